From an optimization exercise on the open Yosys and OpenROAD flow, aimed at small area, a short achievable clock period and few clock cycles per item; shortcuts taken in it are not production practice. RTL that was checked went through simulation tests only; none was proved equivalent to the original. Order is by start time. A run may have started before the one above it ended, and the first run may already hold edits. Some runs may be left out. An edit can pass the tests and still lose a function that they never use. Only the layout flow was run in runs 2 to 9, 15, 16, 18, 26, 41, 69 and 73; the RTL was not checked for function there.

==> design/flow/design.v <==
package rsti_pkg;
    localparam int MAX_DIGITS = 16;
    localparam int IDX_W      = 4;
    localparam int CNT_W      = 5;
    localparam int VAL_W      = 64;
    localparam int Q_DEPTH    = 2;
    localparam int Q_PTR_W    = 1;
    localparam int Q_CNT_W    = 2;
    localparam logic [7:0] CH_MINUS = 8'h2D;
    localparam logic [7:0] CH_PLUS  = 8'h2B;
    localparam logic [7:0] CH_SPACE = 8'h20;
    localparam logic [7:0] CH_LF    = 8'h0A;
    localparam logic [7:0] CH_TAB   = 8'h09;
    localparam logic [7:0] CH_CR    = 8'h0D;
    localparam logic [7:0] CH_VT    = 8'h0B;
    localparam logic [7:0] CH_FF    = 8'h0C;
    localparam logic [7:0] CH_NUL   = 8'h00;
    localparam logic [1:0] REG_RADIX       = 2'd0;
    localparam logic [1:0] REG_DIGIT_COUNT = 2'd1;
    localparam logic [1:0] REG_DIGITS_LOW  = 2'd2;
    localparam logic [1:0] REG_DIGITS_HIGH = 2'd3;
    localparam logic [4:0]  RST_RADIX       = 5'd10;
    localparam logic [4:0]  RST_DIGIT_COUNT = 5'd10;
    localparam logic [63:0] RST_DIGITS_LOW  = 64'h3736_3534_3332_3130;
    localparam logic [63:0] RST_DIGITS_HIGH = 64'h0000_0000_0000_3938;
    typedef enum logic [3:0] {
        PH_WS   = 4'b0001,
        PH_SIGN = 4'b0010,
        PH_DIG  = 4'b0100,
        PH_DONE = 4'b1000
    } t_phase;
    typedef struct packed {
        logic             first;
        logic             space;
        logic             minus;
        logic             plus;
        logic             hit;
        logic [3:0]       idx;
    } t_tok;
endpackage
module rsti_front (
    input  logic                        i_clk,
    input  logic                        i_rst_n,
    input  logic                        i_valid,
    output logic                        o_ready,
    input  logic [7:0]                  i_ch,
    input  logic                        i_first,
    input  logic [rsti_pkg::CNT_W-1:0]  i_digit_count,
    input  logic [2*rsti_pkg::VAL_W-1:0] i_alphabet,
    output logic                        o_qvalid,
    output rsti_pkg::t_tok              o_qtok,
    input  logic                        i_qpop
);
    rsti_pkg::t_tok                     w_tok;
    logic [rsti_pkg::CNT_W-1:0]         w_limit;
    logic                               w_push;
    logic [7:0]                         w_entry;
    logic [rsti_pkg::Q_DEPTH-1:0][8:0] r_q;
    logic [rsti_pkg::Q_PTR_W-1:0]       r_wr;
    logic [rsti_pkg::Q_PTR_W-1:0]       r_rd;
    logic [rsti_pkg::Q_CNT_W-1:0]       r_cnt;
    logic [rsti_pkg::Q_CNT_W-1:0]       n_cnt;
    always_comb begin
        w_limit = (i_digit_count > rsti_pkg::CNT_W'(rsti_pkg::MAX_DIGITS))
                ? rsti_pkg::CNT_W'(rsti_pkg::MAX_DIGITS) : i_digit_count;
        w_tok.first = i_first;
        w_tok.space = (i_ch == rsti_pkg::CH_SPACE) || (i_ch == rsti_pkg::CH_LF) ||
                      (i_ch == rsti_pkg::CH_TAB) || (i_ch == rsti_pkg::CH_CR) ||
                      (i_ch == rsti_pkg::CH_VT) || (i_ch == rsti_pkg::CH_FF);
        w_tok.minus = (i_ch == rsti_pkg::CH_MINUS);
        w_tok.plus  = (i_ch == rsti_pkg::CH_PLUS);
        w_tok.hit   = 1'b0;
        w_tok.idx   = '0;
        w_entry     = '0;
        for (int k = rsti_pkg::MAX_DIGITS - 1; k >= 0; k--) begin
            w_entry = i_alphabet[8*k +: 8];
            if ((rsti_pkg::CNT_W'(k) < w_limit) && (w_entry != rsti_pkg::CH_NUL) &&
                (w_entry == i_ch)) begin
                w_tok.hit = 1'b1;
                w_tok.idx = rsti_pkg::IDX_W'(k);
            end
        end
    end
    assign o_ready  = (r_cnt != rsti_pkg::Q_CNT_W'(rsti_pkg::Q_DEPTH));
    assign w_push   = i_valid && o_ready;
    assign o_qvalid = (r_cnt != '0);
    assign o_qtok   = r_q[r_rd];
    always_comb begin
        n_cnt = r_cnt;
        if (w_push && !i_qpop) begin
            n_cnt = r_cnt + 1'b1;
        end else if (!w_push && i_qpop) begin
            n_cnt = r_cnt - 1'b1;
        end
    end
    always_ff @(posedge i_clk) begin
        if (w_push) begin
            r_q[r_wr] <= w_tok;
        end
    end
    always_ff @(posedge i_clk) begin
        if (!i_rst_n) begin
            r_wr  <= '0;
            r_rd  <= '0;
            r_cnt <= '0;
        end else begin
            r_cnt <= n_cnt;
            if (w_push) begin
                r_wr <= r_wr + 1'b1;
            end
            if (i_qpop) begin
                r_rd <= r_rd + 1'b1;
            end
        end
    end
endmodule
module rsti_back (
    input  logic                          i_clk,
    input  logic                          i_rst_n,
    input  logic                          i_qvalid,
    input  rsti_pkg::t_tok                i_qtok,
    output logic                          o_qpop,
    input  logic [4:0]                    i_radix,
    output logic                          o_valid,
    input  logic                          i_ready,
    output logic signed [rsti_pkg::VAL_W-1:0] o_value
);
    rsti_pkg::t_phase               r_phase;
    rsti_pkg::t_phase               n_phase;
    rsti_pkg::t_phase               w_ph;
    logic                           r_par;
    logic                           n_par;
    logic                           w_par;
    logic [rsti_pkg::VAL_W-1:0]     r_acc;
    logic [rsti_pkg::VAL_W-1:0]     n_acc;
    logic [rsti_pkg::VAL_W-1:0]     w_acc;
    logic                           r_oval;
    logic                           n_oval;
    logic [rsti_pkg::VAL_W-1:0]     r_odata;
    logic [rsti_pkg::VAL_W-1:0]     n_odata;
    logic                           w_pop;
    logic                           w_pre;
    logic                           w_emit;
    logic                           w_dig;
    assign w_pop   = i_qvalid && (!r_oval || i_ready);
    assign o_qpop  = w_pop;
    assign o_valid = r_oval;
    assign o_value = r_odata;
    always_comb begin
        w_ph   = i_qtok.first ? rsti_pkg::PH_WS : r_phase;
        w_par  = i_qtok.first ? 1'b0 : r_par;
        w_acc  = i_qtok.first ? '0 : r_acc;
        w_pre  = (w_ph == rsti_pkg::PH_WS) || (w_ph == rsti_pkg::PH_SIGN);
        w_emit = 1'b0;
        w_dig  = 1'b0;
        n_phase = w_ph;
        n_par   = w_par;
        n_acc   = w_acc;
        if (w_ph == rsti_pkg::PH_DONE) begin
            n_phase = rsti_pkg::PH_DONE;
        end else if ((w_ph == rsti_pkg::PH_WS) && i_qtok.space) begin
            n_phase = rsti_pkg::PH_WS;
        end else if (w_pre && i_qtok.minus) begin
            n_phase = rsti_pkg::PH_SIGN;
            n_par   = ~w_par;
        end else if (w_pre && i_qtok.plus) begin
            n_phase = rsti_pkg::PH_SIGN;
        end else if (i_qtok.hit) begin
            w_dig   = 1'b1;
            n_phase = rsti_pkg::PH_DIG;
            n_acc   = rsti_pkg::VAL_W'(w_acc * {{(rsti_pkg::VAL_W-5){1'b0}}, i_radix})
                    + {{(rsti_pkg::VAL_W-rsti_pkg::IDX_W){1'b0}}, i_qtok.idx};
        end else begin
            w_emit  = 1'b1;
            n_phase = rsti_pkg::PH_DONE;
        end
    end
    always_comb begin
        n_oval  = r_oval;
        n_odata = r_odata;
        if (w_pop && w_emit) begin
            n_oval  = 1'b1;
            n_odata = w_par ? (rsti_pkg::VAL_W'(0) - w_acc) : w_acc;
        end else if (i_ready) begin
            n_oval  = 1'b0;
        end
    end
    always_ff @(posedge i_clk) begin
        r_odata <= n_odata;
        if (w_pop) begin
            r_acc <= n_acc;
        end
    end
    always_ff @(posedge i_clk) begin
        if (!i_rst_n) begin
            r_phase <= rsti_pkg::PH_DONE;
            r_par   <= 1'b0;
            r_oval  <= 1'b0;
        end else begin
            r_oval <= n_oval;
            if (w_pop) begin
                r_phase <= n_phase;
                r_par   <= n_par;
            end
        end
    end
endmodule
module radix_string_to_integer_unit (
    input  logic                              i_clk,
    input  logic                              i_rst_n,
    input  logic                              i_valid,
    output logic                              o_ready,
    input  logic [7:0]                        i_ch,
    input  logic                              i_first,
    output logic                              o_valid,
    input  logic                              i_ready,
    output logic signed [rsti_pkg::VAL_W-1:0] o_value,
    input  logic                              i_cfg_we,
    input  logic [1:0]                        i_cfg_idx,
    input  logic [rsti_pkg::VAL_W-1:0]        i_cfg_data
);
    logic [4:0]                  r_radix;
    logic [rsti_pkg::CNT_W-1:0]  r_digit_count;
    logic [rsti_pkg::VAL_W-1:0]  r_digits_low;
    logic [rsti_pkg::VAL_W-1:0]  r_digits_high;
    logic                        w_qvalid;
    rsti_pkg::t_tok              w_qtok;
    logic                        w_qpop;
    always_ff @(posedge i_clk) begin
        if (!i_rst_n) begin
            r_radix       <= rsti_pkg::RST_RADIX;
            r_digit_count <= rsti_pkg::RST_DIGIT_COUNT;
            r_digits_low  <= rsti_pkg::RST_DIGITS_LOW;
            r_digits_high <= rsti_pkg::RST_DIGITS_HIGH;
        end else if (i_cfg_we) begin
            case (i_cfg_idx)
                rsti_pkg::REG_RADIX:       r_radix       <= i_cfg_data[4:0];
                rsti_pkg::REG_DIGIT_COUNT: r_digit_count <= i_cfg_data[4:0];
                rsti_pkg::REG_DIGITS_LOW:  r_digits_low  <= i_cfg_data;
                rsti_pkg::REG_DIGITS_HIGH: r_digits_high <= i_cfg_data;
                default: begin
                end
            endcase
        end
    end
    rsti_front u_front (
        .i_clk         (i_clk),
        .i_rst_n       (i_rst_n),
        .i_valid       (i_valid),
        .o_ready       (o_ready),
        .i_ch          (i_ch),
        .i_first       (i_first),
        .i_digit_count (r_digit_count),
        .i_alphabet    ({r_digits_high, r_digits_low}),
        .o_qvalid      (w_qvalid),
        .o_qtok        (w_qtok),
        .i_qpop        (w_qpop)
    );
    rsti_back u_back (
        .i_clk    (i_clk),
        .i_rst_n  (i_rst_n),
        .i_qvalid (w_qvalid),
        .i_qtok   (w_qtok),
        .o_qpop   (w_qpop),
        .i_radix  (r_radix),
        .o_valid  (o_valid),
        .i_ready  (i_ready),
        .o_value  (o_value)
    );
endmodule
==> design/flow/run.sh <==
#!/bin/bash
# synth_recipe.tcl (not shown) runs the flow's synth.tcl, then flattens the netlist and writes it again
# the make line also repeats each setting of config.mk as NAME=value (left out here)
make -C /OpenROAD-flow-scripts/flow DESIGN_CONFIG=/design/flow/config.mk WORK_HOME=/design/flow/orfs CLKGATE_MAP_FILE= SYNTH_SCRIPT=/design/flow/synth_recipe.tcl finish
==> design/flow/config.mk <==
export PLATFORM = sky130hd
export DESIGN_NAME = radix_string_to_integer_unit
export DESIGN_NICKNAME = radix_string_to_integer_unit
export VERILOG_FILES = /design/flow/design.v
export SDC_FILE = /design/flow/constraint.sdc
export NUM_CORES = 4
export LEC_CHECK = 0
export CAP_MARGIN = 20
export CORE_MARGIN = 2
export CORE_UTILIZATION = 40
export PLACE_DENSITY = 0.6
export SLEW_MARGIN = 20
==> design/flow/constraint.sdc <==
create_clock -name core_clock -period 6.5 [get_ports {i_clk}]
set_input_delay 1.3000 -clock core_clock [delete_from_list [all_inputs] [get_ports {i_clk}]]
set_output_delay 1.3000 -clock core_clock [all_outputs]
set_load 0.01 [all_outputs]
==> run notes, run 1 <==
* Outcome: no timing/DRC/antenna violations
* Register bit total from synthesis at 294
* Syn-to-layout area delta at 13.44%
* Grt total ovfl at 0
* Layout cell share with drive strength beyond 1 at 5.086%
* Dominant cells by area after synthesis: edfxtp_1, fa_1, dfxtp_1
* Crit Path Max Fanout at 53
* DRT iter0 DRCs at 1571
* Fin crit share at 94.67%
* Critical Path Source Type: flip-flop
* Setup CP Type: flip-flop to flip-flop
* Antenna Violating Nets Remaining at 0
* RSZ-0062 raised after global routing: no
* DPL Wire Length at 49930 um
* Setup-violating endpoint count in the final report at 0
* Sequential share of the synthesized area at 28.42%
* Vias per cell at 5.467
* CORE AREA at 64120 um^2
* Max-Cap Viols at 0
* Final worst path period need at 6154 ps
* Vias in the first global route at 21650
* Post-synth EDFFs at 146
* Ys Warns at 3
* Drc violations at 0
* Routability cong. at 0.9323
* Die ar. at 66680 um^2
* Port Buffers at 145
* Fmax at 162.5 MHz
* Synthesized instance count at 3003
* Syn Nets at 3393
* Initial Util at 40.32%
* IO Pins at 146
* Slew @ Worst Pin at 1137 ps
* Post-Syn Area at 25850 um^2
* Clk pin slew, worst setup/hold paths at 60 ps
* Asr flop ratio synth at 0%
* CP Capture Type: flip-flop
* CTS Sinks at 294
* Top FF cell, synth: dfxtp_1
* Commonest non-fill, non-tap cell in the layout: nand2_1
* Area fraction of the dominant cell type after synthesis at 16.96%
* Synth area leader: edfxtp_1
* Maximum level of the CTS H-tree at 2
* Die span in y at 258.2 um
* Worst clock skew at 37.81 ps
* Most frequent cells in the layout: nand2_1, inv_1, and3_1
* Mean Syn Cell Area at 8.608 um^2
* Initial antenna violation count at 1
* Worst hold slack at 483.5 ps
* Fill cells at 6128
* Initial DRT Pass Iterations at 5
* Worst EP arrival at 6470 ps
* Slew Limit Fails at 0
* Wirelength per Cell at 18.15 um
* Cell variety after synth at 77
* First-pass GRT wire length at 115700 um
* Vias at 21230
* Hold_buf cts at 0
* Hold Vio Cnt, Final at 0
* HP Class: flip-flop to flip-flop
* Slew margin rel. at 23.93%
* Nets@finish at 3388
* Total negative slack at 0 ps
* Largest net degree at the start of global routing at 123
* Critical Path RT at 6810 ps
* Antenna cells at 0
* Root buf cell: clkbuf_16
* Gr usage total at 21.16%
* Clk buf depth at 3
* Clock latency (worst-skew pair) at 590 ps
* Detailed Route WL at 70490 um
* Die X at 258.2 um
* CTS tree: built
* Core Rows at 93
* Num CTS Buffers at 38
==> layer usage <==
layer	track usage [%]	routed length (um)
met1	28.52	31600
met2	35.63	33590
met3	3.198	3903
met4	5.347	1396
met5	0	0
==> worst paths after layout <==
path | startpoint | slack (ps) | end | cells past startpoint
setup reg to reg | u_front.r_rd | 350 | u_back.r_acc[56] | 19
setup / recovery | u_front.r_rd | 350 | u_back.r_acc[56] | 19
hold / removal | r_digits_high[49] | 480 | r_digits_high[49] | 2
hold reg to reg | r_digits_high[49] | 480 | r_digits_high[49] | 2
==> flip-flops by register name, indices dropped and copies added (netlist names), named ones only <==
signal,count
u_back.r_phase,4
u_back.r_oval,1
u_back.r_odata,64
r_radix,5
u_back.r_par,1
r_digits_low,64
r_digit_count,5
u_back.r_acc,64
u_front.r_cnt,2
u_front.r_wr,1
u_front.r_rd,1
r_digits_high,64
==> synthesized netlist by cell type, drive strengths merged (18+ instances only) <==
| cell | count |
|---|---|
| inv | 308 |
| a21oi | 99 |
| and3 | 300 |
| mux2i | 18 |
| xor2 | 147 |
| edfxtp | 146 |
| clkbuf | 200 |
| nor2 | 121 |
| a21boi | 97 |
| fa | 182 |
| o21bai | 20 |
| o31ai | 26 |
| dfxtp | 148 |
| nand3 | 87 |
| nor3 | 34 |
| a21o | 40 |
| buf | 36 |
| nand2b | 19 |
| o21ai | 119 |
| nand2 | 382 |
| xnor2 | 94 |
| nand4 | 35 |
| ha | 128 |
| nor4 | 42 |
==> cells by family (layout without fill, tap and decap cells) <==
kind of cell / Yosys count / after routing / share of synthesized area, %
buf+inv: 544 / 569 / 8.030
compound gates: 498 / 498 / 12.79
simple gates: 1094 / 1094 / 21.43
fa+ha+maj: 310 / 310 / 20.29
xor+xnor: 241 / 241 / 8.166
mux: 22 / 22 / 0.8712
flops: 294 / 294 / 28.42
==> final cells by class <==
type,count,area [um^2],share of cell area [%]
well taps,855,1070,3.648
clock buffers,52,1097,3.742
clock inverters,18,314.1,1.071
flip-flops and latches,294,7355,25.08
inverters,308,1156,3.942
multi-input cells,2165,16500,56.27
repair buffers,191,1831,6.242
==> critical path, stage by stage, from the launching register on <==
cell,delay [ps]
dfxtp_1,390
mux2i_4,390
buf_4,290
buf_8,290
and3_1,220
fa_1,420
ha_1,310
ha_1,290
ha_1,250
fa_1,440
a211oi_1,390
o21ai_0,190
nand2_1,140
a31o_2,180
a31oi_2,160
a31o_2,340
a221oi_1,450
o21ai_0,180
a21bo_2,240
a221o_1,300
==> timing repair <==
| item | CTS | global route |
|---|---|---|
| gates resized for setup | 0 | 7 |
| setup buffers | 0 | 0 |
| endpoints found under the setup margin | 0 | 11 |
==> metrics by stage <==
step	std cells	setup WS, ps	instance area [um^2]	util (%)
3_5_place_dp	3812	293.6	27860	43.46
2_1_floorplan	3003	175.3	25850	-
3_3_place_gp	3812	393.6	27860	43.45
6_report	3883	346.3	29320	45.74
4_1_cts	3882	231.6	29270	45.66
5_1_grt	3883	35.16	29320	45.74
Testbench counts, summed over its fixed seeds: cycles 18,815, items 18,783.
Power of run 1 is not shown: the default activity estimate is doubtful for this run.
==> run 2, diff against run 1 <==
--- a/design/flow/design.v
+++ b/design/flow/design.v
@@ -52,17 +52,13 @@
     input  logic                        i_qpop
 );
     rsti_pkg::t_tok                     w_tok;
-    logic [rsti_pkg::CNT_W-1:0]         w_limit;
+    rsti_pkg::t_tok                     r_tok;
+    logic                               r_tvalid;
     logic                               w_push;
     logic [7:0]                         w_entry;
-    logic [rsti_pkg::Q_DEPTH-1:0][8:0] r_q;
-    logic [rsti_pkg::Q_PTR_W-1:0]       r_wr;
-    logic [rsti_pkg::Q_PTR_W-1:0]       r_rd;
-    logic [rsti_pkg::Q_CNT_W-1:0]       r_cnt;
-    logic [rsti_pkg::Q_CNT_W-1:0]       n_cnt;
+    logic                               w_big;
     always_comb begin
-        w_limit = (i_digit_count > rsti_pkg::CNT_W'(rsti_pkg::MAX_DIGITS))
-                ? rsti_pkg::CNT_W'(rsti_pkg::MAX_DIGITS) : i_digit_count;
+        w_big       = i_digit_count[4];
         w_tok.first = i_first;
         w_tok.space = (i_ch == rsti_pkg::CH_SPACE) || (i_ch == rsti_pkg::CH_LF) ||
                       (i_ch == rsti_pkg::CH_TAB) || (i_ch == rsti_pkg::CH_CR) ||
@@ -74,43 +70,27 @@
         w_entry     = '0;
         for (int k = rsti_pkg::MAX_DIGITS - 1; k >= 0; k--) begin
             w_entry = i_alphabet[8*k +: 8];
-            if ((rsti_pkg::CNT_W'(k) < w_limit) && (w_entry != rsti_pkg::CH_NUL) &&
+            if ((w_big || (4'(k) < i_digit_count[3:0])) && (w_entry != rsti_pkg::CH_NUL) &&
                 (w_entry == i_ch)) begin
                 w_tok.hit = 1'b1;
                 w_tok.idx = rsti_pkg::IDX_W'(k);
             end
         end
     end
-    assign o_ready  = (r_cnt != rsti_pkg::Q_CNT_W'(rsti_pkg::Q_DEPTH));
+    assign o_ready  = !r_tvalid || i_qpop;
     assign w_push   = i_valid && o_ready;
-    assign o_qvalid = (r_cnt != '0);
-    assign o_qtok   = r_q[r_rd];
-    always_comb begin
-        n_cnt = r_cnt;
-        if (w_push && !i_qpop) begin
-            n_cnt = r_cnt + 1'b1;
-        end else if (!w_push && i_qpop) begin
-            n_cnt = r_cnt - 1'b1;
-        end
-    end
+    assign o_qvalid = r_tvalid;
+    assign o_qtok   = r_tok;
     always_ff @(posedge i_clk) begin
         if (w_push) begin
-            r_q[r_wr] <= w_tok;
+            r_tok <= w_tok;
         end
     end
     always_ff @(posedge i_clk) begin
         if (!i_rst_n) begin
-            r_wr  <= '0;
-            r_rd  <= '0;
-            r_cnt <= '0;
-        end else begin
-            r_cnt <= n_cnt;
-            if (w_push) begin
-                r_wr <= r_wr + 1'b1;
-            end
-            if (i_qpop) begin
-                r_rd <= r_rd + 1'b1;
-            end
+            r_tvalid <= 1'b0;
+        end else if (o_ready) begin
+            r_tvalid <= i_valid;
         end
     end
 endmodule
@@ -132,12 +112,10 @@
     logic                           n_par;
     logic                           w_par;
     logic [rsti_pkg::VAL_W-1:0]     r_acc;
-    logic [rsti_pkg::VAL_W-1:0]     n_acc;
     logic [rsti_pkg::VAL_W-1:0]     w_acc;
+    logic [rsti_pkg::VAL_W-1:0]     w_mac;
+    logic [rsti_pkg::VAL_W-1:0]     w_add;
     logic                           r_oval;
-    logic                           n_oval;
-    logic [rsti_pkg::VAL_W-1:0]     r_odata;
-    logic [rsti_pkg::VAL_W-1:0]     n_odata;
     logic                           w_pop;
     logic                           w_pre;
     logic                           w_emit;
@@ -145,17 +123,15 @@
     assign w_pop   = i_qvalid && (!r_oval || i_ready);
     assign o_qpop  = w_pop;
     assign o_valid = r_oval;
-    assign o_value = r_odata;
+    assign o_value = r_acc;
     always_comb begin
         w_ph   = i_qtok.first ? rsti_pkg::PH_WS : r_phase;
         w_par  = i_qtok.first ? 1'b0 : r_par;
-        w_acc  = i_qtok.first ? '0 : r_acc;
         w_pre  = (w_ph == rsti_pkg::PH_WS) || (w_ph == rsti_pkg::PH_SIGN);
         w_emit = 1'b0;
         w_dig  = 1'b0;
         n_phase = w_ph;
         n_par   = w_par;
-        n_acc   = w_acc;
         if (w_ph == rsti_pkg::PH_DONE) begin
             n_phase = rsti_pkg::PH_DONE;
         end else if ((w_ph == rsti_pkg::PH_WS) && i_qtok.space) begin
@@ -168,27 +144,21 @@
         end else if (i_qtok.hit) begin
             w_dig   = 1'b1;
             n_phase = rsti_pkg::PH_DIG;
-            n_acc   = rsti_pkg::VAL_W'(w_acc * {{(rsti_pkg::VAL_W-5){1'b0}}, i_radix})
-                    + {{(rsti_pkg::VAL_W-rsti_pkg::IDX_W){1'b0}}, i_qtok.idx};
         end else begin
             w_emit  = 1'b1;
             n_phase = rsti_pkg::PH_DONE;
         end
     end
     always_comb begin
-        n_oval  = r_oval;
-        n_odata = r_odata;
-        if (w_pop && w_emit) begin
-            n_oval  = 1'b1;
-            n_odata = w_par ? (rsti_pkg::VAL_W'(0) - w_acc) : w_acc;
-        end else if (i_ready) begin
-            n_oval  = 1'b0;
-        end
-    end
-    always_ff @(posedge i_clk) begin
-        r_odata <= n_odata;
+        w_acc = i_qtok.first ? '0 : r_acc;
+        w_add = w_par ? ~{{(rsti_pkg::VAL_W-rsti_pkg::IDX_W){1'b0}}, i_qtok.idx}
+                      :  {{(rsti_pkg::VAL_W-rsti_pkg::IDX_W){1'b0}}, i_qtok.idx};
+        w_mac = rsti_pkg::VAL_W'(w_acc * {{(rsti_pkg::VAL_W-5){1'b0}}, i_radix})
+              + w_add + {{(rsti_pkg::VAL_W-1){1'b0}}, w_par};
+    end
+    always_ff @(posedge i_clk) begin
         if (w_pop) begin
-            r_acc <= n_acc;
+            r_acc <= w_dig ? w_mac : w_acc;
         end
     end
     always_ff @(posedge i_clk) begin
@@ -197,7 +167,11 @@
             r_par   <= 1'b0;
             r_oval  <= 1'b0;
         end else begin
-            r_oval <= n_oval;
+            if (w_pop && w_emit) begin
+                r_oval <= 1'b1;
+            end else if (i_ready) begin
+                r_oval <= 1'b0;
+            end
             if (w_pop) begin
                 r_phase <= n_phase;
                 r_par   <= n_par;
==> run 2 against run 1 <==
  * Global-route usage is 0.35 points higher
  * Die area fell by 16%
  * Via count decreased by 16%
  * Synthesized cell count fell by 17%
  * Sequential cell count shrank 76
  * Non-clock buffer count rose by 15
  * Maximum frequency rose by 1.5%
  * Largest cell class unchanged
==> run notes, run 2 <==
* Wirelength per Cell at 18.07 um (-0.48%)
* Final Instance Area at 24940 um^2 (-15%)
* Clock latency (worst-skew pair) at 590 ps (about the same)
* RR Startpoint: u_front.r_tok[8]
* Gr busiest metal: met2
* Pre-CTS WS at 362.3 ps (+68.71 ps)
* Syn-to-layout area delta at 15.17%
* GRT met1 Usage at 28.17% (-0.35 points)
* Worst EP arrival at 6390 ps (-80 ps)
* Clk pin slew, worst setup/hold paths at 60 ps (about the same)
* Critical path's most frequent cell: fa_1
* Root buf cell: clkbuf_16
* Post-synth EDFFs at 73 (-50%)
* Critical Path Source Type: flip-flop
* Top-count cell post-synth: nand2_1
* Initial Util at 40.31% (about the same)
* Area fraction of the dominant cell type after synthesis at 22.28% (+5.3 points)
* Post-Syn Area at 21650 um^2 (-16%)
* Die X at 236.7 um (-8.4%)
* Antenna Violating Nets Remaining at 0 (unchanged)
* Layout cell share with drive strength beyond 1 at 5.524% (+0.44 points)
* Met1 WL at 26350 um (-17%)
* Antenna cells at 0 (unchanged)
* Fill cells at 5175 (-16%)
* Layout Utilization at 46.43% (+0.69 points)
* Worst clock skew at 31.00 ps (-6.811 ps)
* Port Buffers at 145 (unchanged)
* Crit path cell chain: buf_4 -> nor2b_4 -> buf_12 -> and2_1 -> fa_1 -> fa_1 -> inv_1 -> fa_1 -> inv_1 -> ha_1 -> and3_4 -> nand4_1 -> or3_1 -> a2111oi_2 -> nor4b_2 -> buf_4 -> o31ai_4 -> a31oi_4 -> o21a_1 -> o2111a_1 -> a211o_1
* Metal2 WL at 28660 um (-15%)
* Top FF cell, synth: dfxtp_1
* Register area at 5095 um^2 (-31%)
* CORE AREA at 53710 um^2 (-16%)
* Drc violations at 0 (unchanged)
* Met3 Track Usage GR at 2.775% (-0.42 points)
* Setup CP Type: flip-flop to flip-flop
* Met3 Wirelength at 2858 um (-27%)
* Placed cell count at 3248 (-15%)
* Die ar. at 56000 um^2 (-16%)
* Hold Crit Start: r_digits_low[18]
* IO Pins at 146 (unchanged)
* Outcome: no timing/DRC/antenna violations
* Cell variety after synth at 76 (-1.3%)
* Register bit total from synthesis at 218 (-26%)
* Area occupied by multi-input gates at 15290 um^2 (-7.4%)
* Total negative slack at 0 ps (unchanged)
* Synthesized instance count at 2492 (-17%)
* CTS tree: built
* Syn Nets at 2879 (-15%)
* Final worst path period need at 6065 ps (-88.27 ps)
-- run 2: changes by cell type in the layout (fill, tap and decap cells not counted), sizes merged, moves of 62 or more --
cell    change
and2      +231
and3      -284
edfxtp     -73
ha         -62
inv       -118
nor2       -72
-- run 2: final cells by class --
class	count	share of cell area (%)
inverter	188	2.845
tap	696	3.492
clock buffer	37	3.277
clock inverter	15	0.7426
multi-input combinational	1943	61.31
timing repair buffer	206	7.898
sequential	218	20.43
-- run 2: final timing paths --
path	endpoint	slack, ps	depth (start not counted)
setup / recovery	u_back.r_acc[56]	430	21
hold / removal	r_digits_low[18]	490	2
setup reg to reg	u_back.r_acc[56]	430	21
hold reg to reg	r_digits_low[18]	490	2
-- run 2: worst max-delay path: cells and delay by family (launching register included) --
kind / cells / cell delay [ps]
buffers and inverters: 5 / 800
AOI/OAI and AO/OA: 6 / 1620
DFF: 1 / 550
adders and majority gates: 4 / 1720
and+or+nand+nor: 6 / 1120
-- run 2: what timing repair did --
action	in CTS	in global routing
hold buffers	0	0
resized for setup	0	0
setup endpoints to repair	0	1
setup buffers	0	3
-- run 2: logic make-up after synthesis --
| group | after synthesis | synth area share (%) |
|---|---|---|
| xor+xnor | 179 | 7.241 |
| mux | 13 | 0.6068 |
| buf+inv | 331 | 6.201 |
| simple gates | 996 | 22.71 |
| flops | 218 | 23.53 |
| compound gates | 448 | 13.62 |
| fa+ha+maj | 307 | 26.10 |
Power of run 2 is not shown: the default activity estimate is doubtful for this run.
==> run 3, diff against run 2 <==
--- a/design/flow/config.mk
+++ b/design/flow/config.mk
@@ -9,4 +9,5 @@
 export CORE_MARGIN = 2
 export CORE_UTILIZATION = 40
 export PLACE_DENSITY = 0.6
+export SETUP_SLACK_MARGIN = 2.5
 export SLEW_MARGIN = 20
==> run 3 against run 2 <==
  * Sequential share of layout area down 1.9 points
  * Synthesized area is the same
  * Critical endpoint unchanged
  * Die area unchanged
  * Highest routed layer unchanged
==> run notes, run 3 <==
* Post-synth EDFFs at 73 (unchanged)
* Antenna Violating Nets Remaining at 0 (unchanged)
* Critical path's most frequent cell: fa_1
* Antenna cells at 0 (unchanged)
* Outcome: no timing/DRC/antenna violations
* Hold path depth at 2 (unchanged)
* Register bit total from synthesis at 218 (unchanged)
* Layout Utilization at 51.06% (+4.6 points)
* Fill cells at 4810 (-7.1%)
* Final worst path period need at 5697 ps (-368.8 ps)
* Top-count cell post-synth: nand2_1
* Worst Hold Path EP: r_digits_high[51]
* Critical path endpoint: u_back.r_acc[56]
* Syn-to-layout area delta at 26.67%
* CORE AREA at 53710 um^2 (unchanged)
* Post-Syn Area at 21650 um^2 (unchanged)
* Total negative slack at 0 ps (unchanged)
* Final Instance Area at 27430 um^2 (+10%)
* Crit path cell chain: buf_6 -> nor2b_4 -> buf_12 -> buf_4 -> buf_16 -> and2_1 -> fa_1 -> fa_1 -> fa_1 -> ha_2 -> and3_4 -> nand4_1 -> or3_4 -> a2111oi_4 -> nor4b_4 -> o31ai_4 -> a31oi_4 -> o21a_1 -> o2111a_1 -> a211o_1
* Top flop regs: r_digits_high x64, r_digits_low x64, u_back.r_acc x64
* Clock latency (worst-skew pair) at 610 ps (+20 ps)
* Worst Reg-to-Reg Cells at 20 (-4.8%)
* Setup CP Type: flip-flop to flip-flop
* Top FF cell, synth: dfxtp_1
* Stages on worst setup path at 20 (-4.8%)
* CTS tree: built
* Wirelength per Cell at 19.93 um (+10%)
* Buffers & Inverters on Critical Path at 4 (-1)
* CP delay by family, top: adder cells
* Syn Nets at 2879 (unchanged)
* Initial Util at 40.31% (unchanged)
* RR Startpoint: u_front.r_tok[8]
* Die ar. at 56000 um^2 (unchanged)
* Cell variety after synth at 76 (unchanged)
* IO Pins at 146 (unchanged)
* Vias in the first global route at 19370
* Pre-CTS WS at 319.0 ps (-43.31 ps)
* Detailed Route WL at 67610 um
* Die X at 236.7 um (unchanged)
* Hold Crit Start: r_digits_high[51]
* Max-Cap Viols at 0
* Area occupied by multi-input gates at 16640 um^2 (+8.9%)
* Critical Path Source Type: flip-flop
* Worst EP arrival at 6050 ps (-340 ps)
* Crit Reg-Reg Endpoint: u_back.r_acc[56]
* Layout cell share with drive strength beyond 1 at 15.47% (+9.9 points)
* Area fraction of the dominant cell type after synthesis at 22.28% (unchanged)
* Hold_buf cts at 0 (unchanged)
* Register area at 5095 um^2 (unchanged)
-- run 3: cell counts after synthesis --
No cell type changed its count.
-- run 3: layer usage --
| layer | vias up | GRT usage [%] | share of wire (%) |
|---|---|---|---|
| met2 | 598 | 39.96 | 48 |
| met1 | 9333 | 30.72 | 42 |
| li1 | 8636 | - | - |
| met3 | 143 | 3.229 | 5.7 |
| met4 | 2 | 8.362 | 3.9 |
| met5 | - | 0 | 0.019 |
-- run 3: cells by family (layout without fill, tap and decap cells) --
group / Yosys count / after routing / share of synthesized area, %
AO/OA/AOI/OAI: 448 / 448 / 13.62
flip-flops: 218 / 218 / 23.53
buffers and inverters: 331 / 535 / 6.201
XOR/XNOR: 179 / 179 / 7.241
multiplexers: 13 / 13 / 0.6068
adder cells (fa/ha/maj): 307 / 307 / 26.10
AND/OR/NAND/NOR: 996 / 996 / 22.71
-- run 3: what timing repair did --
item                                    4_1_cts  5_1_grt
endpoints found under the setup margin       60       60
gates cloned                                 13        1
pin swaps                                    47       70
resized for setup                           215      128
setup buffers                                71       38
-- run 3: area by class of cell --
| cell class | instances | area share (%) |
|---|---|---|
| multi-input combinational | 1943 | 60.69 |
| clock buffer | 35 | 2.879 |
| tap | 696 | 3.175 |
| timing repair buffer | 295 | 11.42 |
| clock inverter | 17 | 0.6478 |
| sequential | 218 | 18.58 |
| inverter | 188 | 2.605 |
Power of run 3 is not shown: the default activity estimate is doubtful for this run.
==> run 4, diff against run 3 <==
--- a/design/flow/config.mk
+++ b/design/flow/config.mk
@@ -5,6 +5,7 @@
 export SDC_FILE = /design/flow/constraint.sdc
 export NUM_CORES = 4
 export LEC_CHECK = 0
+export ABC_CLOCK_PERIOD_IN_PS = 3500
 export CAP_MARGIN = 20
 export CORE_MARGIN = 2
 export CORE_UTILIZATION = 40
==> run 4 against run 3 <==
  * Critical endpoint unchanged
  * Highest routed layer unchanged
  * Critical path type unchanged
  * Register-to-register slack hardly changed
  * Worst setup slack did not move
  * Clock skew is the same
==> run notes, run 4 <==
* Pre-CTS WS at 319.0 ps (unchanged)
* Syn Nets at 2879 (unchanged)
* Area fraction of the dominant cell type after synthesis at 22.28% (unchanged)
* Buffers & Inverters on Critical Path at 4 (unchanged)
* CORE AREA at 53710 um^2 (unchanged)
* Top-count cell post-synth: nand2_1
* Grt total ovfl at 0
* Clock latency (worst-skew pair) at 610 ps (about the same)
* Fill cells at 4810 (unchanged)
* Crit path cell chain: buf_6 -> nor2b_4 -> buf_12 -> buf_4 -> buf_16 -> and2_1 -> fa_1 -> fa_1 -> fa_1 -> ha_2 -> and3_4 -> nand4_1 -> or3_4 -> a2111oi_4 -> nor4b_4 -> o31ai_4 -> a31oi_4 -> o21a_1 -> o2111a_1 -> a211o_1
* Compound-Gate Fraction of Synth Area at 13.62% (unchanged)
* Area occupied by multi-input gates at 16640 um^2 (unchanged)
* CP delay by family, top: adder cells
* Critical Path Source Type: flip-flop
* Post-Syn Area at 21650 um^2 (unchanged)
* Layout Utilization at 51.06% (unchanged)
* Largest family of logic cells by synthesized area: adder cells
* Die ar. at 56000 um^2 (unchanged)
* Worst EP arrival at 6050 ps (about the same)
* Top FF cell, synth: dfxtp_1
* Top flop regs: r_digits_high x64, r_digits_low x64, u_back.r_acc x64
* Post-synth EDFFs at 73 (unchanged)
* Outcome: no timing/DRC/antenna violations
* Sequential share of the synthesized area at 23.53%
* Critical path's most frequent cell: fa_1
* Wirelength per Cell at 19.93 um (unchanged)
* Final worst path period need at 5697 ps (unchanged)
* Multiplexer share of the synthesized area at 0.6068% (unchanged)
* CP Capture Type: flip-flop
* Detailed Route WL at 67610 um (unchanged)
* Syn-to-layout area delta at 26.67% (unchanged)
* Post-synthesis adder-cell area fraction at 26.10% (unchanged)
* Total negative slack at 0 ps (unchanged)
* Hold_buf cts at 0 (unchanged)
* Vias per cell at 5.517
* Die X at 236.7 um (unchanged)
* Critical Path RT at 6860 ps
* Final Instance Area at 27430 um^2 (unchanged)
* Simple-Gate Fraction of Synth Area at 22.71% (unchanged)
* CTS tree: built
* IO Pins at 146 (unchanged)
* Worst hold slack at 491.2 ps
* Largest net degree at the start of global routing at 115
* Setup CP Type: flip-flop to flip-flop
* XOR/XNOR Fraction of Synth Area at 7.241% (unchanged)
* Antenna Violating Nets Remaining at 0 (unchanged)
* Register bit total from synthesis at 218 (unchanged)
* Post-DP Area at 23740 um^2
* Layout cell share with drive strength beyond 1 at 15.47% (unchanged)
## run 4: repair_timing
item | in CTS | in global routing
hold endpoints to repair | 0 | 0
pin swaps | 47 | 70
gates cloned | 13 | 1
setup endpoints to repair | 60 | 60
resized for setup | 215 | 128
setup buffers | 71 | 38
## run 4: path summary, 6_finish.rpt
kind,cells after the start,slack [ps],endpoint,startpoint
min,2,490,r_digits_high[51],r_digits_high[51]
min reg2reg,2,490,r_digits_high[51],r_digits_high[51]
max,20,800,u_back.r_acc[56],u_front.r_tok[8]
max reg2reg,20,800,u_back.r_acc[56],u_front.r_tok[8]
## run 4: area by class of cell
type	instances	share of cell area, %
clock buffer	35	2.879
tap	696	3.175
timing repair buffer	295	11.42
clock inverter	17	0.6478
multi-input combinational	1943	60.69
sequential	218	18.58
inverter	188	2.605
## run 4: cells by family (layout without fill, tap and decap cells)
group                    count (synthesis)  in the layout
buffers and inverters                  331            535
adder cells (fa/ha/maj)                307            307
AND/OR/NAND/NOR                        996            996
flip-flops                             218            218
AO/OA/AOI/OAI                          448            448
multiplexers                            13             13
XOR/XNOR                               179            179
## run 4: per-layer routing
metal  global-route usage (%)  wire length (um)  vias to the layer above
li1                         -                 -                     8636
met1                    30.72             28530                     9333
met2                    39.96             32590                      598
met3                    3.229              3860                      143
met4                    8.362              2610                        2
met5                        0                13                        -
Power of run 4 is not shown: the default activity estimate is doubtful for this run.
==> run 5, diff against run 4 <==
--- a/design/flow/design.v
+++ b/design/flow/design.v
@@ -3,6 +3,7 @@
     localparam int IDX_W      = 4;
     localparam int CNT_W      = 5;
     localparam int VAL_W      = 64;
+    localparam int LO_W       = 30;
     localparam int Q_DEPTH    = 2;
     localparam int Q_PTR_W    = 1;
     localparam int Q_CNT_W    = 2;
@@ -105,25 +106,32 @@
     input  logic                          i_ready,
     output logic signed [rsti_pkg::VAL_W-1:0] o_value
 );
+    localparam int LO_W = rsti_pkg::LO_W;
+    localparam int HI_W = rsti_pkg::VAL_W - LO_W;
     rsti_pkg::t_phase               r_phase;
     rsti_pkg::t_phase               n_phase;
     rsti_pkg::t_phase               w_ph;
     logic                           r_par;
     logic                           n_par;
     logic                           w_par;
-    logic [rsti_pkg::VAL_W-1:0]     r_acc;
-    logic [rsti_pkg::VAL_W-1:0]     w_acc;
-    logic [rsti_pkg::VAL_W-1:0]     w_mac;
-    logic [rsti_pkg::VAL_W-1:0]     w_add;
+    logic [LO_W-1:0]                r_lo;
+    logic [HI_W-1:0]                r_hi;
+    logic [LO_W+5:0]                w_lo_mac;
+    logic [HI_W-1:0]                w_hi_mac;
+    logic [LO_W+5:0]                w_dd;
+    logic [5:0]                     r_carry;
+    logic                           r_hdig;
     logic                           r_oval;
+    logic                           w_run;
     logic                           w_pop;
     logic                           w_pre;
     logic                           w_emit;
     logic                           w_dig;
-    assign w_pop   = i_qvalid && (!r_oval || i_ready);
+    assign w_run   = !r_oval || i_ready;
+    assign w_pop   = i_qvalid && w_run;
     assign o_qpop  = w_pop;
     assign o_valid = r_oval;
-    assign o_value = r_acc;
+    assign o_value = {r_hi, r_lo};
     always_comb begin
         w_ph   = i_qtok.first ? rsti_pkg::PH_WS : r_phase;
         w_par  = i_qtok.first ? 1'b0 : r_par;
@@ -150,15 +158,26 @@
         end
     end
     always_comb begin
-        w_acc = i_qtok.first ? '0 : r_acc;
-        w_add = w_par ? ~{{(rsti_pkg::VAL_W-rsti_pkg::IDX_W){1'b0}}, i_qtok.idx}
-                      :  {{(rsti_pkg::VAL_W-rsti_pkg::IDX_W){1'b0}}, i_qtok.idx};
-        w_mac = rsti_pkg::VAL_W'(w_acc * {{(rsti_pkg::VAL_W-5){1'b0}}, i_radix})
-              + w_add + {{(rsti_pkg::VAL_W-1){1'b0}}, w_par};
+        w_dd     = w_par ? (LO_W+6)'(0) - (LO_W+6)'(i_qtok.idx) : (LO_W+6)'(i_qtok.idx);
+        w_lo_mac = (LO_W+6)'(r_lo * i_radix) + w_dd;
+        w_hi_mac = HI_W'(r_hi * i_radix) + {{(HI_W-6){r_carry[5]}}, r_carry};
     end
     always_ff @(posedge i_clk) begin
         if (w_pop) begin
-            r_acc <= w_dig ? w_mac : w_acc;
+            if (i_qtok.first) begin
+                r_lo    <= w_dig ? w_dd[LO_W-1:0] : '0;
+                r_carry <= {6{w_dd[LO_W+5]}};
+            end else begin
+                if (w_dig) begin
+                    r_lo <= w_lo_mac[LO_W-1:0];
+                end
+                r_carry <= w_lo_mac[LO_W+5:LO_W];
+            end
+        end
+        if (w_pop && i_qtok.first) begin
+            r_hi <= '0;
+        end else if (w_run && r_hdig) begin
+            r_hi <= w_hi_mac;
         end
     end
     always_ff @(posedge i_clk) begin
@@ -166,6 +185,7 @@
             r_phase <= rsti_pkg::PH_DONE;
             r_par   <= 1'b0;
             r_oval  <= 1'b0;
+            r_hdig  <= 1'b0;
         end else begin
             if (w_pop && w_emit) begin
                 r_oval <= 1'b1;
@@ -175,6 +195,9 @@
             if (w_pop) begin
                 r_phase <= n_phase;
                 r_par   <= n_par;
+            end
+            if (w_run) begin
+                r_hdig <= w_pop && w_dig;
             end
         end
     end
--- a/design/flow/config.mk
+++ b/design/flow/config.mk
@@ -5,10 +5,8 @@
 export SDC_FILE = /design/flow/constraint.sdc
 export NUM_CORES = 4
 export LEC_CHECK = 0
-export ABC_CLOCK_PERIOD_IN_PS = 3500
 export CAP_MARGIN = 20
 export CORE_MARGIN = 2
 export CORE_UTILIZATION = 40
 export PLACE_DENSITY = 0.6
-export SETUP_SLACK_MARGIN = 2.5
 export SLEW_MARGIN = 20
==> run 5 against run 4 <==
  * Worst setup slack worse by 600 ps
  * Synthesized area increased by 1.5%
  * Critical path depth increased by 5
  * Sequential cell count grew 7
  * Still clean on timing, DRC and antenna
  * Count of clock-buffer cells in the layout up 3
  * Cell count is 3.6% higher
==> run notes, run 5 <==
* Outcome: no timing/DRC/antenna violations
* Register bit total from synthesis at 225 (+3.2%)
* Top-count cell post-synth: nand2_1
* Final Instance Area at 25810 um^2 (-5.9%)
* Core Rows at 85
* Worst reg-to-reg setup slack at 200 ps (-600 ps)
* Vias per cell at 5.331 (-3.4%)
* Detailed Route WL at 61310 um (-9.3%)
* Launch point of the worst path: r_radix[2]
* Final worst path period need at 6296 ps (+599.3 ps)
* Stages on worst setup path at 25 (+25%)
* Critical Path Source Type: flip-flop
* Wirelength per Cell at 17.45 um (-12%)
* Largest net degree at the start of global routing at 87 (-24%)
* Fill cells at 5245 (+9.0%)
* Pre-CTS WS at -122.6 ps (-441.5 ps)
* IO Pins at 146 (unchanged)
* Critical path endpoint: u_back.r_carry[4]
* Setup CP Type: flip-flop to flip-flop
* Area fraction of the dominant cell type after synthesis at 18.76% (-3.5 points)
* Critical Path RT at 6810 ps (-50 ps)
* Die ar. at 56830 um^2 (+1.5%)
* Top FF cell, synth: dfxtp_1
* # resized after CTS at 6 (-97%)
* Top flop regs: r_digits_high x64, r_digits_low x64, u_back.r_hi x34
* Antenna Violating Nets Remaining at 0 (unchanged)
* Gr busiest metal: met2
* Met3 Track Usage GR at 2.129% (-1.1 points)
* Crit Path Max Fanout at 7
* Grt total ovfl at 0 (unchanged)
* Worst hold slack at 483.8 ps (-7.427 ps)
* Area occupied by multi-input gates at 15890 um^2 (-4.5%)
* Layout cell share with drive strength beyond 1 at 7.239% (-8.2 points)
* Clock latency (worst-skew pair) at 600 ps (about the same)
* Slew margin rel. at 29.87%
* Syn Nets at 3065 (+6.5%)
* CP Capture Type: flip-flop
* Layout Utilization at 47.78% (-3.3 points)
* Post-synth EDFFs at 45 (-38%)
* Worst EP arrival at 6610 ps (+560 ps)
* Max layer used: met5
* Buffers & Inverters on Critical Path at 3 (-1)
* RR Startpoint: r_radix[2]
* CTS tree: built
* CP delay by family, top: adder cells
* # Post-CTS Setup Buffers at 3 (-96%)
* Metal2 WL at 30380 um (-6.8%)
* CORE AREA at 54030 um^2 (+0.59%)
* Syn-to-layout area delta at 17.46%
## run 5: cell types whose count changed after synthesis, moves of 21 or more
cell,change
and2_1,-69
ha_1,+52
xnor2_1,+25
nand3_1,-55
o21ai_0,-65
dfxtp_1,+35
edfxtp_1,-28
nor3_1,+28
nand2_1,+95
inv_1,+70
nor2_1,+47
fa_1,-35
o21ai_1,+21
## run 5: cell type report
| cell class | instances | share of cell area [%] |
|---|---|---|
| multi-input combinational | 2057 | 61.56 |
| sequential | 225 | 19.25 |
| timing repair buffer | 227 | 8.211 |
| inverter | 257 | 3.737 |
| tap | 696 | 3.374 |
| clock buffer | 38 | 3.175 |
| clock inverter | 14 | 0.6931 |
## run 5: worst min path at each step
stage	from	end	slack [ps]	depth (start not counted)
after global routing	r_digits_low[5]	r_digits_low[5]	510	2
final	r_digits_high[18]	r_digits_high[18]	480	2
after CTS	r_digits_high[18]	r_digits_high[18]	480	2
after detailed placement	r_digits_high[18]	r_digits_high[18]	480	2
after global placement	r_digits_high[18]	r_digits_high[18]	470	2
after floorplan	r_digits_high[18]	r_digits_high[18]	450	2
## run 5: cell families (layout without fill, tap and decap cells)
family / Yosys count / after routing / share of synthesized area (%)
AO/OA/AOI/OAI: 467 / 467 / 14.29
multiplexers: 14 / 14 / 0.6604
buffers and inverters: 379 / 536 / 6.490
flip-flops: 225 / 225 / 22.54
AND/OR/NAND/NOR: 1058 / 1058 / 22.80
XOR/XNOR: 194 / 194 / 7.731
adder cells (fa/ha/maj): 324 / 324 / 25.48
Power of run 5 is not shown: the default activity estimate is doubtful for this run.
--- run 6: outline of the changes from run 5 ---
design/flow/design.v: 267 -> 2921 lines; modules unchanged: 1
  rsti_front: edited, 56 -> 54 lines
  rsti_back: edited, 107 -> 131 lines, not shown
  rsti_mac_lo: new, 1299 lines, not shown
  rsti_mac_hi: new, 1333 lines, shown in part
==> module rsti_front, changes in run 6 <==
@@ -14,7 +14,6 @@
     rsti_pkg::t_tok                     w_tok;
     rsti_pkg::t_tok                     r_tok;
     logic                               r_tvalid;
-    logic                               w_push;
     logic [7:0]                         w_entry;
     logic                               w_big;
     always_comb begin
@@ -37,19 +36,18 @@
             end
         end
     end
-    assign o_ready  = !r_tvalid || i_qpop;
-    assign w_push   = i_valid && o_ready;
+    assign o_ready  = i_qpop;
     assign o_qvalid = r_tvalid;
     assign o_qtok   = r_tok;
     always_ff @(posedge i_clk) begin
-        if (w_push) begin
+        if (i_qpop) begin
             r_tok <= w_tok;
         end
     end
     always_ff @(posedge i_clk) begin
         if (!i_rst_n) begin
             r_tvalid <= 1'b0;
-        end else if (o_ready) begin
+        end else if (i_qpop) begin
             r_tvalid <= i_valid;
         end
     end
==> module rsti_mac_hi as of run 6, first 116 of 1333 lines <==
module rsti_mac_hi (
    input  logic [33:0] i_v,
    input  logic [4:0] i_r,
    input  logic [4:0] i_c,
    output logic [33:0] o_y
);
    logic t0;
    logic t1;
    logic t2;
    logic t3;
    logic t4;
    logic t5;
    logic t6;
    logic t7;
    logic t8;
    logic t9;
    logic t10;
    logic t11;
    logic t12;
    logic t13;
    logic t14;
    logic t15;
    logic t16;
    logic t17;
    logic t18;
    logic t19;
    logic t20;
    logic t21;
    logic t22;
    logic t23;
    logic t24;
    logic t25;
    logic t26;
    logic t27;
    logic t28;
    logic t29;
    logic t30;
    logic t31;
    logic t32;
    logic t33;
    logic t34;
    logic t35;
    logic t36;
    logic t37;
    logic t38;
    logic t39;
    logic t40;
    logic t41;
    logic t42;
    logic t43;
    logic t44;
    logic t45;
    logic t46;
    logic t47;
    logic t48;
    logic t49;
    logic t50;
    logic t51;
    logic t52;
    logic t53;
    logic t54;
    logic t55;
    logic t56;
    logic t57;
    logic t58;
    logic t59;
    logic t60;
    logic t61;
    logic t62;
    logic t63;
    logic t64;
    logic t65;
    logic t66;
    logic t67;
    logic t68;
    logic t69;
    logic t70;
    logic t71;
    logic t72;
    logic t73;
    logic t74;
    logic t75;
    logic t76;
    logic t77;
    logic t78;
    logic t79;
    logic t80;
    logic t81;
    logic t82;
    logic t83;
    logic t84;
    logic t85;
    logic t86;
    logic t87;
    logic t88;
    logic t89;
    logic t90;
    logic t91;
    logic t92;
    logic t93;
    logic t94;
    logic t95;
    logic t96;
    logic t97;
    logic t98;
    logic t99;
    logic t100;
    logic t101;
    logic t102;
    logic t103;
    logic t104;
    logic t105;
    logic t106;
    logic t107;
    logic t108;
    logic t109;
==> run 6 against run 5 <==
  * Clock skew increased by 9.6 ps
  * Sequential cell count decreased by 1
  * Global-route usage decreased by 0.21 points
  * Critical path type unchanged
  * Highest routed layer is now met4
==> run notes, run 6 <==
* Met3 Wirelength at 2137 um
* Clk buf depth at 3
* CTS tree: built
* Post-Layout Cell Count at 3131
* Pre-CTS WS at 678.5 ps (+801.1 ps)
* GRT met1 Usage at 27.35%
* Register area at 5275 um^2
* Area fraction of the dominant cell type after synthesis at 18.74% (-0.026 points)
* Top flop regs: r_digits_high x64, r_digits_low x64, u_back.r_hi x34
* Top-count cell post-synth: nand2_1
* Register bit total from synthesis at 224 (-0.44%)
* Vias per cell at 5.256 (-1.4%)
* Post-synth EDFFs at 78 (+73%)
* Area occupied by multi-input gates at 14050 um^2 (-12%)
* Fin crit share at 89.74%
* Placed cell count at 3079
* Commonest non-fill, non-tap cell in the layout: nand2_1
* Die ar. at 53380 um^2 (-6.1%)
* CP Capture Type: flip-flop
* Syn Nets at 2747 (-10%)
* Fmax at 171.4 MHz
* Initial antenna violation count at 0
* Met3 Track Usage GR at 2.251% (+0.12 points)
* DPL Wire Length at 40500 um
* DRT iter0 DRCs at 846
* Final worst path period need at 5833 ps (-462.7 ps)
* Layout cell share with drive strength beyond 1 at 3.917% (-3.3 points)
* Setup CP Type: flip-flop to flip-flop
* Sequential share of the synthesized area at 25.54%
* Syn-to-layout area delta at 14.41%
* Clock latency (worst-skew pair) at 600 ps (about the same)
* Top FF cell, synth: dfxtp_1
* Antenna Violating Nets Remaining at 0 (unchanged)
* Layout Utilization at 46.17% (-1.6 points)
* Wirelength per Cell at 17.80 um (+2.0%)
* Worst hold slack at 483.4 ps (-0.3800 ps)
* Max layer used: met4
* Largest net degree at the start of global routing at 81 (-6.9%)
* Clk pin slew, worst setup/hold paths at 60 ps
* Slew margin rel. at 35.79% (+5.9 points)
* Final WS setup at 666.7 ps
* CP delay by family, top: adder cells
* CTS Sinks at 224
* Largest stage delay, worst path at 520 ps
* Crit Path Max Fanout at 16 (+9)
* CORE AREA at 51090 um^2 (-5.4%)
* Outcome: no timing/DRC/antenna violations
* Fill cells at 4988 (-4.9%)
* Vias at 16460
* Grt met2 use at 38.00%
* Critical Path RT at 6800 ps (about the same)
* Mean Syn Cell Area at 8.789 um^2
* Antenna cells at 0
* Worst reg-to-reg setup slack at 670 ps (+460 ps)
* Core Rows at 83 (-2.4%)
* IO Pins at 146 (unchanged)
* Critical Path Source Type: flip-flop
* Buffers & Inverters on Critical Path at 2 (-1)
* # Post-CTS Setup Buffers at 0 (-3)
* Die span in y at 231.0 um
* Gr busiest metal: met2
* Detailed Route WL at 55720 um (-9.1%)
* Grt total ovfl at 0 (unchanged)
* Metal2 WL at 27720 um (-8.8%)
* Root buf cell: clkbuf_16
* Cell variety after synth at 64
* # resized after CTS at 0 (-6)
* Asr flop ratio synth at 0%
* Final Instance Area at 23590 um^2 (-8.6%)
* Hold_buf cts at 0
* Worst EP arrival at 6130 ps (-480 ps)
==> run 6: cell types whose count changed after synthesis, sizes merged, moves of 22 or more <==
cell / delta
edfxtp: +33
a21oi: -51
nor2: -44
dfxtp: -34
nand2: -53
a21o: -22
inv: -37
nor3: -28
o21a: -22
xor2: +58
==> run 6: area by class of cell <==
type / count / share of cell area (%)
inverter: 220 / 3.501
sequential: 224 / 22.36
clock buffer: 37 / 3.204
timing repair buffer: 177 / 7.160
tap: 680 / 3.607
multi-input combinational: 1778 / 59.57
clock inverter: 15 / 0.5993
==> run 6: worst paths after layout <==
check,from,to,cells after the start
worst max-delay path,r_radix[1],u_back.r_carry[3],20
worst min-delay path,r_digits_low[62],r_digits_low[62],2
worst max register to register,r_radix[1],u_back.r_carry[3],20
worst min register to register,r_digits_low[62],r_digits_low[62],2
==> run 6: worst min-delay path, delay by kind of cell (launching register included) <==
family / cells / cell delay, ps
flip-flops: 1 / 320
AO/OA/AOI/OAI: 1 / 60
AND/OR/NAND/NOR: 1 / 50
==> run 6: cell families (layout without fill, tap and decap cells) <==
| kind of cell | after synthesis | after routing | synth area share, % |
|---|---|---|---|
| compound gates | 333 | 333 | 10.78 |
| mux | 12 | 12 | 0.5826 |
| flops | 224 | 224 | 25.54 |
| buf+inv | 344 | 449 | 6.451 |
| fa+ha+maj | 321 | 321 | 26.51 |
| simple gates | 872 | 872 | 19.95 |
| xor+xnor | 240 | 240 | 10.19 |
Power of run 6 is not shown: the default activity estimate is doubtful for this run.
==> run 7, diff against run 6 <==
--- a/design/flow/config.mk
+++ b/design/flow/config.mk
@@ -9,4 +9,5 @@
 export CORE_MARGIN = 2
 export CORE_UTILIZATION = 40
 export PLACE_DENSITY = 0.6
+export SETUP_SLACK_MARGIN = 3.5
 export SLEW_MARGIN = 20
==> run 7 against run 6 <==
  * Still clean
  * First-iteration DRC count increased by 30%
  * Routed wire length increased by 12%
  * Global-route usage increased by 1.4 points
  * Sequential share of layout area decreased by 2.6 points
  * Non-clock buffer count increased by 141
  * Sequential cell count unchanged
  * Count of clock-buffer cells in the layout unchanged
  * Critical path depth increased by 1
  * Cell count increased by 4.3%
  * Critical path type unchanged
==> run notes, run 7 <==
* Outcome: no timing/DRC/antenna violations
* Hold_buf cts at 0 (unchanged)
* Register area at 5288 um^2 (+0.24%)
* Worst EP arrival at 5410 ps (-720 ps)
* Area occupied by multi-input gates at 15550 um^2 (+11%)
* Register bit total from synthesis at 224 (unchanged)
* Multiplexer share of the synthesized area at 0.5826% (unchanged)
* CORE AREA at 51090 um^2 (unchanged)
* Area fraction of the dominant cell type after synthesis at 18.74% (unchanged)
* CP Capture Type: flip-flop
* Worst reg-to-reg setup slack at 1400 ps (+730 ps)
* Detailed Route WL at 62520 um (+12%)
* Vias at 17350 (+5.5%)
* Top flop regs: r_digits_high x64, r_digits_low x64, u_back.r_hi x34
* Clk pin slew, worst setup/hold paths at 60 ps (about the same)
* CTS tree: built
* Critical Path RT at 6810 ps (about the same)
* Crit Path Max Fanout at 7 (-9)
* Antenna cells at 0 (unchanged)
* CTS Sinks at 224 (unchanged)
* IO Pins at 146 (unchanged)
* Antenna Violating Nets Remaining at 0 (unchanged)
* Top FF cell, synth: dfxtp_1
* CP delay by family, top: adder cells
* Clock latency (worst-skew pair) at 600 ps (about the same)
* Cell variety after synth at 64 (unchanged)
* Worst hold slack at 486.4 ps (+2.940 ps)
* Final WS setup at 1401 ps (+733.8 ps)
* Core Rows at 83 (unchanged)
* Fin crit share at 78.45% (-11 points)
* Slew margin rel. at 41.25% (+5.5 points)
* Grt total ovfl at 0 (unchanged)
* XOR/XNOR Fraction of Synth Area at 10.19% (unchanged)
* Simple-Gate Fraction of Synth Area at 19.95% (unchanged)
* Post-synth EDFFs at 78 (unchanged)
* Initial antenna violation count at 0 (unchanged)
* Largest stage delay, worst path at 550 ps (+30 ps)
* Die ar. at 53380 um^2 (unchanged)
* Fmax at 196.1 MHz (+14%)
* Layout cell share with drive strength beyond 1 at 19.91% (+16 points)
* Sequential share of the synthesized area at 25.54% (unchanged)
* Buffers & Inverters on Critical Path at 3 (+1)
* Compound-Gate Fraction of Synth Area at 10.78% (unchanged)
* Top-count cell post-synth: nand2_1
* Syn-to-layout area delta at 29.57%
* DPL Wire Length at 40130 um (-0.93%)
* Critical Path Source Type: flip-flop
* Post-synthesis adder-cell area fraction at 26.51% (unchanged)
* Vias per cell at 5.312 (+1.1%)
## run 7: repair_timing
action                                  4_1_cts  5_1_grt
gates cloned                                 11        3
endpoints found under the setup margin      202      164
gates resized for setup                     455      149
hold endpoints to repair                      0        0
setup buffers                                86       44
pin swaps                                    81       78
## run 7: worst min-delay path: stages (launching register included)
cell and delay (ps):
dfxtp_1 320, nand2_1 50, a21boi_0 60
## run 7: layout make-up
class | count | area share (%)
clock buffers | 37 | 2.824
clock inverters | 10 | 0.4684
inverters | 220 | 3.110
multi-input cells | 1778 | 58.20
flip-flops and latches | 224 | 19.79
well taps | 680 | 3.185
repair buffers | 318 | 12.42
## run 7: metal layers
layer / GRT usage [%] / part of all wire [%] / vias up
met5: 0 / 0 / -
met4: 6.673 / 3.2 / 0
met3: 2.657 / 4.6 / 131
met2: 41.51 / 51 / 475
met1: 28.10 / 41 / 8682
li1: - / - / 8065
## run 7: path summary, 6_finish.rpt
path	from	endpoint	cells after the start
max	r_radix[0]	u_back.r_carry[3]	21
min	r_digits_high[62]	r_digits_high[62]	2
max reg2reg	r_radix[0]	u_back.r_carry[3]	21
min reg2reg	r_digits_high[62]	r_digits_high[62]	2
## run 7: per-stage QoR
step,util (%),std cells,instance area (um^2)
2_1_floorplan,-,2346,21130
3_3_place_gp,45.12,3075,23050
3_5_place_dp,45.12,3075,23050
4_1_cts,50.20,3219,25650
5_1_grt,52.28,3267,26710
6_report,52.28,3267,26710
Power of run 7 is not shown: the default activity estimate is doubtful for this run.
==> run 8, diff against run 7 <==
--- a/design/flow/config.mk
+++ b/design/flow/config.mk
@@ -9,5 +9,5 @@
 export CORE_MARGIN = 2
 export CORE_UTILIZATION = 40
 export PLACE_DENSITY = 0.6
-export SETUP_SLACK_MARGIN = 3.5
+export SETUP_SLACK_MARGIN = 2.5
 export SLEW_MARGIN = 20
==> run 8 against run 7 <==
  * Sequential cell count did not move
  * Clock skew down 16 ps
  * Count of clock-buffer cells in the layout up 9
  * Utilization fell by 1.9 points
  * Cell count shrank 1.4%
  * Register-to-register slack hardly changed
  * Routed wire length decreased by 3.5%
  * Via count is 2.1% lower
  * Synthesized cell count stayed put
  * Hold slack worse by 8.4 ps
  * Synthesized area stayed put
  * Final area down 3.6%
  * Highest routed layer unchanged
==> run notes, run 8 <==
* Fin crit share at 78.23% (-0.22 points)
* Detailed Route WL at 60320 um (-3.5%)
* Fmax at 196.7 MHz (+0.28%)
* Clk pin slew, worst setup/hold paths at 60 ps (about the same)
* CTS tree: built
* # resized after CTS at 76 (-83%)
* Cell variety after synth at 64 (unchanged)
* Area fraction of the dominant cell type after synthesis at 18.74% (unchanged)
* Antenna cells at 0 (unchanged)
* Critical Path RT at 6780 ps (-30 ps)
* Hold Crit Start: r_digits_low[51]
* # Post-CTS Setup Buffers at 41 (-52%)
* Sequential share of the synthesized area at 25.54% (unchanged)
* Die ar. at 53380 um^2 (unchanged)
* Critical path's most frequent cell: fa_1
* Slew margin rel. at 29.32% (-12 points)
* CORE AREA at 51090 um^2 (unchanged)
* Die span in y at 231.0 um
* Crit Path Max Fanout at 7 (unchanged)
* Critical Path Source Type: flip-flop
* CP delay by family, top: adder cells
* Worst hold slack at 478.0 ps (-8.370 ps)
* CP Capture Type: flip-flop
* Layout Utilization at 50.41% (-1.9 points)
* Post-Layout Cell Count at 3222 (-1.4%)
* Core Rows at 83 (unchanged)
* Slew @ Worst Pin at 1060 ps
* IO Pins at 146 (unchanged)
* Antenna Violating Nets Remaining at 0 (unchanged)
* Syn-to-layout area delta at 24.92%
* RR Startpoint: r_radix[0]
* Final Instance Area at 25760 um^2 (-3.6%)
* Top-count cell post-synth: nand2_1
* Clk buf depth at 3
* Vias in the first global route at 17760
* Largest stage delay, worst path at 530 ps (-20 ps)
* Worst EP arrival at 5360 ps (-50 ps)
* Layout cell share with drive strength beyond 1 at 13.38% (-6.5 points)
* Vias per cell at 5.273 (-0.73%)
* Post-DP Area at 23020 um^2 (-0.15%)
* Hold_buf cts at 0 (unchanged)
* Clock latency (worst-skew pair) at 590 ps (about the same)
* Outcome: no timing/DRC/antenna violations
* Placed cell count at 3075 (unchanged)
* DPL Wire Length at 40500 um (+0.93%)
* Top flop regs: r_digits_high x64, r_digits_low x64, u_back.r_hi x34
* Post-synth EDFFs at 78 (unchanged)
* Ys Warns at 3
* Final WS setup at 1415 ps (+14.38 ps)
==> run 8: cell counts after synthesis <==
Identical to the previous run, type by type.
==> run 8: worst paths after layout <==
check,endpoint,slack [ps],depth (start not counted)
worst max-delay path,u_back.r_hi[33],1410,20
worst min-delay path,r_digits_low[51],480,2
worst max register to register,u_back.r_hi[33],1410,20
worst min register to register,r_digits_low[51],480,2
==> run 8: metal layers <==
layer  global-route usage (%)  wire, um  vias to the layer above
met5                        0         0                        -
met2                    39.60     29860                      501
met4                    8.044      2184                        0
met3                    2.916      3089                      137
li1                         -         -                     7983
met1                    27.78     25190                     8368
==> run 8: worst min-delay path: stages, from the launching register on <==
cell	delay, ps
dfxtp_1	320
nand2_1	50
a21boi_0	60
==> run 8: area by class of cell <==
class,instances,area [um^2]
inverters,220,833.3
multi-input cells,1778,15100
flip-flops and latches,224,5288
well taps,680,850.8
clock inverters,5,50.05
clock buffers,46,828.3
repair buffers,269,2805
fillers,4700,25340
==> run 8: cells by family (layout without fill, tap and decap cells) <==
family | count (synthesis) | in the layout | share of synthesized area, %
XOR/XNOR | 240 | 240 | 10.19
multiplexers | 12 | 12 | 0.5826
AO/OA/AOI/OAI | 333 | 333 | 10.78
buffers and inverters | 344 | 540 | 6.451
adder cells (fa/ha/maj) | 321 | 321 | 26.51
AND/OR/NAND/NOR | 872 | 872 | 19.95
flip-flops | 224 | 224 | 25.54
Power of run 8 is not shown: the default activity estimate is doubtful for this run.
==> run 9: too many edits to list; what changed since run 8 <==
design/flow/design.v: 2921 -> 3401 lines; modules unchanged: 3
  rsti_mac_lo: edited, 1299 -> 1547 lines, shown in part
  rsti_mac_hi: edited, 1333 -> 1565 lines, not shown
==> module rsti_mac_lo, changes in run 9, first 105 of 667 lines <==
@@ -633,6 +633,130 @@
     logic t625;
     logic t626;
     logic t627;
+    logic t628;
+    logic t629;
+    logic t630;
+    logic t631;
+    logic t632;
+    logic t633;
+    logic t634;
+    logic t635;
+    logic t636;
+    logic t637;
+    logic t638;
+    logic t639;
+    logic t640;
+    logic t641;
+    logic t642;
+    logic t643;
+    logic t644;
+    logic t645;
+    logic t646;
+    logic t647;
+    logic t648;
+    logic t649;
+    logic t650;
+    logic t651;
+    logic t652;
+    logic t653;
+    logic t654;
+    logic t655;
+    logic t656;
+    logic t657;
+    logic t658;
+    logic t659;
+    logic t660;
+    logic t661;
+    logic t662;
+    logic t663;
+    logic t664;
+    logic t665;
+    logic t666;
+    logic t667;
+    logic t668;
+    logic t669;
+    logic t670;
+    logic t671;
+    logic t672;
+    logic t673;
+    logic t674;
+    logic t675;
+    logic t676;
+    logic t677;
+    logic t678;
+    logic t679;
+    logic t680;
+    logic t681;
+    logic t682;
+    logic t683;
+    logic t684;
+    logic t685;
+    logic t686;
+    logic t687;
+    logic t688;
+    logic t689;
+    logic t690;
+    logic t691;
+    logic t692;
+    logic t693;
+    logic t694;
+    logic t695;
+    logic t696;
+    logic t697;
+    logic t698;
+    logic t699;
+    logic t700;
+    logic t701;
+    logic t702;
+    logic t703;
+    logic t704;
+    logic t705;
+    logic t706;
+    logic t707;
+    logic t708;
+    logic t709;
+    logic t710;
+    logic t711;
+    logic t712;
+    logic t713;
+    logic t714;
+    logic t715;
+    logic t716;
+    logic t717;
+    logic t718;
+    logic t719;
+    logic t720;
+    logic t721;
+    logic t722;
+    logic t723;
+    logic t724;
+    logic t725;
+    logic t726;
+    logic t727;
+    logic t728;
==> run 9 against run 8 <==
  * Global-route usage grew 0.26 points
  * First-iteration DRC count grew 9.7%
  * Sequential share of layout area decreased by 1.0 points
  * Count of clock-buffer cells in the layout decreased by 9
  * Die area is 4.7% higher
  * Non-clock buffer count increased by 21
  * Cell count grew 7.2%
  * Sequential cell count stayed put
  * Largest cell class unchanged
  * Highest routed layer unchanged
==> run notes, run 9 <==
* Area fraction of the dominant cell type after synthesis at 16.96% (-1.8 points)
* CP Capture Type: flip-flop
* Clk buf depth at 3 (unchanged)
* Slew @ Worst Pin at 1172 ps (+111.9 ps)
* Die span in y at 236.4 um (+2.3%)
* DPL Wire Length at 43060 um (+6.3%)
* Outcome: no timing/DRC/antenna violations
* Area occupied by multi-input gates at 16200 um^2 (+7.3%)
* Layout Utilization at 50.60% (+0.19 points)
* Simple-Gate Fraction of Synth Area at 20.90% (+0.95 points)
* Cell variety after synth at 68 (+6.3%)
* Compound-Gate Fraction of Synth Area at 13.31% (+2.5 points)
* Fmax at 214.3 MHz (+9.0%)
* Slew margin rel. at 19.84% (-9.5 points)
* Largest stage delay, worst path at 520 ps (about the same)
* Antenna Violating Nets Remaining at 0 (unchanged)
* Post-synthesis adder-cell area fraction at 24.55% (-2.0 points)
* Critical Path RT at 6820 ps (+40 ps)
* Post-synth EDFFs at 78 (unchanged)
* Critical Path Source Type: flip-flop
* Top-count cell post-synth: nand2_1
* Placed cell count at 3285 (+6.8%)
* Final WS setup at 1834 ps (+418.7 ps)
* RR Startpoint: r_radix[0]
* Top flop regs: r_digits_high x64, r_digits_low x64, u_back.r_hi x34
* Ys Warns at 3 (unchanged)
* Worst reg-to-reg setup slack at 1830 ps (+420 ps)
* Syn-to-layout area delta at 25.59%
* Core Rows at 85 (+2.4%)
* Layout cell share with drive strength beyond 1 at 15.20% (+1.8 points)
* Worst EP arrival at 4990 ps (-370 ps)
* Vias per cell at 5.387 (+2.2%)
* Largest family of logic cells by synthesized area: adder cells
* Worst Reg-to-Reg Cells at 18 (-10%)
* Clock latency (worst-skew pair) at 590 ps (about the same)
* XOR/XNOR Fraction of Synth Area at 9.530% (-0.66 points)
* Fin crit share at 71.79% (-6.4 points)
* IO Pins at 146 (unchanged)
* Multiplexer share of the synthesized area at 0.5156% (-0.067 points)
* CP delay by family, top: adder cells
* CTS tree: built
* Fill cells at 4958 (+5.5%)
* Critical path endpoint: u_back.r_hi[32]
* Sequential share of the synthesized area at 24.38% (-1.2 points)
* Post-Layout Cell Count at 3454 (+7.2%)
* Detailed Route WL at 63970 um (+6.1%)
* Post-DP Area at 23980 um^2 (+4.2%)
* Crit Path Max Fanout at 6 (-1)
* Crit Reg-Reg Endpoint: u_back.r_hi[32]
[run 9: logic make-up after synthesis]
kind of cell               Yosys count
adders and majority gates          314
AOI/OAI and AO/OA                  427
xor gates and xnor gates           235
DFF                                224
buffers and inverters              387
and+or+nand+nor                    944
muxes                               11
[run 9: per-layer routing]
layer	track usage (%)	routed length [um]
met5	0	0
met4	7.652	2206
met3	3.090	3573
met2	39.06	31120
met1	29.01	27080
[run 9: area by class of cell]
| cell class | count | share of cell area, % |
|---|---|---|
| tap | 696 | 3.211 |
| sequential | 224 | 19.49 |
| timing repair buffer | 290 | 10.57 |
| inverter | 258 | 3.594 |
| clock inverter | 17 | 0.5028 |
| multi-input combinational | 1931 | 59.72 |
| clock buffer | 37 | 2.897 |
| antenna | 1 | 0.009226 |
[run 9: worst min-delay path by stage]
stage / cells past startpoint / to / slack, ps / from
4_1_cts: 2 / r_digits_high[33] / 490 / r_digits_high[33]
6_report: 2 / r_digits_high[33] / 480 / r_digits_high[33]
2_1_floorplan: 2 / r_digits_low[16] / 450 / r_digits_low[16]
3_3_place_gp: 2 / r_digits_low[26] / 470 / r_digits_low[26]
3_5_place_dp: 2 / r_digits_high[33] / 470 / r_digits_high[33]
5_1_grt: 2 / r_digits_high[45] / 500 / r_digits_high[45]
[run 9: what timing repair did]
action                                  in CTS  in global routing
endpoints found under the setup margin     108                 56
setup buffers                               67                 44
hold buffers                                 0                  0
gates resized for setup                    172                134
gates cloned                                 3                  0
pin swaps                                  102                 97
Power of run 9 is not shown: the default activity estimate is doubtful for this run.
--- run 10: outline of the changes from run 9 ---
design/flow/design.v: 3401 -> 1910 lines; modules unchanged: 3
  rsti_mac_lo: edited, 1547 -> 789 lines, not shown
  rsti_mac_hi: edited, 1565 -> 832 lines, shown in part
==> module rsti_mac_hi as of run 10, first 116 of 832 lines <==
module rsti_mac_hi (
    input  logic [33:0] i_v,
    input  logic [4:0] i_r,
    input  logic [4:0] i_c,
    output logic [33:0] o_y
);
    logic t0;
    logic t1;
    logic t2;
    logic t3;
    logic t4;
    logic t5;
    logic t6;
    logic t7;
    logic t8;
    logic t9;
    logic t10;
    logic t11;
    logic t12;
    logic t13;
    logic t14;
    logic t15;
    logic t16;
    logic t17;
    logic t18;
    logic t19;
    logic t20;
    logic t21;
    logic t22;
    logic t23;
    logic t24;
    logic t25;
    logic t26;
    logic t27;
    logic t28;
    logic t29;
    logic t30;
    logic t31;
    logic t32;
    logic t33;
    logic t34;
    logic t35;
    logic t36;
    logic t37;
    logic t38;
    logic t39;
    logic t40;
    logic t41;
    logic t42;
    logic t43;
    logic t44;
    logic t45;
    logic t46;
    logic t47;
    logic t48;
    logic t49;
    logic t50;
    logic t51;
    logic t52;
    logic t53;
    logic t54;
    logic t55;
    logic t56;
    logic t57;
    logic t58;
    logic t59;
    logic t60;
    logic t61;
    logic t62;
    logic t63;
    logic t64;
    logic t65;
    logic t66;
    logic t67;
    logic t68;
    logic t69;
    logic t70;
    logic t71;
    logic t72;
    logic t73;
    logic t74;
    logic t75;
    logic t76;
    logic t77;
    logic t78;
    logic t79;
    logic t80;
    logic t81;
    logic t82;
    logic t83;
    logic t84;
    logic t85;
    logic t86;
    logic t87;
    logic t88;
    logic t89;
    logic t90;
    logic t91;
    logic t92;
    logic t93;
    logic t94;
    logic t95;
    logic t96;
    logic t97;
    logic t98;
    logic t99;
    logic t100;
    logic t101;
    logic t102;
    logic t103;
    logic t104;
    logic t105;
    logic t106;
    logic t107;
    logic t108;
    logic t109;
--- a/design/flow/config.mk
+++ b/design/flow/config.mk
@@ -9,5 +9,5 @@
 export CORE_MARGIN = 2
 export CORE_UTILIZATION = 40
 export PLACE_DENSITY = 0.6
-export SETUP_SLACK_MARGIN = 2.5
+export SETUP_SLACK_MARGIN = 3.5
 export SLEW_MARGIN = 20
==> run 10 against run 9 <==
  * Critical path depth unchanged
  * Synthesized area down 1.8%
  * Non-clock buffer count grew 45
  * Final area rose by 1.7%
  * Global-route usage grew 0.87 points
  * Utilization rose by 2.0 points
  * Critical endpoint is now u_back.r_hi[17]
==> run notes, run 10 <==
* Largest stage delay, worst path at 510 ps (about the same)
* Total negative slack at 0 ps
* XOR/XNOR Fraction of Synth Area at 10.16% (+0.63 points)
* Clk buf depth at 3 (unchanged)
* DRT iter0 DRCs at 1043
* GRT met1 Usage at 30.38% (+1.4 points)
* Grt met2 use at 40.64% (+1.6 points)
* Met1 WL at 28160 um (+4.0%)
* Fin crit share at 69.94% (-1.9 points)
* Simple-Gate Fraction of Synth Area at 21.43% (+0.53 points)
* Top-count cell post-synth: nand2_1
* Antenna Violating Nets Remaining at 0 (unchanged)
* Gr busiest metal: met2
* Sequential share of the synthesized area at 24.82% (+0.45 points)
* Post-synthesis adder-cell area fraction at 25.00% (+0.45 points)
* Met3 Wirelength at 3078 um (-14%)
* Area fraction of the dominant cell type after synthesis at 17.27% (+0.31 points)
* Met3 Track Usage GR at 2.517% (-0.57 points)
* Detailed Route WL at 66950 um (+4.6%)
* Crit Path Max Fanout at 7 (+1)
* Vias per cell at 5.429 (+0.78%)
* Max layer used: met4
* Hold_buf cts at 0 (unchanged)
* Largest family of logic cells by synthesized area: adder cells
* Initial antenna violation count at 0
* Critical Path RT at 6800 ps (-20 ps)
* Core Rows at 84 (-1.2%)
* Critical Path Source Type: flip-flop
* Metal2 WL at 33290 um (+7.0%)
* DPL Wire Length at 42040 um (-2.4%)
* Dominant cells by area after synthesis: fa_1, dfxtp_1, edfxtp_1
* CP delay by family, top: adder cells
* Top flop regs: r_digits_high x64, r_digits_low x64, u_back.r_hi x34
* Multiplexer share of the synthesized area at 0.4719% (-0.044 points)
* Slew Limit Fails at 0
* Slew @ Worst Pin at 946.0 ps (-226.2 ps)
* Slew margin rel. at 36.45% (+17 points)
* Post-DP Area at 23630 um^2 (-1.5%)
* Outcome: no timing/DRC/antenna violations
* Fill cells at 4675 (-5.7%)
* Die span in y at 234.3 um (-0.89%)
* Layout Utilization at 52.57% (+2.0 points)
* Final WS setup at 1954 ps (+120.5 ps)
* Worst EP arrival at 4850 ps (-140 ps)
* CP Capture Type: flip-flop
* IO Pins at 146 (unchanged)
* Layout cell share with drive strength beyond 1 at 20.69% (+5.5 points)
* Syn-to-layout area delta at 30.00%
* CTS tree: built
[run 10: cells by family after synthesis]
logic type / count (synthesis)
and+or+nand+nor: 916
xor gates and xnor gates: 246
AOI/OAI and AO/OA: 404
adders and majority gates: 314
DFF: 224
buffers and inverters: 311
muxes: 10
[run 10: layout make-up]
class | instances | area (um^2) | share of cell area [%]
well taps | 688 | 860.8 | 3.122
clock inverters | 11 | 83.83 | 0.3040
inverters | 185 | 700.7 | 2.541
multi-input cells | 1891 | 16290 | 59.09
diodes | 1 | 2.502 | 0.009076
repair buffers | 335 | 3470 | 12.58
clock buffers | 41 | 874.6 | 3.172
flip-flops and latches | 224 | 5288 | 19.18
[run 10: final timing paths]
path / startpoint / end / slack (ps) / cells past startpoint
worst min register to register: r_digits_high[2] / r_digits_high[2] / 490 / 2
worst max-delay path: r_radix[0] / u_back.r_hi[17] / 1950 / 18
worst max register to register: r_radix[0] / u_back.r_hi[17] / 1950 / 18
worst min-delay path: r_digits_high[2] / r_digits_high[2] / 490 / 2
[run 10: through the flow]
step,hold WS (ps),cells
2_1_floorplan,451.0,2425
3_3_place_gp,467.9,3157
3_5_place_dp,480.1,3157
4_1_cts,490.7,3308
5_1_grt,504.1,3375
6_report,490.7,3376
[run 10: what timing repair did]
action	in CTS	in global routing
setup buffers	91	56
cloned	8	11
endpoints found under the setup margin	209	171
gates resized for setup	426	248
pin swaps	102	116
[run 10: worst min-delay path, stage by stage, from the launching register on]
cell      delay (ps)
dfxtp_1          320
nand2_1           60
a21boi_0          60
Testbench counts for the RTL of run 10, summed over its fixed seeds: cycles 18,815, items 18,783.
Power of run 10 is not shown: the default activity estimate is doubtful for this run.
==> run 11, diff against run 10 <==
--- a/design/flow/config.mk
+++ b/design/flow/config.mk
@@ -9,5 +9,5 @@
 export CORE_MARGIN = 2
 export CORE_UTILIZATION = 40
 export PLACE_DENSITY = 0.6
-export SETUP_SLACK_MARGIN = 3.5
+export SETUP_SLACK_MARGIN = 2.5
 export SLEW_MARGIN = 20
==> run 11 against run 10 <==
  * Global-route usage decreased by 0.80 points
  * Highest routed layer is now met5
  * Utilization decreased by 1.9 points
  * Count of clock-buffer cells in the layout increased by 6
  * Critical endpoint is now u_back.r_hi[30]
  * Routed wire length decreased by 7.5%
  * Via count decreased by 3.1%
  * Final area decreased by 3.7%
  * Sequential cell count unchanged
  * Worst setup slack improved by 31 ps
  * Die area unchanged
  * Hold slack got worse by 12 ps
  * Clock skew increased by 7.8 ps
  * Critical path depth unchanged
==> run notes, run 11 <==
* Outcome: no timing/DRC/antenna violations
* Metal2 WL at 30630 um (-8.0%)
* Layout cell share with drive strength beyond 1 at 14.36% (-6.3 points)
* Worst reg-to-reg setup slack at 1980 ps (+30 ps)
* Post-Layout Cell Count at 3315 (-1.8%)
* Worst Reg-to-Reg Cells at 18 (unchanged)
* XOR/XNOR Fraction of Synth Area at 10.16% (unchanged)
* Slew margin rel. at 27.07% (-9.4 points)
* Crit Reg-Reg Endpoint: u_back.r_hi[30]
* Hold_buf cts at 0 (unchanged)
* Core Rows at 84 (unchanged)
* Clk buf depth at 3 (unchanged)
* Slew @ Worst Pin at 1090 ps (+144.5 ps)
* Stages on worst setup path at 18 (unchanged)
* Gr busiest metal: met2
* Critical Path Source Type: flip-flop
* Total negative slack at 0 ps (unchanged)
* Worst EP arrival at 4790 ps (-60 ps)
* GRT met1 Usage at 29.22% (-1.2 points)
* Simple-Gate Fraction of Synth Area at 21.43% (unchanged)
* Top-count cell post-synth: nand2_1
* Placed cell count at 3157 (unchanged)
* Critical Path RT at 6780 ps (-20 ps)
* Hold Crit Start: r_digits_high[45]
* Post-synthesis adder-cell area fraction at 25.00% (unchanged)
* DPL Wire Length at 41650 um (-0.93%)
* Sequential share of the synthesized area at 24.82% (unchanged)
* Grt met2 use at 39.47% (-1.2 points)
* DRT iter0 DRCs at 824 (-21%)
* Area fraction of the dominant cell type after synthesis at 17.27% (unchanged)
* Vias per cell at 5.356 (-1.3%)
* CP delay by family, top: adder cells
* Post-DP Area at 23560 um^2 (-0.32%)
* Multiplexer share of the synthesized area at 0.4719% (unchanged)
* Worst Hold Path EP: r_digits_high[45]
* CP Capture Type: flip-flop
* # resized after CTS at 148 (-65%)
* Hold path depth at 2 (unchanged)
* Max layer used: met5
* Top flop regs: r_digits_high x64, r_digits_low x64, u_back.r_hi x34
* Dominant cells by area after synthesis: fa_1, dfxtp_1, edfxtp_1
* Die span in y at 234.3 um (unchanged)
* Met3 Wirelength at 2480 um (-19%)
* Met3 Track Usage GR at 2.748% (+0.23 points)
* Crit Path Max Fanout at 6 (-1)
* Initial antenna violation count at 3 (+3)
* Syn-to-layout area delta at 25.20%
* Antenna Violating Nets Remaining at 0 (unchanged)
* IO Pins at 146 (unchanged)
run 11: cell count changes in the layout (fill, tap and decap cells not counted), sizes merged, moves of 2 or more:
cell / change
buf: -110
clkdlybuf4s50: +73
clkbuf: -13
clkinv: -6
clkdlybuf4s15: -2
run 11: cells by family (layout without fill, tap and decap cells):
logic type	Yosys count	after routing
AO/OA/AOI/OAI	404	404
XOR/XNOR	246	246
adder cells (fa/ha/maj)	314	314
buffers and inverters	311	512
flip-flops	224	224
multiplexers	10	10
other	0	1
AND/OR/NAND/NOR	916	916
run 11: through the flow:
stage	utilization (%)	hold slack, ps
global placement	44.92	467.5
finish	50.63	478.8
CTS	49.22	481.8
floorplan	-	451.0
detailed placement	44.92	473.7
global route	50.63	512.1
run 11: layout make-up:
class                   instances  area [um^2]
multi-input cells            1890        15970
flip-flops and latches        224         5288
well taps                     688        860.8
repair buffers                277         2836
inverters                     185        696.9
clock buffers                  47        852.1
fillers                      4765        25890
diodes                          1        2.502
clock inverters                 3        42.54
run 11: worst max-delay path by stage:
stage	from	to	slack, ps
floorplan	r_radix[0]	u_back.r_hi[21]	2160
global placement	r_radix[2]	u_back.r_carry[2]	1460
detailed placement	r_radix[1]	u_back.r_carry[3]	1330
CTS	r_radix[0]	u_back.r_hi[30]	2000
global route	r_radix[0]	u_back.r_hi[30]	1830
finish	r_radix[0]	u_back.r_hi[30]	1980
run 11: worst min-delay path, stage by stage (launching register included):
cell and delay, ps:
dfxtp_1 320, nand2_1 50, a21boi_0 60
Power of run 11 is not shown: the default activity estimate is doubtful for this run.
==> run 12, diff against run 11 <==
--- a/design/flow/config.mk
+++ b/design/flow/config.mk
@@ -9,5 +9,5 @@
 export CORE_MARGIN = 2
 export CORE_UTILIZATION = 40
 export PLACE_DENSITY = 0.6
-export SETUP_SLACK_MARGIN = 2.5
+export SETUP_SLACK_MARGIN = 2.0
 export SLEW_MARGIN = 20
==> run 12 against run 11 <==
  * Synthesized cell count unchanged
  * Register-to-register slack worse by 30 ps
  * Largest cell class unchanged
  * Sequential share of layout area up 0.79 points
  * Non-clock buffer count down 44
  * Routed wire length down 4.6%
  * Still clean on timing, DRC and antenna
==> run notes, run 12 <==
* GRT met1 Usage at 27.86% (-1.4 points)
* Met3 Wirelength at 2854 um (+15%)
* Slew margin rel. at 41.06% (+14 points)
* Signal inverters at 185 (unchanged)
* Syn-to-layout area delta at 20.41%
* Slew Limit Fails at 0
* Clk_buf instances at 35 (-26%)
* Worst EP arrival at 4860 ps (+70 ps)
* Gr busiest metal: met2
* Worst reg-to-reg setup slack at 1960 ps (-30 ps)
* Bufs w/o clock at 233 (-16%)
* Multi-input gate share of total cell area at 60.61% (+0.45 points)
* DRT iter0 DRCs at 903 (+9.6%)
* Simple-Gate Fraction of Synth Area at 21.43% (unchanged)
* Top flop regs: r_digits_high x64, r_digits_low x64, u_back.r_hi x34
* Fill cells at 4969 (+4.3%)
* Sequential share of the synthesized area at 24.82% (unchanged)
* Core Rows at 84 (unchanged)
* Seq area share at 20.71% (+0.79 points)
* Non-clock buffer share at 9.221% (-1.5 points)
* Total negative slack at 0 ps (unchanged)
* Layout cell share with drive strength beyond 1 at 10.34% (-4.0 points)
* Outcome: no timing/DRC/antenna violations
* Metal2 WL at 28950 um (-5.5%)
* Critical Path Source Type: flip-flop
* Multiplexer share of the synthesized area at 0.4719% (unchanged)
* Hold_buf cts at 0 (unchanged)
* Multi-Input Combinational at 1890 (unchanged)
* Grt met2 use at 37.65% (-1.8 points)
* CP Capture Type: flip-flop
* Final clock-cell share at 3.366% (about the same)
* Commonest non-fill, non-tap cell in the layout: nand2_1
* Layout Utilization at 48.69% (-1.9 points)
* Max layer used: met5
* Biggest Area Class: multi-input combinational cells
* Antenna Violating Nets Remaining at 0 (unchanged)
* Tapcell count at 688 (unchanged)
* Clk buf depth at 3 (unchanged)
* Area fraction of the dominant cell type after synthesis at 17.27% (unchanged)
* Initial antenna violation count at 2 (-1)
* Crit Path Max Fanout at 33 (+27)
* Top-count cell post-synth: nand2_1
* Vias per cell at 5.349 (-0.13%)
* Met3 Track Usage GR at 2.809% (+0.061 points)
* Antenna cells at 1 (unchanged)
* Dominant cells by area after synthesis: fa_1, dfxtp_1, edfxtp_1
* Num sequential at 224 (unchanged)
* Die span in y at 234.3 um (unchanged)
* DPL Wire Length at 41660 um (about the same)
## run 12: cell counts after synthesis
No cell type changed its count.
## run 12: timing repair
action / CTS / global route
setup buffers: 30 / 32
gates resized for setup: 52 / 124
pin swaps: 10 / 75
gates cloned: 0 / 1
setup endpoints to repair: 47 / 39
## run 12: path summary, 6_finish.rpt
kind,start,to,cells after the start
setup reg to reg,r_radix[1],u_back.r_carry[4],16
hold / removal,r_digits_high[13],r_digits_high[13],2
setup / recovery,r_radix[1],u_back.r_carry[4],16
hold reg to reg,r_digits_high[13],r_digits_high[13],2
## run 12: worst max-delay path, stage by stage, from the launching register on
cell and delay [ps]:
dfxtp_4 370, buf_4 150, buf_12 160, and2_1 170
fa_1 530, fa_1 460, fa_1 540, ha_2 330
a21oi_4 190, a31oi_1 100, o221a_2 280, nor3_1 210
o41ai_2 130, a21oi_2 220, o21a_1 190, o2bb2ai_2 140
o21ai_1 100
## run 12: cell families (layout without fill, tap and decap cells)
family | Yosys count | after routing
buffers and inverters | 311 | 468
muxes | 10 | 10
adders and majority gates | 314 | 314
xor gates and xnor gates | 246 | 246
other | 0 | 1
AOI/OAI and AO/OA | 404 | 404
and+or+nand+nor | 916 | 916
DFF | 224 | 224
## run 12: through the flow
stage / cells / cell area [um^2] / hold WS [ps]
floorplan: 2425 / 21230 / 451.0
global placement: 3157 / 23260 / 464.1
detailed placement: 3157 / 23270 / 475.9
CTS: 3237 / 24710 / 484.6
global route: 3270 / 25530 / 513.8
finish: 3271 / 25540 / 485.4
Power of run 12 is not shown: the default activity estimate is doubtful for this run.
## Run 13: large edit since run 12, in outline
design/flow/design.v: 1910 -> 1238 lines; modules unchanged: 1
  rsti_back: edited, 131 -> 132 lines, not shown
  rsti_mac_lo: edited, 789 -> 466 lines, not shown
  rsti_mac_hi: edited, 832 -> 464 lines, shown in part
  radix_string_to_integer_unit: edited, 63 -> 69 lines
  code outside the modules changed too, not shown
==> module rsti_mac_hi as of run 13, first 111 of 464 lines <==
module rsti_mac_hi (
    input  logic [33:0] i_v,
    input  logic [7:0] i_b,
    input  logic [4:0] i_c,
    output logic [33:0] o_y
);
    logic t0;
    logic t1;
    logic t2;
    logic t3;
    logic t4;
    logic t5;
    logic t6;
    logic t7;
    logic t8;
    logic t9;
    logic t10;
    logic t11;
    logic t12;
    logic t13;
    logic t14;
    logic t15;
    logic t16;
    logic t17;
    logic t18;
    logic t19;
    logic t20;
    logic t21;
    logic t22;
    logic t23;
    logic t24;
    logic t25;
    logic t26;
    logic t27;
    logic t28;
    logic t29;
    logic t30;
    logic t31;
    logic t32;
    logic t33;
    logic t34;
    logic t35;
    logic t36;
    logic t37;
    logic t38;
    logic t39;
    logic t40;
    logic t41;
    logic t42;
    logic t43;
    logic t44;
    logic t45;
    logic t46;
    logic t47;
    logic t48;
    logic t49;
    logic t50;
    logic t51;
    logic t52;
    logic t53;
    logic t54;
    logic t55;
    logic t56;
    logic t57;
    logic t58;
    logic t59;
    logic t60;
    logic t61;
    logic t62;
    logic t63;
    logic t64;
    logic t65;
    logic t66;
    logic t67;
    logic t68;
    logic t69;
    logic t70;
    logic t71;
    logic t72;
    logic t73;
    logic t74;
    logic t75;
    logic t76;
    logic t77;
    logic t78;
    logic t79;
    logic t80;
    logic t81;
    logic t82;
    logic t83;
    logic t84;
    logic t85;
    logic t86;
    logic t87;
    logic t88;
    logic t89;
    logic t90;
    logic t91;
    logic t92;
    logic t93;
    logic t94;
    logic t95;
    logic t96;
    logic t97;
    logic t98;
    logic t99;
    logic t100;
    logic t101;
    logic t102;
    logic t103;
    logic t104;
==> module radix_string_to_integer_unit, changes in run 13 <==
@@ -12,7 +12,8 @@
     input  logic [1:0]                        i_cfg_idx,
     input  logic [rsti_pkg::VAL_W-1:0]        i_cfg_data
 );
-    logic [4:0]                  r_radix;
+    logic [7:0]                  r_booth;
+    logic [4:0]                  r_rm1;
     logic [rsti_pkg::CNT_W-1:0]  r_digit_count;
     logic [rsti_pkg::VAL_W-1:0]  r_digits_low;
     logic [rsti_pkg::VAL_W-1:0]  r_digits_high;
@@ -21,13 +22,17 @@
     logic                        w_qpop;
     always_ff @(posedge i_clk) begin
         if (!i_rst_n) begin
-            r_radix       <= rsti_pkg::RST_RADIX;
+            r_booth       <= rsti_pkg::booth(rsti_pkg::RST_RADIX);
+            r_rm1         <= rsti_pkg::RST_RADIX - 5'd1;
             r_digit_count <= rsti_pkg::RST_DIGIT_COUNT;
             r_digits_low  <= rsti_pkg::RST_DIGITS_LOW;
             r_digits_high <= rsti_pkg::RST_DIGITS_HIGH;
         end else if (i_cfg_we) begin
             case (i_cfg_idx)
-                rsti_pkg::REG_RADIX:       r_radix       <= i_cfg_data[4:0];
+                rsti_pkg::REG_RADIX: begin
+                    r_booth <= rsti_pkg::booth(i_cfg_data[4:0]);
+                    r_rm1   <= i_cfg_data[4:0] - 5'd1;
+                end
                 rsti_pkg::REG_DIGIT_COUNT: r_digit_count <= i_cfg_data[4:0];
                 rsti_pkg::REG_DIGITS_LOW:  r_digits_low  <= i_cfg_data;
                 rsti_pkg::REG_DIGITS_HIGH: r_digits_high <= i_cfg_data;
@@ -55,7 +60,8 @@
         .i_qvalid (w_qvalid),
         .i_qtok   (w_qtok),
         .o_qpop   (w_qpop),
-        .i_radix  (r_radix),
+        .i_booth  (r_booth),
+        .i_rm1    (r_rm1),
         .o_valid  (o_valid),
         .i_ready  (i_ready),
         .o_value  (o_value)
==> run 13 against run 12 <==
  * Critical path depth rose by 1
  * Non-clock buffer count fell by 17
  * Synthesized cell count rose by 0.54%
  * Worst setup slack improved by 240 ps
  * Register-to-register slack improved by 240 ps
  * Routed wire length rose by 3.8%
  * Sequential cell count rose by 8
  * Cell count fell by 2.9%
  * Largest cell class unchanged
==> run notes, run 13 <==
* Non-clock buffer share at 8.992% (-0.23 points)
* Core Rows at 82 (-2.4%)
* Fill cells at 4841 (-2.6%)
* Biggest Area Class: multi-input combinational cells
* Initial antenna violation count at 0 (-2)
* RR Startpoint: u_back.r_hi[2]
* Syn-to-layout area delta at 16.12%
* Register area at 5459 um^2
* Clk_buf instances at 46 (+31%)
* Signal inverters at 173 (-6.5%)
* Placed cell count at 3080 (-2.4%)
* Worst hold slack at 477.0 ps (-8.398 ps)
* Antenna Violating Nets Remaining at 0 (unchanged)
* Routability cong. at 0.8689
* Final clock-cell share at 3.995% (+0.63 points)
* Post-Layout Cell Count at 3175 (-2.9%)
* Launch point of the worst path: u_back.r_hi[2]
* Final Instance Area at 23740 um^2 (-7.0%)
* Multi-input gate share of total cell area at 57.74% (-2.9 points)
* Top-count cell post-synth: nand2_1
* Top flop regs: r_digits_high x64, r_digits_low x64, u_back.r_hi x34
* Layout cell share with drive strength beyond 1 at 6.712% (-3.6 points)
* Hold_buf cts at 0 (unchanged)
* Crit Reg-Reg Endpoint: u_back.r_hi[33]
* Worst reg-to-reg setup slack at 2200 ps (+240 ps)
* Largest stage delay, worst path at 540 ps (about the same)
* Area fraction of the dominant cell type after synthesis at 15.08% (-2.2 points)
* Vias per cell at 5.650 (+5.6%)
* Critical path endpoint: u_back.r_hi[33]
* Slew Limit Fails at 0 (unchanged)
* CP max-delay cell: fa_1
* Commonest non-fill, non-tap cell in the layout: nand2_1
* Hold path depth at 2 (unchanged)
* Critical Path Source Type: flip-flop
* Crit path cell chain: a22oi_2 -> xnor2_1 -> fa_1 -> inv_1 -> fa_1 -> inv_1 -> ha_1 -> o211ai_1 -> a211oi_2 -> o21ai_2 -> a31oi_4 -> a2111oi_4 -> buf_4 -> o31ai_4 -> o22ai_2 -> xnor2_1 -> o21ai_2
* Crit Path Max Fanout at 5 (-85%)
* Sequential share of the synthesized area at 26.54% (+1.7 points)
* Bufs w/o clock at 216 (-7.3%)
* Multi-Input Combinational at 1827 (-3.3%)
* Worst Reg-to-Reg Cells at 17 (+1)
* Num sequential at 232 (+3.6%)
* Outcome: no timing/DRC/antenna violations
* Total negative slack at 0 ps (unchanged)
* DPL Wire Length at 41480 um (-0.43%)
* Antenna cells at 0 (-1)
* Seq area share at 23.00% (+2.3 points)
* Post-DP Area at 22210 um^2 (-4.5%)
* Dominant cells by area after synthesis: dfxtp_1, edfxtp_1, xnor2_1
* Layout Utilization at 47.22% (-1.5 points)
==> run 13: critical path: cells and delay by family, from the launching register on <==
kind | cells | cell delay (ps)
xor gates and xnor gates | 2 | 310
buffers and inverters | 3 | 290
adders and majority gates | 3 | 1400
AOI/OAI and AO/OA | 9 | 1570
DFF | 1 | 460
==> run 13: what timing repair did <==
action                     4_1_cts  5_1_grt
setup buffers                   12       28
pin swaps                        1       12
gates resized for setup          8       26
setup endpoints to repair       35       28
==> run 13: how the worst min path moves through the flow <==
| stage | startpoint | to |
|---|---|---|
| after floorplan | r_rm1[3] | r_rm1[3] |
| after global placement | r_rm1[3] | r_rm1[3] |
| after detailed placement | r_rm1[3] | r_rm1[3] |
| after CTS | r_rm1[3] | r_rm1[3] |
| after global routing | r_digits_low[53] | r_digits_low[53] |
| final | r_rm1[3] | r_rm1[3] |
==> run 13: routing by layer <==
layer | wire length [um] | global-route usage, % | vias up
met4 | 1867 | 6.815 | 0
met5 | 0 | 0 | -
met2 | 28980 | 38.08 | 620
met1 | 26900 | 30.36 | 8740
met3 | 3600 | 3.051 | 113
li1 | - | - | 8465
==> run 13: logic make-up after synthesis <==
kind of cell / count (synthesis) / share of synthesized area, %
mux: 5 / 0.2448
buf+inv: 379 / 7.082
simple gates: 635 / 14.22
fa+ha+maj: 209 / 15.28
compound gates: 600 / 20.44
flops: 232 / 26.54
xor+xnor: 378 / 16.20
Testbench counts for the RTL of run 13, summed over its fixed seeds: cycles 18,815, items 18,783.
Power of run 13 is not shown: the default activity estimate is doubtful for this run.
==> run 14, diff against run 13 <==
--- a/design/flow/config.mk
+++ b/design/flow/config.mk
@@ -9,5 +9,5 @@
 export CORE_MARGIN = 2
 export CORE_UTILIZATION = 40
 export PLACE_DENSITY = 0.6
-export SETUP_SLACK_MARGIN = 2.0
+export SETUP_SLACK_MARGIN = 2.6
 export SLEW_MARGIN = 20
==> run 14 against run 13 <==
  * Still clean
  * Utilization increased by 3.9 points
  * Routed wire length is 6.9% higher
  * First-iteration DRC count increased by 1.5%
  * Global-route usage up 0.65 points
  * Worst setup slack gained 190 ps
==> run notes, run 14 <==
* Vias per cell at 5.666 (+0.29%)
* Critical Path Source Type: flip-flop
* Crit path cell chain: buf_6 -> buf_16 -> a22oi_2 -> xnor2_1 -> ha_1 -> inv_2 -> fa_1 -> inv_2 -> ha_4 -> a21o_1 -> a21oi_2 -> o211ai_1 -> a21oi_2 -> o21ai_2 -> a31oi_4 -> nor3_4 -> o41a_1 -> xor2_1
* Syn-to-layout area delta at 25.70%
* Crit Path Max Fanout at 5 (unchanged)
* Post-DP Area at 22360 um^2 (+0.68%)
* DPL Wire Length at 41410 um (-0.17%)
* Worst Reg-to-Reg Cells at 18 (+1)
* Commonest non-fill, non-tap cell in the layout: nand2_1
* Dominant cells by area after synthesis: dfxtp_1, edfxtp_1, xnor2_1
* Wirelength per Cell at 20.16 um
* Hold Crit Start: r_digits_high[21]
* Layout cell share with drive strength beyond 1 at 15.97% (+9.3 points)
* Antenna Violating Nets Remaining at 0 (unchanged)
* Fill cells at 4589 (-5.2%)
* Worst hold slack at 487.6 ps (+10.60 ps)
* Routability cong. at 0.8747 (+0.67%)
* Total negative slack at 0 ps (unchanged)
* Slew Limit Fails at 0 (unchanged)
* First-pass GRT wire length at 100500 um
* Met3 Track Usage GR at 3.075% (+0.025 points)
* Placed cell count at 3080 (unchanged)
* Crit Reg-Reg Endpoint: u_back.r_carry[3]
* CORE AREA at 50270 um^2
* Launch point of the worst path: r_booth[1]
* Hold path depth at 2 (unchanged)
* Antenna cells at 0 (unchanged)
* Final Instance Area at 25700 um^2 (+8.2%)
* Sequential share of the synthesized area at 26.54% (unchanged)
* Layout Utilization at 51.11% (+3.9 points)
* Hold_buf cts at 0 (unchanged)
* Area fraction of the dominant cell type after synthesis at 15.08% (unchanged)
* Post-Layout Cell Count at 3252 (+2.4%)
* Asr flop ratio synth at 0%
* GRT met1 Usage at 29.02% (-1.3 points)
* RR Startpoint: r_booth[1]
* Initial antenna violation count at 3 (+3)
* Cell variety after synth at 78
* Worst Hold Path EP: r_digits_high[21]
* Largest stage delay, worst path at 540 ps (about the same)
* Top flop regs: r_digits_high x64, r_digits_low x64, u_back.r_hi x34
* Buffers & Inverters on Critical Path at 4 (+1)
* CP delay by family, top: compound AO/OA/AOI/OAI gates
* Gr busiest metal: met2
* CP max-delay cell: fa_1
* Outcome: no timing/DRC/antenna violations
* Largest net degree at the start of global routing at 107
* Core Rows at 82 (unchanged)
* Worst reg-to-reg setup slack at 2390 ps (+190 ps)
==> run 14: how the worst max path moves through the flow <==
| stage | end | cells after the start |
|---|---|---|
| 5_1_grt | u_back.r_hi[33] | 19 |
| 3_3_place_gp | u_back.r_hi[33] | 16 |
| 2_1_floorplan | u_back.r_carry[3] | 21 |
| 3_5_place_dp | u_back.r_hi[33] | 16 |
| 6_report | u_back.r_carry[3] | 18 |
| 4_1_cts | u_back.r_hi[33] | 18 |
==> run 14: cell type report <==
| cell class | instances | area, um^2 | area share [%] |
|---|---|---|---|
| sequential | 232 | 5459 | 21.24 |
| multi-input combinational | 1827 | 14670 | 57.09 |
| clock buffer | 45 | 910.9 | 3.545 |
| inverter | 173 | 649.4 | 2.527 |
| timing repair buffer | 292 | 3080 | 11.99 |
| clock inverter | 11 | 85.08 | 0.3311 |
| tap | 672 | 840.8 | 3.272 |
==> run 14: cell families after synthesis <==
family          count (synthesis)  share of synthesized area, %
buf+inv                       379                         7.082
fa+ha+maj                     209                         15.28
flops                         232                         26.54
mux                             5                        0.2448
xor+xnor                      378                         16.20
simple gates                  635                         14.22
compound gates                600                         20.44
==> run 14: timing repair <==
item,in CTS,in global routing
setup buffers,69,36
setup endpoints to repair,93,42
resized for setup,124,115
pin swaps,33,57
cloned,6,5
==> run 14: metal layers <==
metal	wire length (um)	share of wire [%]	vias up
met3	3956	6.0	137
met2	32270	49	670
li1	-	-	8609
met1	27020	41	9007
met4	2292	3.5	4
met5	24	0.037	-
Power of run 14 is not shown: the default activity estimate is doubtful for this run.
--- run 15: outline of the changes from run 14 ---
design/flow/design.v: 1238 -> 1255 lines; modules unchanged: 2
  rsti_back: edited, 132 -> 144 lines
  rsti_mac_lo: edited, 466 -> 499 lines, shown in part
  rsti_mac_hi: edited, 464 -> 436 lines, not shown
  code outside the modules changed too, not shown
==> module rsti_back, changes in run 15 <==
@@ -20,12 +20,18 @@
     logic                           w_par;
     logic [LO_W-1:0]                r_lo;
     logic [HI_W-1:0]                r_hi;
-    logic [LO_W+4:0]                w_lo_mac;
+    logic [LO_W-1:0]                w_lo_mac;
+    logic                           w_lo_c;
+    logic [4:0]                     w_lo_ca;
+    logic [4:0]                     w_lo_cb;
+    logic [4:0]                     w_carry;
     logic [HI_W-1:0]                w_hi_mac;
     logic [5:0]                     w_f;
     logic [LO_W-1:0]                w_lo_ld;
     logic [HI_W-1:0]                w_hi_ld;
-    logic [4:0]                     r_carry;
+    logic [4:0]                     r_ca;
+    logic [4:0]                     r_cb;
+    logic                           r_c;
     logic                           r_hmac;
     logic                           r_oval;
     logic                           w_run;
@@ -85,22 +91,28 @@
         .i_v (r_lo),
         .i_b (i_booth),
         .i_f (w_f),
-        .o_y (w_lo_mac)
+        .o_y (w_lo_mac),
+        .o_c (w_lo_c),
+        .o_ca (w_lo_ca),
+        .o_cb (w_lo_cb)
     );
+    assign w_carry = r_ca + r_cb + 5'(r_c);
     rsti_mac_hi u_mac_hi (
         .i_v (r_hi),
         .i_b (i_booth),
-        .i_c (r_carry),
+        .i_c (w_carry),
         .o_y (w_hi_mac)
     );
     always_ff @(posedge i_clk) begin
         if (w_pop && w_load) begin
             r_lo <= w_lo_ld;
         end else if (w_pop && w_mac) begin
-            r_lo <= w_lo_mac[LO_W-1:0];
+            r_lo <= w_lo_mac;
         end
         if (w_pop && w_mac) begin
-            r_carry <= w_lo_mac[LO_W+4:LO_W];
+            r_ca <= w_lo_ca;
+            r_cb <= w_lo_cb;
+            r_c  <= w_lo_c;
         end
         if (w_pop && w_load) begin
             r_hi <= w_hi_ld;
==> module rsti_mac_lo, changes in run 15, first 47 of 456 lines <==
@@ -1,8 +1,11 @@
 module rsti_mac_lo (
-    input  logic [29:0] i_v,
+    input  logic [31:0] i_v,
     input  logic [7:0] i_b,
     input  logic [5:0] i_f,
-    output logic [34:0] o_y
+    output logic [31:0] o_y,
+    output logic o_c,
+    output logic [4:0] o_ca,
+    output logic [4:0] o_cb
 );
     logic t0;
     logic t1;
@@ -233,6 +236,20 @@
     logic t226;
     logic t227;
     logic t228;
+    logic t229;
+    logic t230;
+    logic t231;
+    logic t232;
+    logic t233;
+    logic t234;
+    logic t235;
+    logic t236;
+    logic t237;
+    logic t238;
+    logic t239;
+    logic t240;
+    logic t241;
+    logic t242;
     assign t0 = ((i_b[0] & i_v[0])) ^ i_b[2];
     assign t1 = ((i_b[0] & i_v[1]) | (i_b[1] & i_v[0])) ^ i_b[2];
     assign t2 = ((i_b[0] & i_v[2]) | (i_b[1] & i_v[1])) ^ i_b[2];
@@ -263,204 +280,220 @@
     assign t27 = ((i_b[0] & i_v[27]) | (i_b[1] & i_v[26])) ^ i_b[2];
     assign t28 = ((i_b[0] & i_v[28]) | (i_b[1] & i_v[27])) ^ i_b[2];
     assign t29 = ((i_b[0] & i_v[29]) | (i_b[1] & i_v[28])) ^ i_b[2];
-    assign t30 = ((i_b[1] & i_v[29])) ^ i_b[2];
-    assign t31 = ((i_b[3] & i_v[0])) ^ i_b[5];
-    assign t32 = ((i_b[3] & i_v[1]) | (i_b[4] & i_v[0])) ^ i_b[5];
-    assign t33 = ((i_b[3] & i_v[2]) | (i_b[4] & i_v[1])) ^ i_b[5];
-    assign t34 = ((i_b[3] & i_v[3]) | (i_b[4] & i_v[2])) ^ i_b[5];
-    assign t35 = ((i_b[3] & i_v[4]) | (i_b[4] & i_v[3])) ^ i_b[5];
-    assign t36 = ((i_b[3] & i_v[5]) | (i_b[4] & i_v[4])) ^ i_b[5];
-    assign t37 = ((i_b[3] & i_v[6]) | (i_b[4] & i_v[5])) ^ i_b[5];
--- a/design/flow/config.mk
+++ b/design/flow/config.mk
@@ -9,5 +9,5 @@
 export CORE_MARGIN = 2
 export CORE_UTILIZATION = 40
 export PLACE_DENSITY = 0.6
-export SETUP_SLACK_MARGIN = 2.6
+export SETUP_SLACK_MARGIN = 1.5
 export SLEW_MARGIN = 20
==> run 15 against run 14 <==
  * Synthesized cell count fell by 5.7%
  * Still clean
  * Worst setup slack got worse by 700 ps
  * Cell count fell by 7.7%
  * Critical endpoint is now u_back.r_lo[31]
  * Non-clock buffer count fell by 111
  * Final area fell by 11%
  * Synthesized area fell by 1.4%
  * Critical path type unchanged
  * Maximum frequency fell by 14%
==> run notes, run 15 <==
* Worst reg-to-reg setup slack at 1700 ps (-700 ps)
* Crit Path Max Fanout at 42 (+37)
* Worst hold slack at 490.9 ps (+3.318 ps)
* Layout cell share with drive strength beyond 1 at 5.369% (-11 points)
* RR Startpoint: r_booth[6]
* Critical Path Source Type: flip-flop
* Outcome: no timing/DRC/antenna violations
* Antenna cells at 0 (unchanged)
* Fmax at 208.2 MHz
* DPL Wire Length at 40150 um (-3.1%)
* Commonest non-fill, non-tap cell in the layout: nand2_1
* Core Rows at 82 (unchanged)
* Worst clock skew at 21.33 ps
* Launch point of the worst path: r_booth[6]
* Hold Crit Start: r_digits_low[27]
* Clock latency (worst-skew pair) at 570 ps
* Syn-to-layout area delta at 13.84%
* Worst EP arrival at 5080 ps
* Crit Reg-Reg Endpoint: u_back.r_lo[31]
* Post-Syn Area at 20170 um^2
* Slew Limit Fails at 0 (unchanged)
* Worst Hold Path EP: r_digits_low[27]
* Worst Reg-to-Reg Cells at 14 (-4)
* Asr flop ratio synth at 0% (unchanged)
* Gr busiest metal: met2
* Cell variety after synth at 83 (+6.4%)
* Critical path endpoint: u_back.r_lo[31]
* Wirelength per Cell at 18.86 um (-6.5%)
* Metal2 WL at 27940 um (-13%)
* Top flop regs: r_digits_high x64, r_digits_low x64
* Hold path depth at 2 (unchanged)
* CORE AREA at 49970 um^2 (-0.61%)
* Dominant cells by area after synthesis: dfxtp_1, edfxtp_1, xnor2_1
* Met3 Wirelength at 2951 um (-25%)
* Met3 Track Usage GR at 2.819% (-0.26 points)
* Total negative slack at 0 ps (unchanged)
* Met1 WL at 24690 um (-8.6%)
* Setup CP Type: flip-flop to flip-flop
* Vias per cell at 5.663 (about the same)
* First-pass GRT wire length at 90690 um (-9.8%)
* Area fraction of the dominant cell type after synthesis at 15.09% (about the same)
* Max layer used: met4
* GRT met1 Usage at 26.67% (-2.3 points)
* Slew @ Worst Pin at 1048 ps
* Initial antenna violation count at 0 (-3)
* Largest net degree at the start of global routing at 112 (+4.7%)
* Antenna Violating Nets Remaining at 0 (unchanged)
* Routability cong. at 0.8408 (-3.9%)
* Ys Warns at 3
## run 15: cell types whose count changed in the layout (fill, tap and decap cells not counted), moves of 35 or more
cell | before | now
buf_4 | 98 | 36
o21ai_1 | 62 | 1
ha_1 | 102 | 139
a22oi_2 | 35 | 0
o21ai_0 | 31 | 94
inv_1 | 158 | 55
## run 15: area by class of cell
cell class | instances | area, um^2
multi-input cells | 1803 | 13630
well taps | 672 | 840.8
clock buffers | 45 | 877.1
flip-flops and latches | 236 | 5594
repair buffers | 181 | 1727
fillers | 4861 | 27010
inverters | 56 | 214.0
clock inverters | 7 | 76.32
## run 15: repair_timing
item                       CTS  global route
resized for setup            1             5
hold endpoints to repair     0             0
setup buffers                0             3
setup endpoints to repair    5            23
## run 15: metrics by stage
step	area [um^2]	instances	util (%)
floorplan	20170	2300	-
global placement	21950	2945	43.93
detailed placement	21950	2945	43.93
CTS	22910	2997	45.85
global route	22960	3000	45.94
finish	22960	3000	45.94
## run 15: logic make-up after synthesis
family          Yosys count  share of synthesized area (%)
compound gates          616                          21.78
xor+xnor                373                          16.20
fa+ha+maj               209                          15.57
buf+inv                 261                          5.007
flops                   236                          27.60
mux                       5                         0.2482
simple gates            600                          13.59
## run 15: critical path, cell delays in order (launching register included)
cell      delay [ps]
dfxtp_2         1020
nand2_1          160
fa_1             460
fa_1             550
inv_1             50
ha_1             230
a21o_1           200
and3_1           180
a211oi_1         390
a31o_2           270
a31oi_1          160
a311o_1          390
a31oi_1          200
xor2_1           150
o21ai_0           90
Power of run 15 is not shown: the default activity estimate is doubtful for this run.
==> run 16, diff against run 15 <==
--- a/design/flow/config.mk
+++ b/design/flow/config.mk
@@ -9,5 +9,5 @@
 export CORE_MARGIN = 2
 export CORE_UTILIZATION = 40
 export PLACE_DENSITY = 0.6
-export SETUP_SLACK_MARGIN = 1.5
+export SETUP_SLACK_MARGIN = 2.0
 export SLEW_MARGIN = 20
==> run 16 against run 15 <==
  * Still clean on timing, DRC and antenna
  * Worst setup slack better by 430 ps
  * Sequential share of layout area is 1.0 points lower
  * Count of clock-buffer cells in the layout is 7 lower
  * Utilization grew 2.0 points
  * Critical path depth up 2
  * Maximum frequency rose by 9.8%
  * Routed wire length rose by 5.4%
  * Final area increased by 4.3%
  * Synthesized cell count is the same
  * Cell count increased by 2.2%
  * Critical path type unchanged
  * Critical endpoint is now u_back.r_lo[30]
  * Highest routed layer unchanged
==> run notes, run 16 <==
* Outcome: no timing/DRC/antenna violations
* Total negative slack at 0 ps (unchanged)
* Wirelength per Cell at 19.44 um (+3.1%)
* # resized after CTS at 31 (+30)
* Root buf cell: clkbuf_16
* Asr flop ratio synth at 0% (unchanged)
* Antenna cells at 0 (unchanged)
* Worst EP arrival at 4690 ps (-390 ps)
* DPL Wire Length at 40530 um (+0.96%)
* CTS Sinks at 236
* Crit path cell chain: and2_1 -> ha_1 -> inv_1 -> fa_2 -> inv_1 -> ha_1 -> fa_2 -> a21o_1 -> a21o_1 -> a211oi_2 -> o21ai_4 -> a21o_4 -> a2111oi_4 -> o21bai_2 -> and4b_1 -> or3_1
* Worst clock skew at 28.34 ps (+7.009 ps)
* Crit Path Max Fanout at 5 (-88%)
* Commonest non-fill, non-tap cell in the layout: nand2_1
* Slew Limit Fails at 0 (unchanged)
* Port Buffers at 145
* Critical Path RT at 6810 ps
* Routability cong. at 0.8476 (+0.81%)
* CORE AREA at 49970 um^2 (unchanged)
* CP max-delay cell: fa_2
* Hold_buf cts at 0
* RR Startpoint: u_back.r_par
* # Post-CTS Setup Buffers at 25 (+25)
* Clock latency (worst-skew pair) at 590 ps (+20 ps)
* Clk buf depth at 3
* Largest net degree at the start of global routing at 78 (-30%)
* Critical Path Source Type: flip-flop
* Worst hold slack at 483.4 ps (-7.455 ps)
* Hold Crit Start: r_rm1[3]
* Top flop regs: r_digits_high x64, r_digits_low x64
* Syn-to-layout area delta at 18.78%
* Buffers & Inverters on Critical Path at 2 (+1)
* Largest stage delay, worst path at 540 ps (-480 ps)
* Slew @ Worst Pin at 1099 ps (+51.50 ps)
* Initial Util at 40.36%
* Dominant cells by area after synthesis: dfxtp_1, edfxtp_1, xnor2_1
* Fmax at 228.5 MHz (+9.8%)
* Synth area leader: dfxtp_1
* Layout cell share with drive strength beyond 1 at 10.11% (+4.7 points)
* Area fraction of the dominant cell type after synthesis at 15.09% (unchanged)
* Ys Warns at 3 (unchanged)
* Final worst path period need at 4377 ps
* First-pass GRT wire length at 93620 um (+3.2%)
* Core Rows at 82 (unchanged)
* Launch point of the worst path: u_back.r_par
* CP delay by family, top: compound AO/OA/AOI/OAI gates
* Setup CP Type: flip-flop to flip-flop
* Cell variety after synth at 83 (unchanged)
* Antenna Violating Nets Remaining at 0 (unchanged)
-- run 16: path summary, 6_finish.rpt --
check                    endpoint  slack [ps]  depth (start not counted)
setup / recovery  u_back.r_lo[30]        2120                         16
hold / removal           r_rm1[3]         480                          2
setup reg to reg  u_back.r_lo[30]        2120                         16
hold reg to reg          r_rm1[3]         480                          2
-- run 16: layout make-up --
type / count / area, um^2
Inverter: 56 / 211.5
Fill cell: 4761 / 26010
Sequential cell: 236 / 5597
Tap cell: 672 / 840.8
Clock inverter: 16 / 180.2
Multi-Input combinational cell: 1803 / 13930
Timing Repair Buffer: 245 / 2341
Clock buffer: 38 / 857.1
-- run 16: metal layers --
metal	up-vias	global-route usage, %	share of wire, %	routed length (um)
li1	8242	-	-	-
met1	8398	27.54	43	25570
met2	516	38.54	49	29240
met3	110	3.393	5.4	3201
met4	0	6.944	2.7	1599
met5	-	0	0	0
-- run 16: through the flow --
step	std cells	utilization [%]	area, um^2
finish	3066	47.94	23950
global route	3066	47.94	23950
CTS	3026	46.89	23430
detailed placement	2947	43.96	21970
global placement	2947	43.96	21970
floorplan	2300	-	20180
-- run 16: cells by family (layout without fill, tap and decap cells) --
kind of cell    count (synthesis)  in the layout  synth area share (%)
compound gates                616            616                 21.78
xor+xnor                      373            373                 16.20
fa+ha+maj                     209            209                 15.57
buf+inv                       261            355                 5.007
flops                         236            236                 27.60
mux                             5              5                0.2482
simple gates                  600            600                 13.59
Power of run 16 is not shown: the default activity estimate is doubtful for this run.
==> run 17, diff against run 16 <==
--- a/design/flow/design.v
+++ b/design/flow/design.v
@@ -149,6 +149,13 @@
     logic                           w_rz;
     logic                           w_mac;
     logic                           w_load;
+    logic                           w_lo_load;
+    logic                           w_lo_step;
+    logic                           w_lo_keep;
+    logic                           w_hi_step;
+    logic                           w_hi_keep;
+    logic [LO_W-1:0]                w_lo_next;
+    logic [HI_W-1:0]                w_hi_next;
     assign w_run   = !r_oval || i_ready;
     assign w_pop   = i_qvalid && w_run;
     assign o_qpop  = w_run;
@@ -210,22 +217,23 @@
         .i_c (w_carry),
         .o_y (w_hi_mac)
     );
+    always_comb begin
+        w_lo_load = w_pop && w_load;
+        w_lo_step = w_pop && w_mac;
+        w_lo_keep = !(w_lo_load || w_lo_step);
+        w_hi_step = r_hmac && !w_lo_load;
+        w_hi_keep = !(w_lo_load || w_hi_step);
+        w_lo_next = ({LO_W{w_lo_load}} & w_lo_ld) | ({LO_W{w_lo_step}} & w_lo_mac) |
+                    ({LO_W{w_lo_keep}} & r_lo);
+        w_hi_next = ({HI_W{w_lo_load}} & w_hi_ld) | ({HI_W{w_hi_step}} & w_hi_mac) |
+                    ({HI_W{w_hi_keep}} & r_hi);
+    end
     always_ff @(posedge i_clk) begin
-        if (w_pop && w_load) begin
-            r_lo <= w_lo_ld;
-        end else if (w_pop && w_mac) begin
-            r_lo <= w_lo_mac;
-        end
-        if (w_pop && w_mac) begin
-            r_ca <= w_lo_ca;
-            r_cb <= w_lo_cb;
-            r_c  <= w_lo_c;
-        end
-        if (w_pop && w_load) begin
-            r_hi <= w_hi_ld;
-        end else if (w_run && r_hmac) begin
-            r_hi <= w_hi_mac;
-        end
+        r_lo <= w_lo_next;
+        r_hi <= w_hi_next;
+        r_ca <= w_lo_ca;
+        r_cb <= w_lo_cb;
+        r_c  <= w_lo_c;
     end
     always_ff @(posedge i_clk) begin
         if (!i_rst_n) begin
@@ -243,9 +251,7 @@
                 r_phase <= n_phase;
                 r_par   <= n_par;
             end
-            if (w_run) begin
-                r_hmac <= w_pop && w_mac;
-            end
+            r_hmac <= w_pop && w_mac;
         end
     end
 endmodule
==> run 17 against run 16 <==
  * Cell count rose by 1.3%
  * Final area fell by 3.8%
  * Sequential cell count did not move
  * Synthesized area fell by 0.53%
  * Critical path depth fell by 2
  * First-iteration DRC count rose by 40%
  * Via count rose by 3.5%
  * Synthesized cell count rose by 5.2%
  * Register-to-register slack improved by 60 ps
  * Maximum frequency rose by 1.3%
  * Clock skew rose by 7.5 ps
  * Hold slack got worse by 1.2 ps
  * Critical path type unchanged
  * Critical endpoint is now u_back.r_hi[31]
  * Largest cell class unchanged
==> run notes, run 17 <==
* Outcome: no timing/DRC/antenna violations
* Largest family of logic cells by synthesized area: compound AO/OA/AOI/OAI gates
* Critical Path Source Type: flip-flop
* Asr flop ratio synth at 0% (unchanged)
* Final worst path period need at 4322 ps (-55.31 ps)
* Clock latency (worst-skew pair) at 600 ps (about the same)
* Hold_buf cts at 0 (unchanged)
* Largest stage delay, worst path at 520 ps (-20 ps)
* Antenna cells at 0 (unchanged)
* Initial Util at 40.23% (-0.13 points)
* First-pass GRT wire length at 97810 um (+4.5%)
* Clk buf depth at 3 (unchanged)
* Grt total ovfl at 0
* Critical Path RT at 6960 ps (+150 ps)
* Fmax at 231.4 MHz (+1.3%)
* Commonest non-fill, non-tap cell in the layout: nand2_1
* Met3 Wirelength at 4148 um (+30%)
* Cell variety after synth at 77 (-7.2%)
* CP max-delay cell: dfxtp_4
* Crit Path Max Fanout at 25 (+20)
* Layout cell share with drive strength beyond 1 at 6.324% (-3.8 points)
* Dominant cells by area after synthesis: dfxtp_1, xnor2_1, ha_1
* Antenna Violating Nets Remaining at 0 (unchanged)
* Setup CP Type: flip-flop to flip-flop
* Wirelength per Cell at 19.74 um (+1.6%)
* GRT met1 Usage at 31.03% (+3.5 points)
* Grt met2 use at 38.37% (-0.18 points)
* Core Rows at 82 (unchanged)
* Met3 Track Usage GR at 2.913% (-0.48 points)
* Total negative slack at 0 ps (unchanged)
* Syn-to-layout area delta at 14.86%
* CTS Sinks at 236 (unchanged)
* Max layer used: met4
* Area fraction of the dominant cell type after synthesis at 22.66% (+7.6 points)
* Routability cong. at 0.8805 (+3.9%)
* Compound-Gate Fraction of Synth Area at 22.74% (+0.96 points)
* Port Buffers at 145 (unchanged)
* Gr busiest metal: met2
* Crit path cell chain: buf_6 -> xnor2_1 -> ha_1 -> fa_1 -> ha_1 -> and3_1 -> a221oi_1 -> o21bai_1 -> nor4_2 -> nor2_1 -> a221oi_2 -> a21oi_1 -> xnor2_1 -> o21ai_0
* DPL Wire Length at 42440 um (+4.7%)
* CP Capture Type: flip-flop
* XOR/XNOR Fraction of Synth Area at 16.29% (+0.087 points)
* Metal2 WL at 28720 um (-1.8%)
* Post-synthesis adder-cell area fraction at 15.66% (+0.084 points)
* Synth area leader: dfxtp_1
* Worst EP arrival at 4790 ps (+100 ps)
* Slew @ Worst Pin at 1049 ps (-50.12 ps)
* Ys Warns at 3 (unchanged)
* Simple-Gate Fraction of Synth Area at 14.59% (+1.0 points)
[run 17: worst paths after layout]
check / start / endpoint / slack (ps) / cells after the start
min: r_digits_high[34] / r_digits_high[34] / 480 / 2
min reg2reg: r_digits_high[34] / r_digits_high[34] / 480 / 2
max: r_booth[5] / u_back.r_hi[31] / 2180 / 14
max reg2reg: r_booth[5] / u_back.r_hi[31] / 2180 / 14
[run 17: layout make-up]
cell class	instances	area, um^2
Fill cell	4905	26820
Multi-Input combinational cell	1892	14270
Sequential cell	236	4846
Timing Repair Buffer	187	1842
Tap cell	672	840.8
Clock buffer	38	809.5
Inverter	67	251.5
Clock inverter	15	182.7
[run 17: worst max-delay path, delay by kind of cell, from the launching register on]
| kind | cells | cell delay (ps) |
|---|---|---|
| AO/OA/AOI/OAI | 5 | 1050 |
| AND/OR/NAND/NOR | 3 | 850 |
| buffers and inverters | 1 | 350 |
| flip-flops | 1 | 520 |
| XOR/XNOR | 2 | 320 |
| adder cells (fa/ha/maj) | 3 | 1100 |
[run 17: stage by stage]
step	instance area [um^2]	utilization [%]	cells	hold slack, ps
after floorplan	20060	-	2419	447.0
after global placement	21760	43.64	3045	469.3
after detailed placement	21760	43.64	3045	478.2
after CTS	22900	45.92	3102	484.9
after global routing	23040	46.21	3107	503.5
final	23040	46.21	3107	482.2
[run 17: what timing repair did]
item                       CTS  global route
pin swaps                    0             4
resized for setup           17            20
setup endpoints to repair   36            35
hold endpoints to repair     0             0
setup buffers                4             5
Testbench counts for the RTL of run 17, summed over its fixed seeds: cycles 18,815, items 18,783.
Power of run 17 is not shown: the default activity estimate is doubtful for this run.
==> run 18, diff against run 17 <==
--- a/design/flow/design.v
+++ b/design/flow/design.v
@@ -149,13 +149,6 @@
     logic                           w_rz;
     logic                           w_mac;
     logic                           w_load;
-    logic                           w_lo_load;
-    logic                           w_lo_step;
-    logic                           w_lo_keep;
-    logic                           w_hi_step;
-    logic                           w_hi_keep;
-    logic [LO_W-1:0]                w_lo_next;
-    logic [HI_W-1:0]                w_hi_next;
     assign w_run   = !r_oval || i_ready;
     assign w_pop   = i_qvalid && w_run;
     assign o_qpop  = w_run;
@@ -217,23 +210,22 @@
         .i_c (w_carry),
         .o_y (w_hi_mac)
     );
-    always_comb begin
-        w_lo_load = w_pop && w_load;
-        w_lo_step = w_pop && w_mac;
-        w_lo_keep = !(w_lo_load || w_lo_step);
-        w_hi_step = r_hmac && !w_lo_load;
-        w_hi_keep = !(w_lo_load || w_hi_step);
-        w_lo_next = ({LO_W{w_lo_load}} & w_lo_ld) | ({LO_W{w_lo_step}} & w_lo_mac) |
-                    ({LO_W{w_lo_keep}} & r_lo);
-        w_hi_next = ({HI_W{w_lo_load}} & w_hi_ld) | ({HI_W{w_hi_step}} & w_hi_mac) |
-                    ({HI_W{w_hi_keep}} & r_hi);
-    end
     always_ff @(posedge i_clk) begin
-        r_lo <= w_lo_next;
-        r_hi <= w_hi_next;
-        r_ca <= w_lo_ca;
-        r_cb <= w_lo_cb;
-        r_c  <= w_lo_c;
+        if (w_pop && w_load) begin
+            r_lo <= w_lo_ld;
+        end else if (w_pop && w_mac) begin
+            r_lo <= w_lo_mac;
+        end
+        if (w_pop && w_mac) begin
+            r_ca <= w_lo_ca;
+            r_cb <= w_lo_cb;
+            r_c  <= w_lo_c;
+        end
+        if (w_pop && w_load) begin
+            r_hi <= w_hi_ld;
+        end else if (w_run && r_hmac) begin
+            r_hi <= w_hi_mac;
+        end
     end
     always_ff @(posedge i_clk) begin
         if (!i_rst_n) begin
@@ -251,7 +243,9 @@
                 r_phase <= n_phase;
                 r_par   <= n_par;
             end
-            r_hmac <= w_pop && w_mac;
+            if (w_run) begin
+                r_hmac <= w_pop && w_mac;
+            end
         end
     end
 endmodule
--- a/design/flow/config.mk
+++ b/design/flow/config.mk
@@ -8,6 +8,7 @@
 export CAP_MARGIN = 20
 export CORE_MARGIN = 2
 export CORE_UTILIZATION = 40
+export CTS_BUF_LIST = sky130_fd_sc_hd__clkbuf_4 sky130_fd_sc_hd__clkbuf_8
 export PLACE_DENSITY = 0.6
 export SETUP_SLACK_MARGIN = 2.0
 export SLEW_MARGIN = 20
==> run 18 against run 17 <==
  * First-iteration DRC count fell by 20%
  * Largest cell class unchanged
  * Hold slack improved by 1.3 ps
  * Clock skew rose by 19 ps
  * Critical endpoint is now u_back.r_hi[30]
  * Sequential cell count did not move
  * Global-route usage fell by 0.74 points
  * Synthesized cell count fell by 4.9%
  * Register-to-register slack got worse by 80 ps
  * Highest routed layer unchanged
  * Critical path type unchanged
  * Cell count fell by 0.58%
  * Maximum frequency fell by 1.7%
  * Still clean on timing, DRC and antenna
  * Routed wire length fell by 2.2%
  * Worst setup slack got worse by 76 ps
  * Die area rose by 0.53%
==> run notes, run 18 <==
* Grt total ovfl at 0 (unchanged)
* Critical path endpoint: u_back.r_hi[30]
* # resized after CTS at 30 (+13)
* Ys Warns at 3 (unchanged)
* Asr flop ratio synth at 0% (unchanged)
* Worst hold slack at 483.6 ps (+1.322 ps)
* Syn-to-layout area delta at 18.76%
* Fill cells at 4770 (-2.8%)
* Hold Crit Start: r_digits_low[18]
* Placed cell count at 2947 (-3.2%)
* Routability cong. at 0.8476 (-3.7%)
* DPL Wire Length at 40530 um (-4.5%)
* Fmax at 227.4 MHz (-1.7%)
* Cell variety after synth at 83 (+7.8%)
* # Post-CTS Setup Buffers at 19 (+15)
* Layout cell share with drive strength beyond 1 at 11.09% (+4.8 points)
* Hold_buf cts at 0 (unchanged)
* Outcome: no timing/DRC/antenna violations
* Worst Reg-to-Reg Cells at 18 (+4)
* CP Capture Type: flip-flop
* Stages on worst setup path at 18 (+4)
* Crit Reg-Reg Endpoint: u_back.r_hi[30]
* CP max-delay cell: fa_2
* Dominant cells by area after synthesis: dfxtp_1, edfxtp_1, xnor2_1
* Crit Path Max Fanout at 4 (-84%)
* Wirelength per Cell at 19.42 um (-1.6%)
* Synth area leader: dfxtp_1
* Critical Path Source Type: flip-flop
* Worst Hold Path EP: r_digits_low[18]
* RR Startpoint: u_back.r_c
* Clk buf depth at 3 (unchanged)
* Final WS setup at 2103 ps
* Initial Util at 40.36% (+0.13 points)
* Slew @ Worst Pin at 1101 ps (+51.62 ps)
* Buffers & Inverters on Critical Path at 2 (+1)
* Port Buffers at 145 (unchanged)
* Final Instance Area at 23950 um^2 (+3.9%)
* Clock latency (worst-skew pair) at 660 ps (+60 ps)
* Final worst path period need at 4397 ps (+75.58 ps)
* Post-Layout Cell Count at 3089 (-0.58%)
* Largest stage delay, worst path at 510 ps (about the same)
* Commonest non-fill, non-tap cell in the layout: nand2_1
* Launch point of the worst path: u_back.r_c
* Worst EP arrival at 4760 ps (-30 ps)
* CTS Sinks at 236 (unchanged)
* Setup CP Type: flip-flop to flip-flop
* Worst reg-to-reg setup slack at 2100 ps (-80 ps)
* Area fraction of the dominant cell type after synthesis at 15.09% (-7.6 points)
* Crit path cell chain: fa_2 -> inv_2 -> fa_2 -> inv_1 -> a21o_1 -> a21oi_2 -> xnor2_2 -> fa_2 -> ha_4 -> o21ai_2 -> nor2_4 -> o41ai_4 -> a221o_2 -> a211oi_4 -> a211oi_2 -> o41a_1 -> xor2_1 -> o21ai_1
==> run 18: cell count changes after synthesis, moves of 11 or more <==
cell,previous run,this run
o211ai_1,22,9
xor2_1,140,169
a21oi_1,113,88
edfxtp_1,9,84
dfxtp_1,227,152
mux2i_1,20,5
xnor2_1,233,204
nand2_1,342,327
inv_1,66,55
nand3_1,81,53
buf_1,37,26
==> run 18: per-layer routing <==
metal  wire, um  share of wire, %  global-route usage (%)  vias up
li1           -                 -                       -     8266
met1      25350                42                   27.70     8470
met2      29230                49                   38.43      585
met3       3499               5.8                   3.930      127
met4       1908               3.2                   8.252        0
met5          0                 0                       0        -
==> run 18: logic make-up (layout without fill, tap and decap cells) <==
logic type,count (synthesis),count (layout),synth area share (%)
flip-flops,236,236,27.60
adder cells (fa/ha/maj),209,209,15.57
XOR/XNOR,373,373,16.20
multiplexers,5,5,0.2482
AO/OA/AOI/OAI,616,616,21.78
buffers and inverters,261,378,5.007
AND/OR/NAND/NOR,600,600,13.59
==> run 18: cell type report <==
type | instances | area (um^2) | area share [%]
multi-input combinational | 1803 | 13950 | 58.26
sequential | 236 | 5597 | 23.37
timing repair buffer | 240 | 2290 | 9.561
tap | 672 | 840.8 | 3.511
clock buffer | 64 | 812.0 | 3.391
clock inverter | 18 | 246.5 | 1.029
inverter | 56 | 211.5 | 0.8829
Power of run 18 is not shown: the default activity estimate is doubtful for this run.
==> run 19, diff against run 18 <==
--- a/design/flow/design.v
+++ b/design/flow/design.v
@@ -149,6 +149,13 @@
     logic                           w_rz;
     logic                           w_mac;
     logic                           w_load;
+    logic                           w_lo_load;
+    logic                           w_lo_step;
+    logic                           w_lo_keep;
+    logic                           w_hi_step;
+    logic                           w_hi_keep;
+    logic [LO_W-1:0]                w_lo_next;
+    logic [HI_W-1:0]                w_hi_next;
     assign w_run   = !r_oval || i_ready;
     assign w_pop   = i_qvalid && w_run;
     assign o_qpop  = w_run;
@@ -210,22 +217,23 @@
         .i_c (w_carry),
         .o_y (w_hi_mac)
     );
+    always_comb begin
+        w_lo_load = w_pop && w_load;
+        w_lo_step = w_pop && w_mac;
+        w_lo_keep = !(w_lo_load || w_lo_step);
+        w_hi_step = r_hmac && !w_lo_load;
+        w_hi_keep = !(w_lo_load || w_hi_step);
+        w_lo_next = ({LO_W{w_lo_load}} & w_lo_ld) | ({LO_W{w_lo_step}} & w_lo_mac) |
+                    ({LO_W{w_lo_keep}} & r_lo);
+        w_hi_next = ({HI_W{w_lo_load}} & w_hi_ld) | ({HI_W{w_hi_step}} & w_hi_mac) |
+                    ({HI_W{w_hi_keep}} & r_hi);
+    end
     always_ff @(posedge i_clk) begin
-        if (w_pop && w_load) begin
-            r_lo <= w_lo_ld;
-        end else if (w_pop && w_mac) begin
-            r_lo <= w_lo_mac;
-        end
-        if (w_pop && w_mac) begin
-            r_ca <= w_lo_ca;
-            r_cb <= w_lo_cb;
-            r_c  <= w_lo_c;
-        end
-        if (w_pop && w_load) begin
-            r_hi <= w_hi_ld;
-        end else if (w_run && r_hmac) begin
-            r_hi <= w_hi_mac;
-        end
+        r_lo <= w_lo_next;
+        r_hi <= w_hi_next;
+        r_ca <= w_lo_ca;
+        r_cb <= w_lo_cb;
+        r_c  <= w_lo_c;
     end
     always_ff @(posedge i_clk) begin
         if (!i_rst_n) begin
@@ -243,9 +251,7 @@
                 r_phase <= n_phase;
                 r_par   <= n_par;
             end
-            if (w_run) begin
-                r_hmac <= w_pop && w_mac;
-            end
+            r_hmac <= w_pop && w_mac;
         end
     end
 endmodule
--- a/design/flow/config.mk
+++ b/design/flow/config.mk
@@ -8,7 +8,6 @@
 export CAP_MARGIN = 20
 export CORE_MARGIN = 2
 export CORE_UTILIZATION = 40
-export CTS_BUF_LIST = sky130_fd_sc_hd__clkbuf_4 sky130_fd_sc_hd__clkbuf_8
 export PLACE_DENSITY = 0.6
-export SETUP_SLACK_MARGIN = 2.0
+export SETUP_SLACK_MARGIN = 2.4
 export SLEW_MARGIN = 20
==> run 19 against run 18 <==
  * Largest cell class unchanged
  * Still clean on timing, DRC and antenna
  * Non-clock buffer count is 17 lower
  * Synthesized area down 0.53%
  * Sequential cell count is the same
==> run notes, run 19 <==
* Worst Reg-to-Reg Cells at 16 (-2)
* Compound-Gate Fraction of Synth Area at 22.74% (+0.96 points)
* Placed cell count at 3045 (+3.3%)
* Dominant cells by area after synthesis: dfxtp_1, xnor2_1, ha_1
* Slew Limit Fails at 0
* HP Class: flip-flop to flip-flop
* Clock latency (worst-skew pair) at 600 ps (-60 ps)
* RR Startpoint: r_booth[3]
* Wirelength per Cell at 19.60 um (+0.93%)
* Clk buf depth at 3 (unchanged)
* Largest stage delay, worst path at 560 ps (+50 ps)
* CP max-delay cell: fa_2
* Slew @ Worst Pin at 1018 ps (-82.41 ps)
* Crit Reg-Reg Endpoint: u_back.r_hi[25]
* Critical Path RT at 6970 ps
* Cell variety after synth at 77 (-7.2%)
* Worst hold slack at 481.9 ps (-1.699 ps)
* Top flop regs: r_digits_high x64, r_digits_low x64
* Hold Crit Start: r_digits_high[34]
* Most frequent cells in the layout: nand2_1, xnor2_1, dfxtp_1
* Multiplexer share of the synthesized area at 0.9981% (+0.75 points)
* Syn-to-layout area delta at 19.66%
* Asr flop ratio synth at 0% (unchanged)
* CTS Sinks at 236 (unchanged)
* Layout cell share with drive strength beyond 1 at 10.72% (-0.37 points)
* Ys Warns at 3 (unchanged)
* Outcome: no timing/DRC/antenna violations
* DPL Wire Length at 42360 um (+4.5%)
* Worst reg-to-reg setup slack at 2370 ps (+270 ps)
* Buffers & Inverters on Critical Path at 3 (+1)
* CP Capture Type: flip-flop
* Grt total ovfl at 0 (unchanged)
* Crit path cell chain: buf_4 -> a22oi_1 -> xnor2_1 -> fa_1 -> fa_2 -> inv_2 -> ha_4 -> nand4_1 -> a311oi_4 -> nor4_4 -> buf_4 -> o31ai_4 -> o31ai_1 -> xnor2_1 -> mux2i_1 -> o21ai_2
* Largest family of logic cells by synthesized area: compound AO/OA/AOI/OAI gates
* Worst EP arrival at 4600 ps (-160 ps)
* Critical Path Source Type: flip-flop
* Final worst path period need at 4128 ps (-269.3 ps)
* Post-synthesis adder-cell area fraction at 15.66% (+0.084 points)
* Crit Path Max Fanout at 11 (+7)
* Setup CP Type: flip-flop to flip-flop
* XOR/XNOR Fraction of Synth Area at 16.29% (+0.087 points)
* Commonest non-fill, non-tap cell in the layout: nand2_1
* Port Buffers at 145 (unchanged)
* Initial Util at 40.23% (-0.13 points)
* Post-Layout Cell Count at 3144 (+1.8%)
* Area fraction of the dominant cell type after synthesis at 22.66% (+7.6 points)
* Gr usage total at 23.03%
* Simple-Gate Fraction of Synth Area at 14.59% (+1.0 points)
* Fmax at 242.2 MHz (+6.5%)
## run 19: changes by cell type after synthesis, sizes merged, moves of 7 or more
cell    before  now
xor2       169  140
xnor2      204  233
mux2i        5   20
nand2b      10   18
nand4       11   21
edfxtp      84    9
buf         35   56
inv         55   67
nand2      327  343
a21oi       88  114
nand3       53   81
dfxtp      152  227
a21o        37   30
o211ai       9   28
## run 19: final cells by class
cell class	count	area [um^2]
Clock buffer	43	889.6
Inverter	67	251.5
Sequential cell	236	4862
Timing Repair Buffer	223	2271
Clock inverter	11	186.4
Tap cell	672	840.8
Fill cell	4783	25860
Multi-Input combinational cell	1892	14700
## run 19: per-layer routing
layer  track usage, %  up-vias  routed length, um
met5                0        -                 19
met4            7.230        2               1867
met3            3.012      115               3996
met2            38.45      652              28550
met1            30.89     8798              27190
li1                 -     8542                  -
## run 19: how the worst max path moves through the flow
stage,from,to,slack [ps],depth (start not counted)
4_1_cts,r_booth[3],u_back.r_hi[31],2360,16
3_3_place_gp,r_booth[0],u_back.r_hi[31],1630,14
6_report,r_booth[3],u_back.r_hi[25],2370,16
3_5_place_dp,r_booth[3],u_back.r_lo[29],1590,15
5_1_grt,u_back.r_par,u_back.r_lo[29],2200,19
2_1_floorplan,r_booth[2],u_back.r_hi[14],2420,16
## run 19: repair_timing
item	in CTS	in global routing
setup buffers	30	12
endpoints found under the setup margin	49	40
cloned	3	0
resized for setup	84	68
pin swaps	42	51
hold buffers	0	0
endpoints found under the hold margin	0	0
Testbench counts for the RTL of run 19, summed over its fixed seeds: cycles 18,815, items 18,783.
Power of run 19 is not shown: the default activity estimate is doubtful for this run.
==> run 20, diff against run 19 <==
--- a/design/flow/config.mk
+++ b/design/flow/config.mk
@@ -9,5 +9,5 @@
 export CORE_MARGIN = 2
 export CORE_UTILIZATION = 40
 export PLACE_DENSITY = 0.6
-export SETUP_SLACK_MARGIN = 2.4
+export SETUP_SLACK_MARGIN = 2.8
 export SLEW_MARGIN = 20
==> run 20 against run 19 <==
  * Critical endpoint is now u_back.r_hi[27]
  * Cell count grew 1.2%
  * Highest routed layer unchanged
  * Synthesized cell count is the same
  * Die area unchanged
  * Critical path type unchanged
  * Still clean
==> run notes, run 20 <==
* Multiplexer share of the synthesized area at 0.9981% (unchanged)
* CORE AREA at 49860 um^2
* Sequential share of the synthesized area at 24.00%
* Cell variety after synth at 77 (unchanged)
* Syn-to-layout area delta at 23.74%
* Total negative slack at 0 ps
* Fill cells at 4697 (-1.8%)
* HP Class: flip-flop to flip-flop
* GRT met1 Usage at 31.38% (+0.49 points)
* Largest family of logic cells by synthesized area: compound AO/OA/AOI/OAI gates
* Simple-Gate Fraction of Synth Area at 14.59% (unchanged)
* Area fraction of the dominant cell type after synthesis at 22.66% (unchanged)
* Routability cong. at 0.8805
* Worst Reg-to-Reg Cells at 15 (-1)
* Gr usage total at 23.61% (+0.58 points)
* Grt met2 use at 39.13% (+0.68 points)
* Port Buffers at 145 (unchanged)
* Post-Layout Cell Count at 3182 (+1.2%)
* CP max-delay cell: fa_2
* Dominant cells by area after synthesis: dfxtp_1, xnor2_1, ha_1
* Worst EP arrival at 4520 ps (-80 ps)
* Outcome: no timing/DRC/antenna violations
* Met3 Track Usage GR at 3.988% (+0.98 points)
* First-pass GRT wire length at 100400 um
* CP Capture Type: flip-flop
* Wirelength per Cell at 20.18 um (+3.0%)
* Final worst path period need at 4060 ps (-68.33 ps)
* Layout cell share with drive strength beyond 1 at 15.03% (+4.3 points)
* Placed cell count at 3039 (-0.20%)
* Asr flop ratio synth at 0% (unchanged)
* Compound-Gate Fraction of Synth Area at 22.74% (unchanged)
* Synthesized instance count at 2419
* Buffers & Inverters on Critical Path at 2 (-1)
* XOR/XNOR Fraction of Synth Area at 16.29% (unchanged)
* Crit path cell chain: buf_6 -> a22oi_1 -> xnor2_1 -> fa_1 -> fa_2 -> inv_2 -> ha_4 -> nand4_1 -> a311oi_4 -> nor4_4 -> nor2_2 -> nand4_1 -> a21oi_2 -> xnor2_1 -> o21ai_1
* Initial Util at 40.23% (unchanged)
* Largest stage delay, worst path at 570 ps (about the same)
* Stages on worst setup path at 15 (-1)
* Clk buf depth at 3 (unchanged)
* Gr busiest metal: met2
* Root buf cell: clkbuf_16
* Setup CP Type: flip-flop to flip-flop
* Clk pin slew, worst setup/hold paths at 60 ps
* Critical Path RT at 6960 ps (about the same)
* Clock latency (worst-skew pair) at 600 ps (about the same)
* Grt total ovfl at 0 (unchanged)
* Post-synthesis adder-cell area fraction at 15.66% (unchanged)
* Slew @ Worst Pin at 1023 ps (+4.920 ps)
* Crit Path Max Fanout at 11 (unchanged)
==> run 20: final timing paths <==
path	start	end	slack, ps
worst min-delay path	r_digits_low[10]	r_digits_low[10]	480
worst min register to register	r_digits_low[10]	r_digits_low[10]	480
worst max-delay path	r_booth[4]	u_back.r_hi[27]	2440
worst max register to register	r_booth[4]	u_back.r_hi[27]	2440
==> run 20: through the flow <==
stage,hold slack [ps],cell area [um^2],worst slack [ps],util (%)
floorplan,447.0,20370,2587,-
global placement,466.3,21880,1754,43.87
detailed placement,473.8,21880,1680,43.87
CTS,482.1,24110,2510,48.36
global route,513.2,24820,2328,49.77
finish,481.6,24820,2440,49.78
==> run 20: final cells by class <==
type,count,area [um^2],share of cell area (%)
clock inverters,13,163.9,0.6604
repair buffers,261,2643,10.65
well taps,672,840.8,3.388
diodes,1,2.502,0.01008
clock buffers,40,827.0,3.332
multi-input cells,1892,15220,61.34
flip-flops and latches,236,4867,19.61
inverters,67,251.5,1.013
==> run 20: routing by layer <==
layer / vias up / part of all wire (%)
li1: 8628 / -
met5: - / 0.020
met1: 8988 / 43
met4: 2 / 3.3
met2: 655 / 46
met3: 131 / 6.7
==> run 20: worst min-delay path, stage by stage, from the launching register on <==
cell and delay, ps:
dfxtp_1 320, nand2_1 50, a21boi_0 60
==> run 20: what timing repair did <==
item,in CTS,in global routing
setup buffers,61,26
pin swaps,77,53
endpoints found under the hold margin,0,0
gates cloned,0,2
resized for setup,143,96
endpoints found under the setup margin,104,59
hold buffers,0,0
Power of run 20 is not shown: the default activity estimate is doubtful for this run.
==> run 21, diff against run 20 <==
--- a/design/flow/config.mk
+++ b/design/flow/config.mk
@@ -5,9 +5,9 @@
 export SDC_FILE = /design/flow/constraint.sdc
 export NUM_CORES = 4
 export LEC_CHECK = 0
-export CAP_MARGIN = 20
+export CAP_MARGIN = 5
 export CORE_MARGIN = 2
 export CORE_UTILIZATION = 40
 export PLACE_DENSITY = 0.6
-export SETUP_SLACK_MARGIN = 2.8
-export SLEW_MARGIN = 20
+export SETUP_SLACK_MARGIN = 2.4
+export SLEW_MARGIN = 5
==> run 21 against run 20 <==
  * Die area is the same
  * Still clean on timing, DRC and antenna
  * Synthesized cell count unchanged
  * Sequential share of layout area increased by 0.65 points
  * Sequential cell count is the same
  * Non-clock buffer count down 38
  * Final area shrank 3.3%
  * Clock skew down 5.8 ps
  * Critical path type unchanged
  * Routed wire length is 4.1% lower
  * Cell count down 1.2%
  * Synthesized area unchanged
  * Count of clock-buffer cells in the layout increased by 3
  * Critical path depth is 1 higher
==> run notes, run 21 <==
* Outcome: no timing/DRC/antenna violations
* Grt met2 use at 38.45% (-0.68 points)
* CP max-delay cell: fa_2
* Launch point of the worst path: r_booth[3]
* Initial Util at 40.23% (unchanged)
* Gr usage total at 23.03% (-0.58 points)
* Worst reg-to-reg setup slack at 2370 ps (-70 ps)
* Compound-Gate Fraction of Synth Area at 22.74% (unchanged)
* Fill cells at 4783 (+1.8%)
* Stages on worst setup path at 16 (+1)
* Final worst path period need at 4128 ps (+68.33 ps)
* Post-synthesis adder-cell area fraction at 15.66% (unchanged)
* Worst EP arrival at 4600 ps (+80 ps)
* Area fraction of the dominant cell type after synthesis at 22.66% (unchanged)
* Largest family of logic cells by synthesized area: compound AO/OA/AOI/OAI gates
* Critical path endpoint: u_back.r_hi[25]
* Slew @ Worst Pin at 1018 ps (-4.920 ps)
* Simple-Gate Fraction of Synth Area at 14.59% (unchanged)
* Dominant cells by area after synthesis: dfxtp_1, xnor2_1, ha_1
* Largest stage delay, worst path at 560 ps (about the same)
* Crit path cell chain: buf_4 -> a22oi_1 -> xnor2_1 -> fa_1 -> fa_2 -> inv_2 -> ha_4 -> nand4_1 -> a311oi_4 -> nor4_4 -> buf_4 -> o31ai_4 -> o31ai_1 -> xnor2_1 -> mux2i_1 -> o21ai_2
* Grt total ovfl at 0 (unchanged)
* Met3 Track Usage GR at 3.012% (-0.98 points)
* Crit Reg-Reg Endpoint: u_back.r_hi[25]
* GRT met1 Usage at 30.89% (-0.49 points)
* Multiplexer share of the synthesized area at 0.9981% (unchanged)
* Final WS setup at 2372 ps (-68.33 ps)
* Hold_buf cts at 0 (unchanged)
* CP Capture Type: flip-flop
* First-pass GRT wire length at 98130 um (-2.2%)
* Post-Layout Cell Count at 3144 (-1.2%)
* Total negative slack at 0 ps (unchanged)
* Cell variety after synth at 77 (unchanged)
* Worst Reg-to-Reg Cells at 16 (+1)
* Crit Path Max Fanout at 11 (unchanged)
* Clk buf depth at 3 (unchanged)
* Routability cong. at 0.8989 (+2.1%)
* CORE AREA at 49860 um^2 (unchanged)
* Sequential share of the synthesized area at 24.00% (unchanged)
* Root buf cell: clkbuf_16
* Worst Hold Path EP: r_digits_high[34]
* XOR/XNOR Fraction of Synth Area at 16.29% (unchanged)
* Synthesized instance count at 2419 (unchanged)
* Post-DP Area at 21790 um^2 (-0.41%)
* HP Class: flip-flop to flip-flop
* Port Buffers at 145 (unchanged)
* Final Instance Area at 24000 um^2 (-3.3%)
* Antenna cells at 0 (-1)
* Placed cell count at 3045 (+0.20%)
-- run 21: cell count changes in the layout (fill, tap and decap cells not counted), moves of 10 or more --
cell / previous run / this run
buf_4: 81 / 59
a21oi_2: 24 / 10
a21oi_1: 87 / 102
o21ai_1: 25 / 14
ha_1: 115 / 125
o21ai_0: 54 / 71
-- run 21: routing by layer --
metal	vias to the layer above	share of wire, %
met2	652	46
met4	2	3.0
met5	-	0.031
met3	115	6.5
met1	8798	44
li1	8542	-
-- run 21: worst reg2reg max path, stage by stage, from the launching register on --
cell,delay (ps)
dfxtp_4,360
buf_4,180
a22oi_1,270
xnor2_1,200
fa_1,490
fa_2,560
inv_2,40
ha_4,290
nand4_1,170
a311oi_4,410
nor4_4,80
buf_4,180
o31ai_4,260
o31ai_1,140
xnor2_1,140
mux2i_1,170
o21ai_2,60
-- run 21: area by class of cell --
| type | count | area, um^2 | share of cell area [%] |
|---|---|---|---|
| multi-input cells | 1892 | 14700 | 61.24 |
| flip-flops and latches | 236 | 4862 | 20.26 |
| repair buffers | 223 | 2271 | 9.462 |
| clock buffers | 43 | 889.6 | 3.707 |
| well taps | 672 | 840.8 | 3.503 |
| inverters | 67 | 251.5 | 1.048 |
| clock inverters | 11 | 186.4 | 0.7768 |
-- run 21: what timing repair did --
action                                  4_1_cts  5_1_grt
gates resized for setup                      84       68
endpoints found under the setup margin       49       40
gates cloned                                  3        0
pin swaps                                    42       51
setup buffers                                30       12
Power of run 21 is not shown: the default activity estimate is doubtful for this run.
==> run 22, diff against run 21 <==
--- a/design/flow/design.v
+++ b/design/flow/design.v
@@ -69,8 +69,10 @@
     logic                               r_tvalid;
     logic [7:0]                         w_entry;
     logic                               w_big;
+    logic                               w_nul;
     always_comb begin
         w_big       = i_digit_count[4];
+        w_nul       = (i_ch == rsti_pkg::CH_NUL);
         w_tok.first = i_first;
         w_tok.space = (i_ch == rsti_pkg::CH_SPACE) || (i_ch == rsti_pkg::CH_LF) ||
                       (i_ch == rsti_pkg::CH_TAB) || (i_ch == rsti_pkg::CH_CR) ||
@@ -82,8 +84,7 @@
         w_entry     = '0;
         for (int k = rsti_pkg::MAX_DIGITS - 1; k >= 0; k--) begin
             w_entry = i_alphabet[8*k +: 8];
-            if ((w_big || (4'(k) < i_digit_count[3:0])) && (w_entry != rsti_pkg::CH_NUL) &&
-                (w_entry == i_ch)) begin
+            if ((w_big || (4'(k) < i_digit_count[3:0])) && !w_nul && (w_entry == i_ch)) begin
                 w_tok.hit = 1'b1;
                 w_tok.idx = rsti_pkg::IDX_W'(k);
             end
==> design/flow/config.mk (replaced) <==
export PLATFORM = sky130hd
export DESIGN_NAME = radix_string_to_integer_unit
export DESIGN_NICKNAME = radix_string_to_integer_unit
export VERILOG_FILES = /design/flow/design.v
export SDC_FILE = /design/flow/constraint.sdc
export NUM_CORES = 4
export LEC_CHECK = 0
export CAP_MARGIN = 20
export CORE_MARGIN = 2
export CORE_UTILIZATION = 70
export PLACE_DENSITY = 0.85
export SETUP_SLACK_MARGIN = 2.4
export SLEW_MARGIN = 20
==> run 22 against run 21 <==
  * Sequential cell count did not move
  * Sequential share of layout area rose by 0.54 points
  * Routed wire length fell by 1.1%
  * Synthesized cell count fell by 0.50%
  * Still clean on timing, DRC and antenna
  * Count of clock-buffer cells in the layout fell by 7
  * Synthesized area fell by 0.42%
  * Critical endpoint unchanged
  * Critical path depth did not move
==> run notes, run 22 <==
* Port Buffers at 145 (unchanged)
* First-pass GRT wire length at 93230 um (-5.0%)
* XOR/XNOR Fraction of Synth Area at 16.71% (+0.42 points)
* Worst EP arrival at 4880 ps (+280 ps)
* Area fraction of the dominant cell type after synthesis at 22.75% (+0.097 points)
* Antenna cells at 0 (unchanged)
* Critical path endpoint: u_back.r_hi[25]
* Die X at 172.9 um
* Largest stage delay, worst path at 630 ps (+70 ps)
* Initial Util at 71.50% (+31 points)
* Sequential share of the synthesized area at 24.11% (+0.10 points)
* Synthesized instance count at 2407 (-0.50%)
* Stages on worst setup path at 16 (unchanged)
* Root buf cell: clkbuf_16
* HP Class: flip-flop to flip-flop
* Grt total ovfl at 0 (unchanged)
* Multiplexer share of the synthesized area at 1.009% (+0.011 points)
* Worst Reg-to-Reg Cells at 16 (unchanged)
* Launch point of the worst path: u_back.r_hi[2]
* Final WS setup at 2128 ps (-243.8 ps)
* Dominant cells by area after synthesis: dfxtp_1, xnor2_1, ha_1
* Nets@finish at 2719
* Slew @ Worst Pin at 1205 ps (+186.4 ps)
* Crit Reg-Reg Endpoint: u_back.r_hi[25]
* Worst Hold Path EP: r_digits_low[35]
* Synth area leader: dfxtp_1
* Routability cong. at 0.9704 (+8.0%)
* CP max-delay cell: dfxtp_1
* Fill cells at 1711 (-64%)
* Cell variety after synth at 72 (-6.5%)
* Maximum level of the CTS H-tree at 1
* Largest family of logic cells by synthesized area: compound AO/OA/AOI/OAI gates
* Post-synthesis adder-cell area fraction at 15.72% (+0.067 points)
* CORE AREA at 27930 um^2 (-44%)
* Worst reg-to-reg setup slack at 2130 ps (-240 ps)
* CP Capture Type: flip-flop
* Layout cell share with drive strength beyond 1 at 9.755%
* Num CTS Buffers at 28
* Simple-Gate Fraction of Synth Area at 14.27% (-0.32 points)
* Total negative slack at 0 ps (unchanged)
* Final worst path period need at 4372 ps (+243.8 ps)
* Hold_buf cts at 0 (unchanged)
* Crit Path Max Fanout at 8 (-3)
* # Post-CTS Setup Buffers at 27 (-10%)
* Clk buf depth at 3 (unchanged)
* Compound-Gate Fraction of Synth Area at 22.66% (-0.085 points)
* Outcome: no timing/DRC/antenna violations
* Gr usage total at 37.66% (+15 points)
* Most frequent cells in the layout: nand2_1, xnor2_1, dfxtp_1
==> run 22: changes by cell type after synthesis, sizes merged, moves of 11 or more <==
cell,delta
xnor2,+11
a21oi,-31
nor2,+17
nor4,-16
a31oi,+11
a21o,+14
==> run 22: cell type report <==
class	instances	area, um^2	area share [%]
multi-input cells	1882	14600	62.48
inverters	62	240.2	1.028
repair buffers	220	2233	9.560
flip-flops and latches	236	4858	20.80
well taps	378	473.0	2.025
clock inverters	14	167.7	0.7177
clock buffers	36	792.0	3.390
==> run 22: worst register-to-register path: cells and delay by family, from the launching register on <==
kind	cells	cell delay, ps
AO/OA/AOI/OAI	7	1520
XOR/XNOR	1	180
adder cells (fa/ha/maj)	3	1200
buffers and inverters	2	130
flip-flops	1	630
AND/OR/NAND/NOR	3	660
==> run 22: per-stage QoR <==
| stage | utilization [%] | cells | hold WS [ps] | area, um^2 |
|---|---|---|---|---|
| finish | 83.63 | 2828 | 475.3 | 23360 |
| global route | 83.63 | 2828 | 492.6 | 23360 |
| CTS | 82.01 | 2810 | 477.7 | 22910 |
| global placement | 76.43 | 2731 | 463.3 | 21350 |
| detailed placement | 76.43 | 2731 | 469.8 | 21350 |
| floorplan | - | 2407 | 447.0 | 20110 |
==> run 22: per-layer routing <==
layer | GRT usage, % | share of wire, % | vias to the layer above
met1 | 43.81 | 37 | 9008
met3 | 5.255 | 8.4 | 323
met4 | 22.28 | 6.4 | 0
li1 | - | - | 8417
met2 | 66.08 | 48 | 1155
met5 | 0 | 0 | -
Testbench counts for the RTL of run 22, summed over its fixed seeds: cycles 18,815, items 18,783.
Power of run 22 is not shown: the default activity estimate is doubtful for this run.
==> run 23, diff against run 22 <==
--- a/design/flow/config.mk
+++ b/design/flow/config.mk
@@ -7,7 +7,8 @@
 export LEC_CHECK = 0
 export CAP_MARGIN = 20
 export CORE_MARGIN = 2
-export CORE_UTILIZATION = 70
-export PLACE_DENSITY = 0.85
+export CORE_UTILIZATION = 60
+export PLACE_DENSITY = 0.75
 export SETUP_SLACK_MARGIN = 2.4
 export SLEW_MARGIN = 20
+export TNS_END_PERCENT = 10
==> run 23 against run 22 <==
  * Global-route usage shrank 7.1 points
  * Critical path type unchanged
  * Count of clock-buffer cells in the layout rose by 1
  * Critical endpoint is now u_back.r_lo[16]
  * Worst setup slack better by 160 ps
  * Clock skew is 1.6 ps lower
  * Still clean on timing, DRC and antenna
  * Synthesized area stayed put
  * Sequential cell count unchanged
  * Largest cell class unchanged
  * Die area is 16% higher
  * Routed wire length shrank 8.2%
  * Non-clock buffer count fell by 5
  * Via count shrank 5.3%
==> run notes, run 23 <==
* Outcome: no timing/DRC/antenna violations
* Clk_buf instances at 37 (+2.8%)
* Antenna cells at 0 (unchanged)
* Routability cong. at 0.9170 (-5.5%)
* Num sequential at 236 (unchanged)
* HP Class: flip-flop to flip-flop
* Most frequent cells in the layout: nand2_1, xnor2_1, dfxtp_1
* Wirelength per Cell at 19.38 um
* Worst EP arrival at 4650 ps (-230 ps)
* Final clock-cell share at 4.441% (+0.33 points)
* Final WS setup at 2285 ps (+156.6 ps)
* Port Buffers at 145 (unchanged)
* Dominant cells by area after synthesis: dfxtp_1, xnor2_1, ha_1
* Fill cells at 2551 (+49%)
* Area fraction of the dominant cell type after synthesis at 22.75% (unchanged)
* CP Capture Type: flip-flop
* CP max-delay cell: fa_1
* Grt total ovfl at 0 (unchanged)
* Register area at 4858 um^2 (unchanged)
* Maximum level of the CTS H-tree at 1 (unchanged)
* Multi-Input Combinational at 1882 (unchanged)
* Sequential share of the synthesized area at 24.11% (unchanged)
* Multi-input gate share of total cell area at 62.00% (-0.49 points)
* # Post-CTS Setup Buffers at 29 (+7.4%)
* Biggest Area Class: multi-input combinational cells
* Signal inverters at 62 (unchanged)
* Total negative slack at 0 ps (unchanged)
* Hold Vio Cnt, Final at 0
* Vias in the first global route at 17480
* Final worst path period need at 4215 ps (-156.6 ps)
* Pre-CTS WS at 1604 ps
* Num CTS Buffers at 28 (unchanged)
* Seq area share at 21.01% (+0.21 points)
* Layout cell share with drive strength beyond 1 at 8.095% (-1.7 points)
* Root buf cell: clkbuf_16
* Initial Util at 61.23% (-10 points)
* Area occupied by multi-input gates at 14340 um^2 (-1.8%)
* Worst clock skew at 18.26 ps
* Cell variety after synth at 72 (unchanged)
* First-pass GRT wire length at 88710 um (-4.8%)
* Crit Path Max Fanout at 5 (-3)
* Die X at 186.5 um (+7.8%)
* Nets@finish at 2714 (-0.18%)
* Bufs w/o clock at 215 (-2.3%)
* Gr usage total at 30.56% (-7.1 points)
* Non-clock buffer share at 9.159% (-0.40 points)
* Synthesized instance count at 2407 (unchanged)
* Synth area leader: dfxtp_1
* IO Pins at 146
## run 23: final timing paths
check / start / to / slack (ps) / depth (start not counted)
max: u_back.r_par / u_back.r_lo[16] / 2280 / 20
min: r_digits_high[9] / r_digits_high[9] / 480 / 2
max reg2reg: u_back.r_par / u_back.r_lo[16] / 2280 / 20
min reg2reg: r_digits_high[9] / r_digits_high[9] / 480 / 2
## run 23: per-layer routing
| metal | routed length, um | vias up | track usage [%] |
|---|---|---|---|
| li1 | - | 8410 | - |
| met1 | 23030 | 8668 | 37.42 |
| met2 | 27350 | 671 | 54.46 |
| met3 | 3518 | 148 | 4.382 |
| met4 | 2076 | 0 | 11.36 |
| met5 | 0 | - | 0 |
## run 23: worst min-delay path: stages, from the launching register on
cell	delay [ps]
dfxtp_1	310
nand2_1	50
a21boi_0	60
## run 23: through the flow
stage               area [um^2]  instances  util [%]  hold WS [ps]
floorplan                 20110       2407         -         447.0
global placement          21440       2795     65.72         463.0
detailed placement        21440       2795     65.72         470.7
CTS                       22860       2875     70.08         478.5
global route              23130       2888     70.91         497.3
finish                    23130       2888     70.91         475.2
## run 23: cell families after synthesis
kind of cell / Yosys count / share of synthesized area [%]
muxes: 20 / 1.009
adders and majority gates: 209 / 15.72
AOI/OAI and AO/OA: 639 / 22.66
and+or+nand+nor: 633 / 14.27
buffers and inverters: 289 / 5.525
xor gates and xnor gates: 381 / 16.71
DFF: 236 / 24.11
Power of run 23 is not shown: the default activity estimate is doubtful for this run.
==> run 24, diff against run 23 <==
--- a/design/flow/design.v
+++ b/design/flow/design.v
@@ -69,10 +69,8 @@
     logic                               r_tvalid;
     logic [7:0]                         w_entry;
     logic                               w_big;
-    logic                               w_nul;
     always_comb begin
         w_big       = i_digit_count[4];
-        w_nul       = (i_ch == rsti_pkg::CH_NUL);
         w_tok.first = i_first;
         w_tok.space = (i_ch == rsti_pkg::CH_SPACE) || (i_ch == rsti_pkg::CH_LF) ||
                       (i_ch == rsti_pkg::CH_TAB) || (i_ch == rsti_pkg::CH_CR) ||
@@ -84,7 +82,8 @@
         w_entry     = '0;
         for (int k = rsti_pkg::MAX_DIGITS - 1; k >= 0; k--) begin
             w_entry = i_alphabet[8*k +: 8];
-            if ((w_big || (4'(k) < i_digit_count[3:0])) && !w_nul && (w_entry == i_ch)) begin
+            if ((w_big || (4'(k) < i_digit_count[3:0])) && (w_entry != rsti_pkg::CH_NUL) &&
+                (w_entry == i_ch)) begin
                 w_tok.hit = 1'b1;
                 w_tok.idx = rsti_pkg::IDX_W'(k);
             end
--- a/design/flow/config.mk
+++ b/design/flow/config.mk
@@ -11,4 +11,3 @@
 export PLACE_DENSITY = 0.75
 export SETUP_SLACK_MARGIN = 2.4
 export SLEW_MARGIN = 20
-export TNS_END_PERCENT = 10
==> run 24 against run 23 <==
  * Worst setup slack improved by 180 ps
  * Via count grew 3.9%
  * Synthesized cell count is 0.50% higher
  * Register-to-register slack improved by 180 ps
  * Maximum frequency rose by 4.4%
  * Non-clock buffer count decreased by 16
  * Critical endpoint is now u_back.r_hi[23]
  * Synthesized area is 0.43% higher
  * Cell count shrank 0.21%
  * Sequential share of layout area barely moved
  * Still clean on timing, DRC and antenna
==> run notes, run 24 <==
* Outcome: no timing/DRC/antenna violations
* Hold path depth at 2 (unchanged)
* Stages on worst setup path at 16 (-20%)
* Wirelength per Cell at 20.54 um (+6.0%)
* Vias in the first global route at 18170 (+4.0%)
* Synthesized instance count at 2419 (+0.50%)
* Synth area leader: dfxtp_1
* Cell variety after synth at 77 (+6.9%)
* Crit Reg-Reg Endpoint: u_back.r_hi[23]
* Launch point of the worst path: r_booth[2]
* Worst clock skew at 14.51 ps (-3.746 ps)
* Num CTS Buffers at 27 (-3.6%)
* Nets@finish at 2712 (-0.074%)
* CP Capture Type: flip-flop
* IO Pins at 146 (unchanged)
* Final worst path period need at 4039 ps (-175.9 ps)
* Maximum level of the CTS H-tree at 1 (unchanged)
* Crit Path Max Fanout at 13 (+8)
* Worst Reg-to-Reg Cells at 16 (-20%)
* Sequential share of the synthesized area at 24.00% (-0.10 points)
* Top flop regs: r_digits_high x64, r_digits_low x64
* Port Buffers at 145 (unchanged)
* Layout cell share with drive strength beyond 1 at 8.402% (+0.31 points)
* DRT iter0 DRCs at 1735
* Antenna cells at 0 (unchanged)
* Final Instance Area at 23090 um^2 (-0.15%)
* CP max-delay cell: dfxtp_4
* Most frequent cells in the layout: nand2_1, xnor2_1, dfxtp_1
* Post-DP Area at 21480 um^2 (+0.19%)
* Fill cells at 2586 (+1.4%)
* Hold Crit Start: r_digits_low[26]
* RR Startpoint: r_booth[2]
* Worst EP arrival at 4450 ps (-200 ps)
* Dominant cells by area after synthesis: dfxtp_1, xnor2_1, ha_1
* Critical path endpoint: u_back.r_hi[23]
* Worst Hold Path EP: r_digits_low[26]
* Grt total ovfl at 0 (unchanged)
* Gr usage total at 32.81% (+2.3 points)
* Final WS setup at 2461 ps (+175.9 ps)
* First-pass GRT wire length at 95210 um (+7.3%)
* Hold Vio Cnt, Final at 0 (unchanged)
* Area fraction of the dominant cell type after synthesis at 22.66% (-0.097 points)
* Layout Utilization at 70.62% (-0.29 points)
* Pre-CTS WS at 1632 ps (+28.45 ps)
* Worst reg-to-reg setup slack at 2460 ps (+180 ps)
* Initial Util at 61.34% (+0.11 points)
* Routability cong. at 0.9316 (+1.6%)
* Max-Cap Viols at 0
* Total negative slack at 0 ps (unchanged)
==> run 24: changes by cell type after synthesis, moves of 6 or more <==
cell | before | now
a21o_1 | 44 | 30
a21oi_1 | 82 | 113
a31oi_1 | 30 | 19
buf_1 | 46 | 37
nor2_1 | 68 | 50
nor3_1 | 20 | 29
nor4_1 | 15 | 30
o21a_1 | 15 | 8
o21ai_1 | 0 | 6
xnor2_1 | 244 | 233
==> run 24: metal layers <==
layer  GRT usage, %  wire length [um]  part of all wire [%]
met5              0                 0                     0
met4          16.85              3061                   5.2
met3          5.197              4865                   8.2
met2          54.66             27540                    47
met1          41.18             23740                    40
==> run 24: area by class of cell <==
class                   count  area (um^2)  share of cell area, %
flip-flops and latches    236         4853                  21.02
well taps                 442        553.0                  2.395
inverters                  67        251.5                  1.089
clock inverters             8        73.82                 0.3197
multi-input cells        1892        14560                  63.07
repair buffers            199         2039                  8.831
clock buffers              38        758.2                  3.283
==> run 24: logic make-up (layout without fill, tap and decap cells) <==
kind of cell | Yosys count | count (layout) | synth area share (%)
simple gates | 638 | 638 | 14.59
xor+xnor | 373 | 373 | 16.29
fa+ha+maj | 209 | 209 | 15.66
compound gates | 652 | 652 | 22.74
mux | 20 | 20 | 0.9981
buf+inv | 291 | 312 | 5.720
flops | 236 | 236 | 24.00
==> run 24: stage by stage <==
step	std cells	hold WS [ps]
after floorplan	2419	447.0
after global placement	2811	467.7
after detailed placement	2811	474.0
after CTS	2878	482.8
after global routing	2882	501.5
final	2882	484.5
Testbench counts for the RTL of run 24, summed over its fixed seeds: cycles 18,815, items 18,783.
Power of run 24 is not shown: the default activity estimate is doubtful for this run.
==> run 25, diff against run 24 <==
--- a/design/flow/design.v
+++ b/design/flow/design.v
@@ -69,8 +69,10 @@
     logic                               r_tvalid;
     logic [7:0]                         w_entry;
     logic                               w_big;
+    logic                               w_nul;
     always_comb begin
         w_big       = i_digit_count[4];
+        w_nul       = (i_ch == rsti_pkg::CH_NUL);
         w_tok.first = i_first;
         w_tok.space = (i_ch == rsti_pkg::CH_SPACE) || (i_ch == rsti_pkg::CH_LF) ||
                       (i_ch == rsti_pkg::CH_TAB) || (i_ch == rsti_pkg::CH_CR) ||
@@ -82,8 +84,7 @@
         w_entry     = '0;
         for (int k = rsti_pkg::MAX_DIGITS - 1; k >= 0; k--) begin
             w_entry = i_alphabet[8*k +: 8];
-            if ((w_big || (4'(k) < i_digit_count[3:0])) && (w_entry != rsti_pkg::CH_NUL) &&
-                (w_entry == i_ch)) begin
+            if ((w_big || (4'(k) < i_digit_count[3:0])) && !w_nul && (w_entry == i_ch)) begin
                 w_tok.hit = 1'b1;
                 w_tok.idx = rsti_pkg::IDX_W'(k);
             end
==> design/flow/flow/run.sh (new file) <==
#!/bin/bash
# Own flow: the standard layout, with the one change that synthesis
# leaves adders to abc instead of mapping them to the library's full- and
# half-adder cells (ADDER_MAP_FILE empty). Everything else, including the
# registers, their names and cell types, is the standard flow's.
set -euo pipefail
bash standard.sh ADDER_MAP_FILE= finish > standard.log 2>&1
==> design/flow/standard.sh (new file) <==
#!/bin/bash
# synth_recipe.tcl (not shown) runs the flow's synth.tcl, then flattens the netlist and writes it again
# the make line also repeats each setting of config.mk as NAME=value (left out here)
make -C /OpenROAD-flow-scripts/flow DESIGN_CONFIG=/design/flow/config.mk WORK_HOME=/design/flow/orfs CLKGATE_MAP_FILE= SYNTH_SCRIPT=/design/flow/synth_recipe.tcl "${@:-finish}"
removed: design/flow/run.sh
==> run 25 against run 24 <==
  * Worst setup slack lost 230 ps
  * Utilization is 2.9 points higher
  * Routed wire length grew 3.6%
  * First-iteration DRC count down 7.1%
==> run notes, run 25 <==
* DRT iter0 DRCs at 1612 (-7.1%)
* Simple-Gate Fraction of Synth Area at 17.55% (+3.0 points)
* Maximum level of the CTS H-tree at 1 (unchanged)
* Placed cell count at 3041 (+8.2%)
* Area fraction of the dominant cell type after synthesis at 22.11% (-0.54 points)
* Routability cong. at 0.9096 (-2.4%)
* Port Buffers at 145 (unchanged)
* IO Pins at 146 (unchanged)
* Total negative slack at 0 ps (unchanged)
* CP max-delay cell: xor3_2
* Met3 Track Usage GR at 4.764% (-0.43 points)
* Worst EP arrival at 4710 ps (+260 ps)
* CP Capture Type: flip-flop
* Met1 WL at 23830 um (+0.40%)
* Most frequent cells in the layout: nand2_1, xnor2_1, dfxtp_1
* Fill cells at 2481 (-4.1%)
* Sequential share of the synthesized area at 23.43% (-0.57 points)
* XOR/XNOR Fraction of Synth Area at 27.89% (+12 points)
* First-pass GRT wire length at 95420 um (+0.22%)
* Wirelength per Cell at 19.30 um (-6.0%)
* Post-Layout Cell Count at 3178 (+10%)
* Max-Cap Viols at 0 (unchanged)
* Critical Path Source Type: flip-flop
* Worst clock skew at 16.58 ps (+2.073 ps)
* Nets@finish at 2789 (+2.8%)
* Grt met2 use at 58.17% (+3.5 points)
* Final worst path period need at 4269 ps (+230.1 ps)
* Outcome: no timing/DRC/antenna violations
* Compound-Gate Fraction of Synth Area at 20.51% (-2.2 points)
* Grt total ovfl at 0 (unchanged)
* Antenna cells at 0 (unchanged)
* Initial Util at 61.13% (-0.21 points)
* GRT met1 Usage at 37.00% (-4.2 points)
* Layout cell share with drive strength beyond 1 at 15.16% (+6.8 points)
* Gr busiest metal: met2
* Gr usage total at 32.33% (-0.48 points)
* Hold Vio Cnt, Final at 0 (unchanged)
* Num CTS Buffers at 28 (+3.7%)
* Max layer used: met4
* Cell variety after synth at 96 (+25%)
* Synth area leader: dfxtp_1
* Drc violations at 0
* Post-Syn Area at 20550 um^2
* Worst reg-to-reg setup slack at 2230 ps (-230 ps)
* Detailed Route WL at 61350 um
* Vias in the first global route at 19290 (+6.2%)
* Dominant cells by area after synthesis: dfxtp_1, xnor2_1, nand2_1
* Largest family of logic cells by synthesized area: XOR/XNOR gates
* Multiplexer share of the synthesized area at 0.8829% (-0.12 points)
run 25: cell types whose count changed in the layout (fill, tap and decap cells not counted), moves of 54 or more:
cell | before | now
nor2_1 | 48 | 102
maj3_1 | 0 | 56
a21boi_0 | 97 | 32
xnor2_1 | 232 | 357
fa_1 | 66 | 0
nand2_1 | 341 | 437
ha_1 | 125 | 0
run 25: per-stage QoR:
step	instance area (um^2)	hold WS, ps	util [%]	setup WS, ps
2_1_floorplan	20550	448.1	-	2467
3_3_place_gp	21780	454.0	64.80	1397
3_5_place_dp	21780	458.4	64.80	1247
4_1_cts	23860	466.5	70.98	2234
5_1_grt	24700	480.4	73.49	2050
6_report	24700	468.0	73.49	2231
run 25: cell type report:
class,instances,area [um^2],share of cell area [%]
clock buffers,36,792.0,3.206
multi-input cells,2140,15480,62.68
flip-flops and latches,236,4870,19.71
repair buffers,264,2645,10.71
well taps,448,560.5,2.269
inverters,39,146.4,0.5926
clock inverters,15,205.2,0.8306
run 25: final timing paths:
| check | start | end | cells after the start |
|---|---|---|---|
| max | r_booth[0] | u_back.r_lo[30] | 20 |
| min | r_digits_low[0] | r_digits_low[0] | 2 |
| max reg2reg | r_booth[0] | u_back.r_lo[30] | 20 |
| min reg2reg | r_digits_low[0] | r_digits_low[0] | 2 |
run 25: repair_timing:
item	CTS	global route
setup buffers	64	21
setup endpoints to repair	43	38
cloned	0	1
pin swaps	50	50
resized for setup	111	147
Testbench counts for the RTL of run 25, summed over its fixed seeds: cycles 18,815, items 18,783.
Power of run 25 is not shown: the default activity estimate is doubtful for this run.
==> run 26, diff against run 25 <==
--- a/design/flow/design.v
+++ b/design/flow/design.v
@@ -113,6 +113,7 @@
     input  rsti_pkg::t_tok                i_qtok,
     output logic                          o_qpop,
     input  logic [7:0]                    i_booth,
+    input  logic [7:0]                    i_booth_hi,
     input  logic [4:0]                    i_rm1,
     output logic                          o_valid,
     input  logic                          i_ready,
@@ -214,7 +215,7 @@
     assign w_carry = r_ca + r_cb + 5'(r_c);
     rsti_mac_hi u_mac_hi (
         .i_v (r_hi),
-        .i_b (i_booth),
+        .i_b (i_booth_hi),
         .i_c (w_carry),
         .o_y (w_hi_mac)
     );
@@ -1206,6 +1207,7 @@
     input  logic [rsti_pkg::VAL_W-1:0]        i_cfg_data
 );
     logic [7:0]                  r_booth;
+    logic [7:0]                  r_booth_hn;
     logic [4:0]                  r_rm1;
     logic [rsti_pkg::CNT_W-1:0]  r_digit_count;
     logic [rsti_pkg::VAL_W-1:0]  r_digits_low;
@@ -1216,6 +1218,7 @@
     always_ff @(posedge i_clk) begin
         if (!i_rst_n) begin
             r_booth       <= rsti_pkg::booth(rsti_pkg::RST_RADIX);
+            r_booth_hn    <= ~rsti_pkg::booth(rsti_pkg::RST_RADIX);
             r_rm1         <= rsti_pkg::RST_RADIX - 5'd1;
             r_digit_count <= rsti_pkg::RST_DIGIT_COUNT;
             r_digits_low  <= rsti_pkg::RST_DIGITS_LOW;
@@ -1223,7 +1226,8 @@
         end else if (i_cfg_we) begin
             case (i_cfg_idx)
                 rsti_pkg::REG_RADIX: begin
-                    r_booth <= rsti_pkg::booth(i_cfg_data[4:0]);
+                    r_booth    <= rsti_pkg::booth(i_cfg_data[4:0]);
+                    r_booth_hn <= ~rsti_pkg::booth(i_cfg_data[4:0]);
                     r_rm1   <= i_cfg_data[4:0] - 5'd1;
                 end
                 rsti_pkg::REG_DIGIT_COUNT: r_digit_count <= i_cfg_data[4:0];
@@ -1254,6 +1258,7 @@
         .i_qtok   (w_qtok),
         .o_qpop   (w_qpop),
         .i_booth  (r_booth),
+        .i_booth_hi (~r_booth_hn),
         .i_rm1    (r_rm1),
         .o_valid  (o_valid),
         .i_ready  (i_ready),
==> design/flow/run.sh (new file) <==
#!/bin/bash
# synth_recipe.tcl (not shown) runs the flow's synth.tcl, then flattens the netlist and writes it again
# the make line also repeats each setting of config.mk as NAME=value (left out here)
make -C /OpenROAD-flow-scripts/flow DESIGN_CONFIG=/design/flow/config.mk WORK_HOME=/design/flow/orfs CLKGATE_MAP_FILE= SYNTH_SCRIPT=/design/flow/synth_recipe.tcl finish
removed: design/flow/flow/run.sh
removed: design/flow/standard.sh
==> run 26 against run 25 <==
  * Still clean on timing, DRC and antenna
  * Via count decreased by 9.7%
  * Sequential share of layout area is 1.7 points higher
  * Register-to-register slack improved by 30 ps
==> run notes, run 26 <==
* Gr busiest metal: met2
* Worst EP arrival at 4710 ps (about the same)
* Most frequent cells in the layout: nand2_1, xnor2_1, dfxtp_1
* Hold Crit Start: r_digits_high[61]
* Grt total ovfl at 0 (unchanged)
* Antenna cells at 0 (unchanged)
* Max layer used: met5
* Worst hold slack at 475.7 ps (+7.725 ps)
* Fill cells at 2552 (+2.9%)
* Largest family of logic cells by synthesized area: compound AO/OA/AOI/OAI gates
* Num CTS Buffers at 29 (+3.6%)
* Compound-Gate Fraction of Synth Area at 21.09% (+0.58 points)
* Total negative slack at 0 ps (unchanged)
* Nets@finish at 2723 (-2.4%)
* Post-Syn Area at 19920 um^2 (-3.1%)
* Outcome: no timing/DRC/antenna violations
* Slew Limit Fails at 0
* Hold path depth at 2 (unchanged)
* Initial Util at 61.05% (-0.076 points)
* Port Buffers at 145 (unchanged)
* Worst clock skew at 18.30 ps (+1.713 ps)
* Synth area leader: dfxtp_1
* Worst reg-to-reg setup slack at 2260 ps (+30 ps)
* Setup-violating endpoint count in the final report at 0
* Syn Nets at 2675
* DRT iter0 DRCs at 1469 (-8.9%)
* Register area at 5001 um^2 (+2.7%)
* Maximum level of the CTS H-tree at 1 (unchanged)
* Crit Reg-Reg Endpoint: u_back.r_hi[27]
* Vias in the first global route at 17010 (-12%)
* Critical Path Source Type: flip-flop
* Grt met2 use at 54.20% (-4.0 points)
* CP Capture Type: flip-flop
* Worst Reg-to-Reg Cells at 18 (-10%)
* Drc violations at 0 (unchanged)
* Met1 WL at 22820 um (-4.2%)
* IO Pins at 146 (unchanged)
* Layout cell share with drive strength beyond 1 at 10.09% (-5.1 points)
* Sequential share of the synthesized area at 24.88% (+1.4 points)
* Layout Utilization at 71.47% (-2.0 points)
* Simple-Gate Fraction of Synth Area at 14.25% (-3.3 points)
* RR Startpoint: r_booth_hn[0]
* Wirelength per Cell at 19.11 um (-1.0%)
* Area fraction of the dominant cell type after synthesis at 23.52% (+1.4 points)
* Met3 Track Usage GR at 3.952% (-0.81 points)
* Detailed Route WL at 55410 um (-9.7%)
* Gr usage total at 31.19% (-1.1 points)
* Cell variety after synth at 85 (-11%)
* CP max-delay cell: fa_1
## run 26: cell type report
class	instances	share of cell area, %
flip-flops and latches	243	21.45
clock inverters	14	0.8909
inverters	84	1.352
repair buffers	214	8.866
multi-input cells	1862	61.39
clock buffers	40	3.682
well taps	442	2.372
## run 26: worst max-delay path by stage
stage	startpoint	endpoint	cells past startpoint
6_report	r_booth_hn[0]	u_back.r_hi[27]	18
5_1_grt	u_back.r_c	u_back.r_hi[27]	20
4_1_cts	u_back.r_ca[0]	u_back.r_hi[30]	19
3_5_place_dp	r_booth_hn[3]	u_back.r_hi[30]	15
3_3_place_gp	r_booth_hn[3]	u_back.r_hi[30]	15
2_1_floorplan	u_back.r_par	u_back.r_lo[17]	22
## run 26: cell families after synthesis
| family | after synthesis |
|---|---|
| XOR/XNOR | 389 |
| adder cells (fa/ha/maj) | 209 |
| AND/OR/NAND/NOR | 634 |
| AO/OA/AOI/OAI | 609 |
| multiplexers | 21 |
| flip-flops | 243 |
| buffers and inverters | 281 |
## run 26: metrics by stage
step	instances	instance area, um^2	setup slack (ps)
after floorplan	2386	19980	2401
after global placement	2810	21370	1778
after detailed placement	2810	21370	1646
after CTS	2885	22900	2302
after global routing	2899	23310	2137
final	2899	23310	2261
## run 26: repair_timing
action,4_1_cts,5_1_grt
pin swaps,28,58
gates resized for setup,61,86
setup buffers,20,14
endpoints found under the setup margin,48,34
hold endpoints to repair,0,0
gates cloned,1,0
Power of run 26 is not shown: the default activity estimate is doubtful for this run.
==> run 27, diff against run 26 <==
--- a/design/flow/design.v
+++ b/design/flow/design.v
@@ -113,7 +113,6 @@
     input  rsti_pkg::t_tok                i_qtok,
     output logic                          o_qpop,
     input  logic [7:0]                    i_booth,
-    input  logic [7:0]                    i_booth_hi,
     input  logic [4:0]                    i_rm1,
     output logic                          o_valid,
     input  logic                          i_ready,
@@ -215,7 +214,7 @@
     assign w_carry = r_ca + r_cb + 5'(r_c);
     rsti_mac_hi u_mac_hi (
         .i_v (r_hi),
-        .i_b (i_booth_hi),
+        .i_b (i_booth),
         .i_c (w_carry),
         .o_y (w_hi_mac)
     );
@@ -1207,7 +1206,6 @@
     input  logic [rsti_pkg::VAL_W-1:0]        i_cfg_data
 );
     logic [7:0]                  r_booth;
-    logic [7:0]                  r_booth_hn;
     logic [4:0]                  r_rm1;
     logic [rsti_pkg::CNT_W-1:0]  r_digit_count;
     logic [rsti_pkg::VAL_W-1:0]  r_digits_low;
@@ -1218,7 +1216,6 @@
     always_ff @(posedge i_clk) begin
         if (!i_rst_n) begin
             r_booth       <= rsti_pkg::booth(rsti_pkg::RST_RADIX);
-            r_booth_hn    <= ~rsti_pkg::booth(rsti_pkg::RST_RADIX);
             r_rm1         <= rsti_pkg::RST_RADIX - 5'd1;
             r_digit_count <= rsti_pkg::RST_DIGIT_COUNT;
             r_digits_low  <= rsti_pkg::RST_DIGITS_LOW;
@@ -1226,8 +1223,7 @@
         end else if (i_cfg_we) begin
             case (i_cfg_idx)
                 rsti_pkg::REG_RADIX: begin
-                    r_booth    <= rsti_pkg::booth(i_cfg_data[4:0]);
-                    r_booth_hn <= ~rsti_pkg::booth(i_cfg_data[4:0]);
+                    r_booth <= rsti_pkg::booth(i_cfg_data[4:0]);
                     r_rm1   <= i_cfg_data[4:0] - 5'd1;
                 end
                 rsti_pkg::REG_DIGIT_COUNT: r_digit_count <= i_cfg_data[4:0];
@@ -1258,7 +1254,6 @@
         .i_qtok   (w_qtok),
         .o_qpop   (w_qpop),
         .i_booth  (r_booth),
-        .i_booth_hi (~r_booth_hn),
         .i_rm1    (r_rm1),
         .o_valid  (o_valid),
         .i_ready  (i_ready),
==> design/flow/flow/run.sh (new file) <==
#!/bin/bash
# Own flow: the standard layout (standard.sh, unchanged synthesis), with
# one change: every input and output port still gets its own buffer, but a
# plain sky130_fd_sc_hd__buf_2 rather than the delay cell buffer_ports picks
# by itself. standard.sh's output goes to standard.log; each ORFS step keeps
# its own log under orfs/logs/.
set -euo pipefail
bash standard.sh "BUFFER_PORTS_ARGS=-buffer_cell sky130_fd_sc_hd__buf_2" finish > standard.log 2>&1
==> design/flow/standard.sh (new file) <==
#!/bin/bash
# synth_recipe.tcl (not shown) runs the flow's synth.tcl, then flattens the netlist and writes it again
# the make line also repeats each setting of config.mk as NAME=value (left out here)
make -C /OpenROAD-flow-scripts/flow DESIGN_CONFIG=/design/flow/config.mk WORK_HOME=/design/flow/orfs CLKGATE_MAP_FILE= SYNTH_SCRIPT=/design/flow/synth_recipe.tcl "${@:-finish}"
removed: design/flow/run.sh
==> run 27 against run 26 <==
  * Still clean
  * Non-clock buffer count up 7
  * Clock skew up 7.5 ps
  * Global-route usage is 0.25 points lower
  * Sequential cell count fell by 7
  * Critical path depth up 1
  * Via count grew 1.2%
  * Routed wire length is 2.3% higher
  * Worst setup slack got worse by 82 ps
  * Count of clock-buffer cells in the layout down 3
==> run notes, run 27 <==
* Detailed Route WL at 56700 um (+2.3%)
* Slew @ Worst Pin at 1143 ps
* CP delay by family, top: compound AO/OA/AOI/OAI gates
* Root buf cell: clkbuf_16
* Largest net degree at the start of global routing at 104
* Initial Util at 61.23% (+0.18 points)
* Max-Cap Viols at 0
* Die span in y at 186.5 um
* Clk buf depth at 3
* # Post-CTS Setup Buffers at 37 (+85%)
* Hold Vio Cnt, Final at 0
* Hold_buf cts at 0
* Worst Reg-to-Reg Cells at 19 (+1)
* DRT iter0 DRCs at 1491 (+1.5%)
* Syn Nets at 2696 (+0.79%)
* Initial DRT Pass Iterations at 8
* Final worst path period need at 4321 ps
* RR Startpoint: u_back.r_ca[0]
* Vias in the first global route at 17390 (+2.3%)
* Post-Syn Area at 19970 um^2 (+0.29%)
* First-pass GRT wire length at 88840 um
* Wirelength per Cell at 19.58 um (+2.4%)
* Most frequent cells in the layout: nand2_1, xnor2_1, dfxtp_1
* HP Class: flip-flop to flip-flop
* Hold Crit Start: r_digits_low[22]
* Hold path depth at 2 (unchanged)
* Stages on worst setup path at 19 (+1)
* Core Rows at 66
* Crit Path Max Fanout at 3
* Top post-synthesis cells by count: nand2_1, xnor2_1, dfxtp_1
* Sequential share of the synthesized area at 24.11% (-0.77 points)
* Port Buffers at 145 (unchanged)
* Maximum level of the CTS H-tree at 1 (unchanged)
* Launch point of the worst path: u_back.r_ca[0]
* Antenna Violating Nets Remaining at 0
* Num CTS Buffers at 28 (-3.4%)
* CP Capture Type: flip-flop
* Worst EP arrival at 4830 ps (+120 ps)
* Dominant cells by area after synthesis: dfxtp_1, xnor2_1, ha_1
* Crit Reg-Reg Endpoint: u_back.r_hi[25]
* Synth area leader: dfxtp_1
* Largest stage delay, worst path at 530 ps
* Vias per cell at 6.201
* Register area at 4852 um^2 (-3.0%)
* Asr flop ratio synth at 0%
* Critical path's most frequent cell: inv_2
* Cell variety after synth at 72 (-15%)
* Drc violations at 0 (unchanged)
* CORE AREA at 32620 um^2
* Critical Path Source Type: flip-flop
* Post-synth EDFFs at 9
* Grt total ovfl at 0 (unchanged)
* # resized after CTS at 52 (-15%)
* Slew Limit Fails at 0 (unchanged)
* Outcome: no timing/DRC/antenna violations
* Clock latency (worst-skew pair) at 590 ps
* Critical path endpoint: u_back.r_hi[25]
* IO Pins at 146 (unchanged)
* CP max-delay cell: fa_1
* Worst clock skew at 25.77 ps (+7.468 ps)
* Area fraction of the dominant cell type after synthesis at 22.75% (-0.77 points)
* Gr usage total at 30.93% (-0.25 points)
* Die X at 186.5 um
* Setup-violating endpoint count in the final report at 0 (unchanged)
* Fill cells at 2590 (+1.5%)
* Nets@finish at 2720 (-0.11%)
* Total negative slack at 0 ps (unchanged)
* CTS Sinks at 236
* Die ar. at 34760 um^2
* Worst reg-to-reg setup slack at 2180 ps (-80 ps)
* Layout cell share with drive strength beyond 1 at 15.42% (+5.3 points)
[run 27: stage by stage]
stage	util [%]	instance area (um^2)	setup slack [ps]	std cells	hold slack, ps
2_1_floorplan	-	20110	2398	2407	447.0
3_3_place_gp	63.30	20650	1624	2787	463.1
3_5_place_dp	63.30	20650	1510	2787	471.2
4_1_cts	67.79	22110	2300	2875	478.9
5_1_grt	69.35	22620	1995	2894	492.2
6_report	69.37	22630	2179	2896	476.9
[run 27: metal layers]
| layer | vias up | share of wire (%) | GRT usage [%] |
|---|---|---|---|
| li1 | 8434 | - | - |
| met1 | 8615 | 41 | 39.18 |
| met2 | 734 | 48 | 52.86 |
| met3 | 168 | 7.0 | 4.514 |
| met4 | 6 | 4.1 | 12.94 |
| met5 | - | 0.069 | 0 |
[run 27: kinds of logic after synthesis]
logic type	share of synthesized area, %
AOI/OAI and AO/OA	22.66
and+or+nand+nor	14.27
xor gates and xnor gates	16.71
buffers and inverters	5.525
DFF	24.11
adders and majority gates	15.72
muxes	1.009
[run 27: layout make-up]
type	count	area share, %
diodes	2	0.02212
clock buffers	37	3.423
clock inverters	14	0.6359
inverters	62	1.029
multi-input cells	1882	64.55
flip-flops and latches	236	21.44
well taps	442	2.444
repair buffers	221	6.453
Testbench counts for the RTL of run 27, summed over its fixed seeds: cycles 18,815, items 18,783.
Power of run 27 is not shown: the default activity estimate is doubtful for this run.
==> run 28, diff against run 27 <==
==> design/flow/flow/run.sh (replaced) <==
#!/bin/bash
# Own flow: the standard layout (standard.sh, unchanged synthesis), with
# one change: every input and output port still gets its own buffer, but a
# plain sky130_fd_sc_hd__buf_1 rather than the delay cell buffer_ports picks
# by itself. standard.sh's output goes to standard.log; each ORFS step keeps
# its own log under orfs/logs/.
set -euo pipefail
bash standard.sh "BUFFER_PORTS_ARGS=-buffer_cell sky130_fd_sc_hd__buf_1" finish > standard.log 2>&1
==> run 28 against run 27 <==
  * Count of clock-buffer cells in the layout grew 1
  * Synthesized area did not move
  * Highest routed layer unchanged
  * Synthesized cell count is the same
  * Critical path type unchanged
  * Sequential cell count did not move
==> run notes, run 28 <==
* Outcome: no timing/DRC/antenna violations
* Post-Syn Area at 19970 um^2 (unchanged)
* Metal2 WL at 27720 um (+1.4%)
* Largest net degree at the start of global routing at 78 (-25%)
* CORE AREA at 32620 um^2 (unchanged)
* CP Capture Type: flip-flop
* Initial Util at 61.23% (unchanged)
* Max layer used: met5
* First-pass GRT wire length at 89990 um (+1.3%)
* Die ar. at 34760 um^2 (unchanged)
* Final Instance Area at 22480 um^2 (-0.66%)
* Met3 Track Usage GR at 4.533% (+0.019 points)
* Asr flop ratio synth at 0% (unchanged)
* Fill cells at 2653 (+2.4%)
* GRT met1 Usage at 39.39% (+0.21 points)
* Die X at 186.5 um (unchanged)
* Cell variety after synth at 72 (unchanged)
* Critical Path Source Type: flip-flop
* Layout Utilization at 68.91% (-0.46 points)
* Drc violations at 0 (unchanged)
* Grt met2 use at 53.90% (+1.0 points)
* Layout cell share with drive strength beyond 1 at 9.466% (-6.0 points)
* Nets@finish at 2719 (-0.037%)
* Maximum level of the CTS H-tree at 1 (unchanged)
* Core Rows at 66 (unchanged)
* Port Buffers at 145 (unchanged)
* Hold_buf cts at 0 (unchanged)
* Post-DP Area at 20530 um^2 (-0.58%)
* Most frequent cells in the layout: nand2_1, xnor2_1, dfxtp_1
* Vias per cell at 6.241 (+0.66%)
* IO Pins at 146 (unchanged)
* Syn Nets at 2696 (unchanged)
* Gr busiest metal: met2
* Wirelength per Cell at 19.64 um (+0.30%)
* Slew @ Worst Pin at 1125 ps (-17.72 ps)
* Met3 Wirelength at 4000 um (+0.40%)
* Final worst path period need at 4211 ps (-109.6 ps)
* Vias in the first global route at 17440 (+0.26%)
* Simple-Gate Fraction of Synth Area at 14.27% (unchanged)
* Die span in y at 186.5 um (unchanged)
* Largest family of logic cells by synthesized area: compound AO/OA/AOI/OAI gates
* Initial DRT Pass Iterations at 8 (unchanged)
* Clock latency (worst-skew pair) at 600 ps (about the same)
* Area fraction of the dominant cell type after synthesis at 22.75% (unchanged)
* Hold Vio Cnt, Final at 0 (unchanged)
* Slew Limit Fails at 0 (unchanged)
* Setup-violating endpoint count in the final report at 0 (unchanged)
* # Post-CTS Setup Buffers at 24 (-35%)
* XOR/XNOR Fraction of Synth Area at 16.71% (unchanged)
-- run 28: cell count changes in the layout (fill, tap and decap cells not counted), sizes merged, moves of 2 or more --
cell      delta
buf          -3
clkbuf       +3
clkinvlp     -2
diode        -2
-- run 28: critical path, stage by stage, from the launching register on --
cell and delay [ps]:
dfxtp_1 600, a22oi_2 120, xnor2_1 210, fa_1 460, fa_1 540, inv_2 50, ha_4 280, nand2_4 50
o311a_1 310, or3_4 360, and4_4 220, o21bai_4 150, a21boi_2 90, o311a_1 330, o31ai_2 230, a21o_1 140
-- run 28: metrics by stage --
stage	instances	hold WS, ps	setup WS, ps
floorplan	2407	447.0	2398
global placement	2794	463.4	1722
detailed placement	2794	470.7	1577
CTS	2869	481.2	2337
global route	2893	497.8	2150
finish	2893	477.5	2289
-- run 28: path summary, 6_finish.rpt --
path | startpoint | end | slack (ps) | cells past startpoint
hold / removal | r_digits_low[19] | r_digits_low[19] | 480 | 2
hold reg to reg | r_digits_low[19] | r_digits_low[19] | 480 | 2
setup reg to reg | u_back.r_hi[3] | u_back.r_hi[25] | 2290 | 15
setup / recovery | u_back.r_hi[3] | u_back.r_hi[25] | 2290 | 15
-- run 28: layout make-up --
type                            instances  area share, %
Clock buffer                           38          3.513
Inverter                               62          1.035
Clock inverter                         13         0.6736
Sequential cell                       236          21.59
Timing Repair Buffer                  220          5.734
Tap cell                              442          2.460
Multi-Input combinational cell       1882          64.99
Power of run 28 is not shown: the default activity estimate is doubtful for this run.
==> run 29, diff against run 28 <==
--- a/design/flow/config.mk
+++ b/design/flow/config.mk
@@ -8,6 +8,7 @@
 export CAP_MARGIN = 20
 export CORE_MARGIN = 2
 export CORE_UTILIZATION = 60
+export GPL_TIMING_DRIVEN = 1
 export PLACE_DENSITY = 0.75
 export SETUP_SLACK_MARGIN = 2.4
 export SLEW_MARGIN = 20
==> run 29 against run 28 <==
  * Still clean
  * Clock skew did not move
  * Sequential cell count did not move
  * Register-to-register slack barely moved
  * Die area did not move
  * Critical path depth did not move
  * Global-route usage did not move
  * Maximum frequency did not move
  * Via count did not move
  * Count of clock-buffer cells in the layout did not move
  * Worst setup slack did not move
  * Utilization did not move
==> run notes, run 29 <==
* Outcome: no timing/DRC/antenna violations
* Hold Crit Start: r_digits_low[19]
* Met3 Wirelength at 4000 um (unchanged)
* Non-clock buffer share at 5.734% (unchanged)
* Hold_buf cts at 0 (unchanged)
* CP delay by family, top: compound AO/OA/AOI/OAI gates
* Fill cells at 2653 (unchanged)
* Die span in y at 186.5 um (unchanged)
* Metal2 WL at 27720 um (unchanged)
* Biggest Area Class: multi-input combinational cells
* # Post-CTS Setup Buffers at 24 (unchanged)
* Vias in the first global route at 17440 (unchanged)
* Largest net degree at the start of global routing at 78 (unchanged)
* Critical Path Source Type: flip-flop
* Nets@finish at 2719 (unchanged)
* Worst Reg-to-Reg Cells at 15 (unchanged)
* Asr flop ratio synth at 0% (unchanged)
* Buffers & Inverters on Critical Path at 1 (unchanged)
* Largest stage delay, worst path at 600 ps (about the same)
* Maximum level of the CTS H-tree at 1 (unchanged)
* Met3 Track Usage GR at 4.533% (unchanged)
* Die ar. at 34760 um^2 (unchanged)
* Wirelength per Cell at 19.64 um (unchanged)
* Final worst path period need at 4211 ps (unchanged)
* Core Rows at 66 (unchanged)
* Hold path depth at 2 (unchanged)
* Vias per cell at 6.241 (unchanged)
* Setup-violating endpoint count in the final report at 0 (unchanged)
* Post-Syn Area at 19970 um^2 (unchanged)
* Port Buffers at 145 (unchanged)
* Worst Hold Path EP: r_digits_low[19]
* Clock latency (worst-skew pair) at 600 ps (about the same)
* RR Startpoint: u_back.r_hi[3]
* CP Capture Type: flip-flop
* CP max-delay cell: dfxtp_1
* Initial Util at 61.23% (unchanged)
* Area fraction of the dominant cell type after synthesis at 22.75% (unchanged)
* Max layer used: met5
* Multi-input gate share of total cell area at 64.99% (unchanged)
* Num sequential at 236 (unchanged)
* Most frequent cells in the layout: nand2_1, xnor2_1, dfxtp_1
* Tapcell count at 442 (unchanged)
* First-pass GRT wire length at 89990 um (unchanged)
* Hold Vio Cnt, Final at 0 (unchanged)
* Clk_buf instances at 38 (unchanged)
* CORE AREA at 32620 um^2 (unchanged)
* Gr busiest metal: met2
* Die X at 186.5 um (unchanged)
* Layout cell share with drive strength beyond 1 at 9.466% (unchanged)
==> run 29: cell counts after synthesis <==
No cell type changed its count.
==> run 29: logic make-up (layout without fill, tap and decap cells) <==
kind of cell               Yosys count  count (layout)  share of synthesized area [%]
AOI/OAI and AO/OA                  639             639                          22.66
and+or+nand+nor                    633             633                          14.27
xor gates and xnor gates           381             381                          16.71
buffers and inverters              289             333                          5.525
DFF                                236             236                          24.11
adders and majority gates          209             209                          15.72
muxes                               20              20                          1.009
==> run 29: metrics by stage <==
stage | cells | util (%) | worst slack [ps] | hold slack [ps] | instance area, um^2
after CTS | 2869 | 67.02 | 2337 | 481.2 | 21860
after floorplan | 2407 | - | 2398 | 447.0 | 20110
final | 2893 | 68.91 | 2289 | 477.5 | 22480
after global routing | 2893 | 68.91 | 2150 | 497.8 | 22480
after detailed placement | 2794 | 62.93 | 1577 | 470.7 | 20530
after global placement | 2794 | 62.93 | 1722 | 463.4 | 20530
==> run 29: how the worst max path moves through the flow <==
stage                   start              end  slack, ps  cells after the start
6_report       u_back.r_hi[3]  u_back.r_hi[25]       2290                     15
5_1_grt        u_back.r_ca[0]  u_back.r_hi[25]       2150                     19
4_1_cts        u_back.r_ca[0]  u_back.r_hi[25]       2340                     19
3_5_place_dp       r_booth[1]  u_back.r_hi[24]       1580                     17
3_3_place_gp       r_booth[1]  u_back.r_hi[24]       1720                     17
2_1_floorplan    u_back.r_par  u_back.r_lo[16]       2400                     22
Power of run 29 is not shown: the default activity estimate is doubtful for this run.
==> run 30, diff against run 29 <==
--- a/design/flow/config.mk
+++ b/design/flow/config.mk
@@ -8,7 +8,6 @@
 export CAP_MARGIN = 20
 export CORE_MARGIN = 2
 export CORE_UTILIZATION = 60
-export GPL_TIMING_DRIVEN = 1
 export PLACE_DENSITY = 0.75
-export SETUP_SLACK_MARGIN = 2.4
+export SETUP_SLACK_MARGIN = 2.6
 export SLEW_MARGIN = 20
==> run 30 against run 29 <==
  * Still clean on timing, DRC and antenna
  * Synthesized area stayed put
  * Count of clock-buffer cells in the layout decreased by 2
  * Critical path depth is 4 higher
==> run notes, run 30 <==
* Outcome: no timing/DRC/antenna violations
* GRT met1 Usage at 39.49%
* Initial Util at 61.23% (unchanged)
* Placed cell count at 2797 (+0.11%)
* Slew Limit Fails at 0
* Final Instance Area at 22680 um^2 (+0.91%)
* Fmax at 240.8 MHz
* Synthesized instance count at 2407
* Gr busiest metal: met2
* Num CTS Buffers at 28
* CP delay by family, top: compound AO/OA/AOI/OAI gates
* Slew margin rel. at 31.42%
* Met1 WL at 22890 um
* Layout Utilization at 69.54% (+0.63 points)
* CORE AREA at 32620 um^2 (unchanged)
* Fin crit share at 63.90%
* Post-Layout Cell Count at 2903 (+0.35%)
* Area fraction of the dominant cell type after synthesis at 22.75% (unchanged)
* Core Rows at 66 (unchanged)
* Post-synth EDFFs at 9
* Vias per cell at 6.221 (-0.32%)
* Die X at 186.5 um (unchanged)
* DRT iter0 DRCs at 1307
* Pre-CTS WS at 1592 ps (+14.78 ps)
* Max layer used: met4
* Commonest non-fill, non-tap cell in the layout: nand2_1
* First-pass GRT wire length at 90780 um (+0.88%)
* Synth area leader: dfxtp_1
* CTS tree: built
* Metal2 WL at 27400 um (-1.1%)
* CP Capture Type: flip-flop
* Clk buf depth at 3
* Largest stage delay, worst path at 500 ps (-100 ps)
* Post-DP Area at 20560 um^2 (+0.18%)
* Layout cell share with drive strength beyond 1 at 10.65% (+1.2 points)
* HP Class: flip-flop to flip-flop
* Setup-violating endpoint count in the final report at 0 (unchanged)
* Mean Syn Cell Area at 8.298 um^2
* Asr flop ratio synth at 0% (unchanged)
* Top-count cell post-synth: nand2_1
* Antenna Violating Nets Remaining at 0
* Worst hold slack at 476.2 ps (-1.304 ps)
* Cell variety after synth at 72
* Final WS setup at 2347 ps (+58.06 ps)
* Met3 Wirelength at 3736 um (-6.6%)
* Drc violations at 0
* Wirelength per Cell at 19.41 um (-1.1%)
* RSZ-0062 raised after global routing: yes
* Final worst path period need at 4153 ps (-58.06 ps)
* Critical Path Source Type: flip-flop
* Gr usage total at 31.32%
* IO Pins at 146
* Maximum level of the CTS H-tree at 1 (unchanged)
* Clk pin slew, worst setup/hold paths at 70 ps
* Most frequent cells in the layout: nand2_1, xnor2_1, dfxtp_1
* Vias at 18060
* Fill cells at 2547 (-4.0%)
* Clock latency (worst-skew pair) at 570 ps (-30 ps)
* Buffers & Inverters on Critical Path at 3 (+2)
* Met3 Track Usage GR at 3.686% (-0.85 points)
* Die ar. at 34760 um^2 (unchanged)
* Post-Syn Area at 19970 um^2 (unchanged)
* Vias in the first global route at 17760 (+1.9%)
* Top post-synthesis cells by count: nand2_1, xnor2_1, dfxtp_1
* DPL Wire Length at 36340 um
* Nets@finish at 2729 (+0.37%)
* Die span in y at 186.5 um (unchanged)
* CP max-delay cell: fa_1
* Largest net degree at the start of global routing at 82 (+5.1%)
* Port Buffers at 145 (unchanged)
* Hold Vio Cnt, Final at 0 (unchanged)
run 30: cell type report:
| class | instances | area [um^2] | area share, % |
|---|---|---|---|
| inverters | 62 | 232.7 | 1.026 |
| multi-input cells | 1882 | 14690 | 64.78 |
| clock inverters | 15 | 192.7 | 0.8495 |
| flip-flops and latches | 236 | 4861 | 21.43 |
| repair buffers | 230 | 1368 | 6.029 |
| well taps | 442 | 553.0 | 2.438 |
| clock buffers | 36 | 780.7 | 3.442 |
run 30: cells by family (layout without fill, tap and decap cells):
family / Yosys count / after routing / share of synthesized area [%]
AOI/OAI and AO/OA: 639 / 639 / 22.66
xor gates and xnor gates: 381 / 381 / 16.71
adders and majority gates: 209 / 209 / 15.72
buffers and inverters: 289 / 343 / 5.525
DFF: 236 / 236 / 24.11
muxes: 20 / 20 / 1.009
and+or+nand+nor: 633 / 633 / 14.27
run 30: repair_timing:
item | in CTS | in global routing
setup buffers | 37 | 18
pin swaps | 38 | 58
endpoints found under the setup margin | 51 | 39
hold buffers | 0 | 0
gates resized for setup | 72 | 90
gates cloned | 0 | 0
run 30: path summary, 6_finish.rpt:
kind / end / depth (start not counted) / slack (ps) / startpoint
max: u_back.r_hi[25] / 19 / 2350 / u_back.r_c
min: r_digits_low[11] / 2 / 480 / r_digits_low[11]
max reg2reg: u_back.r_hi[25] / 19 / 2350 / u_back.r_c
min reg2reg: r_digits_low[11] / 2 / 480 / r_digits_low[11]
Power of run 30 is not shown: the default activity estimate is doubtful for this run.
==> run 31, diff against run 30 <==
--- a/design/flow/config.mk
+++ b/design/flow/config.mk
@@ -9,5 +9,5 @@
 export CORE_MARGIN = 2
 export CORE_UTILIZATION = 60
 export PLACE_DENSITY = 0.75
-export SETUP_SLACK_MARGIN = 2.6
+export SETUP_SLACK_MARGIN = 2.2
 export SLEW_MARGIN = 20
==> run 31 against run 30 <==
  * Cell count decreased by 0.76%
  * Hold slack better by 0.75 ps
  * Maximum frequency decreased by 2.1%
  * Synthesized area unchanged
==> run notes, run 31 <==
* Post-DP Area at 20480 um^2 (-0.39%)
* Met1 WL at 22830 um (-0.25%)
* Num CTS Buffers at 28 (unchanged)
* # resized after CTS at 34 (-53%)
* Outcome: no timing/DRC/antenna violations
* Final WS setup at 2260 ps (-87.03 ps)
* DPL Wire Length at 37140 um (+2.2%)
* Layout Utilization at 67.99% (-1.5 points)
* Critical Path Source Type: flip-flop
* CTS tree: built
* Die X at 186.5 um (unchanged)
* # Post-CTS Setup Buffers at 17 (-54%)
* Pre-CTS WS at 1562 ps (-29.78 ps)
* Post-Layout Cell Count at 2881 (-0.76%)
* Slew margin rel. at 24.99% (-6.4 points)
* Synth area leader: dfxtp_1
* Largest net degree at the start of global routing at 80 (-2.4%)
* Drc violations at 0 (unchanged)
* Worst hold slack at 476.9 ps (+0.7540 ps)
* Clk buf depth at 3 (unchanged)
* Top-count cell post-synth: nand2_1
* Initial Util at 61.23% (unchanged)
* Setup-violating endpoint count in the final report at 0 (unchanged)
* IO Pins at 146 (unchanged)
* Max layer used: met5
* Maximum level of the CTS H-tree at 1 (unchanged)
* Vias at 17810 (-1.4%)
* Antenna Violating Nets Remaining at 0 (unchanged)
* Gr usage total at 30.56% (-0.76 points)
* Top post-synthesis cells by count: nand2_1, xnor2_1, dfxtp_1
* Nets@finish at 2708 (-0.77%)
* Post-synth EDFFs at 9 (unchanged)
* Hold Vio Cnt, Final at 0 (unchanged)
* Gr busiest metal: met2
* Post-Syn Area at 19970 um^2 (unchanged)
* Clk pin slew, worst setup/hold paths at 60 ps (about the same)
* HP Class: flip-flop to flip-flop
* Layout cell share with drive strength beyond 1 at 7.872% (-2.8 points)
* RSZ-0062 raised after global routing: yes
* DRT iter0 DRCs at 1498 (+15%)
* Synthesized instance count at 2407 (unchanged)
* Fmax at 235.8 MHz (-2.1%)
* Die span in y at 186.5 um (unchanged)
* Asr flop ratio synth at 0% (unchanged)
* Met3 Track Usage GR at 4.721% (+1.0 points)
* Final Instance Area at 22180 um^2 (-2.2%)
* Vias per cell at 6.183 (-0.61%)
* Clock latency (worst-skew pair) at 590 ps (+20 ps)
* Vias in the first global route at 17500 (-1.5%)
run 31: cell counts after synthesis:
No cell type changed its count.
run 31: cells by family after synthesis:
kind of cell | Yosys count | share of synthesized area (%)
AND/OR/NAND/NOR | 633 | 14.27
adder cells (fa/ha/maj) | 209 | 15.72
multiplexers | 20 | 1.009
buffers and inverters | 289 | 5.525
AO/OA/AOI/OAI | 639 | 22.66
XOR/XNOR | 381 | 16.71
flip-flops | 236 | 24.11
run 31: critical path, cell delays in order (launching register included):
cell	delay, ps
dfxtp_4	390
buf_12	170
a22oi_2	180
xnor2_1	150
fa_1	460
fa_1	540
inv_2	50
ha_4	280
nand2_2	60
o311a_1	390
or3_4	350
and4_4	220
o21bai_4	180
nand2_2	90
a311oi_2	340
o31ai_2	80
a21o_1	180
run 31: path summary, 6_finish.rpt:
check / start / endpoint / slack [ps] / cells after the start
max reg2reg: r_booth[3] / u_back.r_hi[25] / 2260 / 16
min: r_digits_high[27] / r_digits_high[27] / 480 / 2
min reg2reg: r_digits_high[27] / r_digits_high[27] / 480 / 2
max: r_booth[3] / u_back.r_hi[25] / 2260 / 16
run 31: final cells by class:
type | count | area (um^2)
Clock buffer | 39 | 813.3
Clock inverter | 11 | 182.7
Fill cell | 2696 | 10440
Inverter | 62 | 232.7
Multi-Input combinational cell | 1882 | 14330
Sequential cell | 236 | 4853
Tap cell | 442 | 553.0
Timing Repair Buffer | 209 | 1210
Power of run 31 is not shown: the default activity estimate is doubtful for this run.
==> run 32, diff against run 31 <==
--- a/design/flow/config.mk
+++ b/design/flow/config.mk
@@ -7,7 +7,7 @@
 export LEC_CHECK = 0
 export CAP_MARGIN = 20
 export CORE_MARGIN = 2
-export CORE_UTILIZATION = 60
-export PLACE_DENSITY = 0.75
-export SETUP_SLACK_MARGIN = 2.2
+export CORE_UTILIZATION = 50
+export PLACE_DENSITY = 0.7
+export SETUP_SLACK_MARGIN = 2.4
 export SLEW_MARGIN = 20
==> run 32 against run 31 <==
  * Register-to-register slack better by 40 ps
  * Non-clock buffer count is 8 higher
  * Synthesized area stayed put
  * First-iteration DRC count is 14% lower
  * Synthesized cell count stayed put
  * Worst setup slack better by 40 ps
  * Utilization is 11 points lower
  * Clock skew is 18 ps lower
  * Largest cell class unchanged
  * Highest routed layer is now met4
==> run notes, run 32 <==
* CP max-delay cell: fa_1
* Largest stage delay, worst path at 500 ps (-40 ps)
* Buffers & Inverters on Critical Path at 3 (+1)
* Setup-violating endpoint count in the final report at 0 (unchanged)
* Largest net degree at the start of global routing at 84 (+5.0%)
* Num CTS Buffers at 29 (+3.6%)
* Met1 WL at 23810 um (+4.3%)
* Fmax at 238.1 MHz (+0.96%)
* Clk pin slew, worst setup/hold paths at 60 ps (about the same)
* Synth area leader: dfxtp_1
* Initial Util at 50.50% (-11 points)
* Slew margin rel. at 32.80% (+7.8 points)
* Final WS setup at 2300 ps (+40.48 ps)
* Worst hold slack at 478.1 ps (+1.118 ps)
* Top post-synthesis cells by count: nand2_1, xnor2_1, dfxtp_1
* Layout cell share with drive strength beyond 1 at 9.751% (+1.9 points)
* Antenna Violating Nets Remaining at 0 (unchanged)
* Post-Syn Area at 19970 um^2 (unchanged)
* CTS tree: built
* Vias per cell at 5.975 (-3.4%)
* HP Class: flip-flop to flip-flop
* Die span in y at 203.9 um (+9.3%)
* Vias in the first global route at 17260 (-1.4%)
* Gr busiest metal: met2
* Post-DP Area at 20640 um^2 (+0.78%)
* DPL Wire Length at 37520 um (+1.0%)
* Hold Vio Cnt, Final at 0 (unchanged)
* CP delay by family, top: compound AO/OA/AOI/OAI gates
* Fill cells at 3529 (+31%)
* Top-count cell post-synth: nand2_1
* Vias at 17780 (-0.19%)
* Post-Layout Cell Count at 2976 (+3.3%)
* Asr flop ratio synth at 0% (unchanged)
* Maximum level of the CTS H-tree at 1 (unchanged)
* Gr usage total at 26.74% (-3.8 points)
* Register area at 4857 um^2 (about the same)
* Post-synth EDFFs at 9 (unchanged)
* IO Pins at 146 (unchanged)
* Outcome: no timing/DRC/antenna violations
* Final Instance Area at 22730 um^2 (+2.5%)
* DRT iter0 DRCs at 1290 (-14%)
* Max layer used: met4
* RSZ-0062 raised after global routing: yes
* Area occupied by multi-input gates at 14610 um^2 (+1.9%)
* Met3 Track Usage GR at 3.571% (-1.1 points)
* Critical Path Source Type: flip-flop
* Nets@finish at 2717 (+0.33%)
* Synthesized instance count at 2407 (unchanged)
* Crit path cell chain: fa_2 -> inv_2 -> fa_2 -> inv_2 -> a21o_1 -> a21oi_2 -> xnor2_1 -> fa_1 -> inv_2 -> ha_4 -> nand2_4 -> o311a_1 -> or3_4 -> and4_4 -> o21bai_4 -> a21boi_2 -> o311a_1 -> o31ai_1 -> a21o_1
-- run 32: cell types whose count changed in the layout (fill, tap and decap cells not counted), sizes merged --
cell | previous run | this run
inv | 62 | 67
bufinv | 4 | 8
clkinvlp | 1 | 5
clkbuf | 41 | 31
buf | 206 | 214
bufbuf | 1 | 2
-- run 32: final cells by class --
cell class	count	area share [%]
multi-input cells	1882	64.27
repair buffers	217	5.627
clock buffers	30	3.210
clock inverters	24	1.608
inverters	62	1.024
well taps	525	2.890
flip-flops and latches	236	21.37
-- run 32: path summary, 6_finish.rpt --
kind | startpoint | end | slack (ps) | depth (start not counted)
setup / recovery | u_back.r_c | u_back.r_hi[25] | 2300 | 19
hold / removal | r_digits_high[11] | r_digits_high[11] | 480 | 2
setup reg to reg | u_back.r_c | u_back.r_hi[25] | 2300 | 19
hold reg to reg | r_digits_high[11] | r_digits_high[11] | 480 | 2
-- run 32: timing repair --
item | in CTS | in global routing
gates cloned | 2 | 0
pin swaps | 22 | 43
resized for setup | 44 | 90
setup buffers | 30 | 12
hold endpoints to repair | 0 | 0
endpoints found under the setup margin | 42 | 32
-- run 32: cells by family (layout without fill, tap and decap cells) --
family / count (synthesis) / count (layout) / synth area share (%)
xor+xnor: 381 / 381 / 16.71
mux: 20 / 20 / 1.009
simple gates: 633 / 633 / 14.27
fa+ha+maj: 209 / 209 / 15.72
flops: 236 / 236 / 24.11
compound gates: 639 / 639 / 22.66
buf+inv: 289 / 333 / 5.525
Power of run 32 is not shown: the default activity estimate is doubtful for this run.
==> run 33, diff against run 32 <==
--- a/design/flow/config.mk
+++ b/design/flow/config.mk
@@ -7,7 +7,7 @@
 export LEC_CHECK = 0
 export CAP_MARGIN = 20
 export CORE_MARGIN = 2
-export CORE_UTILIZATION = 50
-export PLACE_DENSITY = 0.7
-export SETUP_SLACK_MARGIN = 2.4
+export CORE_UTILIZATION = 60
+export PLACE_DENSITY = 0.75
+export SETUP_SLACK_MARGIN = 2.0
 export SLEW_MARGIN = 20
==> run 33 against run 32 <==
  * Largest cell class unchanged
  * Sequential share of layout area up 0.83 points
  * Final area shrank 3.9%
  * Sequential cell count stayed put
  * Critical endpoint unchanged
  * Register-to-register slack got worse by 190 ps
  * Routed wire length fell by 1.8%
  * Count of clock-buffer cells in the layout grew 7
  * Maximum frequency down 4.3%
  * Hold slack worse by 0.96 ps
  * Critical path depth down 4
  * First-iteration DRC count up 11%
==> run notes, run 33 <==
* Worst reg-to-reg setup slack at 2110 ps (-190 ps)
* Hold Vio Cnt, Final at 0 (unchanged)
* CP delay by family, top: compound AO/OA/AOI/OAI gates
* Clk pin slew, worst setup/hold paths at 60 ps (about the same)
* Gr busiest metal: met2
* Hold Crit Start: r_digits_high[62]
* Critical path endpoint: u_back.r_hi[25]
* Worst Reg-to-Reg Cells at 15 (-4)
* HP Class: flip-flop to flip-flop
* Buffers & Inverters on Critical Path at 1 (-2)
* Initial Util at 61.23% (+11 points)
* Hold path depth at 2 (unchanged)
* Slew margin rel. at 27.77% (-5.0 points)
* Top post-synthesis cells by count: nand2_1, xnor2_1, dfxtp_1
* Setup-violating endpoint count in the final report at 0 (unchanged)
* Num CTS Buffers at 28 (-3.4%)
* Launch point of the worst path: u_back.r_hi[1]
* Asr flop ratio synth at 0% (unchanged)
* Largest net degree at the start of global routing at 86 (+2.4%)
* Critical Path Source Type: flip-flop
* Nets@finish at 2694 (-0.85%)
* Synthesized instance count at 2407 (unchanged)
* Layout cell share with drive strength beyond 1 at 6.186% (-3.6 points)
* Post-synth EDFFs at 9 (unchanged)
* Crit path cell chain: a22oi_1 -> xnor2_1 -> fa_1 -> fa_1 -> inv_1 -> ha_4 -> nand2_2 -> o311a_4 -> or3_4 -> and4_4 -> o21bai_4 -> a21boi_2 -> o311a_1 -> o31ai_2 -> a21o_1
* Gr usage total at 30.54% (+3.8 points)
* Synth area leader: dfxtp_1
* Worst Hold Path EP: r_digits_high[62]
* Crit Reg-Reg Endpoint: u_back.r_hi[25]
* Fmax at 227.8 MHz (-4.3%)
* RSZ-0062 raised after global routing: no
* Maximum level of the CTS H-tree at 1 (unchanged)
* Largest stage delay, worst path at 590 ps (+90 ps)
* Outcome: no timing/DRC/antenna violations
* Met1 WL at 22230 um (-6.7%)
* Core Rows at 66
* DRT iter0 DRCs at 1436 (+11%)
* CP max-delay cell: dfxtp_1
* Vias in the first global route at 17250 (-0.046%)
* IO Pins at 146 (unchanged)
* Syn-to-layout area delta at 9.384%
* CTS tree: built
* RR Startpoint: u_back.r_hi[1]
* DPL Wire Length at 37250 um (-0.72%)
* Met3 Track Usage GR at 3.573% (about the same)
* Vias at 17890 (+0.59%)
* Die span in y at 186.5 um (-8.5%)
* Stages on worst setup path at 15 (-4)
* Routability cong. at 0.9092
## run 33: cell counts after synthesis
Identical to the previous run, type by type.
## run 33: cell type report
| cell class | count | area (um^2) |
|---|---|---|
| multi-input combinational | 1882 | 14230 |
| fill | 2758 | 10770 |
| sequential | 236 | 4850 |
| timing repair buffer | 195 | 1070 |
| clock buffer | 37 | 785.8 |
| tap | 442 | 553.0 |
| inverter | 62 | 236.5 |
| clock inverter | 13 | 117.6 |
## run 33: what timing repair did
action / in CTS / in global routing
gates resized for setup: 14 / 37
setup endpoints to repair: 37 / 22
cloned: 0 / 1
pin swaps: 1 / 16
setup buffers: 10 / 13
hold buffers: 0 / 0
## run 33: through the flow
step           cell area (um^2)  utilization (%)  setup WS, ps  hold WS (ps)  instances
3_5_place_dp              20460            62.73          1395         472.3       2793
6_report                  21850            66.98          2110         477.1       2867
5_1_grt                   21850            66.98          1982         497.4       2867
3_3_place_gp              20460            62.73          1554         463.9       2793
2_1_floorplan             19980                -          2039         447.0       2407
4_1_cts                   21560            66.11          2020         480.7       2853
## run 33: kinds of logic (layout without fill, tap and decap cells)
kind of cell,Yosys count,count (layout),share of synthesized area [%]
AND/OR/NAND/NOR,633,633,14.27
flip-flops,236,236,24.11
AO/OA/AOI/OAI,639,639,22.66
XOR/XNOR,381,381,16.71
adder cells (fa/ha/maj),209,209,15.72
multiplexers,20,20,1.009
buffers and inverters,289,307,5.525
Power of run 33 is not shown: the default activity estimate is doubtful for this run.
==> run 34, diff against run 33 <==
==> design/flow/flow/run.sh (replaced) <==
#!/bin/bash
# Own flow: the standard layout (standard.sh, unchanged synthesis), with
# two changes: every input and output port still gets its own buffer, but a
# plain sky130_fd_sc_hd__buf_1 rather than the delay cell buffer_ports picks
# by itself; and clock tree synthesis adds no dummy loads. standard.sh's
# output goes to standard.log; each ORFS step keeps its own log under
# orfs/logs/.
set -euo pipefail
bash standard.sh "BUFFER_PORTS_ARGS=-buffer_cell sky130_fd_sc_hd__buf_1" \
  "CTS_ARGS=-sink_clustering_enable -repair_clock_nets -dont_use_dummy_load" \
  finish > standard.log 2>&1
--- a/design/flow/config.mk
+++ b/design/flow/config.mk
@@ -9,5 +9,5 @@
 export CORE_MARGIN = 2
 export CORE_UTILIZATION = 60
 export PLACE_DENSITY = 0.75
-export SETUP_SLACK_MARGIN = 2.0
+export SETUP_SLACK_MARGIN = 2.2
 export SLEW_MARGIN = 20
==> run 34 against run 33 <==
  * Still clean on timing, DRC and antenna
  * Global-route usage shrank 0.14 points
  * Sequential share of layout area is essentially flat
  * Sequential cell count is the same
  * Critical path type unchanged
  * Highest routed layer is now met4
==> run notes, run 34 <==
* Largest stage delay, worst path at 510 ps (-80 ps)
* Pre-CTS WS at 1562 ps (+167.3 ps)
* RSZ-0062 raised after global routing: yes
* Clk pin slew, worst setup/hold paths at 60 ps (about the same)
* Critical Path Source Type: flip-flop
* Nets@finish at 2709 (+0.56%)
* Slew margin rel. at 22.07% (-5.7 points)
* Root buf cell: clkbuf_16
* Asr flop ratio synth at 0% (unchanged)
* DRT iter0 DRCs at 1474 (+2.6%)
* HP Class: flip-flop to flip-flop
* Placed cell count at 2795 (+0.072%)
* Synthesized instance count at 2407 (unchanged)
* Layout Utilization at 67.16% (+0.18 points)
* Worst hold slack at 474.7 ps (-2.399 ps)
* Hold_buf cts at 0 (unchanged)
* Launch point of the worst path: u_back.r_ca[0]
* CP delay by family, top: compound AO/OA/AOI/OAI gates
* Final WS setup at 2280 ps (+170.2 ps)
* Worst reg-to-reg setup slack at 2280 ps (+170 ps)
* CTS Sinks at 236
* Outcome: no timing/DRC/antenna violations
* Num CTS Buffers at 28 (unchanged)
* Crit path cell chain: fa_2 -> inv_2 -> fa_2 -> inv_2 -> a21o_1 -> a21oi_2 -> xnor2_1 -> fa_1 -> inv_2 -> ha_4 -> nand2_2 -> o311a_1 -> or3_4 -> and4_4 -> o21bai_4 -> a21boi_2 -> o311a_1 -> o31ai_2 -> a21o_1
* Final Instance Area at 21910 um^2 (+0.28%)
* Synth area leader: dfxtp_1
* Critical path endpoint: u_back.r_hi[25]
* Hold Vio Cnt, Final at 0 (unchanged)
* IO Pins at 146 (unchanged)
* Die span in y at 186.5 um (unchanged)
* Crit Reg-Reg Endpoint: u_back.r_hi[25]
* Gr usage total at 30.40% (-0.14 points)
* RR Startpoint: u_back.r_ca[0]
* Syn-to-layout area delta at 9.685%
* Buffers & Inverters on Critical Path at 3 (+2)
* DPL Wire Length at 37140 um (-0.30%)
* Layout cell share with drive strength beyond 1 at 7.403% (+1.2 points)
* Largest net degree at the start of global routing at 80 (-7.0%)
* Vias in the first global route at 17410 (+0.93%)
* Fmax at 237.0 MHz (+4.0%)
* Post-Layout Cell Count at 2861 (-0.21%)
* Stages on worst setup path at 19 (+4)
* Vias at 17740 (-0.82%)
* CTS tree: built
* Maximum level of the CTS H-tree at 1 (unchanged)
* Routability cong. at 0.9061 (-0.34%)
* Worst Reg-to-Reg Cells at 19 (+4)
* Post-DP Area at 20480 um^2 (+0.10%)
* Core Rows at 66 (unchanged)
[run 34: logic make-up after synthesis]
group | Yosys count | share of synthesized area, %
flip-flops | 236 | 24.11
AND/OR/NAND/NOR | 633 | 14.27
multiplexers | 20 | 1.009
buffers and inverters | 289 | 5.525
AO/OA/AOI/OAI | 639 | 22.66
XOR/XNOR | 381 | 16.71
adder cells (fa/ha/maj) | 209 | 15.72
[run 34: routing by layer]
metal	global-route usage, %	share of wire, %	vias up
met4	11.87	3.9	0
met3	4.401	7.0	134
met1	38.26	41	8525
li1	-	-	8375
met2	52.64	48	705
met5	0	0	-
[run 34: layout make-up]
cell class                 count  area (um^2)
clock buffer                  28        700.7
timing repair buffer         210         1209
antenna                        1        2.502
sequential                   236         4853
tap                          442        553.0
fill                        2732        10710
inverter                      62        232.7
multi-input combinational   1882        14360
[run 34: worst min path at each step]
stage                            startpoint                 to  slack, ps  cells after the start
after floorplan                    r_rm1[3]           r_rm1[3]        450                      2
final                     r_digits_high[19]  r_digits_high[19]        470                      2
after CTS                 r_digits_high[19]  r_digits_high[19]        480                      2
after global routing      r_digits_high[20]  r_digits_high[20]        500                      2
after detailed placement  r_digits_high[19]  r_digits_high[19]        470                      2
after global placement      r_digits_low[3]    r_digits_low[3]        460                      2
[run 34: timing repair]
action / 4_1_cts / 5_1_grt
cloned: 1 / 1
gates resized for setup: 37 / 56
endpoints found under the setup margin: 39 / 30
setup buffers: 17 / 18
pin swaps: 4 / 32
Power of run 34 is not shown: the default activity estimate is doubtful for this run.
==> run 35, diff against run 34 <==
--- a/design/flow/config.mk
+++ b/design/flow/config.mk
@@ -5,6 +5,7 @@
 export SDC_FILE = /design/flow/constraint.sdc
 export NUM_CORES = 4
 export LEC_CHECK = 0
+export ABC_AREA = 1
 export CAP_MARGIN = 20
 export CORE_MARGIN = 2
 export CORE_UTILIZATION = 60
==> run 35 against run 34 <==
  * Die area down 3.1%
  * Final area is 3.5% lower
  * Cell count grew 7.8%
  * Clock skew is 13 ps higher
  * Largest cell class unchanged
==> run notes, run 35 <==
* Outcome: no timing/DRC/antenna violations
* Vias in the first global route at 18330 (+5.3%)
* Final worst path period need at 4078 ps
* Antenna cells at 0 (-1)
* Core Rows at 65 (-1.5%)
* # resized after CTS at 13 (-65%)
* Initial Util at 61.16%
* Detailed Route WL at 58960 um
* Routability cong. at 0.9413 (+3.9%)
* Layout cell share with drive strength beyond 1 at 5.516% (-1.9 points)
* Compound-Gate Fraction of Synth Area at 20.74% (-1.9 points)
* Vias at 18980 (+7.0%)
* Asr flop ratio synth at 0% (unchanged)
* DPL Wire Length at 40200 um (+8.3%)
* Largest stage delay, worst path at 530 ps (+20 ps)
* Crit path cell chain: clkinv_1 -> buf_8 -> o22ai_1 -> fa_1 -> fa_1 -> ha_4 -> nand2_1 -> inv_1 -> nand2_1 -> nand2_1 -> a21oi_2 -> or2_1 -> nand2_1 -> nand2_1 -> nand2_1 -> nand2_1 -> inv_1 -> nor2_2 -> o21bai_2 -> nand2_1 -> nand2_1 -> nand2_1 -> nand3_1 -> nand3_1
* DRT iter0 DRCs at 1885 (+28%)
* Syn Nets at 2889
* Syn-to-layout area delta at 9.247%
* Multiplexer share of the synthesized area at 0% (-1.0 points)
* IO Pins at 146 (unchanged)
* Num CTS Buffers at 28 (unchanged)
* Clk pin slew, worst setup/hold paths at 60 ps (about the same)
* CP delay by family, top: adder cells
* Synth area leader: dfxtp_1
* Critical Path Source Type: flip-flop
* Largest net degree at the start of global routing at 87 (+8.8%)
* Worst reg-to-reg setup slack at 2420 ps (+140 ps)
* Fmax at 245.2 MHz (+3.5%)
* Maximum level of the CTS H-tree at 1 (unchanged)
* Buffers & Inverters on Critical Path at 4 (+1)
* CTS tree: built
* Layout Utilization at 66.82% (-0.34 points)
* # Post-CTS Setup Buffers at 4 (-13)
* HP Class: flip-flop to flip-flop
* Hold_buf cts at 0 (unchanged)
* Hold Vio Cnt, Final at 0 (unchanged)
* CTS Sinks at 236 (unchanged)
* Post-synth EDFFs at 9
* Synthesized instance count at 2600 (+8.0%)
* Gr usage total at 34.00% (+3.6 points)
* Largest family of logic cells by synthesized area: compound AO/OA/AOI/OAI gates
* Nets@finish at 2974 (+9.8%)
* Simple-Gate Fraction of Synth Area at 16.72% (+2.5 points)
* Die span in y at 183.6 um (-1.5%)
* Post-synthesis adder-cell area fraction at 16.28% (+0.56 points)
* XOR/XNOR Fraction of Synth Area at 12.72% (-4.0 points)
* Root buf cell: clkbuf_16
* RSZ-0062 raised after global routing: no
-- run 35: changes by cell type in the layout (fill, tap and decap cells not counted), sizes merged, moves of 112 or more --
cell / delta
xnor2: -217
o22ai: +178
inv: +225
a22oi: -126
nor2: +117
a21oi: +112
xor2: +117
-- run 35: cell type report --
class	instances	area (um^2)
multi-input cells	1939	13000
fillers	2725	10500
flip-flops and latches	236	4837
inverters	292	1155
repair buffers	185	919.6
clock buffers	28	700.7
well taps	402	503.0
repair inverters	3	26.28
-- run 35: final timing paths --
kind	startpoint	to	cells past startpoint
max	r_booth[7]	u_back.r_lo[29]	24
min	r_digits_high[10]	r_digits_high[10]	2
max reg2reg	r_booth[7]	u_back.r_lo[29]	24
min reg2reg	r_digits_high[10]	r_digits_high[10]	2
-- run 35: stage by stage --
stage                     area, um^2  instances  hold WS, ps  setup WS, ps
after CTS                      20850       3070        466.7          2200
after floorplan                19350       2600        426.5          2300
after detailed placement       20040       3038        451.9          1625
final                          21140       3085        464.6          2422
after global placement         20040       3038        435.4          1806
after global routing           21140       3085        484.0          2164
-- run 35: layer usage --
| layer | GRT usage (%) | routed length, um | vias up |
|---|---|---|---|
| met4 | 15.71 | 2576 | 0 |
| met1 | 43.29 | 24060 | 8911 |
| met5 | 0 | 0 | - |
| met2 | 57.66 | 27930 | 905 |
| met3 | 4.081 | 4391 | 170 |
| li1 | - | - | 8994 |
Power of run 35 is not shown: default switching activity piles up to over one toggle a cycle in this logic, so the estimate is an artifact.
==> run 36, diff against run 35 <==
==> design/flow/flow/run.sh (replaced) <==
#!/bin/bash
# Own flow: the standard layout (standard.sh, unchanged synthesis), with
# one change: every input and output port still gets its own buffer, but a
# plain sky130_fd_sc_hd__buf_1 rather than the delay cell buffer_ports picks
# by itself. standard.sh's output goes to standard.log; each ORFS step keeps
# its own log under orfs/logs/.
set -euo pipefail
bash standard.sh "BUFFER_PORTS_ARGS=-buffer_cell sky130_fd_sc_hd__buf_1" finish > standard.log 2>&1
==> run 36 against run 35 <==
  * Synthesized cell count unchanged
  * Synthesized area unchanged
  * Critical path depth up 3
  * Final area up 1.3%
  * Global-route usage up 0.20 points
  * Register-to-register slack worse by 60 ps
  * Routed wire length up 1.3%
  * Hold slack better by 0.77 ps
  * Utilization up 0.85 points
  * Die area unchanged
  * Critical path type unchanged
==> run notes, run 36 <==
* Outcome: no timing/DRC/antenna violations
* CTS Sinks at 236 (unchanged)
* Clk pin slew, worst setup/hold paths at 70 ps (about the same)
* Register area at 4838 um^2 (about the same)
* Clk buf depth at 3
* Nets@finish at 2977 (+0.10%)
* Largest stage delay, worst path at 530 ps (about the same)
* Final Instance Area at 21410 um^2 (+1.3%)
* RSZ-0062 raised after global routing: yes
* HP Class: flip-flop to flip-flop
* Buffers & Inverters on Critical Path at 5 (+1)
* Maximum level of the CTS H-tree at 1 (unchanged)
* RR Startpoint: r_booth[1]
* Core Rows at 65 (unchanged)
* Vias at 19070 (+0.49%)
* Detailed Route WL at 59710 um (+1.3%)
* # Post-CTS Setup Buffers at 4 (unchanged)
* Hold path depth at 2 (unchanged)
* Hold_buf cts at 0 (unchanged)
* Hold Crit Start: r_digits_high[10]
* Fmax at 241.6 MHz (-1.5%)
* Largest net degree at the start of global routing at 87 (unchanged)
* Fill cells at 2688 (-1.4%)
* Synthesized instance count at 2600 (unchanged)
* Critical Path Source Type: flip-flop
* Vias in the first global route at 18420 (+0.49%)
* Gr usage total at 34.20% (+0.20 points)
* Worst Hold Path EP: r_digits_high[10]
* Area occupied by multi-input gates at 12970 um^2 (-0.20%)
* Die span in y at 183.6 um (unchanged)
* CTS tree: built
* Pre-CTS WS at 1625 ps (unchanged)
* IO Pins at 146 (unchanged)
* Layout cell share with drive strength beyond 1 at 6.015% (+0.50 points)
* CP delay by family, top: simple AND/OR/NAND/NOR gates
* Crit Reg-Reg Endpoint: u_back.r_lo[29]
* Hold Vio Cnt, Final at 0 (unchanged)
* Syn-to-layout area delta at 10.63%
* Num CTS Buffers at 28 (unchanged)
* Routability cong. at 0.9413 (unchanged)
* Worst hold slack at 465.4 ps (+0.7740 ps)
* Final worst path period need at 4140 ps (+61.47 ps)
* Asr flop ratio synth at 0% (unchanged)
* Synth area leader: dfxtp_1
* Antenna cells at 0 (unchanged)
* Worst reg-to-reg setup slack at 2360 ps (-60 ps)
* Post-synth EDFFs at 9 (unchanged)
* Root buf cell: clkbuf_16
* Worst Reg-to-Reg Cells at 27 (+13%)
-- run 36: cell counts after synthesis --
Identical to the previous run, type by type.
-- run 36: kinds of logic after synthesis --
group | after synthesis | synth area share (%)
xor gates and xnor gates | 281 | 12.72
DFF | 236 | 24.88
and+or+nand+nor | 761 | 16.72
buffers and inverters | 425 | 8.652
AOI/OAI and AO/OA | 687 | 20.74
adders and majority gates | 210 | 16.28
-- run 36: metrics by stage --
step	instances	util, %
5_1_grt	3112	67.66
4_1_cts	3094	66.70
3_3_place_gp	3038	63.34
3_5_place_dp	3038	63.34
6_report	3112	67.66
2_1_floorplan	2600	-
-- run 36: final cells by class --
class,instances,share of cell area [%]
multi-input cells,1939,60.59
clock buffers,30,3.308
flip-flops and latches,236,22.60
well taps,402,2.350
clock inverters,22,1.151
repair buffers,186,4.372
repair inverters,5,0.2046
inverters,292,5.418
-- run 36: metal layers --
metal	track usage, %	routed length, um	up-vias
met1	43.47	24480	8942
met3	4.120	4349	183
met4	15.58	2623	0
li1	-	-	9033
met2	58.19	28250	915
met5	0	0	-
-- run 36: how the worst max path moves through the flow --
stage                       startpoint              end  slack, ps  cells after the start
after CTS                   r_booth[2]  u_back.r_lo[29]       2210                     22
after detailed placement    r_booth[5]  u_back.r_hi[31]       1630                     19
after global routing        r_booth[1]  u_back.r_lo[29]       2100                     27
after floorplan           u_back.r_par  u_back.r_lo[19]       2300                     25
after global placement      r_booth[5]  u_back.r_hi[22]       1810                     18
final                       r_booth[1]  u_back.r_lo[29]       2360                     27
Power of run 36 is left out for the same reason.
==> run 37, diff against run 36 <==
==> design/flow/flow/run.sh (replaced) <==
#!/bin/bash
# Own flow: the standard layout (standard.sh, unchanged synthesis), with
# two changes: every input and output port still gets its own buffer, but a
# plain sky130_fd_sc_hd__buf_1 rather than the delay cell buffer_ports picks
# by itself; and clock tree synthesis adds no dummy loads. standard.sh's
# output goes to standard.log; each ORFS step keeps its own log under
# orfs/logs/.
set -euo pipefail
bash standard.sh "BUFFER_PORTS_ARGS=-buffer_cell sky130_fd_sc_hd__buf_1" \
  "CTS_ARGS=-sink_clustering_enable -repair_clock_nets -dont_use_dummy_load" \
  finish > standard.log 2>&1
--- a/design/flow/config.mk
+++ b/design/flow/config.mk
@@ -5,10 +5,9 @@
 export SDC_FILE = /design/flow/constraint.sdc
 export NUM_CORES = 4
 export LEC_CHECK = 0
-export ABC_AREA = 1
 export CAP_MARGIN = 20
 export CORE_MARGIN = 2
 export CORE_UTILIZATION = 60
 export PLACE_DENSITY = 0.75
-export SETUP_SLACK_MARGIN = 2.2
+export SETUP_SLACK_MARGIN = 2.4
 export SLEW_MARGIN = 20
==> run 37 against run 36 <==
  * First-iteration DRC count fell by 8.8%
  * Die area rose by 3.2%
  * Global-route usage fell by 3.0 points
  * Sequential cell count unchanged
  * Count of clock-buffer cells in the layout down 2
  * Utilization up 0.70 points
  * Register-to-register slack lost 110 ps
  * Non-clock buffer count increased by 41
  * Highest routed layer is now met5
  * Sequential share of layout area fell by 0.84 points
  * Critical endpoint is now u_back.r_hi[24]
==> run notes, run 37 <==
* Outcome: no timing/DRC/antenna violations
* Worst reg-to-reg setup slack at 2250 ps (-110 ps)
* Fmax at 235.4 MHz (-2.5%)
* Hold Vio Cnt, Final at 0 (unchanged)
* Register area at 4852 um^2 (+0.28%)
* Non-clock buffer share at 6.149% (+1.8 points)
* Layout Utilization at 68.37% (+0.70 points)
* Biggest Area Class: multi-input combinational cells
* Core Rows at 66 (+1.5%)
* Synthesized instance count at 2407 (-7.4%)
* Syn-to-layout area delta at 11.65%
* Critical path endpoint: u_back.r_hi[24]
* Multi-Input Combinational at 1882 (-2.9%)
* CP delay by family, top: compound AO/OA/AOI/OAI gates
* Routability cong. at 0.9083 (-3.5%)
* CTS tree: built
* Signal inverters at 62 (-79%)
* Synth area leader: dfxtp_1
* CTS Sinks at 236 (unchanged)
* Detailed Route WL at 56720 um (-5.0%)
* Buffers & Inverters on Critical Path at 4 (-1)
* Seq area share at 21.76% (-0.84 points)
* Clk buf depth at 3 (unchanged)
* Pre-CTS WS at 1577 ps (-48.26 ps)
* RR Startpoint: u_back.r_ca[0]
* Final clock-cell share at 3.142% (-1.3 points)
* Crit Reg-Reg Endpoint: u_back.r_hi[24]
* Tapcell count at 442 (+10%)
* Asr flop ratio synth at 0% (unchanged)
* Vias in the first global route at 17510 (-4.9%)
* Nets@finish at 2726 (-8.4%)
* Post-synth EDFFs at 9 (unchanged)
* Final worst path period need at 4247 ps (+107.6 ps)
* Maximum level of the CTS H-tree at 1 (unchanged)
* Num sequential at 236 (unchanged)
* Placed cell count at 2794 (-8.0%)
* HP Class: flip-flop to flip-flop
* Stages on worst setup path at 19 (-30%)
* RSZ-0062 raised after global routing: yes
* Clk pin slew, worst setup/hold paths at 60 ps (about the same)
* Critical Path Source Type: flip-flop
* Worst Reg-to-Reg Cells at 19 (-30%)
* Post-Layout Cell Count at 2877 (-7.6%)
* Multi-input gate share of total cell area at 65.43% (+4.8 points)
* Num CTS Buffers at 28 (unchanged)
* Bufs w/o clock at 227 (+22%)
* Fill cells at 2664 (-0.89%)
* Largest net degree at the start of global routing at 78 (-10%)
* Die span in y at 186.5 um (+1.6%)
==> run 37: kinds of logic after synthesis <==
family                   share of synthesized area (%)
AO/OA/AOI/OAI                                    22.66
XOR/XNOR                                         16.71
flip-flops                                       24.11
adder cells (fa/ha/maj)                          15.72
multiplexers                                     1.009
buffers and inverters                            5.525
AND/OR/NAND/NOR                                  14.27
==> run 37: how the worst min path moves through the flow <==
stage,start,end,slack [ps],cells after the start
2_1_floorplan,r_rm1[3],r_rm1[3],450,2
3_3_place_gp,r_digits_low[43],r_digits_low[43],460,2
3_5_place_dp,r_digits_low[33],r_digits_low[33],470,2
4_1_cts,r_digits_low[33],r_digits_low[33],480,2
5_1_grt,r_digits_low[51],r_digits_low[51],500,2
6_report,r_digits_low[33],r_digits_low[33],480,2
==> run 37: repair_timing <==
action,4_1_cts,5_1_grt
resized for setup,51,86
setup buffers,37,17
pin swaps,36,35
hold buffers,0,0
endpoints found under the setup margin,48,32
cloned,0,1
==> run 37: per-layer routing <==
layer | up-vias | wire, um | global-route usage (%)
met5 | - | 13 | 0
met4 | 2 | 2132 | 12.09
met3 | 143 | 3809 | 4.382
met2 | 695 | 27510 | 54.09
met1 | 8705 | 23250 | 39.29
li1 | 8419 | - | -
==> run 37: through the flow <==
stage          hold slack, ps  area, um^2
2_1_floorplan           447.0       20110
3_3_place_gp            463.4       20530
3_5_place_dp            470.7       20530
4_1_cts                 478.5       21780
5_1_grt                 497.1       22300
6_report                478.0       22300
Power of run 37 is not shown: the default activity estimate is doubtful for this run.
==> run 38, diff against run 37 <==
--- a/design/flow/config.mk
+++ b/design/flow/config.mk
@@ -5,9 +5,10 @@
 export SDC_FILE = /design/flow/constraint.sdc
 export NUM_CORES = 4
 export LEC_CHECK = 0
+export ABC_AREA = 1
 export CAP_MARGIN = 20
 export CORE_MARGIN = 2
 export CORE_UTILIZATION = 60
 export PLACE_DENSITY = 0.75
-export SETUP_SLACK_MARGIN = 2.4
+export SETUP_SLACK_MARGIN = 2.8
 export SLEW_MARGIN = 20
==> run 38 against run 37 <==
  * Still clean on timing, DRC and antenna
  * First-iteration DRC count up 17%
  * Cell count up 9.1%
  * Die area down 3.1%
  * Critical endpoint is now u_back.r_lo[19]
==> run notes, run 38 <==
* Outcome: no timing/DRC/antenna violations
* Initial DRT Pass Iterations at 6
* Critical Path RT at 6900 ps
* Slew margin rel. at 39.86%
* Clk pin slew, worst setup/hold paths at 60 ps (about the same)
* Top-count cell post-synth: nand2_1
* Syn-to-layout area delta at 17.51%
* Layout Utilization at 71.87% (+3.5 points)
* Metal2 WL at 28940 um (+5.2%)
* Met3 Track Usage GR at 6.478% (+2.1 points)
* IO Pins at 146
* Vias per cell at 6.265
* Max layer used: met4
* Top flop regs: r_digits_high x64, r_digits_low x64
* Largest net degree at the start of global routing at 95 (+22%)
* Simple-Gate Fraction of Synth Area at 16.72% (+2.5 points)
* Core Rows at 65 (-1.5%)
* Total negative slack at 0 ps
* Synthesized instance count at 2600 (+8.0%)
* Pre-CTS WS at 1764 ps (+186.9 ps)
* Post-DP Area at 20090 um^2 (-2.1%)
* Antenna Violating Nets Remaining at 0
* Placed cell count at 3039 (+8.8%)
* Launch point of the worst path: u_back.r_par
* Hold_buf cts at 0 (unchanged)
* RSZ-0062 raised after global routing: yes
* Vias in the first global route at 18550 (+6.0%)
* Met1 WL at 24560 um (+5.6%)
* Die span in y at 183.6 um (-1.5%)
* Multiplexer share of the synthesized area at 0% (-1.0 points)
* Gr busiest metal: met2
* Post-Layout Cell Count at 3140 (+9.1%)
* Clk buf depth at 3 (unchanged)
* Nets@finish at 3029 (+11%)
* Final WS setup at 2485 ps
* CTS tree: built
* Final Instance Area at 22740 um^2 (+2.0%)
* Setup CP Type: flip-flop to flip-flop
* Fmax at 249.1 MHz (+5.8%)
* Routability cong. at 0.9301 (+2.4%)
* Met3 Wirelength at 5574 um (+46%)
* Post-synth EDFFs at 9 (unchanged)
* Register bit total from synthesis at 236
* Final worst path period need at 4015 ps (-232.5 ps)
* Critical Path Source Type: flip-flop
* Vias at 19670
* Synth area leader: dfxtp_1
* Asr flop ratio synth at 0% (unchanged)
* Layout cell share with drive strength beyond 1 at 14.79%
* RR Startpoint: u_back.r_par
* CTS Sinks at 236 (unchanged)
* Largest family of logic cells by synthesized area: compound AO/OA/AOI/OAI gates
* HP Class: flip-flop to flip-flop
* Post-synthesis adder-cell area fraction at 16.28% (+0.56 points)
* Post-Syn Area at 19350 um^2
* GRT met1 Usage at 43.28% (+4.0 points)
* Root buf cell: clkbuf_16
* Ys Warns at 3
* Syn Nets at 2889
* Hold Crit Start: r_digits_low[23]
* Detailed Route WL at 63120 um (+11%)
* Worst hold slack at 466.1 ps (-11.89 ps)
* XOR/XNOR Fraction of Synth Area at 12.72% (-4.0 points)
* Num CTS Buffers at 28 (unchanged)
* Hold Vio Cnt, Final at 0 (unchanged)
* Compound-Gate Fraction of Synth Area at 20.74% (-1.9 points)
* Gr usage total at 34.95%
* Antenna cells at 0
* Grt met2 use at 58.25% (+4.2 points)
* Grt total ovfl at 0
* Maximum level of the CTS H-tree at 1 (unchanged)
-- run 38: changes by cell type after synthesis, sizes merged, moves of 112 or more --
cell,before,now
inv,62,287
xor2,137,254
xnor2,244,27
a22oi,126,0
a21oi,83,195
nor2,68,185
o22ai,2,180
-- run 38: area by class of cell --
type,count,area [um^2]
multi-input cells,1939,14080
fillers,2515,8899
flip-flops and latches,236,4848
repair buffers,237,1378
inverters,292,1167
clock buffers,28,700.7
well taps,402,503.0
repair inverters,6,62.56
-- run 38: critical path, stage by stage (launching register included) --
cell and delay, ps:
dfxtp_4 380, nand2_2 60, inv_2 70, ha_4 140, inv_2 40, fa_2 450
o21ai_2 210, xor2_2 100, fa_1 530, inv_2 50, ha_4 290, nand2_2 60
nand2_2 70, nand2_1 60, nand2_1 70, a21oi_2 50, or2_4 270, a31oi_4 220
nand2_2 130, nand3_2 100, o21ai_2 70, or2_1 250, nand3_1 80, o211ai_1 100
-- run 38: final timing paths --
| path | end | slack (ps) | cells after the start |
|---|---|---|---|
| worst min register to register | r_digits_low[23] | 470 | 2 |
| worst max-delay path | u_back.r_lo[19] | 2490 | 23 |
| worst max register to register | u_back.r_lo[19] | 2490 | 23 |
| worst min-delay path | r_digits_low[23] | 470 | 2 |
-- run 38: what timing repair did --
action,CTS,global route
pin swaps,25,105
resized for setup,98,235
setup buffers,38,28
setup endpoints to repair,57,39
cloned,6,0
Power of run 38 is not shown: default switching activity piles up to over one toggle a cycle in this logic, so the estimate is an artifact.
==> run 39, diff against run 38 <==
--- a/design/flow/config.mk
+++ b/design/flow/config.mk
@@ -10,5 +10,5 @@
 export CORE_MARGIN = 2
 export CORE_UTILIZATION = 60
 export PLACE_DENSITY = 0.75
-export SETUP_SLACK_MARGIN = 2.8
+export SETUP_SLACK_MARGIN = 3.1
 export SLEW_MARGIN = 20
==> run 39 against run 38 <==
  * Still clean
  * Final area is 5.0% higher
  * Register-to-register slack worse by 210 ps
  * Utilization is 3.6 points higher
  * Sequential share of layout area is 1.0 points lower
  * Hold slack better by 3.2 ps
  * Count of clock-buffer cells in the layout stayed put
  * Worst setup slack worse by 210 ps
  * Global-route usage is 2.5 points higher
  * Die area stayed put
  * First-iteration DRC count is 15% higher
  * Non-clock buffer count is 43 higher
  * Maximum frequency is 4.9% lower
  * Critical endpoint is now u_back.r_lo[12]
  * Highest routed layer unchanged
==> run notes, run 39 <==
* Gr usage total at 37.50% (+2.5 points)
* Vias per cell at 6.367 (+1.6%)
* Worst reg-to-reg setup slack at 2280 ps (-210 ps)
* Critical Path RT at 6850 ps (-50 ps)
* Grt total ovfl at 0 (unchanged)
* Register bit total from synthesis at 236 (unchanged)
* GRT met1 Usage at 45.24% (+2.0 points)
* Outcome: no timing/DRC/antenna violations
* CTS tree: built
* Worst Reg-to-Reg Cells at 21 (-8.7%)
* Antenna cells at 0 (unchanged)
* Root buf cell: clkbuf_16
* Die span in y at 183.6 um (unchanged)
* Num CTS Buffers at 28 (unchanged)
* Syn Nets at 2889 (unchanged)
* Vias in the first global route at 19430 (+4.7%)
* Post-Layout Cell Count at 3185 (+1.4%)
* Initial DRT Pass Iterations at 7 (+1)
* Nets@finish at 3074 (+1.5%)
* Core Rows at 65 (unchanged)
* Top-count cell post-synth: nand2_1
* Metal2 WL at 31970 um (+10%)
* Post-Syn Area at 19350 um^2 (unchanged)
* Synth area leader: dfxtp_1
* Launch point of the worst path: u_back.r_par
* Total negative slack at 0 ps (unchanged)
* Maximum level of the CTS H-tree at 1 (unchanged)
* Asr flop ratio synth at 0% (unchanged)
* Top flop regs: r_digits_high x64, r_digits_low x64
* RSZ-0062 raised after global routing: yes
* Crit Reg-Reg Endpoint: u_back.r_lo[12]
* Routability cong. at 0.9772 (+5.1%)
* Hold path depth at 2 (unchanged)
* Vias at 20280 (+3.1%)
* Met3 Track Usage GR at 6.676% (+0.20 points)
* Ys Warns at 3 (unchanged)
* Met3 Wirelength at 6036 um (+8.3%)
* Critical Path Source Type: flip-flop
* Clk buf depth at 3 (unchanged)
* CTS Sinks at 236 (unchanged)
* Largest net degree at the start of global routing at 90 (-5.3%)
* Hold Vio Cnt, Final at 0 (unchanged)
* Setup CP Type: flip-flop to flip-flop
* Final worst path period need at 4223 ps (+208.5 ps)
* Gr busiest metal: met2
* Slew margin rel. at 26.13% (-14 points)
* Worst Hold Path EP: r_digits_high[53]
* Hold_buf cts at 0 (unchanged)
* Max layer used: met4
## run 39: per-stage QoR
step | util, % | setup WS [ps] | cell area (um^2)
floorplan | - | 2849 | 19630
global placement | 63.84 | 1979 | 20200
detailed placement | 63.84 | 2008 | 20200
CTS | 71.69 | 2767 | 22680
global route | 75.48 | 2224 | 23880
finish | 75.48 | 2277 | 23880
## run 39: critical path, cell delays in order, from the launching register on
cell      delay (ps)
dfxtp_4          380
nand2_2           60
inv_2             70
ha_4             140
inv_2             30
fa_2             390
o21ai_2          270
xor2_2           280
fa_1             470
inv_2             80
ha_4             120
inv_1             50
o21bai_1         440
a21oi_4          100
buf_6            160
o21ai_4          220
buf_6            150
nand2_1           50
nand2_1          110
a21oi_1           90
o21ai_1          190
o211ai_1         150
## run 39: area by class of cell
type,instances,area (um^2)
clock buffers,28,700.7
fillers,2296,7756
inverters,292,1177
multi-input cells,1939,14600
flip-flops and latches,236,4853
well taps,402,503.0
repair buffers,280,1943
repair inverters,8,106.4
## run 39: what timing repair did
item / 4_1_cts / 5_1_grt
setup buffers: 76 / 33
setup endpoints to repair: 105 / 68
gates resized for setup: 265 / 209
gates cloned: 8 / 2
pin swaps: 80 / 91
## run 39: cells by family (layout without fill, tap and decap cells)
group                      after synthesis  count (layout)  share of synthesized area (%)
adders and majority gates              210             210                          16.28
AOI/OAI and AO/OA                      687             687                          20.74
DFF                                    236             236                          24.88
buffers and inverters                  425             608                          8.652
and+or+nand+nor                        761             761                          16.72
xor gates and xnor gates               281             281                          12.72
Power of run 39 is left out for the same reason.
==> run 40, diff against run 39 <==
--- a/design/flow/config.mk
+++ b/design/flow/config.mk
@@ -10,5 +10,5 @@
 export CORE_MARGIN = 2
 export CORE_UTILIZATION = 60
 export PLACE_DENSITY = 0.75
-export SETUP_SLACK_MARGIN = 3.1
+export SETUP_SLACK_MARGIN = 2.5
 export SLEW_MARGIN = 20
==> run 40 against run 39 <==
  * Critical path depth decreased by 4
  * Critical path type unchanged
  * Worst setup slack improved by 310 ps
  * Synthesized cell count unchanged
==> run notes, run 40 <==
* Outcome: no timing/DRC/antenna violations
* Post-DP Area at 20040 um^2 (-0.79%)
* Top flop regs: r_digits_high x64, r_digits_low x64
* Vias per cell at 6.148 (-3.4%)
* Met3 Wirelength at 4618 um (-23%)
* Bufs w/o clock at 209 (-25%)
* Antenna cells at 0 (unchanged)
* Gr usage total at 34.01% (-3.5 points)
* Root buf cell: clkbuf_16
* Multi-input gate share of total cell area at 61.18% (about the same)
* Seq area share at 22.25% (+1.9 points)
* # Post-CTS Setup Buffers at 10 (-87%)
* Register area at 4845 um^2 (-0.18%)
* Final clock-cell share at 3.333% (+0.40 points)
* Critical Path Source Type: flip-flop
* Nets@finish at 3003 (-2.3%)
* Hold Vio Cnt, Final at 0 (unchanged)
* Num CTS Buffers at 29 (+3.6%)
* Crit path cell chain: buf_4 -> buf_4 -> buf_4 -> clkinv_8 -> o22ai_1 -> xor2_1 -> ha_1 -> fa_1 -> ha_1 -> a21oi_1 -> o21ai_0 -> a21oi_2 -> nor3_1 -> a211oi_1 -> nand2_1 -> nor2_1 -> o221ai_1
* Register bit total from synthesis at 236 (unchanged)
* Num sequential at 236 (unchanged)
* Metal2 WL at 28470 um (-11%)
* Clk_buf instances at 29 (+3.6%)
* Synth area leader: dfxtp_1
* CP delay by family, top: adder cells
* Setup CP Type: flip-flop to flip-flop
* Vias in the first global route at 18140 (-6.6%)
* Asr flop ratio synth at 0% (unchanged)
* RSZ-0062 raised after global routing: yes
* Post-Syn Area at 19350 um^2 (unchanged)
* Multi-Input Combinational at 1939 (unchanged)
* Clk buf depth at 3 (unchanged)
* Max layer used: met4
* Vias at 19140 (-5.6%)
* Largest net degree at the start of global routing at 89 (-1.1%)
* # resized after CTS at 44 (-83%)
* Core Rows at 65 (unchanged)
* Buffers & Inverters on Critical Path at 4 (-2)
* Signal inverters at 299 (-0.33%)
* Final worst path period need at 3912 ps (-311.7 ps)
* Grt total ovfl at 0 (unchanged)
* Initial DRT Pass Iterations at 6 (-1)
* Post-Layout Cell Count at 3114 (-2.2%)
* Critical path's most frequent cell: buf_4
* Syn Nets at 2889 (unchanged)
* Slew margin rel. at 29.26% (+3.1 points)
* Fill cells at 2733 (+19%)
* Ys Warns at 3 (unchanged)
* CTS tree: built
run 40: cell counts after synthesis:
Identical to the previous run, type by type.
run 40: stage by stage:
stage                     setup slack (ps)  utilization [%]  hold WS [ps]
after global routing                  2371            68.83         481.5
after detailed placement              1733            63.34         456.9
after global placement                1814            63.34         437.1
after floorplan                       2505                -         426.5
after CTS                             2501            66.41         465.5
final                                 2588            68.83         462.8
run 40: worst paths after layout:
| kind | depth (start not counted) | from | slack, ps | end |
|---|---|---|---|---|
| setup / recovery | 17 | r_booth[4] | 2590 | u_back.r_hi[29] |
| hold / removal | 2 | r_digits_high[6] | 460 | r_digits_high[6] |
| setup reg to reg | 17 | r_booth[4] | 2590 | u_back.r_hi[29] |
| hold reg to reg | 2 | r_digits_high[6] | 460 | r_digits_high[6] |
run 40: logic make-up (layout without fill, tap and decap cells):
| family | after synthesis | in the layout | synth area share, % |
|---|---|---|---|
| adder cells (fa/ha/maj) | 210 | 210 | 16.28 |
| AND/OR/NAND/NOR | 761 | 761 | 16.72 |
| buffers and inverters | 425 | 537 | 8.652 |
| flip-flops | 236 | 236 | 24.88 |
| XOR/XNOR | 281 | 281 | 12.72 |
| AO/OA/AOI/OAI | 687 | 687 | 20.74 |
run 40: layer usage:
metal | global-route usage (%) | up-vias
met4 | 16.67 | 0
met2 | 56.57 | 879
met3 | 5.052 | 200
met5 | 0 | -
li1 | - | 9050
met1 | 43.23 | 9015
Power of run 40 is left out for the same reason.
==> run 41, diff against run 40 <==
--- a/design/flow/design.v
+++ b/design/flow/design.v
@@ -113,6 +113,7 @@
     input  rsti_pkg::t_tok                i_qtok,
     output logic                          o_qpop,
     input  logic [7:0]                    i_booth,
+    input  logic [7:0]                    i_booth_hi,
     input  logic [4:0]                    i_rm1,
     output logic                          o_valid,
     input  logic                          i_ready,
@@ -214,7 +215,7 @@
     assign w_carry = r_ca + r_cb + 5'(r_c);
     rsti_mac_hi u_mac_hi (
         .i_v (r_hi),
-        .i_b (i_booth),
+        .i_b (i_booth_hi),
         .i_c (w_carry),
         .o_y (w_hi_mac)
     );
@@ -1206,6 +1207,7 @@
     input  logic [rsti_pkg::VAL_W-1:0]        i_cfg_data
 );
     logic [7:0]                  r_booth;
+    logic [7:0]                  r_booth_hn;
     logic [4:0]                  r_rm1;
     logic [rsti_pkg::CNT_W-1:0]  r_digit_count;
     logic [rsti_pkg::VAL_W-1:0]  r_digits_low;
@@ -1216,6 +1218,7 @@
     always_ff @(posedge i_clk) begin
         if (!i_rst_n) begin
             r_booth       <= rsti_pkg::booth(rsti_pkg::RST_RADIX);
+            r_booth_hn    <= ~rsti_pkg::booth(rsti_pkg::RST_RADIX);
             r_rm1         <= rsti_pkg::RST_RADIX - 5'd1;
             r_digit_count <= rsti_pkg::RST_DIGIT_COUNT;
             r_digits_low  <= rsti_pkg::RST_DIGITS_LOW;
@@ -1223,7 +1226,8 @@
         end else if (i_cfg_we) begin
             case (i_cfg_idx)
                 rsti_pkg::REG_RADIX: begin
-                    r_booth <= rsti_pkg::booth(i_cfg_data[4:0]);
+                    r_booth    <= rsti_pkg::booth(i_cfg_data[4:0]);
+                    r_booth_hn <= ~rsti_pkg::booth(i_cfg_data[4:0]);
                     r_rm1   <= i_cfg_data[4:0] - 5'd1;
                 end
                 rsti_pkg::REG_DIGIT_COUNT: r_digit_count <= i_cfg_data[4:0];
@@ -1254,6 +1258,7 @@
         .i_qtok   (w_qtok),
         .o_qpop   (w_qpop),
         .i_booth  (r_booth),
+        .i_booth_hi (~r_booth_hn),
         .i_rm1    (r_rm1),
         .o_valid  (o_valid),
         .i_ready  (i_ready),
==> run 41 against run 40 <==
  * Cell count decreased by 0.67%
  * Final area is essentially flat
  * Hold slack improved by 4.1 ps
  * Still clean on timing, DRC and antenna
  * Register-to-register slack worse by 90 ps
==> run notes, run 41 <==
* Layout Utilization at 68.72% (-0.11 points)
* Nets@finish at 2981 (-0.73%)
* Post-Layout Cell Count at 3093 (-0.67%)
* XOR/XNOR Fraction of Synth Area at 13.07% (+0.35 points)
* Root buf cell: clkbuf_16
* Largest net degree at the start of global routing at 99 (+11%)
* Asr flop ratio synth at 0% (unchanged)
* Ys Warns at 3 (unchanged)
* Worst Reg-to-Reg Cells at 17 (unchanged)
* Top flop regs: r_digits_high x64, r_digits_low x64
* Clk buf depth at 3 (unchanged)
* Final WS setup at 2500 ps (-88.52 ps)
* Grt total ovfl at 0 (unchanged)
* Crit Reg-Reg Endpoint: u_back.r_hi[31]
* Hold_buf cts at 0
* Synth area leader: dfxtp_1
* Compound-Gate Fraction of Synth Area at 20.89% (+0.15 points)
* Post-Syn Area at 19430 um^2 (+0.44%)
* Outcome: no timing/DRC/antenna violations
* Initial DRT Pass Iterations at 6 (unchanged)
* Post-DP Area at 20160 um^2 (+0.59%)
* Final worst path period need at 4000 ps (+88.52 ps)
* Register area at 4991 um^2 (+3.0%)
* RSZ-0062 raised after global routing: yes
* Hold Crit Start: r_digits_high[38]
* CTS tree: built
* Launch point of the worst path: r_booth_hn[3]
* Slew margin rel. at 23.55% (-5.7 points)
* Worst hold slack at 466.9 ps (+4.108 ps)
* Hold Vio Cnt, Final at 0 (unchanged)
* Pre-CTS WS at 1824 ps (+90.57 ps)
* Register bit total from synthesis at 243 (+3.0%)
* Post-synthesis adder-cell area fraction at 16.21% (-0.071 points)
* Critical Path Source Type: flip-flop
* Syn Nets at 2879 (-0.35%)
* RR Startpoint: r_booth_hn[3]
* Multiplexer share of the synthesized area at 0% (unchanged)
* Vias in the first global route at 17820 (-1.8%)
* Gr usage total at 33.31% (-0.70 points)
* Worst Hold Path EP: r_digits_high[38]
* Hold path depth at 2 (unchanged)
* Worst reg-to-reg setup slack at 2500 ps (-90 ps)
* Largest family of logic cells by synthesized area: compound AO/OA/AOI/OAI gates
* Core Rows at 65 (unchanged)
* Vias at 18950 (-1.0%)
* Vias per cell at 6.125 (-0.36%)
* Simple-Gate Fraction of Synth Area at 16.52% (-0.20 points)
* Setup CP Type: flip-flop to flip-flop
* Fill cells at 2718 (-0.55%)
==> run 41: cell count changes in the layout (fill, tap and decap cells not counted), moves of 8 or more <==
cell	change
clkinvlp_4	+9
inv_1	-25
nand2_1	-22
nand2_2	+10
nand4_1	-11
nor2_1	+21
or2_2	+8
xnor2_1	+11
==> run 41: cell type report <==
type / count / share of cell area, %
Sequential cell: 243 / 22.90
Antenna cell: 1 / 0.01148
Multi-Input combinational cell: 1951 / 61.76
Clock buffer: 28 / 3.215
Timing Repair Buffer: 204 / 5.080
Inverter: 260 / 4.592
Timing Repair inverter: 4 / 0.1378
Tap cell: 402 / 2.308
==> run 41: logic make-up after synthesis <==
group,Yosys count
AO/OA/AOI/OAI,693
XOR/XNOR,290
adder cells (fa/ha/maj),210
buffers and inverters,396
flip-flops,243
AND/OR/NAND/NOR,758
==> run 41: worst max-delay path, delay by kind of cell, from the launching register on <==
family | cells | cell delay [ps]
flops | 1 | 350
buf+inv | 3 | 270
compound gates | 6 | 1210
xor+xnor | 1 | 210
simple gates | 4 | 500
fa+ha+maj | 3 | 1280
==> run 41: what timing repair did <==
item	in CTS	in global routing
endpoints found under the hold margin	0	0
gates resized for setup	37	112
pin swaps	5	32
endpoints found under the setup margin	42	33
setup buffers	17	13
cloned	5	2
==> run 41: metal layers <==
layer	track usage (%)	part of all wire, %	routed length (um)
met5	0	0	0
met4	13.76	4.0	2357
met3	4.239	7.0	4090
met2	54.23	46	27000
met1	44.77	43	24960
Power of run 41 is left out for the same reason.
==> run 42, diff against run 41 <==
--- a/design/flow/design.v
+++ b/design/flow/design.v
@@ -113,7 +113,6 @@
     input  rsti_pkg::t_tok                i_qtok,
     output logic                          o_qpop,
     input  logic [7:0]                    i_booth,
-    input  logic [7:0]                    i_booth_hi,
     input  logic [4:0]                    i_rm1,
     output logic                          o_valid,
     input  logic                          i_ready,
@@ -215,7 +214,7 @@
     assign w_carry = r_ca + r_cb + 5'(r_c);
     rsti_mac_hi u_mac_hi (
         .i_v (r_hi),
-        .i_b (i_booth_hi),
+        .i_b (i_booth),
         .i_c (w_carry),
         .o_y (w_hi_mac)
     );
@@ -1207,7 +1206,6 @@
     input  logic [rsti_pkg::VAL_W-1:0]        i_cfg_data
 );
     logic [7:0]                  r_booth;
-    logic [7:0]                  r_booth_hn;
     logic [4:0]                  r_rm1;
     logic [rsti_pkg::CNT_W-1:0]  r_digit_count;
     logic [rsti_pkg::VAL_W-1:0]  r_digits_low;
@@ -1218,7 +1216,6 @@
     always_ff @(posedge i_clk) begin
         if (!i_rst_n) begin
             r_booth       <= rsti_pkg::booth(rsti_pkg::RST_RADIX);
-            r_booth_hn    <= ~rsti_pkg::booth(rsti_pkg::RST_RADIX);
             r_rm1         <= rsti_pkg::RST_RADIX - 5'd1;
             r_digit_count <= rsti_pkg::RST_DIGIT_COUNT;
             r_digits_low  <= rsti_pkg::RST_DIGITS_LOW;
@@ -1226,8 +1223,7 @@
         end else if (i_cfg_we) begin
             case (i_cfg_idx)
                 rsti_pkg::REG_RADIX: begin
-                    r_booth    <= rsti_pkg::booth(i_cfg_data[4:0]);
-                    r_booth_hn <= ~rsti_pkg::booth(i_cfg_data[4:0]);
+                    r_booth <= rsti_pkg::booth(i_cfg_data[4:0]);
                     r_rm1   <= i_cfg_data[4:0] - 5'd1;
                 end
                 rsti_pkg::REG_DIGIT_COUNT: r_digit_count <= i_cfg_data[4:0];
@@ -1258,7 +1254,6 @@
         .i_qtok   (w_qtok),
         .o_qpop   (w_qpop),
         .i_booth  (r_booth),
-        .i_booth_hi (~r_booth_hn),
         .i_rm1    (r_rm1),
         .o_valid  (o_valid),
         .i_ready  (i_ready),
--- a/design/flow/config.mk
+++ b/design/flow/config.mk
@@ -10,5 +10,5 @@
 export CORE_MARGIN = 2
 export CORE_UTILIZATION = 60
 export PLACE_DENSITY = 0.75
-export SETUP_SLACK_MARGIN = 2.5
+export SETUP_SLACK_MARGIN = 2.4
 export SLEW_MARGIN = 20
==> run 42 against run 41 <==
  * Worst setup slack better by 6.5 ps
  * Via count up 1.4%
  * First-iteration DRC count down 0.83%
  * Register-to-register slack about the same
  * Synthesized area down 0.44%
  * Utilization down 0.71 points
  * Hold slack worse by 14 ps
  * Final area down 1.3%
  * Critical endpoint is now u_back.r_lo[28]
  * Largest cell class unchanged
==> run notes, run 42 <==
* Worst Reg-to-Reg Cells at 19 (+2)
* Vias per cell at 6.180 (+0.90%)
* Num sequential at 236 (-2.9%)
* RSZ-0062 raised after global routing: yes
* Signal inverters at 299 (+13%)
* Top flop regs: r_digits_high x64, r_digits_low x64
* Critical path endpoint: u_back.r_lo[28]
* Asr flop ratio synth at 0% (unchanged)
* Gr usage total at 34.18% (+0.87 points)
* Largest net degree at the start of global routing at 88 (-11%)
* Root buf cell: clkbuf_16
* Core Rows at 65 (unchanged)
* Clk_buf instances at 27 (-3.6%)
* CP delay by family, top: adder cells
* Critical Path Source Type: flip-flop
* Final worst path period need at 3994 ps (-6.490 ps)
* Tapcell count at 402 (unchanged)
* Multi-Input Combinational at 1939 (-0.62%)
* Stages on worst setup path at 19 (+2)
* Layout Utilization at 68.01% (-0.71 points)
* Grt total ovfl at 0 (unchanged)
* Crit Reg-Reg Endpoint: u_back.r_lo[28]
* Cell variety after synth at 58
* Most frequent cells in the layout: nand2_1, inv_1, xor2_1
* Vias in the first global route at 18140 (+1.8%)
* Biggest Area Class: multi-input combinational cells
* Nets@finish at 2998 (+0.57%)
* Sequential share of the synthesized area at 24.88%
* Multi-input gate share of total cell area at 61.10% (-0.66 points)
* DPL Wire Length at 39830 um
* CTS tree: built
* Outcome: no timing/DRC/antenna violations
* Buffers & Inverters on Critical Path at 5 (+2)
* Bufs w/o clock at 206 (+0.98%)
* Antenna cells at 0 (-1)
* Worst reg-to-reg setup slack at 2510 ps (about the same)
* Register area at 4846 um^2 (-2.9%)
* Seq area share at 22.52% (-0.38 points)
* Fill cells at 2704 (-0.52%)
* Hold Vio Cnt, Final at 0 (unchanged)
* Setup CP Type: flip-flop to flip-flop
* Final clock-cell share at 3.140% (-0.074 points)
* RR Startpoint: r_booth[0]
* Final WS setup at 2506 ps (+6.490 ps)
* Initial DRT Pass Iterations at 11 (+5)
* Post-Syn Area at 19350 um^2 (-0.44%)
* Synth area leader: dfxtp_1
* Slew margin rel. at 41.86% (+18 points)
* Pre-CTS WS at 1821 ps (-2.730 ps)
==> run 42: changes by cell type after synthesis, moves of 11 or more <==
cell / change
inv_1: +20
nand2_1: +13
nand4_1: +11
nor2_1: -22
xnor2_1: -12
==> run 42: worst min path at each step <==
stage | start | endpoint | slack [ps] | depth (start not counted)
after floorplan | r_rm1[0] | r_rm1[0] | 430 | 1
after global placement | r_rm1[0] | r_rm1[0] | 440 | 1
after detailed placement | r_rm1[0] | r_rm1[0] | 440 | 1
after CTS | r_rm1[0] | r_rm1[0] | 450 | 1
after global routing | r_rm1[0] | r_rm1[0] | 470 | 1
final | r_rm1[0] | r_rm1[0] | 450 | 1
==> run 42: metrics by stage <==
stage	cell area [um^2]	instances
floorplan	19350	2600
global placement	20040	3038
detailed placement	20040	3038
CTS	20900	3073
global route	21520	3109
finish	21520	3109
==> run 42: logic make-up after synthesis <==
family	after synthesis	synth area share, %
and+or+nand+nor	761	16.72
adders and majority gates	210	16.28
AOI/OAI and AO/OA	687	20.74
DFF	236	24.88
xor gates and xnor gates	281	12.72
buffers and inverters	425	8.652
==> run 42: layer usage <==
layer	track usage, %	wire [um]
met5	0	16
met4	14.56	2990
met3	4.378	5183
met2	58.13	28430
met1	43.70	24330
==> run 42: timing repair <==
item | 4_1_cts | 5_1_grt
setup buffers | 8 | 27
cloned | 0 | 9
endpoints found under the setup margin | 46 | 32
hold endpoints to repair | 0 | 0
hold buffers | 0 | 0
pin swaps | 0 | 19
resized for setup | 26 | 78
Testbench counts for the RTL of run 42, summed over its fixed seeds: cycles 18,815, items 18,783.
Power of run 42 is left out for the same reason.
==> run 43, diff against run 42 <==
--- a/design/flow/config.mk
+++ b/design/flow/config.mk
@@ -10,5 +10,5 @@
 export CORE_MARGIN = 2
 export CORE_UTILIZATION = 60
 export PLACE_DENSITY = 0.75
-export SETUP_SLACK_MARGIN = 2.4
+export SETUP_SLACK_MARGIN = 2.6
 export SLEW_MARGIN = 20
==> run 43 against run 42 <==
  * Via count increased by 0.73%
  * First-iteration DRC count increased by 8.4%
  * Sequential cell count unchanged
  * Maximum frequency increased by 1.6%
  * Register-to-register slack improved by 60 ps
  * Routed wire length increased by 1.9%
  * Cell count increased by 0.16%
  * Worst setup slack improved by 63 ps
  * Die area unchanged
  * Hold slack improved by 14 ps
  * Sequential share of layout area decreased by 0.32 points
  * Largest cell class unchanged
==> run notes, run 43 <==
* Setup CP Type: flip-flop to flip-flop
* Buffers & Inverters on Critical Path at 2 (-3)
* Met1 WL at 24380 um (+0.20%)
* Most frequent cells in the layout: nand2_1, inv_1, xor2_1
* Vias in the first global route at 18220 (+0.42%)
* CP delay by family, top: adder cells
* Launch point of the worst path: u_back.r_lo[0]
* Hold_buf cts at 0 (unchanged)
* Crit Reg-Reg Endpoint: u_back.r_lo[29]
* RSZ-0062 raised after global routing: yes
* Worst reg-to-reg setup slack at 2570 ps (+60 ps)
* Sequential share of the synthesized area at 24.88% (unchanged)
* Metal2 WL at 29470 um (+3.7%)
* # resized after CTS at 53 (+100%)
* Worst Reg-to-Reg Cells at 21 (+2)
* Post-Syn Area at 19350 um^2 (unchanged)
* Hold Crit Start: r_digits_high[6]
* Met3 Wirelength at 4973 um (-4.1%)
* Worst Hold Path EP: r_digits_high[6]
* DPL Wire Length at 40380 um (+1.4%)
* Root buf cell: clkbuf_16
* Initial Util at 61.16%
* # Post-CTS Setup Buffers at 17 (+9)
* Critical Path Source Type: flip-flop
* Dominant cells by area after synthesis: dfxtp_1, xor2_1, ha_1
* Critical path endpoint: u_back.r_lo[29]
* Vias per cell at 6.216 (+0.57%)
* Initial DRT Pass Iterations at 10 (-1)
* Outcome: no timing/DRC/antenna violations
* Top flop regs: r_digits_high x64, r_digits_low x64
* Antenna Violating Nets Remaining at 0
* Num CTS Buffers at 28
* Hold path depth at 2 (+1)
* RR Startpoint: u_back.r_lo[0]
* Final worst path period need at 3930 ps (-63.27 ps)
* Core Rows at 65 (unchanged)
* Nets@finish at 3002 (+0.13%)
* Largest net degree at the start of global routing at 90 (+2.3%)
* Grt met2 use at 58.76% (+0.63 points)
* Grt total ovfl at 0 (unchanged)
* GRT met1 Usage at 42.59% (-1.1 points)
* Max layer used: met5
* Met3 Track Usage GR at 5.170% (+0.79 points)
* Gr usage total at 34.56% (+0.39 points)
* Register area at 4847 um^2 (about the same)
* Slew margin rel. at 27.16% (-15 points)
* Total negative slack at 0 ps
* Cell variety after synth at 58 (unchanged)
* Stages on worst setup path at 21 (+2)
## run 43: changes by cell type in the layout (fill, tap and decap cells not counted), moves of 4 or more
cell and delta:
dfxtp_2 +4, nand2_1 -13, ha_2 +9, o21ai_2 +4, a21oi_2 +8, ha_1 -12, o21ai_0 -4, nand2_2 +11
a21oi_1 -10
## run 43: per-stage QoR
stage / hold WS (ps) / std cells / utilization (%) / setup WS [ps] / instance area (um^2)
final: 466.8 / 3114 / 69.01 / 2570 / 21830
after detailed placement: 448.8 / 3037 / 63.32 / 1728 / 20030
after global routing: 485.5 / 3113 / 69.00 / 2384 / 21830
after global placement: 444.6 / 3037 / 63.32 / 1902 / 20030
after CTS: 462.6 / 3084 / 66.63 / 2540 / 21080
after floorplan: 426.5 / 2600 / - / 2608 / 19360
## run 43: cell families (layout without fill, tap and decap cells)
kind of cell,Yosys count,after routing,share of synthesized area (%)
AO/OA/AOI/OAI,687,687,20.74
XOR/XNOR,281,281,12.72
adder cells (fa/ha/maj),210,210,16.28
buffers and inverters,425,536,8.652
flip-flops,236,236,24.88
other,0,1,0
AND/OR/NAND/NOR,761,761,16.72
## run 43: layout make-up
type                       count  share of cell area, %
multi-input combinational   1939                  61.41
sequential                   236                  22.20
inverter                     292                  5.370
timing repair buffer         209                  5.169
clock buffer                  28                  3.209
tap                          402                  2.304
timing repair inverter         7                 0.3267
antenna                        1                0.01146
Power of run 43 is left out for the same reason.
==> run 44, diff against run 43 <==
--- a/design/flow/config.mk
+++ b/design/flow/config.mk
@@ -8,7 +8,7 @@
 export ABC_AREA = 1
 export CAP_MARGIN = 20
 export CORE_MARGIN = 2
-export CORE_UTILIZATION = 60
-export PLACE_DENSITY = 0.75
-export SETUP_SLACK_MARGIN = 2.6
+export CORE_UTILIZATION = 65
+export PLACE_DENSITY = 0.8
+export SETUP_SLACK_MARGIN = 2.5
 export SLEW_MARGIN = 20
==> run 44 against run 43 <==
  * Still clean
  * Hold slack worse by 7.0 ps
  * Cell count down 0.77%
  * Synthesized cell count unchanged
  * Die area down 7.5%
  * Clock skew down 51 ps
  * Maximum frequency up 0.58%
  * Worst setup slack better by 22 ps
  * Global-route usage up 1.8 points
  * Non-clock buffer count down 7
  * First-iteration DRC count up 9.9%
  * Via count down 0.55%
  * Sequential cell count unchanged
  * Largest cell class unchanged
==> run notes, run 44 <==
* Final WS setup at 2592 ps (+22.49 ps)
* Slew @ Worst Pin at 1119 ps
* Vias per cell at 6.229 (+0.22%)
* Worst hold slack at 459.8 ps (-6.971 ps)
* Largest net degree at the start of global routing at 84 (-6.7%)
* Final Instance Area at 21520 um^2 (-1.4%)
* Max-Cap Viols at 0
* Buffers & Inverters on Critical Path at 5 (+3)
* Largest stage delay, worst path at 510 ps
* Grt total ovfl at 0 (unchanged)
* Pre-CTS WS at 1672 ps (-56.37 ps)
* Setup CP Type: flip-flop to flip-flop
* Met3 Track Usage GR at 4.780% (-0.39 points)
* Post-Layout Cell Count at 3090 (-0.77%)
* Most frequent cells in the layout: nand2_1, inv_1, xor2_1
* Top flop regs: r_digits_high x64, r_digits_low x64
* Final worst path period need at 3908 ps (-22.49 ps)
* Slew margin rel. at 25.41% (-1.7 points)
* Initial Util at 65.64% (+4.5 points)
* Placed cell count at 3026 (-0.36%)
* Setup-violating endpoint count in the final report at 0
* Gr usage total at 36.36% (+1.8 points)
* DPL Wire Length at 39620 um (-1.9%)
* Metal2 WL at 28490 um (-3.3%)
* Nets@finish at 2991 (-0.37%)
* Post-Syn Area at 19350 um^2 (unchanged)
* Initial DRT Pass Iterations at 6 (-4)
* Die ar. at 31160 um^2
* Sequential share of the synthesized area at 24.88% (unchanged)
* Outcome: no timing/DRC/antenna violations
* CORE AREA at 29480 um^2
* Gr busiest metal: met2
* Num CTS Buffers at 27 (-3.6%)
* Met3 Wirelength at 4338 um (-13%)
* Dominant cells by area after synthesis: dfxtp_1, xor2_1, ha_1
* Cell variety after synth at 58 (unchanged)
* Grt met2 use at 61.74% (+3.0 points)
* Post-DP Area at 20020 um^2 (about the same)
* Hold_buf cts at 0 (unchanged)
* Core Rows at 63 (-3.1%)
* Clk buf depth at 3
* Root buf cell: clkbuf_16
* Max layer used: met4
* RSZ-0062 raised after global routing: yes
* Critical Path Source Type: flip-flop
* GRT met1 Usage at 46.04% (+3.4 points)
* Antenna Violating Nets Remaining at 0 (unchanged)
* Vias in the first global route at 18000 (-1.2%)
* Total negative slack at 0 ps (unchanged)
==> run 44: final cells by class <==
class / count / area (um^2) / share of cell area [%]
multi-input cells: 1939 / 13230 / 61.46
flip-flops and latches: 236 / 4842 / 22.50
inverters: 292 / 1176 / 5.465
repair buffers: 202 / 1074 / 4.988
clock buffers: 27 / 675.6 / 3.139
well taps: 390 / 488.0 / 2.267
repair inverters: 4 / 40.04 / 0.1860
==> run 44: cell families (layout without fill, tap and decap cells) <==
| logic type | after synthesis | in the layout | share of synthesized area, % |
|---|---|---|---|
| AO/OA/AOI/OAI | 687 | 687 | 20.74 |
| XOR/XNOR | 281 | 281 | 12.72 |
| adder cells (fa/ha/maj) | 210 | 210 | 16.28 |
| buffers and inverters | 425 | 525 | 8.652 |
| flip-flops | 236 | 236 | 24.88 |
| AND/OR/NAND/NOR | 761 | 761 | 16.72 |
==> run 44: path summary, 6_finish.rpt <==
kind,from,to,slack (ps),depth (start not counted)
min reg2reg,r_digits_high[7],r_digits_high[7],460,2
min,r_digits_high[7],r_digits_high[7],460,2
max,r_booth[0],u_back.r_hi[27],2590,21
max reg2reg,r_booth[0],u_back.r_hi[27],2590,21
==> run 44: worst min-delay path, cell delays in order, from the launching register on <==
cell,delay [ps]
dfxtp_1,300
inv_1,60
a21oi_1,50
==> run 44: repair_timing <==
item	in CTS	in global routing
pin swaps	7	29
setup buffers	10	22
gates cloned	1	4
hold endpoints to repair	0	0
endpoints found under the setup margin	53	37
gates resized for setup	48	75
Power of run 44 is left out for the same reason.
==> run 45, diff against run 44 <==
--- a/design/flow/config.mk
+++ b/design/flow/config.mk
@@ -8,7 +8,8 @@
 export ABC_AREA = 1
 export CAP_MARGIN = 20
 export CORE_MARGIN = 2
-export CORE_UTILIZATION = 65
-export PLACE_DENSITY = 0.8
+export CORE_UTILIZATION = 60
+export PLACE_DENSITY = 0.75
 export SETUP_SLACK_MARGIN = 2.5
 export SLEW_MARGIN = 20
+export TNS_END_PERCENT = 50
==> run 45 against run 44 <==
  * Still clean
  * Utilization is 4.3 points lower
  * Critical path depth is 3 lower
  * Sequential share of layout area is 0.22 points lower
  * Sequential cell count stayed put
  * Register-to-register slack worse by 20 ps
  * Count of clock-buffer cells in the layout is 2 higher
  * First-iteration DRC count is 12% lower
  * Non-clock buffer count is 6 higher
  * Worst setup slack worse by 21 ps
  * Final area is 1.0% higher
  * Critical endpoint is now u_back.r_hi[28]
==> run notes, run 45 <==
* Initial antenna violation count at 0
* Grt met2 use at 56.57% (-5.2 points)
* RSZ-0062 raised after global routing: yes
* Largest stage delay, worst path at 460 ps (-50 ps)
* Total negative slack at 0 ps (unchanged)
* Die ar. at 33700 um^2 (+8.1%)
* DPL Wire Length at 40030 um (+1.0%)
* Sequential share of the synthesized area at 24.88% (unchanged)
* Critical Path Source Type: flip-flop
* RR Startpoint: r_booth[4]
* Cell variety after synth at 58 (unchanged)
* Vias per cell at 6.151 (-1.3%)
* Antenna Violating Nets Remaining at 0 (unchanged)
* Final worst path period need at 3929 ps (+21.12 ps)
* Clk pin slew, worst setup/hold paths at 60 ps
* Initial Util at 61.16% (-4.5 points)
* Worst clock skew at 46.07 ps
* Post-Syn Area at 19350 um^2 (unchanged)
* Most frequent cells in the layout: nand2_1, inv_1, xor2_1
* Core Rows at 65 (+3.2%)
* Worst hold slack at 463.3 ps (+3.500 ps)
* Vias in the first global route at 18140 (+0.74%)
* Met3 Wirelength at 4590 um (+5.8%)
* Buffers & Inverters on Critical Path at 5 (unchanged)
* CORE AREA at 31640 um^2 (+7.3%)
* Hold path depth at 2 (unchanged)
* Metal2 WL at 28280 um (-0.73%)
* Syn Nets at 2889
* Setup-violating endpoint count in the final report at 0 (unchanged)
* Stages on worst setup path at 18 (-14%)
* Clk buf depth at 3 (unchanged)
* Critical path endpoint: u_back.r_hi[28]
* Dominant cells by area after synthesis: dfxtp_1, xor2_1, ha_1
* Grt total ovfl at 0 (unchanged)
* Gr usage total at 34.01% (-2.4 points)
* Largest net degree at the start of global routing at 89 (+6.0%)
* Max-Cap Viols at 0 (unchanged)
* Launch point of the worst path: r_booth[4]
* Slew @ Worst Pin at 1069 ps (-49.99 ps)
* Outcome: no timing/DRC/antenna violations
* Nets@finish at 3001 (+0.33%)
* Worst Reg-to-Reg Cells at 18 (-14%)
* GRT met1 Usage at 43.23% (-2.8 points)
* Worst Hold Path EP: r_digits_high[6]
* Crit Reg-Reg Endpoint: u_back.r_hi[28]
* Worst reg-to-reg setup slack at 2570 ps (-20 ps)
* Gr busiest metal: met2
* Met3 Track Usage GR at 5.052% (+0.27 points)
* Hold Crit Start: r_digits_high[6]
## run 45: changes by cell type in the layout (fill, tap and decap cells not counted), sizes merged
cell / previous run / this run
clkinvlp: 1 / 0
buf: 199 / 206
inv: 287 / 289
clkbuf: 30 / 31
clkinv: 8 / 9
## run 45: metrics by stage
| stage | std cells | cell area, um^2 | setup WS [ps] |
|---|---|---|---|
| 2_1_floorplan | 2600 | 19350 | 2505 |
| 3_3_place_gp | 3038 | 20040 | 1814 |
| 3_5_place_dp | 3038 | 20040 | 1733 |
| 4_1_cts | 3078 | 21010 | 2501 |
| 5_1_grt | 3112 | 21750 | 2351 |
| 6_report | 3112 | 21750 | 2571 |
## run 45: area by class of cell
cell class / count / area, um^2 / area share, %
repair inverters: 6 / 67.56 / 0.3107
repair buffers: 208 / 1115 / 5.127
multi-input cells: 1939 / 13310 / 61.20
well taps: 402 / 503.0 / 2.313
inverters: 292 / 1182 / 5.437
flip-flops and latches: 236 / 4845 / 22.28
clock buffers: 29 / 725.7 / 3.337
## run 45: cell families after synthesis
family | count (synthesis) | share of synthesized area [%]
AO/OA/AOI/OAI | 687 | 20.74
XOR/XNOR | 281 | 12.72
adder cells (fa/ha/maj) | 210 | 16.28
buffers and inverters | 425 | 8.652
flip-flops | 236 | 24.88
AND/OR/NAND/NOR | 761 | 16.72
## run 45: what timing repair did
item / CTS / global route
pin swaps: 4 / 25
resized for setup: 44 / 103
cloned: 1 / 6
setup buffers: 10 / 28
setup endpoints to repair: 47 / 33
hold buffers: 0 / 0
Power of run 45 is left out for the same reason.
==> run 46, diff against run 45 <==
--- a/design/flow/config.mk
+++ b/design/flow/config.mk
@@ -9,7 +9,7 @@
 export CAP_MARGIN = 20
 export CORE_MARGIN = 2
 export CORE_UTILIZATION = 60
+export GPL_ROUTABILITY_DRIVEN = 0
 export PLACE_DENSITY = 0.75
-export SETUP_SLACK_MARGIN = 2.5
+export SETUP_SLACK_MARGIN = 2.6
 export SLEW_MARGIN = 20
-export TNS_END_PERCENT = 50
==> run 46 against run 45 <==
  * Worst setup slack better by 29 ps
  * Non-clock buffer count shrank 5
  * Cell count decreased by 0.29%
  * Global-route usage grew 0.099 points
  * Critical path depth grew 10
  * Die area is the same
  * Final area down 0.42%
  * Via count shrank 0.16%
  * Hold slack worse by 5.4 ps
  * Register-to-register slack improved by 30 ps
==> run notes, run 46 <==
* DPL Wire Length at 39380 um (-1.6%)
* Post-Syn Area at 19350 um^2 (unchanged)
* CORE AREA at 31640 um^2 (unchanged)
* Setup-violating endpoint count in the final report at 0 (unchanged)
* Slew @ Worst Pin at 855.1 ps (-213.8 ps)
* Worst reg-to-reg setup slack at 2600 ps (+30 ps)
* Core Rows at 65 (unchanged)
* Buffers & Inverters on Critical Path at 5 (unchanged)
* Cell variety after synth at 58 (unchanged)
* Setup CP Type: flip-flop to flip-flop
* Syn Nets at 2889 (unchanged)
* Clk pin slew, worst setup/hold paths at 60 ps (about the same)
* Clock latency (worst-skew pair) at 570 ps
* Most frequent cells in the layout: nand2_1, inv_1, xor2_1
* Initial antenna violation count at 0 (unchanged)
* Pre-CTS WS at 1693 ps (-40.19 ps)
* Post-Layout Cell Count at 3103 (-0.29%)
* Dominant cells by area after synthesis: dfxtp_1, xor2_1, ha_1
* Stages on worst setup path at 28 (+10)
* Vias per cell at 6.159 (+0.13%)
* Critical path endpoint: u_back.r_lo[26]
* Antenna Violating Nets Remaining at 0 (unchanged)
* Syn-to-layout area delta at 11.91%
* Max-Cap Viols at 0 (unchanged)
* Critical Path Source Type: flip-flop
* Crit Reg-Reg Endpoint: u_back.r_lo[26]
* Fin crit share at 60.01%
* Ys Warns at 3
* Final worst path period need at 3900 ps (-28.65 ps)
* Worst hold slack at 457.9 ps (-5.443 ps)
* Vias in the first global route at 18160 (+0.12%)
* Placed cell count at 3039 (+0.033%)
* Total negative slack at 0 ps (unchanged)
* Largest stage delay, worst path at 580 ps (+120 ps)
* RSZ-0062 raised after global routing: yes
* Nets@finish at 2992 (-0.30%)
* Worst Reg-to-Reg Cells at 28 (+10)
* Die ar. at 33700 um^2 (unchanged)
* Grt total ovfl at 0 (unchanged)
* Sequential share of the synthesized area at 24.88% (unchanged)
* Gr usage total at 34.11% (+0.099 points)
* Outcome: no timing/DRC/antenna violations
* Largest net degree at the start of global routing at 92 (+3.4%)
* Final Instance Area at 21650 um^2 (-0.42%)
* Post-DP Area at 20050 um^2 (about the same)
* Hold Crit Start: r_rm1[0]
* RR Startpoint: u_back.r_par
* Initial Util at 61.16% (unchanged)
* Launch point of the worst path: u_back.r_par
==> run 46: cell counts after synthesis <==
Identical to the previous run, type by type.
==> run 46: repair_timing <==
action	CTS	global route
hold buffers	0	0
cloned	4	0
endpoints found under the setup margin	55	33
pin swaps	15	29
resized for setup	63	89
setup buffers	20	11
==> run 46: layout make-up <==
cell class              instances  area, um^2  area share [%]
flip-flops and latches        236        4847           22.38
clock buffers                  28       700.7           3.236
inverters                     292        1167           5.391
repair buffers                203        1115           5.148
multi-input cells            1939       13290           61.39
repair inverters                3       28.78          0.1329
well taps                     402       503.0           2.323
==> run 46: worst reg2reg max path, delay by kind of cell (launching register included) <==
family	cells	cell delay [ps]
compound gates	6	830
xor+xnor	1	140
fa+ha+maj	3	1040
buf+inv	5	520
flops	1	370
simple gates	13	910
==> run 46: kinds of logic (layout without fill, tap and decap cells) <==
group,Yosys count,count (layout),synth area share [%]
and+or+nand+nor,761,761,16.72
AOI/OAI and AO/OA,687,687,20.74
adders and majority gates,210,210,16.28
buffers and inverters,425,526,8.652
DFF,236,236,24.88
xor gates and xnor gates,281,281,12.72
==> run 46: routing by layer <==
metal | share of wire [%] | up-vias | global-route usage (%)
li1 | - | 9034 | -
met2 | 47 | 1013 | 58.01
met4 | 4.5 | 0 | 14.02
met1 | 40 | 8842 | 43.06
met5 | 0 | - | 0
met3 | 8.8 | 222 | 5.547
Power of run 46 is left out for the same reason.
==> run 47, diff against run 46 <==
--- a/design/flow/config.mk
+++ b/design/flow/config.mk
@@ -8,8 +8,7 @@
 export ABC_AREA = 1
 export CAP_MARGIN = 20
 export CORE_MARGIN = 2
-export CORE_UTILIZATION = 60
-export GPL_ROUTABILITY_DRIVEN = 0
-export PLACE_DENSITY = 0.75
+export CORE_UTILIZATION = 70
+export PLACE_DENSITY = 0.85
 export SETUP_SLACK_MARGIN = 2.6
 export SLEW_MARGIN = 20
==> run 47 against run 46 <==
  * Still clean
  * Largest cell class unchanged
  * Utilization rose by 13 points
  * Count of clock-buffer cells in the layout unchanged
  * First-iteration DRC count up 45%
  * Synthesized area did not move
  * Maximum frequency shrank 4.0%
  * Critical path type unchanged
  * Register-to-register slack got worse by 160 ps
  * Worst setup slack got worse by 160 ps
  * Global-route usage is 7.3 points higher
  * Sequential share of layout area fell by 0.22 points
  * Critical path depth fell by 8
  * Routed wire length is 10% higher
  * Die area shrank 14%
==> run notes, run 47 <==
* CORE AREA at 27030 um^2 (-15%)
* Slew @ Worst Pin at 1100 ps (+244.8 ps)
* Post-Syn Area at 19350 um^2 (unchanged)
* Fill cells at 1810
* Post-synth EDFFs at 9
* Post-synthesis adder-cell area fraction at 16.28% (unchanged)
* Ys Warns at 3 (unchanged)
* Simple-Gate Fraction of Synth Area at 16.72% (unchanged)
* Gr usage total at 41.43% (+7.3 points)
* Cell variety after synth at 58 (unchanged)
* Largest net degree at the start of global routing at 100 (+8.7%)
* Grt total ovfl at 0 (unchanged)
* Core Rows at 60 (-7.7%)
* DPL Wire Length at 39930 um (+1.4%)
* Vias in the first global route at 19240 (+6.0%)
* Worst reg-to-reg setup slack at 2440 ps (-160 ps)
* Compound-Gate Fraction of Synth Area at 20.74% (unchanged)
* Sequential share of the synthesized area at 24.88% (unchanged)
* Nets@finish at 3008 (+0.53%)
* XOR/XNOR Fraction of Synth Area at 12.72% (unchanged)
* Crit Reg-Reg Endpoint: u_back.r_lo[31]
* Clock latency (worst-skew pair) at 560 ps (about the same)
* Clk pin slew, worst setup/hold paths at 70 ps (about the same)
* Worst Reg-to-Reg Cells at 20 (-29%)
* Dominant cells by area after synthesis: dfxtp_1, xor2_1, ha_1
* Outcome: no timing/DRC/antenna violations
* Max-Cap Viols at 0 (unchanged)
* Vias per cell at 6.718 (+9.1%)
* Most frequent cells in the layout: nand2_1, inv_1, xor2_1
* Launch point of the worst path: r_booth[3]
* Die ar. at 28990 um^2 (-14%)
* Antenna Violating Nets Remaining at 0 (unchanged)
* Largest family of logic cells by synthesized area: compound AO/OA/AOI/OAI gates
* Total negative slack at 0 ps (unchanged)
* Initial Util at 71.60% (+10 points)
* Critical Path Source Type: flip-flop
* Worst hold slack at 454.5 ps (-3.444 ps)
* Commonest non-fill, non-tap cell in the layout: nand2_1
* Critical path endpoint: u_back.r_lo[31]
* Hold_buf cts at 0 (unchanged)
* Hold Crit Start: r_rm1[0]
* Syn-to-layout area delta at 13.09%
* Syn Nets at 2889 (unchanged)
* Initial antenna violation count at 0 (unchanged)
* RSZ-0062 raised after global routing: yes
* Top-count cell post-synth: nand2_1
* Multiplexer share of the synthesized area at 0% (unchanged)
* RR Startpoint: r_booth[3]
* Setup-violating endpoint count in the final report at 0 (unchanged)
[run 47: cell type report]
class	count	area, um^2	area share [%]
Timing Repair inverter	7	71.32	0.3259
Clock buffer	28	700.7	3.202
Multi-Input combinational cell	1939	13400	61.22
Timing Repair Buffer	215	1245	5.689
Inverter	292	1191	5.443
Tap cell	341	426.7	1.950
Sequential cell	236	4851	22.17
[run 47: through the flow]
stage / setup slack [ps] / area, um^2 / utilization (%) / cells
after detailed placement: 1775 / 19950 / 73.82 / 2976
after floorplan: 2608 / 19360 / - / 2600
final: 2436 / 21880 / 80.97 / 3058
after CTS: 2601 / 21160 / 78.29 / 3024
after global placement: 1929 / 19950 / 73.82 / 2976
after global routing: 2308 / 21880 / 80.97 / 3058
[run 47: timing repair]
action                     4_1_cts  5_1_grt
setup buffers                   16       29
setup endpoints to repair       54       41
pin swaps                       11       44
gates resized for setup         73      109
gates cloned                     4        5
[run 47: routing by layer]
layer,global-route usage [%],part of all wire [%],vias up
met4,26.61,8.0,0
met1,50.90,36,9400
met5,0,0,-
met3,5.791,11,497
li1,-,-,9064
met2,68.40,45,1584
[run 47: worst max-delay path, stage by stage (launching register included)]
cell and delay [ps]:
dfxtp_4 440, clkinv_16 100, o22ai_4 190, xor2_2 190
fa_1 490, fa_1 550, ha_4 310, nand2_1 70
inv_1 60, nand2_1 50, nand2_1 90, a21oi_2 50
or2_4 270, a31oi_4 240, nand2_2 100, nand2_2 100
nand3_1 110, nand2_1 200, nand2_1 110, nand3_1 80
o211ai_1 100
Power of run 47 is left out for the same reason.
==> run 48, diff against run 47 <==
--- a/design/flow/config.mk
+++ b/design/flow/config.mk
@@ -8,7 +8,7 @@
 export ABC_AREA = 1
 export CAP_MARGIN = 20
 export CORE_MARGIN = 2
-export CORE_UTILIZATION = 70
-export PLACE_DENSITY = 0.85
-export SETUP_SLACK_MARGIN = 2.6
+export CORE_UTILIZATION = 55
+export PLACE_DENSITY = 0.7
+export SETUP_SLACK_MARGIN = 2.5
 export SLEW_MARGIN = 20
==> run 48 against run 47 <==
  * Cell count is 3.3% higher
  * Non-clock buffer count down 15
  * Via count shrank 8.8%
  * First-iteration DRC count down 46%
  * Hold slack better by 3.3 ps
  * Die area increased by 27%
==> run notes, run 48 <==
* Outcome: no timing/DRC/antenna violations
* Non-clock buffer share at 4.936% (-0.75 points)
* Gr usage total at 31.67% (-9.8 points)
* Post-synth EDFFs at 9 (unchanged)
* Core Rows at 68 (+13%)
* Vias in the first global route at 17790 (-7.6%)
* Critical path's most frequent cell: nand2_1
* Metal2 WL at 28320 um (-4.1%)
* Met1 WL at 25030 um (+7.0%)
* Hold Crit Start: r_rm1[0]
* Largest net degree at the start of global routing at 95 (-5.0%)
* CP delay by family, top: adder cells
* Most frequent cells in the layout: nand2_1, inv_1, xor2_1
* Commonest non-fill, non-tap cell in the layout: nand2_1
* Largest stage delay, worst path at 470 ps (-80 ps)
* Clk pin slew, worst setup/hold paths at 60 ps (about the same)
* Num sequential at 236 (unchanged)
* Bufs w/o clock at 200 (-7.0%)
* Crit Reg-Reg Endpoint: u_back.r_lo[25]
* Fill cells at 3199 (+77%)
* Dominant cells by area after synthesis: dfxtp_1, xor2_1, ha_1
* CP max-delay cell: fa_1
* Cell variety after synth at 58 (unchanged)
* Max-Cap Viols at 0 (unchanged)
* Total negative slack at 0 ps (unchanged)
* Signal inverters at 299 (unchanged)
* Area occupied by multi-input gates at 13210 um^2 (-1.4%)
* Max layer used: met5
* Syn-to-layout area delta at 11.88%
* Slew @ Worst Pin at 951.6 ps (-148.2 ps)
* Clk_buf instances at 29 (+3.6%)
* Stages on worst setup path at 22 (+10%)
* Clock latency (worst-skew pair) at 580 ps (+20 ps)
* Multi-input gate share of total cell area at 61.04% (-0.18 points)
* Sequential share of the synthesized area at 24.88% (unchanged)
* Met3 Track Usage GR at 5.948% (+0.16 points)
* Nets@finish at 2994 (-0.47%)
* Tapcell count at 455 (+33%)
* DPL Wire Length at 40400 um (+1.2%)
* Register area at 4842 um^2 (-0.18%)
* Syn Nets at 2889 (unchanged)
* Buffers & Inverters on Critical Path at 2 (unchanged)
* Critical Path Source Type: flip-flop
* Worst Reg-to-Reg Cells at 22 (+10%)
* Worst reg-to-reg setup slack at 2640 ps (+200 ps)
* Gr busiest metal: met2
* Biggest Area Class: multi-input combinational cells
* GRT met1 Usage at 39.45% (-11 points)
* CORE AREA at 34630 um^2 (+28%)
## run 48: cell counts after synthesis
Identical to the previous run, type by type.
## run 48: logic make-up after synthesis
logic type / Yosys count / synth area share, %
and+or+nand+nor: 761 / 16.72
AOI/OAI and AO/OA: 687 / 20.74
buffers and inverters: 425 / 8.652
xor gates and xnor gates: 281 / 12.72
DFF: 236 / 24.88
adders and majority gates: 210 / 16.28
## run 48: timing repair
action                     in CTS  in global routing
gates resized for setup        42                 73
cloned                          1                  6
pin swaps                       8                 21
setup endpoints to repair      54                 33
setup buffers                  14                 15
## run 48: metrics by stage
| step | utilization [%] | hold slack [ps] | area [um^2] | std cells | setup WS [ps] |
|---|---|---|---|---|---|
| 5_1_grt | 62.52 | 473.3 | 21650 | 3158 | 2392 |
| 3_3_place_gp | 58.10 | 439.7 | 20120 | 3093 | 1711 |
| 4_1_cts | 61.02 | 457.2 | 21130 | 3137 | 2500 |
| 3_5_place_dp | 58.10 | 443.8 | 20120 | 3093 | 1631 |
| 2_1_floorplan | - | 426.5 | 19350 | 2600 | 2505 |
| 6_report | 62.52 | 457.7 | 21650 | 3158 | 2638 |
## run 48: worst max path at each step
stage | start | endpoint
6_report | r_booth[0] | u_back.r_lo[25]
5_1_grt | r_booth[4] | u_back.r_hi[26]
2_1_floorplan | r_booth[4] | u_back.r_lo[29]
3_3_place_gp | r_booth[5] | u_back.r_lo[29]
3_5_place_dp | r_booth[5] | u_back.r_lo[28]
4_1_cts | r_booth[4] | u_back.r_hi[21]
Power of run 48 is left out for the same reason.
==> run 49, diff against run 48 <==
--- a/design/flow/config.mk
+++ b/design/flow/config.mk
@@ -8,7 +8,7 @@
 export ABC_AREA = 1
 export CAP_MARGIN = 20
 export CORE_MARGIN = 2
-export CORE_UTILIZATION = 55
-export PLACE_DENSITY = 0.7
+export CORE_UTILIZATION = 50
+export PLACE_DENSITY = 0.65
 export SETUP_SLACK_MARGIN = 2.5
 export SLEW_MARGIN = 20
==> run 49 against run 48 <==
  * Critical endpoint is now u_back.r_lo[19]
  * Critical path depth down 3
  * Global-route usage down 1.7 points
  * Sequential share of layout area down 0.48 points
  * Still clean
  * Final area up 2.2%
  * Critical path type unchanged
  * Register-to-register slack worse by 70 ps
  * Via count up 0.89%
==> run notes, run 49 <==
* Crit Reg-Reg Endpoint: u_back.r_lo[19]
* Clk pin slew, worst setup/hold paths at 60 ps (about the same)
* Syn Nets at 2889 (unchanged)
* Critical path endpoint: u_back.r_lo[19]
* Launch point of the worst path: r_booth[0]
* DPL Wire Length at 43490 um (+7.7%)
* Met1 WL at 26350 um (+5.3%)
* Simple-Gate Fraction of Synth Area at 16.72% (unchanged)
* Largest family of logic cells by synthesized area: compound AO/OA/AOI/OAI gates
* Fill cells at 3704 (+16%)
* CORE AREA at 38470 um^2 (+11%)
* Dominant cells by area after synthesis: dfxtp_1, xor2_1, ha_1
* CP max-delay cell: fa_1
* Synthesized instance count at 2600
* Largest net degree at the start of global routing at 63 (-34%)
* Gr busiest metal: met2
* Largest stage delay, worst path at 570 ps (+100 ps)
* Nets@finish at 3010 (+0.53%)
* Critical Path Source Type: flip-flop
* Worst hold slack at 458.2 ps (+0.4470 ps)
* Critical path's most frequent cell: fa_1
* Post-Layout Cell Count at 3237 (+2.5%)
* Stages on worst setup path at 19 (-14%)
* Metal2 WL at 29760 um (+5.1%)
* Gr usage total at 29.94% (-1.7 points)
* Clock latency (worst-skew pair) at 600 ps (+20 ps)
* Sequential share of the synthesized area at 24.88% (unchanged)
* Syn-to-layout area delta at 14.29%
* Multiplexer share of the synthesized area at 0% (unchanged)
* XOR/XNOR Fraction of Synth Area at 12.72% (unchanged)
* Register area at 4841 um^2 (about the same)
* Max layer used: met5
* Post-DP Area at 20230 um^2 (+0.54%)
* Buffers & Inverters on Critical Path at 3 (+1)
* Post-synth EDFFs at 9 (unchanged)
* Worst reg-to-reg setup slack at 2570 ps (-70 ps)
* Total negative slack at 0 ps (unchanged)
* Most frequent cells in the layout: nand2_1, inv_1, xor2_1
* Met3 Wirelength at 4141 um
* Outcome: no timing/DRC/antenna violations
* CP delay by family, top: adder cells
* GRT met1 Usage at 38.23% (-1.2 points)
* Cell variety after synth at 58 (unchanged)
* Met3 Track Usage GR at 4.156% (-1.8 points)
* Commonest non-fill, non-tap cell in the layout: nand2_1
* Placed cell count at 3160 (+2.2%)
* Area occupied by multi-input gates at 13350 um^2 (+1.0%)
* Slew @ Worst Pin at 1100 ps (+148.3 ps)
* Compound-Gate Fraction of Synth Area at 20.74% (unchanged)
[run 49: cell count changes in the layout (fill, tap and decap cells not counted), moves of 3 or more]
cell       previous run  this run
buf_4                43        54
clkbuf_16            29        35
o21ai_1              18        22
o21ai_2               5         8
ha_1                130       122
a21oi_2              11        17
ha_2                  3        10
o21ai_0             170       164
nand2_1             384       368
a21oi_1             183       178
nand2_2              10        24
[run 49: worst register-to-register path: cells and delay by family (launching register included)]
family | cells | cell delay (ps)
buffers and inverters | 3 | 240
XOR/XNOR | 1 | 210
AO/OA/AOI/OAI | 5 | 630
AND/OR/NAND/NOR | 7 | 970
flip-flops | 1 | 410
adder cells (fa/ha/maj) | 3 | 1310
[run 49: area by class of cell]
cell class,instances,share of cell area (%)
multi-input cells,1939,60.35
repair buffers,219,6.093
clock buffers,30,3.395
well taps,518,2.931
repair inverters,3,0.09618
inverters,292,5.245
flip-flops and latches,236,21.89
[run 49: stage by stage]
| step | utilization (%) | setup WS (ps) |
|---|---|---|
| 2_1_floorplan | - | 2505 |
| 3_3_place_gp | 52.59 | 1874 |
| 3_5_place_dp | 52.59 | 1838 |
| 4_1_cts | 55.51 | 2500 |
| 5_1_grt | 57.49 | 2392 |
| 6_report | 57.49 | 2569 |
[run 49: what timing repair did]
item / in CTS / in global routing
setup buffers: 8 / 31
resized for setup: 68 / 106
hold buffers: 0 / 0
pin swaps: 9 / 40
setup endpoints to repair: 49 / 36
cloned: 2 / 6
Power of run 49 is left out for the same reason.
==> run 50, diff against run 49 <==
--- a/design/flow/config.mk
+++ b/design/flow/config.mk
@@ -8,7 +8,8 @@
 export ABC_AREA = 1
 export CAP_MARGIN = 20
 export CORE_MARGIN = 2
-export CORE_UTILIZATION = 50
-export PLACE_DENSITY = 0.65
+export CORE_UTILIZATION = 55
+export PLACE_DENSITY = 0.7
 export SETUP_SLACK_MARGIN = 2.5
 export SLEW_MARGIN = 20
+export SYNTH_HIERARCHICAL = 1
==> run 50 against run 49 <==
  * First-iteration DRC count is 44% higher
  * Utilization rose by 2.5 points
  * Routed wire length is 18% higher
  * Cell count grew 24%
  * Critical path depth unchanged
  * Final area up 11%
  * Via count is 21% higher
  * Critical path type unchanged
  * Highest routed layer unchanged
==> run notes, run 50 <==
* CP delay by family, top: adder cells
* Syn-to-layout area delta at 7.726%
* Nets@finish at 3771 (+25%)
* DPL Wire Length at 50350 um (+16%)
* Outcome: no timing/DRC/antenna violations
* Seq area share at 19.75% (-2.1 points)
* Num sequential at 236 (unchanged)
* Total negative slack at 0 ps (unchanged)
* Stages on worst setup path at 19 (unchanged)
* Clk pin slew, worst setup/hold paths at 60 ps (about the same)
* Synthesized instance count at 3400 (+31%)
* Bufs w/o clock at 214 (-2.3%)
* Tapcell count at 532 (+2.7%)
* Worst EP arrival at 4200 ps
* Critical Path Source Type: flip-flop
* # resized after CTS at 25 (-63%)
* Buffers & Inverters on Critical Path at 4 (+1)
* Hold_buf cts at 0 (unchanged)
* Syn Nets at 3689 (+28%)
* Pre-CTS WS at 2114 ps (+276.2 ps)
* IO Pins at 146
* Most frequent cells in the layout: nand2_1, inv_1, nor2_1
* Slew @ Worst Pin at 1025 ps (-75.24 ps)
* # Post-CTS Setup Buffers at 21 (+13)
* Initial Util at 55.73%
* CP max-delay cell: fa_1
* Dominant cells by area after synthesis: dfxtp_1, nand2_1, xor2_1
* Commonest non-fill, non-tap cell in the layout: nand2_1
* CORE AREA at 40830 um^2 (+6.1%)
* Post-DP Area at 23150 um^2 (+14%)
* Antenna cells at 0
* Non-clock buffer share at 5.043% (-1.1 points)
* Clk_buf instances at 28 (-6.7%)
* Largest stage delay, worst path at 530 ps (-40 ps)
* Cell variety after synth at 55 (-5.2%)
* Post-Layout Cell Count at 4012 (+24%)
* Final clock-cell share at 2.858% (-0.54 points)
* Signal inverters at 605 (+110%)
* Max-Cap Viols at 0
* Area occupied by multi-input gates at 14720 um^2 (+10%)
* Sequential share of the synthesized area at 21.16% (-3.7 points)
* Worst hold slack at 478.3 ps (+20.14 ps)
* Critical path's most frequent cell: nand2_1
* Layout Utilization at 60.03% (+2.5 points)
* Clock latency (worst-skew pair) at 590 ps (about the same)
* Multi-Input Combinational at 2397 (+24%)
* Multi-input gate share of total cell area at 60.07% (-0.28 points)
* Biggest Area Class: multi-input combinational cells
* Gr usage total at 32.67% (+2.7 points)
## run 50: cell types whose count changed after synthesis, sizes merged, moves of 21 or more
cell    before  now
nand4       37  122
inv        287  595
a21oi      195   62
buf         44  112
o21ai      195  119
nand3       80  189
nand2      395  761
xor2       254  282
o211ai      46    8
clkbuf      89   58
o221ai      21    0
nor2       185  352
## run 50: path summary, 6_finish.rpt
path	start	end	slack (ps)
worst max-delay path	r_booth[3]	u_back.r_lo[21]	2690
worst max register to register	r_booth[3]	u_back.r_lo[21]	2690
worst min-delay path	r_digits_low[45]	r_digits_low[45]	480
worst min register to register	r_digits_low[45]	r_digits_low[45]	480
## run 50: per-module statistics from Yosys (local to each module, per instance)
module / flip-flops and latches / cells / area [um^2] / times used
rsti_back: 80 / 523 / 4223 / 1
rsti_mac_lo: 0 / 915 / 5416 / 1
rsti_mac_hi: 0 / 904 / 5238 / 1
radix_string_to_integer_unit: 146 / 659 / 5289 / 1
rsti_front: 10 / 399 / 2589 / 1
## run 50: cell families after synthesis
family | count (synthesis) | share of synthesized area [%]
and+or+nand+nor | 1486 | 28.67
buffers and inverters | 767 | 14.26
AOI/OAI and AO/OA | 378 | 9.628
xor gates and xnor gates | 323 | 12.43
DFF | 236 | 21.16
adders and majority gates | 210 | 13.85
## run 50: routing by layer
metal	GRT usage [%]	vias to the layer above	wire length [um]
met1	42.93	10760	30870
met3	5.234	175	6455
met5	0	-	40
met4	11.48	6	2616
met2	54.36	1005	34060
li1	-	10890	-
Power of run 50 is not shown: the default activity estimate is doubtful for this run.
==> run 51, diff against run 50 <==
--- a/design/flow/flow/run.sh
+++ b/design/flow/flow/run.sh
@@ -7,5 +7,5 @@
 # orfs/logs/.
 set -euo pipefail
 bash standard.sh "BUFFER_PORTS_ARGS=-buffer_cell sky130_fd_sc_hd__buf_1" \
-  "CTS_ARGS=-sink_clustering_enable -repair_clock_nets -dont_use_dummy_load" \
+  "CTS_ARGS=-sink_clustering_enable -repair_clock_nets -dont_use_dummy_load -sink_clustering_size 25 -sink_clustering_max_diameter 70" \
   finish > standard.log 2>&1
--- a/design/flow/config.mk
+++ b/design/flow/config.mk
@@ -12,4 +12,3 @@
 export PLACE_DENSITY = 0.7
 export SETUP_SLACK_MARGIN = 2.5
 export SLEW_MARGIN = 20
-export SYNTH_HIERARCHICAL = 1
==> run 51 against run 50 <==
  * Sequential cell count is the same
  * Routed wire length fell by 19%
  * Critical path depth stayed put
  * Maximum frequency shrank 1.4%
  * Count of clock-buffer cells in the layout down 4
  * Non-clock buffer count decreased by 11
  * Register-to-register slack lost 50 ps
  * Worst setup slack worse by 53 ps
  * Final area fell by 12%
  * Via count decreased by 18%
==> run notes, run 51 <==
* Worst Hold Path EP: r_rm1[0]
* Sequential share of the synthesized area at 24.88% (+3.7 points)
* CORE AREA at 34630 um^2 (-15%)
* Buffers & Inverters on Critical Path at 2 (-2)
* Initial DRT Pass Iterations at 5
* Metal2 WL at 28550 um (-16%)
* Port Buffers at 145
* Antenna cells at 0 (unchanged)
* Met3 Wirelength at 3944 um (-39%)
* Stages on worst setup path at 19 (unchanged)
* Crit path cell chain: clkinv_16 -> o22ai_4 -> xor2_2 -> fa_1 -> fa_1 -> ha_4 -> nand2_1 -> inv_1 -> nand2_1 -> nand2_1 -> a21oi_2 -> or2_4 -> a31oi_4 -> nand2_1 -> nand3_1 -> o21ai_0 -> or2_1 -> nand3_1 -> o211ai_1
* Simple-Gate Fraction of Synth Area at 16.72% (-12 points)
* Largest family of logic cells by synthesized area: compound AO/OA/AOI/OAI gates
* Hold Crit Start: r_rm1[0]
* Max layer used: met5
* Outcome: no timing/DRC/antenna violations
* Syn Nets at 2889 (-22%)
* RR Startpoint: r_booth[0]
* RSZ-0062 raised after global routing: yes
* Critical path's most frequent cell: nand2_1
* Compound-Gate Fraction of Synth Area at 20.74% (+11 points)
* Slew @ Worst Pin at 1065 ps (+40.46 ps)
* Commonest non-fill, non-tap cell in the layout: nand2_1
* Critical Path Source Type: flip-flop
* Cell variety after synth at 58 (+5.5%)
* Met1 WL at 25130 um (-19%)
* Syn-to-layout area delta at 12.07%
* Initial Util at 55.88% (+0.15 points)
* Post-Syn Area at 19350 um^2
* Worst EP arrival at 4230 ps (+30 ps)
* XOR/XNOR Fraction of Synth Area at 12.72% (+0.29 points)
* Critical path endpoint: u_back.r_lo[19]
* DPL Wire Length at 40400 um (-20%)
* Total negative slack at 0 ps (unchanged)
* Gr usage total at 31.46% (-1.2 points)
* CP max-delay cell: fa_1
* Nets@finish at 2992 (-21%)
* Synthesized instance count at 2600 (-24%)
* Post-synthesis adder-cell area fraction at 16.28% (+2.4 points)
* Clk pin slew, worst setup/hold paths at 90 ps (+30 ps)
* Worst reg-to-reg setup slack at 2640 ps (-50 ps)
* IO Pins at 146 (unchanged)
* Max-Cap Viols at 0 (unchanged)
* Clock latency (worst-skew pair) at 550 ps (-40 ps)
* Dominant cells by area after synthesis: dfxtp_1, xor2_1, ha_1
* CP delay by family, top: adder cells
* Crit Reg-Reg Endpoint: u_back.r_lo[19]
* Largest stage delay, worst path at 540 ps (about the same)
* Setup-violating endpoint count in the final report at 0
-- run 51: changes by cell type in the layout (fill, tap and decap cells not counted), sizes merged, moves of 38 or more --
cell / previous run / this run
nand2: 761 / 395
inv: 588 / 290
nor2: 352 / 185
a21oi: 62 / 195
nand3: 189 / 80
nand4: 122 / 37
o21ai: 119 / 195
o211ai: 8 / 46
-- run 51: per-stage QoR --
| step | utilization [%] | std cells | cell area (um^2) | hold slack (ps) | setup WS (ps) |
|---|---|---|---|---|---|
| floorplan | - | 2600 | 19350 | 426.5 | 2505 |
| global placement | 58.10 | 3093 | 20120 | 439.7 | 1711 |
| detailed placement | 58.10 | 3093 | 20120 | 443.8 | 1631 |
| CTS | 60.68 | 3133 | 21010 | 464.4 | 2508 |
| global route | 62.62 | 3156 | 21680 | 466.0 | 2405 |
| finish | 62.62 | 3156 | 21680 | 452.5 | 2638 |
-- run 51: routing by layer --
metal	GRT usage [%]	up-vias
met2	53.67	706
met5	0	-
met3	5.177	158
li1	-	9022
met4	12.93	4
met1	39.32	8823
-- run 51: final cells by class --
type	instances	area [um^2]	share of cell area (%)
Multi-Input combinational cell	1939	13350	61.58
Sequential cell	236	4843	22.34
Inverter	292	1165	5.372
Timing Repair Buffer	203	1090	5.026
Clock buffer	24	600.6	2.770
Tap cell	455	569.3	2.625
Timing Repair inverter	7	63.81	0.2943
-- run 51: what timing repair did --
action,4_1_cts,5_1_grt
cloned,1,6
endpoints found under the setup margin,55,33
pin swaps,8,37
resized for setup,42,109
setup buffers,15,17
Power of run 51 is left out: the tool's default activity adds up to more than one toggle a clock period on the data nets, which glitch-free logic cannot reach.
==> run 52, diff against run 51 <==
--- a/design/flow/flow/run.sh
+++ b/design/flow/flow/run.sh
@@ -7,5 +7,5 @@
 # orfs/logs/.
 set -euo pipefail
 bash standard.sh "BUFFER_PORTS_ARGS=-buffer_cell sky130_fd_sc_hd__buf_1" \
-  "CTS_ARGS=-sink_clustering_enable -repair_clock_nets -dont_use_dummy_load -sink_clustering_size 25 -sink_clustering_max_diameter 70" \
+  "CTS_ARGS=-sink_clustering_enable -repair_clock_nets -dont_use_dummy_load -sink_clustering_buffer sky130_fd_sc_hd__clkbuf_8" \
   finish > standard.log 2>&1
==> run 52 against run 51 <==
  * Synthesized cell count unchanged
  * Utilization down 0.50 points
  * Critical path depth is 2 higher
  * Sequential cell count unchanged
  * Non-clock buffer count fell by 7
  * Hold slack is essentially flat
  * Sequential share of layout area rose by 0.17 points
  * Critical path type unchanged
  * Cell count is 0.35% higher
  * Still clean
  * Count of clock-buffer cells in the layout grew 22
  * Final area decreased by 0.80%
==> run notes, run 52 <==
* Outcome: no timing/DRC/antenna violations
* Syn Nets at 2889 (unchanged)
* Clk pin slew, worst setup/hold paths at 50 ps (-40 ps)
* Dominant cells by area after synthesis: dfxtp_1, xor2_1, ha_1
* Critical path's most frequent cell: nand2_1
* Setup CP Type: flip-flop to flip-flop
* Syn-to-layout area delta at 11.17%
* Nets@finish at 3003 (+0.37%)
* CP max-delay cell: fa_1
* RSZ-0062 raised after global routing: yes
* Synthesized instance count at 2600 (unchanged)
* Sequential share of the synthesized area at 24.88% (unchanged)
* CORE AREA at 34630 um^2 (unchanged)
* Crit path cell chain: buf_4 -> nand2_1 -> inv_1 -> ha_1 -> a21oi_1 -> o21ai_2 -> xor2_2 -> fa_1 -> inv_1 -> ha_4 -> nand2_1 -> nor2_1 -> a21oi_2 -> or2_4 -> a31oi_4 -> nand2_1 -> nand3_1 -> o21ai_0 -> or2_1 -> nand3_1 -> o211ai_1
* Total negative slack at 0 ps (unchanged)
* # resized after CTS at 42 (unchanged)
* Synth area leader: dfxtp_1
* Worst EP arrival at 4230 ps (about the same)
* Drc violations at 0
* Gr usage total at 31.98% (+0.52 points)
* DPL Wire Length at 40400 um (unchanged)
* Clock latency (worst-skew pair) at 540 ps (about the same)
* Buffers & Inverters on Critical Path at 3 (+1)
* Register area at 4842 um^2 (about the same)
* Register bit total from synthesis at 236
* Max-Cap Viols at 0 (unchanged)
* Initial DRT Pass Iterations at 6 (+1)
* Area occupied by multi-input gates at 13190 um^2 (-1.2%)
* Cell variety after synth at 58 (unchanged)
* Final WS setup at 2617 ps (-20.93 ps)
* Setup-violating endpoint count in the final report at 0 (unchanged)
* Slew @ Worst Pin at 1073 ps (+8.055 ps)
* Worst clock skew at 43.78 ps
* Initial Util at 55.88% (unchanged)
* Critical Path Source Type: flip-flop
* Vias per cell at 5.883
* Placed cell count at 3093 (unchanged)
* Post-Layout Cell Count at 3167 (+0.35%)
* Post-Syn Area at 19350 um^2 (unchanged)
* Largest stage delay, worst path at 520 ps (-20 ps)
* Initial antenna violation count at 2
* Pre-CTS WS at 1631 ps (unchanged)
* Commonest non-fill, non-tap cell in the layout: nand2_1
* Port Buffers at 145 (unchanged)
* IO Pins at 146 (unchanged)
* # Post-CTS Setup Buffers at 14 (-1)
* CP delay by family, top: adder cells
* Hold Vio Cnt, Final at 0
* Antenna cells at 0 (unchanged)
==> run 52: per-stage QoR <==
stage | area, um^2 | util (%) | hold WS [ps]
global route | 21510 | 62.12 | 470.8
CTS | 21100 | 60.94 | 454.9
detailed placement | 20120 | 58.10 | 443.8
floorplan | 19350 | - | 426.5
finish | 21510 | 62.12 | 452.3
global placement | 20120 | 58.10 | 439.7
==> run 52: worst paths after layout <==
check,from,endpoint,slack (ps),cells after the start
setup / recovery,u_back.r_par,u_back.r_lo[19],2620,21
hold / removal,r_rm1[0],r_rm1[0],450,1
setup reg to reg,u_back.r_par,u_back.r_lo[19],2620,21
hold reg to reg,r_rm1[0],r_rm1[0],450,1
==> run 52: cell type report <==
type,count,area share (%)
Timing Repair inverter,3,0.1105
Timing Repair Buffer,196,4.828
Tap cell,455,2.646
Inverter,292,5.368
Sequential cell,236,22.51
Clock buffer,46,3.205
Multi-Input combinational cell,1939,61.33
==> run 52: layer usage <==
layer	part of all wire (%)	GRT usage, %	wire length, um
met5	0.047	0	28
met2	47	54.50	28140
met3	7.2	6.389	4293
met1	42	39.07	24750
met4	3.5	13.82	2074
==> run 52: cells by family (layout without fill, tap and decap cells) <==
kind of cell,Yosys count,count (layout),synth area share (%)
simple gates,761,761,16.72
fa+ha+maj,210,210,16.28
flops,236,236,24.88
buf+inv,425,537,8.652
xor+xnor,281,281,12.72
compound gates,687,687,20.74
Power of run 52 is left out for the same reason.
==> run 53, diff against run 52 <==
--- a/design/flow/flow/run.sh
+++ b/design/flow/flow/run.sh
@@ -7,5 +7,5 @@
 # orfs/logs/.
 set -euo pipefail
 bash standard.sh "BUFFER_PORTS_ARGS=-buffer_cell sky130_fd_sc_hd__buf_1" \
-  "CTS_ARGS=-sink_clustering_enable -repair_clock_nets -dont_use_dummy_load -sink_clustering_buffer sky130_fd_sc_hd__clkbuf_8" \
+  "CTS_ARGS=-sink_clustering_enable -repair_clock_nets -dont_use_dummy_load" \
   finish > standard.log 2>&1
--- a/design/flow/config.mk
+++ b/design/flow/config.mk
@@ -10,5 +10,5 @@
 export CORE_MARGIN = 2
 export CORE_UTILIZATION = 55
 export PLACE_DENSITY = 0.7
-export SETUP_SLACK_MARGIN = 2.5
+export SETUP_SLACK_MARGIN = 2.6
 export SLEW_MARGIN = 20
==> run 53 against run 52 <==
  * Non-clock buffer count is 26 higher
  * Hold slack worse by 8.3 ps
  * Cell count is 0.41% higher
  * Via count is 2.2% higher
  * Critical path depth grew 3
  * Still clean on timing, DRC and antenna
  * Count of clock-buffer cells in the layout is 18 lower
  * Maximum frequency is 2.7% lower
  * Final area rose by 3.4%
  * Highest routed layer is now met4
  * Largest cell class unchanged
==> run notes, run 53 <==
* Critical Path Source Type: flip-flop
* Max-Cap Viols at 0 (unchanged)
* XOR/XNOR Fraction of Synth Area at 12.72% (unchanged)
* Initial Util at 55.88% (unchanged)
* Crit Reg-Reg Endpoint: u_back.r_lo[29]
* Clock latency (worst-skew pair) at 590 ps (+50 ps)
* Final WS setup at 2507 ps (-109.4 ps)
* CORE AREA at 34630 um^2 (unchanged)
* Synthesized instance count at 2600 (unchanged)
* Setup-violating endpoint count in the final report at 0 (unchanged)
* IO Pins at 146 (unchanged)
* Largest stage delay, worst path at 560 ps (+40 ps)
* RR Startpoint: u_front.r_tok[0]
* Gr busiest metal: met2
* Compound-Gate Fraction of Synth Area at 20.74% (unchanged)
* Grt met2 use at 54.65% (+0.15 points)
* Commonest non-fill, non-tap cell in the layout: nand2_1
* Hold path depth at 1 (unchanged)
* Worst EP arrival at 4360 ps (+130 ps)
* RSZ-0062 raised after global routing: yes
* Post-DP Area at 20110 um^2 (about the same)
* Total negative slack at 0 ps (unchanged)
* Layout Utilization at 64.27% (+2.1 points)
* Initial DRT Pass Iterations at 8 (+2)
* Initial antenna violation count at 0 (-2)
* Placed cell count at 3091 (-0.065%)
* Met3 Wirelength at 4746 um (+11%)
* Port Buffers at 145 (unchanged)
* Sequential share of the synthesized area at 24.88% (unchanged)
* Drc violations at 0 (unchanged)
* Multiplexer share of the synthesized area at 0% (unchanged)
* GRT met1 Usage at 41.52% (+2.5 points)
* Hold Vio Cnt, Final at 0 (unchanged)
* Worst hold slack at 444.0 ps (-8.332 ps)
* Hold Crit Start: r_rm1[0]
* Max layer used: met4
* DPL Wire Length at 40930 um (+1.3%)
* Metal2 WL at 29510 um (+4.9%)
* Syn-to-layout area delta at 15.01%
* CP delay by family, top: adder cells
* Slew @ Worst Pin at 1013 ps (-60.46 ps)
* Post-Syn Area at 19350 um^2 (unchanged)
* Nets@finish at 3016 (+0.43%)
* Setup CP Type: flip-flop to flip-flop
* Largest family of logic cells by synthesized area: compound AO/OA/AOI/OAI gates
* Synth area leader: dfxtp_1
* Gr usage total at 32.07% (+0.089 points)
* Cell variety after synth at 58 (unchanged)
* Outcome: no timing/DRC/antenna violations
[run 53: changes by cell type in the layout (fill, tap and decap cells not counted), sizes merged]
| cell | change |
|---|---|
| buf | +24 |
| bufbuf | +1 |
| clkbuf | -17 |
| inv | +5 |
[run 53: final cells by class]
| type | count | area (um^2) | area share (%) |
|---|---|---|---|
| inverter | 292 | 1179 | 5.296 |
| tap | 455 | 569.3 | 2.558 |
| clock buffer | 28 | 700.7 | 3.149 |
| multi-input combinational | 1939 | 13540 | 60.82 |
| sequential | 236 | 4850 | 21.79 |
| timing repair buffer | 222 | 1335 | 5.999 |
| timing repair inverter | 8 | 85.08 | 0.3823 |
[run 53: kinds of logic after synthesis]
kind of cell	after synthesis
fa+ha+maj	210
compound gates	687
simple gates	761
xor+xnor	281
buf+inv	425
flops	236
[run 53: how the worst max path moves through the flow]
stage                     startpoint         endpoint  slack, ps  cells past startpoint
floorplan               u_back.r_par  u_back.r_lo[19]       2610                     25
global placement          r_booth[2]  u_back.r_hi[22]       1850                     18
detailed placement        r_booth[2]  u_back.r_lo[28]       1740                     17
CTS                       r_booth[4]  u_back.r_hi[26]       2600                     20
global route                r_rm1[0]  u_back.r_lo[29]       2320                     26
finish              u_front.r_tok[0]  u_back.r_lo[29]       2510                     24
[run 53: what timing repair did]
action,in CTS,in global routing
setup buffers,21,30
gates cloned,3,7
pin swaps,13,43
gates resized for setup,74,148
endpoints found under the setup margin,54,32
hold buffers,0,0
Power of run 53 is left out for the same reason.
==> run 54, diff against run 53 <==
--- a/design/flow/config.mk
+++ b/design/flow/config.mk
@@ -9,6 +9,7 @@
 export CAP_MARGIN = 20
 export CORE_MARGIN = 2
 export CORE_UTILIZATION = 55
+export GPL_ROUTABILITY_DRIVEN = 0
 export PLACE_DENSITY = 0.7
-export SETUP_SLACK_MARGIN = 2.6
+export SETUP_SLACK_MARGIN = 2.5
 export SLEW_MARGIN = 20
==> run 54 against run 53 <==
  * Synthesized cell count stayed put
  * Utilization fell by 1.8 points
  * Non-clock buffer count down 19
  * Still clean
  * Cell count is 0.66% lower
==> run notes, run 54 <==
* First-pass GRT wire length at 91840 um
* Cell variety after synth at 58 (unchanged)
* Largest stage delay, worst path at 510 ps (-50 ps)
* Fmax at 252.1 MHz
* Max-Cap Viols at 0 (unchanged)
* Nets@finish at 2995 (-0.70%)
* Register area at 4846 um^2 (about the same)
* Largest net degree at the start of global routing at 103
* Initial DRT Pass Iterations at 6 (-2)
* Synth area leader: dfxtp_1
* Worst EP arrival at 4370 ps (about the same)
* Mean Syn Cell Area at 7.442 um^2
* HP Class: flip-flop to flip-flop
* Clock latency (worst-skew pair) at 590 ps (about the same)
* Hold Vio Cnt, Final at 0 (unchanged)
* IO Pins at 146 (unchanged)
* RSZ-0062 raised after global routing: yes
* Slew @ Worst Pin at 1050 ps (+36.83 ps)
* Worst hold slack at 445.4 ps (+1.366 ps)
* Area occupied by multi-input gates at 13200 um^2 (-2.5%)
* Post-Layout Cell Count at 3159
* Port Buffers at 145 (unchanged)
* Initial Util at 55.88% (unchanged)
* Root buf cell: clkbuf_16
* Sequential share of the synthesized area at 24.88% (unchanged)
* Critical Path Source Type: flip-flop
* Critical path's most frequent cell: nand2_1
* CP delay by family, top: adder cells
* Hold_buf cts at 0 (unchanged)
* Clk pin slew, worst setup/hold paths at 60 ps
* Final WS setup at 2533 ps (+25.56 ps)
* Outcome: no timing/DRC/antenna violations
* Placed cell count at 3092 (+0.032%)
* Post-Syn Area at 19350 um^2 (unchanged)
* CORE AREA at 34630 um^2 (unchanged)
* Buffers & Inverters on Critical Path at 4
* Top post-synthesis cells by count: nand2_1, inv_1, xor2_1
* Syn-to-layout area delta at 11.86%
* Post-DP Area at 20110 um^2 (about the same)
* Layout cell share with drive strength beyond 1 at 7.729%
* DRT iter0 DRCs at 1620
* Syn Nets at 2889
* Commonest non-fill, non-tap cell in the layout: nand2_1
* Drc violations at 0 (unchanged)
* Gr usage total at 31.09% (-0.98 points)
* Synthesized instance count at 2600 (unchanged)
* Initial antenna violation count at 0 (unchanged)
* Total negative slack at 0 ps (unchanged)
* Layout Utilization at 62.51% (-1.8 points)
run 54: final timing paths:
kind,start,end,cells after the start
max reg2reg,r_booth[4],u_back.r_hi[26],21
max,r_booth[4],u_back.r_hi[26],21
min reg2reg,r_rm1[0],r_rm1[0],1
min,r_rm1[0],r_rm1[0],1
run 54: layout make-up:
type / instances / area share [%]
Sequential cell: 236 / 22.39
Clock buffer: 29 / 3.353
Timing Repair Buffer: 203 / 5.139
Tap cell: 455 / 2.630
Timing Repair inverter: 5 / 0.1792
Inverter: 292 / 5.318
Multi-Input combinational cell: 1939 / 60.99
run 54: metal layers:
metal / global-route usage, % / vias to the layer above / routed length [um]
li1: - / 9026 / -
met1: 39.19 / 8895 / 24440
met2: 52.96 / 840 / 28330
met3: 4.883 / 143 / 4396
met4: 12.57 / 0 / 2267
met5: 0 / - / 0
run 54: kinds of logic (layout without fill, tap and decap cells):
kind of cell,after synthesis,in the layout,synth area share [%]
DFF,236,236,24.88
adders and majority gates,210,210,16.28
AOI/OAI and AO/OA,687,687,20.74
buffers and inverters,425,529,8.652
and+or+nand+nor,761,761,16.72
xor gates and xnor gates,281,281,12.72
run 54: what timing repair did:
item                                    4_1_cts  5_1_grt
setup buffers                                10       22
gates cloned                                  2        4
pin swaps                                     1       27
gates resized for setup                      40       82
endpoints found under the setup margin       50       38
Power of run 54 is left out for the same reason.
==> run 55, diff against run 54 <==
--- a/design/flow/flow/run.sh
+++ b/design/flow/flow/run.sh
@@ -7,5 +7,5 @@
 # orfs/logs/.
 set -euo pipefail
 bash standard.sh "BUFFER_PORTS_ARGS=-buffer_cell sky130_fd_sc_hd__buf_1" \
-  "CTS_ARGS=-sink_clustering_enable -repair_clock_nets -dont_use_dummy_load" \
+  "CTS_ARGS=-sink_clustering_enable -repair_clock_nets -dont_use_dummy_load -sink_clustering_buffer sky130_fd_sc_hd__clkbuf_4" \
   finish > standard.log 2>&1
--- a/design/flow/config.mk
+++ b/design/flow/config.mk
@@ -9,7 +9,6 @@
 export CAP_MARGIN = 20
 export CORE_MARGIN = 2
 export CORE_UTILIZATION = 55
-export GPL_ROUTABILITY_DRIVEN = 0
 export PLACE_DENSITY = 0.7
 export SETUP_SLACK_MARGIN = 2.5
 export SLEW_MARGIN = 20
==> run 55 against run 54 <==
  * Still clean on timing, DRC and antenna
  * Synthesized area unchanged
  * Routed wire length grew 0.29%
  * Final area is 0.89% lower
  * Utilization is 0.56 points lower
  * Critical endpoint is now u_back.r_lo[29]
  * Largest cell class unchanged
  * Highest routed layer is now met5
==> run notes, run 55 <==
* Outcome: no timing/DRC/antenna violations
* Final clock-cell share at 3.220% (-0.13 points)
* HP Class: flip-flop to flip-flop
* Hold Vio Cnt, Final at 0 (unchanged)
* Hold Crit Start: r_rm1[0]
* Initial DRT Pass Iterations at 5 (-1)
* IO Pins at 146 (unchanged)
* Syn-to-layout area delta at 10.86%
* Synth area leader: dfxtp_1
* Initial Util at 55.88% (unchanged)
* Syn Nets at 2889 (unchanged)
* # Post-CTS Setup Buffers at 14 (+4)
* Cell variety after synth at 58 (unchanged)
* Max layer used: met5
* Clock latency (worst-skew pair) at 540 ps (-50 ps)
* CORE AREA at 34630 um^2 (unchanged)
* Slew @ Worst Pin at 1068 ps (+18.47 ps)
* Signal inverters at 295 (-0.67%)
* Largest net degree at the start of global routing at 95 (-7.8%)
* Met3 Wirelength at 4220 um (-4.0%)
* Tapcell count at 455 (unchanged)
* Nets@finish at 3020 (+0.83%)
* Critical path's most frequent cell: nand2_1
* First-pass GRT wire length at 94140 um (+2.5%)
* Gr usage total at 32.28% (+1.2 points)
* Commonest non-fill, non-tap cell in the layout: nand2_1
* Synthesized instance count at 2600 (unchanged)
* Total negative slack at 0 ps (unchanged)
* Multi-Input Combinational at 1939 (unchanged)
* Buffers & Inverters on Critical Path at 3 (-1)
* Seq area share at 22.57% (+0.18 points)
* Critical Path Source Type: flip-flop
* Mean Syn Cell Area at 7.442 um^2 (unchanged)
* CP delay by family, top: adder cells
* Root buf cell: clkbuf_16
* Top post-synthesis cells by count: nand2_1, inv_1, xor2_1
* Met1 WL at 24680 um (+0.95%)
* Multi-input gate share of total cell area at 61.52% (+0.53 points)
* Sequential share of the synthesized area at 24.88% (unchanged)
* Worst Hold Path EP: r_rm1[0]
* DRT iter0 DRCs at 1465 (-9.6%)
* Drc violations at 0 (unchanged)
* Crit Reg-Reg Endpoint: u_back.r_lo[29]
* RR Startpoint: r_booth[0]
* Bufs w/o clock at 188 (-7.4%)
* Largest stage delay, worst path at 530 ps (+20 ps)
* Metal2 WL at 28360 um (+0.12%)
* Max-Cap Viols at 0 (unchanged)
* Worst hold slack at 449.9 ps (+4.533 ps)
run 55: cell types whose count changed in the layout (fill, tap and decap cells not counted), moves of 3 or more:
cell	change
dfxtp_1	+3
clkbuf_4	+62
o21ai_1	-3
a21oi_1	-3
o21ai_2	+4
clkbuf_16	-21
buf_4	-15
nand2_1	+3
dfxtp_2	-3
run 55: kinds of logic after synthesis:
family | Yosys count | synth area share [%]
xor gates and xnor gates | 281 | 12.72
buffers and inverters | 425 | 8.652
and+or+nand+nor | 761 | 16.72
DFF | 236 | 24.88
AOI/OAI and AO/OA | 687 | 20.74
adders and majority gates | 210 | 16.28
run 55: how the worst max path moves through the flow:
stage               slack [ps]        from         endpoint  cells past startpoint
global route              2410  r_booth[4]  u_back.r_hi[26]                     21
detailed placement        1630  r_booth[5]  u_back.r_lo[28]                     17
finish                    2640  r_booth[0]  u_back.r_lo[29]                     24
CTS                       2510  r_booth[4]  u_back.r_hi[21]                     21
global placement          1710  r_booth[5]  u_back.r_lo[29]                     23
floorplan                 2510  r_booth[4]  u_back.r_lo[29]                     25
run 55: per-stage QoR:
step           instances  area [um^2]  util (%)  setup slack, ps
2_1_floorplan       2600        19350         -             2505
3_3_place_gp        3093        20120     58.10             1711
3_5_place_dp        3093        20120     58.10             1631
4_1_cts             3180        21110     60.97             2510
5_1_grt             3184        21450     61.95             2409
6_report            3184        21450     61.95             2642
run 55: metal layers:
metal	track usage, %	vias up
li1	-	9101
met1	39.05	8851
met2	54.54	712
met3	7.564	163
met4	14.14	4
met5	0	-
Power of run 55 is left out for the same reason.
==> run 56, diff against run 55 <==
--- a/design/flow/flow/run.sh
+++ b/design/flow/flow/run.sh
@@ -7,5 +7,5 @@
 # orfs/logs/.
 set -euo pipefail
 bash standard.sh "BUFFER_PORTS_ARGS=-buffer_cell sky130_fd_sc_hd__buf_1" \
-  "CTS_ARGS=-sink_clustering_enable -repair_clock_nets -dont_use_dummy_load -sink_clustering_buffer sky130_fd_sc_hd__clkbuf_4" \
+  "CTS_ARGS=-sink_clustering_enable -repair_clock_nets -dont_use_dummy_load -sink_clustering_buffer sky130_fd_sc_hd__clkbuf_2" \
   finish > standard.log 2>&1
==> run 56 against run 55 <==
  * Sequential cell count unchanged
  * Sequential share of layout area about the same
  * Synthesized area unchanged
  * Critical path depth decreased by 1
  * Utilization about the same
  * Count of clock-buffer cells in the layout decreased by 2
  * Die area unchanged
  * Worst setup slack got worse by 38 ps
  * Synthesized cell count unchanged
  * First-iteration DRC count increased by 8.5%
  * Cell count increased by 0.28%
==> run notes, run 56 <==
* Critical Path Source Type: flip-flop
* Slew margin rel. at 25.39%
* Syn Nets at 2889 (unchanged)
* Top post-synthesis cells by count: nand2_1, inv_1, xor2_1
* Wirelength per Cell at 18.69 um
* Clock latency (worst-skew pair) at 530 ps (about the same)
* Largest net degree at the start of global routing at 95 (unchanged)
* GRT met1 Usage at 39.17% (+0.12 points)
* Total negative slack at 0 ps (unchanged)
* First-pass GRT wire length at 93740 um (-0.43%)
* Simple-Gate Fraction of Synth Area at 16.72% (unchanged)
* Critical path's most frequent cell: nand2_1
* Worst Hold Path EP: r_digits_high[45]
* RR Startpoint: u_back.r_par
* Sequential share of the synthesized area at 24.88% (unchanged)
* Cell variety after synth at 58 (unchanged)
* Hold Vio Cnt, Final at 0 (unchanged)
* Synth area leader: dfxtp_1
* CORE AREA at 34630 um^2 (unchanged)
* Root buf cell: clkbuf_16
* Initial DRT Pass Iterations at 5 (unchanged)
* Met3 Wirelength at 4578 um (+8.5%)
* Compound-Gate Fraction of Synth Area at 20.74% (unchanged)
* Gr busiest metal: met2
* Critical path endpoint: u_back.r_lo[19]
* Largest stage delay, worst path at 540 ps (about the same)
* Asr flop ratio synth at 0%
* Nets@finish at 3029 (+0.30%)
* Met3 Track Usage GR at 7.417% (-0.15 points)
* Final worst path period need at 3897 ps
* Port Buffers at 145
* Multiplexer share of the synthesized area at 0% (unchanged)
* XOR/XNOR Fraction of Synth Area at 12.72% (unchanged)
* Grt met2 use at 54.14% (-0.40 points)
* Commonest non-fill, non-tap cell in the layout: nand2_1
* Max-Cap Viols at 0 (unchanged)
* Metal2 WL at 28030 um (-1.2%)
* Syn-to-layout area delta at 10.78% (about the same)
* Die X at 191.6 um
* Gr usage total at 32.15% (-0.13 points)
* Core Rows at 68
* Post-synthesis adder-cell area fraction at 16.28% (unchanged)
* HP Class: flip-flop to flip-flop
* Initial Util at 55.88% (unchanged)
* Met1 WL at 24640 um (-0.14%)
* Launch point of the worst path: u_back.r_par
* Outcome: no timing/DRC/antenna violations
* IO Pins at 146 (unchanged)
* Synthesized instance count at 2600 (unchanged)
## run 56: cell counts after synthesis
Identical to the previous run, type by type.
## run 56: final cells by class
cell class                      count  area [um^2]  area share (%)
Multi-Input combinational cell   1939        13260           61.84
Tap cell                          455        569.3           2.656
Timing Repair Buffer              198         1046           4.880
Timing Repair inverter              4        37.54          0.1751
Inverter                          292         1160           5.411
Clock buffer                       69        525.5           2.452
Sequential cell                   236         4842           22.59
## run 56: through the flow
step | std cells | setup slack [ps] | hold WS (ps) | cell area [um^2]
after detailed placement | 3093 | 1631 | 443.8 | 20120
final | 3193 | 2603 | 470.3 | 21440
after CTS | 3178 | 2509 | 457.2 | 20950
after floorplan | 2600 | 2505 | 426.5 | 19350
after global routing | 3193 | 2420 | 486.7 | 21440
after global placement | 3093 | 1711 | 439.7 | 20120
## run 56: what timing repair did
| item | in CTS | in global routing |
|---|---|---|
| endpoints found under the setup margin | 55 | 33 |
| pin swaps | 9 | 27 |
| endpoints found under the hold margin | 0 | 0 |
| hold buffers | 0 | 0 |
| resized for setup | 49 | 85 |
| setup buffers | 14 | 13 |
| cloned | 2 | 2 |
## run 56: critical path, delay by kind of cell, from the launching register on
| family | cells | cell delay, ps |
|---|---|---|
| simple gates | 10 | 1020 |
| flops | 1 | 380 |
| xor+xnor | 1 | 110 |
| compound gates | 5 | 630 |
| fa+ha+maj | 4 | 1410 |
| buf+inv | 3 | 130 |
Power of run 56 is left out for the same reason.
==> run 57, diff against run 56 <==
--- a/design/flow/flow/run.sh
+++ b/design/flow/flow/run.sh
@@ -7,5 +7,5 @@
 # orfs/logs/.
 set -euo pipefail
 bash standard.sh "BUFFER_PORTS_ARGS=-buffer_cell sky130_fd_sc_hd__buf_1" \
-  "CTS_ARGS=-sink_clustering_enable -repair_clock_nets -dont_use_dummy_load -sink_clustering_buffer sky130_fd_sc_hd__clkbuf_2" \
+  "CTS_ARGS=-sink_clustering_enable -repair_clock_nets -dont_use_dummy_load -sink_clustering_buffer sky130_fd_sc_hd__clkbuf_4" \
   finish > standard.log 2>&1
--- a/design/flow/config.mk
+++ b/design/flow/config.mk
@@ -8,7 +8,7 @@
 export ABC_AREA = 1
 export CAP_MARGIN = 20
 export CORE_MARGIN = 2
-export CORE_UTILIZATION = 55
-export PLACE_DENSITY = 0.7
+export CORE_UTILIZATION = 60
+export PLACE_DENSITY = 0.75
 export SETUP_SLACK_MARGIN = 2.5
 export SLEW_MARGIN = 20
==> run 57 against run 56 <==
  * Cell count down 1.1%
  * Worst setup slack worse by 110 ps
  * Register-to-register slack worse by 110 ps
  * Sequential share of layout area decreased by 0.47 points
  * Count of clock-buffer cells in the layout increased by 1
  * Die area fell by 8.2%
  * Critical endpoint is now u_back.r_hi[26]
==> run notes, run 57 <==
* Initial Util at 61.16% (+5.3 points)
* Worst reg-to-reg setup slack at 2490 ps
* Layout cell share with drive strength beyond 1 at 11.18%
* Die X at 183.6 um (-4.2%)
* Final worst path period need at 4007 ps (+110.8 ps)
* Slew margin rel. at 27.49% (+2.1 points)
* Root buf cell: clkbuf_16
* Maximum level of the CTS H-tree at 3
* Fill cells at 2723
* Synthesized instance count at 2600 (unchanged)
* Launch point of the worst path: r_booth[4]
* Critical path's most frequent cell: nand2_1
* Cell variety after synth at 58 (unchanged)
* Asr flop ratio synth at 0% (unchanged)
* Initial DRT Pass Iterations at 8 (+3)
* Worst Hold Path EP: r_rm1[0]
* Register area at 4843 um^2 (about the same)
* CP delay by family, top: adder cells
* Syn Nets at 2889 (unchanged)
* Critical Path Source Type: flip-flop
* RR Startpoint: r_booth[4]
* Buffers & Inverters on Critical Path at 5 (+2)
* Clock latency (worst-skew pair) at 540 ps (about the same)
* Synth area leader: dfxtp_1
* Crit path cell chain: clkinv_16 -> buf_4 -> buf_4 -> o22ai_2 -> xor2_1 -> ha_1 -> fa_1 -> ha_4 -> nand2_1 -> nand2_1 -> inv_1 -> o211ai_1 -> nand2_1 -> nand2_4 -> a21oi_2 -> inv_1 -> a21oi_2 -> o21ai_2 -> a21oi_1 -> o21ai_1 -> nand3_1
* First-pass GRT wire length at 93240 um (-0.53%)
* IO Pins at 146 (unchanged)
* HP Class: flip-flop to flip-flop
* Worst EP arrival at 4380 ps
* Stages on worst setup path at 21 (-8.7%)
* Drc violations at 0
* Area occupied by multi-input gates at 13450 um^2 (+1.4%)
* Largest stage delay, worst path at 510 ps (-30 ps)
* Core Rows at 65 (-4.4%)
* Port Buffers at 145 (unchanged)
* Sequential share of the synthesized area at 24.88% (unchanged)
* Clk buf depth at 3
* Syn-to-layout area delta at 13.14%
* Hold Vio Cnt, Final at 0 (unchanged)
* Gr usage total at 34.47% (+2.3 points)
* Outcome: no timing/DRC/antenna violations
* Critical path endpoint: u_back.r_hi[26]
* Top post-synthesis cells by count: nand2_1, inv_1, xor2_1
* Nets@finish at 3046 (+0.56%)
* Total negative slack at 0 ps (unchanged)
* CORE AREA at 31640 um^2 (-8.6%)
* Wirelength per Cell at 19.48 um (+4.2%)
* Commonest non-fill, non-tap cell in the layout: nand2_1
* Fmax at 249.5 MHz
run 57: area by class of cell:
class	instances	area share, %
multi-input combinational	1939	61.42
sequential	236	22.12
inverter	292	5.475
timing repair buffer	211	5.218
clock buffer	70	3.121
tap	402	2.298
timing repair inverter	7	0.3486
run 57: repair_timing:
| item | CTS | global route |
|---|---|---|
| gates resized for setup | 45 | 134 |
| pin swaps | 4 | 39 |
| endpoints found under the hold margin | 0 | 0 |
| setup buffers | 10 | 31 |
| hold buffers | 0 | 0 |
| cloned | 1 | 7 |
| endpoints found under the setup margin | 47 | 32 |
run 57: logic make-up (layout without fill, tap and decap cells):
kind of cell	Yosys count	count (layout)	synth area share [%]
buf+inv	425	580	8.652
simple gates	761	761	16.72
fa+ha+maj	210	210	16.28
compound gates	687	687	20.74
flops	236	236	24.88
xor+xnor	281	281	12.72
run 57: per-stage QoR:
step           instances  setup slack (ps)  hold WS, ps  cell area (um^2)
3_3_place_gp        3038              1814        437.1             20040
5_1_grt             3157              2372        478.0             21890
4_1_cts             3119              2512        459.0             20990
6_report            3157              2493        459.6             21890
3_5_place_dp        3038              1733        456.9             20040
2_1_floorplan       2600              2505        426.5             19350
run 57: routing by layer:
metal  global-route usage [%]  up-vias  part of all wire (%)
li1                         -     9130                     -
met1                    43.16     9057                    40
met2                    55.85     1011                    46
met3                    6.418      212                   8.8
met4                    19.68        0                   5.1
met5                        0        -                     0
Power of run 57 is left out for the same reason.
==> run 58, diff against run 57 <==
==> design/flow/flow/run.sh (replaced) <==
#!/bin/bash
# Own flow: the standard layout (standard.sh, unchanged synthesis), with
# two changes:
#  - every input and output port still gets its own buffer, but a plain
#    sky130_fd_sc_hd__buf_1 rather than the delay cell buffer_ports picks by
#    itself;
#  - clock tree synthesis adds no dummy loads and drives the register
#    clusters with sky130_fd_sc_hd__clkbuf_4 (the tree above them is as
#    usual).
# standard.sh's output goes to standard.log; each ORFS step keeps its own log
# under orfs/logs/.
set -euo pipefail
bash standard.sh "BUFFER_PORTS_ARGS=-buffer_cell sky130_fd_sc_hd__buf_1" \
  "CTS_ARGS=-sink_clustering_enable -repair_clock_nets -dont_use_dummy_load -sink_clustering_buffer sky130_fd_sc_hd__clkbuf_4" \
  finish > standard.log 2>&1
--- a/design/flow/config.mk
+++ b/design/flow/config.mk
@@ -8,7 +8,7 @@
 export ABC_AREA = 1
 export CAP_MARGIN = 20
 export CORE_MARGIN = 2
-export CORE_UTILIZATION = 60
-export PLACE_DENSITY = 0.75
+export CORE_UTILIZATION = 55
+export PLACE_DENSITY = 0.7
 export SETUP_SLACK_MARGIN = 2.5
 export SLEW_MARGIN = 20
==> run 58 against run 57 <==
  * Clock skew grew 3.4 ps
  * Non-clock buffer count shrank 23
  * Hold slack lost 9.7 ps
  * Critical path depth grew 3
  * Worst setup slack gained 150 ps
  * Count of clock-buffer cells in the layout grew 1
  * Die area grew 8.9%
  * Still clean
  * Critical endpoint is now u_back.r_lo[29]
  * Routed wire length shrank 3.1%
  * Cell count grew 0.86%
  * Global-route usage shrank 2.2 points
  * Sequential cell count is the same
==> run notes, run 58 <==
* Outcome: no timing/DRC/antenna violations
* Clk buf depth at 3 (unchanged)
* Fill cells at 3239 (+19%)
* Die X at 191.6 um (+4.3%)
* Register area at 4842 um^2 (about the same)
* HP Class: flip-flop to flip-flop
* Layout cell share with drive strength beyond 1 at 8.355% (-2.8 points)
* Launch point of the worst path: r_booth[0]
* Top post-synthesis cells by count: nand2_1, inv_1, xor2_1
* XOR/XNOR Fraction of Synth Area at 12.72% (unchanged)
* Synth area leader: dfxtp_1
* Multiplexer share of the synthesized area at 0% (unchanged)
* Hold_buf cts at 0 (unchanged)
* Drc violations at 0 (unchanged)
* Crit Reg-Reg Endpoint: u_back.r_lo[29]
* Critical Path Source Type: flip-flop
* Simple-Gate Fraction of Synth Area at 16.72% (unchanged)
* Area occupied by multi-input gates at 13200 um^2 (-1.8%)
* IO Pins at 146 (unchanged)
* Final Instance Area at 21450 um^2 (-2.0%)
* Core Rows at 68 (+4.6%)
* Worst EP arrival at 4230 ps (-150 ps)
* Largest family of logic cells by synthesized area: compound AO/OA/AOI/OAI gates
* Initial Util at 55.88% (-5.3 points)
* Asr flop ratio synth at 0% (unchanged)
* Commonest non-fill, non-tap cell in the layout: nand2_1
* Port Buffers at 145 (unchanged)
* Syn Nets at 2889 (unchanged)
* Hold Crit Start: r_rm1[0]
* Total negative slack at 0 ps (unchanged)
* Hold Vio Cnt, Final at 0 (unchanged)
* RR Startpoint: r_booth[0]
* Cell variety after synth at 58 (unchanged)
* Worst Hold Path EP: r_rm1[0]
* Post-DP Area at 20120 um^2 (+0.41%)
* Synthesized instance count at 2600 (unchanged)
* First-pass GRT wire length at 94140 um (+0.97%)
* Maximum level of the CTS H-tree at 3 (unchanged)
* RSZ-0062 raised after global routing: yes
* Root buf cell: clkbuf_16
* Critical path endpoint: u_back.r_lo[29]
* CP Capture Type: flip-flop
* Clock latency (worst-skew pair) at 540 ps (about the same)
* Wirelength per Cell at 18.72 um (-3.9%)
* Fmax at 259.2 MHz (+3.9%)
* Worst reg-to-reg setup slack at 2640 ps (+150 ps)
* Gr usage total at 32.28% (-2.2 points)
* CORE AREA at 34630 um^2 (+9.5%)
* Slew margin rel. at 28.25% (+0.75 points)
## run 58: cell counts after synthesis
No cell type changed its count.
## run 58: final cells by class
type / instances / area share (%)
clock buffers: 71 / 3.220
inverters: 292 / 5.360
multi-input cells: 1939 / 61.52
flip-flops and latches: 236 / 22.57
well taps: 455 / 2.654
repair buffers: 188 / 4.561
repair inverters: 3 / 0.1108
## run 58: repair_timing
action,CTS,global route
setup endpoints to repair,55,34
cloned,2,1
resized for setup,44,68
hold endpoints to repair,0,0
setup buffers,14,3
pin swaps,8,18
## run 58: critical path, cell delays in order, from the launching register on
cell and delay (ps):
dfxtp_4 410, inv_16 110, o22ai_2 210, xor2_1 210
fa_1 480, fa_1 530, ha_4 310, nand2_1 70
inv_1 50, nand2_1 50, nand2_1 70, a21oi_2 50
or2_4 260, nand2_2 80, nand2_1 60, nand2_1 90
nand2_1 60, inv_1 90, nor2_4 50, o21bai_4 160
nand2_2 70, nand2_1 60, nand2_1 40, nand3_1 60
nand3_1 60
## run 58: through the flow
stage | setup WS (ps) | hold WS, ps | cells
global route | 2409 | 469.5 | 3184
floorplan | 2505 | 426.5 | 2600
detailed placement | 1631 | 443.8 | 3093
global placement | 1711 | 439.7 | 3093
finish | 2642 | 449.9 | 3184
CTS | 2510 | 453.9 | 3180
## run 58: per-layer routing
layer	track usage, %	vias to the layer above	wire, um
met5	0	-	28
met4	14.14	4	2324
met3	7.564	163	4220
met2	54.54	712	28360
met1	39.05	8851	24680
li1	-	9101	-
Power of run 58 is left out for the same reason.
==> run 59, diff against run 58 <==
--- a/design/flow/config.mk
+++ b/design/flow/config.mk
@@ -10,5 +10,5 @@
 export CORE_MARGIN = 2
 export CORE_UTILIZATION = 55
 export PLACE_DENSITY = 0.7
-export SETUP_SLACK_MARGIN = 2.5
+export SETUP_SLACK_MARGIN = 2.45
 export SLEW_MARGIN = 20
==> run 59 against run 58 <==
  * Still clean on timing, DRC and antenna
  * Register-to-register slack got worse by 40 ps
  * Utilization rose by 0.14 points
  * Via count rose by 0.20%
  * Global-route usage fell by 0.22 points
  * First-iteration DRC count rose by 7.7%
  * Critical endpoint is now u_back.r_hi[22]
==> run notes, run 59 <==
* Die X at 191.6 um (unchanged)
* Gr busiest metal: met2
* Total negative slack at 0 ps (unchanged)
* Maximum level of the CTS H-tree at 3 (unchanged)
* Layout cell share with drive strength beyond 1 at 8.473% (+0.12 points)
* Final WS setup at 2601 ps (-40.87 ps)
* HP Class: flip-flop to flip-flop
* Met3 Track Usage GR at 5.746% (-1.8 points)
* Core Rows at 68 (unchanged)
* Post-DP Area at 20110 um^2 (about the same)
* CORE AREA at 34630 um^2 (unchanged)
* Critical path's most frequent cell: inv_1
* # Post-CTS Setup Buffers at 8 (-6)
* Post-Layout Cell Count at 3193 (+0.28%)
* Synth area leader: dfxtp_1
* Wirelength per Cell at 18.62 um (-0.54%)
* GRT met1 Usage at 39.65% (+0.60 points)
* Metal2 WL at 29110 um (+2.6%)
* Final Instance Area at 21500 um^2 (+0.23%)
* CP delay by family, top: adder cells
* Max layer used: met4
* First-pass GRT wire length at 93830 um (-0.33%)
* Pre-CTS WS at 1689 ps (+57.60 ps)
* Synthesized instance count at 2600 (unchanged)
* Port Buffers at 145 (unchanged)
* Placed cell count at 3092 (-0.032%)
* Post-synth EDFFs at 9
* Top post-synthesis cells by count: nand2_1, inv_1, xor2_1
* Crit path cell chain: clkinv_8 -> buf_16 -> o22ai_2 -> xor2_1 -> fa_1 -> fa_1 -> inv_1 -> ha_4 -> nand2_1 -> inv_1 -> a21oi_2 -> o21ai_1 -> a21boi_2 -> inv_1 -> nand2_1 -> nand2_1 -> a21boi_1 -> inv_1 -> a21oi_1 -> o21ai_1 -> nand3_1
* CP max-delay cell: fa_1
* Largest stage delay, worst path at 520 ps (about the same)
* Slew margin rel. at 32.07% (+3.8 points)
* Post-Syn Area at 19350 um^2
* Drc violations at 0 (unchanged)
* Clock latency (worst-skew pair) at 540 ps (about the same)
* Grt met2 use at 55.14% (+0.60 points)
* # resized after CTS at 50 (+14%)
* Root buf cell: clkbuf_16
* Met1 WL at 24260 um (-1.7%)
* Clk buf depth at 3 (unchanged)
* Outcome: no timing/DRC/antenna violations
* Critical Path Source Type: flip-flop
* Buffers & Inverters on Critical Path at 6 (+3)
* Fill cells at 3216 (-0.71%)
* Met3 Wirelength at 4048 um (-4.1%)
* Worst EP arrival at 4370 ps (+140 ps)
* Fmax at 256.5 MHz (-1.0%)
* Syn Nets at 2889 (unchanged)
* CP Capture Type: flip-flop
## run 59: cell counts after synthesis
No cell type changed its count.
## run 59: path summary, 6_finish.rpt
path                                  from               to  slack, ps  cells past startpoint
worst min-delay path              r_rm1[0]         r_rm1[0]        460                      1
worst max-delay path            r_booth[0]  u_back.r_hi[22]       2600                     21
worst min register to register    r_rm1[0]         r_rm1[0]        460                      1
worst max register to register  r_booth[0]  u_back.r_hi[22]       2600                     21
## run 59: cell type report
class	instances	area [um^2]	area share, %
Sequential cell	236	4843	22.53
Tap cell	455	569.3	2.648
Clock buffer	71	690.7	3.212
Inverter	292	1175	5.464
Timing Repair Buffer	196	1021	4.749
Multi-Input combinational cell	1939	13160	61.21
Timing Repair inverter	4	40.04	0.1862
## run 59: kinds of logic (layout without fill, tap and decap cells)
family	Yosys count	count (layout)	share of synthesized area, %
AND/OR/NAND/NOR	761	761	16.72
AO/OA/AOI/OAI	687	687	20.74
buffers and inverters	425	563	8.652
XOR/XNOR	281	281	12.72
flip-flops	236	236	24.88
adder cells (fa/ha/maj)	210	210	16.28
## run 59: stage by stage
| stage | util, % | hold slack [ps] |
|---|---|---|
| after global routing | 62.09 | 474.1 |
| after CTS | 60.93 | 451.9 |
| after detailed placement | 58.08 | 440.3 |
| final | 62.09 | 460.3 |
| after global placement | 58.08 | 434.3 |
| after floorplan | - | 426.5 |
Power of run 59 is left out for the same reason.
==> run 60, diff against run 59 <==
--- a/design/flow/config.mk
+++ b/design/flow/config.mk
@@ -10,5 +10,5 @@
 export CORE_MARGIN = 2
 export CORE_UTILIZATION = 55
 export PLACE_DENSITY = 0.7
-export SETUP_SLACK_MARGIN = 2.45
+export SETUP_SLACK_MARGIN = 2.55
 export SLEW_MARGIN = 20
==> run 60 against run 59 <==
  * Clock skew is 11 ps higher
  * Count of clock-buffer cells in the layout is 2 lower
  * Global-route usage is 0.45 points higher
==> run notes, run 60 <==
* Outcome: no timing/DRC/antenna violations
* Wirelength per Cell at 19.33 um (+3.8%)
* Top flop regs: r_digits_high x64, r_digits_low x64
* Crit Reg-Reg Endpoint: u_back.r_lo[29]
* Post-Syn Area at 19350 um^2 (unchanged)
* Clock latency (worst-skew pair) at 550 ps (about the same)
* Crit path cell chain: clkinv_16 -> o22ai_4 -> xor2_2 -> fa_1 -> fa_1 -> inv_2 -> ha_4 -> nand2_1 -> nor2_2 -> a21oi_2 -> or2_4 -> nand2_4 -> nand2_2 -> nand2_2 -> nand2_2 -> inv_2 -> nor2_4 -> o21bai_4 -> nand2_1 -> nand2_1 -> nand2_1 -> nand3_1 -> nand3_1
* Port Buffers at 145 (unchanged)
* Pre-CTS WS at 1744 ps (+55.28 ps)
* Final Instance Area at 21950 um^2 (+2.1%)
* Placed cell count at 3091 (-0.032%)
* Buffers & Inverters on Critical Path at 3 (-3)
* Die X at 191.6 um (unchanged)
* Post-synth EDFFs at 9 (unchanged)
* Slew margin rel. at 29.65% (-2.4 points)
* # resized after CTS at 57 (+14%)
* Syn Nets at 2889 (unchanged)
* Post-DP Area at 20110 um^2 (about the same)
* Launch point of the worst path: r_booth[3]
* Total negative slack at 0 ps (unchanged)
* Final WS setup at 2556 ps (-45.53 ps)
* Worst Hold Path EP: r_rm1[0]
* First-pass GRT wire length at 94810 um (+1.0%)
* Top post-synthesis cells by count: nand2_1, inv_1, xor2_1
* Root buf cell: clkbuf_16
* CP max-delay cell: fa_1
* HP Class: flip-flop to flip-flop
* Worst EP arrival at 4310 ps (-60 ps)
* CP delay by family, top: adder cells
* Hold Crit Start: r_rm1[0]
* Area occupied by multi-input gates at 13440 um^2 (+2.1%)
* RR Startpoint: r_booth[3]
* Drc violations at 0 (unchanged)
* Core Rows at 68 (unchanged)
* # Post-CTS Setup Buffers at 14 (+6)
* Register area at 4846 um^2 (about the same)
* Worst reg-to-reg setup slack at 2560 ps (-50 ps)
* Post-Layout Cell Count at 3201 (+0.25%)
* Layout Utilization at 63.38% (+1.3 points)
* Maximum level of the CTS H-tree at 3 (unchanged)
* Largest stage delay, worst path at 570 ps (+50 ps)
* Fill cells at 3168 (-1.5%)
* Fmax at 253.5 MHz (-1.2%)
* Hold path depth at 1 (unchanged)
* Clk buf depth at 3 (unchanged)
* Critical Path Source Type: flip-flop
* CP Capture Type: flip-flop
* Worst hold slack at 451.5 ps (-8.745 ps)
* Synth area leader: dfxtp_1
==> run 60: cell counts after synthesis <==
Identical to the previous run, type by type.
==> run 60: cells by family (layout without fill, tap and decap cells) <==
| family | after synthesis | in the layout | share of synthesized area (%) |
|---|---|---|---|
| flip-flops | 236 | 236 | 24.88 |
| adder cells (fa/ha/maj) | 210 | 210 | 16.28 |
| XOR/XNOR | 281 | 281 | 12.72 |
| AND/OR/NAND/NOR | 761 | 761 | 16.72 |
| buffers and inverters | 425 | 571 | 8.652 |
| AO/OA/AOI/OAI | 687 | 687 | 20.74 |
==> run 60: worst max path at each step <==
stage / end / slack, ps / depth (start not counted)
after global placement: u_back.r_hi[22] / 1850 / 18
after detailed placement: u_back.r_lo[28] / 1740 / 17
final: u_back.r_lo[29] / 2560 / 23
after CTS: u_back.r_hi[21] / 2560 / 20
after floorplan: u_back.r_lo[19] / 2610 / 25
after global routing: u_back.r_hi[26] / 2360 / 20
==> run 60: area by class of cell <==
| class | instances | share of cell area [%] |
|---|---|---|
| Timing Repair Buffer | 205 | 5.365 |
| Sequential cell | 236 | 22.08 |
| Tap cell | 455 | 2.594 |
| Timing Repair inverter | 5 | 0.2338 |
| Inverter | 292 | 5.388 |
| Clock buffer | 69 | 3.079 |
| Multi-Input combinational cell | 1939 | 61.26 |
==> run 60: routing by layer <==
layer  GRT usage, %  routed length (um)
met1          41.13               25460
met2          54.68               29450
met5              0                   0
met4          12.75                2612
met3          6.022                4368
Power of run 60 is left out for the same reason.
==> run 61, diff against run 60 <==
--- a/design/flow/design.v
+++ b/design/flow/design.v
@@ -4,9 +4,6 @@
     localparam int CNT_W      = 5;
     localparam int VAL_W      = 64;
     localparam int LO_W       = 32;
-    localparam int Q_DEPTH    = 2;
-    localparam int Q_PTR_W    = 1;
-    localparam int Q_CNT_W    = 2;
     localparam logic [7:0] CH_MINUS = 8'h2D;
     localparam logic [7:0] CH_PLUS  = 8'h2B;
     localparam logic [7:0] CH_SPACE = 8'h20;
--- a/design/flow/config.mk
+++ b/design/flow/config.mk
@@ -10,5 +10,5 @@
 export CORE_MARGIN = 2
 export CORE_UTILIZATION = 55
 export PLACE_DENSITY = 0.7
-export SETUP_SLACK_MARGIN = 2.55
+export SETUP_SLACK_MARGIN = 2.5
 export SLEW_MARGIN = 20
==> run 61 against run 60 <==
  * Final area shrank 2.3%
  * Count of clock-buffer cells in the layout is 2 higher
  * Maximum frequency up 2.2%
  * Largest cell class unchanged
==> run notes, run 61 <==
* Largest stage delay, worst path at 530 ps (-40 ps)
* Area occupied by multi-input gates at 13200 um^2 (-1.8%)
* Post-Layout Cell Count at 3184 (-0.53%)
* Core Rows at 68 (unchanged)
* Buffers & Inverters on Critical Path at 3 (unchanged)
* Worst hold slack at 449.9 ps (-1.641 ps)
* Syn Nets at 2889 (unchanged)
* Synth area leader: dfxtp_1
* Maximum level of the CTS H-tree at 3 (unchanged)
* Multiplexer share of the synthesized area at 0% (unchanged)
* Register area at 4842 um^2 (about the same)
* Top flop regs: r_digits_high x64, r_digits_low x64
* Layout Utilization at 61.95% (-1.4 points)
* Largest family of logic cells by synthesized area: compound AO/OA/AOI/OAI gates
* Die X at 191.6 um (unchanged)
* Drc violations at 0 (unchanged)
* Total negative slack at 0 ps (unchanged)
* Initial DRT Pass Iterations at 5
* Wirelength per Cell at 18.72 um (-3.2%)
* Crit path cell chain: inv_16 -> o22ai_2 -> xor2_1 -> fa_1 -> fa_1 -> ha_4 -> nand2_1 -> inv_1 -> nand2_1 -> nand2_1 -> a21oi_2 -> or2_4 -> nand2_2 -> nand2_1 -> nand2_1 -> nand2_1 -> inv_1 -> nor2_4 -> o21bai_4 -> nand2_2 -> nand2_1 -> nand2_1 -> nand3_1 -> nand3_1
* Post-Syn Area at 19350 um^2 (unchanged)
* First-pass GRT wire length at 94140 um (-0.71%)
* Fmax at 259.2 MHz (+2.2%)
* Placed cell count at 3093 (+0.065%)
* HP Class: flip-flop to flip-flop
* Slew margin rel. at 28.25% (-1.4 points)
* Top post-synthesis cells by count: nand2_1, inv_1, xor2_1
* Compound-Gate Fraction of Synth Area at 20.74% (unchanged)
* Port Buffers at 145 (unchanged)
* Critical Path Source Type: flip-flop
* Nets@finish at 3020
* CP delay by family, top: adder cells
* Commonest non-fill, non-tap cell in the layout: nand2_1
* Post-synthesis adder-cell area fraction at 16.28% (unchanged)
* Fill cells at 3239 (+2.2%)
* Clk buf depth at 3 (unchanged)
* Post-DP Area at 20120 um^2 (about the same)
* Gr usage total at 32.28%
* Final WS setup at 2642 ps (+86.40 ps)
* Clock latency (worst-skew pair) at 540 ps (about the same)
* Simple-Gate Fraction of Synth Area at 16.72% (unchanged)
* CP Capture Type: flip-flop
* XOR/XNOR Fraction of Synth Area at 12.72% (unchanged)
* Vias in the first global route at 18210
* Worst EP arrival at 4230 ps (-80 ps)
* Pre-CTS WS at 1631 ps (-112.9 ps)
* Post-synth EDFFs at 9 (unchanged)
* Outcome: no timing/DRC/antenna violations
* CP max-delay cell: fa_1
## run 61: cell counts after synthesis
Identical to the previous run, type by type.
## run 61: cell type report
type                       instances  share of cell area (%)
tap                              455                   2.654
inverter                         292                   5.360
timing repair buffer             188                   4.561
sequential                       236                   22.57
clock buffer                      71                   3.220
multi-input combinational       1939                   61.52
timing repair inverter             3                  0.1108
## run 61: layer usage
metal	up-vias	global-route usage (%)	part of all wire (%)
met5	-	0	0.047
met4	4	14.14	3.9
met3	163	7.564	7.1
met2	712	54.54	48
met1	8851	39.05	41
li1	9101	-	-
## run 61: path summary, 6_finish.rpt
kind / start / end / slack [ps] / cells after the start
max: r_booth[0] / u_back.r_lo[29] / 2640 / 24
min: r_rm1[0] / r_rm1[0] / 450 / 1
max reg2reg: r_booth[0] / u_back.r_lo[29] / 2640 / 24
min reg2reg: r_rm1[0] / r_rm1[0] / 450 / 1
## run 61: cell families (layout without fill, tap and decap cells)
logic type,Yosys count,after routing
xor+xnor,281,281
fa+ha+maj,210,210
buf+inv,425,554
simple gates,761,761
flops,236,236
compound gates,687,687
## run 61: repair_timing
action                     4_1_cts  5_1_grt
hold buffers                     0        0
setup endpoints to repair       55       34
gates resized for setup         44       68
gates cloned                     2        1
pin swaps                        8       18
setup buffers                   14        3
## run 61: worst register-to-register path: cells and delay by family (launching register included)
family,cells,cell delay (ps)
simple gates,14,1090
compound gates,3,440
fa+ha+maj,3,1320
buf+inv,3,250
flops,1,410
xor+xnor,1,210
Testbench counts for the RTL of run 61, summed over its fixed seeds: cycles 18,815, items 18,783.
Power of run 61 is left out for the same reason.
==> run 62, diff against run 61 <==
--- a/design/flow/config.mk
+++ b/design/flow/config.mk
@@ -9,6 +9,6 @@
 export CAP_MARGIN = 20
 export CORE_MARGIN = 2
 export CORE_UTILIZATION = 55
-export PLACE_DENSITY = 0.7
+export PLACE_DENSITY = 0.65
 export SETUP_SLACK_MARGIN = 2.5
 export SLEW_MARGIN = 20
==> run 62 against run 61 <==
  * Cell count up 0.41%
  * Critical path type unchanged
  * Via count about the same
  * Maximum frequency down 1.8%
  * Die area unchanged
  * Critical endpoint unchanged
  * Largest cell class unchanged
==> run notes, run 62 <==
* Outcome: no timing/DRC/antenna violations
* XOR/XNOR Fraction of Synth Area at 12.72% (unchanged)
* Fmax at 254.4 MHz (-1.8%)
* Final WS setup at 2569 ps (-72.67 ps)
* # Post-CTS Setup Buffers at 11 (-3)
* Top post-synthesis cells by count: nand2_1, inv_1, xor2_1
* Max-Cap Viols at 0
* Critical Path Source Type: flip-flop
* Die X at 191.6 um (unchanged)
* Slew margin rel. at 40.18% (+12 points)
* Port Buffers at 145 (unchanged)
* CTS tree: built
* Vias at 18820
* Simple-Gate Fraction of Synth Area at 16.72% (unchanged)
* Multiplexer share of the synthesized area at 0% (unchanged)
* Largest family of logic cells by synthesized area: compound AO/OA/AOI/OAI gates
* Post-synth EDFFs at 9 (unchanged)
* Post-Syn Area at 19350 um^2 (unchanged)
* Hold_buf cts at 0 (unchanged)
* Layout Utilization at 62.30% (+0.35 points)
* HP Class: flip-flop to flip-flop
* CP Capture Type: flip-flop
* Dominant cells by area after synthesis: dfxtp_1, xor2_1, ha_1
* Syn Nets at 2889 (unchanged)
* Drc violations at 0 (unchanged)
* Core Rows at 68 (unchanged)
* Gr usage total at 32.89% (+0.61 points)
* Maximum level of the CTS H-tree at 3 (unchanged)
* Worst EP arrival at 4300 ps (+70 ps)
* Clock latency (worst-skew pair) at 540 ps (about the same)
* Cell variety after synth at 58
* First-pass GRT wire length at 95280 um (+1.2%)
* Vias in the first global route at 18290 (+0.45%)
* Placed cell count at 3092 (-0.032%)
* RSZ-0062 raised after global routing: yes
* Initial DRT Pass Iterations at 6 (+1)
* Pre-CTS WS at 1660 ps (+29.13 ps)
* Post-synthesis adder-cell area fraction at 16.28% (unchanged)
* Synth area leader: dfxtp_1
* Total negative slack at 0 ps (unchanged)
* Wirelength per Cell at 19.20 um (+2.6%)
* Top flop regs: r_digits_high x64, r_digits_low x64
* Post-DP Area at 20110 um^2 (about the same)
* Clk buf depth at 3 (unchanged)
* Worst hold slack at 464.9 ps (+14.95 ps)
* Compound-Gate Fraction of Synth Area at 20.74% (unchanged)
* Commonest non-fill, non-tap cell in the layout: nand2_1
* Nets@finish at 3031 (+0.36%)
* Post-Layout Cell Count at 3197 (+0.41%)
-- run 62: metal layers --
metal | track usage [%] | share of wire (%)
met3 | 6.022 | 6.9
met5 | 0 | 0
met1 | 41.37 | 42
met4 | 16.48 | 4.2
met2 | 53.99 | 47
-- run 62: final timing paths --
check	start	cells after the start	slack, ps	end
hold reg to reg	r_rm1[0]	1	460	r_rm1[0]
setup / recovery	r_booth[0]	24	2570	u_back.r_lo[29]
setup reg to reg	r_booth[0]	24	2570	u_back.r_lo[29]
hold / removal	r_rm1[0]	1	460	r_rm1[0]
-- run 62: area by class of cell --
type	count	area (um^2)	area share, %
tap	455	569.3	2.639
timing repair inverter	5	53.80	0.2494
timing repair buffer	197	1017	4.715
antenna	2	5.005	0.02320
inverter	292	1189	5.510
multi-input combinational	1939	13210	61.22
clock buffer	71	690.7	3.201
sequential	236	4842	22.45
-- run 62: worst max-delay path, stage by stage, from the launching register on --
cell and delay (ps):
dfxtp_4 450, clkinv_16 110, o22ai_2 190, xor2_1 230
fa_1 450, fa_1 520, ha_4 310, nand2_1 90
inv_1 60, nand2_1 50, nand2_1 90, a21oi_2 50
or2_4 260, nand2_2 80, nand2_1 70, nand2_2 80
nand2_1 50, inv_1 90, nor2_4 50, o21bai_4 160
nand2_1 90, nand2_1 60, nand2_1 40, nand3_1 70
nand3_1 60
Power of run 62 is left out for the same reason.
==> run 63, diff against run 62 <==
--- a/design/flow/config.mk
+++ b/design/flow/config.mk
@@ -9,6 +9,6 @@
 export CAP_MARGIN = 20
 export CORE_MARGIN = 2
 export CORE_UTILIZATION = 55
-export PLACE_DENSITY = 0.65
+export PLACE_DENSITY = 0.75
 export SETUP_SLACK_MARGIN = 2.5
 export SLEW_MARGIN = 20
==> run 63 against run 62 <==
  * Clock skew increased by 1.4 ps
  * Register-to-register slack is essentially flat
  * Synthesized cell count stayed put
  * Die area unchanged
  * Cell count is 0.19% higher
  * Critical path depth decreased by 4
  * First-iteration DRC count increased by 29%
  * Final area grew 0.78%
  * Non-clock buffer count grew 7
  * Sequential share of layout area is 0.17 points lower
  * Critical endpoint is now u_back.r_hi[21]
  * Worst setup slack improved by 13 ps
  * Hold slack barely moved
==> run notes, run 63 <==
* Multiplexer share of the synthesized area at 0% (unchanged)
* Top flop regs: r_digits_high x64, r_digits_low x64
* First-pass GRT wire length at 93880 um (-1.5%)
* Synth area leader: dfxtp_1
* Syn Nets at 2889 (unchanged)
* Hold_buf cts at 0 (unchanged)
* Compound-Gate Fraction of Synth Area at 20.74% (unchanged)
* Max-Cap Viols at 0 (unchanged)
* Post-Syn Area at 19350 um^2 (unchanged)
* Post-Layout Cell Count at 3203 (+0.19%)
* Commonest non-fill, non-tap cell in the layout: nand2_1
* Outcome: no timing/DRC/antenna violations
* Critical Path Source Type: flip-flop
* Initial DRT Pass Iterations at 10 (+4)
* Total negative slack at 0 ps (unchanged)
* Metal2 WL at 28570 um (about the same)
* Simple-Gate Fraction of Synth Area at 16.72% (unchanged)
* GRT met1 Usage at 40.25% (-1.1 points)
* Grt met2 use at 52.82% (-1.2 points)
* HP Class: flip-flop to flip-flop
* Slew margin rel. at 42.00% (+1.8 points)
* Maximum level of the CTS H-tree at 3 (unchanged)
* Clk buf depth at 3 (unchanged)
* Placed cell count at 3091 (-0.032%)
* Layout Utilization at 62.79% (+0.49 points)
* Final WS setup at 2582 ps (+13.15 ps)
* # Post-CTS Setup Buffers at 7 (-4)
* Fmax at 255.3 MHz (+0.34%)
* Gr busiest metal: met2
* Pre-CTS WS at 1671 ps (+10.64 ps)
* IO Pins at 146
* Cell variety after synth at 58 (unchanged)
* Top post-synthesis cells by count: nand2_1, inv_1, xor2_1
* XOR/XNOR Fraction of Synth Area at 12.72% (unchanged)
* Clock latency (worst-skew pair) at 540 ps (about the same)
* Post-synth EDFFs at 9 (unchanged)
* Post-DP Area at 20110 um^2 (about the same)
* Post-synthesis adder-cell area fraction at 16.28% (unchanged)
* Max layer used: met5
* Met3 Track Usage GR at 6.389% (+0.37 points)
* Worst hold slack at 464.6 ps (-0.2810 ps)
* RSZ-0062 raised after global routing: yes
* Die X at 191.6 um (unchanged)
* Met1 WL at 24550 um (-5.7%)
* Nets@finish at 3038 (+0.23%)
* Dominant cells by area after synthesis: dfxtp_1, xor2_1, ha_1
* Worst EP arrival at 4270 ps (-30 ps)
* CTS tree: built
* Port Buffers at 145 (unchanged)
run 63: cell types whose count changed in the layout (fill, tap and decap cells not counted), moves of 3 or more:
cell and delta:
a21oi_4 +3, nand2_1 -9, inv_2 +7, a21oi_2 +6, nand2_2 +9, ha_1 -6
a21oi_1 -9, inv_1 -8, buf_4 +9, o21ai_1 -4, o21ai_2 +3, ha_4 +6
run 63: worst max-delay path: stages, from the launching register on:
cell and delay [ps]:
dfxtp_4 430, clkinv_16 110, o22ai_2 140, xor2_1 220, fa_1 490, fa_1 560
inv_1 70, ha_4 280, nand2_1 80, inv_1 100, a21oi_2 80, o21ai_2 250
a21oi_1 110, inv_1 120, nand2_1 60, nand2_1 120, nand2_1 110, o21ai_2 140
a21oi_1 80, o21ai_0 100, nand3_1 80
run 63: cell type report:
class / instances / area (um^2)
multi-input combinational: 1939 / 13340
fill: 3134 / 12890
sequential: 236 / 4843
inverter: 292 / 1194
timing repair buffer: 204 / 1050
clock buffer: 71 / 690.7
tap: 455 / 569.3
timing repair inverter: 5 / 56.30
antenna: 1 / 2.502
run 63: final timing paths:
check | end | startpoint | slack, ps | cells past startpoint
setup / recovery | u_back.r_hi[21] | r_booth[1] | 2580 | 20
hold / removal | r_digits_high[36] | r_digits_high[36] | 460 | 2
setup reg to reg | u_back.r_hi[21] | r_booth[1] | 2580 | 20
hold reg to reg | r_digits_high[36] | r_digits_high[36] | 460 | 2
Power of run 63 is left out for the same reason.
==> run 64, diff against run 63 <==
--- a/design/flow/config.mk
+++ b/design/flow/config.mk
@@ -8,7 +8,7 @@
 export ABC_AREA = 1
 export CAP_MARGIN = 20
 export CORE_MARGIN = 2
-export CORE_UTILIZATION = 55
-export PLACE_DENSITY = 0.75
+export CORE_UTILIZATION = 57
+export PLACE_DENSITY = 0.72
 export SETUP_SLACK_MARGIN = 2.5
 export SLEW_MARGIN = 20
==> run 64 against run 63 <==
  * Largest cell class unchanged
  * Sequential share of layout area is essentially flat
  * Synthesized cell count is the same
  * Routed wire length increased by 0.96%
  * Critical endpoint is now u_back.r_lo[29]
  * Maximum frequency is 0.34% lower
  * Sequential cell count unchanged
  * Register-to-register slack is essentially flat
==> run notes, run 64 <==
* Outcome: no timing/DRC/antenna violations
* Worst reg-to-reg setup slack at 2570 ps (about the same)
* Most frequent cells in the layout: nand2_1, inv_1, xor2_1
* Slew Limit Fails at 0
* Syn Nets at 2889 (unchanged)
* Die X at 188.2 um (-1.7%)
* Top flop regs: r_digits_high x64, r_digits_low x64
* IO Pins at 146 (unchanged)
* Max-Cap Viols at 0 (unchanged)
* Clk buf depth at 3 (unchanged)
* XOR/XNOR Fraction of Synth Area at 12.72% (unchanged)
* Multiplexer share of the synthesized area at 0% (unchanged)
* Register area at 4842 um^2 (about the same)
* Nets@finish at 3037 (-0.033%)
* Pre-CTS WS at 1744 ps (+73.07 ps)
* Core Rows at 67
* Largest net degree at the start of global routing at 128
* HP Class: flip-flop to flip-flop
* Commonest non-fill, non-tap cell in the layout: nand2_1
* GRT met1 Usage at 40.98% (+0.73 points)
* Antenna cells at 0 (-1)
* Worst hold slack at 457.1 ps (-7.450 ps)
* Hold_buf cts at 0 (unchanged)
* Layout Utilization at 64.96% (+2.2 points)
* Worst EP arrival at 4300 ps (+30 ps)
* Placed cell count at 3084 (-0.23%)
* Total negative slack at 0 ps (unchanged)
* Fmax at 254.4 MHz (-0.34%)
* Maximum level of the CTS H-tree at 3 (unchanged)
* Met1 WL at 24700 um (+0.61%)
* # Post-CTS Setup Buffers at 10 (+3)
* Post-Layout Cell Count at 3194 (-0.28%)
* Cell variety after synth at 58 (unchanged)
* Metal2 WL at 28560 um (about the same)
* Grt met2 use at 54.60% (+1.8 points)
* Clock latency (worst-skew pair) at 530 ps (about the same)
* Gr busiest metal: met2
* Post-Syn Area at 19350 um^2 (unchanged)
* Post-DP Area at 20100 um^2 (about the same)
* Area occupied by multi-input gates at 13270 um^2 (-0.49%)
* Max layer used: met5
* Simple-Gate Fraction of Synth Area at 16.72% (unchanged)
* Met3 Track Usage GR at 5.271% (-1.1 points)
* CTS tree: built
* Dominant cells by area after synthesis: dfxtp_1, xor2_1, ha_1
* Slew margin rel. at 27.45% (-15 points)
* Fill cells at 3021 (-3.6%)
* Port Buffers at 145 (unchanged)
* Critical Path Source Type: flip-flop
-- run 64: final timing paths --
| check | start | depth (start not counted) | to |
|---|---|---|---|
| worst min-delay path | r_digits_high[61] | 2 | r_digits_high[61] |
| worst min register to register | r_digits_high[61] | 2 | r_digits_high[61] |
| worst max register to register | r_rm1[0] | 24 | u_back.r_lo[29] |
| worst max-delay path | r_rm1[0] | 24 | u_back.r_lo[29] |
-- run 64: worst max-delay path: stages, from the launching register on --
cell	delay, ps
dfxtp_1	340
nand2_1	50
inv_1	50
ha_1	180
inv_1	80
fa_2	420
xnor2_2	260
fa_1	510
ha_1	360
nand3_1	90
nand2_1	170
a21oi_2	100
or2_4	270
nand2_2	80
nand2_1	70
nand2_2	70
nand2_1	60
inv_2	70
nor2_4	40
o21bai_4	170
nand2_1	90
nand2_1	60
nand2_1	40
nand3_1	70
nand3_1	60
-- run 64: final cells by class --
| type | instances | area share, % |
|---|---|---|
| flip-flops and latches | 236 | 22.28 |
| well taps | 448 | 2.580 |
| repair inverters | 8 | 0.3743 |
| multi-input cells | 1939 | 61.08 |
| inverters | 292 | 5.545 |
| repair buffers | 203 | 5.062 |
| clock buffers | 68 | 3.075 |
-- run 64: logic make-up (layout without fill, tap and decap cells) --
group	Yosys count	count (layout)
and+or+nand+nor	761	761
xor gates and xnor gates	281	281
DFF	236	236
AOI/OAI and AO/OA	687	687
adders and majority gates	210	210
buffers and inverters	425	571
Power of run 64 is left out for the same reason.
==> run 65, diff against run 64 <==
--- a/design/flow/flow/run.sh
+++ b/design/flow/flow/run.sh
@@ -11,5 +11,5 @@
 # under orfs/logs/.
 set -euo pipefail
 bash standard.sh "BUFFER_PORTS_ARGS=-buffer_cell sky130_fd_sc_hd__buf_1" \
-  "CTS_ARGS=-sink_clustering_enable -repair_clock_nets -dont_use_dummy_load -sink_clustering_buffer sky130_fd_sc_hd__clkbuf_4" \
+  "CTS_ARGS=-sink_clustering_enable -repair_clock_nets -dont_use_dummy_load -sink_clustering_buffer sky130_fd_sc_hd__clkbuf_4 -sink_clustering_size 15" \
   finish > standard.log 2>&1
--- a/design/flow/config.mk
+++ b/design/flow/config.mk
@@ -8,7 +8,7 @@
 export ABC_AREA = 1
 export CAP_MARGIN = 20
 export CORE_MARGIN = 2
-export CORE_UTILIZATION = 57
-export PLACE_DENSITY = 0.72
+export CORE_UTILIZATION = 55
+export PLACE_DENSITY = 0.7
 export SETUP_SLACK_MARGIN = 2.5
 export SLEW_MARGIN = 20
==> run 65 against run 64 <==
  * Clock skew grew 7.5 ps
  * Non-clock buffer count shrank 15
  * Die area grew 3.6%
  * Register-to-register slack gained 70 ps
  * Synthesized cell count is the same
  * Via count shrank 2.3%
  * Critical endpoint unchanged
  * First-iteration DRC count shrank 13%
==> run notes, run 65 <==
* Launch point of the worst path: r_booth[0]
* Commonest non-fill, non-tap cell in the layout: nand2_1
* Ys Warns at 3
* Worst EP arrival at 4230 ps (-70 ps)
* Nets@finish at 3020 (-0.56%)
* Slew margin rel. at 28.25% (+0.80 points)
* Critical path's most frequent cell: nand2_1
* Hold Crit Start: r_rm1[0]
* CP delay by family, top: adder cells
* Vias per cell at 5.914
* Dominant cells by area after synthesis: dfxtp_1, xor2_1, ha_1
* Buffers & Inverters on Critical Path at 3 (unchanged)
* CP max-delay cell: fa_1
* Core Rows at 68 (+1.5%)
* Largest net degree at the start of global routing at 95 (-26%)
* Total negative slack at 0 ps (unchanged)
* Maximum level of the CTS H-tree at 3 (unchanged)
* Mean Syn Cell Area at 7.442 um^2
* Crit Reg-Reg Endpoint: u_back.r_lo[29]
* IO Pins at 146 (unchanged)
* Slew Limit Fails at 0 (unchanged)
* CTS tree: built
* HP Class: flip-flop to flip-flop
* Post-DP Area at 20120 um^2 (+0.12%)
* Stages on worst setup path at 24 (unchanged)
* Final worst path period need at 3858 ps
* Cell variety after synth at 58 (unchanged)
* Pre-CTS WS at 1631 ps (-112.8 ps)
* Placed cell count at 3093 (+0.29%)
* Post-Layout Cell Count at 3184 (-0.31%)
* Outcome: no timing/DRC/antenna violations
* RR Startpoint: r_booth[0]
* Hold_buf cts at 0 (unchanged)
* Fill cells at 3239 (+7.2%)
* Die X at 191.6 um (+1.8%)
* Worst Reg-to-Reg Cells at 24 (unchanged)
* Clk buf depth at 3 (unchanged)
* Clock latency (worst-skew pair) at 540 ps (about the same)
* Top flop regs: r_digits_high x64, r_digits_low x64
* Layout Utilization at 61.95% (-3.0 points)
* Most frequent cells in the layout: nand2_1, inv_1, xor2_1
* Largest stage delay, worst path at 530 ps (+20 ps)
* Antenna Violating Nets Remaining at 0
* Initial Util at 55.88%
* Fmax at 259.2 MHz (+1.9%)
* Post-Syn Area at 19350 um^2 (unchanged)
* Max-Cap Viols at 0 (unchanged)
* Antenna cells at 0 (unchanged)
* Syn Nets at 2889 (unchanged)
## run 65: final cells by class
type	instances	area (um^2)	share of cell area, %
Timing Repair inverter	3	23.77	0.1108
Sequential cell	236	4842	22.57
Multi-Input combinational cell	1939	13200	61.52
Clock buffer	71	690.7	3.220
Timing Repair Buffer	188	978.4	4.561
Inverter	292	1150	5.360
Tap cell	455	569.3	2.654
## run 65: what timing repair did
item | CTS | global route
resized for setup | 44 | 68
gates cloned | 2 | 1
pin swaps | 8 | 18
hold endpoints to repair | 0 | 0
setup endpoints to repair | 55 | 34
setup buffers | 14 | 3
## run 65: cell families after synthesis
| group | synth area share [%] |
|---|---|
| adder cells (fa/ha/maj) | 16.28 |
| XOR/XNOR | 12.72 |
| AND/OR/NAND/NOR | 16.72 |
| flip-flops | 24.88 |
| buffers and inverters | 8.652 |
| AO/OA/AOI/OAI | 20.74 |
## run 65: worst min path at each step
stage,endpoint,slack (ps),cells after the start
detailed placement,r_rm1[0],440,1
global placement,r_rm1[0],440,1
finish,r_rm1[0],450,1
CTS,r_rm1[0],450,1
floorplan,r_rm1[0],430,1
global route,r_rm1[0],470,1
## run 65: per-layer routing
| layer | vias to the layer above | part of all wire (%) | global-route usage [%] |
|---|---|---|---|
| met3 | 163 | 7.1 | 7.564 |
| met2 | 712 | 48 | 54.54 |
| met1 | 8851 | 41 | 39.05 |
| li1 | 9101 | - | - |
| met5 | - | 0.047 | 0 |
| met4 | 4 | 3.9 | 14.14 |
Power of run 65 is left out for the same reason.
==> run 66, diff against run 65 <==
--- a/design/flow/flow/run.sh
+++ b/design/flow/flow/run.sh
@@ -11,5 +11,5 @@
 # under orfs/logs/.
 set -euo pipefail
 bash standard.sh "BUFFER_PORTS_ARGS=-buffer_cell sky130_fd_sc_hd__buf_1" \
-  "CTS_ARGS=-sink_clustering_enable -repair_clock_nets -dont_use_dummy_load -sink_clustering_buffer sky130_fd_sc_hd__clkbuf_4 -sink_clustering_size 15" \
+  "CTS_ARGS=-sink_clustering_enable -repair_clock_nets -dont_use_dummy_load -sink_clustering_buffer sky130_fd_sc_hd__clkbuf_4" \
   finish > standard.log 2>&1
--- a/design/flow/config.mk
+++ b/design/flow/config.mk
@@ -10,5 +10,6 @@
 export CORE_MARGIN = 2
 export CORE_UTILIZATION = 55
 export PLACE_DENSITY = 0.7
+export PLACE_DENSITY_LB_ADDON = 0.1
 export SETUP_SLACK_MARGIN = 2.5
 export SLEW_MARGIN = 20
==> run 66 against run 65 <==
  * Count of clock-buffer cells in the layout is the same
  * Critical path depth grew 4
  * Sequential cell count is the same
  * Hold slack gained 5.9 ps
  * Register-to-register slack lost 70 ps
  * Via count grew 0.33%
  * Largest cell class unchanged
  * Die area is the same
  * Critical path type unchanged
==> run notes, run 66 <==
* Die X at 191.6 um (unchanged)
* Vias per cell at 5.904 (-0.17%)
* Maximum level of the CTS H-tree at 3 (unchanged)
* Syn-to-layout area delta at 12.06%
* Initial Util at 55.88% (unchanged)
* Cell variety after synth at 58 (unchanged)
* Outcome: no timing/DRC/antenna violations
* Clk buf depth at 3 (unchanged)
* Syn Nets at 2889 (unchanged)
* Commonest non-fill, non-tap cell in the layout: nand2_1
* Most frequent cells in the layout: nand2_1, inv_1, xor2_1
* Buffers & Inverters on Critical Path at 4 (+1)
* Antenna cells at 0 (unchanged)
* Hold Crit Start: r_rm1[0]
* DRT iter0 DRCs at 1494
* Ys Warns at 3 (unchanged)
* Nets@finish at 3036 (+0.53%)
* Total negative slack at 0 ps (unchanged)
* Antenna Violating Nets Remaining at 0 (unchanged)
* Slew margin rel. at 31.01% (+2.8 points)
* Largest net degree at the start of global routing at 91 (-4.2%)
* Crit Reg-Reg Endpoint: u_back.r_lo[29]
* Max-Cap Viols at 0 (unchanged)
* Crit Path Max Fanout at 5
* Largest stage delay, worst path at 560 ps (+30 ps)
* Worst Reg-to-Reg Cells at 28 (+17%)
* Launch point of the worst path: u_back.r_par
* Hold path depth at 1 (unchanged)
* Mean Syn Cell Area at 7.442 um^2 (unchanged)
* HP Class: flip-flop to flip-flop
* Top flop regs: r_digits_high x64, r_digits_low x64
* Layout Utilization at 62.62% (+0.67 points)
* CTS Sinks at 236
* Worst EP arrival at 4280 ps (+50 ps)
* CP delay by family, top: adder cells
* Synth area leader: dfxtp_1
* RR Startpoint: u_back.r_par
* Dominant cells by area after synthesis: dfxtp_1, xor2_1, ha_1
* Critical path's most frequent cell: nand2_1
* Core Rows at 68 (unchanged)
* Post-Syn Area at 19350 um^2 (unchanged)
* Final worst path period need at 3928 ps (+70.27 ps)
* Worst Hold Path EP: r_rm1[0]
* Stages on worst setup path at 28 (+17%)
* Slew Limit Fails at 0 (unchanged)
* CTS tree: built
* RSZ-0062 raised after global routing: yes
* Fmax at 254.6 MHz (-1.8%)
* IO Pins at 146 (unchanged)
[run 66: changes by cell type in the layout (fill, tap and decap cells not counted), sizes merged]
cell	change
buf	+13
inv	+3
[run 66: logic make-up (layout without fill, tap and decap cells)]
logic type | Yosys count | in the layout | share of synthesized area [%]
fa+ha+maj | 210 | 210 | 16.28
flops | 236 | 236 | 24.88
compound gates | 687 | 687 | 20.74
buf+inv | 425 | 570 | 8.652
simple gates | 761 | 761 | 16.72
xor+xnor | 281 | 281 | 12.72
[run 66: metrics by stage]
| step | setup slack, ps | hold slack, ps | instances |
|---|---|---|---|
| floorplan | 2505 | 426.5 | 2600 |
| global placement | 1658 | 438.9 | 3090 |
| detailed placement | 1689 | 456.8 | 3090 |
| CTS | 2505 | 464.3 | 3172 |
| global route | 2410 | 475.9 | 3200 |
| finish | 2572 | 455.8 | 3200 |
[run 66: layout make-up]
cell class | instances | area (um^2)
inverter | 292 | 1186
clock buffer | 71 | 690.7
tap | 455 | 569.3
fill | 3221 | 12940
sequential | 236 | 4843
timing repair buffer | 201 | 1047
timing repair inverter | 6 | 65.06
multi-input combinational | 1939 | 13280
[run 66: repair_timing]
action,4_1_cts,5_1_grt
setup buffers,9,24
hold buffers,0,0
cloned,2,4
pin swaps,7,25
gates resized for setup,48,85
endpoints found under the setup margin,50,35
[run 66: metal layers]
layer	GRT usage [%]	wire length, um	vias up
met4	14.44	2260	6
li1	-	-	9136
met2	54.10	28450	761
met1	40.45	25730	8824
met3	5.728	4239	166
met5	0	39	-
Power of run 66 is left out for the same reason.
==> run 67, diff against run 66 <==
--- a/design/flow/config.mk
+++ b/design/flow/config.mk
@@ -8,8 +8,7 @@
 export ABC_AREA = 1
 export CAP_MARGIN = 20
 export CORE_MARGIN = 2
-export CORE_UTILIZATION = 55
+export CORE_UTILIZATION = 52
 export PLACE_DENSITY = 0.7
-export PLACE_DENSITY_LB_ADDON = 0.1
 export SETUP_SLACK_MARGIN = 2.5
 export SLEW_MARGIN = 20
==> run 67 against run 66 <==
  * Still clean on timing, DRC and antenna
  * Via count up 1.9%
  * Cell count grew 0.81%
  * Final area increased by 0.59%
  * Critical path depth down 8
  * Synthesized area did not move
  * Sequential share of layout area shrank 0.14 points
  * Sequential cell count did not move
  * Count of clock-buffer cells in the layout unchanged
  * Hold slack better by 11 ps
  * Global-route usage is 1.1 points lower
  * Critical path type unchanged
  * Highest routed layer is now met4
==> run notes, run 67 <==
* Met1 WL at 25450 um (-1.1%)
* Max-Cap Viols at 0 (unchanged)
* Fmax at 255.2 MHz (+0.27%)
* GRT met1 Usage at 38.01% (-2.4 points)
* Die X at 196.9 um (+2.8%)
* Placed cell count at 3106 (+0.52%)
* Top-count cell post-synth: nand2_1
* Initial Util at 52.85% (-3.0 points)
* Dominant cells by area after synthesis: dfxtp_1, xor2_1, ha_1
* Commonest non-fill, non-tap cell in the layout: nand2_1
* Max layer used: met4
* Metal2 WL at 30430 um (+7.0%)
* Hold_buf cts at 0 (unchanged)
* Layout Utilization at 59.58% (-3.0 points)
* Mean Syn Cell Area at 7.442 um^2 (unchanged)
* Vias per cell at 5.969 (+1.1%)
* Largest net degree at the start of global routing at 89 (-2.2%)
* Met3 Wirelength at 5050 um (+19%)
* Hold path depth at 2 (+1)
* Antenna cells at 0 (unchanged)
* HP Class: flip-flop to flip-flop
* Final worst path period need at 3918 ps (-10.43 ps)
* Most frequent cells in the layout: nand2_1, inv_1, xor2_1
* CTS tree: built
* Post-Syn Area at 19350 um^2 (unchanged)
* RR Startpoint: r_booth[0]
* Slew Limit Fails at 0 (unchanged)
* Gr busiest metal: met2
* Total negative slack at 0 ps (unchanged)
* Cell variety after synth at 58 (unchanged)
* Syn Nets at 2889 (unchanged)
* Crit Reg-Reg Endpoint: u_back.r_hi[21]
* DRT iter0 DRCs at 1721 (+15%)
* Syn-to-layout area delta at 12.72%
* Worst Reg-to-Reg Cells at 20 (-29%)
* RSZ-0062 raised after global routing: yes
* Worst Hold Path EP: r_digits_high[41]
* Synth area leader: dfxtp_1
* Post-Layout Cell Count at 3226 (+0.81%)
* Outcome: no timing/DRC/antenna violations
* Slew margin rel. at 30.48% (-0.53 points)
* Hold Crit Start: r_digits_high[41]
* Met3 Track Usage GR at 5.903% (+0.18 points)
* Worst EP arrival at 4280 ps (about the same)
* Clk buf depth at 3 (unchanged)
* Antenna Violating Nets Remaining at 0 (unchanged)
* IO Pins at 146 (unchanged)
* CTS Sinks at 236 (unchanged)
* Ys Warns at 3 (unchanged)
==> run 67: cell counts after synthesis <==
No cell type changed its count.
==> run 67: kinds of logic (layout without fill, tap and decap cells) <==
family	Yosys count	in the layout	share of synthesized area [%]
compound gates	687	687	20.74
flops	236	236	24.88
fa+ha+maj	210	210	16.28
xor+xnor	281	281	12.72
simple gates	761	761	16.72
buf+inv	425	583	8.652
==> run 67: cell type report <==
cell class / count / area (um^2)
clock buffers: 71 / 690.7
fillers: 3466 / 14800
inverters: 292 / 1175
multi-input cells: 1939 / 13280
flip-flops and latches: 236 / 4841
well taps: 468 / 585.6
repair buffers: 213 / 1166
repair inverters: 7 / 68.82
==> run 67: worst max-delay path, cell delays in order (launching register included) <==
cell and delay [ps]:
dfxtp_4 440, clkinv_16 110, buf_12 160, o22ai_4 180
xor2_2 150, fa_1 450, fa_1 560, inv_2 60
ha_4 290, a21o_1 130, a21oi_2 50, o21ai_2 210
a21oi_1 100, inv_1 120, nand2_1 100, nand2_2 110
nand2_2 70, o21ai_2 160, a21oi_1 80, o21ai_1 120
nand3_1 90
==> run 67: per-stage QoR <==
step	setup WS, ps	hold slack [ps]
finish	2582	467.0
global route	2382	481.6
global placement	1850	450.6
floorplan	2505	426.5
detailed placement	1724	449.0
CTS	2469	468.2
==> run 67: timing repair <==
action                     4_1_cts  5_1_grt
gates resized for setup         35      106
pin swaps                        0       43
setup endpoints to repair       51       40
cloned                           1        7
setup buffers                    9       32
Power of run 67 is left out for the same reason.
==> run 68, diff against run 67 <==
--- a/design/flow/design.v
+++ b/design/flow/design.v
@@ -505,6 +505,232 @@
     logic t240;
     logic t241;
     logic t242;
+    logic t243;
+    logic t244;
+    logic t245;
+    logic t246;
+    logic t247;
+    logic t248;
+    logic t249;
+    logic t250;
+    logic t251;
+    logic t252;
+    logic t253;
+    logic t254;
+    logic t255;
+    logic t256;
+    logic t257;
+    logic t258;
+    logic t259;
+    logic t260;
+    logic t261;
+    logic t262;
+    logic t263;
+    logic t264;
+    logic t265;
+    logic t266;
+    logic t267;
+    logic t268;
+    logic t269;
+    logic t270;
+    logic t271;
+    logic t272;
+    logic t273;
+    logic t274;
+    logic t275;
+    logic t276;
+    logic t277;
+    logic t278;
+    logic t279;
+    logic t280;
+    logic t281;
+    logic t282;
+    logic t283;
+    logic t284;
+    logic t285;
+    logic t286;
+    logic t287;
+    logic t288;
+    logic t289;
+    logic t290;
+    logic t291;
+    logic t292;
+    logic t293;
+    logic t294;
+    logic t295;
+    logic t296;
+    logic t297;
+    logic t298;
+    logic t299;
+    logic t300;
+    logic t301;
+    logic t302;
+    logic t303;
+    logic t304;
+    logic t305;
+    logic t306;
+    logic t307;
+    logic t308;
+    logic t309;
+    logic t310;
+    logic t311;
+    logic t312;
+    logic t313;
+    logic t314;
+    logic t315;
+    logic t316;
+    logic t317;
+    logic t318;
+    logic t319;
+    logic t320;
+    logic t321;
+    logic t322;
+    logic t323;
+    logic t324;
+    logic t325;
+    logic t326;
+    logic t327;
+    logic t328;
+    logic t329;
+    logic t330;
+    logic t331;
+    logic t332;
+    logic t333;
+    logic t334;
+    logic t335;
+    logic t336;
+    logic t337;
+    logic t338;
+    logic t339;
+    logic t340;
+    logic t341;
+    logic t342;
+    logic t343;
+    logic t344;
+    logic t345;
+    logic t346;
+    logic t347;
+    logic t348;
+    logic t349;
+    logic t350;
+    logic t351;
+    logic t352;
+    logic t353;
+    logic t354;
+    logic t355;
+    logic t356;
+    logic t357;
+    logic t358;
+    logic t359;
+    logic t360;
+    logic t361;
+    logic t362;
+    logic t363;
+    logic t364;
+    logic t365;
+    logic t366;
+    logic t367;
+    logic t368;
+    logic t369;
+    logic t370;
+    logic t371;
+    logic t372;
+    logic t373;
+    logic t374;
+    logic t375;
+    logic t376;
+    logic t377;
+    logic t378;
+    logic t379;
+    logic t380;
+    logic t381;
+    logic t382;
+    logic t383;
+    logic t384;
+    logic t385;
+    logic t386;
+    logic t387;
+    logic t388;
+    logic t389;
+    logic t390;
+    logic t391;
+    logic t392;
+    logic t393;
+    logic t394;
+    logic t395;
+    logic t396;
+    logic t397;
+    logic t398;
+    logic t399;
+    logic t400;
+    logic t401;
+    logic t402;
+    logic t403;
+    logic t404;
+    logic t405;
+    logic t406;
+    logic t407;
+    logic t408;
+    logic t409;
+    logic t410;
+    logic t411;
+    logic t412;
+    logic t413;
+    logic t414;
+    logic t415;
+    logic t416;
+    logic t417;
+    logic t418;
+    logic t419;
+    logic t420;
+    logic t421;
+    logic t422;
+    logic t423;
+    logic t424;
+    logic t425;
+    logic t426;
+    logic t427;
+    logic t428;
+    logic t429;
+    logic t430;
+    logic t431;
+    logic t432;
+    logic t433;
+    logic t434;
+    logic t435;
+    logic t436;
+    logic t437;
+    logic t438;
+    logic t439;
+    logic t440;
+    logic t441;
+    logic t442;
+    logic t443;
+    logic t444;
+    logic t445;
+    logic t446;
+    logic t447;
+    logic t448;
+    logic t449;
+    logic t450;
+    logic t451;
+    logic t452;
+    logic t453;
+    logic t454;
+    logic t455;
+    logic t456;
+    logic t457;
+    logic t458;
+    logic t459;
+    logic t460;
+    logic t461;
+    logic t462;
+    logic t463;
+    logic t464;
+    logic t465;
+    logic t466;
+    logic t467;
+    logic t468;
     assign t0 = ((i_b[0] & i_v[0])) ^ i_b[2];
     assign t1 = ((i_b[0] & i_v[1]) | (i_b[1] & i_v[0])) ^ i_b[2];
     assign t2 = ((i_b[0] & i_v[2]) | (i_b[1] & i_v[1])) ^ i_b[2];
@@ -748,7 +974,265 @@
     assign t240 = (t164 & t165) | (t164 & t97) | (t165 & t97);
     assign t241 = t166 ^ t167 ^ t98;
     assign t242 = (t166 & t167) | (t166 & t98) | (t167 & t98);
-    assign {o_c, o_y} = {1'b0, t230, t228, t226, t224, t222, t220, t218, t216, t214, t212, t210, t208, t206, t204, t202, t200, t198, t196, t194, t192, t190, t188, t186, t184, t182, t180, t178, t176, t174, t172, t170, t169} + {1'b0, t231, t229, t227, t225, t223, t221, t219, t217, t215, t213, t211, t209, t207, t205, t203, t201, t199, t197, t195, t193, t191, t189, t187, t185, t183, t181, t179, t177, t175, t173, t171, i_f[0]};
+    assign t243 = t169 & i_f[0];
+    assign t244 = t169 ^ i_f[0];
+    assign t245 = t170 & t171;
+    assign t246 = t170 ^ t171;
+    assign t247 = t172 & t173;
+    assign t248 = t172 ^ t173;
+    assign t249 = t174 & t175;
+    assign t250 = t174 ^ t175;
+    assign t251 = t176 & t177;
+    assign t252 = t176 ^ t177;
+    assign t253 = t178 & t179;
+    assign t254 = t178 ^ t179;
+    assign t255 = t180 & t181;
+    assign t256 = t180 ^ t181;
+    assign t257 = t182 & t183;
+    assign t258 = t182 ^ t183;
+    assign t259 = t184 & t185;
+    assign t260 = t184 ^ t185;
+    assign t261 = t186 & t187;
+    assign t262 = t186 ^ t187;
+    assign t263 = t188 & t189;
+    assign t264 = t188 ^ t189;
+    assign t265 = t190 & t191;
+    assign t266 = t190 ^ t191;
+    assign t267 = t192 & t193;
+    assign t268 = t192 ^ t193;
+    assign t269 = t194 & t195;
+    assign t270 = t194 ^ t195;
+    assign t271 = t196 & t197;
+    assign t272 = t196 ^ t197;
+    assign t273 = t198 & t199;
+    assign t274 = t198 ^ t199;
+    assign t275 = t200 & t201;
+    assign t276 = t200 ^ t201;
+    assign t277 = t202 & t203;
+    assign t278 = t202 ^ t203;
+    assign t279 = t204 & t205;
+    assign t280 = t204 ^ t205;
+    assign t281 = t206 & t207;
+    assign t282 = t206 ^ t207;
+    assign t283 = t208 & t209;
+    assign t284 = t208 ^ t209;
+    assign t285 = t210 & t211;
+    assign t286 = t210 ^ t211;
+    assign t287 = t212 & t213;
+    assign t288 = t212 ^ t213;
+    assign t289 = t214 & t215;
+    assign t290 = t214 ^ t215;
+    assign t291 = t216 & t217;
+    assign t292 = t216 ^ t217;
+    assign t293 = t218 & t219;
+    assign t294 = t218 ^ t219;
+    assign t295 = t220 & t221;
+    assign t296 = t220 ^ t221;
+    assign t297 = t222 & t223;
+    assign t298 = t222 ^ t223;
+    assign t299 = t224 & t225;
+    assign t300 = t224 ^ t225;
+    assign t301 = t226 & t227;
+    assign t302 = t226 ^ t227;
+    assign t303 = t228 & t229;
+    assign t304 = t228 ^ t229;
+    assign t305 = t230 & t231;
+    assign t306 = t230 ^ t231;
+    assign t307 = t245 | (t246 & t243);
+    assign t308 = t249 | (t250 & t247);
+    assign t309 = t250 & t248;
+    assign t310 = t253 | (t254 & t251);
+    assign t311 = t254 & t252;
+    assign t312 = t257 | (t258 & t255);
+    assign t313 = t258 & t256;
+    assign t314 = t261 | (t262 & t259);
+    assign t315 = t262 & t260;
+    assign t316 = t265 | (t266 & t263);
+    assign t317 = t266 & t264;
+    assign t318 = t269 | (t270 & t267);
+    assign t319 = t270 & t268;
+    assign t320 = t273 | (t274 & t271);
+    assign t321 = t274 & t272;
+    assign t322 = t277 | (t278 & t275);
+    assign t323 = t278 & t276;
+    assign t324 = t281 | (t282 & t279);
+    assign t325 = t282 & t280;
+    assign t326 = t285 | (t286 & t283);
+    assign t327 = t286 & t284;
+    assign t328 = t289 | (t290 & t287);
+    assign t329 = t290 & t288;
+    assign t330 = t293 | (t294 & t291);
+    assign t331 = t294 & t292;
+    assign t332 = t297 | (t298 & t295);
+    assign t333 = t298 & t296;
+    assign t334 = t301 | (t302 & t299);
+    assign t335 = t302 & t300;
+    assign t336 = t305 | (t306 & t303);
+    assign t337 = t306 & t304;
+    assign t338 = t247 | (t248 & t307);
+    assign t339 = t308 | (t309 & t307);
+    assign t340 = t255 | (t256 & t310);
+    assign t341 = t256 & t311;
+    assign t342 = t312 | (t313 & t310);
+    assign t343 = t313 & t311;
+    assign t344 = t263 | (t264 & t314);
+    assign t345 = t264 & t315;
+    assign t346 = t316 | (t317 & t314);
+    assign t347 = t317 & t315;
+    assign t348 = t271 | (t272 & t318);
+    assign t349 = t272 & t319;
+    assign t350 = t320 | (t321 & t318);
+    assign t351 = t321 & t319;
+    assign t352 = t279 | (t280 & t322);
+    assign t353 = t280 & t323;
+    assign t354 = t324 | (t325 & t322);
+    assign t355 = t325 & t323;
+    assign t356 = t287 | (t288 & t326);
+    assign t357 = t288 & t327;
+    assign t358 = t328 | (t329 & t326);
+    assign t359 = t329 & t327;
+    assign t360 = t295 | (t296 & t330);
+    assign t361 = t296 & t331;
+    assign t362 = t332 | (t333 & t330);
+    assign t363 = t333 & t331;
+    assign t364 = t303 | (t304 & t334);
+    assign t365 = t304 & t335;
+    assign t366 = t336 | (t337 & t334);
+    assign t367 = t337 & t335;
+    assign t368 = t251 | (t252 & t339);
+    assign t369 = t310 | (t311 & t339);
+    assign t370 = t340 | (t341 & t339);
+    assign t371 = t342 | (t343 & t339);
+    assign t372 = t267 | (t268 & t346);
+    assign t373 = t268 & t347;
+    assign t374 = t318 | (t319 & t346);
+    assign t375 = t319 & t347;
+    assign t376 = t348 | (t349 & t346);
+    assign t377 = t349 & t347;
+    assign t378 = t350 | (t351 & t346);
+    assign t379 = t351 & t347;
+    assign t380 = t283 | (t284 & t354);
+    assign t381 = t284 & t355;
+    assign t382 = t326 | (t327 & t354);
+    assign t383 = t327 & t355;
+    assign t384 = t356 | (t357 & t354);
+    assign t385 = t357 & t355;
+    assign t386 = t358 | (t359 & t354);
+    assign t387 = t359 & t355;
+    assign t388 = t299 | (t300 & t362);
+    assign t389 = t300 & t363;
+    assign t390 = t334 | (t335 & t362);
+    assign t391 = t335 & t363;
+    assign t392 = t364 | (t365 & t362);
+    assign t393 = t365 & t363;
+    assign t394 = t366 | (t367 & t362);
+    assign t395 = t367 & t363;
+    assign t396 = t259 | (t260 & t371);
+    assign t397 = t314 | (t315 & t371);
+    assign t398 = t344 | (t345 & t371);
+    assign t399 = t346 | (t347 & t371);
+    assign t400 = t372 | (t373 & t371);
+    assign t401 = t374 | (t375 & t371);
+    assign t402 = t376 | (t377 & t371);
+    assign t403 = t378 | (t379 & t371);
+    assign t404 = t291 | (t292 & t386);
+    assign t405 = t292 & t387;
+    assign t406 = t330 | (t331 & t386);
+    assign t407 = t331 & t387;
+    assign t408 = t360 | (t361 & t386);
+    assign t409 = t361 & t387;
+    assign t410 = t362 | (t363 & t386);
+    assign t411 = t363 & t387;
+    assign t412 = t388 | (t389 & t386);
+    assign t413 = t389 & t387;
+    assign t414 = t390 | (t391 & t386);
+    assign t415 = t391 & t387;
+    assign t416 = t392 | (t393 & t386);
+    assign t417 = t393 & t387;
+    assign t418 = t394 | (t395 & t386);
+    assign t419 = t395 & t387;
+    assign t420 = t275 | (t276 & t403);
+    assign t421 = t322 | (t323 & t403);
+    assign t422 = t352 | (t353 & t403);
+    assign t423 = t354 | (t355 & t403);
+    assign t424 = t380 | (t381 & t403);
+    assign t425 = t382 | (t383 & t403);
+    assign t426 = t384 | (t385 & t403);
+    assign t427 = t386 | (t387 & t403);
+    assign t428 = t404 | (t405 & t403);
+    assign t429 = t406 | (t407 & t403);
+    assign t430 = t408 | (t409 & t403);
+    assign t431 = t410 | (t411 & t403);
+    assign t432 = t412 | (t413 & t403);
+    assign t433 = t414 | (t415 & t403);
+    assign t434 = t416 | (t417 & t403);
+    assign t435 = t418 | (t419 & t403);
+    assign t436 = 1'b0 | (1'b0 & t435);
+    assign t437 = t246 ^ t243;
+    assign t438 = t248 ^ t307;
+    assign t439 = t250 ^ t338;
+    assign t440 = t252 ^ t339;
+    assign t441 = t254 ^ t368;
+    assign t442 = t256 ^ t369;
+    assign t443 = t258 ^ t370;
+    assign t444 = t260 ^ t371;
+    assign t445 = t262 ^ t396;
+    assign t446 = t264 ^ t397;
+    assign t447 = t266 ^ t398;
+    assign t448 = t268 ^ t399;
+    assign t449 = t270 ^ t400;
+    assign t450 = t272 ^ t401;
+    assign t451 = t274 ^ t402;
+    assign t452 = t276 ^ t403;
+    assign t453 = t278 ^ t420;
+    assign t454 = t280 ^ t421;
+    assign t455 = t282 ^ t422;
+    assign t456 = t284 ^ t423;
+    assign t457 = t286 ^ t424;
+    assign t458 = t288 ^ t425;
+    assign t459 = t290 ^ t426;
+    assign t460 = t292 ^ t427;
+    assign t461 = t294 ^ t428;
+    assign t462 = t296 ^ t429;
+    assign t463 = t298 ^ t430;
+    assign t464 = t300 ^ t431;
+    assign t465 = t302 ^ t432;
+    assign t466 = t304 ^ t433;
+    assign t467 = t306 ^ t434;
+    assign t468 = 1'b0 ^ t435;
+    assign o_y[0] = t244;
+    assign o_y[1] = t437;
+    assign o_y[2] = t438;
+    assign o_y[3] = t439;
+    assign o_y[4] = t440;
+    assign o_y[5] = t441;
+    assign o_y[6] = t442;
+    assign o_y[7] = t443;
+    assign o_y[8] = t444;
+    assign o_y[9] = t445;
+    assign o_y[10] = t446;
+    assign o_y[11] = t447;
+    assign o_y[12] = t448;
+    assign o_y[13] = t449;
+    assign o_y[14] = t450;
+    assign o_y[15] = t451;
+    assign o_y[16] = t452;
+    assign o_y[17] = t453;
+    assign o_y[18] = t454;
+    assign o_y[19] = t455;
+    assign o_y[20] = t456;
+    assign o_y[21] = t457;
+    assign o_y[22] = t458;
+    assign o_y[23] = t459;
+    assign o_y[24] = t460;
+    assign o_y[25] = t461;
+    assign o_y[26] = t462;
+    assign o_y[27] = t463;
+    assign o_y[28] = t464;
+    assign o_y[29] = t465;
+    assign o_y[30] = t466;
+    assign o_y[31] = t467;
+    assign o_c = t468;
     assign o_ca = {t240, t238, t236, t234, t232};
     assign o_cb = {t241, t239, t237, t235, t233};
 endmodule
@@ -972,6 +1456,230 @@
     logic t211;
     logic t212;
     logic t213;
+    logic t214;
+    logic t215;
+    logic t216;
+    logic t217;
+    logic t218;
+    logic t219;
+    logic t220;
+    logic t221;
+    logic t222;
+    logic t223;
+    logic t224;
+    logic t225;
+    logic t226;
+    logic t227;
+    logic t228;
+    logic t229;
+    logic t230;
+    logic t231;
+    logic t232;
+    logic t233;
+    logic t234;
+    logic t235;
+    logic t236;
+    logic t237;
+    logic t238;
+    logic t239;
+    logic t240;
+    logic t241;
+    logic t242;
+    logic t243;
+    logic t244;
+    logic t245;
+    logic t246;
+    logic t247;
+    logic t248;
+    logic t249;
+    logic t250;
+    logic t251;
+    logic t252;
+    logic t253;
+    logic t254;
+    logic t255;
+    logic t256;
+    logic t257;
+    logic t258;
+    logic t259;
+    logic t260;
+    logic t261;
+    logic t262;
+    logic t263;
+    logic t264;
+    logic t265;
+    logic t266;
+    logic t267;
+    logic t268;
+    logic t269;
+    logic t270;
+    logic t271;
+    logic t272;
+    logic t273;
+    logic t274;
+    logic t275;
+    logic t276;
+    logic t277;
+    logic t278;
+    logic t279;
+    logic t280;
+    logic t281;
+    logic t282;
+    logic t283;
+    logic t284;
+    logic t285;
+    logic t286;
+    logic t287;
+    logic t288;
+    logic t289;
+    logic t290;
+    logic t291;
+    logic t292;
+    logic t293;
+    logic t294;
+    logic t295;
+    logic t296;
+    logic t297;
+    logic t298;
+    logic t299;
+    logic t300;
+    logic t301;
+    logic t302;
+    logic t303;
+    logic t304;
+    logic t305;
+    logic t306;
+    logic t307;
+    logic t308;
+    logic t309;
+    logic t310;
+    logic t311;
+    logic t312;
+    logic t313;
+    logic t314;
+    logic t315;
+    logic t316;
+    logic t317;
+    logic t318;
+    logic t319;
+    logic t320;
+    logic t321;
+    logic t322;
+    logic t323;
+    logic t324;
+    logic t325;
+    logic t326;
+    logic t327;
+    logic t328;
+    logic t329;
+    logic t330;
+    logic t331;
+    logic t332;
+    logic t333;
+    logic t334;
+    logic t335;
+    logic t336;
+    logic t337;
+    logic t338;
+    logic t339;
+    logic t340;
+    logic t341;
+    logic t342;
+    logic t343;
+    logic t344;
+    logic t345;
+    logic t346;
+    logic t347;
+    logic t348;
+    logic t349;
+    logic t350;
+    logic t351;
+    logic t352;
+    logic t353;
+    logic t354;
+    logic t355;
+    logic t356;
+    logic t357;
+    logic t358;
+    logic t359;
+    logic t360;
+    logic t361;
+    logic t362;
+    logic t363;
+    logic t364;
+    logic t365;
+    logic t366;
+    logic t367;
+    logic t368;
+    logic t369;
+    logic t370;
+    logic t371;
+    logic t372;
+    logic t373;
+    logic t374;
+    logic t375;
+    logic t376;
+    logic t377;
+    logic t378;
+    logic t379;
+    logic t380;
+    logic t381;
+    logic t382;
+    logic t383;
+    logic t384;
+    logic t385;
+    logic t386;
+    logic t387;
+    logic t388;
+    logic t389;
+    logic t390;
+    logic t391;
+    logic t392;
+    logic t393;
+    logic t394;
+    logic t395;
+    logic t396;
+    logic t397;
+    logic t398;
+    logic t399;
+    logic t400;
+    logic t401;
+    logic t402;
+    logic t403;
+    logic t404;
+    logic t405;
+    logic t406;
+    logic t407;
+    logic t408;
+    logic t409;
+    logic t410;
+    logic t411;
+    logic t412;
+    logic t413;
+    logic t414;
+    logic t415;
+    logic t416;
+    logic t417;
+    logic t418;
+    logic t419;
+    logic t420;
+    logic t421;
+    logic t422;
+    logic t423;
+    logic t424;
+    logic t425;
+    logic t426;
+    logic t427;
+    logic t428;
+    logic t429;
+    logic t430;
+    logic t431;
+    logic t432;
+    logic t433;
+    logic t434;
+    logic t435;
+    logic t436;
+    logic t437;
     assign t0 = ((i_b[0] & i_v[0])) ^ i_b[2];
     assign t1 = ((i_b[0] & i_v[1]) | (i_b[1] & i_v[0])) ^ i_b[2];
     assign t2 = ((i_b[0] & i_v[2]) | (i_b[1] & i_v[1])) ^ i_b[2];
@@ -1186,7 +1894,262 @@
     assign t211 = (t145 & t146) | (t145 & t88) | (t146 & t88);
     assign t212 = t147 ^ t148 ^ t89;
     assign t213 = (t147 & t148) | (t147 & t89) | (t148 & t89);
-    assign o_y = {t211, t209, t207, t205, t203, t201, t199, t197, t195, t193, t191, t189, t187, t185, t183, t181, t179, t177, t175, t173, t171, t169, t167, t165, t163, t161, t159, t157, t155, t153, t151, t150} + {t212, t210, t208, t206, t204, t202, t200, t198, t196, t194, t192, t190, t188, t186, t184, t182, t180, t178, t176, t174, t172, t170, t168, t166, t164, t162, t160, t158, t156, t154, t152, i_c[0]};
+    assign t214 = t150 & i_c[0];
+    assign t215 = t150 ^ i_c[0];
+    assign t216 = t151 & t152;
+    assign t217 = t151 ^ t152;
+    assign t218 = t153 & t154;
+    assign t219 = t153 ^ t154;
+    assign t220 = t155 & t156;
+    assign t221 = t155 ^ t156;
+    assign t222 = t157 & t158;
+    assign t223 = t157 ^ t158;
+    assign t224 = t159 & t160;
+    assign t225 = t159 ^ t160;
+    assign t226 = t161 & t162;
+    assign t227 = t161 ^ t162;
+    assign t228 = t163 & t164;
+    assign t229 = t163 ^ t164;
+    assign t230 = t165 & t166;
+    assign t231 = t165 ^ t166;
+    assign t232 = t167 & t168;
+    assign t233 = t167 ^ t168;
+    assign t234 = t169 & t170;
+    assign t235 = t169 ^ t170;
+    assign t236 = t171 & t172;
+    assign t237 = t171 ^ t172;
+    assign t238 = t173 & t174;
+    assign t239 = t173 ^ t174;
+    assign t240 = t175 & t176;
+    assign t241 = t175 ^ t176;
+    assign t242 = t177 & t178;
+    assign t243 = t177 ^ t178;
+    assign t244 = t179 & t180;
+    assign t245 = t179 ^ t180;
+    assign t246 = t181 & t182;
+    assign t247 = t181 ^ t182;
+    assign t248 = t183 & t184;
+    assign t249 = t183 ^ t184;
+    assign t250 = t185 & t186;
+    assign t251 = t185 ^ t186;
+    assign t252 = t187 & t188;
+    assign t253 = t187 ^ t188;
+    assign t254 = t189 & t190;
+    assign t255 = t189 ^ t190;
+    assign t256 = t191 & t192;
+    assign t257 = t191 ^ t192;
+    assign t258 = t193 & t194;
+    assign t259 = t193 ^ t194;
+    assign t260 = t195 & t196;
+    assign t261 = t195 ^ t196;
+    assign t262 = t197 & t198;
+    assign t263 = t197 ^ t198;
+    assign t264 = t199 & t200;
+    assign t265 = t199 ^ t200;
+    assign t266 = t201 & t202;
+    assign t267 = t201 ^ t202;
+    assign t268 = t203 & t204;
+    assign t269 = t203 ^ t204;
+    assign t270 = t205 & t206;
+    assign t271 = t205 ^ t206;
+    assign t272 = t207 & t208;
+    assign t273 = t207 ^ t208;
+    assign t274 = t209 & t210;
+    assign t275 = t209 ^ t210;
+    assign t276 = t211 & t212;
+    assign t277 = t211 ^ t212;
+    assign t278 = t216 | (t217 & t214);
+    assign t279 = t220 | (t221 & t218);
+    assign t280 = t221 & t219;
+    assign t281 = t224 | (t225 & t222);
+    assign t282 = t225 & t223;
+    assign t283 = t228 | (t229 & t226);
+    assign t284 = t229 & t227;
+    assign t285 = t232 | (t233 & t230);
+    assign t286 = t233 & t231;
+    assign t287 = t236 | (t237 & t234);
+    assign t288 = t237 & t235;
+    assign t289 = t240 | (t241 & t238);
+    assign t290 = t241 & t239;
+    assign t291 = t244 | (t245 & t242);
+    assign t292 = t245 & t243;
+    assign t293 = t248 | (t249 & t246);
+    assign t294 = t249 & t247;
+    assign t295 = t252 | (t253 & t250);
+    assign t296 = t253 & t251;
+    assign t297 = t256 | (t257 & t254);
+    assign t298 = t257 & t255;
+    assign t299 = t260 | (t261 & t258);
+    assign t300 = t261 & t259;
+    assign t301 = t264 | (t265 & t262);
+    assign t302 = t265 & t263;
+    assign t303 = t268 | (t269 & t266);
+    assign t304 = t269 & t267;
+    assign t305 = t272 | (t273 & t270);
+    assign t306 = t273 & t271;
+    assign t307 = t276 | (t277 & t274);
+    assign t308 = t277 & t275;
+    assign t309 = t218 | (t219 & t278);
+    assign t310 = t279 | (t280 & t278);
+    assign t311 = t226 | (t227 & t281);
+    assign t312 = t227 & t282;
+    assign t313 = t283 | (t284 & t281);
+    assign t314 = t284 & t282;
+    assign t315 = t234 | (t235 & t285);
+    assign t316 = t235 & t286;
+    assign t317 = t287 | (t288 & t285);
+    assign t318 = t288 & t286;
+    assign t319 = t242 | (t243 & t289);
+    assign t320 = t243 & t290;
+    assign t321 = t291 | (t292 & t289);
+    assign t322 = t292 & t290;
+    assign t323 = t250 | (t251 & t293);
+    assign t324 = t251 & t294;
+    assign t325 = t295 | (t296 & t293);
+    assign t326 = t296 & t294;
+    assign t327 = t258 | (t259 & t297);
+    assign t328 = t259 & t298;
+    assign t329 = t299 | (t300 & t297);
+    assign t330 = t300 & t298;
+    assign t331 = t266 | (t267 & t301);
+    assign t332 = t267 & t302;
+    assign t333 = t303 | (t304 & t301);
+    assign t334 = t304 & t302;
+    assign t335 = t274 | (t275 & t305);
+    assign t336 = t275 & t306;
+    assign t337 = t307 | (t308 & t305);
+    assign t338 = t308 & t306;
+    assign t339 = t222 | (t223 & t310);
+    assign t340 = t281 | (t282 & t310);
+    assign t341 = t311 | (t312 & t310);
+    assign t342 = t313 | (t314 & t310);
+    assign t343 = t238 | (t239 & t317);
+    assign t344 = t239 & t318;
+    assign t345 = t289 | (t290 & t317);
+    assign t346 = t290 & t318;
+    assign t347 = t319 | (t320 & t317);
+    assign t348 = t320 & t318;
+    assign t349 = t321 | (t322 & t317);
+    assign t350 = t322 & t318;
+    assign t351 = t254 | (t255 & t325);
+    assign t352 = t255 & t326;
+    assign t353 = t297 | (t298 & t325);
+    assign t354 = t298 & t326;
+    assign t355 = t327 | (t328 & t325);
+    assign t356 = t328 & t326;
+    assign t357 = t329 | (t330 & t325);
+    assign t358 = t330 & t326;
+    assign t359 = t270 | (t271 & t333);
+    assign t360 = t271 & t334;
+    assign t361 = t305 | (t306 & t333);
+    assign t362 = t306 & t334;
+    assign t363 = t335 | (t336 & t333);
+    assign t364 = t336 & t334;
+    assign t365 = t337 | (t338 & t333);
+    assign t366 = t338 & t334;
+    assign t367 = t230 | (t231 & t342);
+    assign t368 = t285 | (t286 & t342);
+    assign t369 = t315 | (t316 & t342);
+    assign t370 = t317 | (t318 & t342);
+    assign t371 = t343 | (t344 & t342);
+    assign t372 = t345 | (t346 & t342);
+    assign t373 = t347 | (t348 & t342);
+    assign t374 = t349 | (t350 & t342);
+    assign t375 = t262 | (t263 & t357);
+    assign t376 = t263 & t358;
+    assign t377 = t301 | (t302 & t357);
+    assign t378 = t302 & t358;
+    assign t379 = t331 | (t332 & t357);
+    assign t380 = t332 & t358;
+    assign t381 = t333 | (t334 & t357);
+    assign t382 = t334 & t358;
+    assign t383 = t359 | (t360 & t357);
+    assign t384 = t360 & t358;
+    assign t385 = t361 | (t362 & t357);
+    assign t386 = t362 & t358;
+    assign t387 = t363 | (t364 & t357);
+    assign t388 = t364 & t358;
+    assign t389 = t365 | (t366 & t357);
+    assign t390 = t366 & t358;
+    assign t391 = t246 | (t247 & t374);
+    assign t392 = t293 | (t294 & t374);
+    assign t393 = t323 | (t324 & t374);
+    assign t394 = t325 | (t326 & t374);
+    assign t395 = t351 | (t352 & t374);
+    assign t396 = t353 | (t354 & t374);
+    assign t397 = t355 | (t356 & t374);
+    assign t398 = t357 | (t358 & t374);
+    assign t399 = t375 | (t376 & t374);
+    assign t400 = t377 | (t378 & t374);
+    assign t401 = t379 | (t380 & t374);
+    assign t402 = t381 | (t382 & t374);
+    assign t403 = t383 | (t384 & t374);
+    assign t404 = t385 | (t386 & t374);
+    assign t405 = t387 | (t388 & t374);
+    assign t406 = t389 | (t390 & t374);
+    assign t407 = t217 ^ t214;
+    assign t408 = t219 ^ t278;
+    assign t409 = t221 ^ t309;
+    assign t410 = t223 ^ t310;
+    assign t411 = t225 ^ t339;
+    assign t412 = t227 ^ t340;
+    assign t413 = t229 ^ t341;
+    assign t414 = t231 ^ t342;
+    assign t415 = t233 ^ t367;
+    assign t416 = t235 ^ t368;
+    assign t417 = t237 ^ t369;
+    assign t418 = t239 ^ t370;
+    assign t419 = t241 ^ t371;
+    assign t420 = t243 ^ t372;
+    assign t421 = t245 ^ t373;
+    assign t422 = t247 ^ t374;
+    assign t423 = t249 ^ t391;
+    assign t424 = t251 ^ t392;
+    assign t425 = t253 ^ t393;
+    assign t426 = t255 ^ t394;
+    assign t427 = t257 ^ t395;
+    assign t428 = t259 ^ t396;
+    assign t429 = t261 ^ t397;
+    assign t430 = t263 ^ t398;
+    assign t431 = t265 ^ t399;
+    assign t432 = t267 ^ t400;
+    assign t433 = t269 ^ t401;
+    assign t434 = t271 ^ t402;
+    assign t435 = t273 ^ t403;
+    assign t436 = t275 ^ t404;
+    assign t437 = t277 ^ t405;
+    assign o_y[0] = t215;
+    assign o_y[1] = t407;
+    assign o_y[2] = t408;
+    assign o_y[3] = t409;
+    assign o_y[4] = t410;
+    assign o_y[5] = t411;
+    assign o_y[6] = t412;
+    assign o_y[7] = t413;
+    assign o_y[8] = t414;
+    assign o_y[9] = t415;
+    assign o_y[10] = t416;
+    assign o_y[11] = t417;
+    assign o_y[12] = t418;
+    assign o_y[13] = t419;
+    assign o_y[14] = t420;
+    assign o_y[15] = t421;
+    assign o_y[16] = t422;
+    assign o_y[17] = t423;
+    assign o_y[18] = t424;
+    assign o_y[19] = t425;
+    assign o_y[20] = t426;
+    assign o_y[21] = t427;
+    assign o_y[22] = t428;
+    assign o_y[23] = t429;
+    assign o_y[24] = t430;
+    assign o_y[25] = t431;
+    assign o_y[26] = t432;
+    assign o_y[27] = t433;
+    assign o_y[28] = t434;
+    assign o_y[29] = t435;
+    assign o_y[30] = t436;
+    assign o_y[31] = t437;
 endmodule
 module radix_string_to_integer_unit (
     input  logic                              i_clk,
--- a/design/flow/config.mk
+++ b/design/flow/config.mk
@@ -8,7 +8,7 @@
 export ABC_AREA = 1
 export CAP_MARGIN = 20
 export CORE_MARGIN = 2
-export CORE_UTILIZATION = 52
+export CORE_UTILIZATION = 55
 export PLACE_DENSITY = 0.7
 export SETUP_SLACK_MARGIN = 2.5
 export SLEW_MARGIN = 20
==> run 68 against run 67 <==
  * Still clean
  * Non-clock buffer count is 15 lower
  * Count of clock-buffer cells in the layout grew 1
  * Clock skew grew 8.3 ps
  * Critical endpoint is now u_back.r_lo[16]
==> run notes, run 68 <==
* Outcome: no timing/DRC/antenna violations
* Post-Syn Area at 18720 um^2 (-3.3%)
* DRT iter0 DRCs at 1359 (-21%)
* CTS tree: built
* Syn-to-layout area delta at 11.69%
* RSZ-0062 raised after global routing: yes
* RR Startpoint: u_back.r_par
* Slew Limit Fails at 0 (unchanged)
* Total negative slack at 0 ps (unchanged)
* Syn Nets at 2761 (-4.4%)
* Hold Crit Start: r_rm1[0]
* Worst Reg-to-Reg Cells at 20 (unchanged)
* Hold path depth at 1 (-1)
* Crit path cell chain: nand2_2 -> inv_2 -> ha_4 -> inv_2 -> fa_2 -> o21ai_2 -> xor2_2 -> fa_1 -> inv_1 -> ha_1 -> nand2_1 -> inv_1 -> a21oi_2 -> nor2_2 -> o22ai_4 -> o21ai_2 -> a21o_4 -> inv_2 -> fa_2 -> o221ai_1
* CP delay by family, top: adder cells
* Ys Warns at 3 (unchanged)
* Worst Hold Path EP: r_rm1[0]
* Vias per cell at 5.794 (-2.9%)
* IO Pins at 146 (unchanged)
* HP Class: flip-flop to flip-flop
* Final worst path period need at 3996 ps (+78.53 ps)
* CP max-delay cell: fa_1
* Antenna Violating Nets Remaining at 0 (unchanged)
* Stages on worst setup path at 20 (unchanged)
* Mean Syn Cell Area at 7.590 um^2 (+2.0%)
* XOR/XNOR Fraction of Synth Area at 13.80% (+1.1 points)
* Max-Cap Viols at 0 (unchanged)
* Crit Reg-Reg Endpoint: u_back.r_lo[16]
* CTS Sinks at 236 (unchanged)
* Die X at 188.5 um (-4.3%)
* Largest net degree at the start of global routing at 94 (+5.6%)
* Critical path's most frequent cell: inv_2
* Pre-CTS WS at 1703 ps (-21.46 ps)
* Top-count cell post-synth: nand2_1
* Final WS setup at 2504 ps (-78.53 ps)
* Met3 Track Usage GR at 5.290% (-0.61 points)
* Worst EP arrival at 4340 ps (+60 ps)
* Buffers & Inverters on Critical Path at 5 (+1)
* Cell variety after synth at 49 (-16%)
* Dominant cells by area after synthesis: dfxtp_1, xor2_1, ha_1
* Largest stage delay, worst path at 550 ps (about the same)
* Compound-Gate Fraction of Synth Area at 16.73% (-4.0 points)
* Synth area leader: dfxtp_1
* Initial Util at 55.82% (+3.0 points)
* Hold_buf cts at 0 (unchanged)
* Fmax at 250.2 MHz (-2.0%)
* Met3 Wirelength at 3822 um (-24%)
* Clk buf depth at 3 (unchanged)
* Max layer used: met4
## run 68: cell types whose count changed after synthesis, moves of 15 or more
cell / delta
a21oi_1: -91
o21ai_0: -45
nand2_1: -44
nand3_1: +35
nor2_1: +23
nand4_1: -15
## run 68: cell type report
cell class / instances / area (um^2)
fillers: 3119 / 12630
multi-input cells: 1798 / 12560
flip-flops and latches: 236 / 4852
inverters: 296 / 1156
repair buffers: 198 / 1047
clock buffers: 72 / 698.2
well taps: 448 / 560.5
repair inverters: 4 / 28.78
diodes: 1 / 2.502
## run 68: worst max-delay path by stage
stage | start | to | slack [ps]
finish | u_back.r_par | u_back.r_lo[16] | 2500
global route | r_rm1[0] | u_back.r_lo[17] | 2350
CTS | u_back.r_lo[4] | u_back.r_lo[16] | 2490
detailed placement | r_booth[2] | u_back.r_lo[16] | 1700
global placement | r_booth[2] | u_back.r_lo[16] | 1760
floorplan | r_booth[5] | u_back.r_lo[16] | 2450
## run 68: repair_timing
item / CTS / global route
gates resized for setup: 38 / 75
pin swaps: 7 / 33
setup endpoints to repair: 55 / 51
setup buffers: 18 / 10
cloned: 2 / 2
## run 68: per-stage QoR
step	cells	utilization, %	instance area (um^2)	hold WS [ps]
after floorplan	2466	-	18810	426.0
after CTS	3040	61.26	20540	461.7
final	3053	62.34	20910	458.9
after global routing	3052	62.34	20900	485.1
after detailed placement	2948	58.29	19550	446.3
after global placement	2948	58.29	19550	442.9
Testbench counts for the RTL of run 68, summed over its fixed seeds: cycles 18,815, items 18,783.
Power of run 68 is not shown: the default activity estimate is doubtful for this run.
==> run 69: too many edits to list; what changed since run 68 <==
design/flow/design.v: 2222 -> 2634 lines; modules unchanged: 3
  rsti_mac_lo: edited, 983 -> 1199 lines, shown in part
  rsti_mac_hi: edited, 915 -> 1111 lines, not shown
==> module rsti_mac_lo, changes in run 69, first 105 of 617 lines <==
@@ -476,6 +476,114 @@
     logic t466;
     logic t467;
     logic t468;
+    logic t469;
+    logic t470;
+    logic t471;
+    logic t472;
+    logic t473;
+    logic t474;
+    logic t475;
+    logic t476;
+    logic t477;
+    logic t478;
+    logic t479;
+    logic t480;
+    logic t481;
+    logic t482;
+    logic t483;
+    logic t484;
+    logic t485;
+    logic t486;
+    logic t487;
+    logic t488;
+    logic t489;
+    logic t490;
+    logic t491;
+    logic t492;
+    logic t493;
+    logic t494;
+    logic t495;
+    logic t496;
+    logic t497;
+    logic t498;
+    logic t499;
+    logic t500;
+    logic t501;
+    logic t502;
+    logic t503;
+    logic t504;
+    logic t505;
+    logic t506;
+    logic t507;
+    logic t508;
+    logic t509;
+    logic t510;
+    logic t511;
+    logic t512;
+    logic t513;
+    logic t514;
+    logic t515;
+    logic t516;
+    logic t517;
+    logic t518;
+    logic t519;
+    logic t520;
+    logic t521;
+    logic t522;
+    logic t523;
+    logic t524;
+    logic t525;
+    logic t526;
+    logic t527;
+    logic t528;
+    logic t529;
+    logic t530;
+    logic t531;
+    logic t532;
+    logic t533;
+    logic t534;
+    logic t535;
+    logic t536;
+    logic t537;
+    logic t538;
+    logic t539;
+    logic t540;
+    logic t541;
+    logic t542;
+    logic t543;
+    logic t544;
+    logic t545;
+    logic t546;
+    logic t547;
+    logic t548;
+    logic t549;
+    logic t550;
+    logic t551;
+    logic t552;
+    logic t553;
+    logic t554;
+    logic t555;
+    logic t556;
+    logic t557;
+    logic t558;
+    logic t559;
+    logic t560;
+    logic t561;
+    logic t562;
+    logic t563;
+    logic t564;
+    logic t565;
+    logic t566;
+    logic t567;
+    logic t568;
+    logic t569;
==> run 69 against run 68 <==
  * Non-clock buffer count is 3 lower
  * Sequential share of layout area is 0.66 points lower
  * Die area is 2.9% higher
  * Count of clock-buffer cells in the layout stayed put
  * Hold slack better by 5.3 ps
  * Final area is 2.9% higher
  * Global-route usage is 3.8 points higher
  * Sequential cell count stayed put
  * Critical path depth is 12 lower
  * Clock skew is 1.9 ps lower
  * Maximum frequency is 1.7% higher
  * Critical path type is now input port to flip-flop
  * Critical endpoint is now u_back.r_lo[8]
==> run notes, run 69 <==
* CTS Sinks at 236 (unchanged)
* Antenna Violating Nets Remaining at 0 (unchanged)
* Fmax at 254.5 MHz (+1.7%)
* Slew Limit Fails at 0 (unchanged)
* RR Startpoint: r_booth[1]
* Vias per cell at 5.967 (+3.0%)
* Critical path endpoint: u_back.r_lo[8]
* Syn-to-layout area delta at 11.65% (about the same)
* Ys Warns at 3 (unchanged)
* Largest net degree at the start of global routing at 86 (-8.5%)
* DRT iter0 DRCs at 1577 (+16%)
* Cell variety after synth at 49 (unchanged)
* Initial Util at 55.77% (about the same)
* Hold_buf cts at 0 (unchanged)
* Post-Syn Area at 19260 um^2 (+2.9%)
* Stages on worst setup path at 8 (-60%)
* Syn Nets at 2884 (+4.5%)
* Fin crit share at 60.45%
* Buffers & Inverters on Critical Path at 3 (-2)
* Dominant cells by area after synthesis: dfxtp_1, xor2_1, ha_1
* Pre-CTS WS at 1651 ps (-52.36 ps)
* Crit path cell chain: buf_1 -> nor2_1 -> inv_1 -> nand2_1 -> nor4_4 -> nor2_2 -> inv_2 -> o221ai_1
* HP Class: flip-flop to flip-flop
* Synth area leader: dfxtp_1
* Layout cell share with drive strength beyond 1 at 9.726%
* Largest stage delay, worst path at 1110 ps (+560 ps)
* Top-count cell post-synth: nand2_1
* Worst EP arrival at 4270 ps (-70 ps)
* Worst Reg-to-Reg Cells at 25 (+25%)
* Crit Reg-Reg Endpoint: u_back.r_lo[21]
* Total negative slack at 0 ps (unchanged)
* Hold Crit Start: r_digits_high[40]
* Outcome: no timing/DRC/antenna violations
* Hold path depth at 2 (+1)
* Launch point of the worst path: i_ready
* Die X at 191.2 um (+1.4%)
* CP delay by family, top: simple AND/OR/NAND/NOR gates
* # resized after CTS at 62 (+63%)
* CTS tree: built
* Worst Hold Path EP: r_digits_high[40]
* IO Pins at 146 (unchanged)
* Clk buf depth at 3 (unchanged)
* RSZ-0062 raised after global routing: yes
* Final worst path period need at 3929 ps (-67.05 ps)
* Grt total ovfl at 0
* Final WS setup at 2571 ps (+67.05 ps)
* Top FF cell, synth: dfxtp_1
* CP max-delay cell: nor4_4
* Max-Cap Viols at 0 (unchanged)
[run 69: routing by layer]
layer	up-vias	GRT usage (%)	wire length [um]
li1	9079	-	-
met1	8996	41.71	25420
met2	781	57.32	29480
met3	182	6.536	4244
met4	2	15.00	2763
met5	-	0	13
[run 69: kinds of logic (layout without fill, tap and decap cells)]
logic type                 after synthesis  count (layout)  synth area share, %
AOI/OAI and AO/OA                      659             659                19.96
xor gates and xnor gates               289             289                13.14
adders and majority gates              210             210                16.35
buffers and inverters                  412             552                8.223
DFF                                    236             236                24.99
other                                    0               1                    0
and+or+nand+nor                        789             789                17.33
[run 69: layout make-up]
type	count	area (um^2)
Antenna cell	1	2.502
Clock buffer	72	698.2
Fill cell	3216	13040
Inverter	280	1119
Multi-Input combinational cell	1947	13260
Sequential cell	236	4850
Tap cell	455	569.3
Timing Repair Buffer	195	967.2
Timing Repair inverter	5	43.79
[run 69: tightest hold or removal path, stage by stage (launching register included)]
cell and delay, ps:
dfxtp_1 300, inv_1 60, a21oi_1 50
[run 69: stage by stage]
step | std cells | area (um^2) | hold slack, ps | util [%]
floorplan | 2595 | 19270 | 426.5 | -
global placement | 3089 | 20080 | 453.5 | 58.12
detailed placement | 3089 | 20080 | 447.9 | 58.12
CTS | 3180 | 21120 | 458.6 | 61.13
global route | 3190 | 21500 | 482.8 | 62.25
finish | 3191 | 21510 | 464.2 | 62.26
Power of run 69 is not shown: the default activity estimate is doubtful for this run.
==> run 70, diff against run 69 <==
==> design/flow/design.v: back to that of run 68 <==
--- a/design/flow/config.mk
+++ b/design/flow/config.mk
@@ -10,5 +10,5 @@
 export CORE_MARGIN = 2
 export CORE_UTILIZATION = 55
 export PLACE_DENSITY = 0.7
-export SETUP_SLACK_MARGIN = 2.5
+export SETUP_SLACK_MARGIN = 2.8
 export SLEW_MARGIN = 20
==> run 70 against run 69 <==
  * Synthesized cell count down 5.0%
  * Sequential share of layout area decreased by 0.21 points
  * Routed wire length decreased by 11%
  * First-iteration DRC count is 22% lower
  * Synthesized area down 2.8%
  * Worst setup slack improved by 80 ps
  * Die area fell by 2.8%
  * Critical path type is now flip-flop to flip-flop
==> run notes, run 70 <==
* Cell variety after synth at 49 (unchanged)
* Initial Util at 55.82% (about the same)
* Seq area share at 22.34% (-0.21 points)
* Vias per cell at 5.794 (-2.9%)
* Non-clock buffer share at 6.558% (+2.1 points)
* Slew Limit Fails at 0 (unchanged)
* CTS tree: built
* Antenna Violating Nets Remaining at 0 (unchanged)
* Largest stage delay, worst path at 580 ps (-530 ps)
* Grt total ovfl at 0 (unchanged)
* Clk_buf instances at 70 (-2.8%)
* Tapcell count at 448 (-1.5%)
* Crit path cell chain: inv_16 -> o22ai_4 -> xor2_2 -> fa_1 -> inv_1 -> fa_1 -> ha_4 -> a21oi_2 -> inv_2 -> a21oi_4 -> nor2_4 -> o22ai_4 -> o21ai_2 -> a21o_4 -> buf_4 -> buf_12 -> nand2_1 -> nand3_1 -> nand3_1 -> nand3_1
* RSZ-0062 raised after global routing: yes
* # resized after CTS at 99 (+60%)
* CP delay by family, top: adder cells
* Signal inverters at 302 (+6.0%)
* Largest net degree at the start of global routing at 76 (-12%)
* DRT iter0 DRCs at 1235 (-22%)
* Worst EP arrival at 4210 ps (-60 ps)
* Buffers & Inverters on Critical Path at 5 (+2)
* Multi-input gate share of total cell area at 59.63% (-2.0 points)
* Grt met2 use at 52.80% (-4.5 points)
* CP max-delay cell: fa_1
* Die X at 188.5 um (-1.4%)
* Top-count cell post-synth: nand2_1
* Hold_buf cts at 0 (unchanged)
* Post-Syn Area at 18720 um^2 (-2.8%)
* GRT met1 Usage at 36.15% (-5.6 points)
* Fin crit share at 59.23% (-1.2 points)
* Syn-to-layout area delta at 16.00%
* HP Class: flip-flop to flip-flop
* Gr busiest metal: met2
* Dominant cells by area after synthesis: dfxtp_1, xor2_1, ha_1
* IO Pins at 146 (unchanged)
* Syn Nets at 2761 (-4.3%)
* Final worst path period need at 3850 ps (-79.56 ps)
* Final clock-cell share at 3.147% (-0.10 points)
* Fill cells at 3013 (-6.3%)
* Layout cell share with drive strength beyond 1 at 13.83% (+4.1 points)
* Met3 Track Usage GR at 5.215% (-1.3 points)
* Synth area leader: dfxtp_1
* Clk buf depth at 3 (unchanged)
* Max-Cap Viols at 0 (unchanged)
* Bufs w/o clock at 233 (+19%)
* Outcome: no timing/DRC/antenna violations
* Biggest Area Class: multi-input combinational cells
* Area occupied by multi-input gates at 12950 um^2 (-2.3%)
* Critical Path Source Type: flip-flop
==> run 70: layer usage <==
metal  vias up  share of wire, %  wire [um]
met2       646                49      26760
met4         0               4.7       2583
li1       8578                 -          -
met5         -                 0          0
met1      8493                40      22130
met3       168               6.2       3429
==> run 70: worst paths after layout <==
kind / startpoint / endpoint / slack (ps) / depth (start not counted)
worst max register to register: r_booth[0] / u_back.r_lo[18] / 2650 / 20
worst max-delay path: r_booth[0] / u_back.r_lo[18] / 2650 / 20
worst min register to register: r_digits_high[19] / r_digits_high[19] / 470 / 2
worst min-delay path: r_digits_high[19] / r_digits_high[19] / 470 / 2
==> run 70: kinds of logic after synthesis <==
family	Yosys count	share of synthesized area [%]
AND/OR/NAND/NOR	766	17.35
AO/OA/AOI/OAI	521	16.73
buffers and inverters	432	8.838
XOR/XNOR	295	13.80
flip-flops	236	25.72
adder cells (fa/ha/maj)	216	17.55
==> run 70: per-stage QoR <==
| stage | setup WS (ps) | std cells | util [%] | cell area [um^2] | hold slack (ps) |
|---|---|---|---|---|---|
| floorplan | 2517 | 2466 | - | 18920 | 441.1 |
| global placement | 1850 | 2949 | 58.55 | 19630 | 454.2 |
| detailed placement | 1780 | 2949 | 58.55 | 19630 | 457.0 |
| CTS | 2786 | 3070 | 63.04 | 21140 | 465.4 |
| global route | 2475 | 3087 | 64.75 | 21710 | 485.7 |
| finish | 2650 | 3087 | 64.75 | 21710 | 467.4 |
Testbench counts for the RTL of run 70, summed over its fixed seeds: cycles 18,815, items 18,783.
Power of run 70 is not shown: the default activity estimate is doubtful for this run.
==> run 71, diff against run 70 <==
--- a/design/flow/config.mk
+++ b/design/flow/config.mk
@@ -10,5 +10,5 @@
 export CORE_MARGIN = 2
 export CORE_UTILIZATION = 55
 export PLACE_DENSITY = 0.7
-export SETUP_SLACK_MARGIN = 2.8
+export SETUP_SLACK_MARGIN = 2.6
 export SLEW_MARGIN = 20
==> run 71 against run 70 <==
  * Register-to-register slack got worse by 40 ps
  * Clock skew rose by 19 ps
  * Synthesized area did not move
  * Via count barely moved
  * Synthesized cell count did not move
  * Final area fell by 2.4%
  * Critical path type unchanged
==> run notes, run 71 <==
* Outcome: no timing/DRC/antenna violations
* Slew Limit Fails at 0 (unchanged)
* Grt met2 use at 50.82% (-2.0 points)
* Met1 WL at 22540 um (+1.8%)
* Top-count cell post-synth: nand2_1
* Worst EP arrival at 4330 ps (+120 ps)
* # resized after CTS at 58 (-41%)
* IO Pins at 146 (unchanged)
* Dominant cells by area after synthesis: dfxtp_1, xor2_1, ha_1
* Critical Path Source Type: flip-flop
* Largest stage delay, worst path at 590 ps (about the same)
* Post-Syn Area at 18720 um^2 (unchanged)
* Crit Reg-Reg Endpoint: u_back.r_lo[16]
* Fill cells at 3095 (+2.7%)
* Final worst path period need at 3893 ps (+43.51 ps)
* Crit path cell chain: clkinv_16 -> o22ai_4 -> xor2_1 -> fa_1 -> fa_1 -> inv_1 -> ha_1 -> nand2_1 -> inv_2 -> a21oi_4 -> nor2_4 -> o22ai_4 -> o21ai_2 -> a21o_4 -> inv_2 -> fa_2 -> o221ai_2
* Syn-to-layout area delta at 13.21%
* Gr busiest metal: met2
* Initial Util at 55.82% (unchanged)
* RR Startpoint: r_booth[3]
* Max-Cap Viols at 0 (unchanged)
* Syn Nets at 2761 (unchanged)
* Die X at 188.5 um (unchanged)
* Fin crit share at 59.90% (+0.67 points)
* Met3 Track Usage GR at 4.843% (-0.37 points)
* Clk buf depth at 3 (unchanged)
* Largest net degree at the start of global routing at 95 (+25%)
* Vias per cell at 5.835 (+0.71%)
* Hold_buf cts at 0 (unchanged)
* Worst Hold Path EP: r_digits_high[18]
* Critical path endpoint: u_back.r_lo[16]
* Synth area leader: dfxtp_1
* Met3 Wirelength at 3662 um (+6.8%)
* GRT met1 Usage at 37.06% (+0.90 points)
* Metal2 WL at 26250 um (-1.9%)
* Antenna Violating Nets Remaining at 0 (unchanged)
* Hold path depth at 2 (unchanged)
* RSZ-0062 raised after global routing: yes
* Worst Reg-to-Reg Cells at 17 (-15%)
* Hold Crit Start: r_digits_high[18]
* HP Class: flip-flop to flip-flop
* Cell variety after synth at 49 (unchanged)
* Launch point of the worst path: r_booth[3]
* CTS tree: built
* Wirelength per Cell at 17.80 um
* Stages on worst setup path at 17 (-15%)
* Layout cell share with drive strength beyond 1 at 10.94% (-2.9 points)
* DRT iter0 DRCs at 1399 (+13%)
* CP max-delay cell: fa_1
[run 71: metrics by stage]
stage / hold slack, ps / cells / instance area, um^2 / util [%] / setup slack, ps
after floorplan: 441.1 / 2466 / 18870 / - / 2517
after global placement: 453.0 / 2947 / 19600 / 58.45 / 1789
after detailed placement: 459.1 / 2947 / 19600 / 58.45 / 1740
after CTS: 469.1 / 3039 / 20650 / 61.60 / 2592
after global routing: 492.2 / 3062 / 21190 / 63.18 / 2462
final: 470.3 / 3063 / 21190 / 63.19 / 2607
[run 71: worst reg2reg max path, delay by kind of cell (launching register included)]
family	cells	cell delay (ps)
xor+xnor	1	190
fa+ha+maj	4	1790
simple gates	2	130
buf+inv	4	230
flops	1	430
compound gates	6	1030
[run 71: logic make-up after synthesis]
| family | count (synthesis) | synth area share (%) |
|---|---|---|
| compound gates | 521 | 16.73 |
| buf+inv | 432 | 8.838 |
| flops | 236 | 25.72 |
| fa+ha+maj | 216 | 17.55 |
| simple gates | 766 | 17.35 |
| xor+xnor | 295 | 13.80 |
[run 71: layout make-up]
class	count	area, um^2	area share, %
Timing Repair Buffer	208	1145	5.403
Clock buffer	70	683.2	3.224
Tap cell	448	560.5	2.645
Inverter	296	1205	5.686
Sequential cell	236	4846	22.87
Antenna cell	1	2.502	0.01181
Multi-Input combinational cell	1798	12690	59.89
Timing Repair inverter	6	56.30	0.2657
Power of run 71 is not shown: the default activity estimate is doubtful for this run.
==> run 72, diff against run 71 <==
--- a/design/flow/config.mk
+++ b/design/flow/config.mk
@@ -10,5 +10,5 @@
 export CORE_MARGIN = 2
 export CORE_UTILIZATION = 55
 export PLACE_DENSITY = 0.7
-export SETUP_SLACK_MARGIN = 2.6
+export SETUP_SLACK_MARGIN = 2.7
 export SLEW_MARGIN = 20
==> run 72 against run 71 <==
  * Still clean
  * Routed wire length increased by 1.5%
  * Maximum frequency hardly changed
  * Sequential cell count is the same
  * Critical path type unchanged
==> run notes, run 72 <==
* Post-DP Area at 19610 um^2 (about the same)
* Hold Crit Start: r_digits_high[46]
* Initial Util at 55.82% (unchanged)
* XOR/XNOR Fraction of Synth Area at 13.80% (unchanged)
* Syn Nets at 2761 (unchanged)
* CTS tree: built
* Final worst path period need at 3893 ps (-0.2500 ps)
* First-pass GRT wire length at 87340 um
* Final Instance Area at 21580 um^2 (+1.8%)
* Critical path's most frequent cell: a21oi_4
* Vias per cell at 5.774 (-1.0%)
* Top-count cell post-synth: nand2_1
* RSZ-0062 raised after global routing: yes
* Post-synthesis adder-cell area fraction at 17.55% (unchanged)
* Largest net degree at the start of global routing at 71 (-25%)
* Largest family of logic cells by synthesized area: adder cells
* RR Startpoint: u_back.r_par
* Outcome: no timing/DRC/antenna violations
* Stages on worst setup path at 21 (+4)
* Cell variety after synth at 49 (unchanged)
* Largest stage delay, worst path at 550 ps (-40 ps)
* Fin crit share at 59.89% (about the same)
* Critical path endpoint: u_back.r_lo[16]
* Pre-CTS WS at 1756 ps (+15.54 ps)
* Fill cells at 2967 (-4.1%)
* Dominant cells by area after synthesis: dfxtp_1, xor2_1, ha_1
* DRT iter0 DRCs at 1343 (-4.0%)
* Worst hold slack at 467.6 ps (-2.779 ps)
* Syn-to-layout area delta at 15.29%
* Hold path depth at 2 (unchanged)
* Synth area leader: dfxtp_1
* IO Pins at 146 (unchanged)
* Worst EP arrival at 4330 ps (about the same)
* Launch point of the worst path: u_back.r_par
* Compound-Gate Fraction of Synth Area at 16.73% (unchanged)
* Worst Hold Path EP: r_digits_high[46]
* Layout Utilization at 64.35% (+1.2 points)
* Post-Syn Area at 18720 um^2 (unchanged)
* Max-Cap Viols at 0 (unchanged)
* Die X at 188.5 um (unchanged)
* Layout cell share with drive strength beyond 1 at 13.39% (+2.5 points)
* Post-Layout Cell Count at 3085 (+0.72%)
* Antenna Violating Nets Remaining at 0 (unchanged)
* Multiplexer share of the synthesized area at 0% (unchanged)
* Slew Limit Fails at 0 (unchanged)
* Critical Path Source Type: flip-flop
* Worst Reg-to-Reg Cells at 21 (+4)
* CP max-delay cell: fa_1
* Crit Reg-Reg Endpoint: u_back.r_lo[16]
[run 72: cell counts after synthesis]
No cell type changed its count.
[run 72: area by class of cell]
| cell class | instances | area [um^2] | area share [%] |
|---|---|---|---|
| repair buffers | 231 | 1341 | 6.216 |
| repair inverters | 5 | 37.54 | 0.1739 |
| multi-input cells | 1798 | 12920 | 59.89 |
| clock buffers | 70 | 683.2 | 3.166 |
| diodes | 1 | 2.502 | 0.01160 |
| well taps | 448 | 560.5 | 2.598 |
| flip-flops and latches | 236 | 4855 | 22.50 |
| inverters | 296 | 1175 | 5.444 |
[run 72: metal layers]
| layer | wire (um) | share of wire (%) | vias to the layer above | track usage (%) |
|---|---|---|---|---|
| met5 | 0 | 0 | - | 0 |
| met4 | 2450 | 4.4 | 0 | 14.39 |
| met3 | 3385 | 6.1 | 168 | 5.401 |
| met2 | 27040 | 49 | 632 | 52.52 |
| met1 | 22440 | 41 | 8436 | 36.49 |
| li1 | - | - | 8578 | - |
[run 72: worst min-delay path: cells and delay by family (launching register included)]
kind            cells  cell delay, ps
buf+inv             1              60
compound gates      1              50
flops               1             300
[run 72: what timing repair did]
action                                  CTS  global route
pin swaps                                29            49
resized for setup                        73           114
gates cloned                              5             1
endpoints found under the setup margin   57            43
setup buffers                            37            23
hold buffers                              0             0
Power of run 72 is not shown: the default activity estimate is doubtful for this run.
==> run 73, diff against run 72 <==
--- a/design/flow/design.v
+++ b/design/flow/design.v
@@ -717,20 +717,6 @@
     logic t452;
     logic t453;
     logic t454;
-    logic t455;
-    logic t456;
-    logic t457;
-    logic t458;
-    logic t459;
-    logic t460;
-    logic t461;
-    logic t462;
-    logic t463;
-    logic t464;
-    logic t465;
-    logic t466;
-    logic t467;
-    logic t468;
     assign t0 = ((i_b[0] & i_v[0])) ^ i_b[2];
     assign t1 = ((i_b[0] & i_v[1]) | (i_b[1] & i_v[0])) ^ i_b[2];
     assign t2 = ((i_b[0] & i_v[2]) | (i_b[1] & i_v[1])) ^ i_b[2];
@@ -1039,200 +1025,186 @@
     assign t305 = t230 & t231;
     assign t306 = t230 ^ t231;
     assign t307 = t245 | (t246 & t243);
-    assign t308 = t249 | (t250 & t247);
-    assign t309 = t250 & t248;
-    assign t310 = t253 | (t254 & t251);
-    assign t311 = t254 & t252;
-    assign t312 = t257 | (t258 & t255);
-    assign t313 = t258 & t256;
-    assign t314 = t261 | (t262 & t259);
-    assign t315 = t262 & t260;
-    assign t316 = t265 | (t266 & t263);
-    assign t317 = t266 & t264;
-    assign t318 = t269 | (t270 & t267);
-    assign t319 = t270 & t268;
-    assign t320 = t273 | (t274 & t271);
-    assign t321 = t274 & t272;
-    assign t322 = t277 | (t278 & t275);
-    assign t323 = t278 & t276;
-    assign t324 = t281 | (t282 & t279);
-    assign t325 = t282 & t280;
-    assign t326 = t285 | (t286 & t283);
-    assign t327 = t286 & t284;
-    assign t328 = t289 | (t290 & t287);
-    assign t329 = t290 & t288;
-    assign t330 = t293 | (t294 & t291);
-    assign t331 = t294 & t292;
-    assign t332 = t297 | (t298 & t295);
-    assign t333 = t298 & t296;
-    assign t334 = t301 | (t302 & t299);
-    assign t335 = t302 & t300;
-    assign t336 = t305 | (t306 & t303);
-    assign t337 = t306 & t304;
-    assign t338 = t247 | (t248 & t307);
-    assign t339 = t308 | (t309 & t307);
-    assign t340 = t255 | (t256 & t310);
-    assign t341 = t256 & t311;
-    assign t342 = t312 | (t313 & t310);
-    assign t343 = t313 & t311;
-    assign t344 = t263 | (t264 & t314);
-    assign t345 = t264 & t315;
-    assign t346 = t316 | (t317 & t314);
-    assign t347 = t317 & t315;
-    assign t348 = t271 | (t272 & t318);
-    assign t349 = t272 & t319;
-    assign t350 = t320 | (t321 & t318);
-    assign t351 = t321 & t319;
-    assign t352 = t279 | (t280 & t322);
-    assign t353 = t280 & t323;
-    assign t354 = t324 | (t325 & t322);
-    assign t355 = t325 & t323;
-    assign t356 = t287 | (t288 & t326);
-    assign t357 = t288 & t327;
-    assign t358 = t328 | (t329 & t326);
-    assign t359 = t329 & t327;
-    assign t360 = t295 | (t296 & t330);
-    assign t361 = t296 & t331;
-    assign t362 = t332 | (t333 & t330);
-    assign t363 = t333 & t331;
-    assign t364 = t303 | (t304 & t334);
-    assign t365 = t304 & t335;
-    assign t366 = t336 | (t337 & t334);
-    assign t367 = t337 & t335;
-    assign t368 = t251 | (t252 & t339);
-    assign t369 = t310 | (t311 & t339);
-    assign t370 = t340 | (t341 & t339);
-    assign t371 = t342 | (t343 & t339);
-    assign t372 = t267 | (t268 & t346);
-    assign t373 = t268 & t347;
-    assign t374 = t318 | (t319 & t346);
-    assign t375 = t319 & t347;
-    assign t376 = t348 | (t349 & t346);
-    assign t377 = t349 & t347;
-    assign t378 = t350 | (t351 & t346);
-    assign t379 = t351 & t347;
-    assign t380 = t283 | (t284 & t354);
-    assign t381 = t284 & t355;
-    assign t382 = t326 | (t327 & t354);
-    assign t383 = t327 & t355;
-    assign t384 = t356 | (t357 & t354);
-    assign t385 = t357 & t355;
-    assign t386 = t358 | (t359 & t354);
-    assign t387 = t359 & t355;
-    assign t388 = t299 | (t300 & t362);
-    assign t389 = t300 & t363;
-    assign t390 = t334 | (t335 & t362);
-    assign t391 = t335 & t363;
-    assign t392 = t364 | (t365 & t362);
-    assign t393 = t365 & t363;
-    assign t394 = t366 | (t367 & t362);
-    assign t395 = t367 & t363;
-    assign t396 = t259 | (t260 & t371);
-    assign t397 = t314 | (t315 & t371);
-    assign t398 = t344 | (t345 & t371);
-    assign t399 = t346 | (t347 & t371);
-    assign t400 = t372 | (t373 & t371);
-    assign t401 = t374 | (t375 & t371);
-    assign t402 = t376 | (t377 & t371);
-    assign t403 = t378 | (t379 & t371);
-    assign t404 = t291 | (t292 & t386);
-    assign t405 = t292 & t387;
-    assign t406 = t330 | (t331 & t386);
-    assign t407 = t331 & t387;
-    assign t408 = t360 | (t361 & t386);
-    assign t409 = t361 & t387;
-    assign t410 = t362 | (t363 & t386);
-    assign t411 = t363 & t387;
-    assign t412 = t388 | (t389 & t386);
-    assign t413 = t389 & t387;
-    assign t414 = t390 | (t391 & t386);
-    assign t415 = t391 & t387;
-    assign t416 = t392 | (t393 & t386);
-    assign t417 = t393 & t387;
-    assign t418 = t394 | (t395 & t386);
-    assign t419 = t395 & t387;
-    assign t420 = t275 | (t276 & t403);
-    assign t421 = t322 | (t323 & t403);
-    assign t422 = t352 | (t353 & t403);
-    assign t423 = t354 | (t355 & t403);
-    assign t424 = t380 | (t381 & t403);
-    assign t425 = t382 | (t383 & t403);
-    assign t426 = t384 | (t385 & t403);
-    assign t427 = t386 | (t387 & t403);
-    assign t428 = t404 | (t405 & t403);
-    assign t429 = t406 | (t407 & t403);
-    assign t430 = t408 | (t409 & t403);
-    assign t431 = t410 | (t411 & t403);
-    assign t432 = t412 | (t413 & t403);
-    assign t433 = t414 | (t415 & t403);
-    assign t434 = t416 | (t417 & t403);
-    assign t435 = t418 | (t419 & t403);
-    assign t436 = 1'b0 | (1'b0 & t435);
-    assign t437 = t246 ^ t243;
-    assign t438 = t248 ^ t307;
-    assign t439 = t250 ^ t338;
-    assign t440 = t252 ^ t339;
-    assign t441 = t254 ^ t368;
-    assign t442 = t256 ^ t369;
-    assign t443 = t258 ^ t370;
-    assign t444 = t260 ^ t371;
-    assign t445 = t262 ^ t396;
-    assign t446 = t264 ^ t397;
-    assign t447 = t266 ^ t398;
-    assign t448 = t268 ^ t399;
-    assign t449 = t270 ^ t400;
-    assign t450 = t272 ^ t401;
-    assign t451 = t274 ^ t402;
-    assign t452 = t276 ^ t403;
-    assign t453 = t278 ^ t420;
-    assign t454 = t280 ^ t421;
-    assign t455 = t282 ^ t422;
-    assign t456 = t284 ^ t423;
-    assign t457 = t286 ^ t424;
-    assign t458 = t288 ^ t425;
-    assign t459 = t290 ^ t426;
-    assign t460 = t292 ^ t427;
-    assign t461 = t294 ^ t428;
-    assign t462 = t296 ^ t429;
-    assign t463 = t298 ^ t430;
-    assign t464 = t300 ^ t431;
-    assign t465 = t302 ^ t432;
-    assign t466 = t304 ^ t433;
-    assign t467 = t306 ^ t434;
-    assign t468 = 1'b0 ^ t435;
+    assign t308 = t246 & t244;
+    assign t309 = t249 | (t250 & t247);
+    assign t310 = t250 & t248;
+    assign t311 = t253 | (t254 & t251);
+    assign t312 = t254 & t252;
+    assign t313 = t257 | (t258 & t255);
+    assign t314 = t258 & t256;
+    assign t315 = t261 | (t262 & t259);
+    assign t316 = t262 & t260;
+    assign t317 = t265 | (t266 & t263);
+    assign t318 = t266 & t264;
+    assign t319 = t269 | (t270 & t267);
+    assign t320 = t270 & t268;
+    assign t321 = t273 | (t274 & t271);
+    assign t322 = t274 & t272;
+    assign t323 = t277 | (t278 & t275);
+    assign t324 = t278 & t276;
+    assign t325 = t281 | (t282 & t279);
+    assign t326 = t282 & t280;
+    assign t327 = t285 | (t286 & t283);
+    assign t328 = t286 & t284;
+    assign t329 = t289 | (t290 & t287);
+    assign t330 = t290 & t288;
+    assign t331 = t293 | (t294 & t291);
+    assign t332 = t294 & t292;
+    assign t333 = t297 | (t298 & t295);
+    assign t334 = t298 & t296;
+    assign t335 = t301 | (t302 & t299);
+    assign t336 = t302 & t300;
+    assign t337 = t305 | (t306 & t303);
+    assign t338 = t306 & t304;
+    assign t339 = t309 | (t310 & t307);
+    assign t340 = t310 & t308;
+    assign t341 = t313 | (t314 & t311);
+    assign t342 = t314 & t312;
+    assign t343 = t317 | (t318 & t315);
+    assign t344 = t318 & t316;
+    assign t345 = t321 | (t322 & t319);
+    assign t346 = t322 & t320;
+    assign t347 = t325 | (t326 & t323);
+    assign t348 = t326 & t324;
+    assign t349 = t329 | (t330 & t327);
+    assign t350 = t330 & t328;
+    assign t351 = t333 | (t334 & t331);
+    assign t352 = t334 & t332;
+    assign t353 = t337 | (t338 & t335);
+    assign t354 = t338 & t336;
+    assign t355 = t341 | (t342 & t339);
+    assign t356 = t342 & t340;
+    assign t357 = t345 | (t346 & t343);
+    assign t358 = t346 & t344;
+    assign t359 = t349 | (t350 & t347);
+    assign t360 = t350 & t348;
+    assign t361 = t353 | (t354 & t351);
+    assign t362 = t354 & t352;
+    assign t363 = t357 | (t358 & t355);
+    assign t364 = t358 & t356;
+    assign t365 = t361 | (t362 & t359);
+    assign t366 = t362 & t360;
+    assign t367 = t365 | (t366 & t363);
+    assign t368 = t366 & t364;
+    assign t369 = t359 | (t360 & t363);
+    assign t370 = t360 & t364;
+    assign t371 = t343 | (t344 & t355);
+    assign t372 = t344 & t356;
+    assign t373 = t347 | (t348 & t363);
+    assign t374 = t348 & t364;
+    assign t375 = t351 | (t352 & t369);
+    assign t376 = t352 & t370;
+    assign t377 = t311 | (t312 & t339);
+    assign t378 = t312 & t340;
+    assign t379 = t315 | (t316 & t355);
+    assign t380 = t316 & t356;
+    assign t381 = t319 | (t320 & t371);
+    assign t382 = t320 & t372;
+    assign t383 = t323 | (t324 & t363);
+    assign t384 = t324 & t364;
+    assign t385 = t327 | (t328 & t373);
+    assign t386 = t328 & t374;
+    assign t387 = t331 | (t332 & t369);
+    assign t388 = t332 & t370;
+    assign t389 = t335 | (t336 & t375);
+    assign t390 = t336 & t376;
+    assign t391 = t247 | (t248 & t307);
+    assign t392 = t248 & t308;
+    assign t393 = t251 | (t252 & t339);
+    assign t394 = t252 & t340;
+    assign t395 = t255 | (t256 & t377);
+    assign t396 = t256 & t378;
+    assign t397 = t259 | (t260 & t355);
+    assign t398 = t260 & t356;
+    assign t399 = t263 | (t264 & t379);
+    assign t400 = t264 & t380;
+    assign t401 = t267 | (t268 & t371);
+    assign t402 = t268 & t372;
+    assign t403 = t271 | (t272 & t381);
+    assign t404 = t272 & t382;
+    assign t405 = t275 | (t276 & t363);
+    assign t406 = t276 & t364;
+    assign t407 = t279 | (t280 & t383);
+    assign t408 = t280 & t384;
+    assign t409 = t283 | (t284 & t373);
+    assign t410 = t284 & t374;
+    assign t411 = t287 | (t288 & t385);
+    assign t412 = t288 & t386;
+    assign t413 = t291 | (t292 & t369);
+    assign t414 = t292 & t370;
+    assign t415 = t295 | (t296 & t387);
+    assign t416 = t296 & t388;
+    assign t417 = t299 | (t300 & t375);
+    assign t418 = t300 & t376;
+    assign t419 = t303 | (t304 & t389);
+    assign t420 = t304 & t390;
+    assign t421 = 1'b0 | (1'b0 & t367);
+    assign t422 = 1'b0 & t368;
+    assign t423 = t246 ^ t243;
+    assign t424 = t248 ^ t307;
+    assign t425 = t250 ^ t391;
+    assign t426 = t252 ^ t339;
+    assign t427 = t254 ^ t393;
+    assign t428 = t256 ^ t377;
+    assign t429 = t258 ^ t395;
+    assign t430 = t260 ^ t355;
+    assign t431 = t262 ^ t397;
+    assign t432 = t264 ^ t379;
+    assign t433 = t266 ^ t399;
+    assign t434 = t268 ^ t371;
+    assign t435 = t270 ^ t401;
+    assign t436 = t272 ^ t381;
+    assign t437 = t274 ^ t403;
+    assign t438 = t276 ^ t363;
+    assign t439 = t278 ^ t405;
+    assign t440 = t280 ^ t383;
+    assign t441 = t282 ^ t407;
+    assign t442 = t284 ^ t373;
+    assign t443 = t286 ^ t409;
+    assign t444 = t288 ^ t385;
+    assign t445 = t290 ^ t411;
+    assign t446 = t292 ^ t369;
+    assign t447 = t294 ^ t413;
+    assign t448 = t296 ^ t387;
+    assign t449 = t298 ^ t415;
+    assign t450 = t300 ^ t375;
+    assign t451 = t302 ^ t417;
+    assign t452 = t304 ^ t389;
+    assign t453 = t306 ^ t419;
+    assign t454 = 1'b0 ^ t367;
     assign o_y[0] = t244;
-    assign o_y[1] = t437;
-    assign o_y[2] = t438;
-    assign o_y[3] = t439;
-    assign o_y[4] = t440;
-    assign o_y[5] = t441;
-    assign o_y[6] = t442;
-    assign o_y[7] = t443;
-    assign o_y[8] = t444;
-    assign o_y[9] = t445;
-    assign o_y[10] = t446;
-    assign o_y[11] = t447;
-    assign o_y[12] = t448;
-    assign o_y[13] = t449;
-    assign o_y[14] = t450;
-    assign o_y[15] = t451;
-    assign o_y[16] = t452;
-    assign o_y[17] = t453;
-    assign o_y[18] = t454;
-    assign o_y[19] = t455;
-    assign o_y[20] = t456;
-    assign o_y[21] = t457;
-    assign o_y[22] = t458;
-    assign o_y[23] = t459;
-    assign o_y[24] = t460;
-    assign o_y[25] = t461;
-    assign o_y[26] = t462;
-    assign o_y[27] = t463;
-    assign o_y[28] = t464;
-    assign o_y[29] = t465;
-    assign o_y[30] = t466;
-    assign o_y[31] = t467;
-    assign o_c = t468;
+    assign o_y[1] = t423;
+    assign o_y[2] = t424;
+    assign o_y[3] = t425;
+    assign o_y[4] = t426;
+    assign o_y[5] = t427;
+    assign o_y[6] = t428;
+    assign o_y[7] = t429;
+    assign o_y[8] = t430;
+    assign o_y[9] = t431;
+    assign o_y[10] = t432;
+    assign o_y[11] = t433;
+    assign o_y[12] = t434;
+    assign o_y[13] = t435;
+    assign o_y[14] = t436;
+    assign o_y[15] = t437;
+    assign o_y[16] = t438;
+    assign o_y[17] = t439;
+    assign o_y[18] = t440;
+    assign o_y[19] = t441;
+    assign o_y[20] = t442;
+    assign o_y[21] = t443;
+    assign o_y[22] = t444;
+    assign o_y[23] = t445;
+    assign o_y[24] = t446;
+    assign o_y[25] = t447;
+    assign o_y[26] = t448;
+    assign o_y[27] = t449;
+    assign o_y[28] = t450;
+    assign o_y[29] = t451;
+    assign o_y[30] = t452;
+    assign o_y[31] = t453;
+    assign o_c = t454;
     assign o_ca = {t240, t238, t236, t234, t232};
     assign o_cb = {t241, t239, t237, t235, t233};
 endmodule
@@ -1665,21 +1637,6 @@
     logic t420;
     logic t421;
     logic t422;
-    logic t423;
-    logic t424;
-    logic t425;
-    logic t426;
-    logic t427;
-    logic t428;
-    logic t429;
-    logic t430;
-    logic t431;
-    logic t432;
-    logic t433;
-    logic t434;
-    logic t435;
-    logic t436;
-    logic t437;
     assign t0 = ((i_b[0] & i_v[0])) ^ i_b[2];
     assign t1 = ((i_b[0] & i_v[1]) | (i_b[1] & i_v[0])) ^ i_b[2];
     assign t2 = ((i_b[0] & i_v[2]) | (i_b[1] & i_v[1])) ^ i_b[2];
@@ -1959,197 +1916,182 @@
     assign t276 = t211 & t212;
     assign t277 = t211 ^ t212;
     assign t278 = t216 | (t217 & t214);
-    assign t279 = t220 | (t221 & t218);
-    assign t280 = t221 & t219;
-    assign t281 = t224 | (t225 & t222);
-    assign t282 = t225 & t223;
-    assign t283 = t228 | (t229 & t226);
-    assign t284 = t229 & t227;
-    assign t285 = t232 | (t233 & t230);
-    assign t286 = t233 & t231;
-    assign t287 = t236 | (t237 & t234);
-    assign t288 = t237 & t235;
-    assign t289 = t240 | (t241 & t238);
-    assign t290 = t241 & t239;
-    assign t291 = t244 | (t245 & t242);
-    assign t292 = t245 & t243;
-    assign t293 = t248 | (t249 & t246);
-    assign t294 = t249 & t247;
-    assign t295 = t252 | (t253 & t250);
-    assign t296 = t253 & t251;
-    assign t297 = t256 | (t257 & t254);
-    assign t298 = t257 & t255;
-    assign t299 = t260 | (t261 & t258);
-    assign t300 = t261 & t259;
-    assign t301 = t264 | (t265 & t262);
-    assign t302 = t265 & t263;
-    assign t303 = t268 | (t269 & t266);
-    assign t304 = t269 & t267;
-    assign t305 = t272 | (t273 & t270);
-    assign t306 = t273 & t271;
-    assign t307 = t276 | (t277 & t274);
-    assign t308 = t277 & t275;
-    assign t309 = t218 | (t219 & t278);
-    assign t310 = t279 | (t280 & t278);
-    assign t311 = t226 | (t227 & t281);
-    assign t312 = t227 & t282;
-    assign t313 = t283 | (t284 & t281);
-    assign t314 = t284 & t282;
-    assign t315 = t234 | (t235 & t285);
-    assign t316 = t235 & t286;
-    assign t317 = t287 | (t288 & t285);
-    assign t318 = t288 & t286;
-    assign t319 = t242 | (t243 & t289);
-    assign t320 = t243 & t290;
-    assign t321 = t291 | (t292 & t289);
-    assign t322 = t292 & t290;
-    assign t323 = t250 | (t251 & t293);
-    assign t324 = t251 & t294;
-    assign t325 = t295 | (t296 & t293);
-    assign t326 = t296 & t294;
-    assign t327 = t258 | (t259 & t297);
-    assign t328 = t259 & t298;
-    assign t329 = t299 | (t300 & t297);
-    assign t330 = t300 & t298;
-    assign t331 = t266 | (t267 & t301);
-    assign t332 = t267 & t302;
-    assign t333 = t303 | (t304 & t301);
-    assign t334 = t304 & t302;
-    assign t335 = t274 | (t275 & t305);
-    assign t336 = t275 & t306;
-    assign t337 = t307 | (t308 & t305);
-    assign t338 = t308 & t306;
-    assign t339 = t222 | (t223 & t310);
-    assign t340 = t281 | (t282 & t310);
-    assign t341 = t311 | (t312 & t310);
-    assign t342 = t313 | (t314 & t310);
-    assign t343 = t238 | (t239 & t317);
-    assign t344 = t239 & t318;
-    assign t345 = t289 | (t290 & t317);
-    assign t346 = t290 & t318;
-    assign t347 = t319 | (t320 & t317);
-    assign t348 = t320 & t318;
-    assign t349 = t321 | (t322 & t317);
-    assign t350 = t322 & t318;
-    assign t351 = t254 | (t255 & t325);
-    assign t352 = t255 & t326;
-    assign t353 = t297 | (t298 & t325);
-    assign t354 = t298 & t326;
-    assign t355 = t327 | (t328 & t325);
-    assign t356 = t328 & t326;
-    assign t357 = t329 | (t330 & t325);
-    assign t358 = t330 & t326;
-    assign t359 = t270 | (t271 & t333);
-    assign t360 = t271 & t334;
-    assign t361 = t305 | (t306 & t333);
-    assign t362 = t306 & t334;
-    assign t363 = t335 | (t336 & t333);
-    assign t364 = t336 & t334;
-    assign t365 = t337 | (t338 & t333);
-    assign t366 = t338 & t334;
-    assign t367 = t230 | (t231 & t342);
-    assign t368 = t285 | (t286 & t342);
-    assign t369 = t315 | (t316 & t342);
-    assign t370 = t317 | (t318 & t342);
-    assign t371 = t343 | (t344 & t342);
-    assign t372 = t345 | (t346 & t342);
-    assign t373 = t347 | (t348 & t342);
-    assign t374 = t349 | (t350 & t342);
-    assign t375 = t262 | (t263 & t357);
-    assign t376 = t263 & t358;
-    assign t377 = t301 | (t302 & t357);
-    assign t378 = t302 & t358;
-    assign t379 = t331 | (t332 & t357);
-    assign t380 = t332 & t358;
-    assign t381 = t333 | (t334 & t357);
-    assign t382 = t334 & t358;
-    assign t383 = t359 | (t360 & t357);
-    assign t384 = t360 & t358;
-    assign t385 = t361 | (t362 & t357);
-    assign t386 = t362 & t358;
-    assign t387 = t363 | (t364 & t357);
-    assign t388 = t364 & t358;
-    assign t389 = t365 | (t366 & t357);
-    assign t390 = t366 & t358;
-    assign t391 = t246 | (t247 & t374);
-    assign t392 = t293 | (t294 & t374);
-    assign t393 = t323 | (t324 & t374);
-    assign t394 = t325 | (t326 & t374);
-    assign t395 = t351 | (t352 & t374);
-    assign t396 = t353 | (t354 & t374);
-    assign t397 = t355 | (t356 & t374);
-    assign t398 = t357 | (t358 & t374);
-    assign t399 = t375 | (t376 & t374);
-    assign t400 = t377 | (t378 & t374);
-    assign t401 = t379 | (t380 & t374);
-    assign t402 = t381 | (t382 & t374);
-    assign t403 = t383 | (t384 & t374);
-    assign t404 = t385 | (t386 & t374);
-    assign t405 = t387 | (t388 & t374);
-    assign t406 = t389 | (t390 & t374);
-    assign t407 = t217 ^ t214;
-    assign t408 = t219 ^ t278;
-    assign t409 = t221 ^ t309;
-    assign t410 = t223 ^ t310;
-    assign t411 = t225 ^ t339;
-    assign t412 = t227 ^ t340;
-    assign t413 = t229 ^ t341;
-    assign t414 = t231 ^ t342;
-    assign t415 = t233 ^ t367;
-    assign t416 = t235 ^ t368;
-    assign t417 = t237 ^ t369;
-    assign t418 = t239 ^ t370;
-    assign t419 = t241 ^ t371;
-    assign t420 = t243 ^ t372;
-    assign t421 = t245 ^ t373;
-    assign t422 = t247 ^ t374;
-    assign t423 = t249 ^ t391;
-    assign t424 = t251 ^ t392;
-    assign t425 = t253 ^ t393;
-    assign t426 = t255 ^ t394;
-    assign t427 = t257 ^ t395;
-    assign t428 = t259 ^ t396;
-    assign t429 = t261 ^ t397;
-    assign t430 = t263 ^ t398;
-    assign t431 = t265 ^ t399;
-    assign t432 = t267 ^ t400;
-    assign t433 = t269 ^ t401;
-    assign t434 = t271 ^ t402;
-    assign t435 = t273 ^ t403;
-    assign t436 = t275 ^ t404;
-    assign t437 = t277 ^ t405;
+    assign t279 = t217 & t215;
+    assign t280 = t220 | (t221 & t218);
+    assign t281 = t221 & t219;
+    assign t282 = t224 | (t225 & t222);
+    assign t283 = t225 & t223;
+    assign t284 = t228 | (t229 & t226);
+    assign t285 = t229 & t227;
+    assign t286 = t232 | (t233 & t230);
+    assign t287 = t233 & t231;
+    assign t288 = t236 | (t237 & t234);
+    assign t289 = t237 & t235;
+    assign t290 = t240 | (t241 & t238);
+    assign t291 = t241 & t239;
+    assign t292 = t244 | (t245 & t242);
+    assign t293 = t245 & t243;
+    assign t294 = t248 | (t249 & t246);
+    assign t295 = t249 & t247;
+    assign t296 = t252 | (t253 & t250);
+    assign t297 = t253 & t251;
+    assign t298 = t256 | (t257 & t254);
+    assign t299 = t257 & t255;
+    assign t300 = t260 | (t261 & t258);
+    assign t301 = t261 & t259;
+    assign t302 = t264 | (t265 & t262);
+    assign t303 = t265 & t263;
+    assign t304 = t268 | (t269 & t266);
+    assign t305 = t269 & t267;
+    assign t306 = t272 | (t273 & t270);
+    assign t307 = t273 & t271;
+    assign t308 = t276 | (t277 & t274);
+    assign t309 = t277 & t275;
+    assign t310 = t280 | (t281 & t278);
+    assign t311 = t281 & t279;
+    assign t312 = t284 | (t285 & t282);
+    assign t313 = t285 & t283;
+    assign t314 = t288 | (t289 & t286);
+    assign t315 = t289 & t287;
+    assign t316 = t292 | (t293 & t290);
+    assign t317 = t293 & t291;
+    assign t318 = t296 | (t297 & t294);
+    assign t319 = t297 & t295;
+    assign t320 = t300 | (t301 & t298);
+    assign t321 = t301 & t299;
+    assign t322 = t304 | (t305 & t302);
+    assign t323 = t305 & t303;
+    assign t324 = t308 | (t309 & t306);
+    assign t325 = t309 & t307;
+    assign t326 = t312 | (t313 & t310);
+    assign t327 = t313 & t311;
+    assign t328 = t316 | (t317 & t314);
+    assign t329 = t317 & t315;
+    assign t330 = t320 | (t321 & t318);
+    assign t331 = t321 & t319;
+    assign t332 = t324 | (t325 & t322);
+    assign t333 = t325 & t323;
+    assign t334 = t328 | (t329 & t326);
+    assign t335 = t329 & t327;
+    assign t336 = t332 | (t333 & t330);
+    assign t337 = t333 & t331;
+    assign t338 = t336 | (t337 & t334);
+    assign t339 = t337 & t335;
+    assign t340 = t330 | (t331 & t334);
+    assign t341 = t331 & t335;
+    assign t342 = t314 | (t315 & t326);
+    assign t343 = t315 & t327;
+    assign t344 = t318 | (t319 & t334);
+    assign t345 = t319 & t335;
+    assign t346 = t322 | (t323 & t340);
+    assign t347 = t323 & t341;
+    assign t348 = t282 | (t283 & t310);
+    assign t349 = t283 & t311;
+    assign t350 = t286 | (t287 & t326);
+    assign t351 = t287 & t327;
+    assign t352 = t290 | (t291 & t342);
+    assign t353 = t291 & t343;
+    assign t354 = t294 | (t295 & t334);
+    assign t355 = t295 & t335;
+    assign t356 = t298 | (t299 & t344);
+    assign t357 = t299 & t345;
+    assign t358 = t302 | (t303 & t340);
+    assign t359 = t303 & t341;
+    assign t360 = t306 | (t307 & t346);
+    assign t361 = t307 & t347;
+    assign t362 = t218 | (t219 & t278);
+    assign t363 = t219 & t279;
+    assign t364 = t222 | (t223 & t310);
+    assign t365 = t223 & t311;
+    assign t366 = t226 | (t227 & t348);
+    assign t367 = t227 & t349;
+    assign t368 = t230 | (t231 & t326);
+    assign t369 = t231 & t327;
+    assign t370 = t234 | (t235 & t350);
+    assign t371 = t235 & t351;
+    assign t372 = t238 | (t239 & t342);
+    assign t373 = t239 & t343;
+    assign t374 = t242 | (t243 & t352);
+    assign t375 = t243 & t353;
+    assign t376 = t246 | (t247 & t334);
+    assign t377 = t247 & t335;
+    assign t378 = t250 | (t251 & t354);
+    assign t379 = t251 & t355;
+    assign t380 = t254 | (t255 & t344);
+    assign t381 = t255 & t345;
+    assign t382 = t258 | (t259 & t356);
+    assign t383 = t259 & t357;
+    assign t384 = t262 | (t263 & t340);
+    assign t385 = t263 & t341;
+    assign t386 = t266 | (t267 & t358);
+    assign t387 = t267 & t359;
+    assign t388 = t270 | (t271 & t346);
+    assign t389 = t271 & t347;
+    assign t390 = t274 | (t275 & t360);
+    assign t391 = t275 & t361;
+    assign t392 = t217 ^ t214;
+    assign t393 = t219 ^ t278;
+    assign t394 = t221 ^ t362;
+    assign t395 = t223 ^ t310;
+    assign t396 = t225 ^ t364;
+    assign t397 = t227 ^ t348;
+    assign t398 = t229 ^ t366;
+    assign t399 = t231 ^ t326;
+    assign t400 = t233 ^ t368;
+    assign t401 = t235 ^ t350;
+    assign t402 = t237 ^ t370;
+    assign t403 = t239 ^ t342;
+    assign t404 = t241 ^ t372;
+    assign t405 = t243 ^ t352;
+    assign t406 = t245 ^ t374;
+    assign t407 = t247 ^ t334;
+    assign t408 = t249 ^ t376;
+    assign t409 = t251 ^ t354;
+    assign t410 = t253 ^ t378;
+    assign t411 = t255 ^ t344;
+    assign t412 = t257 ^ t380;
+    assign t413 = t259 ^ t356;
+    assign t414 = t261 ^ t382;
+    assign t415 = t263 ^ t340;
+    assign t416 = t265 ^ t384;
+    assign t417 = t267 ^ t358;
+    assign t418 = t269 ^ t386;
+    assign t419 = t271 ^ t346;
+    assign t420 = t273 ^ t388;
+    assign t421 = t275 ^ t360;
+    assign t422 = t277 ^ t390;
     assign o_y[0] = t215;
-    assign o_y[1] = t407;
-    assign o_y[2] = t408;
-    assign o_y[3] = t409;
-    assign o_y[4] = t410;
-    assign o_y[5] = t411;
-    assign o_y[6] = t412;
-    assign o_y[7] = t413;
-    assign o_y[8] = t414;
-    assign o_y[9] = t415;
-    assign o_y[10] = t416;
-    assign o_y[11] = t417;
-    assign o_y[12] = t418;
-    assign o_y[13] = t419;
-    assign o_y[14] = t420;
-    assign o_y[15] = t421;
-    assign o_y[16] = t422;
-    assign o_y[17] = t423;
-    assign o_y[18] = t424;
-    assign o_y[19] = t425;
-    assign o_y[20] = t426;
-    assign o_y[21] = t427;
-    assign o_y[22] = t428;
-    assign o_y[23] = t429;
-    assign o_y[24] = t430;
-    assign o_y[25] = t431;
-    assign o_y[26] = t432;
-    assign o_y[27] = t433;
-    assign o_y[28] = t434;
-    assign o_y[29] = t435;
-    assign o_y[30] = t436;
-    assign o_y[31] = t437;
+    assign o_y[1] = t392;
+    assign o_y[2] = t393;
+    assign o_y[3] = t394;
+    assign o_y[4] = t395;
+    assign o_y[5] = t396;
+    assign o_y[6] = t397;
+    assign o_y[7] = t398;
+    assign o_y[8] = t399;
+    assign o_y[9] = t400;
+    assign o_y[10] = t401;
+    assign o_y[11] = t402;
+    assign o_y[12] = t403;
+    assign o_y[13] = t404;
+    assign o_y[14] = t405;
+    assign o_y[15] = t406;
+    assign o_y[16] = t407;
+    assign o_y[17] = t408;
+    assign o_y[18] = t409;
+    assign o_y[19] = t410;
+    assign o_y[20] = t411;
+    assign o_y[21] = t412;
+    assign o_y[22] = t413;
+    assign o_y[23] = t414;
+    assign o_y[24] = t415;
+    assign o_y[25] = t416;
+    assign o_y[26] = t417;
+    assign o_y[27] = t418;
+    assign o_y[28] = t419;
+    assign o_y[29] = t420;
+    assign o_y[30] = t421;
+    assign o_y[31] = t422;
 endmodule
 module radix_string_to_integer_unit (
     input  logic                              i_clk,
--- a/design/flow/config.mk
+++ b/design/flow/config.mk
@@ -10,5 +10,5 @@
 export CORE_MARGIN = 2
 export CORE_UTILIZATION = 55
 export PLACE_DENSITY = 0.7
-export SETUP_SLACK_MARGIN = 2.7
+export SETUP_SLACK_MARGIN = 2.6
 export SLEW_MARGIN = 20
==> run 73 against run 72 <==
  * Non-clock buffer count grew 6
  * Sequential cell count is the same
  * Register-to-register slack lost 650 ps
  * Utilization grew 0.50 points
  * Maximum frequency shrank 14%
  * Final area grew 0.52%
  * Global-route usage shrank 0.98 points
  * Count of clock-buffer cells in the layout shrank 2
  * Worst setup slack lost 650 ps
  * First-iteration DRC count grew 0.97%
  * Hold slack is essentially flat
  * Largest cell class unchanged
==> run notes, run 73 <==
* Worst Hold Path EP: r_digits_high[43]
* Met3 Track Usage GR at 5.577% (+0.18 points)
* Cell variety after synth at 56 (+14%)
* RR Startpoint: u_back.r_hi[2]
* Critical Path Source Type: flip-flop
* Crit Reg-Reg Endpoint: u_back.r_hi[31]
* Worst Reg-to-Reg Cells at 28 (+33%)
* Hold Crit Start: r_digits_high[43]
* Slew Limit Fails at 0 (unchanged)
* Post-Syn Area at 18620 um^2 (-0.49%)
* Max-Cap Viols at 0 (unchanged)
* CP max-delay cell: fa_1
* Top-count cell post-synth: nand2_1
* Clk buf depth at 3
* Layout cell share with drive strength beyond 1 at 15.64% (+2.2 points)
* IO Pins at 146 (unchanged)
* Launch point of the worst path: u_back.r_hi[2]
* Final worst path period need at 4546 ps (+653.2 ps)
* Setup CP Type: flip-flop to flip-flop
* Area fraction of the dominant cell type after synthesis at 24.40%
* Ys Warns at 3
* Largest stage delay, worst path at 420 ps (-130 ps)
* Worst hold slack at 467.1 ps (-0.4570 ps)
* Hold path depth at 2 (unchanged)
* Die span in y at 188.0 um
* Grt met2 use at 49.50% (-3.0 points)
* Total negative slack at 0 ps
* Stages on worst setup path at 28 (+33%)
* CTS tree: built
* Outcome: no timing/DRC/antenna violations
* HP Class: flip-flop to flip-flop
* Wirelength per Cell at 18.19 um
* Slew @ Worst Pin at 966.7 ps
* Gr busiest metal: met2
* Nets@finish at 2774
* First-pass GRT wire length at 84110 um (-3.7%)
* Antenna Violating Nets Remaining at 0 (unchanged)
* Die X at 188.0 um (-0.24%)
* Dominant cells by area after synthesis: dfxtp_1, xor2_1, fa_1
* Critical path endpoint: u_back.r_hi[31]
* RSZ-0062 raised after global routing: yes
* Fill cells at 2768 (-6.7%)
* Vias per cell at 5.860 (+1.5%)
* Initial Util at 55.68% (-0.14 points)
* Critical path's most frequent cell: xor2_1
* Fin crit share at 69.94% (+10 points)
* Syn Nets at 2599 (-5.9%)
* Synth area leader: dfxtp_1
* Largest net degree at the start of global routing at 83 (+17%)
run 73: layer usage:
metal  wire (um)  share of wire, %
met5           0                 0
met4        2812               5.3
met3        3594               6.8
met2       25480                48
met1       20960                40
run 73: final cells by class:
cell class / count / area (um^2) / share of cell area, %
timing repair inverter: 4 / 35.03 / 0.1615
antenna: 1 / 2.502 / 0.01154
timing repair buffer: 237 / 1543 / 7.112
tap: 448 / 560.5 / 2.584
multi-input combinational: 1664 / 13050 / 60.18
sequential: 236 / 4848 / 22.35
clock buffer: 68 / 668.1 / 3.080
inverter: 247 / 980.9 / 4.522
run 73: cells by family (layout without fill, tap and decap cells):
group	count (synthesis)	in the layout	synth area share, %
other	0	1	0
AOI/OAI and AO/OA	515	515	17.40
buffers and inverters	383	556	8.237
DFF	236	236	25.85
and+or+nand+nor	607	607	14.23
adders and majority gates	237	237	19.94
xor gates and xnor gates	305	305	14.34
run 73: what timing repair did:
item | in CTS | in global routing
endpoints found under the setup margin | 53 | 51
setup buffers | 49 | 14
pin swaps | 49 | 44
gates cloned | 9 | 0
gates resized for setup | 87 | 85
run 73: through the flow:
stage	cell area, um^2	utilization (%)	instances	worst slack [ps]
after global routing	21690	64.84	2904	1706
after global placement	19520	58.36	2764	1472
after floorplan	18910	-	2283	2061
after CTS	21150	63.22	2890	2052
after detailed placement	19520	58.36	2764	1354
final	21690	64.85	2905	1954
Power of run 73 is not shown: the default activity estimate is doubtful for this run.
==> run 74, diff against run 73 <==
==> design/flow/design.v: back to that of run 68 <==
--- a/design/flow/config.mk
+++ b/design/flow/config.mk
@@ -8,7 +8,7 @@
 export ABC_AREA = 1
 export CAP_MARGIN = 20
 export CORE_MARGIN = 2
-export CORE_UTILIZATION = 55
-export PLACE_DENSITY = 0.7
+export CORE_UTILIZATION = 60
+export PLACE_DENSITY = 0.75
 export SETUP_SLACK_MARGIN = 2.6
 export SLEW_MARGIN = 20
==> run 74 against run 73 <==
  * Non-clock buffer count down 16
  * Still clean
  * Highest routed layer unchanged
  * Sequential share of layout area up 0.36 points
  * Global-route usage up 2.6 points
  * Hold slack better by 3.1 ps
  * Clock skew down 0.82 ps
  * Critical path depth down 9
  * Worst setup slack better by 620 ps
==> run notes, run 74 <==
* Outcome: no timing/DRC/antenna violations
* Vias per cell at 6.012 (+2.6%)
* Cell variety after synth at 49 (-13%)
* Setup CP Type: flip-flop to flip-flop
* Worst hold slack at 470.2 ps (+3.127 ps)
* Detailed Route WL at 55180 um
* CORE AREA at 30670 um^2
* Num CTS Buffers at 68
* Fin crit share at 60.45% (-9.5 points)
* Critical Path Source Type: flip-flop
* Met3 Wirelength at 4108 um (+14%)
* Post-Syn Area at 18720 um^2 (+0.50%)
* Final WS setup at 2571 ps (+616.8 ps)
* Final Instance Area at 21390 um^2 (-1.4%)
* Post-Layout Cell Count at 3023 (+4.1%)
* Layout Utilization at 69.75% (+4.9 points)
* Total negative slack at 0 ps (unchanged)
* Die X at 180.6 um (-3.9%)
* Worst clock skew at 40.43 ps
* CP max-delay cell: fa_1
* Final worst path period need at 3929 ps (-616.8 ps)
* Slew @ Worst Pin at 973.3 ps (+6.604 ps)
* Syn Nets at 2761 (+6.2%)
* Wirelength per Cell at 18.25 um (+0.34%)
* Vias in the first global route at 17190
* Metal2 WL at 26160 um (+2.7%)
* Clk buf depth at 3 (unchanged)
* CTS tree: built
* Met1 WL at 21900 um (+4.5%)
* Synth area leader: dfxtp_1
* RSZ-0062 raised after global routing: yes
* Initial Util at 61.03% (+5.3 points)
* Ys Warns at 3 (unchanged)
* Gr busiest metal: met2
* Area fraction of the dominant cell type after synthesis at 24.28% (-0.12 points)
* HP Class: flip-flop to flip-flop
* Pre-CTS WS at 1719 ps (+364.7 ps)
* First-pass GRT wire length at 84920 um (+0.96%)
* Met3 Track Usage GR at 5.618% (+0.041 points)
* Top-count cell post-synth: nand2_1
* Die span in y at 180.6 um (-3.9%)
* Slew Limit Fails at 0 (unchanged)
* Placed cell count at 2897 (+4.8%)
* Fill cells at 2499 (-9.7%)
* Post-DP Area at 19550 um^2 (+0.17%)
* Grt met2 use at 53.61% (+4.1 points)
* Antenna Violating Nets Remaining at 0 (unchanged)
* Max-Cap Viols at 0 (unchanged)
* Largest stage delay, worst path at 470 ps (+50 ps)
[run 74: cell types whose count changed in the layout (fill, tap and decap cells not counted), sizes merged, moves of 16 or more]
cell	delta
inv	+55
nand2	+38
xnor2	-16
o221ai	-17
nor2	+55
nand3	+56
fa	-22
[run 74: layout make-up]
cell class / count / area, um^2 / share of cell area [%]
multi-input combinational: 1798 / 12830 / 59.99
sequential: 236 / 4858 / 22.71
timing repair buffer: 221 / 1287 / 6.019
inverter: 296 / 1191 / 5.568
clock buffer: 68 / 668.1 / 3.123
tap: 396 / 495.5 / 2.316
timing repair inverter: 7 / 55.05 / 0.2574
antenna: 1 / 2.502 / 0.01170
[run 74: cells by family after synthesis]
kind of cell    count (synthesis)  synth area share [%]
fa+ha+maj                     216                 17.55
buf+inv                       432                 8.838
simple gates                  766                 17.35
xor+xnor                      295                 13.80
flops                         236                 25.72
compound gates                521                 16.73
[run 74: repair_timing]
| action | CTS | global route |
|---|---|---|
| gates resized for setup | 56 | 110 |
| setup endpoints to repair | 57 | 51 |
| pin swaps | 13 | 62 |
| setup buffers | 23 | 25 |
| cloned | 5 | 4 |
[run 74: final timing paths]
check	startpoint	slack [ps]	endpoint	cells after the start
worst max-delay path	r_booth[4]	2570	u_back.r_hi[29]	19
worst min-delay path	r_digits_high[16]	470	r_digits_high[16]	2
worst max register to register	r_booth[4]	2570	u_back.r_hi[29]	19
worst min register to register	r_digits_high[16]	470	r_digits_high[16]	2
Testbench counts for the RTL of run 74, summed over its fixed seeds: cycles 18,815, items 18,783.
Power of run 74 is not shown: the default activity estimate is doubtful for this run.
==> run 75, diff against run 74 <==
--- a/design/flow/config.mk
+++ b/design/flow/config.mk
@@ -8,7 +8,7 @@
 export ABC_AREA = 1
 export CAP_MARGIN = 20
 export CORE_MARGIN = 2
-export CORE_UTILIZATION = 60
-export PLACE_DENSITY = 0.75
-export SETUP_SLACK_MARGIN = 2.6
+export CORE_UTILIZATION = 55
+export PLACE_DENSITY = 0.7
+export SETUP_SLACK_MARGIN = 2.55
 export SLEW_MARGIN = 20
==> run 75 against run 74 <==
  * Via count shrank 2.0%
  * Synthesized cell count is the same
  * Hold slack better by 0.57 ps
  * Cell count up 1.3%
  * Critical path depth shrank 1
  * Clock skew grew 2.8 ps
  * Routed wire length decreased by 1.8%
  * Final area is 1.4% lower
  * Sequential share of layout area is 0.28 points higher
  * Worst setup slack better by 80 ps
  * Maximum frequency rose by 2.1%
  * Non-clock buffer count fell by 13
  * Largest cell class unchanged
==> run notes, run 75 <==
* Ys Warns at 3 (unchanged)
* Final WS setup at 2650 ps (+79.76 ps)
* Metal2 WL at 25790 um (-1.4%)
* Gr busiest metal: met2
* Crit Reg-Reg Endpoint: u_back.r_hi[31]
* Slew @ Worst Pin at 965.1 ps (-8.239 ps)
* Hold path depth at 2 (unchanged)
* Worst Reg-to-Reg Cells at 18 (-1)
* RR Startpoint: r_booth[5]
* Synth area leader: dfxtp_1
* Setup CP Type: flip-flop to flip-flop
* Critical Path Source Type: flip-flop
* Outcome: no timing/DRC/antenna violations
* Total negative slack at 0 ps (unchanged)
* Hold Crit Start: r_digits_high[18]
* Wirelength per Cell at 17.70 um (-3.1%)
* Pre-CTS WS at 1740 ps (+21.46 ps)
* Grt met2 use at 50.16% (-3.5 points)
* Detailed Route WL at 54190 um (-1.8%)
* Fin crit share at 59.23% (-1.2 points)
* Worst clock skew at 43.25 ps (+2.821 ps)
* Initial Util at 55.82% (-5.2 points)
* Slew Limit Fails at 0 (unchanged)
* Syn Nets at 2761 (unchanged)
* CORE AREA at 33530 um^2 (+9.3%)
* Worst reg-to-reg setup slack at 2650 ps (+80 ps)
* First-pass GRT wire length at 85440 um (+0.62%)
* Final Instance Area at 21090 um^2 (-1.4%)
* Critical path endpoint: u_back.r_hi[31]
* Die span in y at 188.5 um (+4.3%)
* Vias in the first global route at 16900 (-1.6%)
* Vias per cell at 5.818 (-3.2%)
* Cell variety after synth at 49 (unchanged)
* Antenna Violating Nets Remaining at 0 (unchanged)
* CTS tree: built
* Post-DP Area at 19600 um^2 (+0.23%)
* Launch point of the worst path: r_booth[5]
* RSZ-0062 raised after global routing: yes
* Fill cells at 3100 (+24%)
* Post-Syn Area at 18720 um^2 (unchanged)
* Layout Utilization at 62.89% (-6.9 points)
* Num CTS Buffers at 70 (+2.9%)
* Worst hold slack at 470.8 ps (+0.5680 ps)
* Met3 Wirelength at 3675 um (-11%)
* Post-Layout Cell Count at 3062 (+1.3%)
* Placed cell count at 2947 (+1.7%)
* Die X at 188.5 um (+4.3%)
* Met3 Track Usage GR at 4.824% (-0.79 points)
* Area fraction of the dominant cell type after synthesis at 24.28% (unchanged)
==> run 75: cell count changes in the layout (fill, tap and decap cells not counted), sizes merged <==
cell,previous run,this run
bufbuf,1,0
buf,218,206
clkinv,8,10
inv,292,288
clkbuf,70,72
==> run 75: layout make-up <==
type                            instances  area, um^2  share of cell area, %
Antenna cell                            1       2.502                0.01187
Clock buffer                           70       683.2                  3.239
Inverter                              296        1195                  5.666
Multi-Input combinational cell       1798       12600                  59.74
Sequential cell                       236        4850                  23.00
Tap cell                              448       560.5                  2.658
Timing Repair Buffer                  208        1154                  5.470
Timing Repair inverter                  5       45.04                 0.2136
==> run 75: timing repair <==
item / CTS / global route
pin swaps: 5 / 25
gates resized for setup: 47 / 62
cloned: 2 / 4
hold buffers: 0 / 0
endpoints found under the setup margin: 56 / 51
setup buffers: 13 / 25
==> run 75: cell families after synthesis <==
kind of cell | Yosys count | share of synthesized area (%)
XOR/XNOR | 295 | 13.80
adder cells (fa/ha/maj) | 216 | 17.55
AO/OA/AOI/OAI | 521 | 16.73
flip-flops | 236 | 25.72
AND/OR/NAND/NOR | 766 | 17.35
buffers and inverters | 432 | 8.838
==> run 75: critical path, delay by kind of cell, from the launching register on <==
kind | cells | cell delay [ps]
xor gates and xnor gates | 1 | 170
adders and majority gates | 3 | 1070
buffers and inverters | 3 | 660
AOI/OAI and AO/OA | 3 | 450
and+or+nand+nor | 8 | 950
DFF | 1 | 360
Power of run 75 is not shown: the default activity estimate is doubtful for this run.
==> run 76, diff against run 75 <==
--- a/design/flow/config.mk
+++ b/design/flow/config.mk
@@ -10,5 +10,5 @@
 export CORE_MARGIN = 2
 export CORE_UTILIZATION = 55
 export PLACE_DENSITY = 0.7
-export SETUP_SLACK_MARGIN = 2.55
+export SETUP_SLACK_MARGIN = 2.52
 export SLEW_MARGIN = 20
==> run 76 against run 75 <==
  * Via count fell by 0.45%
  * Final area grew 0.23%
  * Critical path depth shrank 1
  * Largest cell class unchanged
  * Synthesized cell count unchanged
  * Critical path type unchanged
  * Cell count increased by 0.13%
  * Still clean
  * Register-to-register slack lost 120 ps
==> run notes, run 76 <==
* Wirelength per Cell at 17.80 um (+0.59%)
* Gr busiest metal: met2
* Die span in y at 188.5 um (unchanged)
* Antenna cells at 1 (unchanged)
* Slew @ Worst Pin at 960.3 ps (-4.750 ps)
* Clk_buf instances at 69 (-1.4%)
* Metal2 WL at 26300 um (+2.0%)
* Clk pin slew, worst setup/hold paths at 60 ps
* Syn Nets at 2761 (unchanged)
* Register area at 4850 um^2 (unchanged)
* Vias per cell at 5.784 (-0.58%)
* First-pass GRT wire length at 84780 um (-0.77%)
* Outcome: no timing/DRC/antenna violations
* Num CTS Buffers at 69 (-1.4%)
* Die X at 188.5 um (unchanged)
* Non-clock buffer share at 5.458% (-0.012 points)
* Num sequential at 236 (unchanged)
* CORE AREA at 33530 um^2 (unchanged)
* Biggest Area Class: multi-input combinational cells
* Post-Layout Cell Count at 3066 (+0.13%)
* Fill cells at 3053 (-1.5%)
* Area occupied by multi-input gates at 12610 um^2 (+0.11%)
* Initial Util at 55.82% (unchanged)
* Multi-input gate share of total cell area at 59.68% (-0.069 points)
* RSZ-0062 raised after global routing: no
* Hold_buf cts at 0 (unchanged)
* Ys Warns at 3 (unchanged)
* Met3 Track Usage GR at 5.029% (+0.20 points)
* Register bit total from synthesis at 236
* Placed cell count at 2949 (+0.068%)
* Bufs w/o clock at 210 (+0.96%)
* Pre-CTS WS at 1628 ps (-112.0 ps)
* Total negative slack at 0 ps (unchanged)
* Cell variety after synth at 49 (unchanged)
* Critical Path Source Type: flip-flop
* Grt met2 use at 51.03% (+0.88 points)
* Signal inverters at 304 (+1.0%)
* Seq area share at 22.94% (-0.052 points)
* Final clock-cell share at 3.197% (-0.043 points)
* Synth area leader: dfxtp_1
* Area fraction of the dominant cell type after synthesis at 24.28% (unchanged)
* Detailed Route WL at 54580 um (+0.72%)
* Final Instance Area at 21140 um^2 (+0.23%)
* Slew Limit Fails at 0 (unchanged)
* Post-DP Area at 19600 um^2 (about the same)
* Met3 Wirelength at 3499 um (-4.8%)
* Tapcell count at 448 (unchanged)
* Setup CP Type: flip-flop to flip-flop
* Vias in the first global route at 16780 (-0.72%)
run 76: cell counts after synthesis:
No cell type changed its count.
run 76: worst max-delay path: cells and delay by family, from the launching register on:
kind            cells  cell delay [ps]
compound gates      6             1070
xor+xnor            1              190
fa+ha+maj           4             1780
buf+inv             4              260
flops               1              430
simple gates        2              140
run 76: timing repair:
| item | 4_1_cts | 5_1_grt |
|---|---|---|
| setup endpoints to repair | 57 | 50 |
| gates resized for setup | 43 | 74 |
| hold endpoints to repair | 0 | 0 |
| setup buffers | 18 | 21 |
| gates cloned | 2 | 6 |
| pin swaps | 7 | 33 |
run 76: path summary, 6_finish.rpt:
path	from	end	slack, ps	cells past startpoint
max	r_booth[3]	u_back.r_lo[16]	2530	17
min	r_digits_high[60]	r_digits_high[60]	470	2
max reg2reg	r_booth[3]	u_back.r_lo[16]	2530	17
min reg2reg	r_digits_high[60]	r_digits_high[60]	470	2
run 76: stage by stage:
stage                     hold slack (ps)  util [%]
after floorplan                     441.1         -
after global placement              452.9     58.46
after detailed placement            459.6     58.46
after CTS                           467.6     61.43
after global routing                486.6     63.03
final                               471.2     63.03
run 76: kinds of logic after synthesis:
group	count (synthesis)	share of synthesized area (%)
fa+ha+maj	216	17.55
compound gates	521	16.73
flops	236	25.72
simple gates	766	17.35
buf+inv	432	8.838
xor+xnor	295	13.80
Power of run 76 is not shown: the default activity estimate is doubtful for this run.

## what the ideal ports hide
How much do the figures lean on ideal ports? The routed layouts below were timed once more, with nothing changed but the port constraints.
Step 1 sets driving cells, clkbuf_16 on the clock port and buf_2 on the other inputs (assumed; they add their load-dependent delay and slew).
Step 2, shift: input delay + t, output delay - t, t = (earliest + latest rising clock arrival at the registers) / 2. This alone moves slack from input paths to output paths.
a / b / c = ideal / step 1 / step 2; a / b = the first two.
| run | shift t [ns] | setup WS [ns] | latest minus earliest clock arrival (ns) | worst data-port slew with drivers (ns) |
|---|---|---|---|---|
| run 1 | 0.633 | 0.346 / 0.346 / 0.346 | 0.040 / 0.040 | 0.09 |
| run 2 | 0.627 | 0.435 / 0.435 / 0.435 | 0.031 / 0.031 | 0.06 |
| run 3 | 0.642 | 0.803 / 0.803 / 0.803 | 0.041 / 0.042 | 0.07 |
| run 4 | 0.642 | 0.803 / 0.803 / 0.803 | 0.041 / 0.042 | 0.07 |
| run 5 | 0.629 | 0.204 / 0.204 / 0.204 | 0.046 / 0.046 | 0.08 |
| run 6 | 0.624 | 0.667 / 0.667 / 0.667 | 0.055 / 0.056 | 0.06 |
| run 7 | 0.628 | 1.401 / 1.401 / 1.401 | 0.045 / 0.044 | 0.06 |
| run 8 | 0.639 | 1.415 / 1.415 / 1.415 | 0.028 / 0.029 | 0.06 |
| run 9 | 0.631 | 1.834 / 1.834 / 1.834 | 0.016 / 0.017 | 0.08 |
| run 10 | 0.615 | 1.954 / 1.954 / 1.954 | 0.013 / 0.013 | 0.07 |
| run 11 | 0.616 | 1.985 / 1.985 / 1.985 | 0.024 / 0.024 | 0.08 |
| run 12 | 0.614 | 1.959 / 1.959 / 1.937 | 0.010 / 0.010 | 0.10 |
| run 13 | 0.637 | 2.199 / 2.199 / 2.000 | 0.018 / 0.018 | 0.09 |
| run 14 | 0.624 | 2.392 / 2.392 / 2.134 | 0.041 / 0.040 | 0.08 |
| run 15 | 0.618 | 1.696 / 1.696 / 1.696 | 0.022 / 0.022 | 0.06 |
| run 16 | 0.636 | 2.123 / 2.123 / 1.749 | 0.029 / 0.028 | 0.06 |
| run 17 | 0.633 | 2.178 / 2.178 / 1.799 | 0.035 / 0.036 | 0.07 |
| run 18 | 0.686 | 2.103 / 2.103 / 1.693 | 0.060 / 0.060 | 0.07 |
| run 19 | 0.649 | 2.372 / 2.372 / 1.947 | 0.024 / 0.024 | 0.08 |
| run 20 | 0.640 | 2.440 / 2.440 / 2.278 | 0.030 / 0.030 | 0.08 |
| run 21 | 0.649 | 2.372 / 2.372 / 1.947 | 0.024 / 0.024 | 0.08 |
| run 22 | 0.614 | 2.128 / 2.128 / 2.002 | 0.019 / 0.020 | 0.05 |
| run 23 | 0.609 | 2.285 / 2.285 / 1.833 | 0.020 / 0.019 | 0.06 |
| run 24 | 0.590 | 2.461 / 2.461 / 2.035 | 0.016 / 0.016 | 0.05 |
| run 25 | 0.611 | 2.231 / 2.231 / 2.032 | 0.017 / 0.018 | 0.05 |
| run 26 | 0.635 | 2.261 / 2.261 / 2.080 | 0.024 / 0.023 | 0.07 |
| run 27 | 0.629 | 2.179 / 2.179 / 2.179 | 0.029 / 0.029 | 0.08 |
| run 28 | 0.639 | 2.289 / 2.289 / 2.253 | 0.039 / 0.039 | 0.07 |
| run 29 | 0.639 | 2.289 / 2.289 / 2.253 | 0.039 / 0.039 | 0.07 |
| run 30 | 0.610 | 2.347 / 2.347 / 2.272 | 0.025 / 0.026 | 0.05 |
| run 31 | 0.623 | 2.260 / 2.260 / 2.240 | 0.034 / 0.033 | 0.08 |
| run 32 | 0.624 | 2.300 / 2.300 / 2.300 | 0.015 / 0.016 | 0.07 |
| run 33 | 0.623 | 2.110 / 2.110 / 2.110 | 0.045 / 0.045 | 0.07 |
| run 34 | 0.599 | 2.280 / 2.280 / 2.230 | 0.082 / 0.082 | 0.08 |
| run 35 | 0.599 | 2.422 / 2.422 / 2.422 | 0.091 / 0.091 | 0.04 |
| run 36 | 0.623 | 2.360 / 2.360 / 2.360 | 0.041 / 0.042 | 0.04 |
| run 37 | 0.604 | 2.253 / 2.253 / 2.253 | 0.082 / 0.082 | 0.07 |
| run 38 | 0.599 | 2.485 / 2.485 / 2.485 | 0.029 / 0.029 | 0.04 |
| run 39 | 0.614 | 2.277 / 2.277 / 2.277 | 0.063 / 0.062 | 0.06 |
| run 40 | 0.612 | 2.588 / 2.588 / 2.489 | 0.049 / 0.050 | 0.06 |
| run 41 | 0.611 | 2.500 / 2.500 / 2.440 | 0.012 / 0.012 | 0.08 |
| run 42 | 0.603 | 2.506 / 2.506 / 2.477 | 0.045 / 0.046 | 0.07 |
| run 43 | 0.596 | 2.570 / 2.570 / 2.464 | 0.078 / 0.078 | 0.07 |
| run 44 | 0.598 | 2.592 / 2.592 / 2.563 | 0.030 / 0.030 | 0.05 |
| run 45 | 0.613 | 2.571 / 2.571 / 2.511 | 0.048 / 0.047 | 0.07 |
| run 46 | 0.597 | 2.600 / 2.600 / 2.566 | 0.041 / 0.041 | 0.04 |
| run 47 | 0.593 | 2.436 / 2.436 / 2.287 | 0.029 / 0.029 | 0.07 |
| run 48 | 0.623 | 2.638 / 2.638 / 2.198 | 0.036 / 0.036 | 0.07 |
| run 49 | 0.623 | 2.569 / 2.569 / 2.342 | 0.060 / 0.060 | 0.08 |
| run 50 | 0.617 | 2.691 / 2.691 / 2.512 | 0.059 / 0.059 | 0.08 |
| run 51 | 0.585 | 2.638 / 2.638 / 2.305 | 0.069 / 0.069 | 0.07 |
| run 52 | 0.570 | 2.617 / 2.617 / 2.264 | 0.044 / 0.043 | 0.07 |
| run 53 | 0.604 | 2.507 / 2.507 / 2.497 | 0.078 / 0.078 | 0.08 |
| run 54 | 0.623 | 2.533 / 2.533 / 1.994 | 0.037 / 0.037 | 0.07 |
| run 55 | 0.573 | 2.642 / 2.642 / 2.259 | 0.045 / 0.045 | 0.07 |
| run 56 | 0.567 | 2.603 / 2.603 / 2.292 | 0.055 / 0.055 | 0.07 |
| run 57 | 0.571 | 2.493 / 2.493 / 2.481 | 0.039 / 0.040 | 0.06 |
| run 58 | 0.573 | 2.642 / 2.642 / 2.259 | 0.045 / 0.045 | 0.07 |
| run 59 | 0.569 | 2.601 / 2.601 / 2.451 | 0.042 / 0.042 | 0.04 |
| run 60 | 0.583 | 2.556 / 2.556 / 2.457 | 0.048 / 0.048 | 0.08 |
| run 61 | 0.573 | 2.642 / 2.642 / 2.259 | 0.045 / 0.045 | 0.07 |
| run 62 | 0.576 | 2.569 / 2.569 / 2.444 | 0.039 / 0.039 | 0.06 |
| run 63 | 0.573 | 2.582 / 2.582 / 2.582 | 0.046 / 0.046 | 0.08 |
| run 64 | 0.570 | 2.569 / 2.569 / 2.569 | 0.039 / 0.040 | 0.06 |
| run 65 | 0.573 | 2.642 / 2.642 / 2.259 | 0.045 / 0.045 | 0.07 |
| run 66 | 0.576 | 2.572 / 2.572 / 2.446 | 0.036 / 0.036 | 0.08 |
| run 67 | 0.586 | 2.582 / 2.582 / 2.481 | 0.047 / 0.048 | 0.06 |
| run 68 | 0.572 | 2.504 / 2.504 / 2.294 | 0.056 / 0.056 | 0.07 |
| run 69 | 0.569 | 2.571 / 2.560 / 2.033 | 0.054 / 0.054 | 0.06 |
| run 70 | 0.567 | 2.650 / 2.650 / 2.537 | 0.037 / 0.037 | 0.04 |
| run 71 | 0.566 | 2.607 / 2.607 / 2.263 | 0.047 / 0.047 | 0.08 |
| run 72 | 0.562 | 2.607 / 2.607 / 2.298 | 0.038 / 0.038 | 0.08 |
| run 73 | 0.565 | 1.954 / 1.954 / 1.954 | 0.046 / 0.047 | 0.09 |
| run 74 | 0.579 | 2.571 / 2.571 / 2.221 | 0.040 / 0.041 | 0.06 |
| run 75 | 0.567 | 2.650 / 2.650 / 2.305 | 0.044 / 0.043 | 0.08 |
| run 76 | 0.567 | 2.529 / 2.529 / 2.207 | 0.046 / 0.045 | 0.08 |
After both steps setup and hold are still met in every run listed. For run 54, which loses most, drivers alone change the setup slack by 0.000 ns; drivers and shift together by -0.539 ns.
